Context: an optimization exercise on an open-source flow, tuned for small area and few clock cycles per item. The choices shown serve that exercise and are no tape-out recipe.
Function was checked by simulation only, so behaviour that the tests miss may differ from the original.
The runs stand in the order in which they began. Some may have run side by side, so a run need not build on the results above it, and the first need not be the original design.
Not every run is shown, and edits may drop behaviour that the tests do not exercise.

--- flow/design.v ---
package stv_pkg;
    localparam int SINE_TABLE_BITS_DEF = 10;
    localparam int COUNT_BITS_DEF      = 20;
    localparam logic [2:0] REG_WAVE_TYPE       = 3'd0;
    localparam logic [2:0] REG_START_INCREMENT = 3'd1;
    localparam logic [2:0] REG_SWEEP_FACTOR    = 3'd2;
    localparam logic [2:0] REG_ATTACK_SAMPLES  = 3'd3;
    localparam logic [2:0] REG_ATTACK_STEP     = 3'd4;
    localparam logic [2:0] REG_DECAY_START     = 3'd5;
    localparam logic [2:0] REG_DECAY_FACTOR    = 3'd6;
    localparam logic [2:0] REG_NOTE_LENGTH     = 3'd7;
    localparam logic [1:0] WAVE_SINE     = 2'd0;
    localparam logic [1:0] WAVE_SQUARE   = 2'd1;
    localparam logic [1:0] WAVE_SAW      = 2'd2;
    localparam logic [1:0] WAVE_TRIANGLE = 2'd3;
    localparam logic OP_START = 1'b0;
    localparam logic OP_TICK  = 1'b1;
    localparam logic [31:0] SWEEP_RESET  = 32'h4000_0000;
    localparam logic [23:0] DECAY_RESET  = 24'hFF_FFFF;
    localparam logic [19:0] LENGTH_RESET = 20'd1;
    localparam logic [23:0] ENV_MAX   = 24'hFF_FFFF;
    localparam logic [40:0] ENV_ROUND = 41'h80_0000;
    localparam logic [14:0] PCM_SCALE = 15'd30000;
    localparam logic [16:0] WAVE_PEAK = 17'd32768;
    typedef struct packed {
        logic [1:0]  wave_type;
        logic [30:0] start_increment;
        logic [31:0] sweep_factor;
        logic [19:0] attack_samples;
        logic [23:0] attack_step;
        logic [23:0] decay_start;
        logic [23:0] decay_factor;
        logic [19:0] note_length;
    } t_cfg;
    typedef struct packed {
        logic        valid;
        logic        active;
        logic [31:0] phase;
        logic [23:0] env;
        logic [15:0] sine;
        logic [17:0] mix_in;
    } t_stage1;
endpackage
import stv_pkg::*;
module stv_voice_state #(
    parameter int SINE_TABLE_BITS = stv_pkg::SINE_TABLE_BITS_DEF,
    parameter int COUNT_BITS      = stv_pkg::COUNT_BITS_DEF
) (
    input  logic             i_clk,
    input  logic             i_rst_n,
    input  stv_pkg::t_cfg    i_cfg,
    input  logic             i_valid,
    input  logic             i_opcode,
    input  logic [17:0]      i_mix_in,
    input  logic             i_next_ready,
    output logic             o_ready,
    output stv_pkg::t_stage1 o_s1
);
    localparam int QSIZE = (1 << SINE_TABLE_BITS) + 1;
    localparam int AW    = SINE_TABLE_BITS + 1;
    logic [31:0]           r_phase, n_phase;
    logic [31:0]           r_inc, n_inc;
    logic [COUNT_BITS-1:0] r_idx, n_idx;
    logic [23:0]           r_env, n_env;
    logic                  r_note_on, n_note_on;
    logic                  r_v1;
    logic                  r_active;
    logic [31:0]           r_s1_phase;
    logic [23:0]           r_s1_env;
    logic [15:0]           r_sine;
    logic [17:0]           r_mix_in;
    logic                  w_accept;
    logic                  w_start;
    logic [31:0]           e_phase, e_inc;
    logic [COUNT_BITS-1:0] e_idx, w_len, w_att, w_idx_next;
    logic [23:0]           e_env, w_env_used, w_env_next;
    logic                  e_on, w_active;
    logic [24:0]           w_att_sum;
    logic [47:0]           w_dec_prod;
    logic [63:0]           w_inc_prod;
    logic [31:0]           w_inc_next;
    logic [AW-1:0]         w_addr;
    logic [SINE_TABLE_BITS-1:0] w_qidx;
    logic [15:0]           w_qsin [0:QSIZE-1];
    initial $readmemh("stv_qsin.hex", w_qsin);
    assign o_ready  = !r_v1 || i_next_ready;
    assign w_accept = i_valid && o_ready;
    assign w_start  = (i_opcode == OP_START);
    always_comb begin
        e_phase = w_start ? 32'd0 : r_phase;
        e_inc   = w_start ? {1'b0, i_cfg.start_increment} : r_inc;
        e_idx   = w_start ? '0 : r_idx;
        e_env   = w_start ? 24'd0 : r_env;
        e_on    = w_start || r_note_on;
        w_len   = COUNT_BITS'(i_cfg.note_length);
        w_att   = COUNT_BITS'(i_cfg.attack_samples);
        w_active = e_on && (e_idx < w_len);
        w_att_sum  = {1'b0, e_env} + {1'b0, i_cfg.attack_step};
        w_dec_prod = '0;
        if (e_idx < w_att) begin
            w_env_used = e_env;
            w_env_next = w_att_sum[24] ? ENV_MAX : w_att_sum[23:0];
        end else begin
            w_env_used = (e_idx == w_att) ? i_cfg.decay_start : e_env;
            w_dec_prod = {24'd0, w_env_used} * {24'd0, i_cfg.decay_factor};
            w_env_next = w_dec_prod[47:24];
        end
        w_inc_prod = {32'd0, e_inc} * {32'd0, i_cfg.sweep_factor};
        w_inc_next = (|w_inc_prod[63:62]) ? 32'hFFFF_FFFF : w_inc_prod[61:30];
        w_idx_next = e_idx + 1'b1;
        n_phase   = e_phase;
        n_inc     = e_inc;
        n_idx     = e_idx;
        n_env     = e_env;
        n_note_on = 1'b0;
        if (w_active) begin
            n_phase   = e_phase + e_inc;
            n_inc     = w_inc_next;
            n_idx     = w_idx_next;
            n_env     = w_env_next;
            n_note_on = (w_idx_next < w_len);
        end
    end
    assign w_qidx = n_phase[29 -: SINE_TABLE_BITS];
    assign w_addr = n_phase[30] ? AW'(QSIZE - 1) - {1'b0, w_qidx} : {1'b0, w_qidx};
    always_ff @(posedge i_clk) begin
        if (!i_rst_n) begin
            r_phase   <= '0;
            r_inc     <= '0;
            r_idx     <= '0;
            r_env     <= '0;
            r_note_on <= 1'b0;
        end else if (w_accept) begin
            r_phase   <= n_phase;
            r_inc     <= n_inc;
            r_idx     <= n_idx;
            r_env     <= n_env;
            r_note_on <= n_note_on;
        end
    end
    always_ff @(posedge i_clk) begin
        if (!i_rst_n) begin
            r_v1 <= 1'b0;
        end else if (o_ready) begin
            r_v1 <= i_valid;
        end
    end
    always_ff @(posedge i_clk) begin
        if (o_ready) begin
            r_active   <= w_active;
            r_s1_phase <= n_phase;
            r_s1_env   <= w_env_used;
            r_mix_in   <= i_mix_in;
            r_sine     <= w_qsin[w_addr];
        end
    end
    assign o_s1 = {r_v1, r_active, r_s1_phase, r_s1_env, r_sine, r_mix_in};
endmodule
import stv_pkg::*;
module stv_mix_out (
    input  logic             i_clk,
    input  logic             i_rst_n,
    input  logic [1:0]       i_wave_type,
    input  stv_pkg::t_stage1 i_s1,
    output logic             o_ready,
    input  logic             i_m_ready,
    output logic             o_valid,
    output logic [17:0]      o_mix_out,
    output logic [15:0]      o_pcm_out,
    output logic             o_voice_active
);
    logic        r_v2;
    logic        r_neg;
    logic [16:0] r_prod;
    logic [17:0] r_mix_in;
    logic        r_act2;
    logic        r_v3;
    logic [17:0] r_mix_out;
    logic [15:0] r_pcm_out;
    logic        r_active;
    logic        w_ready3;
    logic [16:0] w_mag, w_ramp;
    logic        w_neg;
    logic [31:0] w_tri;
    logic [40:0] w_prod;
    logic [16:0] w_prod_q;
    logic signed [17:0] w_voice;
    logic signed [18:0] w_sum;
    logic signed [17:0] w_sat, w_clamp, w_nclamp;
    logic [15:0] w_cmag;
    logic [30:0] w_pcm_prod;
    logic [15:0] w_pcm_mag, w_pcm;
    assign w_ready3 = !r_v3 || i_m_ready;
    assign o_ready  = !r_v2 || w_ready3;
    always_comb begin
        w_tri = i_s1.phase[31] ? (i_s1.phase - 32'h8000_0000)
                               : (32'h8000_0000 - i_s1.phase);
        w_ramp = (i_wave_type == WAVE_SAW) ? i_s1.phase[31:15] : w_tri[31:15];
        case (i_wave_type)
            WAVE_SINE: begin
                w_mag = {1'b0, i_s1.sine};
                w_neg = i_s1.phase[31];
            end
            WAVE_SQUARE: begin
                w_mag = WAVE_PEAK;
                w_neg = i_s1.phase[31];
            end
            default: begin
                w_neg = (w_ramp < WAVE_PEAK);
                w_mag = w_neg ? (WAVE_PEAK - w_ramp) : (w_ramp - WAVE_PEAK);
            end
        endcase
        w_prod   = {24'd0, w_mag} * {17'd0, i_s1.env} + ENV_ROUND;
        w_prod_q = i_s1.active ? w_prod[40:24] : 17'd0;
    end
    always_ff @(posedge i_clk) begin
        if (!i_rst_n) begin
            r_v2 <= 1'b0;
        end else if (o_ready) begin
            r_v2 <= i_s1.valid;
        end
    end
    always_ff @(posedge i_clk) begin
        if (o_ready) begin
            r_neg    <= w_neg;
            r_prod   <= w_prod_q;
            r_mix_in <= i_s1.mix_in;
            r_act2   <= i_s1.active;
        end
    end
    always_comb begin
        w_voice = r_neg ? -$signed({1'b0, r_prod}) : $signed({1'b0, r_prod});
        w_sum   = {r_mix_in[17], r_mix_in} + {w_voice[17], w_voice};
        if (w_sum > 19'sd131071) begin
            w_sat = 18'sd131071;
        end else if (w_sum < -19'sd131072) begin
            w_sat = -18'sd131072;
        end else begin
            w_sat = w_sum[17:0];
        end
        if (w_sat > 18'sd32768) begin
            w_clamp = 18'sd32768;
        end else if (w_sat < -18'sd32768) begin
            w_clamp = -18'sd32768;
        end else begin
            w_clamp = w_sat;
        end
        w_nclamp   = -w_clamp;
        w_cmag     = w_clamp[17] ? w_nclamp[15:0] : w_clamp[15:0];
        w_pcm_prod = {15'd0, w_cmag} * {16'd0, PCM_SCALE};
        w_pcm_mag  = {1'b0, w_pcm_prod[29:15]};
        w_pcm      = w_clamp[17] ? -w_pcm_mag : w_pcm_mag;
    end
    always_ff @(posedge i_clk) begin
        if (!i_rst_n) begin
            r_v3 <= 1'b0;
        end else if (w_ready3) begin
            r_v3 <= r_v2;
        end
    end
    always_ff @(posedge i_clk) begin
        if (w_ready3) begin
            r_mix_out <= w_sat;
            r_pcm_out <= w_pcm;
            r_active  <= r_act2;
        end
    end
    assign o_valid        = r_v3;
    assign o_mix_out      = r_mix_out;
    assign o_pcm_out      = r_pcm_out;
    assign o_voice_active = r_active;
endmodule
import stv_pkg::*;
module swept_tone_voice #(
    parameter int SINE_TABLE_BITS = stv_pkg::SINE_TABLE_BITS_DEF,
    parameter int COUNT_BITS      = stv_pkg::COUNT_BITS_DEF
) (
    input  logic        i_clk,
    input  logic        i_rst_n,
    input  logic        s_axis_tvalid,
    output logic        s_axis_tready,
    input  logic [23:0] s_axis_tdata,    
    input  logic [0:0]  s_axis_tuser,    
    output logic        m_axis_tvalid,
    input  logic        m_axis_tready,
    output logic [39:0] m_axis_tdata,    
    output logic [0:0]  m_axis_tuser,    
    input  logic        i_cfg_we,
    input  logic [2:0]  i_cfg_index,
    input  logic [31:0] i_cfg_data
);
    stv_pkg::t_cfg    r_cfg;
    stv_pkg::t_stage1 w_s1;
    logic    w_ready2;
    logic [17:0] w_mix_out;
    logic [15:0] w_pcm_out;
    logic        w_active;
    always_ff @(posedge i_clk) begin
        if (!i_rst_n) begin
            r_cfg.wave_type       <= WAVE_SINE;
            r_cfg.start_increment <= '0;
            r_cfg.sweep_factor    <= SWEEP_RESET;
            r_cfg.attack_samples  <= '0;
            r_cfg.attack_step     <= '0;
            r_cfg.decay_start     <= '0;
            r_cfg.decay_factor    <= DECAY_RESET;
            r_cfg.note_length     <= LENGTH_RESET;
        end else if (i_cfg_we) begin
            case (i_cfg_index)
                REG_WAVE_TYPE:       r_cfg.wave_type       <= i_cfg_data[1:0];
                REG_START_INCREMENT: r_cfg.start_increment <= i_cfg_data[30:0];
                REG_SWEEP_FACTOR:    r_cfg.sweep_factor    <= i_cfg_data;
                REG_ATTACK_SAMPLES:  r_cfg.attack_samples  <= i_cfg_data[19:0];
                REG_ATTACK_STEP:     r_cfg.attack_step     <= i_cfg_data[23:0];
                REG_DECAY_START:     r_cfg.decay_start     <= i_cfg_data[23:0];
                REG_DECAY_FACTOR:    r_cfg.decay_factor    <= i_cfg_data[23:0];
                REG_NOTE_LENGTH:     r_cfg.note_length     <= i_cfg_data[19:0];
                default: ;
            endcase
        end
    end
    stv_voice_state #(
        .SINE_TABLE_BITS (SINE_TABLE_BITS),
        .COUNT_BITS      (COUNT_BITS)
    ) u_state (
        .i_clk        (i_clk),
        .i_rst_n      (i_rst_n),
        .i_cfg        (r_cfg),
        .i_valid      (s_axis_tvalid),
        .i_opcode     (s_axis_tuser[0]),
        .i_mix_in     (s_axis_tdata[17:0]),
        .i_next_ready (w_ready2),
        .o_ready      (s_axis_tready),
        .o_s1         (w_s1)
    );
    stv_mix_out u_mix (
        .i_clk          (i_clk),
        .i_rst_n        (i_rst_n),
        .i_wave_type    (r_cfg.wave_type),
        .i_s1           (w_s1),
        .o_ready        (w_ready2),
        .i_m_ready      (m_axis_tready),
        .o_valid        (m_axis_tvalid),
        .o_mix_out      (w_mix_out),
        .o_pcm_out      (w_pcm_out),
        .o_voice_active (w_active)
    );
    assign m_axis_tdata = {6'd0, w_pcm_out, w_mix_out};
    assign m_axis_tuser = w_active;
endmodule
--- flow/stv_qsin.hex ---
0000
0032
0065
0097
00c9
00fb
012e
0160
0192
01c4
01f7
0229
025b
028d
02c0
02f2
0324
0356
0389
03bb
03ed
041f
0452
0484
04b6
04e8
051b
054d
057f
05b1
05e3
0616
0648
067a
06ac
06de
0711
0743
0775
07a7
07d9
080c
083e
0870
08a2
08d4
0906
0938
096b
099d
09cf
0a01
0a33
0a65
0a97
0ac9
0afb
0b2d
0b60
0b92
0bc4
0bf6
0c28
0c5a
0c8c
0cbe
0cf0
0d22
0d54
0d86
0db8
0dea
0e1c
0e4e
0e80
0eb2
0ee4
0f15
0f47
0f79
0fab
0fdd
100f
1041
1073
10a4
10d6
1108
113a
116c
119e
11cf
1201
1233
1265
1296
12c8
12fa
132b
135d
138f
13c1
13f2
1424
1455
1487
14b9
14ea
151c
154d
157f
15b1
15e2
1614
1645
1677
16a8
16da
170b
173c
176e
179f
17d1
1802
1833
1865
1896
18c7
18f9
192a
195b
198d
19be
19ef
1a20
1a51
1a83
1ab4
1ae5
1b16
1b47
1b78
1ba9
1bda
1c0c
1c3d
1c6e
1c9f
1cd0
1d01
1d31
1d62
1d93
1dc4
1df5
1e26
1e57
1e88
1eb8
1ee9
1f1a
1f4b
1f7b
1fac
1fdd
200e
203e
206f
209f
20d0
2101
2131
2162
2192
21c3
21f3
2224
2254
2284
22b5
22e5
2316
2346
2376
23a7
23d7
2407
2437
2467
2498
24c8
24f8
2528
2558
2588
25b8
25e8
2618
2648
2678
26a8
26d8
2708
2738
2768
2797
27c7
27f7
2827
2856
2886
28b6
28e5
2915
2945
2974
29a4
29d3
2a03
2a32
2a62
2a91
2ac1
2af0
2b1f
2b4f
2b7e
2bad
2bdc
2c0c
2c3b
2c6a
2c99
2cc8
2cf7
2d26
2d55
2d84
2db3
2de2
2e11
2e40
2e6f
2e9e
2ecc
2efb
2f2a
2f59
2f87
2fb6
2fe5
3013
3042
3070
309f
30cd
30fc
312a
3159
3187
31b5
31e4
3212
3240
326e
329d
32cb
32f9
3327
3355
3383
33b1
33df
340d
343b
3469
3497
34c4
34f2
3520
354e
357b
35a9
35d7
3604
3632
365f
368d
36ba
36e8
3715
3742
3770
379d
37ca
37f7
3825
3852
387f
38ac
38d9
3906
3933
3960
398d
39ba
39e7
3a13
3a40
3a6d
3a9a
3ac6
3af3
3b20
3b4c
3b79
3ba5
3bd2
3bfe
3c2a
3c57
3c83
3caf
3cdc
3d08
3d34
3d60
3d8c
3db8
3de4
3e10
3e3c
3e68
3e94
3ec0
3eec
3f17
3f43
3f6f
3f9a
3fc6
3ff1
401d
4048
4074
409f
40cb
40f6
4121
414d
4178
41a3
41ce
41f9
4224
424f
427a
42a5
42d0
42fb
4326
4351
437b
43a6
43d1
43fb
4426
4450
447b
44a5
44d0
44fa
4524
454f
4579
45a3
45cd
45f7
4621
464b
4675
469f
46c9
46f3
471d
4747
4770
479a
47c4
47ed
4817
4840
486a
4893
48bd
48e6
490f
4939
4962
498b
49b4
49dd
4a06
4a2f
4a58
4a81
4aaa
4ad3
4afb
4b24
4b4d
4b75
4b9e
4bc7
4bef
4c17
4c40
4c68
4c91
4cb9
4ce1
4d09
4d31
4d59
4d81
4da9
4dd1
4df9
4e21
4e49
4e71
4e98
4ec0
4ee8
4f0f
4f37
4f5e
4f85
4fad
4fd4
4ffb
5023
504a
5071
5098
50bf
50e6
510d
5134
515b
5181
51a8
51cf
51f5
521c
5243
5269
5290
52b6
52dc
5303
5329
534f
5375
539b
53c1
53e7
540d
5433
5459
547f
54a4
54ca
54f0
5515
553b
5560
5586
55ab
55d0
55f6
561b
5640
5665
568a
56af
56d4
56f9
571e
5743
5767
578c
57b1
57d5
57fa
581e
5843
5867
588c
58b0
58d4
58f8
591c
5940
5964
5988
59ac
59d0
59f4
5a18
5a3b
5a5f
5a82
5aa6
5ac9
5aed
5b10
5b34
5b57
5b7a
5b9d
5bc0
5be3
5c06
5c29
5c4c
5c6f
5c91
5cb4
5cd7
5cf9
5d1c
5d3e
5d61
5d83
5da5
5dc8
5dea
5e0c
5e2e
5e50
5e72
5e94
5eb6
5ed7
5ef9
5f1b
5f3c
5f5e
5f80
5fa1
5fc2
5fe4
6005
6026
6047
6068
6089
60aa
60cb
60ec
610d
612e
614e
616f
6190
61b0
61d1
61f1
6211
6232
6252
6272
6292
62b2
62d2
62f2
6312
6332
6351
6371
6391
63b0
63d0
63ef
640f
642e
644d
646c
648b
64ab
64ca
64e9
6507
6526
6545
6564
6582
65a1
65c0
65de
65fc
661b
6639
6657
6675
6693
66b2
66d0
66ed
670b
6729
6747
6764
6782
67a0
67bd
67da
67f8
6815
6832
6850
686d
688a
68a7
68c4
68e0
68fd
691a
6937
6953
6970
698c
69a9
69c5
69e1
69fd
6a1a
6a36
6a52
6a6e
6a89
6aa5
6ac1
6add
6af8
6b14
6b30
6b4b
6b66
6b82
6b9d
6bb8
6bd3
6bee
6c09
6c24
6c3f
6c5a
6c75
6c8f
6caa
6cc4
6cdf
6cf9
6d14
6d2e
6d48
6d62
6d7c
6d96
6db0
6dca
6de4
6dfe
6e17
6e31
6e4a
6e64
6e7d
6e97
6eb0
6ec9
6ee2
6efb
6f14
6f2d
6f46
6f5f
6f78
6f90
6fa9
6fc2
6fda
6ff2
700b
7023
703b
7053
706b
7083
709b
70b3
70cb
70e3
70fa
7112
712a
7141
7158
7170
7187
719e
71b5
71cc
71e3
71fa
7211
7228
723f
7255
726c
7282
7299
72af
72c5
72dc
72f2
7308
731e
7334
734a
735f
7375
738b
73a0
73b6
73cb
73e1
73f6
740b
7421
7436
744b
7460
7475
7489
749e
74b3
74c7
74dc
74f0
7505
7519
752d
7542
7556
756a
757e
7592
75a6
75b9
75cd
75e1
75f4
7608
761b
762e
7642
7655
7668
767b
768e
76a1
76b4
76c7
76d9
76ec
76fe
7711
7723
7736
7748
775a
776c
777e
7790
77a2
77b4
77c6
77d8
77e9
77fb
780c
781e
782f
7840
7851
7863
7874
7885
7895
78a6
78b7
78c8
78d8
78e9
78f9
790a
791a
792a
793a
794a
795b
796a
797a
798a
799a
79aa
79b9
79c9
79d8
79e7
79f7
7a06
7a15
7a24
7a33
7a42
7a51
7a60
7a6e
7a7d
7a8c
7a9a
7aa8
7ab7
7ac5
7ad3
7ae1
7aef
7afd
7b0b
7b19
7b27
7b34
7b42
7b50
7b5d
7b6a
7b78
7b85
7b92
7b9f
7bac
7bb9
7bc6
7bd3
7bdf
7bec
7bf9
7c05
7c11
7c1e
7c2a
7c36
7c42
7c4e
7c5a
7c66
7c72
7c7e
7c89
7c95
7ca0
7cac
7cb7
7cc2
7cce
7cd9
7ce4
7cef
7cfa
7d05
7d0f
7d1a
7d25
7d2f
7d3a
7d44
7d4e
7d58
7d63
7d6d
7d77
7d81
7d8a
7d94
7d9e
7da7
7db1
7dba
7dc4
7dcd
7dd6
7de0
7de9
7df2
7dfb
7e03
7e0c
7e15
7e1e
7e26
7e2f
7e37
7e3f
7e48
7e50
7e58
7e60
7e68
7e70
7e78
7e7f
7e87
7e8e
7e96
7e9d
7ea5
7eac
7eb3
7eba
7ec1
7ec8
7ecf
7ed6
7edd
7ee3
7eea
7ef0
7ef7
7efd
7f03
7f0a
7f10
7f16
7f1c
7f22
7f27
7f2d
7f33
7f38
7f3e
7f43
7f49
7f4e
7f53
7f58
7f5d
7f62
7f67
7f6c
7f71
7f75
7f7a
7f7e
7f83
7f87
7f8b
7f90
7f94
7f98
7f9c
7fa0
7fa3
7fa7
7fab
7fae
7fb2
7fb5
7fb9
7fbc
7fbf
7fc2
7fc5
7fc8
7fcb
7fce
7fd1
7fd3
7fd6
7fd9
7fdb
7fdd
7fe0
7fe2
7fe4
7fe6
7fe8
7fea
7fec
7fed
7fef
7ff1
7ff2
7ff4
7ff5
7ff6
7ff7
7ff8
7ff9
7ffa
7ffb
7ffc
7ffd
7ffe
7ffe
7fff
7fff
7fff
8000
8000
8000
8000
--- flow/run.sh ---
#!/bin/bash
# synth_recipe.tcl (not shown) runs the flow's synth.tcl, then flattens the netlist and writes it again
# the make line also repeats each setting of config.mk as NAME=value (left out here)
make -C /OpenROAD-flow-scripts/flow DESIGN_CONFIG=/design/flow/config.mk WORK_HOME=/design/flow/orfs CLKGATE_MAP_FILE= SYNTH_SCRIPT=/design/flow/synth_recipe.tcl finish
--- flow/config.mk ---
export PLATFORM = sky130hd
export DESIGN_NAME = swept_tone_voice
export DESIGN_NICKNAME = swept_tone_voice
export VERILOG_FILES = /design/flow/design.v
export SDC_FILE = /design/flow/constraint.sdc
export NUM_CORES = 4
export LEC_CHECK = 0
export CAP_MARGIN = 20
export CORE_MARGIN = 2
export CORE_UTILIZATION = 40
export SLEW_MARGIN = 20
export SYNTH_MEMORY_MAX_BITS = 32768
--- flow/constraint.sdc ---
create_clock -name core_clock -period 13.0 [get_ports {i_clk}]
set_input_delay 2.6000 -clock core_clock [delete_from_list [all_inputs] [get_ports {i_clk}]]
set_output_delay 2.6000 -clock core_clock [all_outputs]
set_load 0.01 [all_outputs]
==> qor.csv, run 1 <==
stage,metric,value,unit
clock_network,setup bufs post-CTS,0,
timing,Setup Viol. Count Final,0,
critical_path,CP Launch Type,input pin,
min_path,WHS Endpoint,u_mix.r_mix_in[8],
min_path,Hold Path Class,reg -> reg,
critical_path,cell mode on critical path,fa_1,
routing,# DRC,0,
grt,GRT Overall Usage,29.5,%
min_path,Worst Hold Depth,0,
placement,pre-CTS WS,79.7,ps
routing,vias per cell,5.71,
synthesis,Syn Area/Cell,8.39,um2
synthesis,Mapped Cells,12006,
run,maxcap violations,0,
run_status,status,timing/DRC/antenna clean,
routing,routed length per instance,24.5,um
floorplan,DIE WIDTH,506,um
critical_path,Critical-path top delay cell,mux2_2,
synthesis,Synth Warn #,3,
critical_path,Crit. End Element,flop,
floorplan,Initial Util,40.1,%
routing,DRT iter0 DRCs,8340,
synthesis,Synth area leaders,"fa_1 (35%), ha_1 (9.8%), nand2_1 (8.6%)",
synthesis,Netlist cell types,121,
critical_path,Reg2Reg Depth,40,
clock_network,CTS tree,done,
critical_path,largest stage delay on the critical path,730,ps
timing,setup TNS,0,ps
clock_network,H-tree depth,2,
critical_path,crit path DAT,12890,ps
routing,via count,88145,
grt,largest net degree at the start of global routing,120,
timing,RSZ-0062 raised after global routing,no,
cells_and_area,final net count,14659,
timing,Setup WS post-layout,643,ps
synthesis,top cell type's share of synthesized area,35.1,%
placement,GP Congestion,1.03,
routing,Routed WL,379000,um
critical_path,Critical R2R Capture,u_mix.r_pcm_out[11],
timing,skew final,67.9,ps
floorplan,num ports,108,
floorplan,Core Rows,184,
cells_and_area,Non-Filler Instances,15443,
min_path,hold path startpoint,u_state.r_mix_in[8],
grt,initial antenna violation count,20,
floorplan,chip height,506,um
cells_and_area,"commonest cells after routing, fill and taps aside","nand2_1 (2309), inv_1 (2004), fa_1 (1765), ha_1 (787), buf_4 (620)",
synthesis,ys async rst share,0,%
placement,IO buf count,95,
clock_network,clk slew on worst S/H paths,60,ps
cells_and_area,final core occ,43.8,%
cells_and_area,"commonest non-fill, non-tap cell in the layout",nand2_1,
clock_network,CTS Buffer Depth,3,
routing,drt first pass iters,9,
timing,period utilization,95.1,%
synthesis,cell taking the most area after synthesis,fa_1,
timing,f_max,80.9,MHz
cells_and_area,P&R area growth vs syn,9.11,%
synthesis,mapped cell area,101000,um2
clock_network,worst-skew pair later-pin latency,690,ps
timing,"Slew Viols, Final",0,
cells_and_area,Multi-input gate area,79700,um2
floorplan,core footprint,251000,um2
grt,GR Overflow Total,0,
placement,Placed Cells,15334,
critical_path,CP Data Required Time,13530,ps
timing,Rel. slew slack,17.7,%
cells_and_area,Storage cell area,10700,um2
floorplan,die area,256000,um2
cells_and_area,layout cell share with drive strength beyond 1,7.77,%
routing,Final ANT Viol Nets,0,
critical_path,Crit Path Category,in -> reg,
synthesis,number of synthesized flops with an enable pin,163,
synthesis,Synth Register Bits,452,
cells_and_area,fill count,24819,
timing,Least-Margin Pin Slew,1230,ps
critical_path,R2R Setup Slk,710,ps
timing,Tmin final,12360,ps
synthesis,register area share after synthesis,10.6,%
clock_network,CTS Buf Count,53,
synthesis,ys flop type,dfxtp_1,
grt,vias in the first global route,92208,
critical_path,Reg2Reg Launch Point,u_mix.r_prod[5],
clock_network,clock root cell,clkbuf_16,
timing,hold violation count in the final report,0,
placement,Final HPWL DP,290000,um
grt,first-pass GRT wire length,576000,um
clock_network,CTS Sinks,452,
critical_path,crit path max fanout,56,
-- stage by stage --
stage	hold WS (ps)	area, um2
global placement	405	108000
CTS	428	110000
floorplan	400	101000
global route	435	110000
finish	422	110000
detailed placement	405	108000
-- worst max-delay path: cells and delay by family --
family | cells | cell delay [ps]
AOI/OAI and AO/OA | 9 | 2220
xor gates and xnor gates | 1 | 160
adders and majority gates | 9 | 3830
buffers and inverters | 7 | 1030
muxes | 1 | 730
and+or+nand+nor | 5 | 2200
-- worst max-delay path by stage --
stage,from,end,slack (ps),cells past startpoint
global route,u_mix.r_prod[5],u_mix.r_pcm_out[11],80,40
global placement,s_axis_tuser[0],u_state.r_inc[22],150,32
CTS,u_mix.r_prod[5],u_mix.r_pcm_out[11],570,39
floorplan,s_axis_tuser[0],u_state.r_env[23],500,45
finish,s_axis_tuser[0],u_state.r_inc[8],640,32
detailed placement,s_axis_tuser[0],u_state.r_inc[23],80,32
-- timing repair --
| action | in CTS | in global routing |
|---|---|---|
| hold buffers | 0 | 0 |
| gates resized for setup | 0 | 1 |
| setup endpoints to repair | 0 | 2 |
-- per-layer routing --
layer	track usage, %	wire [um]
met1	39.3	155000
met5	0	73
met3	5.08	32200
met2	47.2	172000
met4	12.4	19300
-- registers in the layout (all words and copies together), names as in the netlist, 16 cells and up --
register / flops
r_cfg: 177
u_state.r_inc: 32
u_state.r_phase: 32
u_state.r_s1_phase: 32
u_state.r_env: 24
u_state.r_s1_env: 24
u_state.r_idx: 20
u_mix.r_mix_in: 18
u_mix.r_mix_out: 18
u_state.r_mix_in: 18
u_mix.r_prod: 17
u_mix.r_pcm_out: 16
u_state.r_sine: 16
-- synthesized netlist by cell type, types with 21 or more instances --
master / n
a2111oi_0: 29
nand2b_1: 50
a211oi_1: 70
o21ai_0: 337
mux2i_1: 34
clkbuf_1: 544
fa_1: 1765
buf_2: 132
o221ai_1: 57
a21oi_1: 450
nor3_1: 130
o21a_1: 35
nor4_1: 39
dfxtp_1: 289
a311oi_1: 39
o22ai_1: 33
a21o_1: 111
buf_4: 33
or3_1: 33
and3_1: 67
edfxtp_1: 163
o21ai_1: 47
and2_1: 508
nand2_1: 2311
xnor2_1: 144
a21boi_0: 197
a22oi_1: 22
nor2b_1: 155
xor2_1: 98
o2111ai_1: 21
buf_1: 46
nor2_1: 348
ha_1: 787
nand3_1: 183
mux2_2: 56
nand4_1: 48
o31ai_1: 35
inv_1: 2005
a31oi_1: 76
a221oi_1: 46
o211ai_1: 61
-- logic make-up (layout without fill, tap and decap cells) --
logic type               Yosys count  count (layout)  share of synthesized area [%]
adder cells (fa/ha/maj)         2552            2552                           44.8
buffers and inverters           2780            2855                           10.7
flip-flops                       452             452                           10.6
XOR/XNOR                         246             246                           2.18
AO/OA/AOI/OAI                   1909            1909                           12.8
other                              1              15                        0.00372
AND/OR/NAND/NOR                 3972            3972                           17.8
multiplexers                      94              94                           1.04
-- final cells by class --
type	count	share of cell area, %
antenna	9	0.0205
clock inverter	28	0.238
timing repair buffer	739	5.54
multi-input combinational	8779	72.5
sequential	452	9.72
inverter	2017	6.90
tap	3348	3.81
clock buffer	71	1.30
Testbench counts, summed over its fixed seeds: cycles 19,570, items 18,162.
Power of run 1 is not shown: the default activity estimate is doubtful for this run.
--- run 2: outline of the changes from run 1 ---
flow/design.v: 350 -> 7366 lines; modules unchanged: 0
  stv_mul_inc: new, 2865 lines, shown in part
  stv_mul_dec: new, 1577 lines, not shown
  stv_s1: new, 1510 lines, not shown
  stv_sine_rom: new, 1178 lines, not shown
  stv_fa: new, 4 lines
  stv_ha: new, 4 lines
  swept_tone_voice: edited, 77 -> 184 lines
  removed: stv_voice_state, stv_mix_out
  code outside the modules changed too, not shown
==> module stv_mul_inc as of run 2, first 60 of 2865 lines <==
module stv_mul_inc (
    input  logic [31:0] a,
    input  logic [31:0] b,
    output logic [33:0] q
);
    logic [31:0] npp0;
    assign npp0 = ~(a & {32{b[0]}});
    logic [31:0] npp1;
    assign npp1 = ~(a & {32{b[1]}});
    logic [31:0] npp2;
    assign npp2 = ~(a & {32{b[2]}});
    logic [31:0] npp3;
    assign npp3 = ~(a & {32{b[3]}});
    logic [31:0] npp4;
    assign npp4 = ~(a & {32{b[4]}});
    logic [31:0] npp5;
    assign npp5 = ~(a & {32{b[5]}});
    logic [31:0] npp6;
    assign npp6 = ~(a & {32{b[6]}});
    logic [31:0] npp7;
    assign npp7 = ~(a & {32{b[7]}});
    logic [31:0] npp8;
    assign npp8 = ~(a & {32{b[8]}});
    logic [31:0] npp9;
    assign npp9 = ~(a & {32{b[9]}});
    logic [31:0] npp10;
    assign npp10 = ~(a & {32{b[10]}});
    logic [31:0] npp11;
    assign npp11 = ~(a & {32{b[11]}});
    logic [31:0] npp12;
    assign npp12 = ~(a & {32{b[12]}});
    logic [31:0] npp13;
    assign npp13 = ~(a & {32{b[13]}});
    logic [31:0] npp14;
    assign npp14 = ~(a & {32{b[14]}});
    logic [31:0] npp15;
    assign npp15 = ~(a & {32{b[15]}});
    logic [31:0] npp16;
    assign npp16 = ~(a & {32{b[16]}});
    logic [31:0] npp17;
    assign npp17 = ~(a & {32{b[17]}});
    logic [31:0] npp18;
    assign npp18 = ~(a & {32{b[18]}});
    logic [31:0] npp19;
    assign npp19 = ~(a & {32{b[19]}});
    logic [31:0] npp20;
    assign npp20 = ~(a & {32{b[20]}});
    logic [31:0] npp21;
    assign npp21 = ~(a & {32{b[21]}});
    logic [31:0] npp22;
    assign npp22 = ~(a & {32{b[22]}});
    logic [31:0] npp23;
    assign npp23 = ~(a & {32{b[23]}});
    logic [31:0] npp24;
    assign npp24 = ~(a & {32{b[24]}});
    logic [31:0] npp25;
    assign npp25 = ~(a & {32{b[25]}});
    logic [31:0] npp26;
    assign npp26 = ~(a & {32{b[26]}});
    logic [31:0] npp27;
==> module stv_fa as of run 2 <==
module stv_fa (input logic a, input logic b, input logic c, output logic s, output logic co);
    assign s  = a ^ b ^ c;
    assign co = (a & b) | (a & c) | (b & c);
endmodule
==> module stv_ha as of run 2 <==
module stv_ha (input logic a, input logic b, output logic s, output logic co);
    assign s  = a ^ b;
    assign co = a & b;
endmodule
==> module swept_tone_voice as of run 2 <==
module swept_tone_voice #(
    parameter int SINE_TABLE_BITS = stv_pkg::SINE_TABLE_BITS_DEF,
    parameter int COUNT_BITS      = stv_pkg::COUNT_BITS_DEF
) (
    input  logic        i_clk,
    input  logic        i_rst_n,
    input  logic        s_axis_tvalid,
    output logic        s_axis_tready,
    input  logic [23:0] s_axis_tdata,    
    input  logic [0:0]  s_axis_tuser,    
    output logic        m_axis_tvalid,
    input  logic        m_axis_tready,
    output logic [39:0] m_axis_tdata,    
    output logic [0:0]  m_axis_tuser,    
    input  logic        i_cfg_we,
    input  logic [2:0]  i_cfg_index,
    input  logic [31:0] i_cfg_data
);
    stv_pkg::t_cfg r_cfg;
    always_ff @(posedge i_clk) begin
        if (!i_rst_n) begin
            r_cfg.wave_type       <= WAVE_SINE;
            r_cfg.start_increment <= '0;
            r_cfg.sweep_factor    <= SWEEP_RESET;
            r_cfg.attack_samples  <= '0;
            r_cfg.attack_step     <= '0;
            r_cfg.decay_start     <= '0;
            r_cfg.decay_factor    <= DECAY_RESET;
            r_cfg.note_length     <= LENGTH_RESET;
        end else if (i_cfg_we) begin
            case (i_cfg_index)
                REG_WAVE_TYPE:       r_cfg.wave_type       <= i_cfg_data[1:0];
                REG_START_INCREMENT: r_cfg.start_increment <= i_cfg_data[30:0];
                REG_SWEEP_FACTOR:    r_cfg.sweep_factor    <= i_cfg_data;
                REG_ATTACK_SAMPLES:  r_cfg.attack_samples  <= i_cfg_data[19:0];
                REG_ATTACK_STEP:     r_cfg.attack_step     <= i_cfg_data[23:0];
                REG_DECAY_START:     r_cfg.decay_start     <= i_cfg_data[23:0];
                REG_DECAY_FACTOR:    r_cfg.decay_factor    <= i_cfg_data[23:0];
                REG_NOTE_LENGTH:     r_cfg.note_length     <= i_cfg_data[19:0];
                default: ;
            endcase
        end
    end
    logic r_v1, r_v2;
    logic w_ready2, w_ready1, w_accept;
    assign w_ready2      = !r_v2 || m_axis_tready;
    assign w_ready1      = !r_v1 || w_ready2;
    assign s_axis_tready = w_ready1;
    assign w_accept      = s_axis_tvalid && w_ready1;
    logic [31:0] r_phase, r_inc;
    logic [19:0] r_idx;
    logic [23:0] r_env;
    logic        r_note_on;
    logic        w_start, e_on, w_active, w_in_att;
    logic [31:0] e_phase, e_inc, w_phase_new, w_inc_next;
    logic [19:0] e_idx, w_idx_next;
    logic [23:0] e_env, w_env_used, w_env_next, w_dec_next;
    logic [24:0] w_att_sum;
    logic [33:0] w_inc_prod;
    assign w_start = (s_axis_tuser[0] == OP_START);
    always_comb begin
        e_phase  = w_start ? 32'd0 : r_phase;
        e_inc    = w_start ? {1'b0, r_cfg.start_increment} : r_inc;
        e_idx    = w_start ? 20'd0 : r_idx;
        e_env    = w_start ? 24'd0 : r_env;
        e_on     = w_start || r_note_on;
        w_active = e_on && (e_idx < r_cfg.note_length);
        w_in_att = (e_idx < r_cfg.attack_samples);
        w_phase_new = w_start ? {1'b0, r_cfg.start_increment} : (r_phase + r_inc);
        w_att_sum  = {1'b0, e_env} + {1'b0, r_cfg.attack_step};
        if (w_in_att) begin
            w_env_used = e_env;
            w_env_next = w_att_sum[24] ? ENV_MAX : w_att_sum[23:0];
        end else begin
            w_env_used = (e_idx == r_cfg.attack_samples) ? r_cfg.decay_start : e_env;
            w_env_next = w_dec_next;
        end
        w_inc_next = (|w_inc_prod[33:32]) ? 32'hFFFF_FFFF : w_inc_prod[31:0];
        w_idx_next = e_idx + 1'b1;
    end
    stv_mul_inc u_mul_inc (.a(e_inc), .b(r_cfg.sweep_factor), .q(w_inc_prod));
    stv_mul_dec u_mul_dec (.a(w_env_used), .b(r_cfg.decay_factor), .q(w_dec_next));
    always_ff @(posedge i_clk) begin
        if (!i_rst_n) begin
            r_phase   <= '0;
            r_inc     <= '0;
            r_idx     <= '0;
            r_env     <= '0;
            r_note_on <= 1'b0;
        end else if (w_accept) begin
            if (w_active) begin
                r_phase   <= w_phase_new;
                r_inc     <= w_inc_next;
                r_idx     <= w_idx_next;
                r_env     <= w_env_next;
                r_note_on <= (w_idx_next != r_cfg.note_length);
            end else begin
                r_phase   <= e_phase;
                r_inc     <= e_inc;
                r_idx     <= e_idx;
                r_env     <= e_env;
                r_note_on <= 1'b0;
            end
        end
    end
    logic [10:0] w_addr;
    logic [15:0] w_sine;
    logic [16:0] w_ramp, w_mag;
    logic [16:0] w_tri;
    logic        w_neg;
    assign w_addr = w_phase_new[30] ? (11'd1024 - {1'b0, w_phase_new[29:20]})
                                    : {1'b0, w_phase_new[29:20]};
    stv_sine_rom u_rom (.a(w_addr), .q(w_sine));
    assign w_tri  = w_phase_new[31] ? {1'b0, w_phase_new[30:15]}
                                    : ({1'b0, ~w_phase_new[30:15]} + {16'd0, (w_phase_new[14:0] == 15'd0)});
    always_comb begin
        w_ramp = (r_cfg.wave_type == WAVE_SAW) ? w_phase_new[31:15] : w_tri;
        case (r_cfg.wave_type)
            WAVE_SINE: begin
                w_mag = {1'b0, w_sine};
                w_neg = w_phase_new[31];
            end
            WAVE_SQUARE: begin
                w_mag = WAVE_PEAK;
                w_neg = w_phase_new[31];
            end
            default: begin
                w_neg = (w_ramp[16:15] == 2'b00);
                w_mag = w_neg ? ({2'b00, ~w_ramp[14:0]} + 17'd1)
                              : {w_ramp[16:15] - 2'd1, w_ramp[14:0]};
            end
        endcase
    end
    logic        r_act1, r_neg1;
    logic [16:0] r_mag1;
    logic [23:0] r_env1;
    logic [17:0] r_mix1;
    always_ff @(posedge i_clk) begin
        if (!i_rst_n) begin
            r_v1 <= 1'b0;
        end else if (w_ready1) begin
            r_v1 <= s_axis_tvalid;
        end
    end
    always_ff @(posedge i_clk) begin
        if (w_ready1) begin
            r_act1 <= w_active;
            r_neg1 <= w_neg;
            r_mag1 <= w_active ? w_mag : 17'd0;
            r_env1 <= w_env_used;
            r_mix1 <= s_axis_tdata[17:0];
        end
    end
    logic [17:0] w_mix_out;
    logic [15:0] w_pcm;
    stv_s1 u_s1 (
        .i_mag (r_mag1),
        .i_env (r_env1),
        .i_neg (r_neg1),
        .i_mix (r_mix1),
        .o_mix (w_mix_out),
        .o_pcm (w_pcm)
    );
    logic        r_act2;
    logic [17:0] r_mix2;
    logic [15:0] r_pcm2;
    always_ff @(posedge i_clk) begin
        if (!i_rst_n) begin
            r_v2 <= 1'b0;
        end else if (w_ready2) begin
            r_v2 <= r_v1;
        end
    end
    always_ff @(posedge i_clk) begin
        if (w_ready2) begin
            r_mix2 <= w_mix_out;
            r_pcm2 <= w_pcm;
            r_act2 <= r_act1;
        end
    end
    assign m_axis_tvalid = r_v2;
    assign m_axis_tdata  = {6'd0, r_pcm2, r_mix2};
    assign m_axis_tuser  = r_act2;
endmodule
removed: flow/stv_qsin.hex
--- a/flow/config.mk
+++ b/flow/config.mk
@@ -7,6 +7,8 @@
 export LEC_CHECK = 0
 export CAP_MARGIN = 20
 export CORE_MARGIN = 2
-export CORE_UTILIZATION = 40
+export CORE_UTILIZATION = 60
 export SLEW_MARGIN = 20
+export SYNTH_HIERARCHICAL = 1
 export SYNTH_MEMORY_MAX_BITS = 32768
+export SYNTH_MINIMUM_KEEP_SIZE = 0
==> run 2 against run 1 <==
Against the previous run: final area shrank 19%; utilization rose by 20 points; sequential share of layout area hardly changed; routed wire length is 26% lower; die area shrank 44%; final cell count decreased by 31%; clock skew decreased by 33 ps; flip-flop and latch count shrank 68; critical endpoint is now r_pcm2[15]; largest cell class unchanged.
==> qor.csv, run 2 <==
stage,metric,value,unit
run_status,status,timing/DRC/antenna clean,
grt,largest net degree at the start of global routing,113,
critical_path,crit path DAT,12910,ps
timing,RSZ-0062 raised after global routing,no,
critical_path,CP Data Required Time,13440,ps
placement,Final HPWL DP,201000,um
cells_and_area,layout cell share with drive strength beyond 1,6.74,%
routing,drt first pass iters,6,
floorplan,num ports,108,
timing,hold violation count in the final report,0,
clock_network,CTS Sinks,384,
critical_path,Crit. End Element,flop,
floorplan,Initial Util,60.5,%
timing,period utilization,95.9,%
floorplan,die area,142000,um2
critical_path,kind of cell adding the most delay to the critical path,adder cells,
critical_path,Reg2Reg Launch Point,r_env1[13],
clock_network,clk slew on worst S/H paths,60,ps
run,maxcap violations,0,
timing,Least-Margin Pin Slew,1190,ps
timing,Tmin final,12460,ps
synthesis,Synth Register Bits,384,
critical_path,Crit Path Category,reg -> reg,
placement,GP Congestion,0.968,
clock_network,clock root cell,clkbuf_16,
clock_network,CTS tree,done,
synthesis,ys flop type,dfxtp_1,
critical_path,CP Depth,40,
critical_path,crit path max fanout,12,
synthesis,register area share after synthesis,10.4,%
cells_and_area,"commonest cells after routing, fill and taps aside","nand2_1 (2761), fa_1 (1897), ha_1 (412), a21oi_1 (343), buf_4 (313)",
synthesis,mapped cell area,83400,um2
critical_path,CP Buf/Inv Count,4,
cells_and_area,"commonest non-fill, non-tap cell in the layout",nand2_1,
critical_path,worst setup path end,r_pcm2[15],
grt,vias in the first global route,73283,
grt,initial antenna violation count,5,
synthesis,Synth area leaders,"fa_1 (46%), nand2_1 (12%), dfxtp_1 (6.9%)",
routing,Routed WL,280000,um
grt,first-pass GRT wire length,434000,um
cells_and_area,top flop regs,"r_cfg: 177 flops, r_inc: 32 flops, r_phase: 32 flops",
floorplan,Core Rows,136,
synthesis,"count leader, synth",nand2_1,
min_path,Hold Path Class,reg -> reg,
routing,Final ANT Viol Nets,0,
timing,f_max,80.2,MHz
critical_path,CP Launch Type,flop,
cells_and_area,final net count,11207,
synthesis,Syn Area/Cell,9.35,um2
critical_path,Reg2Reg Depth,40,
timing,setup TNS,0,ps
routing,# DRC,0,
floorplan,core footprint,138000,um2
routing,DRT iter0 DRCs,7223,
routing,via count,69723,
timing,Setup Viol. Count Final,0,
synthesis,top cell type's share of synthesized area,45.5,%
clock_network,CTS Buf Count,43,
grt,GRT Overall Usage,40.1,%
clock_network,worst-skew pair later-pin latency,630,ps
synthesis,cell taking the most area after synthesis,fa_1,
critical_path,Critical R2R Capture,r_pcm2[15],
timing,skew final,35.2,ps
critical_path,Critical-path top delay cell,edfxtp_1,
cells_and_area,max reg flops,177,
grt,GR Overflow Total,0,
synthesis,Synth Warn #,8,
routing,vias per cell,6.54,
clock_network,CTS Buffer Depth,3,
synthesis,number of synthesized flops with an enable pin,96,
synthesis,ys async rst share,0,%
critical_path,R2R Setup Slk,540,ps
cells_and_area,"Most flops, register",r_cfg,
routing,routed length per instance,26.3,um
timing,Hold WS,430,ps
cells_and_area,P&R area growth vs syn,6.20,%
floorplan,DIE WIDTH,377,um
placement,IO buf count,95,
synthesis,"top cells by count, synth","nand2_1 (2765), fa_1 (1897), clkbuf_1 (530), ha_1 (412), a21oi_1 (344)",
floorplan,chip height,377,um
timing,"Slew Viols, Final",0,
critical_path,CP startpoint,r_env1[13],
clock_network,H-tree depth,2,
synthesis,Mapped Cells,8927,
critical_path,largest stage delay on the critical path,820,ps
synthesis,Netlist cell types,122,
cells_and_area,final core occ,64.3,%
critical_path,cell mode on critical path,fa_1,
timing,Rel. slew slack,20.4,%
==> run 2: routing by layer <==
layer	routed length [um]	global-route usage [%]	share of wire (%)	vias up
met4	14500	17.2	5.2	0
li1	-	-	-	29060
met5	0	0	0	-
met3	29700	8.93	11	982
met2	128000	62.3	46	4278
met1	108000	54.4	39	35403
==> run 2: area by class of cell <==
class / count / area, um2
Multi-Input combinational cell: 7752 / 71900
Fill cell: 11532 / 49200
Sequential cell: 384 / 8650
Timing Repair Buffer: 418 / 3500
Tap cell: 1794 / 2240
Clock buffer: 52 / 1180
Inverter: 234 / 878
Clock inverter: 27 / 298
Antenna cell: 5 / 12.5
==> run 2: how the worst min path moves through the flow <==
stage	start	cells past startpoint	end
after floorplan	r_act1	0	r_act2
after global placement	r_act1	0	r_act2
after detailed placement	r_act1	0	r_act2
after CTS	r_env[9]	2	r_env[9]
after global routing	r_act1	0	r_act2
final	r_act1	0	r_act2
==> run 2: logic make-up (layout without fill, tap and decap cells) <==
| family | after synthesis | in the layout | synth area share, % |
|---|---|---|---|
| multiplexers | 95 | 95 | 1.53 |
| AND/OR/NAND/NOR | 3647 | 3647 | 18.3 |
| XOR/XNOR | 223 | 223 | 2.34 |
| flip-flops | 384 | 384 | 10.4 |
| buffers and inverters | 863 | 731 | 4.11 |
| AO/OA/AOI/OAI | 1401 | 1401 | 11.6 |
| other | 5 | 82 | 0.0225 |
| adder cells (fa/ha/maj) | 2309 | 2309 | 51.7 |
==> run 2: repair_timing <==
item / 4_1_cts / 5_1_grt
endpoints found under the setup margin: 0 / 6
hold buffers: 0 / 0
gates resized for setup: 0 / 4
setup buffers: 0 / 23
==> run 2: metrics by stage <==
| stage | setup slack, ps | cell area [um2] | instances |
|---|---|---|---|
| floorplan | 19.6 | 83700 | 8999 |
| global placement | 231 | 86900 | 10559 |
| global route | 3.74 | 88600 | 10665 |
| CTS | 374 | 88400 | 10638 |
| finish | 537 | 88600 | 10666 |
| detailed placement | 154 | 86900 | 10559 |
==> run 2: worst register-to-register path, delay by kind of cell (launching register included) <==
kind | cells | cell delay [ps]
adders and majority gates | 14 | 6360
AOI/OAI and AO/OA | 11 | 2620
and+or+nand+nor | 10 | 1750
DFF | 1 | 820
buffers and inverters | 4 | 450
xor gates and xnor gates | 1 | 320
==> run 2: modules after synthesis, one instance, submodules excluded <==
module	flip-flops and latches	cell area [um2]
stv_sine_rom	0	6490
stv_ha	0	12.5
stv_mul_inc	0	7450
swept_tone_voice	384	21300
stv_mul_dec	0	4430
stv_s1	0	5790
stv_fa	0	20.0
Testbench counts for the RTL of run 2, summed over its fixed seeds: cycles 19,442, items 18,162.
Power of run 2 is left out: the tool's default activity adds up to more than one toggle a clock period on the data nets, which glitch-free logic cannot reach.
==> run 3: changes to the inputs <==
--- a/flow/config.mk
+++ b/flow/config.mk
@@ -7,7 +7,7 @@
 export LEC_CHECK = 0
 export CAP_MARGIN = 20
 export CORE_MARGIN = 2
-export CORE_UTILIZATION = 60
+export CORE_UTILIZATION = 40
 export SLEW_MARGIN = 20
 export SYNTH_HIERARCHICAL = 1
 export SYNTH_MEMORY_MAX_BITS = 32768
==> run 3 against run 2 <==
Against the previous run: non-clock buffer count fell by 50; still clean; register-to-register slack improved by 70 ps; count of clock-buffer cells in the layout is 11 higher.
==> qor.csv, run 3 <==
stage,metric,value,unit
run_status,status,timing/DRC/antenna clean,
critical_path,Crit. End Element,flop,
critical_path,CP Data Required Time,13390,ps
synthesis,"count leader, synth",nand2_1,
cells_and_area,"commonest non-fill, non-tap cell in the layout",nand2_1,
min_path,Hold Path Class,reg -> reg,
clock_network,CTS Buffer Depth,3,
timing,f_max,80.7,MHz
synthesis,number of synthesized flops with an enable pin,96,
timing,setup TNS,0,ps
placement,GP Congestion,0.943,
timing,Setup Viol. Count Final,0,
clock_network,cts hold-fix bufs,0,
critical_path,largest stage delay on the critical path,770,ps
clock_network,CTS tree,done,
routing,# DRC,0,
timing,Hold WS,429,ps
critical_path,cell mode on critical path,fa_1,
critical_path,Critical-path top delay cell,edfxtp_1,
routing,Final ANT Viol Nets,0,
critical_path,CP startpoint,r_mag1[14],
floorplan,core footprint,207000,um2
floorplan,DIE WIDTH,461,um
cells_and_area,max reg flops,177,
grt,initial antenna violation count,10,
cells_and_area,Storage cell area,8650,um2
synthesis,Synth Warn #,8,
floorplan,chip height,461,um
placement,IO buf count,95,
placement,Final HPWL DP,202000,um
clock_network,CTS Sinks,384,
synthesis,Synth Register Bits,384,
timing,period utilization,95.3,%
min_path,hold path startpoint,r_act1,
cells_and_area,layout cell share with drive strength beyond 1,6.12,%
grt,largest net degree at the start of global routing,116,
grt,first-pass GRT wire length,440000,um
synthesis,mapped cell area,83400,um2
timing,RSZ-0062 raised after global routing,no,
timing,Tmin final,12390,ps
critical_path,crit path max fanout,14,
routing,DRT iter0 DRCs,7019,
critical_path,crit path DAT,12790,ps
synthesis,cell taking the most area after synthesis,fa_1,
clock_network,CTS Buf Count,46,
synthesis,ys async rst share,0,%
routing,vias per cell,5.91,
floorplan,die area,212000,um2
cells_and_area,Multi-input gate area,71800,um2
synthesis,top cell type's share of synthesized area,45.5,%
synthesis,ys flop type,dfxtp_1,
timing,skew final,59.2,ps
routing,drt first pass iters,7,
cells_and_area,"Most flops, register",r_cfg,
timing,"Slew Viols, Final",0,
cells_and_area,final net count,11160,
grt,vias in the first global route,73099,
critical_path,Crit Path Category,reg -> reg,
run,maxcap violations,0,
routing,via count,68677,
grt,GR Overflow Total,0,
clock_network,worst-skew pair later-pin latency,680,ps
timing,Least-Margin Pin Slew,1190,ps
synthesis,Syn Area/Cell,9.35,um2
grt,GRT Overall Usage,27.0,%
cells_and_area,"commonest cells after routing, fill and taps aside","nand2_1 (2762), fa_1 (1897), ha_1 (412), a21oi_1 (343), dfxtp_1 (286)",
cells_and_area,final core occ,43.2,%
timing,Rel. slew slack,20.6,%
clock_network,H-tree depth,2,
timing,hold violation count in the final report,0,
synthesis,Synth area leaders,"fa_1 (46%), nand2_1 (12%), dfxtp_1 (6.9%)",
floorplan,Initial Util,40.3,%
floorplan,Core Rows,167,
clock_network,clock root cell,clkbuf_16,
clock_network,clk slew on worst S/H paths,80,ps
cells_and_area,top flop regs,"r_cfg: 177 flops, r_inc: 32 flops, r_phase: 32 flops",
synthesis,register area share after synthesis,10.4,%
routing,routed length per instance,24.7,um
cells_and_area,P&R area growth vs syn,7.31,%
synthesis,Netlist cell types,122,
synthesis,"top cells by count, synth","nand2_1 (2765), fa_1 (1897), clkbuf_1 (530), ha_1 (412), a21oi_1 (344)",
critical_path,Reg2Reg Launch Point,r_mag1[14],
routing,Routed WL,287000,um
synthesis,Mapped Cells,8927,
critical_path,CP Launch Type,flop,
cells_and_area,fill count,20070,
floorplan,num ports,108,
run 3: cell counts after synthesis:
Identical to the previous run, type by type.
run 3: layer usage:
metal	wire length [um]	vias to the layer above	GRT usage, %
met3	28200	768	5.76
met4	11900	16	9.74
met5	115	-	0
met1	116000	35147	36.5
li1	-	28941	-
met2	130000	3805	42.6
run 3: cell families (layout without fill, tap and decap cells):
kind of cell,count (synthesis),in the layout,synth area share (%)
and+or+nand+nor,3647,3647,18.3
adders and majority gates,2309,2309,51.7
AOI/OAI and AO/OA,1401,1401,11.6
buffers and inverters,863,687,4.11
DFF,384,384,10.4
xor gates and xnor gates,223,223,2.34
muxes,95,95,1.53
other,5,79,0.0225
run 3: final cells by class:
type	count	share of cell area, %
Antenna cell	2	0.00559
Clock buffer	63	1.45
Clock inverter	22	0.355
Timing Repair Buffer	368	3.45
Inverter	234	0.981
Sequential cell	384	9.66
Tap cell	2788	3.90
Multi-Input combinational cell	7752	80.2
run 3: worst paths after layout:
kind,endpoint,slack [ps],cells after the start
worst max-delay path,r_pcm2[8],610,36
worst min-delay path,r_act2,430,0
worst max register to register,r_pcm2[8],610,36
worst min register to register,r_act2,430,0
run 3: through the flow:
step | instances | setup WS, ps | area (um2)
global route | 11612 | 0.859 | 89500
global placement | 11513 | 413 | 87800
CTS | 11598 | 514 | 89400
floorplan | 8999 | 19.6 | 83700
finish | 11613 | 606 | 89500
detailed placement | 11513 | 396 | 87800
run 3: critical path: cells and delay by family, from the launching register on:
| family | cells | cell delay (ps) |
|---|---|---|
| adder cells (fa/ha/maj) | 15 | 7150 |
| AO/OA/AOI/OAI | 10 | 2170 |
| flip-flops | 1 | 770 |
| buffers and inverters | 3 | 710 |
| AND/OR/NAND/NOR | 6 | 670 |
| XOR/XNOR | 2 | 640 |
run 3: timing repair:
action                                  4_1_cts  5_1_grt
endpoints found under the setup margin        0        3
endpoints found under the hold margin         0        0
resized for setup                             0        1
setup buffers                                 0       13
run 3: per-module statistics from Yosys, one instance, submodules excluded:
module            area [um2]  flip-flops and latches
swept_tone_voice       21300                     384
stv_mul_inc             7450                       0
stv_sine_rom            6490                       0
stv_s1                  5790                       0
stv_mul_dec             4430                       0
stv_fa                  20.0                       0
stv_ha                  12.5                       0
Power of run 3 is left out for the same reason.
==> run 4: changes to the inputs <==
--- a/flow/design.v
+++ b/flow/design.v
@@ -7234,14 +7234,13 @@
     logic [23:0] r_env;
     logic        r_note_on;
     logic        w_start, e_on, w_active, w_in_att;
-    logic [31:0] e_phase, e_inc, w_phase_new, w_inc_next;
+    logic [31:0] e_inc, w_phase_new, w_inc_next;
     logic [19:0] e_idx, w_idx_next;
     logic [23:0] e_env, w_env_used, w_env_next, w_dec_next;
     logic [24:0] w_att_sum;
     logic [33:0] w_inc_prod;
     assign w_start = (s_axis_tuser[0] == OP_START);
     always_comb begin
-        e_phase  = w_start ? 32'd0 : r_phase;
         e_inc    = w_start ? {1'b0, r_cfg.start_increment} : r_inc;
         e_idx    = w_start ? 20'd0 : r_idx;
         e_env    = w_start ? 24'd0 : r_env;
@@ -7262,27 +7261,21 @@
     end
     stv_mul_inc u_mul_inc (.a(e_inc), .b(r_cfg.sweep_factor), .q(w_inc_prod));
     stv_mul_dec u_mul_dec (.a(w_env_used), .b(r_cfg.decay_factor), .q(w_dec_next));
+    logic w_load;
+    assign w_load = w_accept && (w_active || w_start);
+    always_ff @(posedge i_clk) begin
+        if (w_load) begin
+            r_phase <= w_active ? w_phase_new : 32'd0;
+            r_inc   <= w_active ? w_inc_next : {1'b0, r_cfg.start_increment};
+            r_idx   <= w_active ? w_idx_next : 20'd0;
+            r_env   <= w_active ? w_env_next : 24'd0;
+        end
+    end
     always_ff @(posedge i_clk) begin
         if (!i_rst_n) begin
-            r_phase   <= '0;
-            r_inc     <= '0;
-            r_idx     <= '0;
-            r_env     <= '0;
             r_note_on <= 1'b0;
         end else if (w_accept) begin
-            if (w_active) begin
-                r_phase   <= w_phase_new;
-                r_inc     <= w_inc_next;
-                r_idx     <= w_idx_next;
-                r_env     <= w_env_next;
-                r_note_on <= (w_idx_next != r_cfg.note_length);
-            end else begin
-                r_phase   <= e_phase;
-                r_inc     <= e_inc;
-                r_idx     <= e_idx;
-                r_env     <= e_env;
-                r_note_on <= 1'b0;
-            end
+            r_note_on <= w_active && (w_idx_next != r_cfg.note_length);
         end
     end
     logic [10:0] w_addr;
@@ -7327,7 +7320,7 @@
     always_ff @(posedge i_clk) begin
         if (w_ready1) begin
             r_act1 <= w_active;
-            r_neg1 <= w_neg;
+            r_neg1 <= w_active && w_neg;
             r_mag1 <= w_active ? w_mag : 17'd0;
             r_env1 <= w_env_used;
             r_mix1 <= s_axis_tdata[17:0];
==> run 4 against run 3 <==
Against the previous run: sequential share of layout area rose by 1.1 points; setup slack lost 48 ps; flip-flop and latch count unchanged; clock skew about the same; via count decreased by 1.1%; largest cell class unchanged.
==> qor.csv, run 4 <==
stage,metric,value,unit
run_status,status,timing/DRC/antenna clean,
clock_network,worst-skew pair later-pin latency,670,ps
synthesis,Netlist cell types,140,
clock_network,post-cts sizing count,0,
grt,largest net degree at the start of global routing,101,
grt,vias in the first global route,72569,
clock_network,H-tree depth,2,
timing,Setup WS post-layout,558,ps
timing,skew final,59.0,ps
cells_and_area,fill count,20089,
cells_and_area,max reg flops,177,
timing,f_max,80.4,MHz
routing,vias per cell,5.88,
timing,setup TNS,0,ps
floorplan,core footprint,209000,um2
min_path,hold path startpoint,r_cfg[99],
clock_network,setup bufs post-CTS,0,
grt,GRT Overall Usage,27.2,%
floorplan,die area,213000,um2
synthesis,ys flop type,edfxtp_1,
critical_path,CP startpoint,r_env1[16],
cells_and_area,"commonest cells after routing, fill and taps aside","nand2_1 (2665), fa_1 (1897), ha_1 (412), a21oi_1 (334), nor2_1 (311)",
timing,Setup Viol. Count Final,0,
floorplan,Core Rows,168,
grt,GR Overflow Total,0,
routing,drt first pass iters,7,
floorplan,chip height,462,um
placement,pre-CTS WS,335,ps
synthesis,top cell type's share of synthesized area,45.3,%
clock_network,clk slew on worst S/H paths,60,ps
cells_and_area,Non-Filler Instances,11549,
clock_network,CTS Buffer Depth,3,
placement,IO buf count,95,
grt,first-pass GRT wire length,442000,um
critical_path,crit path max fanout,13,
clock_network,clock root cell,clkbuf_16,
timing,RSZ-0062 raised after global routing,no,
routing,# DRC,0,
synthesis,Synth Register Bits,384,
synthesis,Synth area leaders,"fa_1 (45%), nand2_1 (12%), edfxtp_1 (7.3%)",
critical_path,largest stage delay on the critical path,870,ps
critical_path,crit path DAT,12830,ps
synthesis,"top cells by count, synth","nand2_1 (2666), fa_1 (1897), clkbuf_1 (512), ha_1 (412), a21oi_1 (336)",
floorplan,num ports,108,
placement,Final HPWL DP,208000,um
critical_path,CP Data Required Time,13390,ps
critical_path,Critical-path top delay cell,edfxtp_1,
timing,Hold WS,466,ps
cells_and_area,Storage cell area,9730,um2
routing,Routed WL,289000,um
routing,DRT iter0 DRCs,6461,
cells_and_area,"Most flops, register",r_cfg,
timing,Tmin final,12440,ps
critical_path,Reg2Reg Launch Point,r_env1[16],
synthesis,Mapped Cells,8797,
timing,period utilization,95.7,%
synthesis,cell taking the most area after synthesis,fa_1,
timing,Rel. slew slack,18.1,%
cells_and_area,top flop regs,"r_cfg: 177 flops, r_inc: 32 flops, r_phase: 32 flops",
timing,Least-Margin Pin Slew,1220,ps
clock_network,cts hold-fix bufs,0,
synthesis,number of synthesized flops with an enable pin,204,
critical_path,Crit. End Element,flop,
synthesis,ys async rst share,0,%
synthesis,Syn Area/Cell,9.53,um2
cells_and_area,Multi-input gate area,71100,um2
floorplan,Initial Util,40.1,%
clock_network,CTS Sinks,384,
min_path,Hold Path Class,reg -> reg,
floorplan,DIE WIDTH,462,um
run,maxcap violations,0,
clock_network,CTS tree,done,
routing,via count,67905,
grt,initial antenna violation count,7,
timing,"Slew Viols, Final",0,
synthesis,"count leader, synth",nand2_1,
routing,Final ANT Viol Nets,0,
placement,Placed Cells,11458,
synthesis,register area share after synthesis,11.6,%
critical_path,R2R Setup Slk,560,ps
routing,routed length per instance,25.1,um
cells_and_area,layout cell share with drive strength beyond 1,6.80,%
critical_path,Crit Path Category,reg -> reg,
synthesis,mapped cell area,83800,um2
timing,hold violation count in the final report,0,
synthesis,Synth Warn #,8,
critical_path,CP Launch Type,flop,
cells_and_area,"commonest non-fill, non-tap cell in the layout",nand2_1,
placement,GP Congestion,0.944,
critical_path,cell mode on critical path,fa_1,
clock_network,CTS Buf Count,47,
cells_and_area,final net count,11076,
cells_and_area,P&R area growth vs syn,7.57,%
## run 4: per-layer routing
layer	track usage, %	wire length, um	vias to the layer above
met5	0	41	-
met4	10.7	12600	6
met3	5.45	26500	723
met2	44.2	136000	3622
met1	35.7	114000	35009
li1	-	-	28545
## run 4: final timing paths
path / to / cells past startpoint
max: r_pcm2[13] / 40
min: r_cfg[99] / 2
max reg2reg: r_pcm2[13] / 40
min reg2reg: r_cfg[99] / 2
## run 4: critical path: cells and delay by family (launching register included)
kind | cells | cell delay, ps
and+or+nand+nor | 10 | 1780
xor gates and xnor gates | 2 | 410
DFF | 1 | 870
buffers and inverters | 4 | 500
AOI/OAI and AO/OA | 10 | 2160
adders and majority gates | 14 | 6460
## run 4: kinds of logic after synthesis
| group | synth area share, % |
|---|---|
| buf+inv | 4.09 |
| mux | 1.52 |
| fa+ha+maj | 51.5 |
| flops | 11.6 |
| other cells | 0.0224 |
| simple gates | 18.0 |
| compound gates | 10.8 |
| xor+xnor | 2.44 |
## run 4: modules after synthesis (local to each module, per instance)
module / cells inside / times used
stv_fa: 1 / 1876
swept_tone_voice: 2355 / 1
stv_ha: 1 / 36
stv_sine_rom: 929 / 1
stv_mul_inc: 1623 / 1
stv_s1: 1044 / 1
stv_mul_dec: 934 / 1
## run 4: per-stage QoR
stage | util (%) | cell area [um2]
after floorplan | - | 84100
after global placement | 42.4 | 88500
after detailed placement | 42.4 | 88500
after CTS | 43.1 | 90100
after global routing | 43.1 | 90100
final | 43.1 | 90100
## run 4: final cells by class
cell class / count / area share [%]
Multi-Input combinational cell: 7634 / 78.8
Sequential cell: 384 / 10.8
Tap cell: 2805 / 3.89
Timing Repair Buffer: 399 / 3.67
Clock buffer: 64 / 1.45
Inverter: 236 / 0.983
Clock inverter: 24 / 0.348
Antenna cell: 3 / 0.00833
Testbench counts for the RTL of run 4, summed over its fixed seeds: cycles 19,442, items 18,162.
Power of run 4 is left out for the same reason.
==> run 5: changes to the inputs <==
--- a/flow/design.v
+++ b/flow/design.v
@@ -5993,6 +5993,320 @@
     assign w_p = w_p0 + w_p1 + 31'd181403648;
     assign o_pcm = w_over ? 16'd30000 : w_under ? -16'sd30000 : w_p[30:15];
 endmodule
+module stv_add24 (input logic [23:0] a, input logic [23:0] b, output logic [24:0] s);
+    logic k1;
+    logic k2;
+    logic k3;
+    logic k4;
+    logic k5;
+    logic k6;
+    logic k7;
+    logic k8;
+    logic k9;
+    logic k10;
+    logic k11;
+    logic k12;
+    logic k13;
+    logic k14;
+    logic k15;
+    logic k16;
+    logic k17;
+    logic k18;
+    logic k19;
+    logic k20;
+    logic k21;
+    logic k22;
+    logic k23;
+    logic k24;
+    logic k25;
+    logic k26;
+    logic k27;
+    logic k28;
+    logic k29;
+    logic k30;
+    logic k31;
+    logic k32;
+    logic k33;
+    logic k34;
+    logic k35;
+    logic k36;
+    logic k37;
+    logic k38;
+    logic k39;
+    logic k40;
+    logic k41;
+    logic k42;
+    logic k43;
+    logic k44;
+    logic k45;
+    logic k46;
+    logic k47;
+    logic k48;
+    logic k49;
+    logic k50;
+    logic k51;
+    logic k52;
+    logic k53;
+    logic k54;
+    logic k55;
+    logic k56;
+    logic k57;
+    logic k58;
+    logic k59;
+    logic k60;
+    logic k61;
+    logic k62;
+    logic k63;
+    logic k64;
+    logic k65;
+    logic k66;
+    logic k67;
+    logic k68;
+    logic k69;
+    logic k70;
+    logic k71;
+    logic k72;
+    logic k73;
+    logic k74;
+    logic k75;
+    logic k76;
+    logic k77;
+    logic k78;
+    logic k79;
+    logic k80;
+    logic k81;
+    logic k82;
+    logic k83;
+    logic k84;
+    logic k85;
+    logic k86;
+    logic k87;
+    logic k88;
+    logic k89;
+    logic k90;
+    logic k91;
+    logic k92;
+    logic k93;
+    logic k94;
+    logic k95;
+    logic k96;
+    logic k97;
+    logic k98;
+    logic k99;
+    logic k100;
+    logic k101;
+    logic k102;
+    logic k103;
+    logic k104;
+    logic k105;
+    logic k106;
+    logic k107;
+    logic k108;
+    logic k109;
+    logic k110;
+    logic k111;
+    logic k112;
+    logic k113;
+    logic k114;
+    logic k115;
+    logic k116;
+    logic k117;
+    logic k118;
+    logic k119;
+    logic k120;
+    logic k121;
+    logic k122;
+    logic k123;
+    logic k124;
+    logic k125;
+    logic k126;
+    logic k127;
+    logic k128;
+    logic k129;
+    logic k130;
+    logic k131;
+    logic k132;
+    logic k133;
+    logic k134;
+    logic k135;
+    logic k136;
+    logic k137;
+    logic k138;
+    logic k139;
+    logic k140;
+    logic k141;
+    logic k142;
+    logic k143;
+    logic k144;
+    logic k145;
+    logic k146;
+    logic k147;
+    logic k148;
+    logic k149;
+    logic k150;
+    logic k151;
+    logic k152;
+    logic k153;
+    assign k1 = a[0] & b[0];
+    assign k2 = a[0] ^ b[0];
+    assign k3 = a[1] & b[1];
+    assign k4 = a[1] ^ b[1];
+    assign k5 = a[2] & b[2];
+    assign k6 = a[2] ^ b[2];
+    assign k7 = a[3] & b[3];
+    assign k8 = a[3] ^ b[3];
+    assign k9 = a[4] & b[4];
+    assign k10 = a[4] ^ b[4];
+    assign k11 = a[5] & b[5];
+    assign k12 = a[5] ^ b[5];
+    assign k13 = a[6] & b[6];
+    assign k14 = a[6] ^ b[6];
+    assign k15 = a[7] & b[7];
+    assign k16 = a[7] ^ b[7];
+    assign k17 = a[8] & b[8];
+    assign k18 = a[8] ^ b[8];
+    assign k19 = a[9] & b[9];
+    assign k20 = a[9] ^ b[9];
+    assign k21 = a[10] & b[10];
+    assign k22 = a[10] ^ b[10];
+    assign k23 = a[11] & b[11];
+    assign k24 = a[11] ^ b[11];
+    assign k25 = a[12] & b[12];
+    assign k26 = a[12] ^ b[12];
+    assign k27 = a[13] & b[13];
+    assign k28 = a[13] ^ b[13];
+    assign k29 = a[14] & b[14];
+    assign k30 = a[14] ^ b[14];
+    assign k31 = a[15] & b[15];
+    assign k32 = a[15] ^ b[15];
+    assign k33 = a[16] & b[16];
+    assign k34 = a[16] ^ b[16];
+    assign k35 = a[17] & b[17];
+    assign k36 = a[17] ^ b[17];
+    assign k37 = a[18] & b[18];
+    assign k38 = a[18] ^ b[18];
+    assign k39 = a[19] & b[19];
+    assign k40 = a[19] ^ b[19];
+    assign k41 = a[20] & b[20];
+    assign k42 = a[20] ^ b[20];
+    assign k43 = a[21] & b[21];
+    assign k44 = a[21] ^ b[21];
+    assign k45 = a[22] & b[22];
+    assign k46 = a[22] ^ b[22];
+    assign k47 = a[23] & b[23];
+    assign k48 = a[23] ^ b[23];
+    assign k49 = k3 | (k4 & k1);
+    assign k50 = k4 & k2;
+    assign k51 = k7 | (k8 & k5);
+    assign k52 = k8 & k6;
+    assign k53 = k11 | (k12 & k9);
+    assign k54 = k12 & k10;
+    assign k55 = k15 | (k16 & k13);
+    assign k56 = k16 & k14;
+    assign k57 = k19 | (k20 & k17);
+    assign k58 = k20 & k18;
+    assign k59 = k23 | (k24 & k21);
+    assign k60 = k24 & k22;
+    assign k61 = k27 | (k28 & k25);
+    assign k62 = k28 & k26;
+    assign k63 = k31 | (k32 & k29);
+    assign k64 = k32 & k30;
+    assign k65 = k35 | (k36 & k33);
+    assign k66 = k36 & k34;
+    assign k67 = k39 | (k40 & k37);
+    assign k68 = k40 & k38;
+    assign k69 = k43 | (k44 & k41);
+    assign k70 = k44 & k42;
+    assign k71 = k47 | (k48 & k45);
+    assign k72 = k48 & k46;
+    assign k73 = k51 | (k52 & k49);
+    assign k74 = k52 & k50;
+    assign k75 = k55 | (k56 & k53);
+    assign k76 = k56 & k54;
+    assign k77 = k59 | (k60 & k57);
+    assign k78 = k60 & k58;
+    assign k79 = k63 | (k64 & k61);
+    assign k80 = k64 & k62;
+    assign k81 = k67 | (k68 & k65);
+    assign k82 = k68 & k66;
+    assign k83 = k71 | (k72 & k69);
+    assign k84 = k72 & k70;
+    assign k85 = k75 | (k76 & k73);
+    assign k86 = k76 & k74;
+    assign k87 = k79 | (k80 & k77);
+    assign k88 = k80 & k78;
+    assign k89 = k83 | (k84 & k81);
+    assign k90 = k84 & k82;
+    assign k91 = k87 | (k88 & k85);
+    assign k92 = k88 & k86;
+    assign k93 = k89 | (k90 & k91);
+    assign k94 = k90 & k92;
+    assign k95 = k77 | (k78 & k85);
+    assign k96 = k78 & k86;
+    assign k97 = k81 | (k82 & k91);
+    assign k98 = k82 & k92;
+    assign k99 = k53 | (k54 & k73);
+    assign k100 = k54 & k74;
+    assign k101 = k57 | (k58 & k85);
+    assign k102 = k58 & k86;
+    assign k103 = k61 | (k62 & k95);
+    assign k104 = k62 & k96;
+    assign k105 = k65 | (k66 & k91);
+    assign k106 = k66 & k92;
+    assign k107 = k69 | (k70 & k97);
+    assign k108 = k70 & k98;
+    assign k109 = k5 | (k6 & k49);
+    assign k110 = k6 & k50;
+    assign k111 = k9 | (k10 & k73);
+    assign k112 = k10 & k74;
+    assign k113 = k13 | (k14 & k99);
+    assign k114 = k14 & k100;
+    assign k115 = k17 | (k18 & k85);
+    assign k116 = k18 & k86;
+    assign k117 = k21 | (k22 & k101);
+    assign k118 = k22 & k102;
+    assign k119 = k25 | (k26 & k95);
+    assign k120 = k26 & k96;
+    assign k121 = k29 | (k30 & k103);
+    assign k122 = k30 & k104;
+    assign k123 = k33 | (k34 & k91);
+    assign k124 = k34 & k92;
+    assign k125 = k37 | (k38 & k105);
+    assign k126 = k38 & k106;
+    assign k127 = k41 | (k42 & k97);
+    assign k128 = k42 & k98;
+    assign k129 = k45 | (k46 & k107);
+    assign k130 = k46 & k108;
+    assign k131 = k4 ^ k1;
+    assign k132 = k6 ^ k49;
+    assign k133 = k8 ^ k109;
+    assign k134 = k10 ^ k73;
+    assign k135 = k12 ^ k111;
+    assign k136 = k14 ^ k99;
+    assign k137 = k16 ^ k113;
+    assign k138 = k18 ^ k85;
+    assign k139 = k20 ^ k115;
+    assign k140 = k22 ^ k101;
+    assign k141 = k24 ^ k117;
+    assign k142 = k26 ^ k95;
+    assign k143 = k28 ^ k119;
+    assign k144 = k30 ^ k103;
+    assign k145 = k32 ^ k121;
+    assign k146 = k34 ^ k91;
+    assign k147 = k36 ^ k123;
+    assign k148 = k38 ^ k105;
+    assign k149 = k40 ^ k125;
+    assign k150 = k42 ^ k97;
+    assign k151 = k44 ^ k127;
+    assign k152 = k46 ^ k107;
+    assign k153 = k48 ^ k129;
+    assign s = {k93, {k153, k152, k151, k150, k149, k148, k147, k146, k145, k144, k143, k142, k141, k140, k139, k138, k137, k136, k135, k134, k133, k132, k131, k2}};
+endmodule
+module stv_cfg_data (input logic [31:0] i_data, input logic i_rst_n,
+                     output logic [31:0] o_d0, output logic [31:0] o_d1);
+    assign o_d0 = i_data & {32{i_rst_n}};
+    assign o_d1 = i_data | {32{~i_rst_n}};
+endmodule
 module stv_sine_rom (input logic [10:0] a, output logic [15:0] q);
     logic [15:0] w_base;
     logic [9:0] w_slope;
@@ -7199,29 +7513,21 @@
     input  logic [31:0] i_cfg_data
 );
     stv_pkg::t_cfg r_cfg;
+    logic [31:0] w_cfg_d0, w_cfg_d1;
+    logic [7:0]  w_cfg_en;
+    stv_cfg_data u_cfg_data (.i_data(i_cfg_data), .i_rst_n(i_rst_n), .o_d0(w_cfg_d0), .o_d1(w_cfg_d1));
+    always_comb begin
+        for (int k = 0; k < 8; k++) w_cfg_en[k] = !i_rst_n || (i_cfg_we && (i_cfg_index == 3'(k)));
+    end
     always_ff @(posedge i_clk) begin
-        if (!i_rst_n) begin
-            r_cfg.wave_type       <= WAVE_SINE;
-            r_cfg.start_increment <= '0;
-            r_cfg.sweep_factor    <= SWEEP_RESET;
-            r_cfg.attack_samples  <= '0;
-            r_cfg.attack_step     <= '0;
-            r_cfg.decay_start     <= '0;
-            r_cfg.decay_factor    <= DECAY_RESET;
-            r_cfg.note_length     <= LENGTH_RESET;
-        end else if (i_cfg_we) begin
-            case (i_cfg_index)
-                REG_WAVE_TYPE:       r_cfg.wave_type       <= i_cfg_data[1:0];
-                REG_START_INCREMENT: r_cfg.start_increment <= i_cfg_data[30:0];
-                REG_SWEEP_FACTOR:    r_cfg.sweep_factor    <= i_cfg_data;
-                REG_ATTACK_SAMPLES:  r_cfg.attack_samples  <= i_cfg_data[19:0];
-                REG_ATTACK_STEP:     r_cfg.attack_step     <= i_cfg_data[23:0];
-                REG_DECAY_START:     r_cfg.decay_start     <= i_cfg_data[23:0];
-                REG_DECAY_FACTOR:    r_cfg.decay_factor    <= i_cfg_data[23:0];
-                REG_NOTE_LENGTH:     r_cfg.note_length     <= i_cfg_data[19:0];
-                default: ;
-            endcase
-        end
+        if (w_cfg_en[REG_WAVE_TYPE])       r_cfg.wave_type       <= w_cfg_d0[1:0];
+        if (w_cfg_en[REG_START_INCREMENT]) r_cfg.start_increment <= w_cfg_d0[30:0];
+        if (w_cfg_en[REG_SWEEP_FACTOR])    r_cfg.sweep_factor    <= {w_cfg_d0[31], w_cfg_d1[30], w_cfg_d0[29:0]};
+        if (w_cfg_en[REG_ATTACK_SAMPLES])  r_cfg.attack_samples  <= w_cfg_d0[19:0];
+        if (w_cfg_en[REG_ATTACK_STEP])     r_cfg.attack_step     <= w_cfg_d0[23:0];
+        if (w_cfg_en[REG_DECAY_START])     r_cfg.decay_start     <= w_cfg_d0[23:0];
+        if (w_cfg_en[REG_DECAY_FACTOR])    r_cfg.decay_factor    <= w_cfg_d1[23:0];
+        if (w_cfg_en[REG_NOTE_LENGTH])     r_cfg.note_length     <= {w_cfg_d0[19:1], w_cfg_d1[0]};
     end
     logic r_v1, r_v2;
     logic w_ready2, w_ready1, w_accept;
@@ -7233,31 +7539,38 @@
     logic [19:0] r_idx;
     logic [23:0] r_env;
     logic        r_note_on;
-    logic        w_start, e_on, w_active, w_in_att;
+    logic        w_start, w_active, w_in_att, w_at_att, w_not_end;
     logic [31:0] e_inc, w_phase_new, w_inc_next;
-    logic [19:0] e_idx, w_idx_next;
-    logic [23:0] e_env, w_env_used, w_env_next, w_dec_next;
-    logic [24:0] w_att_sum;
+    logic [19:0] w_idx_inc, w_idx_next;
+    logic [23:0] e_env, w_env_used, w_env_next, w_dec_next, w_att_next;
+    logic [24:0] w_att_sum, w_att_r;
     logic [33:0] w_inc_prod;
     assign w_start = (s_axis_tuser[0] == OP_START);
+    assign w_idx_inc = r_idx + 1'b1;
+    stv_add24 u_att_add (.a(r_env), .b(r_cfg.attack_step), .s(w_att_r));
     always_comb begin
-        e_inc    = w_start ? {1'b0, r_cfg.start_increment} : r_inc;
-        e_idx    = w_start ? 20'd0 : r_idx;
-        e_env    = w_start ? 24'd0 : r_env;
-        e_on     = w_start || r_note_on;
-        w_active = e_on && (e_idx < r_cfg.note_length);
-        w_in_att = (e_idx < r_cfg.attack_samples);
-        w_phase_new = w_start ? {1'b0, r_cfg.start_increment} : (r_phase + r_inc);
-        w_att_sum  = {1'b0, e_env} + {1'b0, r_cfg.attack_step};
-        if (w_in_att) begin
-            w_env_used = e_env;
-            w_env_next = w_att_sum[24] ? ENV_MAX : w_att_sum[23:0];
+        if (w_start) begin
+            w_active  = (r_cfg.note_length != 20'd0);
+            w_in_att  = (r_cfg.attack_samples != 20'd0);
+            w_at_att  = (r_cfg.attack_samples == 20'd0);
+            w_not_end = (r_cfg.note_length != 20'd1);
+            w_idx_next = 20'd1;
+            w_att_sum = {1'b0, r_cfg.attack_step};
         end else begin
-            w_env_used = (e_idx == r_cfg.attack_samples) ? r_cfg.decay_start : e_env;
-            w_env_next = w_dec_next;
+            w_active  = r_note_on && (r_idx < r_cfg.note_length);
+            w_in_att  = (r_idx < r_cfg.attack_samples);
+            w_at_att  = (r_idx == r_cfg.attack_samples);
+            w_not_end = (w_idx_inc != r_cfg.note_length);
+            w_idx_next = w_idx_inc;
+            w_att_sum = w_att_r;
         end
-        w_inc_next = (|w_inc_prod[33:32]) ? 32'hFFFF_FFFF : w_inc_prod[31:0];
-        w_idx_next = e_idx + 1'b1;
+        e_inc   = w_start ? {1'b0, r_cfg.start_increment} : r_inc;
+        e_env   = w_start ? 24'd0 : r_env;
+        w_phase_new = w_start ? {1'b0, r_cfg.start_increment} : (r_phase + r_inc);
+        w_att_next  = w_att_sum[24] ? ENV_MAX : w_att_sum[23:0];
+        w_env_used  = (!w_in_att && w_at_att) ? r_cfg.decay_start : e_env;
+        w_env_next  = w_in_att ? w_att_next : w_dec_next;
+        w_inc_next  = (|w_inc_prod[33:32]) ? 32'hFFFF_FFFF : w_inc_prod[31:0];
     end
     stv_mul_inc u_mul_inc (.a(e_inc), .b(r_cfg.sweep_factor), .q(w_inc_prod));
     stv_mul_dec u_mul_dec (.a(w_env_used), .b(r_cfg.decay_factor), .q(w_dec_next));
@@ -7275,7 +7588,7 @@
         if (!i_rst_n) begin
             r_note_on <= 1'b0;
         end else if (w_accept) begin
-            r_note_on <= w_active && (w_idx_next != r_cfg.note_length);
+            r_note_on <= w_active && w_not_end;
         end
     end
     logic [10:0] w_addr;
==> run 5 against run 4 <==
Against the previous run: setup slack better by 79 ps; synthesized cell count down 5.4%; die area down 1.1%; clock skew up 11 ps; flip-flop and latch count unchanged; utilization up 0.23 points; routed wire length down 4.2%; register-to-register slack better by 80 ps.
==> qor.csv, run 5 <==
stage,metric,value,unit
run_status,status,timing/DRC/antenna clean,
floorplan,num ports,108,
routing,Final ANT Viol Nets,0,
grt,GR Overflow Total,0,
clock_network,clk slew on worst S/H paths,60,ps
timing,"Slew Viols, Final",0,
synthesis,mapped cell area,82800,um2
grt,initial antenna violation count,5,
min_path,Hold Path Class,reg -> reg,
routing,# DRC,0,
floorplan,core footprint,206000,um2
critical_path,largest stage delay on the critical path,570,ps
grt,first-pass GRT wire length,427000,um
timing,Tmin final,12360,ps
critical_path,Critical-path top delay cell,fa_1,
floorplan,DIE WIDTH,459,um
cells_and_area,top flop regs,"r_cfg: 177 flops, r_inc: 32 flops, r_phase: 32 flops",
run,maxcap violations,0,
cells_and_area,"commonest non-fill, non-tap cell in the layout",nand2_1,
cells_and_area,fill count,19618,
floorplan,Core Rows,167,
timing,RSZ-0062 raised after global routing,no,
floorplan,Initial Util,40.1,%
cells_and_area,design area,89500,um2
timing,skew final,69.8,ps
routing,DRT iter0 DRCs,6227,
grt,GRT Overall Usage,26.4,%
timing,period utilization,95.1,%
placement,GP Congestion,0.957,
critical_path,Crit. End Element,flop,
clock_network,worst-skew pair later-pin latency,680,ps
cells_and_area,"commonest cells after routing, fill and taps aside","nand2_1 (2366), fa_1 (1907), ha_1 (410), edfxtp_1 (381), a21oi_1 (327)",
synthesis,Synth Warn #,8,
timing,f_max,80.9,MHz
clock_network,H-tree depth,2,
clock_network,CTS Buf Count,46,
routing,routed length per instance,25.2,um
cells_and_area,final net count,10646,
critical_path,crit path DAT,12690,ps
timing,setup TNS,0,ps
critical_path,Crit Path Category,reg -> reg,
clock_network,cts hold-fix bufs,0,
placement,IO buf count,95,
grt,vias in the first global route,70620,
grt,largest net degree at the start of global routing,88,
critical_path,cell mode on critical path,fa_1,
placement,Post-DP Area,87500,um2
placement,Final HPWL DP,199000,um
cells_and_area,max reg flops,177,
clock_network,clock root cell,clkbuf_16,
timing,Rel. slew slack,17.9,%
routing,via count,65229,
cells_and_area,"Most flops, register",r_cfg,
critical_path,CP Launch Type,flop,
min_path,Worst Hold Depth,2,
timing,Least-Margin Pin Slew,1230,ps
routing,drt first pass iters,6,
clock_network,CTS Sinks,384,
floorplan,chip height,459,um
critical_path,CP Data Required Time,13320,ps
synthesis,Mapped Cells,8322,
critical_path,crit path max fanout,4,
synthesis,Syn Area/Cell,9.96,um2
timing,Setup Viol. Count Final,0,
clock_network,CTS Buffer Depth,3,
clock_network,CTS tree,done,
cells_and_area,layout cell share with drive strength beyond 1,7.07,%
routing,vias per cell,5.93,
floorplan,die area,211000,um2
cells_and_area,P&R area growth vs syn,8.06,%
critical_path,Reg2Reg Depth,41,
routing,Routed WL,277000,um
timing,hold violation count in the final report,0,
==> run 5: cell types whose count changed in the layout (fill, tap and decap cells not counted), sizes merged, moves of 51 or more <==
cell,delta
nand2,-297
dfxtp,-177
edfxtp,+177
a21boi,-145
o21ai,+80
nor3,-51
==> run 5: timing repair <==
| action | 4_1_cts | 5_1_grt |
|---|---|---|
| setup endpoints to repair | 0 | 11 |
| endpoints found under the hold margin | 0 | 0 |
| resized for setup | 0 | 12 |
| setup buffers | 0 | 36 |
==> run 5: path summary, 6_finish.rpt <==
path / start / to / slack, ps
hold / removal: r_note_on / r_note_on / 530
hold reg to reg: r_note_on / r_note_on / 530
setup reg to reg: r_mag1[16] / r_pcm2[15] / 640
setup / recovery: r_mag1[16] / r_pcm2[15] / 640
==> run 5: area by class of cell <==
| cell class | instances | area, um2 | share of cell area [%] |
|---|---|---|---|
| sequential | 384 | 11500 | 12.8 |
| inverter | 274 | 1030 | 1.15 |
| tap | 2704 | 3380 | 3.78 |
| multi-input combinational | 7135 | 68400 | 76.3 |
| clock buffer | 47 | 1150 | 1.29 |
| timing repair buffer | 422 | 3680 | 4.11 |
| clock inverter | 37 | 422 | 0.471 |
| antenna | 3 | 7.51 | 0.00839 |
==> run 5: metal layers <==
| metal | vias to the layer above | global-route usage [%] | wire, um |
|---|---|---|---|
| met5 | - | 0 | 27 |
| met2 | 3603 | 43.4 | 132000 |
| met1 | 33731 | 34.0 | 107000 |
| met3 | 784 | 5.16 | 24900 |
| met4 | 4 | 11.3 | 13100 |
| li1 | 27107 | - | - |
==> run 5: per-stage QoR <==
stage                     hold WS, ps  instances  util (%)  setup slack [ps]
after global placement            499      10881      42.4               310
after floorplan                   400       8394         -               216
after global routing              547      11003      43.4              65.3
after CTS                         530      10965      43.1               203
final                             532      11006      43.4               637
after detailed placement          516      10881      42.4               249
==> run 5: worst max-delay path: cells and delay by family, from the launching register on <==
family                     cells  cell delay, ps
AOI/OAI and AO/OA             13            2530
xor gates and xnor gates       2             420
adders and majority gates     14            6770
buffers and inverters          7             890
DFF                            1             320
muxes                          1             300
and+or+nand+nor                4             830
Testbench counts for the RTL of run 5, summed over its fixed seeds: cycles 19,442, items 18,162.
Power of run 5 is left out for the same reason.
==> run 6: too many edits to list; what changed since run 5 <==
flow/design.v: 7672 -> 6605 lines; modules unchanged: 7
  stv_mul_inc: edited, 2865 -> 1783 lines, shown in part
  stv_r8pp: new, 5 lines
  stv_r8enc: new, 10 lines
  swept_tone_voice: edited, 176 -> 176 lines
==> module stv_mul_inc as of run 6, first 93 of 1783 lines <==
module stv_mul_inc (
    input  logic [31:0] a,
    input  logic [31:0] m,
    output logic [33:0] q
);
    logic [33:0] xb;
    assign xb = {1'd0, a, 1'b0};
    logic [10:0] s1, s2, s3, s4, neg;
    always_comb begin
        for (int i = 0; i < 11; i++) begin
            s1[i]  = (xb[3*i+1] ^ xb[3*i]) & ~(xb[3*i+3] ^ xb[3*i+2]);
            s3[i]  = (xb[3*i+1] ^ xb[3*i]) & (xb[3*i+3] ^ xb[3*i+2]);
            s2[i]  = ~(xb[3*i+1] ^ xb[3*i]) & (xb[3*i+2] ^ xb[3*i+1]);
            s4[i]  = ~(xb[3*i+1] ^ xb[3*i]) & ~(xb[3*i+2] ^ xb[3*i+1]) & (xb[3*i+3] ^ xb[3*i+2]);
            neg[i] = xb[3*i+3] & ~(xb[3*i+2] & xb[3*i+1] & xb[3*i]);
        end
    end
    logic h1;
    logic h2;
    logic h3;
    logic h4;
    logic h5;
    logic h6;
    logic h7;
    logic h8;
    logic h9;
    logic h10;
    logic h11;
    logic h12;
    logic h13;
    logic h14;
    logic h15;
    logic h16;
    logic h17;
    logic h18;
    logic h19;
    logic h20;
    logic h21;
    logic h22;
    logic h23;
    logic h24;
    logic h25;
    logic h26;
    logic h27;
    logic h28;
    logic h29;
    logic h30;
    logic h31;
    logic h32;
    logic h33;
    logic h34;
    logic h35;
    logic h36;
    logic h37;
    logic h38;
    logic h39;
    logic h40;
    logic h41;
    logic h42;
    logic h43;
    logic h44;
    logic h45;
    logic h46;
    logic h47;
    logic h48;
    logic h49;
    logic h50;
    logic h51;
    logic h52;
    logic h53;
    logic h54;
    logic h55;
    logic h56;
    logic h57;
    logic h58;
    logic h59;
    logic h60;
    logic h61;
    logic h62;
    logic h63;
    logic h64;
    logic h65;
    logic h66;
    logic h67;
    logic h68;
    logic h69;
    logic h70;
    logic h71;
    logic h72;
    logic h73;
    logic h74;
    logic h75;
    logic h76;
==> module stv_r8pp as of run 6 <==
module stv_r8pp (input logic m1, input logic m2, input logic m3, input logic m4,
                 input logic s1, input logic s2, input logic s3, input logic s4, input logic neg,
                 output logic p);
    assign p = ((m1 & s1) | (m2 & s2) | (m3 & s3) | (m4 & s4)) ^ neg;
endmodule
==> module stv_r8enc as of run 6 <==
module stv_r8enc (input logic bm, input logic b0, input logic b1, input logic b2,
                  output logic s1, output logic s2, output logic s3, output logic s4, output logic neg);
    logic e;
    assign e   = ~(b0 ^ bm);
    assign s1  = ~e & ~(b2 ^ b1);
    assign s3  = ~e & (b2 ^ b1);
    assign s2  = e & (b1 ^ b0);
    assign s4  = e & ~(b1 ^ b0) & (b2 ^ b1);
    assign neg = b2 & ~(b1 & b0 & bm);
endmodule
==> module swept_tone_voice, changes in run 6 <==
@@ -76,7 +76,7 @@
         w_env_next  = w_in_att ? w_att_next : w_dec_next;
         w_inc_next  = (|w_inc_prod[33:32]) ? 32'hFFFF_FFFF : w_inc_prod[31:0];
     end
-    stv_mul_inc u_mul_inc (.a(e_inc), .b(r_cfg.sweep_factor), .q(w_inc_prod));
+    stv_mul_inc u_mul_inc (.a(e_inc), .m(r_cfg.sweep_factor), .q(w_inc_prod));
     stv_mul_dec u_mul_dec (.a(w_env_used), .b(r_cfg.decay_factor), .q(w_dec_next));
     logic w_load;
     assign w_load = w_accept && (w_active || w_start);
--- a/flow/config.mk
+++ b/flow/config.mk
@@ -9,6 +9,4 @@
 export CORE_MARGIN = 2
 export CORE_UTILIZATION = 40
 export SLEW_MARGIN = 20
-export SYNTH_HIERARCHICAL = 1
 export SYNTH_MEMORY_MAX_BITS = 32768
-export SYNTH_MINIMUM_KEEP_SIZE = 0
==> run 6 against run 5 <==
Against the previous run: global-route usage rose by 1.7 points; final area rose by 4.3%; critical path type unchanged; hold slack got worse by 110 ps; largest cell class unchanged.
==> qor.csv, run 6 <==
stage,metric,value,unit
run_status,status,timing/DRC/antenna clean,
routing,vias per cell,5.76,
synthesis,Netlist cell types,105,
critical_path,kind of cell adding the most delay to the critical path,adder cells,
timing,Setup Viol. Count Final,0,
synthesis,Synth area leaders,"fa_1 (29%), edfxtp_1 (14%), ha_1 (8.9%)",
synthesis,cell taking the most area after synthesis,fa_1,
clock_network,worst-skew pair later-pin latency,650,ps
timing,period utilization,98.3,%
synthesis,"count leader, synth",inv_1,
timing,setup TNS,0,ps
synthesis,Synth Register Bits,384,
cells_and_area,"Most flops, register",r_cfg,
routing,# DRC,0,
synthesis,Syn Area/Cell,8.68,um2
critical_path,CP Launch Type,flop,
timing,Hold WS,421,ps
synthesis,ys async rst share,0,%
floorplan,DIE WIDTH,460,um
critical_path,Crit Path Category,reg -> reg,
grt,first-pass GRT wire length,457000,um
grt,largest net degree at the start of global routing,75,
timing,skew final,49.4,ps
clock_network,CTS Buffer Depth,3,
placement,Placed Cells,12430,
cells_and_area,Non-Filler Instances,12552,
critical_path,crit path DAT,13110,ps
min_path,Hold Path Class,reg -> reg,
timing,RSZ-0062 raised after global routing,yes,
cells_and_area,layout cell share with drive strength beyond 1,10.5,%
cells_and_area,P&R area growth vs syn,12.1,%
routing,drt first pass iters,9,
routing,routed length per instance,23.9,um
cells_and_area,max reg flops,177,
synthesis,Synth Warn #,3,
clock_network,clk slew on worst S/H paths,70,ps
clock_network,H-tree depth,2,
timing,Least-Margin Pin Slew,1180,ps
timing,"Slew Viols, Final",0,
cells_and_area,"commonest non-fill, non-tap cell in the layout",inv_1,
run,maxcap violations,0,
floorplan,num ports,108,
routing,Final ANT Viol Nets,0,
cells_and_area,top flop regs,"r_cfg: 177 flops, r_inc: 32 flops, r_phase: 32 flops",
routing,DRT iter0 DRCs,8154,
critical_path,CP Buf/Inv Count,10,
critical_path,crit path max fanout,4,
placement,GP Congestion,1.00,
grt,GR Overflow Total,0,
grt,GRT Overall Usage,28.1,%
synthesis,Mapped Cells,9596,
floorplan,core footprint,207000,um2
clock_network,CTS Buf Count,44,
cells_and_area,final net count,11597,
cells_and_area,"commonest cells after routing, fill and taps aside","inv_1 (1442), fa_1 (1191), nand2_1 (922), and2_1 (718), buf_4 (652)",
placement,IO buf count,95,
timing,Rel. slew slack,21.5,%
critical_path,largest stage delay on the critical path,540,ps
routing,Routed WL,300000,um
synthesis,mapped cell area,83300,um2
synthesis,ys flop type,edfxtp_1,
critical_path,CP Data Required Time,13340,ps
clock_network,CTS Sinks,384,
clock_network,clock root cell,clkbuf_16,
placement,Final HPWL DP,226000,um
grt,initial antenna violation count,13,
synthesis,number of synthesized flops with an enable pin,381,
timing,f_max,78.3,MHz
synthesis,"top cells by count, synth","inv_1 (1450), fa_1 (1213), nand2_1 (928), and2_1 (723), ha_1 (593)",
floorplan,Initial Util,40.2,%
floorplan,Core Rows,167,
clock_network,CTS tree,done,
floorplan,die area,212000,um2
synthesis,top cell type's share of synthesized area,29.2,%
timing,Tmin final,12770,ps
critical_path,Critical-path top delay cell,fa_1,
grt,vias in the first global route,73933,
floorplan,chip height,460,um
routing,via count,72245,
critical_path,cell mode on critical path,fa_1,
synthesis,register area share after synthesis,13.8,%
timing,hold violation count in the final report,0,
critical_path,Crit. End Element,flop,
-- run 6: layout make-up --
type                       count  area, um2
antenna                        5       12.5
clock buffer                  48       1120
clock inverter                31        399
fill                       20062     114000
inverter                    1460       5480
multi-input combinational   7053      64900
sequential                   384      11500
tap                         2788       3490
timing repair buffer         783       6470
-- run 6: worst register-to-register path: cells and delay by family (launching register included) --
kind / cells / cell delay [ps]
buffers and inverters: 10 / 1040
XOR/XNOR: 2 / 340
adder cells (fa/ha/maj): 14 / 6230
AND/OR/NAND/NOR: 3 / 360
flip-flops: 1 / 470
multiplexers: 1 / 320
AO/OA/AOI/OAI: 24 / 3720
-- run 6: routing by layer --
layer	vias to the layer above	GRT usage, %	wire length [um]
met5	-	0.138	105
met4	12	12.8	16100
met3	739	5.77	28900
met2	3667	43.5	132000
met1	36022	37.8	123000
li1	31805	-	-
-- run 6: worst paths after layout --
check | slack [ps] | start | cells after the start | end
min | 420 | r_act1 | 0 | r_act2
max | 230 | r_mag1[10] | 54 | r_pcm2[15]
max reg2reg | 230 | r_mag1[10] | 54 | r_pcm2[15]
min reg2reg | 420 | r_act1 | 0 | r_act2
-- run 6: logic make-up (layout without fill, tap and decap cells) --
kind of cell               count (synthesis)  count (layout)  share of synthesized area [%]
and+or+nand+nor                         2722            2722                           16.0
AOI/OAI and AO/OA                       1884            1884                           15.5
other                                      1              11                        0.00450
xor gates and xnor gates                 604             604                           6.37
DFF                                      384             384                           13.8
buffers and inverters                   2164            2322                           9.85
adders and majority gates               1806            1806                           38.1
muxes                                     31              31                          0.400
-- run 6: metrics by stage --
step	setup slack, ps	util, %	instance area, um2
floorplan	-77.3	-	83500
global placement	-529	43.9	90900
detailed placement	-738	43.9	90900
CTS	1.13	44.7	92600
global route	-342	45.1	93300
finish	226	45.1	93300
-- run 6: timing repair --
| action | 4_1_cts | 5_1_grt |
|---|---|---|
| cloned | 0 | 3 |
| setup endpoints to repair | 39 | 46 |
| pin swaps | 43 | 115 |
| setup buffers | 14 | 25 |
| resized for setup | 29 | 99 |
| hold buffers | 0 | 0 |
Testbench counts for the RTL of run 6, summed over its fixed seeds: cycles 19,442, items 18,162.
Power of run 6 is left out for the same reason.
==> run 7: too many edits to list; what changed since run 6 <==
flow/design.v: 6605 -> 8188 lines; modules unchanged: 5
  stv_mul_inc: edited, 1783 -> 2865 lines, shown in part
  stv_mul_dec: edited, 1577 -> 2172 lines, not shown
  stv_s1: edited, 1510 -> 1431 lines
  swept_tone_voice: edited, 176 -> 176 lines
  removed: stv_r8pp, stv_r8enc
==> module stv_mul_inc as of run 7, first 60 of 2865 lines <==
module stv_mul_inc (
    input  logic [31:0] a,
    input  logic [31:0] b,
    output logic [33:0] q
);
    logic [31:0] npp0;
    assign npp0 = ~(a & {32{b[0]}});
    logic [31:0] npp1;
    assign npp1 = ~(a & {32{b[1]}});
    logic [31:0] npp2;
    assign npp2 = ~(a & {32{b[2]}});
    logic [31:0] npp3;
    assign npp3 = ~(a & {32{b[3]}});
    logic [31:0] npp4;
    assign npp4 = ~(a & {32{b[4]}});
    logic [31:0] npp5;
    assign npp5 = ~(a & {32{b[5]}});
    logic [31:0] npp6;
    assign npp6 = ~(a & {32{b[6]}});
    logic [31:0] npp7;
    assign npp7 = ~(a & {32{b[7]}});
    logic [31:0] npp8;
    assign npp8 = ~(a & {32{b[8]}});
    logic [31:0] npp9;
    assign npp9 = ~(a & {32{b[9]}});
    logic [31:0] npp10;
    assign npp10 = ~(a & {32{b[10]}});
    logic [31:0] npp11;
    assign npp11 = ~(a & {32{b[11]}});
    logic [31:0] npp12;
    assign npp12 = ~(a & {32{b[12]}});
    logic [31:0] npp13;
    assign npp13 = ~(a & {32{b[13]}});
    logic [31:0] npp14;
    assign npp14 = ~(a & {32{b[14]}});
    logic [31:0] npp15;
    assign npp15 = ~(a & {32{b[15]}});
    logic [31:0] npp16;
    assign npp16 = ~(a & {32{b[16]}});
    logic [31:0] npp17;
    assign npp17 = ~(a & {32{b[17]}});
    logic [31:0] npp18;
    assign npp18 = ~(a & {32{b[18]}});
    logic [31:0] npp19;
    assign npp19 = ~(a & {32{b[19]}});
    logic [31:0] npp20;
    assign npp20 = ~(a & {32{b[20]}});
    logic [31:0] npp21;
    assign npp21 = ~(a & {32{b[21]}});
    logic [31:0] npp22;
    assign npp22 = ~(a & {32{b[22]}});
    logic [31:0] npp23;
    assign npp23 = ~(a & {32{b[23]}});
    logic [31:0] npp24;
    assign npp24 = ~(a & {32{b[24]}});
    logic [31:0] npp25;
    assign npp25 = ~(a & {32{b[25]}});
    logic [31:0] npp26;
    assign npp26 = ~(a & {32{b[26]}});
    logic [31:0] npp27;
==> module stv_s1, changes in run 7 <==
@@ -1225,7 +1225,9 @@
     assign w_over  = ($signed(w_sum) > 19'sd32768);
     assign w_under = ($signed(w_sum) < -19'sd32768);
     logic w_ns16;
+    logic [15:0] w_nsum;
     assign w_ns16 = ~w_sum[16];
+    assign w_nsum = ~w_sum[15:0];
     logic v1;
     logic v2;
     logic v3;
@@ -1356,155 +1358,74 @@
     logic v128;
     logic v129;
     logic v130;
-    logic v131;
-    logic v132;
-    logic v133;
-    logic v134;
-    logic v135;
-    logic v136;
-    logic v137;
-    logic v138;
-    logic v139;
-    logic v140;
-    logic v141;
-    logic v142;
-    logic v143;
-    logic v144;
-    logic v145;
-    logic v146;
-    logic v147;
-    logic v148;
-    logic v149;
-    logic v150;
-    logic v151;
-    logic v152;
-    logic v153;
-    logic v154;
-    logic v155;
-    logic v156;
-    logic v157;
-    logic v158;
-    logic v159;
-    logic v160;
-    logic v161;
-    logic v162;
-    logic v163;
-    logic v164;
-    logic v165;
-    logic v166;
-    logic v167;
-    logic v168;
-    logic v169;
-    logic v170;
-    logic v171;
-    logic v172;
-    logic v173;
-    logic v174;
-    logic v175;
-    logic v176;
-    logic v177;
-    logic v178;
-    logic v179;
-    logic v180;
-    logic v181;
-    logic v182;
-    logic v183;
-    logic v184;
-    stv_ha u_v1 (.a(w_sum[9]), .b(w_sum[8]), .s(v1), .co(v2));
-    stv_fa u_v3 (.a(w_sum[10]), .b(w_sum[9]), .c(w_sum[6]), .s(v3), .co(v4));
-    stv_ha u_v5 (.a(w_sum[4]), .b(w_sum[2]), .s(v5), .co(v6));
-    stv_fa u_v7 (.a(w_sum[11]), .b(w_sum[10]), .c(w_sum[7]), .s(v7), .co(v8));
-    stv_ha u_v9 (.a(w_sum[5]), .b(w_sum[3]), .s(v9), .co(v10));
-    stv_fa u_v11 (.a(w_sum[12]), .b(w_sum[11]), .c(w_sum[8]), .s(v11), .co(v12));
-    stv_ha u_v13 (.a(w_sum[6]), .b(w_sum[4]), .s(v13), .co(v14));
-    stv_fa u_v15 (.a(w_sum[13]), .b(w_sum[12]), .c(w_sum[9]), .s(v15), .co(v16));
-    stv_ha u_v17 (.a(w_sum[7]), .b(w_sum[5]), .s(v17), .co(v18));
-    stv_fa u_v19 (.a(w_sum[14]), .b(w_sum[13]), .c(w_sum[10]), .s(v19), .co(v20));
-    stv_ha u_v21 (.a(w_sum[8]), .b(w_sum[6]), .s(v21), .co(v22));
-    stv_fa u_v23 (.a(w_sum[15]), .b(w_sum[14]), .c(w_sum[11]), .s(v23), .co(v24));
-    stv_ha u_v25 (.a(w_sum[9]), .b(w_sum[7]), .s(v25), .co(v26));
-    stv_fa u_v27 (.a(w_ns16), .b(w_sum[15]), .c(w_sum[12]), .s(v27), .co(v28));
-    stv_ha u_v29 (.a(w_sum[10]), .b(w_sum[8]), .s(v29), .co(v30));
-    stv_fa u_v31 (.a(w_ns16), .b(w_sum[13]), .c(w_sum[11]), .s(v31), .co(v32));
-    stv_ha u_v33 (.a(w_sum[6]), .b(w_sum[5]), .s(v33), .co(v34));
-    stv_fa u_v35 (.a(w_sum[7]), .b(w_sum[6]), .c(w_sum[3]), .s(v35), .co(v36));
-    stv_fa u_v37 (.a(w_sum[8]), .b(w_sum[7]), .c(w_sum[4]), .s(v37), .co(v38));
-    stv_ha u_v39 (.a(w_sum[2]), .b(w_sum[0]), .s(v39), .co(v40));
-    stv_fa u_v41 (.a(v1), .b(w_sum[5]), .c(w_sum[3]), .s(v41), .co(v42));
-    stv_fa u_v43 (.a(w_sum[1]), .b(w_sum[0]), .c(w_sum[16]), .s(v43), .co(v44));
-    stv_fa u_v45 (.a(v3), .b(v5), .c(w_sum[1]), .s(v45), .co(v46));
-    stv_fa u_v47 (.a(w_sum[0]), .b(w_sum[16]), .c(v2), .s(v47), .co(v48));
-    stv_fa u_v49 (.a(v7), .b(v9), .c(w_sum[2]), .s(v49), .co(v50));
-    stv_fa u_v51 (.a(w_sum[1]), .b(v4), .c(v6), .s(v51), .co(v52));
-    stv_fa u_v53 (.a(v11), .b(v13), .c(w_sum[3]), .s(v53), .co(v54));
-    stv_fa u_v55 (.a(w_sum[2]), .b(v8), .c(v10), .s(v55), .co(v56));
-    stv_fa u_v57 (.a(v15), .b(v17), .c(w_sum[4]), .s(v57), .co(v58));
-    stv_fa u_v59 (.a(w_sum[3]), .b(v12), .c(v14), .s(v59), .co(v60));
-    stv_fa u_v61 (.a(v19), .b(v21), .c(w_sum[5]), .s(v61), .co(v62));
-    stv_fa u_v63 (.a(w_sum[4]), .b(v16), .c(v18), .s(v63), .co(v64));
-    stv_fa u_v65 (.a(v23), .b(v25), .c(w_sum[6]), .s(v65), .co(v66));
-    stv_fa u_v67 (.a(w_sum[5]), .b(v20), .c(v22), .s(v67), .co(v68));
-    stv_fa u_v69 (.a(v27), .b(v29), .c(w_sum[7]), .s(v69), .co(v70));
-    stv_fa u_v71 (.a(w_sum[6]), .b(v24), .c(v26), .s(v71), .co(v72));
-    stv_fa u_v73 (.a(v31), .b(w_sum[9]), .c(w_sum[8]), .s(v73), .co(v74));
-    stv_fa u_v75 (.a(w_sum[7]), .b(v28), .c(v30), .s(v75), .co(v76));
-    stv_fa u_v77 (.a(w_sum[14]), .b(w_sum[12]), .c(w_sum[10]), .s(v77), .co(v78));
-    stv_fa u_v79 (.a(w_sum[9]), .b(w_sum[8]), .c(v32), .s(v79), .co(v80));
-    stv_fa u_v81 (.a(w_sum[15]), .b(w_sum[13]), .c(w_sum[11]), .s(v81), .co(v82));
-    stv_ha u_v83 (.a(w_sum[10]), .b(w_sum[9]), .s(v83), .co(v84));
-    stv_fa u_v85 (.a(w_ns16), .b(w_sum[14]), .c(w_sum[12]), .s(v85), .co(v86));
-    stv_ha u_v87 (.a(w_sum[11]), .b(w_sum[10]), .s(v87), .co(v88));
-    stv_fa u_v89 (.a(w_sum[15]), .b(w_sum[13]), .c(w_sum[12]), .s(v89), .co(v90));
-    stv_ha u_v91 (.a(w_ns16), .b(w_sum[14]), .s(v91), .co(v92));
-    stv_ha u_v93 (.a(w_sum[4]), .b(w_sum[3]), .s(v93), .co(v94));
-    stv_fa u_v95 (.a(w_sum[5]), .b(w_sum[4]), .c(w_sum[1]), .s(v95), .co(v96));
-    stv_fa u_v97 (.a(v33), .b(w_sum[2]), .c(w_sum[0]), .s(v97), .co(v98));
-    stv_fa u_v99 (.a(v35), .b(w_sum[1]), .c(w_sum[16]), .s(v99), .co(v100));
-    stv_fa u_v101 (.a(v37), .b(v39), .c(w_sum[16]), .s(v101), .co(v102));
-    stv_fa u_v103 (.a(v41), .b(v43), .c(v38), .s(v103), .co(v104));
-    stv_fa u_v105 (.a(v45), .b(v47), .c(v42), .s(v105), .co(v106));
-    stv_fa u_v107 (.a(v49), .b(v51), .c(v46), .s(v107), .co(v108));
-    stv_fa u_v109 (.a(v53), .b(v55), .c(v50), .s(v109), .co(v110));
-    stv_fa u_v111 (.a(v57), .b(v59), .c(v54), .s(v111), .co(v112));
-    stv_fa u_v113 (.a(v61), .b(v63), .c(v58), .s(v113), .co(v114));
-    stv_fa u_v115 (.a(v65), .b(v67), .c(v62), .s(v115), .co(v116));
-    stv_fa u_v117 (.a(v69), .b(v71), .c(v66), .s(v117), .co(v118));
-    stv_fa u_v119 (.a(v73), .b(v75), .c(v70), .s(v119), .co(v120));
-    stv_fa u_v121 (.a(v77), .b(v79), .c(v74), .s(v121), .co(v122));
-    stv_fa u_v123 (.a(v81), .b(v83), .c(v78), .s(v123), .co(v124));
-    stv_fa u_v125 (.a(v85), .b(v87), .c(v82), .s(v125), .co(v126));
-    stv_fa u_v127 (.a(v89), .b(w_sum[11]), .c(v86), .s(v127), .co(v128));
-    stv_fa u_v129 (.a(v91), .b(w_sum[13]), .c(w_sum[12]), .s(v129), .co(v130));
-    stv_fa u_v131 (.a(w_sum[15]), .b(w_sum[14]), .c(w_sum[13]), .s(v131), .co(v132));
-    stv_ha u_v133 (.a(w_ns16), .b(w_sum[15]), .s(v133), .co(v134));
-    stv_ha u_v135 (.a(w_sum[1]), .b(w_sum[0]), .s(v135), .co(v136));
-    stv_fa u_v137 (.a(w_sum[2]), .b(w_sum[1]), .c(w_sum[16]), .s(v137), .co(v138));
-    stv_fa u_v139 (.a(w_sum[3]), .b(w_sum[2]), .c(w_sum[16]), .s(v139), .co(v140));
-    stv_fa u_v141 (.a(v93), .b(w_sum[0]), .c(w_sum[16]), .s(v141), .co(v142));
-    stv_fa u_v143 (.a(v95), .b(w_sum[16]), .c(v94), .s(v143), .co(v144));
-    stv_fa u_v145 (.a(v97), .b(w_sum[16]), .c(v96), .s(v145), .co(v146));
-    stv_fa u_v147 (.a(v99), .b(v34), .c(v98), .s(v147), .co(v148));
-    stv_fa u_v149 (.a(v101), .b(v36), .c(v100), .s(v149), .co(v150));
-    stv_fa u_v151 (.a(v103), .b(v40), .c(v102), .s(v151), .co(v152));
-    stv_fa u_v153 (.a(v105), .b(v44), .c(v104), .s(v153), .co(v154));
-    stv_fa u_v155 (.a(v107), .b(v48), .c(v106), .s(v155), .co(v156));
-    stv_fa u_v157 (.a(v109), .b(v52), .c(v108), .s(v157), .co(v158));
-    stv_fa u_v159 (.a(v111), .b(v56), .c(v110), .s(v159), .co(v160));
-    stv_fa u_v161 (.a(v113), .b(v60), .c(v112), .s(v161), .co(v162));
-    stv_fa u_v163 (.a(v115), .b(v64), .c(v114), .s(v163), .co(v164));
-    stv_fa u_v165 (.a(v117), .b(v68), .c(v116), .s(v165), .co(v166));
-    stv_fa u_v167 (.a(v119), .b(v72), .c(v118), .s(v167), .co(v168));
-    stv_fa u_v169 (.a(v121), .b(v76), .c(v120), .s(v169), .co(v170));
-    stv_fa u_v171 (.a(v123), .b(v80), .c(v122), .s(v171), .co(v172));
-    stv_fa u_v173 (.a(v125), .b(v84), .c(v124), .s(v173), .co(v174));
-    stv_fa u_v175 (.a(v127), .b(v88), .c(v126), .s(v175), .co(v176));
-    stv_fa u_v177 (.a(v129), .b(v90), .c(v128), .s(v177), .co(v178));
-    stv_fa u_v179 (.a(v131), .b(v92), .c(v130), .s(v179), .co(v180));
-    stv_fa u_v181 (.a(v133), .b(w_sum[14]), .c(v132), .s(v181), .co(v182));
-    stv_fa u_v183 (.a(w_ns16), .b(w_sum[15]), .c(v134), .s(v183), .co(v184));
+    stv_ha u_v1 (.a(w_sum[0]), .b(w_nsum[4]), .s(v1), .co(v2));
+    stv_ha u_v3 (.a(w_sum[1]), .b(w_nsum[5]), .s(v3), .co(v4));
+    stv_ha u_v5 (.a(w_sum[2]), .b(w_nsum[6]), .s(v5), .co(v6));
+    stv_ha u_v7 (.a(w_sum[3]), .b(w_nsum[7]), .s(v7), .co(v8));
+    stv_ha u_v9 (.a(w_sum[4]), .b(w_nsum[8]), .s(v9), .co(v10));
+    stv_ha u_v11 (.a(w_sum[5]), .b(w_nsum[9]), .s(v11), .co(v12));
+    stv_ha u_v13 (.a(w_nsum[0]), .b(w_nsum[2]), .s(v13), .co(v14));
+    stv_fa u_v15 (.a(w_nsum[1]), .b(w_nsum[3]), .c(w_nsum[5]), .s(v15), .co(v16));
+    stv_fa u_v17 (.a(w_nsum[2]), .b(w_nsum[4]), .c(w_nsum[6]), .s(v17), .co(v18));
+    stv_fa u_v19 (.a(w_nsum[3]), .b(w_nsum[5]), .c(w_nsum[7]), .s(v19), .co(v20));
+    stv_fa u_v21 (.a(v1), .b(w_nsum[6]), .c(w_nsum[8]), .s(v21), .co(v22));
+    stv_ha u_v23 (.a(w_nsum[9]), .b(w_nsum[11]), .s(v23), .co(v24));
+    stv_fa u_v25 (.a(v3), .b(w_nsum[7]), .c(w_nsum[9]), .s(v25), .co(v26));
+    stv_fa u_v27 (.a(w_nsum[10]), .b(w_nsum[12]), .c(v2), .s(v27), .co(v28));
+    stv_fa u_v29 (.a(v5), .b(w_nsum[8]), .c(w_nsum[10]), .s(v29), .co(v30));
+    stv_fa u_v31 (.a(w_nsum[11]), .b(w_nsum[13]), .c(v4), .s(v31), .co(v32));
+    stv_fa u_v33 (.a(v7), .b(w_nsum[9]), .c(w_nsum[11]), .s(v33), .co(v34));
+    stv_fa u_v35 (.a(w_nsum[12]), .b(w_nsum[14]), .c(v6), .s(v35), .co(v36));
+    stv_fa u_v37 (.a(v9), .b(w_nsum[10]), .c(w_nsum[12]), .s(v37), .co(v38));
+    stv_fa u_v39 (.a(w_nsum[13]), .b(w_nsum[15]), .c(v8), .s(v39), .co(v40));
+    stv_fa u_v41 (.a(v11), .b(w_nsum[11]), .c(w_nsum[13]), .s(v41), .co(v42));
+    stv_fa u_v43 (.a(w_nsum[14]), .b(w_sum[16]), .c(v10), .s(v43), .co(v44));
+    stv_fa u_v45 (.a(w_sum[6]), .b(w_nsum[10]), .c(w_nsum[12]), .s(v45), .co(v46));
+    stv_fa u_v47 (.a(w_nsum[14]), .b(w_nsum[15]), .c(v12), .s(v47), .co(v48));
+    stv_fa u_v49 (.a(w_sum[7]), .b(w_nsum[11]), .c(w_nsum[13]), .s(v49), .co(v50));
+    stv_ha u_v51 (.a(w_nsum[15]), .b(w_sum[16]), .s(v51), .co(v52));
+    stv_fa u_v53 (.a(w_sum[8]), .b(w_nsum[12]), .c(w_nsum[14]), .s(v53), .co(v54));
+    stv_ha u_v55 (.a(w_nsum[0]), .b(w_nsum[2]), .s(v55), .co(v56));
+    stv_fa u_v57 (.a(w_nsum[1]), .b(w_nsum[3]), .c(w_nsum[4]), .s(v57), .co(v58));
+    stv_fa u_v59 (.a(v13), .b(w_nsum[4]), .c(w_nsum[5]), .s(v59), .co(v60));
+    stv_fa u_v61 (.a(v15), .b(w_nsum[6]), .c(w_nsum[8]), .s(v61), .co(v62));
+    stv_fa u_v63 (.a(v17), .b(w_nsum[7]), .c(w_nsum[9]), .s(v63), .co(v64));
+    stv_fa u_v65 (.a(v19), .b(w_nsum[8]), .c(w_nsum[10]), .s(v65), .co(v66));
+    stv_fa u_v67 (.a(v21), .b(v23), .c(w_sum[16]), .s(v67), .co(v68));
+    stv_fa u_v69 (.a(v25), .b(v27), .c(v22), .s(v69), .co(v70));
+    stv_fa u_v71 (.a(v29), .b(v31), .c(v26), .s(v71), .co(v72));
+    stv_fa u_v73 (.a(v33), .b(v35), .c(v30), .s(v73), .co(v74));
+    stv_fa u_v75 (.a(v37), .b(v39), .c(v34), .s(v75), .co(v76));
+    stv_fa u_v77 (.a(v41), .b(v43), .c(v38), .s(v77), .co(v78));
+    stv_fa u_v79 (.a(v45), .b(v47), .c(v42), .s(v79), .co(v80));
+    stv_fa u_v81 (.a(v49), .b(v51), .c(v46), .s(v81), .co(v82));
+    stv_fa u_v83 (.a(v53), .b(w_sum[16]), .c(v50), .s(v83), .co(v84));
+    stv_fa u_v85 (.a(w_sum[9]), .b(w_nsum[13]), .c(w_nsum[15]), .s(v85), .co(v86));
+    stv_ha u_v87 (.a(w_sum[10]), .b(w_nsum[14]), .s(v87), .co(v88));
+    stv_ha u_v89 (.a(w_nsum[0]), .b(w_nsum[1]), .s(v89), .co(v90));
+    stv_fa u_v91 (.a(w_nsum[1]), .b(w_nsum[2]), .c(w_nsum[4]), .s(v91), .co(v92));
+    stv_fa u_v93 (.a(v55), .b(w_nsum[3]), .c(w_nsum[5]), .s(v93), .co(v94));
+    stv_fa u_v95 (.a(v57), .b(w_nsum[6]), .c(v56), .s(v95), .co(v96));
+    stv_fa u_v97 (.a(v59), .b(w_nsum[7]), .c(v58), .s(v97), .co(v98));
+    stv_fa u_v99 (.a(v61), .b(v14), .c(v60), .s(v99), .co(v100));
+    stv_fa u_v101 (.a(v63), .b(v16), .c(v62), .s(v101), .co(v102));
+    stv_fa u_v103 (.a(v65), .b(v18), .c(v64), .s(v103), .co(v104));
+    stv_fa u_v105 (.a(v67), .b(v20), .c(v66), .s(v105), .co(v106));
+    stv_fa u_v107 (.a(v69), .b(v24), .c(v68), .s(v107), .co(v108));
+    stv_fa u_v109 (.a(v71), .b(v28), .c(v70), .s(v109), .co(v110));
+    stv_fa u_v111 (.a(v73), .b(v32), .c(v72), .s(v111), .co(v112));
+    stv_fa u_v113 (.a(v75), .b(v36), .c(v74), .s(v113), .co(v114));
+    stv_fa u_v115 (.a(v77), .b(v40), .c(v76), .s(v115), .co(v116));
+    stv_fa u_v117 (.a(v79), .b(v44), .c(v78), .s(v117), .co(v118));
+    stv_fa u_v119 (.a(v81), .b(v48), .c(v80), .s(v119), .co(v120));
+    stv_fa u_v121 (.a(v83), .b(v52), .c(v82), .s(v121), .co(v122));
+    stv_fa u_v123 (.a(v85), .b(v54), .c(v84), .s(v123), .co(v124));
+    stv_fa u_v125 (.a(v87), .b(w_sum[16]), .c(v86), .s(v125), .co(v126));
+    stv_fa u_v127 (.a(w_sum[11]), .b(w_nsum[15]), .c(v88), .s(v127), .co(v128));
+    stv_ha u_v129 (.a(w_sum[12]), .b(w_sum[16]), .s(v129), .co(v130));
     logic [30:0] w_p0, w_p1, w_p;
-    assign w_p0 = {w_ns16, v183, v181, v179, v177, v175, v173, v171, v169, v167, v165, v163, v161, v159, v157, v155, v153, v151, v149, v147, v145, v143, v141, v139, v137, v135, w_sum[0], w_sum[16], w_sum[16], w_sum[16], w_sum[16]};
-    assign w_p1 = {v184, v182, v180, v178, v176, v174, v172, v170, v168, v166, v164, v162, v160, v158, v156, v154, v152, v150, v148, v146, v144, v142, v140, v138, v136, w_sum[16], w_sum[16], 1'b0, 1'b0, 1'b0, 1'b0};
-    assign w_p = w_p0 + w_p1 + 31'd181403648;
+    assign w_p0 = {w_sum[15], w_sum[14], w_sum[13], v129, v127, v125, v123, v121, v119, v117, v115, v113, v111, v109, v107, v105, v103, v101, v99, v97, v95, v93, v91, v89, w_nsum[0], w_nsum[1], w_nsum[0], 1'b0, 1'b0, 1'b0, w_ns16};
+    assign w_p1 = {1'b0, 1'b0, v130, v128, v126, v124, v122, v120, v118, v116, v114, v112, v110, v108, v106, v104, v102, v100, v98, v96, v94, v92, v90, w_nsum[3], w_nsum[2], 1'b0, 1'b0, 1'b0, 1'b0, 1'b0, 1'b0};
+    assign w_p = w_p0 + w_p1 + 31'd1966082767;
     assign o_pcm = w_over ? 16'd30000 : w_under ? -16'sd30000 : w_p[30:15];
 endmodule
==> module swept_tone_voice, changes in run 7 <==
@@ -76,7 +76,7 @@
         w_env_next  = w_in_att ? w_att_next : w_dec_next;
         w_inc_next  = (|w_inc_prod[33:32]) ? 32'hFFFF_FFFF : w_inc_prod[31:0];
     end
-    stv_mul_inc u_mul_inc (.a(e_inc), .m(r_cfg.sweep_factor), .q(w_inc_prod));
+    stv_mul_inc u_mul_inc (.a(e_inc), .b(r_cfg.sweep_factor), .q(w_inc_prod));
     stv_mul_dec u_mul_dec (.a(w_env_used), .b(r_cfg.decay_factor), .q(w_dec_next));
     logic w_load;
     assign w_load = w_accept && (w_active || w_start);
--- a/flow/config.mk
+++ b/flow/config.mk
@@ -9,4 +9,6 @@
 export CORE_MARGIN = 2
 export CORE_UTILIZATION = 40
 export SLEW_MARGIN = 20
+export SYNTH_HIERARCHICAL = 1
 export SYNTH_MEMORY_MAX_BITS = 32768
+export SYNTH_MINIMUM_KEEP_SIZE = 0
==> run 7 against run 6 <==
Against the previous run: maximum frequency is 3.7% higher; utilization decreased by 1.7 points; register-to-register slack improved by 460 ps; synthesized cell count fell by 15%; first-iteration DRC count shrank 24%; global-route usage shrank 2.1 points; non-clock buffer count fell by 407.
==> qor.csv, run 7 <==
stage,metric,value,unit
synthesis,Mapped Cells,8180,
clock_network,worst-skew pair later-pin latency,690,ps
clock_network,cts hold-fix bufs,0,
grt,GR Overflow Total,0,
critical_path,CP Launch Type,flop,
floorplan,Core Rows,165,
grt,initial antenna violation count,6,
clock_network,H-tree depth,2,
routing,Routed WL,270000,um
critical_path,Crit Path Category,reg -> reg,
clock_network,post-cts sizing count,0,
cells_and_area,final net count,10452,
placement,GP Congestion,0.927,
critical_path,Critical R2R Capture,r_pcm2[15],
clock_network,CTS Buffer Depth,3,
cells_and_area,"commonest non-fill, non-tap cell in the layout",nand2_1,
timing,Least-Margin Pin Slew,1330,ps
cells_and_area,Antenna Cells,0,
critical_path,largest stage delay on the critical path,720,ps
floorplan,chip height,456,um
placement,Final HPWL DP,194000,um
grt,largest net degree at the start of global routing,94,
critical_path,R2R Setup Slk,680,ps
clock_network,CTS tree,done,
floorplan,core footprint,203000,um2
timing,"Slew Viols, Final",0,
critical_path,Crit. End Element,flop,
critical_path,Reg2Reg Depth,39,
grt,vias in the first global route,68911,
grt,first-pass GRT wire length,416000,um
timing,hold violation count in the final report,0,
critical_path,CP startpoint,r_mag1[7],
clock_network,CTS Sinks,384,
routing,via count,63481,
run_status,status,timing/DRC/antenna clean,
critical_path,CP Buf/Inv Count,4,
timing,setup TNS,0,ps
floorplan,die area,208000,um2
routing,routed length per instance,25.0,um
run,maxcap violations,0,
routing,DRT iter0 DRCs,6169,
critical_path,Critical-path top delay cell,edfxtp_1,
critical_path,Reg2Reg Launch Point,r_mag1[7],
cells_and_area,fill count,19188,
timing,Tmin final,12320,ps
critical_path,worst setup path end,r_pcm2[15],
routing,vias per cell,5.88,
cells_and_area,Multi-input gate area,67200,um2
critical_path,CP Data Required Time,13390,ps
cells_and_area,"commonest cells after routing, fill and taps aside","nand2_1 (2357), fa_1 (1896), ha_1 (402), edfxtp_1 (381), a21oi_1 (305)",
cells_and_area,Storage cell area,11500,um2
min_path,Hold Path Class,reg -> reg,
timing,Rel. slew slack,11.5,%
critical_path,kind of cell adding the most delay to the critical path,adder cells,
placement,IO buf count,95,
synthesis,Syn Area/Cell,9.99,um2
routing,drt first pass iters,6,
critical_path,CP Depth,39,
timing,f_max,81.2,MHz
synthesis,mapped cell area,81700,um2
routing,Final ANT Viol Nets,0,
floorplan,Initial Util,40.3,%
cells_and_area,"Most flops, register",r_cfg,
floorplan,num ports,108,
timing,RSZ-0062 raised after global routing,no,
cells_and_area,layout cell share with drive strength beyond 1,6.61,%
clock_network,CTS Buf Count,46,
critical_path,cell mode on critical path,fa_1,
clock_network,clock root cell,clkbuf_16,
timing,Setup Viol. Count Final,0,
routing,# DRC,0,
critical_path,crit path max fanout,11,
grt,GRT Overall Usage,26.0,%
cells_and_area,top flop regs,"r_cfg: 177 flops, r_inc: 32 flops, r_phase: 32 flops",
clock_network,setup bufs post-CTS,0,
cells_and_area,max reg flops,177,
clock_network,clk slew on worst S/H paths,70,ps
cells_and_area,P&R area growth vs syn,7.51,%
timing,period utilization,94.7,%
floorplan,DIE WIDTH,456,um
timing,skew final,71.9,ps
synthesis,Synth Warn #,8,
critical_path,crit path DAT,12710,ps
## run 7: changes by cell type in the layout (fill, tap and decap cells not counted), moves of 137 or more
cell	previous run	this run
nand2_1	922	2357
inv_1	1442	292
fa_1	1191	1896
and2_1	718	64
buf_4	652	278
a221oi_1	303	12
xnor2_1	383	157
nor2_1	482	291
a21oi_1	487	305
ha_1	579	402
a211oi_1	197	60
## run 7: layout make-up
type / instances / area share, %
tap: 2672 / 3.81
clock buffer: 52 / 1.34
timing repair buffer: 376 / 3.54
multi-input combinational: 6984 / 76.5
sequential: 384 / 13.1
inverter: 297 / 1.27
clock inverter: 32 / 0.459
## run 7: worst min-delay path by stage
stage	start	endpoint	slack [ps]	cells after the start
floorplan	r_act1	r_act2	400	0
global placement	r_act1	r_act2	500	0
detailed placement	r_act1	r_act2	500	0
CTS	r_act1	r_act2	530	0
global route	r_act1	r_act2	540	0
finish	r_act1	r_act2	540	0
## run 7: routing by layer
metal	routed length, um	vias to the layer above	part of all wire, %	GRT usage, %
met5	42	-	0.016	0.207
met4	14200	4	5.3	12.2
met3	24900	823	9.2	5.23
met2	128000	3455	47	42.6
met1	103000	32748	38	33.1
li1	-	26451	-	-
## run 7: per-stage QoR
stage	setup WS, ps	utilization (%)	cell area, um2	hold WS [ps]	cells
2_1_floorplan	216	-	82000	400	8252
3_3_place_gp	769	42.6	86200	504	10711
4_1_cts	811	43.3	87800	527	10795
5_1_grt	182	43.4	87800	542	10797
3_5_place_dp	666	42.6	86200	503	10711
6_report	683	43.4	87800	541	10797
Testbench counts for the RTL of run 7, summed over its fixed seeds: cycles 19,442, items 18,162.
Power of run 7 is left out for the same reason.
==> run 8: changes to the inputs <==
==> flow/design.v: back to that of run 5 <==
--- a/flow/config.mk
+++ b/flow/config.mk
@@ -8,6 +8,8 @@
 export CAP_MARGIN = 20
 export CORE_MARGIN = 2
 export CORE_UTILIZATION = 40
+export CTS_CLUSTER_DIAMETER = 80
+export CTS_CLUSTER_SIZE = 30
 export SLEW_MARGIN = 20
 export SYNTH_HIERARCHICAL = 1
 export SYNTH_MEMORY_MAX_BITS = 32768
==> run 8 against run 7 <==
Against the previous run: clock skew grew 1.2 ps; sequential share of layout area shrank 0.19 points; maximum frequency shrank 0.72%; final area grew 1.5%; hold slack lost 5.1 ps; count of clock-buffer cells in the layout shrank 23; utilization shrank 0.19 points; first-iteration DRC count grew 3.3%; critical path depth grew 2; die area grew 1.4%; global-route usage grew 0.27 points; critical path type unchanged.
==> qor.csv, run 8 <==
stage,metric,value,unit
critical_path,Crit Path Category,reg -> reg,
cells_and_area,"commonest non-fill, non-tap cell in the layout",nand2_1,
placement,GP Congestion,0.957,
floorplan,core footprint,206000,um2
clock_network,CTS Sinks,384,
critical_path,R2R Setup Slk,590,ps
critical_path,CP Launch Type,flop,
routing,via count,65061,
timing,Rel. slew slack,18.9,%
cells_and_area,Antenna Cells,0,
synthesis,Synth Warn #,8,
critical_path,CP Data Required Time,13370,ps
grt,vias in the first global route,70381,
run_status,status,timing/DRC/antenna clean,
cells_and_area,fill count,19631,
synthesis,mapped cell area,82800,um2
clock_network,CTS Buffer Depth,3,
placement,IO buf count,95,
routing,vias per cell,5.93,
grt,first-pass GRT wire length,425000,um
grt,largest net degree at the start of global routing,88,
timing,setup TNS,0,ps
clock_network,cts hold-fix bufs,0,
timing,Least-Margin Pin Slew,1220,ps
routing,Final ANT Viol Nets,0,
grt,GRT Overall Usage,26.3,%
timing,period utilization,95.4,%
placement,Placed Cells,10881,
timing,Tmin final,12410,ps
critical_path,largest stage delay on the critical path,570,ps
cells_and_area,"Most flops, register",r_cfg,
timing,RSZ-0062 raised after global routing,no,
cells_and_area,final net count,10629,
cells_and_area,top flop regs,"r_cfg: 177 flops, r_inc: 32 flops, r_phase: 32 flops",
cells_and_area,P&R area growth vs syn,7.58,%
critical_path,CP Depth,41,
critical_path,CP startpoint,r_mag1[16],
timing,hold violation count in the final report,0,
cells_and_area,layout cell share with drive strength beyond 1,6.87,%
routing,DRT iter0 DRCs,6374,
critical_path,Reg2Reg Depth,41,
placement,Final HPWL DP,199000,um
critical_path,Critical-path top delay cell,fa_1,
critical_path,crit path DAT,12780,ps
min_path,Hold Path Class,reg -> reg,
cells_and_area,Multi-input gate area,68400,um2
routing,drt first pass iters,6,
floorplan,Core Rows,167,
synthesis,Syn Area/Cell,9.96,um2
run,maxcap violations,0,
critical_path,kind of cell adding the most delay to the critical path,adder cells,
clock_network,CTS Buf Count,29,
cells_and_area,max reg flops,177,
timing,skew final,73.1,ps
cells_and_area,Storage cell area,11500,um2
critical_path,Critical R2R Capture,r_pcm2[15],
min_path,Worst Hold Depth,2,
critical_path,Reg2Reg Launch Point,r_mag1[16],
cells_and_area,"commonest cells after routing, fill and taps aside","nand2_1 (2366), fa_1 (1907), ha_1 (410), edfxtp_1 (381), a21oi_1 (327)",
floorplan,DIE WIDTH,459,um
critical_path,cell mode on critical path,fa_1,
cells_and_area,final core occ,43.2,%
timing,f_max,80.6,MHz
floorplan,Initial Util,40.1,%
floorplan,die area,211000,um2
timing,"Slew Viols, Final",0,
timing,Setup Viol. Count Final,0,
routing,routed length per instance,25.2,um
routing,# DRC,0,
clock_network,clk slew on worst S/H paths,100,ps
grt,GR Overflow Total,0,
critical_path,crit path max fanout,4,
critical_path,CP Buf/Inv Count,7,
timing,Hold WS,536,ps
floorplan,num ports,108,
clock_network,H-tree depth,1,
synthesis,Mapped Cells,8322,
grt,initial antenna violation count,5,
clock_network,CTS tree,done,
critical_path,Crit. End Element,flop,
critical_path,worst setup path end,r_pcm2[15],
cells_and_area,Non-Filler Instances,10972,
clock_network,clock root cell,clkbuf_16,
routing,Routed WL,276000,um
clock_network,worst-skew pair later-pin latency,700,ps
floorplan,chip height,459,um
run 8: cell types whose count changed in the layout (fill, tap and decap cells not counted), sizes merged, moves of 8 or more:
| cell | change |
|---|---|
| a21o | +13 |
| a21oi | +22 |
| buf | +46 |
| clkbuf | -23 |
| clkinv | -8 |
| fa | +12 |
| ha | +8 |
| inv | -14 |
| nand2 | +9 |
| nand3 | +14 |
| nor2 | +8 |
| o211ai | +8 |
| o21a | +10 |
| xor2 | +8 |
run 8: how the worst min path moves through the flow:
stage | start | to | slack (ps)
after floorplan | r_act1 | r_act2 | 400
after global placement | r_note_on | r_note_on | 500
after detailed placement | r_note_on | r_note_on | 520
after CTS | r_note_on | r_note_on | 540
after global routing | r_note_on | r_note_on | 550
final | r_note_on | r_note_on | 540
run 8: area by class of cell:
cell class	instances	share of cell area (%)
Clock inverter	24	0.498
Sequential cell	384	12.9
Multi-Input combinational cell	7135	76.7
Tap cell	2704	3.80
Timing Repair Buffer	422	4.15
Clock buffer	29	0.814
Inverter	274	1.15
run 8: tightest hold or removal path, stage by stage (launching register included):
cell     delay [ps]
dfxtp_1         330
a21oi_1         120
nor2b_1          50
run 8: per-stage QoR:
stage,area (um2),setup WS (ps)
floorplan,83100,216
global placement,87500,310
detailed placement,87500,249
CTS,88600,185
finish,89100,593
global route,89100,55.0
run 8: what timing repair did:
action / in CTS / in global routing
resized for setup: 0 / 12
setup endpoints to repair: 0 / 11
setup buffers: 0 / 35
run 8: routing by layer:
| metal | GRT usage [%] | vias to the layer above | wire [um] |
|---|---|---|---|
| met5 | 0 | - | 47 |
| met4 | 11.0 | 6 | 13400 |
| met3 | 4.81 | 771 | 24600 |
| met2 | 43.4 | 3580 | 131000 |
| met1 | 34.0 | 33630 | 107000 |
| li1 | - | 27074 | - |
Testbench counts for the RTL of run 8, summed over its fixed seeds: cycles 19,442, items 18,162.
Power of run 8 is left out for the same reason.
==> run 9: changes to the inputs <==
--- a/flow/design.v
+++ b/flow/design.v
@@ -2903,7 +2903,814 @@
     logic [63:0] nr0, nr1, p;
     assign nr0 = {1'b1, npp31[31], t1859, t1857, t1855, t1853, t1851, t1849, t1847, t1845, t1843, t1841, t1839, t1837, t1835, t1833, t1831, t1829, t1827, t1825, t1823, t1821, t1819, t1817, t1815, t1813, t1811, t1809, t1807, t1805, t1803, t1801, t1799, t1797, t1795, t1793, t1791, t1789, t1787, t1785, t1783, t1781, t1779, t1777, t1775, t1773, t1771, t1769, t1767, t1765, t1763, t1761, t1759, t1757, t1755, t1753, t1751, t1749, t1747, t1745, t1743, t1741, npp0[1], npp0[0]};
     assign nr1 = {1'b1, t1860, t1858, t1856, t1854, t1852, t1850, t1848, t1846, t1844, t1842, t1840, t1838, t1836, t1834, t1832, t1830, t1828, t1826, t1824, t1822, t1820, t1818, t1816, t1814, t1812, t1810, t1808, t1806, t1804, t1802, t1800, t1798, t1796, t1794, t1792, t1790, t1788, t1786, t1784, t1782, t1780, t1778, t1776, t1774, t1772, t1770, t1768, t1766, t1764, t1762, t1760, t1758, t1756, t1754, t1752, t1750, t1748, t1746, t1744, t1742, npp2[0], npp1[0], 1'b1};
-    assign p = ~(nr0 + nr1 + 64'd1);
+    logic k1;
+    logic k2;
+    logic k3;
+    logic k4;
+    logic k5;
+    logic k6;
+    logic k7;
+    logic k8;
+    logic k9;
+    logic k10;
+    logic k11;
+    logic k12;
+    logic k13;
+    logic k14;
+    logic k15;
+    logic k16;
+    logic k17;
+    logic k18;
+    logic k19;
+    logic k20;
+    logic k21;
+    logic k22;
+    logic k23;
+    logic k24;
+    logic k25;
+    logic k26;
+    logic k27;
+    logic k28;
+    logic k29;
+    logic k30;
+    logic k31;
+    logic k32;
+    logic k33;
+    logic k34;
+    logic k35;
+    logic k36;
+    logic k37;
+    logic k38;
+    logic k39;
+    logic k40;
+    logic k41;
+    logic k42;
+    logic k43;
+    logic k44;
+    logic k45;
+    logic k46;
+    logic k47;
+    logic k48;
+    logic k49;
+    logic k50;
+    logic k51;
+    logic k52;
+    logic k53;
+    logic k54;
+    logic k55;
+    logic k56;
+    logic k57;
+    logic k58;
+    logic k59;
+    logic k60;
+    logic k61;
+    logic k62;
+    logic k63;
+    logic k64;
+    logic k65;
+    logic k66;
+    logic k67;
+    logic k68;
+    logic k69;
+    logic k70;
+    logic k71;
+    logic k72;
+    logic k73;
+    logic k74;
+    logic k75;
+    logic k76;
+    logic k77;
+    logic k78;
+    logic k79;
+    logic k80;
+    logic k81;
+    logic k82;
+    logic k83;
+    logic k84;
+    logic k85;
+    logic k86;
+    logic k87;
+    logic k88;
+    logic k89;
+    logic k90;
+    logic k91;
+    logic k92;
+    logic k93;
+    logic k94;
+    logic k95;
+    logic k96;
+    logic k97;
+    logic k98;
+    logic k99;
+    logic k100;
+    logic k101;
+    logic k102;
+    logic k103;
+    logic k104;
+    logic k105;
+    logic k106;
+    logic k107;
+    logic k108;
+    logic k109;
+    logic k110;
+    logic k111;
+    logic k112;
+    logic k113;
+    logic k114;
+    logic k115;
+    logic k116;
+    logic k117;
+    logic k118;
+    logic k119;
+    logic k120;
+    logic k121;
+    logic k122;
+    logic k123;
+    logic k124;
+    logic k125;
+    logic k126;
+    logic k127;
+    logic k128;
+    logic k129;
+    logic k130;
+    logic k131;
+    logic k132;
+    logic k133;
+    logic k134;
+    logic k135;
+    logic k136;
+    logic k137;
+    logic k138;
+    logic k139;
+    logic k140;
+    logic k141;
+    logic k142;
+    logic k143;
+    logic k144;
+    logic k145;
+    logic k146;
+    logic k147;
+    logic k148;
+    logic k149;
+    logic k150;
+    logic k151;
+    logic k152;
+    logic k153;
+    logic k154;
+    logic k155;
+    logic k156;
+    logic k157;
+    logic k158;
+    logic k159;
+    logic k160;
+    logic k161;
+    logic k162;
+    logic k163;
+    logic k164;
+    logic k165;
+    logic k166;
+    logic k167;
+    logic k168;
+    logic k169;
+    logic k170;
+    logic k171;
+    logic k172;
+    logic k173;
+    logic k174;
+    logic k175;
+    logic k176;
+    logic k177;
+    logic k178;
+    logic k179;
+    logic k180;
+    logic k181;
+    logic k182;
+    logic k183;
+    logic k184;
+    logic k185;
+    logic k186;
+    logic k187;
+    logic k188;
+    logic k189;
+    logic k190;
+    logic k191;
+    logic k192;
+    logic k193;
+    logic k194;
+    logic k195;
+    logic k196;
+    logic k197;
+    logic k198;
+    logic k199;
+    logic k200;
+    logic k201;
+    logic k202;
+    logic k203;
+    logic k204;
+    logic k205;
+    logic k206;
+    logic k207;
+    logic k208;
+    logic k209;
+    logic k210;
+    logic k211;
+    logic k212;
+    logic k213;
+    logic k214;
+    logic k215;
+    logic k216;
+    logic k217;
+    logic k218;
+    logic k219;
+    logic k220;
+    logic k221;
+    logic k222;
+    logic k223;
+    logic k224;
+    logic k225;
+    logic k226;
+    logic k227;
+    logic k228;
+    logic k229;
+    logic k230;
+    logic k231;
+    logic k232;
+    logic k233;
+    logic k234;
+    logic k235;
+    logic k236;
+    logic k237;
+    logic k238;
+    logic k239;
+    logic k240;
+    logic k241;
+    logic k242;
+    logic k243;
+    logic k244;
+    logic k245;
+    logic k246;
+    logic k247;
+    logic k248;
+    logic k249;
+    logic k250;
+    logic k251;
+    logic k252;
+    logic k253;
+    logic k254;
+    logic k255;
+    logic k256;
+    logic k257;
+    logic k258;
+    logic k259;
+    logic k260;
+    logic k261;
+    logic k262;
+    logic k263;
+    logic k264;
+    logic k265;
+    logic k266;
+    logic k267;
+    logic k268;
+    logic k269;
+    logic k270;
+    logic k271;
+    logic k272;
+    logic k273;
+    logic k274;
+    logic k275;
+    logic k276;
+    logic k277;
+    logic k278;
+    logic k279;
+    logic k280;
+    logic k281;
+    logic k282;
+    logic k283;
+    logic k284;
+    logic k285;
+    logic k286;
+    logic k287;
+    logic k288;
+    logic k289;
+    logic k290;
+    logic k291;
+    logic k292;
+    logic k293;
+    logic k294;
+    logic k295;
+    logic k296;
+    logic k297;
+    logic k298;
+    logic k299;
+    logic k300;
+    logic k301;
+    logic k302;
+    logic k303;
+    logic k304;
+    logic k305;
+    logic k306;
+    logic k307;
+    logic k308;
+    logic k309;
+    logic k310;
+    logic k311;
+    logic k312;
+    logic k313;
+    logic k314;
+    logic k315;
+    logic k316;
+    logic k317;
+    logic k318;
+    logic k319;
+    logic k320;
+    logic k321;
+    logic k322;
+    logic k323;
+    logic k324;
+    logic k325;
+    logic k326;
+    logic k327;
+    logic k328;
+    logic k329;
+    logic k330;
+    logic k331;
+    logic k332;
+    logic k333;
+    logic k334;
+    logic k335;
+    logic k336;
+    logic k337;
+    logic k338;
+    logic k339;
+    logic k340;
+    logic k341;
+    logic k342;
+    logic k343;
+    logic k344;
+    logic k345;
+    logic k346;
+    logic k347;
+    logic k348;
+    logic k349;
+    logic k350;
+    logic k351;
+    logic k352;
+    logic k353;
+    logic k354;
+    logic k355;
+    logic k356;
+    logic k357;
+    logic k358;
+    logic k359;
+    logic k360;
+    logic k361;
+    logic k362;
+    logic k363;
+    logic k364;
+    logic k365;
+    logic k366;
+    logic k367;
+    logic k368;
+    logic k369;
+    logic k370;
+    logic k371;
+    logic k372;
+    logic k373;
+    logic k374;
+    logic k375;
+    logic k376;
+    logic k377;
+    logic k378;
+    logic k379;
+    logic k380;
+    logic k381;
+    logic k382;
+    logic k383;
+    logic k384;
+    logic k385;
+    logic k386;
+    logic k387;
+    logic k388;
+    logic k389;
+    logic k390;
+    logic k391;
+    logic k392;
+    logic k393;
+    logic k394;
+    logic k395;
+    logic k396;
+    logic k397;
+    logic k398;
+    logic k399;
+    logic k400;
+    logic k401;
+    logic k402;
+    logic k403;
+    assign k1 = nr0[0] & nr1[0];
+    assign k2 = nr0[0] ^ nr1[0];
+    assign k3 = nr0[1] & nr1[1];
+    assign k4 = nr0[1] ^ nr1[1];
+    assign k5 = nr0[2] & nr1[2];
+    assign k6 = nr0[2] ^ nr1[2];
+    assign k7 = nr0[3] & nr1[3];
+    assign k8 = nr0[3] ^ nr1[3];
+    assign k9 = nr0[4] & nr1[4];
+    assign k10 = nr0[4] ^ nr1[4];
+    assign k11 = nr0[5] & nr1[5];
+    assign k12 = nr0[5] ^ nr1[5];
+    assign k13 = nr0[6] & nr1[6];
+    assign k14 = nr0[6] ^ nr1[6];
+    assign k15 = nr0[7] & nr1[7];
+    assign k16 = nr0[7] ^ nr1[7];
+    assign k17 = nr0[8] & nr1[8];
+    assign k18 = nr0[8] ^ nr1[8];
+    assign k19 = nr0[9] & nr1[9];
+    assign k20 = nr0[9] ^ nr1[9];
+    assign k21 = nr0[10] & nr1[10];
+    assign k22 = nr0[10] ^ nr1[10];
+    assign k23 = nr0[11] & nr1[11];
+    assign k24 = nr0[11] ^ nr1[11];
+    assign k25 = nr0[12] & nr1[12];
+    assign k26 = nr0[12] ^ nr1[12];
+    assign k27 = nr0[13] & nr1[13];
+    assign k28 = nr0[13] ^ nr1[13];
+    assign k29 = nr0[14] & nr1[14];
+    assign k30 = nr0[14] ^ nr1[14];
+    assign k31 = nr0[15] & nr1[15];
+    assign k32 = nr0[15] ^ nr1[15];
+    assign k33 = nr0[16] & nr1[16];
+    assign k34 = nr0[16] ^ nr1[16];
+    assign k35 = nr0[17] & nr1[17];
+    assign k36 = nr0[17] ^ nr1[17];
+    assign k37 = nr0[18] & nr1[18];
+    assign k38 = nr0[18] ^ nr1[18];
+    assign k39 = nr0[19] & nr1[19];
+    assign k40 = nr0[19] ^ nr1[19];
+    assign k41 = nr0[20] & nr1[20];
+    assign k42 = nr0[20] ^ nr1[20];
+    assign k43 = nr0[21] & nr1[21];
+    assign k44 = nr0[21] ^ nr1[21];
+    assign k45 = nr0[22] & nr1[22];
+    assign k46 = nr0[22] ^ nr1[22];
+    assign k47 = nr0[23] & nr1[23];
+    assign k48 = nr0[23] ^ nr1[23];
+    assign k49 = nr0[24] & nr1[24];
+    assign k50 = nr0[24] ^ nr1[24];
+    assign k51 = nr0[25] & nr1[25];
+    assign k52 = nr0[25] ^ nr1[25];
+    assign k53 = nr0[26] & nr1[26];
+    assign k54 = nr0[26] ^ nr1[26];
+    assign k55 = nr0[27] & nr1[27];
+    assign k56 = nr0[27] ^ nr1[27];
+    assign k57 = nr0[28] & nr1[28];
+    assign k58 = nr0[28] ^ nr1[28];
+    assign k59 = nr0[29] & nr1[29];
+    assign k60 = nr0[29] ^ nr1[29];
+    assign k61 = nr0[30] & nr1[30];
+    assign k62 = nr0[30] ^ nr1[30];
+    assign k63 = nr0[31] & nr1[31];
+    assign k64 = nr0[31] ^ nr1[31];
+    assign k65 = nr0[32] & nr1[32];
+    assign k66 = nr0[32] ^ nr1[32];
+    assign k67 = nr0[33] & nr1[33];
+    assign k68 = nr0[33] ^ nr1[33];
+    assign k69 = nr0[34] & nr1[34];
+    assign k70 = nr0[34] ^ nr1[34];
+    assign k71 = nr0[35] & nr1[35];
+    assign k72 = nr0[35] ^ nr1[35];
+    assign k73 = nr0[36] & nr1[36];
+    assign k74 = nr0[36] ^ nr1[36];
+    assign k75 = nr0[37] & nr1[37];
+    assign k76 = nr0[37] ^ nr1[37];
+    assign k77 = nr0[38] & nr1[38];
+    assign k78 = nr0[38] ^ nr1[38];
+    assign k79 = nr0[39] & nr1[39];
+    assign k80 = nr0[39] ^ nr1[39];
+    assign k81 = nr0[40] & nr1[40];
+    assign k82 = nr0[40] ^ nr1[40];
+    assign k83 = nr0[41] & nr1[41];
+    assign k84 = nr0[41] ^ nr1[41];
+    assign k85 = nr0[42] & nr1[42];
+    assign k86 = nr0[42] ^ nr1[42];
+    assign k87 = nr0[43] & nr1[43];
+    assign k88 = nr0[43] ^ nr1[43];
+    assign k89 = nr0[44] & nr1[44];
+    assign k90 = nr0[44] ^ nr1[44];
+    assign k91 = nr0[45] & nr1[45];
+    assign k92 = nr0[45] ^ nr1[45];
+    assign k93 = nr0[46] & nr1[46];
+    assign k94 = nr0[46] ^ nr1[46];
+    assign k95 = nr0[47] & nr1[47];
+    assign k96 = nr0[47] ^ nr1[47];
+    assign k97 = nr0[48] & nr1[48];
+    assign k98 = nr0[48] ^ nr1[48];
+    assign k99 = nr0[49] & nr1[49];
+    assign k100 = nr0[49] ^ nr1[49];
+    assign k101 = nr0[50] & nr1[50];
+    assign k102 = nr0[50] ^ nr1[50];
+    assign k103 = nr0[51] & nr1[51];
+    assign k104 = nr0[51] ^ nr1[51];
+    assign k105 = nr0[52] & nr1[52];
+    assign k106 = nr0[52] ^ nr1[52];
+    assign k107 = nr0[53] & nr1[53];
+    assign k108 = nr0[53] ^ nr1[53];
+    assign k109 = nr0[54] & nr1[54];
+    assign k110 = nr0[54] ^ nr1[54];
+    assign k111 = nr0[55] & nr1[55];
+    assign k112 = nr0[55] ^ nr1[55];
+    assign k113 = nr0[56] & nr1[56];
+    assign k114 = nr0[56] ^ nr1[56];
+    assign k115 = nr0[57] & nr1[57];
+    assign k116 = nr0[57] ^ nr1[57];
+    assign k117 = nr0[58] & nr1[58];
+    assign k118 = nr0[58] ^ nr1[58];
+    assign k119 = nr0[59] & nr1[59];
+    assign k120 = nr0[59] ^ nr1[59];
+    assign k121 = nr0[60] & nr1[60];
+    assign k122 = nr0[60] ^ nr1[60];
+    assign k123 = nr0[61] & nr1[61];
+    assign k124 = nr0[61] ^ nr1[61];
+    assign k125 = nr0[62] & nr1[62];
+    assign k126 = nr0[62] ^ nr1[62];
+    assign k127 = nr0[63] & nr1[63];
+    assign k128 = nr0[63] ^ nr1[63];
+    assign k129 = k1 | (k2 & 1'b1);
+    assign k130 = k3 | (k4 & k129);
+    assign k131 = k4 & k2;
+    assign k132 = k7 | (k8 & k5);
+    assign k133 = k8 & k6;
+    assign k134 = k11 | (k12 & k9);
+    assign k135 = k12 & k10;
+    assign k136 = k15 | (k16 & k13);
+    assign k137 = k16 & k14;
+    assign k138 = k19 | (k20 & k17);
+    assign k139 = k20 & k18;
+    assign k140 = k23 | (k24 & k21);
+    assign k141 = k24 & k22;
+    assign k142 = k27 | (k28 & k25);
+    assign k143 = k28 & k26;
+    assign k144 = k31 | (k32 & k29);
+    assign k145 = k32 & k30;
+    assign k146 = k35 | (k36 & k33);
+    assign k147 = k36 & k34;
+    assign k148 = k39 | (k40 & k37);
+    assign k149 = k40 & k38;
+    assign k150 = k43 | (k44 & k41);
+    assign k151 = k44 & k42;
+    assign k152 = k47 | (k48 & k45);
+    assign k153 = k48 & k46;
+    assign k154 = k51 | (k52 & k49);
+    assign k155 = k52 & k50;
+    assign k156 = k55 | (k56 & k53);
+    assign k157 = k56 & k54;
+    assign k158 = k59 | (k60 & k57);
+    assign k159 = k60 & k58;
+    assign k160 = k63 | (k64 & k61);
+    assign k161 = k64 & k62;
+    assign k162 = k67 | (k68 & k65);
+    assign k163 = k68 & k66;
+    assign k164 = k71 | (k72 & k69);
+    assign k165 = k72 & k70;
+    assign k166 = k75 | (k76 & k73);
+    assign k167 = k76 & k74;
+    assign k168 = k79 | (k80 & k77);
+    assign k169 = k80 & k78;
+    assign k170 = k83 | (k84 & k81);
+    assign k171 = k84 & k82;
+    assign k172 = k87 | (k88 & k85);
+    assign k173 = k88 & k86;
+    assign k174 = k91 | (k92 & k89);
+    assign k175 = k92 & k90;
+    assign k176 = k95 | (k96 & k93);
+    assign k177 = k96 & k94;
+    assign k178 = k99 | (k100 & k97);
+    assign k179 = k100 & k98;
+    assign k180 = k103 | (k104 & k101);
+    assign k181 = k104 & k102;
+    assign k182 = k107 | (k108 & k105);
+    assign k183 = k108 & k106;
+    assign k184 = k111 | (k112 & k109);
+    assign k185 = k112 & k110;
+    assign k186 = k115 | (k116 & k113);
+    assign k187 = k116 & k114;
+    assign k188 = k119 | (k120 & k117);
+    assign k189 = k120 & k118;
+    assign k190 = k123 | (k124 & k121);
+    assign k191 = k124 & k122;
+    assign k192 = k127 | (k128 & k125);
+    assign k193 = k128 & k126;
+    assign k194 = k132 | (k133 & k130);
+    assign k195 = k133 & k131;
+    assign k196 = k136 | (k137 & k134);
+    assign k197 = k137 & k135;
+    assign k198 = k140 | (k141 & k138);
+    assign k199 = k141 & k139;
+    assign k200 = k144 | (k145 & k142);
+    assign k201 = k145 & k143;
+    assign k202 = k148 | (k149 & k146);
+    assign k203 = k149 & k147;
+    assign k204 = k152 | (k153 & k150);
+    assign k205 = k153 & k151;
+    assign k206 = k156 | (k157 & k154);
+    assign k207 = k157 & k155;
+    assign k208 = k160 | (k161 & k158);
+    assign k209 = k161 & k159;
+    assign k210 = k164 | (k165 & k162);
+    assign k211 = k165 & k163;
+    assign k212 = k168 | (k169 & k166);
+    assign k213 = k169 & k167;
+    assign k214 = k172 | (k173 & k170);
+    assign k215 = k173 & k171;
+    assign k216 = k176 | (k177 & k174);
+    assign k217 = k177 & k175;
+    assign k218 = k180 | (k181 & k178);
+    assign k219 = k181 & k179;
+    assign k220 = k184 | (k185 & k182);
+    assign k221 = k185 & k183;
+    assign k222 = k188 | (k189 & k186);
+    assign k223 = k189 & k187;
+    assign k224 = k192 | (k193 & k190);
+    assign k225 = k193 & k191;
+    assign k226 = k196 | (k197 & k194);
+    assign k227 = k197 & k195;
+    assign k228 = k200 | (k201 & k198);
+    assign k229 = k201 & k199;
+    assign k230 = k204 | (k205 & k202);
+    assign k231 = k205 & k203;
+    assign k232 = k208 | (k209 & k206);
+    assign k233 = k209 & k207;
+    assign k234 = k212 | (k213 & k210);
+    assign k235 = k213 & k211;
+    assign k236 = k216 | (k217 & k214);
+    assign k237 = k217 & k215;
+    assign k238 = k220 | (k221 & k218);
+    assign k239 = k221 & k219;
+    assign k240 = k224 | (k225 & k222);
+    assign k241 = k225 & k223;
+    assign k242 = k228 | (k229 & k226);
+    assign k243 = k229 & k227;
+    assign k244 = k232 | (k233 & k230);
+    assign k245 = k233 & k231;
+    assign k246 = k236 | (k237 & k234);
+    assign k247 = k237 & k235;
+    assign k248 = k240 | (k241 & k238);
+    assign k249 = k241 & k239;
+    assign k250 = k244 | (k245 & k242);
+    assign k251 = k245 & k243;
+    assign k252 = k248 | (k249 & k246);
+    assign k253 = k249 & k247;
+    assign k254 = k252 | (k253 & k250);
+    assign k255 = k253 & k251;
+    assign k256 = k246 | (k247 & k250);
+    assign k257 = k247 & k251;
+    assign k258 = k230 | (k231 & k242);
+    assign k259 = k231 & k243;
+    assign k260 = k234 | (k235 & k250);
+    assign k261 = k235 & k251;
+    assign k262 = k238 | (k239 & k256);
+    assign k263 = k239 & k257;
+    assign k264 = k198 | (k199 & k226);
+    assign k265 = k199 & k227;
+    assign k266 = k202 | (k203 & k242);
+    assign k267 = k203 & k243;
+    assign k268 = k206 | (k207 & k258);
+    assign k269 = k207 & k259;
+    assign k270 = k210 | (k211 & k250);
+    assign k271 = k211 & k251;
+    assign k272 = k214 | (k215 & k260);
+    assign k273 = k215 & k261;
+    assign k274 = k218 | (k219 & k256);
+    assign k275 = k219 & k257;
+    assign k276 = k222 | (k223 & k262);
+    assign k277 = k223 & k263;
+    assign k278 = k134 | (k135 & k194);
+    assign k279 = k135 & k195;
+    assign k280 = k138 | (k139 & k226);
+    assign k281 = k139 & k227;
+    assign k282 = k142 | (k143 & k264);
+    assign k283 = k143 & k265;
+    assign k284 = k146 | (k147 & k242);
+    assign k285 = k147 & k243;
+    assign k286 = k150 | (k151 & k266);
+    assign k287 = k151 & k267;
+    assign k288 = k154 | (k155 & k258);
+    assign k289 = k155 & k259;
+    assign k290 = k158 | (k159 & k268);
+    assign k291 = k159 & k269;
+    assign k292 = k162 | (k163 & k250);
+    assign k293 = k163 & k251;
+    assign k294 = k166 | (k167 & k270);
+    assign k295 = k167 & k271;
+    assign k296 = k170 | (k171 & k260);
+    assign k297 = k171 & k261;
+    assign k298 = k174 | (k175 & k272);
+    assign k299 = k175 & k273;
+    assign k300 = k178 | (k179 & k256);
+    assign k301 = k179 & k257;
+    assign k302 = k182 | (k183 & k274);
+    assign k303 = k183 & k275;
+    assign k304 = k186 | (k187 & k262);
+    assign k305 = k187 & k263;
+    assign k306 = k190 | (k191 & k276);
+    assign k307 = k191 & k277;
+    assign k308 = k5 | (k6 & k130);
+    assign k309 = k6 & k131;
+    assign k310 = k9 | (k10 & k194);
+    assign k311 = k10 & k195;
+    assign k312 = k13 | (k14 & k278);
+    assign k313 = k14 & k279;
+    assign k314 = k17 | (k18 & k226);
+    assign k315 = k18 & k227;
+    assign k316 = k21 | (k22 & k280);
+    assign k317 = k22 & k281;
+    assign k318 = k25 | (k26 & k264);
+    assign k319 = k26 & k265;
+    assign k320 = k29 | (k30 & k282);
+    assign k321 = k30 & k283;
+    assign k322 = k33 | (k34 & k242);
+    assign k323 = k34 & k243;
+    assign k324 = k37 | (k38 & k284);
+    assign k325 = k38 & k285;
+    assign k326 = k41 | (k42 & k266);
+    assign k327 = k42 & k267;
+    assign k328 = k45 | (k46 & k286);
+    assign k329 = k46 & k287;
+    assign k330 = k49 | (k50 & k258);
+    assign k331 = k50 & k259;
+    assign k332 = k53 | (k54 & k288);
+    assign k333 = k54 & k289;
+    assign k334 = k57 | (k58 & k268);
+    assign k335 = k58 & k269;
+    assign k336 = k61 | (k62 & k290);
+    assign k337 = k62 & k291;
+    assign k338 = k65 | (k66 & k250);
+    assign k339 = k66 & k251;
+    assign k340 = k69 | (k70 & k292);
+    assign k341 = k70 & k293;
+    assign k342 = k73 | (k74 & k270);
+    assign k343 = k74 & k271;
+    assign k344 = k77 | (k78 & k294);
+    assign k345 = k78 & k295;
+    assign k346 = k81 | (k82 & k260);
+    assign k347 = k82 & k261;
+    assign k348 = k85 | (k86 & k296);
+    assign k349 = k86 & k297;
+    assign k350 = k89 | (k90 & k272);
+    assign k351 = k90 & k273;
+    assign k352 = k93 | (k94 & k298);
+    assign k353 = k94 & k299;
+    assign k354 = k97 | (k98 & k256);
+    assign k355 = k98 & k257;
+    assign k356 = k101 | (k102 & k300);
+    assign k357 = k102 & k301;
+    assign k358 = k105 | (k106 & k274);
+    assign k359 = k106 & k275;
+    assign k360 = k109 | (k110 & k302);
+    assign k361 = k110 & k303;
+    assign k362 = k113 | (k114 & k262);
+    assign k363 = k114 & k263;
+    assign k364 = k117 | (k118 & k304);
+    assign k365 = k118 & k305;
+    assign k366 = k121 | (k122 & k276);
+    assign k367 = k122 & k277;
+    assign k368 = k125 | (k126 & k306);
+    assign k369 = k126 & k307;
+    assign k370 = k62 ^ k290;
+    assign k371 = k64 ^ k336;
+    assign k372 = k66 ^ k250;
+    assign k373 = k68 ^ k338;
+    assign k374 = k70 ^ k292;
+    assign k375 = k72 ^ k340;
+    assign k376 = k74 ^ k270;
+    assign k377 = k76 ^ k342;
+    assign k378 = k78 ^ k294;
+    assign k379 = k80 ^ k344;
+    assign k380 = k82 ^ k260;
+    assign k381 = k84 ^ k346;
+    assign k382 = k86 ^ k296;
+    assign k383 = k88 ^ k348;
+    assign k384 = k90 ^ k272;
+    assign k385 = k92 ^ k350;
+    assign k386 = k94 ^ k298;
+    assign k387 = k96 ^ k352;
+    assign k388 = k98 ^ k256;
+    assign k389 = k100 ^ k354;
+    assign k390 = k102 ^ k300;
+    assign k391 = k104 ^ k356;
+    assign k392 = k106 ^ k274;
+    assign k393 = k108 ^ k358;
+    assign k394 = k110 ^ k302;
+    assign k395 = k112 ^ k360;
+    assign k396 = k114 ^ k262;
+    assign k397 = k116 ^ k362;
+    assign k398 = k118 ^ k304;
+    assign k399 = k120 ^ k364;
+    assign k400 = k122 ^ k276;
+    assign k401 = k124 ^ k366;
+    assign k402 = k126 ^ k306;
+    assign k403 = k128 ^ k368;
+    assign p[29:0] = '0;
+    assign p[63:30] = ~{k403, k402, k401, k400, k399, k398, k397, k396, k395, k394, k393, k392, k391, k390, k389, k388, k387, k386, k385, k384, k383, k382, k381, k380, k379, k378, k377, k376, k375, k374, k373, k372, k371, k370};
     assign q = p[63:30];
 endmodule
 module stv_mul_dec (
@@ -4480,7 +5287,602 @@
     logic [47:0] nr0, nr1, p;
     assign nr0 = {1'b1, npp23[23], t1011, t1009, t1007, t1005, t1003, t1001, t999, t997, t995, t993, t991, t989, t987, t985, t983, t981, t979, t977, t975, t973, t971, t969, t967, t965, t963, t961, t959, t957, t955, t953, t951, t949, t947, t945, t943, t941, t939, t937, t935, t933, t931, t929, t927, t925, npp0[1], npp0[0]};
     assign nr1 = {1'b1, t1012, t1010, t1008, t1006, t1004, t1002, t1000, t998, t996, t994, t992, t990, t988, t986, t984, t982, t980, t978, t976, t974, t972, t970, t968, t966, t964, t962, t960, t958, t956, t954, t952, t950, t948, t946, t944, t942, t940, t938, t936, t934, t932, t930, t928, t926, npp2[0], npp1[0], 1'b1};
-    assign p = ~(nr0 + nr1 + 48'd1);
+    logic k1;
+    logic k2;
+    logic k3;
+    logic k4;
+    logic k5;
+    logic k6;
+    logic k7;
+    logic k8;
+    logic k9;
+    logic k10;
+    logic k11;
+    logic k12;
+    logic k13;
+    logic k14;
+    logic k15;
+    logic k16;
+    logic k17;
+    logic k18;
+    logic k19;
+    logic k20;
+    logic k21;
+    logic k22;
+    logic k23;
+    logic k24;
+    logic k25;
+    logic k26;
+    logic k27;
+    logic k28;
+    logic k29;
+    logic k30;
+    logic k31;
+    logic k32;
+    logic k33;
+    logic k34;
+    logic k35;
+    logic k36;
+    logic k37;
+    logic k38;
+    logic k39;
+    logic k40;
+    logic k41;
+    logic k42;
+    logic k43;
+    logic k44;
+    logic k45;
+    logic k46;
+    logic k47;
+    logic k48;
+    logic k49;
+    logic k50;
+    logic k51;
+    logic k52;
+    logic k53;
+    logic k54;
+    logic k55;
+    logic k56;
+    logic k57;
+    logic k58;
+    logic k59;
+    logic k60;
+    logic k61;
+    logic k62;
+    logic k63;
+    logic k64;
+    logic k65;
+    logic k66;
+    logic k67;
+    logic k68;
+    logic k69;
+    logic k70;
+    logic k71;
+    logic k72;
+    logic k73;
+    logic k74;
+    logic k75;
+    logic k76;
+    logic k77;
+    logic k78;
+    logic k79;
+    logic k80;
+    logic k81;
+    logic k82;
+    logic k83;
+    logic k84;
+    logic k85;
+    logic k86;
+    logic k87;
+    logic k88;
+    logic k89;
+    logic k90;
+    logic k91;
+    logic k92;
+    logic k93;
+    logic k94;
+    logic k95;
+    logic k96;
+    logic k97;
+    logic k98;
+    logic k99;
+    logic k100;
+    logic k101;
+    logic k102;
+    logic k103;
+    logic k104;
+    logic k105;
+    logic k106;
+    logic k107;
+    logic k108;
+    logic k109;
+    logic k110;
+    logic k111;
+    logic k112;
+    logic k113;
+    logic k114;
+    logic k115;
+    logic k116;
+    logic k117;
+    logic k118;
+    logic k119;
+    logic k120;
+    logic k121;
+    logic k122;
+    logic k123;
+    logic k124;
+    logic k125;
+    logic k126;
+    logic k127;
+    logic k128;
+    logic k129;
+    logic k130;
+    logic k131;
+    logic k132;
+    logic k133;
+    logic k134;
+    logic k135;
+    logic k136;
+    logic k137;
+    logic k138;
+    logic k139;
+    logic k140;
+    logic k141;
+    logic k142;
+    logic k143;
+    logic k144;
+    logic k145;
+    logic k146;
+    logic k147;
+    logic k148;
+    logic k149;
+    logic k150;
+    logic k151;
+    logic k152;
+    logic k153;
+    logic k154;
+    logic k155;
+    logic k156;
+    logic k157;
+    logic k158;
+    logic k159;
+    logic k160;
+    logic k161;
+    logic k162;
+    logic k163;
+    logic k164;
+    logic k165;
+    logic k166;
+    logic k167;
+    logic k168;
+    logic k169;
+    logic k170;
+    logic k171;
+    logic k172;
+    logic k173;
+    logic k174;
+    logic k175;
+    logic k176;
+    logic k177;
+    logic k178;
+    logic k179;
+    logic k180;
+    logic k181;
+    logic k182;
+    logic k183;
+    logic k184;
+    logic k185;
+    logic k186;
+    logic k187;
+    logic k188;
+    logic k189;
+    logic k190;
+    logic k191;
+    logic k192;
+    logic k193;
+    logic k194;
+    logic k195;
+    logic k196;
+    logic k197;
+    logic k198;
+    logic k199;
+    logic k200;
+    logic k201;
+    logic k202;
+    logic k203;
+    logic k204;
+    logic k205;
+    logic k206;
+    logic k207;
+    logic k208;
+    logic k209;
+    logic k210;
+    logic k211;
+    logic k212;
+    logic k213;
+    logic k214;
+    logic k215;
+    logic k216;
+    logic k217;
+    logic k218;
+    logic k219;
+    logic k220;
+    logic k221;
+    logic k222;
+    logic k223;
+    logic k224;
+    logic k225;
+    logic k226;
+    logic k227;
+    logic k228;
+    logic k229;
+    logic k230;
+    logic k231;
+    logic k232;
+    logic k233;
+    logic k234;
+    logic k235;
+    logic k236;
+    logic k237;
+    logic k238;
+    logic k239;
+    logic k240;
+    logic k241;
+    logic k242;
+    logic k243;
+    logic k244;
+    logic k245;
+    logic k246;
+    logic k247;
+    logic k248;
+    logic k249;
+    logic k250;
+    logic k251;
+    logic k252;
+    logic k253;
+    logic k254;
+    logic k255;
+    logic k256;
+    logic k257;
+    logic k258;
+    logic k259;
+    logic k260;
+    logic k261;
+    logic k262;
+    logic k263;
+    logic k264;
+    logic k265;
+    logic k266;
+    logic k267;
+    logic k268;
+    logic k269;
+    logic k270;
+    logic k271;
+    logic k272;
+    logic k273;
+    logic k274;
+    logic k275;
+    logic k276;
+    logic k277;
+    logic k278;
+    logic k279;
+    logic k280;
+    logic k281;
+    logic k282;
+    logic k283;
+    logic k284;
+    logic k285;
+    logic k286;
+    logic k287;
+    logic k288;
+    logic k289;
+    logic k290;
+    logic k291;
+    logic k292;
+    logic k293;
+    logic k294;
+    logic k295;
+    logic k296;
+    logic k297;
+    assign k1 = nr0[0] & nr1[0];
+    assign k2 = nr0[0] ^ nr1[0];
+    assign k3 = nr0[1] & nr1[1];
+    assign k4 = nr0[1] ^ nr1[1];
+    assign k5 = nr0[2] & nr1[2];
+    assign k6 = nr0[2] ^ nr1[2];
+    assign k7 = nr0[3] & nr1[3];
+    assign k8 = nr0[3] ^ nr1[3];
+    assign k9 = nr0[4] & nr1[4];
+    assign k10 = nr0[4] ^ nr1[4];
+    assign k11 = nr0[5] & nr1[5];
+    assign k12 = nr0[5] ^ nr1[5];
+    assign k13 = nr0[6] & nr1[6];
+    assign k14 = nr0[6] ^ nr1[6];
+    assign k15 = nr0[7] & nr1[7];
+    assign k16 = nr0[7] ^ nr1[7];
+    assign k17 = nr0[8] & nr1[8];
+    assign k18 = nr0[8] ^ nr1[8];
+    assign k19 = nr0[9] & nr1[9];
+    assign k20 = nr0[9] ^ nr1[9];
+    assign k21 = nr0[10] & nr1[10];
+    assign k22 = nr0[10] ^ nr1[10];
+    assign k23 = nr0[11] & nr1[11];
+    assign k24 = nr0[11] ^ nr1[11];
+    assign k25 = nr0[12] & nr1[12];
+    assign k26 = nr0[12] ^ nr1[12];
+    assign k27 = nr0[13] & nr1[13];
+    assign k28 = nr0[13] ^ nr1[13];
+    assign k29 = nr0[14] & nr1[14];
+    assign k30 = nr0[14] ^ nr1[14];
+    assign k31 = nr0[15] & nr1[15];
+    assign k32 = nr0[15] ^ nr1[15];
+    assign k33 = nr0[16] & nr1[16];
+    assign k34 = nr0[16] ^ nr1[16];
+    assign k35 = nr0[17] & nr1[17];
+    assign k36 = nr0[17] ^ nr1[17];
+    assign k37 = nr0[18] & nr1[18];
+    assign k38 = nr0[18] ^ nr1[18];
+    assign k39 = nr0[19] & nr1[19];
+    assign k40 = nr0[19] ^ nr1[19];
+    assign k41 = nr0[20] & nr1[20];
+    assign k42 = nr0[20] ^ nr1[20];
+    assign k43 = nr0[21] & nr1[21];
+    assign k44 = nr0[21] ^ nr1[21];
+    assign k45 = nr0[22] & nr1[22];
+    assign k46 = nr0[22] ^ nr1[22];
+    assign k47 = nr0[23] & nr1[23];
+    assign k48 = nr0[23] ^ nr1[23];
+    assign k49 = nr0[24] & nr1[24];
+    assign k50 = nr0[24] ^ nr1[24];
+    assign k51 = nr0[25] & nr1[25];
+    assign k52 = nr0[25] ^ nr1[25];
+    assign k53 = nr0[26] & nr1[26];
+    assign k54 = nr0[26] ^ nr1[26];
+    assign k55 = nr0[27] & nr1[27];
+    assign k56 = nr0[27] ^ nr1[27];
+    assign k57 = nr0[28] & nr1[28];
+    assign k58 = nr0[28] ^ nr1[28];
+    assign k59 = nr0[29] & nr1[29];
+    assign k60 = nr0[29] ^ nr1[29];
+    assign k61 = nr0[30] & nr1[30];
+    assign k62 = nr0[30] ^ nr1[30];
+    assign k63 = nr0[31] & nr1[31];
+    assign k64 = nr0[31] ^ nr1[31];
+    assign k65 = nr0[32] & nr1[32];
+    assign k66 = nr0[32] ^ nr1[32];
+    assign k67 = nr0[33] & nr1[33];
+    assign k68 = nr0[33] ^ nr1[33];
+    assign k69 = nr0[34] & nr1[34];
+    assign k70 = nr0[34] ^ nr1[34];
+    assign k71 = nr0[35] & nr1[35];
+    assign k72 = nr0[35] ^ nr1[35];
+    assign k73 = nr0[36] & nr1[36];
+    assign k74 = nr0[36] ^ nr1[36];
+    assign k75 = nr0[37] & nr1[37];
+    assign k76 = nr0[37] ^ nr1[37];
+    assign k77 = nr0[38] & nr1[38];
+    assign k78 = nr0[38] ^ nr1[38];
+    assign k79 = nr0[39] & nr1[39];
+    assign k80 = nr0[39] ^ nr1[39];
+    assign k81 = nr0[40] & nr1[40];
+    assign k82 = nr0[40] ^ nr1[40];
+    assign k83 = nr0[41] & nr1[41];
+    assign k84 = nr0[41] ^ nr1[41];
+    assign k85 = nr0[42] & nr1[42];
+    assign k86 = nr0[42] ^ nr1[42];
+    assign k87 = nr0[43] & nr1[43];
+    assign k88 = nr0[43] ^ nr1[43];
+    assign k89 = nr0[44] & nr1[44];
+    assign k90 = nr0[44] ^ nr1[44];
+    assign k91 = nr0[45] & nr1[45];
+    assign k92 = nr0[45] ^ nr1[45];
+    assign k93 = nr0[46] & nr1[46];
+    assign k94 = nr0[46] ^ nr1[46];
+    assign k95 = nr0[47] & nr1[47];
+    assign k96 = nr0[47] ^ nr1[47];
+    assign k97 = k1 | (k2 & 1'b1);
+    assign k98 = k3 | (k4 & k97);
+    assign k99 = k4 & k2;
+    assign k100 = k7 | (k8 & k5);
+    assign k101 = k8 & k6;
+    assign k102 = k11 | (k12 & k9);
+    assign k103 = k12 & k10;
+    assign k104 = k15 | (k16 & k13);
+    assign k105 = k16 & k14;
+    assign k106 = k19 | (k20 & k17);
+    assign k107 = k20 & k18;
+    assign k108 = k23 | (k24 & k21);
+    assign k109 = k24 & k22;
+    assign k110 = k27 | (k28 & k25);
+    assign k111 = k28 & k26;
+    assign k112 = k31 | (k32 & k29);
+    assign k113 = k32 & k30;
+    assign k114 = k35 | (k36 & k33);
+    assign k115 = k36 & k34;
+    assign k116 = k39 | (k40 & k37);
+    assign k117 = k40 & k38;
+    assign k118 = k43 | (k44 & k41);
+    assign k119 = k44 & k42;
+    assign k120 = k47 | (k48 & k45);
+    assign k121 = k48 & k46;
+    assign k122 = k51 | (k52 & k49);
+    assign k123 = k52 & k50;
+    assign k124 = k55 | (k56 & k53);
+    assign k125 = k56 & k54;
+    assign k126 = k59 | (k60 & k57);
+    assign k127 = k60 & k58;
+    assign k128 = k63 | (k64 & k61);
+    assign k129 = k64 & k62;
+    assign k130 = k67 | (k68 & k65);
+    assign k131 = k68 & k66;
+    assign k132 = k71 | (k72 & k69);
+    assign k133 = k72 & k70;
+    assign k134 = k75 | (k76 & k73);
+    assign k135 = k76 & k74;
+    assign k136 = k79 | (k80 & k77);
+    assign k137 = k80 & k78;
+    assign k138 = k83 | (k84 & k81);
+    assign k139 = k84 & k82;
+    assign k140 = k87 | (k88 & k85);
+    assign k141 = k88 & k86;
+    assign k142 = k91 | (k92 & k89);
+    assign k143 = k92 & k90;
+    assign k144 = k95 | (k96 & k93);
+    assign k145 = k96 & k94;
+    assign k146 = k100 | (k101 & k98);
+    assign k147 = k101 & k99;
+    assign k148 = k104 | (k105 & k102);
+    assign k149 = k105 & k103;
+    assign k150 = k108 | (k109 & k106);
+    assign k151 = k109 & k107;
+    assign k152 = k112 | (k113 & k110);
+    assign k153 = k113 & k111;
+    assign k154 = k116 | (k117 & k114);
+    assign k155 = k117 & k115;
+    assign k156 = k120 | (k121 & k118);
+    assign k157 = k121 & k119;
+    assign k158 = k124 | (k125 & k122);
+    assign k159 = k125 & k123;
+    assign k160 = k128 | (k129 & k126);
+    assign k161 = k129 & k127;
+    assign k162 = k132 | (k133 & k130);
+    assign k163 = k133 & k131;
+    assign k164 = k136 | (k137 & k134);
+    assign k165 = k137 & k135;
+    assign k166 = k140 | (k141 & k138);
+    assign k167 = k141 & k139;
+    assign k168 = k144 | (k145 & k142);
+    assign k169 = k145 & k143;
+    assign k170 = k148 | (k149 & k146);
+    assign k171 = k149 & k147;
+    assign k172 = k152 | (k153 & k150);
+    assign k173 = k153 & k151;
+    assign k174 = k156 | (k157 & k154);
+    assign k175 = k157 & k155;
+    assign k176 = k160 | (k161 & k158);
+    assign k177 = k161 & k159;
+    assign k178 = k164 | (k165 & k162);
+    assign k179 = k165 & k163;
+    assign k180 = k168 | (k169 & k166);
+    assign k181 = k169 & k167;
+    assign k182 = k172 | (k173 & k170);
+    assign k183 = k173 & k171;
+    assign k184 = k176 | (k177 & k174);
+    assign k185 = k177 & k175;
+    assign k186 = k180 | (k181 & k178);
+    assign k187 = k181 & k179;
+    assign k188 = k184 | (k185 & k182);
+    assign k189 = k185 & k183;
+    assign k190 = k186 | (k187 & k188);
+    assign k191 = k187 & k189;
+    assign k192 = k174 | (k175 & k182);
+    assign k193 = k175 & k183;
+    assign k194 = k178 | (k179 & k188);
+    assign k195 = k179 & k189;
+    assign k196 = k150 | (k151 & k170);
+    assign k197 = k151 & k171;
+    assign k198 = k154 | (k155 & k182);
+    assign k199 = k155 & k183;
+    assign k200 = k158 | (k159 & k192);
+    assign k201 = k159 & k193;
+    assign k202 = k162 | (k163 & k188);
+    assign k203 = k163 & k189;
+    assign k204 = k166 | (k167 & k194);
+    assign k205 = k167 & k195;
+    assign k206 = k102 | (k103 & k146);
+    assign k207 = k103 & k147;
+    assign k208 = k106 | (k107 & k170);
+    assign k209 = k107 & k171;
+    assign k210 = k110 | (k111 & k196);
+    assign k211 = k111 & k197;
+    assign k212 = k114 | (k115 & k182);
+    assign k213 = k115 & k183;
+    assign k214 = k118 | (k119 & k198);
+    assign k215 = k119 & k199;
+    assign k216 = k122 | (k123 & k192);
+    assign k217 = k123 & k193;
+    assign k218 = k126 | (k127 & k200);
+    assign k219 = k127 & k201;
+    assign k220 = k130 | (k131 & k188);
+    assign k221 = k131 & k189;
+    assign k222 = k134 | (k135 & k202);
+    assign k223 = k135 & k203;
+    assign k224 = k138 | (k139 & k194);
+    assign k225 = k139 & k195;
+    assign k226 = k142 | (k143 & k204);
+    assign k227 = k143 & k205;
+    assign k228 = k5 | (k6 & k98);
+    assign k229 = k6 & k99;
+    assign k230 = k9 | (k10 & k146);
+    assign k231 = k10 & k147;
+    assign k232 = k13 | (k14 & k206);
+    assign k233 = k14 & k207;
+    assign k234 = k17 | (k18 & k170);
+    assign k235 = k18 & k171;
+    assign k236 = k21 | (k22 & k208);
+    assign k237 = k22 & k209;
+    assign k238 = k25 | (k26 & k196);
+    assign k239 = k26 & k197;
+    assign k240 = k29 | (k30 & k210);
+    assign k241 = k30 & k211;
+    assign k242 = k33 | (k34 & k182);
+    assign k243 = k34 & k183;
+    assign k244 = k37 | (k38 & k212);
+    assign k245 = k38 & k213;
+    assign k246 = k41 | (k42 & k198);
+    assign k247 = k42 & k199;
+    assign k248 = k45 | (k46 & k214);
+    assign k249 = k46 & k215;
+    assign k250 = k49 | (k50 & k192);
+    assign k251 = k50 & k193;
+    assign k252 = k53 | (k54 & k216);
+    assign k253 = k54 & k217;
+    assign k254 = k57 | (k58 & k200);
+    assign k255 = k58 & k201;
+    assign k256 = k61 | (k62 & k218);
+    assign k257 = k62 & k219;
+    assign k258 = k65 | (k66 & k188);
+    assign k259 = k66 & k189;
+    assign k260 = k69 | (k70 & k220);
+    assign k261 = k70 & k221;
+    assign k262 = k73 | (k74 & k202);
+    assign k263 = k74 & k203;
+    assign k264 = k77 | (k78 & k222);
+    assign k265 = k78 & k223;
+    assign k266 = k81 | (k82 & k194);
+    assign k267 = k82 & k195;
+    assign k268 = k85 | (k86 & k224);
+    assign k269 = k86 & k225;
+    assign k270 = k89 | (k90 & k204);
+    assign k271 = k90 & k205;
+    assign k272 = k93 | (k94 & k226);
+    assign k273 = k94 & k227;
+    assign k274 = k50 ^ k192;
+    assign k275 = k52 ^ k250;
+    assign k276 = k54 ^ k216;
+    assign k277 = k56 ^ k252;
+    assign k278 = k58 ^ k200;
+    assign k279 = k60 ^ k254;
+    assign k280 = k62 ^ k218;
+    assign k281 = k64 ^ k256;
+    assign k282 = k66 ^ k188;
+    assign k283 = k68 ^ k258;
+    assign k284 = k70 ^ k220;
+    assign k285 = k72 ^ k260;
+    assign k286 = k74 ^ k202;
+    assign k287 = k76 ^ k262;
+    assign k288 = k78 ^ k222;
+    assign k289 = k80 ^ k264;
+    assign k290 = k82 ^ k194;
+    assign k291 = k84 ^ k266;
+    assign k292 = k86 ^ k224;
+    assign k293 = k88 ^ k268;
+    assign k294 = k90 ^ k204;
+    assign k295 = k92 ^ k270;
+    assign k296 = k94 ^ k226;
+    assign k297 = k96 ^ k272;
+    assign p[23:0] = '0;
+    assign p[47:24] = ~{k297, k296, k295, k294, k293, k292, k291, k290, k289, k288, k287, k286, k285, k284, k283, k282, k281, k280, k279, k278, k277, k276, k275, k274};
     assign q = p[47:24];
 endmodule
 module stv_s1 (
@@ -5710,7 +7112,9 @@
     assign w_over  = ($signed(w_sum) > 19'sd32768);
     assign w_under = ($signed(w_sum) < -19'sd32768);
     logic w_ns16;
+    logic [15:0] w_nsum;
     assign w_ns16 = ~w_sum[16];
+    assign w_nsum = ~w_sum[15:0];
     logic v1;
     logic v2;
     logic v3;
@@ -5841,471 +7245,81 @@
     logic v128;
     logic v129;
     logic v130;
-    logic v131;
-    logic v132;
-    logic v133;
-    logic v134;
-    logic v135;
-    logic v136;
-    logic v137;
-    logic v138;
-    logic v139;
-    logic v140;
-    logic v141;
-    logic v142;
-    logic v143;
-    logic v144;
-    logic v145;
-    logic v146;
-    logic v147;
-    logic v148;
-    logic v149;
-    logic v150;
-    logic v151;
-    logic v152;
-    logic v153;
-    logic v154;
-    logic v155;
-    logic v156;
-    logic v157;
-    logic v158;
-    logic v159;
-    logic v160;
-    logic v161;
-    logic v162;
-    logic v163;
-    logic v164;
-    logic v165;
-    logic v166;
-    logic v167;
-    logic v168;
-    logic v169;
-    logic v170;
-    logic v171;
-    logic v172;
-    logic v173;
-    logic v174;
-    logic v175;
-    logic v176;
-    logic v177;
-    logic v178;
-    logic v179;
-    logic v180;
-    logic v181;
-    logic v182;
-    logic v183;
-    logic v184;
-    stv_ha u_v1 (.a(w_sum[9]), .b(w_sum[8]), .s(v1), .co(v2));
-    stv_fa u_v3 (.a(w_sum[10]), .b(w_sum[9]), .c(w_sum[6]), .s(v3), .co(v4));
-    stv_ha u_v5 (.a(w_sum[4]), .b(w_sum[2]), .s(v5), .co(v6));
-    stv_fa u_v7 (.a(w_sum[11]), .b(w_sum[10]), .c(w_sum[7]), .s(v7), .co(v8));
-    stv_ha u_v9 (.a(w_sum[5]), .b(w_sum[3]), .s(v9), .co(v10));
-    stv_fa u_v11 (.a(w_sum[12]), .b(w_sum[11]), .c(w_sum[8]), .s(v11), .co(v12));
-    stv_ha u_v13 (.a(w_sum[6]), .b(w_sum[4]), .s(v13), .co(v14));
-    stv_fa u_v15 (.a(w_sum[13]), .b(w_sum[12]), .c(w_sum[9]), .s(v15), .co(v16));
-    stv_ha u_v17 (.a(w_sum[7]), .b(w_sum[5]), .s(v17), .co(v18));
-    stv_fa u_v19 (.a(w_sum[14]), .b(w_sum[13]), .c(w_sum[10]), .s(v19), .co(v20));
-    stv_ha u_v21 (.a(w_sum[8]), .b(w_sum[6]), .s(v21), .co(v22));
-    stv_fa u_v23 (.a(w_sum[15]), .b(w_sum[14]), .c(w_sum[11]), .s(v23), .co(v24));
-    stv_ha u_v25 (.a(w_sum[9]), .b(w_sum[7]), .s(v25), .co(v26));
-    stv_fa u_v27 (.a(w_ns16), .b(w_sum[15]), .c(w_sum[12]), .s(v27), .co(v28));
-    stv_ha u_v29 (.a(w_sum[10]), .b(w_sum[8]), .s(v29), .co(v30));
-    stv_fa u_v31 (.a(w_ns16), .b(w_sum[13]), .c(w_sum[11]), .s(v31), .co(v32));
-    stv_ha u_v33 (.a(w_sum[6]), .b(w_sum[5]), .s(v33), .co(v34));
-    stv_fa u_v35 (.a(w_sum[7]), .b(w_sum[6]), .c(w_sum[3]), .s(v35), .co(v36));
-    stv_fa u_v37 (.a(w_sum[8]), .b(w_sum[7]), .c(w_sum[4]), .s(v37), .co(v38));
-    stv_ha u_v39 (.a(w_sum[2]), .b(w_sum[0]), .s(v39), .co(v40));
-    stv_fa u_v41 (.a(v1), .b(w_sum[5]), .c(w_sum[3]), .s(v41), .co(v42));
-    stv_fa u_v43 (.a(w_sum[1]), .b(w_sum[0]), .c(w_sum[16]), .s(v43), .co(v44));
-    stv_fa u_v45 (.a(v3), .b(v5), .c(w_sum[1]), .s(v45), .co(v46));
-    stv_fa u_v47 (.a(w_sum[0]), .b(w_sum[16]), .c(v2), .s(v47), .co(v48));
-    stv_fa u_v49 (.a(v7), .b(v9), .c(w_sum[2]), .s(v49), .co(v50));
-    stv_fa u_v51 (.a(w_sum[1]), .b(v4), .c(v6), .s(v51), .co(v52));
-    stv_fa u_v53 (.a(v11), .b(v13), .c(w_sum[3]), .s(v53), .co(v54));
-    stv_fa u_v55 (.a(w_sum[2]), .b(v8), .c(v10), .s(v55), .co(v56));
-    stv_fa u_v57 (.a(v15), .b(v17), .c(w_sum[4]), .s(v57), .co(v58));
-    stv_fa u_v59 (.a(w_sum[3]), .b(v12), .c(v14), .s(v59), .co(v60));
-    stv_fa u_v61 (.a(v19), .b(v21), .c(w_sum[5]), .s(v61), .co(v62));
-    stv_fa u_v63 (.a(w_sum[4]), .b(v16), .c(v18), .s(v63), .co(v64));
-    stv_fa u_v65 (.a(v23), .b(v25), .c(w_sum[6]), .s(v65), .co(v66));
-    stv_fa u_v67 (.a(w_sum[5]), .b(v20), .c(v22), .s(v67), .co(v68));
-    stv_fa u_v69 (.a(v27), .b(v29), .c(w_sum[7]), .s(v69), .co(v70));
-    stv_fa u_v71 (.a(w_sum[6]), .b(v24), .c(v26), .s(v71), .co(v72));
-    stv_fa u_v73 (.a(v31), .b(w_sum[9]), .c(w_sum[8]), .s(v73), .co(v74));
-    stv_fa u_v75 (.a(w_sum[7]), .b(v28), .c(v30), .s(v75), .co(v76));
-    stv_fa u_v77 (.a(w_sum[14]), .b(w_sum[12]), .c(w_sum[10]), .s(v77), .co(v78));
-    stv_fa u_v79 (.a(w_sum[9]), .b(w_sum[8]), .c(v32), .s(v79), .co(v80));
-    stv_fa u_v81 (.a(w_sum[15]), .b(w_sum[13]), .c(w_sum[11]), .s(v81), .co(v82));
-    stv_ha u_v83 (.a(w_sum[10]), .b(w_sum[9]), .s(v83), .co(v84));
-    stv_fa u_v85 (.a(w_ns16), .b(w_sum[14]), .c(w_sum[12]), .s(v85), .co(v86));
-    stv_ha u_v87 (.a(w_sum[11]), .b(w_sum[10]), .s(v87), .co(v88));
-    stv_fa u_v89 (.a(w_sum[15]), .b(w_sum[13]), .c(w_sum[12]), .s(v89), .co(v90));
-    stv_ha u_v91 (.a(w_ns16), .b(w_sum[14]), .s(v91), .co(v92));
-    stv_ha u_v93 (.a(w_sum[4]), .b(w_sum[3]), .s(v93), .co(v94));
-    stv_fa u_v95 (.a(w_sum[5]), .b(w_sum[4]), .c(w_sum[1]), .s(v95), .co(v96));
-    stv_fa u_v97 (.a(v33), .b(w_sum[2]), .c(w_sum[0]), .s(v97), .co(v98));
-    stv_fa u_v99 (.a(v35), .b(w_sum[1]), .c(w_sum[16]), .s(v99), .co(v100));
-    stv_fa u_v101 (.a(v37), .b(v39), .c(w_sum[16]), .s(v101), .co(v102));
-    stv_fa u_v103 (.a(v41), .b(v43), .c(v38), .s(v103), .co(v104));
-    stv_fa u_v105 (.a(v45), .b(v47), .c(v42), .s(v105), .co(v106));
-    stv_fa u_v107 (.a(v49), .b(v51), .c(v46), .s(v107), .co(v108));
-    stv_fa u_v109 (.a(v53), .b(v55), .c(v50), .s(v109), .co(v110));
-    stv_fa u_v111 (.a(v57), .b(v59), .c(v54), .s(v111), .co(v112));
-    stv_fa u_v113 (.a(v61), .b(v63), .c(v58), .s(v113), .co(v114));
-    stv_fa u_v115 (.a(v65), .b(v67), .c(v62), .s(v115), .co(v116));
-    stv_fa u_v117 (.a(v69), .b(v71), .c(v66), .s(v117), .co(v118));
-    stv_fa u_v119 (.a(v73), .b(v75), .c(v70), .s(v119), .co(v120));
-    stv_fa u_v121 (.a(v77), .b(v79), .c(v74), .s(v121), .co(v122));
-    stv_fa u_v123 (.a(v81), .b(v83), .c(v78), .s(v123), .co(v124));
-    stv_fa u_v125 (.a(v85), .b(v87), .c(v82), .s(v125), .co(v126));
-    stv_fa u_v127 (.a(v89), .b(w_sum[11]), .c(v86), .s(v127), .co(v128));
-    stv_fa u_v129 (.a(v91), .b(w_sum[13]), .c(w_sum[12]), .s(v129), .co(v130));
-    stv_fa u_v131 (.a(w_sum[15]), .b(w_sum[14]), .c(w_sum[13]), .s(v131), .co(v132));
-    stv_ha u_v133 (.a(w_ns16), .b(w_sum[15]), .s(v133), .co(v134));
-    stv_ha u_v135 (.a(w_sum[1]), .b(w_sum[0]), .s(v135), .co(v136));
-    stv_fa u_v137 (.a(w_sum[2]), .b(w_sum[1]), .c(w_sum[16]), .s(v137), .co(v138));
-    stv_fa u_v139 (.a(w_sum[3]), .b(w_sum[2]), .c(w_sum[16]), .s(v139), .co(v140));
-    stv_fa u_v141 (.a(v93), .b(w_sum[0]), .c(w_sum[16]), .s(v141), .co(v142));
-    stv_fa u_v143 (.a(v95), .b(w_sum[16]), .c(v94), .s(v143), .co(v144));
-    stv_fa u_v145 (.a(v97), .b(w_sum[16]), .c(v96), .s(v145), .co(v146));
-    stv_fa u_v147 (.a(v99), .b(v34), .c(v98), .s(v147), .co(v148));
-    stv_fa u_v149 (.a(v101), .b(v36), .c(v100), .s(v149), .co(v150));
-    stv_fa u_v151 (.a(v103), .b(v40), .c(v102), .s(v151), .co(v152));
-    stv_fa u_v153 (.a(v105), .b(v44), .c(v104), .s(v153), .co(v154));
-    stv_fa u_v155 (.a(v107), .b(v48), .c(v106), .s(v155), .co(v156));
-    stv_fa u_v157 (.a(v109), .b(v52), .c(v108), .s(v157), .co(v158));
-    stv_fa u_v159 (.a(v111), .b(v56), .c(v110), .s(v159), .co(v160));
-    stv_fa u_v161 (.a(v113), .b(v60), .c(v112), .s(v161), .co(v162));
-    stv_fa u_v163 (.a(v115), .b(v64), .c(v114), .s(v163), .co(v164));
-    stv_fa u_v165 (.a(v117), .b(v68), .c(v116), .s(v165), .co(v166));
-    stv_fa u_v167 (.a(v119), .b(v72), .c(v118), .s(v167), .co(v168));
-    stv_fa u_v169 (.a(v121), .b(v76), .c(v120), .s(v169), .co(v170));
-    stv_fa u_v171 (.a(v123), .b(v80), .c(v122), .s(v171), .co(v172));
-    stv_fa u_v173 (.a(v125), .b(v84), .c(v124), .s(v173), .co(v174));
-    stv_fa u_v175 (.a(v127), .b(v88), .c(v126), .s(v175), .co(v176));
-    stv_fa u_v177 (.a(v129), .b(v90), .c(v128), .s(v177), .co(v178));
-    stv_fa u_v179 (.a(v131), .b(v92), .c(v130), .s(v179), .co(v180));
-    stv_fa u_v181 (.a(v133), .b(w_sum[14]), .c(v132), .s(v181), .co(v182));
-    stv_fa u_v183 (.a(w_ns16), .b(w_sum[15]), .c(v134), .s(v183), .co(v184));
+    stv_ha u_v1 (.a(w_sum[0]), .b(w_nsum[4]), .s(v1), .co(v2));
+    stv_ha u_v3 (.a(w_sum[1]), .b(w_nsum[5]), .s(v3), .co(v4));
+    stv_ha u_v5 (.a(w_sum[2]), .b(w_nsum[6]), .s(v5), .co(v6));
+    stv_ha u_v7 (.a(w_sum[3]), .b(w_nsum[7]), .s(v7), .co(v8));
+    stv_ha u_v9 (.a(w_sum[4]), .b(w_nsum[8]), .s(v9), .co(v10));
+    stv_ha u_v11 (.a(w_sum[5]), .b(w_nsum[9]), .s(v11), .co(v12));
+    stv_ha u_v13 (.a(w_nsum[0]), .b(w_nsum[2]), .s(v13), .co(v14));
+    stv_fa u_v15 (.a(w_nsum[1]), .b(w_nsum[3]), .c(w_nsum[5]), .s(v15), .co(v16));
+    stv_fa u_v17 (.a(w_nsum[2]), .b(w_nsum[4]), .c(w_nsum[6]), .s(v17), .co(v18));
+    stv_fa u_v19 (.a(w_nsum[3]), .b(w_nsum[5]), .c(w_nsum[7]), .s(v19), .co(v20));
+    stv_fa u_v21 (.a(v1), .b(w_nsum[6]), .c(w_nsum[8]), .s(v21), .co(v22));
+    stv_ha u_v23 (.a(w_nsum[9]), .b(w_nsum[11]), .s(v23), .co(v24));
+    stv_fa u_v25 (.a(v3), .b(w_nsum[7]), .c(w_nsum[9]), .s(v25), .co(v26));
+    stv_fa u_v27 (.a(w_nsum[10]), .b(w_nsum[12]), .c(v2), .s(v27), .co(v28));
+    stv_fa u_v29 (.a(v5), .b(w_nsum[8]), .c(w_nsum[10]), .s(v29), .co(v30));
+    stv_fa u_v31 (.a(w_nsum[11]), .b(w_nsum[13]), .c(v4), .s(v31), .co(v32));
+    stv_fa u_v33 (.a(v7), .b(w_nsum[9]), .c(w_nsum[11]), .s(v33), .co(v34));
+    stv_fa u_v35 (.a(w_nsum[12]), .b(w_nsum[14]), .c(v6), .s(v35), .co(v36));
+    stv_fa u_v37 (.a(v9), .b(w_nsum[10]), .c(w_nsum[12]), .s(v37), .co(v38));
+    stv_fa u_v39 (.a(w_nsum[13]), .b(w_nsum[15]), .c(v8), .s(v39), .co(v40));
+    stv_fa u_v41 (.a(v11), .b(w_nsum[11]), .c(w_nsum[13]), .s(v41), .co(v42));
+    stv_fa u_v43 (.a(w_nsum[14]), .b(w_sum[16]), .c(v10), .s(v43), .co(v44));
+    stv_fa u_v45 (.a(w_sum[6]), .b(w_nsum[10]), .c(w_nsum[12]), .s(v45), .co(v46));
+    stv_fa u_v47 (.a(w_nsum[14]), .b(w_nsum[15]), .c(v12), .s(v47), .co(v48));
+    stv_fa u_v49 (.a(w_sum[7]), .b(w_nsum[11]), .c(w_nsum[13]), .s(v49), .co(v50));
+    stv_ha u_v51 (.a(w_nsum[15]), .b(w_sum[16]), .s(v51), .co(v52));
+    stv_fa u_v53 (.a(w_sum[8]), .b(w_nsum[12]), .c(w_nsum[14]), .s(v53), .co(v54));
+    stv_ha u_v55 (.a(w_nsum[0]), .b(w_nsum[2]), .s(v55), .co(v56));
+    stv_fa u_v57 (.a(w_nsum[1]), .b(w_nsum[3]), .c(w_nsum[4]), .s(v57), .co(v58));
+    stv_fa u_v59 (.a(v13), .b(w_nsum[4]), .c(w_nsum[5]), .s(v59), .co(v60));
+    stv_fa u_v61 (.a(v15), .b(w_nsum[6]), .c(w_nsum[8]), .s(v61), .co(v62));
+    stv_fa u_v63 (.a(v17), .b(w_nsum[7]), .c(w_nsum[9]), .s(v63), .co(v64));
+    stv_fa u_v65 (.a(v19), .b(w_nsum[8]), .c(w_nsum[10]), .s(v65), .co(v66));
+    stv_fa u_v67 (.a(v21), .b(v23), .c(w_sum[16]), .s(v67), .co(v68));
+    stv_fa u_v69 (.a(v25), .b(v27), .c(v22), .s(v69), .co(v70));
+    stv_fa u_v71 (.a(v29), .b(v31), .c(v26), .s(v71), .co(v72));
+    stv_fa u_v73 (.a(v33), .b(v35), .c(v30), .s(v73), .co(v74));
+    stv_fa u_v75 (.a(v37), .b(v39), .c(v34), .s(v75), .co(v76));
+    stv_fa u_v77 (.a(v41), .b(v43), .c(v38), .s(v77), .co(v78));
+    stv_fa u_v79 (.a(v45), .b(v47), .c(v42), .s(v79), .co(v80));
+    stv_fa u_v81 (.a(v49), .b(v51), .c(v46), .s(v81), .co(v82));
+    stv_fa u_v83 (.a(v53), .b(w_sum[16]), .c(v50), .s(v83), .co(v84));
+    stv_fa u_v85 (.a(w_sum[9]), .b(w_nsum[13]), .c(w_nsum[15]), .s(v85), .co(v86));
+    stv_ha u_v87 (.a(w_sum[10]), .b(w_nsum[14]), .s(v87), .co(v88));
+    stv_ha u_v89 (.a(w_nsum[0]), .b(w_nsum[1]), .s(v89), .co(v90));
+    stv_fa u_v91 (.a(w_nsum[1]), .b(w_nsum[2]), .c(w_nsum[4]), .s(v91), .co(v92));
+    stv_fa u_v93 (.a(v55), .b(w_nsum[3]), .c(w_nsum[5]), .s(v93), .co(v94));
+    stv_fa u_v95 (.a(v57), .b(w_nsum[6]), .c(v56), .s(v95), .co(v96));
+    stv_fa u_v97 (.a(v59), .b(w_nsum[7]), .c(v58), .s(v97), .co(v98));
+    stv_fa u_v99 (.a(v61), .b(v14), .c(v60), .s(v99), .co(v100));
+    stv_fa u_v101 (.a(v63), .b(v16), .c(v62), .s(v101), .co(v102));
+    stv_fa u_v103 (.a(v65), .b(v18), .c(v64), .s(v103), .co(v104));
+    stv_fa u_v105 (.a(v67), .b(v20), .c(v66), .s(v105), .co(v106));
+    stv_fa u_v107 (.a(v69), .b(v24), .c(v68), .s(v107), .co(v108));
+    stv_fa u_v109 (.a(v71), .b(v28), .c(v70), .s(v109), .co(v110));
+    stv_fa u_v111 (.a(v73), .b(v32), .c(v72), .s(v111), .co(v112));
+    stv_fa u_v113 (.a(v75), .b(v36), .c(v74), .s(v113), .co(v114));
+    stv_fa u_v115 (.a(v77), .b(v40), .c(v76), .s(v115), .co(v116));
+    stv_fa u_v117 (.a(v79), .b(v44), .c(v78), .s(v117), .co(v118));
+    stv_fa u_v119 (.a(v81), .b(v48), .c(v80), .s(v119), .co(v120));
+    stv_fa u_v121 (.a(v83), .b(v52), .c(v82), .s(v121), .co(v122));
+    stv_fa u_v123 (.a(v85), .b(v54), .c(v84), .s(v123), .co(v124));
+    stv_fa u_v125 (.a(v87), .b(w_sum[16]), .c(v86), .s(v125), .co(v126));
+    stv_fa u_v127 (.a(w_sum[11]), .b(w_nsum[15]), .c(v88), .s(v127), .co(v128));
+    stv_ha u_v129 (.a(w_sum[12]), .b(w_sum[16]), .s(v129), .co(v130));
     logic [30:0] w_p0, w_p1, w_p;
-    assign w_p0 = {w_ns16, v183, v181, v179, v177, v175, v173, v171, v169, v167, v165, v163, v161, v159, v157, v155, v153, v151, v149, v147, v145, v143, v141, v139, v137, v135, w_sum[0], w_sum[16], w_sum[16], w_sum[16], w_sum[16]};
-    assign w_p1 = {v184, v182, v180, v178, v176, v174, v172, v170, v168, v166, v164, v162, v160, v158, v156, v154, v152, v150, v148, v146, v144, v142, v140, v138, v136, w_sum[16], w_sum[16], 1'b0, 1'b0, 1'b0, 1'b0};
-    assign w_p = w_p0 + w_p1 + 31'd181403648;
+    assign w_p0 = {w_sum[15], w_sum[14], w_sum[13], v129, v127, v125, v123, v121, v119, v117, v115, v113, v111, v109, v107, v105, v103, v101, v99, v97, v95, v93, v91, v89, w_nsum[0], w_nsum[1], w_nsum[0], 1'b0, 1'b0, 1'b0, w_ns16};
+    assign w_p1 = {1'b0, 1'b0, v130, v128, v126, v124, v122, v120, v118, v116, v114, v112, v110, v108, v106, v104, v102, v100, v98, v96, v94, v92, v90, w_nsum[3], w_nsum[2], 1'b0, 1'b0, 1'b0, 1'b0, 1'b0, 1'b0};
+    assign w_p = w_p0 + w_p1 + 31'd1966082767;
     assign o_pcm = w_over ? 16'd30000 : w_under ? -16'sd30000 : w_p[30:15];
 endmodule
-module stv_add24 (input logic [23:0] a, input logic [23:0] b, output logic [24:0] s);
-    logic k1;
-    logic k2;
-    logic k3;
-    logic k4;
-    logic k5;
-    logic k6;
-    logic k7;
-    logic k8;
-    logic k9;
-    logic k10;
-    logic k11;
-    logic k12;
-    logic k13;
-    logic k14;
-    logic k15;
-    logic k16;
-    logic k17;
-    logic k18;
-    logic k19;
-    logic k20;
-    logic k21;
-    logic k22;
-    logic k23;
-    logic k24;
-    logic k25;
-    logic k26;
-    logic k27;
-    logic k28;
-    logic k29;
-    logic k30;
-    logic k31;
-    logic k32;
-    logic k33;
-    logic k34;
-    logic k35;
-    logic k36;
-    logic k37;
-    logic k38;
-    logic k39;
-    logic k40;
-    logic k41;
-    logic k42;
-    logic k43;
-    logic k44;
-    logic k45;
-    logic k46;
-    logic k47;
-    logic k48;
-    logic k49;
-    logic k50;
-    logic k51;
-    logic k52;
-    logic k53;
-    logic k54;
-    logic k55;
-    logic k56;
-    logic k57;
-    logic k58;
-    logic k59;
-    logic k60;
-    logic k61;
-    logic k62;
-    logic k63;
-    logic k64;
-    logic k65;
-    logic k66;
-    logic k67;
-    logic k68;
-    logic k69;
-    logic k70;
-    logic k71;
-    logic k72;
-    logic k73;
-    logic k74;
-    logic k75;
-    logic k76;
-    logic k77;
-    logic k78;
-    logic k79;
-    logic k80;
-    logic k81;
-    logic k82;
-    logic k83;
-    logic k84;
-    logic k85;
-    logic k86;
-    logic k87;
-    logic k88;
-    logic k89;
-    logic k90;
-    logic k91;
-    logic k92;
-    logic k93;
-    logic k94;
-    logic k95;
-    logic k96;
-    logic k97;
-    logic k98;
-    logic k99;
-    logic k100;
-    logic k101;
-    logic k102;
-    logic k103;
-    logic k104;
-    logic k105;
-    logic k106;
-    logic k107;
-    logic k108;
-    logic k109;
-    logic k110;
-    logic k111;
-    logic k112;
-    logic k113;
-    logic k114;
-    logic k115;
-    logic k116;
-    logic k117;
-    logic k118;
-    logic k119;
-    logic k120;
-    logic k121;
-    logic k122;
-    logic k123;
-    logic k124;
-    logic k125;
-    logic k126;
-    logic k127;
-    logic k128;
-    logic k129;
-    logic k130;
-    logic k131;
-    logic k132;
-    logic k133;
-    logic k134;
-    logic k135;
-    logic k136;
-    logic k137;
-    logic k138;
-    logic k139;
-    logic k140;
-    logic k141;
-    logic k142;
-    logic k143;
-    logic k144;
-    logic k145;
-    logic k146;
-    logic k147;
-    logic k148;
-    logic k149;
-    logic k150;
-    logic k151;
-    logic k152;
-    logic k153;
-    assign k1 = a[0] & b[0];
-    assign k2 = a[0] ^ b[0];
-    assign k3 = a[1] & b[1];
-    assign k4 = a[1] ^ b[1];
-    assign k5 = a[2] & b[2];
-    assign k6 = a[2] ^ b[2];
-    assign k7 = a[3] & b[3];
-    assign k8 = a[3] ^ b[3];
-    assign k9 = a[4] & b[4];
-    assign k10 = a[4] ^ b[4];
-    assign k11 = a[5] & b[5];
-    assign k12 = a[5] ^ b[5];
-    assign k13 = a[6] & b[6];
-    assign k14 = a[6] ^ b[6];
-    assign k15 = a[7] & b[7];
-    assign k16 = a[7] ^ b[7];
-    assign k17 = a[8] & b[8];
-    assign k18 = a[8] ^ b[8];
-    assign k19 = a[9] & b[9];
-    assign k20 = a[9] ^ b[9];
-    assign k21 = a[10] & b[10];
-    assign k22 = a[10] ^ b[10];
-    assign k23 = a[11] & b[11];
-    assign k24 = a[11] ^ b[11];
-    assign k25 = a[12] & b[12];
-    assign k26 = a[12] ^ b[12];
-    assign k27 = a[13] & b[13];
-    assign k28 = a[13] ^ b[13];
-    assign k29 = a[14] & b[14];
-    assign k30 = a[14] ^ b[14];
-    assign k31 = a[15] & b[15];
-    assign k32 = a[15] ^ b[15];
-    assign k33 = a[16] & b[16];
-    assign k34 = a[16] ^ b[16];
-    assign k35 = a[17] & b[17];
-    assign k36 = a[17] ^ b[17];
-    assign k37 = a[18] & b[18];
-    assign k38 = a[18] ^ b[18];
-    assign k39 = a[19] & b[19];
-    assign k40 = a[19] ^ b[19];
-    assign k41 = a[20] & b[20];
-    assign k42 = a[20] ^ b[20];
-    assign k43 = a[21] & b[21];
-    assign k44 = a[21] ^ b[21];
-    assign k45 = a[22] & b[22];
-    assign k46 = a[22] ^ b[22];
-    assign k47 = a[23] & b[23];
-    assign k48 = a[23] ^ b[23];
-    assign k49 = k3 | (k4 & k1);
-    assign k50 = k4 & k2;
-    assign k51 = k7 | (k8 & k5);
-    assign k52 = k8 & k6;
-    assign k53 = k11 | (k12 & k9);
-    assign k54 = k12 & k10;
-    assign k55 = k15 | (k16 & k13);
-    assign k56 = k16 & k14;
-    assign k57 = k19 | (k20 & k17);
-    assign k58 = k20 & k18;
-    assign k59 = k23 | (k24 & k21);
-    assign k60 = k24 & k22;
-    assign k61 = k27 | (k28 & k25);
-    assign k62 = k28 & k26;
-    assign k63 = k31 | (k32 & k29);
-    assign k64 = k32 & k30;
-    assign k65 = k35 | (k36 & k33);
-    assign k66 = k36 & k34;
-    assign k67 = k39 | (k40 & k37);
-    assign k68 = k40 & k38;
-    assign k69 = k43 | (k44 & k41);
-    assign k70 = k44 & k42;
-    assign k71 = k47 | (k48 & k45);
-    assign k72 = k48 & k46;
-    assign k73 = k51 | (k52 & k49);
-    assign k74 = k52 & k50;
-    assign k75 = k55 | (k56 & k53);
-    assign k76 = k56 & k54;
-    assign k77 = k59 | (k60 & k57);
-    assign k78 = k60 & k58;
-    assign k79 = k63 | (k64 & k61);
-    assign k80 = k64 & k62;
-    assign k81 = k67 | (k68 & k65);
-    assign k82 = k68 & k66;
-    assign k83 = k71 | (k72 & k69);
-    assign k84 = k72 & k70;
-    assign k85 = k75 | (k76 & k73);
-    assign k86 = k76 & k74;
-    assign k87 = k79 | (k80 & k77);
-    assign k88 = k80 & k78;
-    assign k89 = k83 | (k84 & k81);
-    assign k90 = k84 & k82;
-    assign k91 = k87 | (k88 & k85);
-    assign k92 = k88 & k86;
-    assign k93 = k89 | (k90 & k91);
-    assign k94 = k90 & k92;
-    assign k95 = k77 | (k78 & k85);
-    assign k96 = k78 & k86;
-    assign k97 = k81 | (k82 & k91);
-    assign k98 = k82 & k92;
-    assign k99 = k53 | (k54 & k73);
-    assign k100 = k54 & k74;
-    assign k101 = k57 | (k58 & k85);
-    assign k102 = k58 & k86;
-    assign k103 = k61 | (k62 & k95);
-    assign k104 = k62 & k96;
-    assign k105 = k65 | (k66 & k91);
-    assign k106 = k66 & k92;
-    assign k107 = k69 | (k70 & k97);
-    assign k108 = k70 & k98;
-    assign k109 = k5 | (k6 & k49);
-    assign k110 = k6 & k50;
-    assign k111 = k9 | (k10 & k73);
-    assign k112 = k10 & k74;
-    assign k113 = k13 | (k14 & k99);
-    assign k114 = k14 & k100;
-    assign k115 = k17 | (k18 & k85);
-    assign k116 = k18 & k86;
-    assign k117 = k21 | (k22 & k101);
-    assign k118 = k22 & k102;
-    assign k119 = k25 | (k26 & k95);
-    assign k120 = k26 & k96;
-    assign k121 = k29 | (k30 & k103);
-    assign k122 = k30 & k104;
-    assign k123 = k33 | (k34 & k91);
-    assign k124 = k34 & k92;
-    assign k125 = k37 | (k38 & k105);
-    assign k126 = k38 & k106;
-    assign k127 = k41 | (k42 & k97);
-    assign k128 = k42 & k98;
-    assign k129 = k45 | (k46 & k107);
-    assign k130 = k46 & k108;
-    assign k131 = k4 ^ k1;
-    assign k132 = k6 ^ k49;
-    assign k133 = k8 ^ k109;
-    assign k134 = k10 ^ k73;
-    assign k135 = k12 ^ k111;
-    assign k136 = k14 ^ k99;
-    assign k137 = k16 ^ k113;
-    assign k138 = k18 ^ k85;
-    assign k139 = k20 ^ k115;
-    assign k140 = k22 ^ k101;
-    assign k141 = k24 ^ k117;
-    assign k142 = k26 ^ k95;
-    assign k143 = k28 ^ k119;
-    assign k144 = k30 ^ k103;
-    assign k145 = k32 ^ k121;
-    assign k146 = k34 ^ k91;
-    assign k147 = k36 ^ k123;
-    assign k148 = k38 ^ k105;
-    assign k149 = k40 ^ k125;
-    assign k150 = k42 ^ k97;
-    assign k151 = k44 ^ k127;
-    assign k152 = k46 ^ k107;
-    assign k153 = k48 ^ k129;
-    assign s = {k93, {k153, k152, k151, k150, k149, k148, k147, k146, k145, k144, k143, k142, k141, k140, k139, k138, k137, k136, k135, k134, k133, k132, k131, k2}};
-endmodule
 module stv_cfg_data (input logic [31:0] i_data, input logic i_rst_n,
-                     output logic [31:0] o_d0, output logic [31:0] o_d1);
+                     output logic [31:0] o_d0, output logic [24:0] o_d1);
     assign o_d0 = i_data & {32{i_rst_n}};
-    assign o_d1 = i_data | {32{~i_rst_n}};
+    assign o_d1 = {i_data[30], i_data[23:0]} | {25{~i_rst_n}};
 endmodule
 module stv_sine_rom (input logic [10:0] a, output logic [15:0] q);
     logic [15:0] w_base;
@@ -7513,7 +8527,8 @@
     input  logic [31:0] i_cfg_data
 );
     stv_pkg::t_cfg r_cfg;
-    logic [31:0] w_cfg_d0, w_cfg_d1;
+    logic [31:0] w_cfg_d0;
+    logic [24:0] w_cfg_d1;    
     logic [7:0]  w_cfg_en;
     stv_cfg_data u_cfg_data (.i_data(i_cfg_data), .i_rst_n(i_rst_n), .o_d0(w_cfg_d0), .o_d1(w_cfg_d1));
     always_comb begin
@@ -7522,7 +8537,7 @@
     always_ff @(posedge i_clk) begin
         if (w_cfg_en[REG_WAVE_TYPE])       r_cfg.wave_type       <= w_cfg_d0[1:0];
         if (w_cfg_en[REG_START_INCREMENT]) r_cfg.start_increment <= w_cfg_d0[30:0];
-        if (w_cfg_en[REG_SWEEP_FACTOR])    r_cfg.sweep_factor    <= {w_cfg_d0[31], w_cfg_d1[30], w_cfg_d0[29:0]};
+        if (w_cfg_en[REG_SWEEP_FACTOR])    r_cfg.sweep_factor    <= {w_cfg_d0[31], w_cfg_d1[24], w_cfg_d0[29:0]};
         if (w_cfg_en[REG_ATTACK_SAMPLES])  r_cfg.attack_samples  <= w_cfg_d0[19:0];
         if (w_cfg_en[REG_ATTACK_STEP])     r_cfg.attack_step     <= w_cfg_d0[23:0];
         if (w_cfg_en[REG_DECAY_START])     r_cfg.decay_start     <= w_cfg_d0[23:0];
@@ -7547,7 +8562,7 @@
     logic [33:0] w_inc_prod;
     assign w_start = (s_axis_tuser[0] == OP_START);
     assign w_idx_inc = r_idx + 1'b1;
-    stv_add24 u_att_add (.a(r_env), .b(r_cfg.attack_step), .s(w_att_r));
+    assign w_att_r = {1'b0, r_env} + {1'b0, r_cfg.attack_step};
     always_comb begin
         if (w_start) begin
             w_active  = (r_cfg.note_length != 20'd0);
--- a/flow/config.mk
+++ b/flow/config.mk
@@ -8,8 +8,6 @@
 export CAP_MARGIN = 20
 export CORE_MARGIN = 2
 export CORE_UTILIZATION = 40
-export CTS_CLUSTER_DIAMETER = 80
-export CTS_CLUSTER_SIZE = 30
 export SLEW_MARGIN = 20
 export SYNTH_HIERARCHICAL = 1
 export SYNTH_MEMORY_MAX_BITS = 32768
==> run 9 against run 8 <==
Against the previous run: still clean; flip-flop and latch count is the same; synthesized cell count fell by 4.5%; count of clock-buffer cells in the layout up 28; highest routed layer unchanged; non-clock buffer count is 8 higher; critical path type unchanged; hold slack worse by 120 ps; setup slack gained 25 ps; register-to-register slack better by 30 ps.
==> qor.csv, run 9 <==
stage,metric,value,unit
cells_and_area,final net count,10312,
run_status,status,timing/DRC/antenna clean,
routing,# DRC,0,
synthesis,register area share after synthesis,14.3,%
cells_and_area,layout cell share with drive strength beyond 1,7.21,%
clock_network,CTS Buffer Depth,3,
synthesis,top cell type's share of synthesized area,47.3,%
cells_and_area,"commonest non-fill, non-tap cell in the layout",nand2_1,
cells_and_area,max reg flops,177,
synthesis,ys flop type,edfxtp_1,
cells_and_area,Non-Filler Instances,10642,
clock_network,worst-skew pair later-pin latency,680,ps
routing,via count,62579,
timing,Setup Viol. Count Final,0,
critical_path,Critical-path top delay cell,edfxtp_1,
floorplan,core footprint,200000,um2
critical_path,Crit. End Element,flop,
placement,Final HPWL DP,187000,um
grt,GRT Overall Usage,26.2,%
routing,Final ANT Viol Nets,0,
cells_and_area,P&R area growth vs syn,8.77,%
critical_path,crit path DAT,12750,ps
clock_network,CTS Sinks,384,
grt,first-pass GRT wire length,412000,um
timing,Least-Margin Pin Slew,1200,ps
routing,routed length per instance,25.1,um
floorplan,Core Rows,164,
grt,vias in the first global route,68329,
timing,f_max,80.8,MHz
synthesis,Synth Warn #,8,
clock_network,cts hold-fix bufs,0,
run,maxcap violations,0,
timing,Setup WS post-layout,618,ps
synthesis,"count leader, synth",nand2_1,
grt,largest net degree at the start of global routing,97,
synthesis,Syn Area/Cell,10.1,um2
cells_and_area,Storage cell area,11500,um2
placement,Placed Cells,10518,
synthesis,number of synthesized flops with an enable pin,381,
floorplan,Initial Util,40.3,%
timing,"Slew Viols, Final",0,
synthesis,Netlist cell types,127,
critical_path,cell mode on critical path,fa_1,
routing,Routed WL,267000,um
synthesis,Mapped Cells,7950,
cells_and_area,fill count,18961,
placement,IO buf count,95,
cells_and_area,"Most flops, register",r_cfg,
synthesis,mapped cell area,80500,um2
timing,period utilization,95.2,%
floorplan,die area,205000,um2
critical_path,largest stage delay on the critical path,760,ps
cells_and_area,Multi-input gate area,66400,um2
timing,hold violation count in the final report,0,
cells_and_area,top flop regs,"r_cfg: 177 flops, r_inc: 32 flops, r_phase: 32 flops",
critical_path,CP Data Required Time,13360,ps
clock_network,H-tree depth,2,
synthesis,Synth area leaders,"fa_1 (47%), edfxtp_1 (14%), nand2_1 (11%)",
timing,skew final,73.0,ps
critical_path,CP Launch Type,flop,
floorplan,chip height,453,um
routing,DRT iter0 DRCs,5567,
clock_network,CTS tree,done,
timing,Rel. slew slack,20.0,%
critical_path,crit path max fanout,11,
critical_path,R2R Setup Slk,620,ps
synthesis,ys async rst share,0,%
routing,vias per cell,5.88,
critical_path,Crit Path Category,reg -> reg,
grt,initial antenna violation count,7,
synthesis,Synth Register Bits,384,
floorplan,DIE WIDTH,453,um
floorplan,num ports,108,
synthesis,"top cells by count, synth","nand2_1 (2361), fa_1 (1902), clkbuf_1 (473), ha_1 (402), edfxtp_1 (381)",
cells_and_area,"commonest cells after routing, fill and taps aside","nand2_1 (2360), fa_1 (1902), ha_1 (402), edfxtp_1 (381), buf_4 (311)",
timing,RSZ-0062 raised after global routing,no,
grt,GR Overflow Total,0,
clock_network,clk slew on worst S/H paths,60,ps
timing,setup TNS,0,ps
synthesis,cell taking the most area after synthesis,fa_1,
clock_network,clock root cell,clkbuf_16,
clock_network,CTS Buf Count,46,
routing,drt first pass iters,8,
placement,GP Congestion,0.905,
timing,Tmin final,12380,ps
placement,Post-DP Area,85500,um2
placement,pre-CTS WS,557,ps
min_path,Hold Path Class,reg -> reg,
cells_and_area,design area,87600,um2
## run 9: path summary, 6_finish.rpt
kind              start         end  cells past startpoint
max reg2reg  r_env1[11]  r_pcm2[15]                     37
min              r_act1      r_act2                      0
min reg2reg      r_act1      r_act2                      0
max          r_env1[11]  r_pcm2[15]                     37
## run 9: kinds of logic after synthesis
kind of cell	Yosys count	synth area share [%]
flip-flops	384	14.3
AO/OA/AOI/OAI	998	8.15
AND/OR/NAND/NOR	3125	16.3
multiplexers	88	1.29
adder cells (fa/ha/maj)	2305	53.5
other	5	0.0233
buffers and inverters	826	4.02
XOR/XNOR	219	2.41
## run 9: layout make-up
class	instances	share of cell area, %
tap	2656	3.79
clock inverter	27	0.476
clock buffer	57	1.40
antenna	7	0.0200
inverter	269	1.15
sequential	384	13.1
multi-input combinational	6812	75.7
timing repair buffer	430	4.30
## run 9: per-module statistics from Yosys, one instance, submodules excluded
module            copies in the design  cells
swept_tone_voice                     1   1767
stv_mul_inc                          1   1462
stv_sine_rom                         1    938
stv_s1                               1   1000
stv_mul_dec                          1    835
stv_cfg_data                         1     63
stv_fa                            1852      1
stv_ha                              33      1
## run 9: repair_timing
item                                    4_1_cts  5_1_grt
gates resized for setup                       0        0
endpoints found under the setup margin        0        4
setup buffers                                 0       32
## run 9: metrics by stage
stage          util [%]  hold slack, ps
6_report           43.8             421
5_1_grt            43.8             430
4_1_cts            43.6             422
3_5_place_dp       42.8             409
3_3_place_gp       42.8             403
2_1_floorplan         -             400
## run 9: critical path: cells and delay by family, from the launching register on
kind / cells / cell delay [ps]
buffers and inverters: 2 / 580
AOI/OAI and AO/OA: 9 / 1860
DFF: 1 / 760
and+or+nand+nor: 7 / 1030
adders and majority gates: 15 / 7010
muxes: 1 / 180
xor gates and xnor gates: 3 / 720
## run 9: routing by layer
layer  global-route usage (%)  up-vias  share of wire [%]
met5                        0        -              0.011
met4                     10.9        4                4.8
met3                     5.21      802                9.2
met2                     42.7     3506                 47
met1                     34.1    32405                 39
li1                         -    25862                  -
Testbench counts for the RTL of run 9, summed over its fixed seeds: cycles 19,442, items 18,162.
Power of run 9 is left out for the same reason.
==> run 10: changes to the inputs <==
--- a/flow/config.mk
+++ b/flow/config.mk
@@ -8,6 +8,7 @@
 export CAP_MARGIN = 20
 export CORE_MARGIN = 2
 export CORE_UTILIZATION = 40
+export GPL_TIMING_DRIVEN = 0
 export SLEW_MARGIN = 20
 export SYNTH_HIERARCHICAL = 1
 export SYNTH_MEMORY_MAX_BITS = 32768
==> run 10 against run 9 <==
Against the previous run: setup slack worse by 390 ps; area after synthesis stayed put; non-clock buffer count is 282 higher; largest cell class unchanged; still clean.
==> qor.csv, run 10 <==
stage,metric,value,unit
critical_path,Reg2Reg Depth,39,
run,maxcap violations,0,
routing,Routed WL,285000,um
cells_and_area,final net count,10594,
clock_network,clock root cell,clkbuf_16,
critical_path,CP startpoint,s_axis_tuser[0],
synthesis,ys flop type,edfxtp_1,
min_path,Hold Path Class,reg -> reg,
placement,Post-DP Area,85700,um2
grt,GR Overflow Total,0,
cells_and_area,Non-Filler Instances,10923,
synthesis,"top cells by count, synth","nand2_1 (2361), fa_1 (1902), clkbuf_1 (473), ha_1 (402), edfxtp_1 (381)",
run_status,status,timing/DRC/antenna clean,
grt,GRT Overall Usage,28.0,%
critical_path,largest stage delay on the critical path,650,ps
critical_path,crit path max fanout,10,
clock_network,worst-skew pair later-pin latency,640,ps
clock_network,cts hold-fix bufs,0,
synthesis,"count leader, synth",nand2_1,
synthesis,Synth Warn #,8,
synthesis,Mapped Cells,7950,
routing,DRT iter0 DRCs,6309,
clock_network,CTS tree,done,
cells_and_area,top flop regs,"r_cfg: 177 flops, r_inc: 32 flops, r_phase: 32 flops",
floorplan,num ports,108,
routing,via count,63135,
routing,WL met2,132000,um
placement,GP Congestion,1.00,
timing,Rel. slew slack,14.0,%
grt,initial antenna violation count,15,
clock_network,CTS Buf Count,46,
critical_path,Crit. End Element,flop,
placement,Final HPWL DP,229000,um
cells_and_area,max reg flops,177,
synthesis,mapped cell area,80500,um2
clock_network,CTS Sinks,384,
floorplan,chip height,453,um
cells_and_area,P&R area growth vs syn,9.29,%
routing,uppermost routed layer,met5,
synthesis,register area share after synthesis,14.3,%
cells_and_area,"commonest non-fill, non-tap cell in the layout",nand2_1,
critical_path,Reg2Reg Launch Point,r_mag1[8],
critical_path,Crit Path Category,in -> reg,
routing,# DRC,0,
clock_network,CTS Buffer Depth,3,
floorplan,Core Rows,164,
routing,metal3 WL,27600,um
critical_path,CP Launch Type,input pin,
synthesis,Synth area leaders,"fa_1 (47%), edfxtp_1 (14%), nand2_1 (11%)",
synthesis,Synth Register Bits,384,
placement,IO buf count,94,
timing,RSZ-0062 raised after global routing,yes,
routing,M1 wire length,110000,um
timing,skew final,38.9,ps
cells_and_area,design area,88000,um2
synthesis,cell taking the most area after synthesis,fa_1,
critical_path,crit path DAT,13170,ps
critical_path,worst setup path end,r_inc[13],
synthesis,Syn Area/Cell,10.1,um2
timing,Setup Viol. Count Final,0,
timing,period utilization,98.3,%
grt,largest net degree at the start of global routing,44,
floorplan,core footprint,200000,um2
cells_and_area,layout cell share with drive strength beyond 1,5.80,%
routing,Final ANT Viol Nets,0,
timing,f_max,78.3,MHz
synthesis,ys async rst share,0,%
grt,vias in the first global route,67517,
critical_path,Critical-path top delay cell,clkbuf_1,
grt,first-pass GRT wire length,431000,um
critical_path,CP Data Required Time,13400,ps
critical_path,cell mode on critical path,fa_1,
critical_path,Critical R2R Capture,r_pcm2[15],
routing,vias per cell,5.78,
timing,Least-Margin Pin Slew,1280,ps
cells_and_area,"Most flops, register",r_cfg,
timing,"Slew Viols, Final",0,
floorplan,DIE WIDTH,453,um
synthesis,number of synthesized flops with an enable pin,381,
synthesis,Netlist cell types,127,
critical_path,R2R Setup Slk,490,ps
synthesis,top cell type's share of synthesized area,47.3,%
floorplan,die area,205000,um2
cells_and_area,"commonest cells after routing, fill and taps aside","nand2_1 (2355), fa_1 (1900), ha_1 (401), edfxtp_1 (381), clkbuf_1 (377)",
floorplan,Initial Util,40.3,%
routing,routed length per instance,26.1,um
clock_network,H-tree depth,2,
routing,drt first pass iters,6,
timing,Tmin final,12770,ps
cells_and_area,fill count,19133,
clock_network,clk slew on worst S/H paths,70,ps
placement,Placed Cells,10805,
timing,hold violation count in the final report,0,
==> run 10: per-layer routing <==
| metal | track usage, % | up-vias |
|---|---|---|
| met2 | 44.5 | 3460 |
| met3 | 6.16 | 583 |
| met5 | 0 | - |
| met1 | 36.6 | 32623 |
| met4 | 12.9 | 12 |
| li1 | - | 26457 |
==> run 10: logic make-up (layout without fill, tap and decap cells) <==
family | Yosys count | in the layout | share of synthesized area [%]
buf+inv | 826 | 1064 | 4.02
flops | 384 | 384 | 14.3
simple gates | 3125 | 3125 | 16.3
mux | 88 | 88 | 1.29
fa+ha+maj | 2305 | 2305 | 53.5
xor+xnor | 219 | 219 | 2.41
other cells | 5 | 84 | 0.0233
compound gates | 998 | 998 | 8.15
==> run 10: stage by stage <==
stage	worst slack (ps)	util [%]	TNS, ps	hold WS (ps)
finish	227	44.0	0	432
detailed placement	-4640	42.9	-181560	416
floorplan	66.7	-	0	400
CTS	0.201	43.9	0	432
global placement	-4640	42.6	-317520	408
global route	-17.3	44.0	-21.8	436
==> run 10: timing repair <==
action | 4_1_cts | 5_1_grt
setup buffers | 29 | 20
setup endpoints to repair | 68 | 52
cloned | 0 | 0
pin swaps | 3 | 9
gates resized for setup | 125 | 83
==> run 10: worst min path at each step <==
stage	startpoint	cells after the start	slack (ps)	to
final	r_act1	0	430	r_act2
after global routing	r_act1	0	440	r_act2
after CTS	r_act1	0	430	r_act2
after detailed placement	r_act1	0	420	r_act2
after global placement	r_act1	0	410	r_act2
after floorplan	r_act1	0	400	r_act2
==> run 10: cell type report <==
| cell class | instances | area [um2] | share of cell area (%) |
|---|---|---|---|
| clock inverters | 28 | 363 | 0.412 |
| flip-flops and latches | 384 | 11500 | 13.1 |
| diodes | 7 | 17.5 | 0.0199 |
| clock buffers | 55 | 1210 | 1.37 |
| multi-input cells | 6812 | 66500 | 75.5 |
| plain buffers | 536 | 2340 | 2.66 |
| well taps | 2656 | 3320 | 3.78 |
| inverters | 269 | 1010 | 1.15 |
| repair buffers | 176 | 1770 | 2.01 |
==> run 10: critical path, delay by kind of cell <==
family / cells / cell delay [ps]
compound gates: 9 / 2390
fa+ha+maj: 9 / 4630
buf+inv: 12 / 2890
simple gates: 3 / 600
==> run 10: modules after synthesis, one instance, submodules excluded, excerpt <==
module | area, um2 | copies in the design
stv_fa | 20.0 | 1852
stv_ha | 12.5 | 33
stv_mul_dec | 3990 | 1
stv_mul_inc | 6720 | 1
stv_s1 | 5440 | 1
stv_sine_rom | 6410 | 1
swept_tone_voice | 20100 | 1
Power of run 10 is left out for the same reason.
==> run 11: changes to the inputs <==
--- a/flow/config.mk
+++ b/flow/config.mk
@@ -8,7 +8,8 @@
 export CAP_MARGIN = 20
 export CORE_MARGIN = 2
 export CORE_UTILIZATION = 40
-export GPL_TIMING_DRIVEN = 0
+export CTS_CLUSTER_DIAMETER = 60
+export CTS_CLUSTER_SIZE = 25
 export SLEW_MARGIN = 20
 export SYNTH_HIERARCHICAL = 1
 export SYNTH_MEMORY_MAX_BITS = 32768
==> run 11 against run 10 <==
Against the previous run: first-iteration DRC count is 8.5% lower; critical endpoint is now r_pcm2[15]; critical path type is now reg -> reg; utilization is 0.34 points lower; setup slack better by 390 ps; hold slack worse by 2.6 ps; maximum frequency is 3.1% higher; final area is 0.76% lower.
==> qor.csv, run 11 <==
stage,metric,value,unit
synthesis,Netlist cell types,127,
critical_path,Crit Path Category,reg -> reg,
timing,Least-Margin Pin Slew,1190,ps
cells_and_area,"commonest non-fill, non-tap cell in the layout",nand2_1,
synthesis,compound-cell area share of the yosys netlist,8.15,%
cells_and_area,P&R area growth vs syn,8.45,%
synthesis,ys async rst share,0,%
cells_and_area,"commonest cells after routing, fill and taps aside","nand2_1 (2360), fa_1 (1902), ha_1 (402), edfxtp_1 (381), buf_4 (310)",
grt,initial antenna violation count,6,
timing,"Slew Viols, Final",0,
floorplan,Core Rows,164,
synthesis,Synth Register Bits,384,
clock_network,setup bufs post-CTS,0,
clock_network,H-tree depth,2,
synthesis,"count leader, synth",nand2_1,
cells_and_area,layout cell share with drive strength beyond 1,7.13,%
placement,IO buf count,95,
synthesis,cell taking the most area after synthesis,fa_1,
run,maxcap violations,0,
synthesis,xor/xnor share of the synthesized area,2.41,%
timing,Tmin final,12390,ps
synthesis,register area share after synthesis,14.3,%
routing,Final ANT Viol Nets,0,
timing,skew final,54.0,ps
timing,period utilization,95.3,%
floorplan,core footprint,200000,um2
clock_network,cts hold-fix bufs,0,
floorplan,num ports,108,
clock_network,CTS Buf Count,39,
placement,Placed Cells,10518,
timing,Hold WS,429,ps
synthesis,mux cell area share after synthesis,1.29,%
clock_network,worst-skew pair later-pin latency,640,ps
critical_path,cell mode on critical path,fa_1,
critical_path,largest stage delay on the critical path,770,ps
synthesis,adder-cell area share of the yosys netlist,53.5,%
routing,# DRC,0,
clock_network,clk slew on worst S/H paths,80,ps
cells_and_area,fill count,18986,
placement,GP Congestion,0.905,
timing,Setup Viol. Count Final,0,
routing,Routed WL,267000,um
min_path,Hold Path Class,reg -> reg,
routing,routed length per instance,25.1,um
critical_path,Critical-path top delay cell,edfxtp_1,
timing,hold violation count in the final report,0,
synthesis,ys flop type,edfxtp_1,
clock_network,CTS Buffer Depth,3,
grt,GR Overflow Total,0,
cells_and_area,Storage cell area,11500,um2
routing,drt first pass iters,6,
grt,first-pass GRT wire length,411000,um
routing,via count,62526,
synthesis,simple-gate share of the synthesized area,16.3,%
clock_network,CTS Sinks,384,
synthesis,"top cells by count, synth","nand2_1 (2361), fa_1 (1902), clkbuf_1 (473), ha_1 (402), edfxtp_1 (381)",
grt,vias in the first global route,68252,
routing,DRT iter0 DRCs,5773,
critical_path,CP Launch Type,flop,
floorplan,DIE WIDTH,453,um
cells_and_area,"Most flops, register",r_cfg,
grt,largest net degree at the start of global routing,97,
critical_path,Crit. End Element,flop,
synthesis,largest family of logic cells by synthesized area,adder cells,
synthesis,top cell type's share of synthesized area,47.3,%
routing,vias per cell,5.89,
floorplan,chip height,453,um
synthesis,mapped cell area,80500,um2
critical_path,crit path DAT,12750,ps
synthesis,Syn Area/Cell,10.1,um2
run_status,status,timing/DRC/antenna clean,
critical_path,crit path max fanout,11,
timing,setup TNS,0,ps
placement,Final HPWL DP,187000,um
clock_network,clock root cell,clkbuf_16,
floorplan,Initial Util,40.3,%
floorplan,die area,205000,um2
cells_and_area,final net count,10303,
grt,GRT Overall Usage,26.2,%
synthesis,number of synthesized flops with an enable pin,381,
timing,Rel. slew slack,20.8,%
cells_and_area,max reg flops,177,
clock_network,post-cts sizing count,0,
critical_path,CP Data Required Time,13360,ps
cells_and_area,top flop regs,"r_cfg: 177 flops, r_inc: 32 flops, r_phase: 32 flops",
cells_and_area,Non-Filler Instances,10624,
timing,f_max,80.7,MHz
cells_and_area,Multi-input gate area,66400,um2
synthesis,Synth area leaders,"fa_1 (47%), edfxtp_1 (14%), nand2_1 (11%)",
clock_network,CTS tree,done,
timing,RSZ-0062 raised after global routing,no,
synthesis,Synth Warn #,8,
synthesis,Mapped Cells,7950,
-- run 11: final cells by class --
cell class	instances	share of cell area [%]
Sequential cell	384	13.2
Clock buffer	41	1.13
Multi-Input combinational cell	6812	76.0
Timing Repair Buffer	428	4.29
Clock inverter	31	0.500
Tap cell	2656	3.80
Inverter	269	1.16
Antenna cell	3	0.00859
-- run 11: modules after synthesis (local to each module, per instance) --
module,flops+latches,copies in the design,area (um2),cells
stv_mul_inc,0,1,6720,1462
stv_sine_rom,0,1,6410,938
stv_ha,0,33,12.5,1
stv_s1,0,1,5440,1000
stv_mul_dec,0,1,3990,835
swept_tone_voice,384,1,20100,1767
stv_cfg_data,0,1,398,63
stv_fa,0,1852,20.0,1
-- run 11: critical path: cells and delay by family, from the launching register on --
family                   cells  cell delay [ps]
buffers and inverters        4              270
AND/OR/NAND/NOR              9             1360
adder cells (fa/ha/maj)     13             6040
multiplexers                 1              270
AO/OA/AOI/OAI               11             3070
XOR/XNOR                     2              330
flip-flops                   1              770
-- run 11: logic make-up (layout without fill, tap and decap cells) --
| group | Yosys count | in the layout |
|---|---|---|
| DFF | 384 | 384 |
| muxes | 88 | 88 |
| buffers and inverters | 826 | 769 |
| adders and majority gates | 2305 | 2305 |
| other | 5 | 80 |
| AOI/OAI and AO/OA | 998 | 998 |
| and+or+nand+nor | 3125 | 3125 |
| xor gates and xnor gates | 219 | 219 |
-- run 11: final timing paths --
kind / startpoint / to / slack [ps] / cells past startpoint
max: r_env1[11] / r_pcm2[15] / 610 / 40
min: r_act1 / r_act2 / 430 / 0
max reg2reg: r_env1[11] / r_pcm2[15] / 610 / 40
min reg2reg: r_act1 / r_act2 / 430 / 0
-- run 11: routing by layer --
| metal | track usage (%) | part of all wire [%] | wire length, um | vias to the layer above |
|---|---|---|---|---|
| met1 | 34.1 | 39 | 103000 | 32297 |
| li1 | - | - | - | 25830 |
| met2 | 42.7 | 47 | 125000 | 3595 |
| met3 | 5.24 | 9.6 | 25600 | 804 |
| met5 | 0 | 0 | 0 | - |
| met4 | 10.6 | 4.8 | 12800 | 0 |
-- run 11: stage by stage --
step	util, %	instance area (um2)	worst slack (ps)
finish	43.7	87400	612
global route	43.7	87400	26.2
CTS	43.5	86900	494
detailed placement	42.8	85500	557
global placement	42.8	85500	632
floorplan	-	80800	66.7
Power of run 11 is left out for the same reason.
==> run 12: changes to the inputs <==
--- a/flow/design.v
+++ b/flow/design.v
@@ -5890,8 +5890,7 @@
     input  logic [23:0] i_env,      
     input  logic        i_neg,      
     input  logic [17:0] i_mix,      
-    output logic [17:0] o_mix,      
-    output logic [15:0] o_pcm       
+    output logic [17:0] o_mix       
 );
     logic [16:0] npp0;
     assign npp0 = ~(i_mag & {17{i_env[0]}});
@@ -6982,10 +6981,266 @@
     logic [40:0] nr0, nr1;
     assign nr0 = {1'b1, npp23[16], t691, t689, t687, t685, t683, t681, t679, t677, t675, t673, t671, t669, t667, t665, t663, t661, t659, t657, t655, t653, t651, t649, t647, t645, t643, t641, t639, t637, t635, t633, t631, t629, t627, t625, t623, t621, t619, npp0[1], npp0[0]};
     assign nr1 = {1'b1, t692, t690, t688, t686, t684, t682, t680, t678, t676, t674, t672, t670, t668, t666, t664, t662, t660, t658, t656, t654, t652, t650, t648, t646, t644, t642, t640, t638, t636, t634, t632, t630, t628, t626, t624, t622, t620, npp2[0], npp1[0], 1'b1};
-    logic [24:0] w_lo;
-    logic        w_c;
-    assign w_lo = {1'b0, ~nr0[23:0]} + {1'b0, ~nr1[23:0]};
-    assign w_c  = w_lo[24];
+    logic k1;
+    logic k2;
+    logic k3;
+    logic k4;
+    logic k5;
+    logic k6;
+    logic k7;
+    logic k8;
+    logic k9;
+    logic k10;
+    logic k11;
+    logic k12;
+    logic k13;
+    logic k14;
+    logic k15;
+    logic k16;
+    logic k17;
+    logic k18;
+    logic k19;
+    logic k20;
+    logic k21;
+    logic k22;
+    logic k23;
+    logic k24;
+    logic k25;
+    logic k26;
+    logic k27;
+    logic k28;
+    logic k29;
+    logic k30;
+    logic k31;
+    logic k32;
+    logic k33;
+    logic k34;
+    logic k35;
+    logic k36;
+    logic k37;
+    logic k38;
+    logic k39;
+    logic k40;
+    logic k41;
+    logic k42;
+    logic k43;
+    logic k44;
+    logic k45;
+    logic k46;
+    logic k47;
+    logic k48;
+    logic k49;
+    logic k50;
+    logic k51;
+    logic k52;
+    logic k53;
+    logic k54;
+    logic k55;
+    logic k56;
+    logic k57;
+    logic k58;
+    logic k59;
+    logic k60;
+    logic k61;
+    logic k62;
+    logic k63;
+    logic k64;
+    logic k65;
+    logic k66;
+    logic k67;
+    logic k68;
+    logic k69;
+    logic k70;
+    logic k71;
+    logic k72;
+    logic k73;
+    logic k74;
+    logic k75;
+    logic k76;
+    logic k77;
+    logic k78;
+    logic k79;
+    logic k80;
+    logic k81;
+    logic k82;
+    logic k83;
+    logic k84;
+    logic k85;
+    logic k86;
+    logic k87;
+    logic k88;
+    logic k89;
+    logic k90;
+    logic k91;
+    logic k92;
+    logic k93;
+    logic k94;
+    logic k95;
+    logic k96;
+    logic k97;
+    logic k98;
+    logic k99;
+    logic k100;
+    logic k101;
+    logic k102;
+    logic k103;
+    logic k104;
+    logic k105;
+    logic k106;
+    logic k107;
+    logic k108;
+    logic k109;
+    logic k110;
+    logic k111;
+    logic k112;
+    logic k113;
+    logic k114;
+    logic k115;
+    logic k116;
+    logic k117;
+    logic k118;
+    logic k119;
+    logic k120;
+    logic k121;
+    logic k122;
+    logic k123;
+    logic k124;
+    logic k125;
+    logic k126;
+    logic k127;
+    logic k128;
+    logic k129;
+    logic k130;
+    assign k1 = ~nr0[0] & ~nr1[0];
+    assign k2 = ~nr0[0] ^ ~nr1[0];
+    assign k3 = ~nr0[1] & ~nr1[1];
+    assign k4 = ~nr0[1] ^ ~nr1[1];
+    assign k5 = ~nr0[2] & ~nr1[2];
+    assign k6 = ~nr0[2] ^ ~nr1[2];
+    assign k7 = ~nr0[3] & ~nr1[3];
+    assign k8 = ~nr0[3] ^ ~nr1[3];
+    assign k9 = ~nr0[4] & ~nr1[4];
+    assign k10 = ~nr0[4] ^ ~nr1[4];
+    assign k11 = ~nr0[5] & ~nr1[5];
+    assign k12 = ~nr0[5] ^ ~nr1[5];
+    assign k13 = ~nr0[6] & ~nr1[6];
+    assign k14 = ~nr0[6] ^ ~nr1[6];
+    assign k15 = ~nr0[7] & ~nr1[7];
+    assign k16 = ~nr0[7] ^ ~nr1[7];
+    assign k17 = ~nr0[8] & ~nr1[8];
+    assign k18 = ~nr0[8] ^ ~nr1[8];
+    assign k19 = ~nr0[9] & ~nr1[9];
+    assign k20 = ~nr0[9] ^ ~nr1[9];
+    assign k21 = ~nr0[10] & ~nr1[10];
+    assign k22 = ~nr0[10] ^ ~nr1[10];
+    assign k23 = ~nr0[11] & ~nr1[11];
+    assign k24 = ~nr0[11] ^ ~nr1[11];
+    assign k25 = ~nr0[12] & ~nr1[12];
+    assign k26 = ~nr0[12] ^ ~nr1[12];
+    assign k27 = ~nr0[13] & ~nr1[13];
+    assign k28 = ~nr0[13] ^ ~nr1[13];
+    assign k29 = ~nr0[14] & ~nr1[14];
+    assign k30 = ~nr0[14] ^ ~nr1[14];
+    assign k31 = ~nr0[15] & ~nr1[15];
+    assign k32 = ~nr0[15] ^ ~nr1[15];
+    assign k33 = ~nr0[16] & ~nr1[16];
+    assign k34 = ~nr0[16] ^ ~nr1[16];
+    assign k35 = ~nr0[17] & ~nr1[17];
+    assign k36 = ~nr0[17] ^ ~nr1[17];
+    assign k37 = ~nr0[18] & ~nr1[18];
+    assign k38 = ~nr0[18] ^ ~nr1[18];
+    assign k39 = ~nr0[19] & ~nr1[19];
+    assign k40 = ~nr0[19] ^ ~nr1[19];
+    assign k41 = ~nr0[20] & ~nr1[20];
+    assign k42 = ~nr0[20] ^ ~nr1[20];
+    assign k43 = ~nr0[21] & ~nr1[21];
+    assign k44 = ~nr0[21] ^ ~nr1[21];
+    assign k45 = ~nr0[22] & ~nr1[22];
+    assign k46 = ~nr0[22] ^ ~nr1[22];
+    assign k47 = ~nr0[23] & ~nr1[23];
+    assign k48 = ~nr0[23] ^ ~nr1[23];
+    assign k49 = k3 | (k4 & k1);
+    assign k50 = k4 & k2;
+    assign k51 = k7 | (k8 & k5);
+    assign k52 = k8 & k6;
+    assign k53 = k11 | (k12 & k9);
+    assign k54 = k12 & k10;
+    assign k55 = k15 | (k16 & k13);
+    assign k56 = k16 & k14;
+    assign k57 = k19 | (k20 & k17);
+    assign k58 = k20 & k18;
+    assign k59 = k23 | (k24 & k21);
+    assign k60 = k24 & k22;
+    assign k61 = k27 | (k28 & k25);
+    assign k62 = k28 & k26;
+    assign k63 = k31 | (k32 & k29);
+    assign k64 = k32 & k30;
+    assign k65 = k35 | (k36 & k33);
+    assign k66 = k36 & k34;
+    assign k67 = k39 | (k40 & k37);
+    assign k68 = k40 & k38;
+    assign k69 = k43 | (k44 & k41);
+    assign k70 = k44 & k42;
+    assign k71 = k47 | (k48 & k45);
+    assign k72 = k48 & k46;
+    assign k73 = k51 | (k52 & k49);
+    assign k74 = k52 & k50;
+    assign k75 = k55 | (k56 & k53);
+    assign k76 = k56 & k54;
+    assign k77 = k59 | (k60 & k57);
+    assign k78 = k60 & k58;
+    assign k79 = k63 | (k64 & k61);
+    assign k80 = k64 & k62;
+    assign k81 = k67 | (k68 & k65);
+    assign k82 = k68 & k66;
+    assign k83 = k71 | (k72 & k69);
+    assign k84 = k72 & k70;
+    assign k85 = k75 | (k76 & k73);
+    assign k86 = k76 & k74;
+    assign k87 = k79 | (k80 & k77);
+    assign k88 = k80 & k78;
+    assign k89 = k83 | (k84 & k81);
+    assign k90 = k84 & k82;
+    assign k91 = k87 | (k88 & k85);
+    assign k92 = k88 & k86;
+    assign k93 = k89 | (k90 & k91);
+    assign k94 = k90 & k92;
+    assign k95 = k77 | (k78 & k85);
+    assign k96 = k78 & k86;
+    assign k97 = k81 | (k82 & k91);
+    assign k98 = k82 & k92;
+    assign k99 = k53 | (k54 & k73);
+    assign k100 = k54 & k74;
+    assign k101 = k57 | (k58 & k85);
+    assign k102 = k58 & k86;
+    assign k103 = k61 | (k62 & k95);
+    assign k104 = k62 & k96;
+    assign k105 = k65 | (k66 & k91);
+    assign k106 = k66 & k92;
+    assign k107 = k69 | (k70 & k97);
+    assign k108 = k70 & k98;
+    assign k109 = k5 | (k6 & k49);
+    assign k110 = k6 & k50;
+    assign k111 = k9 | (k10 & k73);
+    assign k112 = k10 & k74;
+    assign k113 = k13 | (k14 & k99);
+    assign k114 = k14 & k100;
+    assign k115 = k17 | (k18 & k85);
+    assign k116 = k18 & k86;
+    assign k117 = k21 | (k22 & k101);
+    assign k118 = k22 & k102;
+    assign k119 = k25 | (k26 & k95);
+    assign k120 = k26 & k96;
+    assign k121 = k29 | (k30 & k103);
+    assign k122 = k30 & k104;
+    assign k123 = k33 | (k34 & k91);
+    assign k124 = k34 & k92;
+    assign k125 = k37 | (k38 & k105);
+    assign k126 = k38 & k106;
+    assign k127 = k41 | (k42 & k97);
+    assign k128 = k42 & k98;
+    assign k129 = k45 | (k46 & k107);
+    assign k130 = k46 & k108;
     logic [16:0] w_a, w_b;
     assign w_a = ~nr0[40:24] ^ {17{i_neg}};
     assign w_b = ~nr1[40:24] ^ {17{i_neg}};
@@ -7103,18 +7358,8 @@
     stv_fa u_u71 (.a(u33), .b(w_b[16]), .c(u32), .s(u71), .co(u72));
     stv_fa u_u73 (.a(u35), .b(i_neg), .c(u34), .s(u73), .co(u74));
     stv_fa u_u75 (.a(u37), .b(i_neg), .c(u36), .s(u75), .co(u76));
-    logic [18:0] w_s0, w_s1, w_sum;
-    assign w_s0 = {u75, u73, u71, u69, u67, u65, u63, u61, u59, u57, u55, u53, u51, u49, u47, u45, u43, u41, u39};
-    assign w_s1 = {u74, u72, u70, u68, u66, u64, u62, u60, u58, u56, u54, u52, u50, u48, u46, u44, u42, u40, i_neg};
-    assign w_sum = w_s0 + w_s1 + {18'd0, w_c ^ i_neg};
-    logic w_over, w_under;
-    assign o_mix   = (w_sum[18] != w_sum[17]) ? {w_sum[18], {17{~w_sum[18]}}} : w_sum[17:0];
-    assign w_over  = ($signed(w_sum) > 19'sd32768);
-    assign w_under = ($signed(w_sum) < -19'sd32768);
-    logic w_ns16;
-    logic [15:0] w_nsum;
-    assign w_ns16 = ~w_sum[16];
-    assign w_nsum = ~w_sum[15:0];
+    logic w_cin;
+    assign w_cin = k93 ^ i_neg;
     logic v1;
     logic v2;
     logic v3;
@@ -7233,94 +7478,340 @@
     logic v116;
     logic v117;
     logic v118;
-    logic v119;
-    logic v120;
-    logic v121;
-    logic v122;
-    logic v123;
-    logic v124;
-    logic v125;
-    logic v126;
-    logic v127;
-    logic v128;
-    logic v129;
-    logic v130;
-    stv_ha u_v1 (.a(w_sum[0]), .b(w_nsum[4]), .s(v1), .co(v2));
-    stv_ha u_v3 (.a(w_sum[1]), .b(w_nsum[5]), .s(v3), .co(v4));
-    stv_ha u_v5 (.a(w_sum[2]), .b(w_nsum[6]), .s(v5), .co(v6));
-    stv_ha u_v7 (.a(w_sum[3]), .b(w_nsum[7]), .s(v7), .co(v8));
-    stv_ha u_v9 (.a(w_sum[4]), .b(w_nsum[8]), .s(v9), .co(v10));
-    stv_ha u_v11 (.a(w_sum[5]), .b(w_nsum[9]), .s(v11), .co(v12));
-    stv_ha u_v13 (.a(w_nsum[0]), .b(w_nsum[2]), .s(v13), .co(v14));
-    stv_fa u_v15 (.a(w_nsum[1]), .b(w_nsum[3]), .c(w_nsum[5]), .s(v15), .co(v16));
-    stv_fa u_v17 (.a(w_nsum[2]), .b(w_nsum[4]), .c(w_nsum[6]), .s(v17), .co(v18));
-    stv_fa u_v19 (.a(w_nsum[3]), .b(w_nsum[5]), .c(w_nsum[7]), .s(v19), .co(v20));
-    stv_fa u_v21 (.a(v1), .b(w_nsum[6]), .c(w_nsum[8]), .s(v21), .co(v22));
-    stv_ha u_v23 (.a(w_nsum[9]), .b(w_nsum[11]), .s(v23), .co(v24));
-    stv_fa u_v25 (.a(v3), .b(w_nsum[7]), .c(w_nsum[9]), .s(v25), .co(v26));
-    stv_fa u_v27 (.a(w_nsum[10]), .b(w_nsum[12]), .c(v2), .s(v27), .co(v28));
-    stv_fa u_v29 (.a(v5), .b(w_nsum[8]), .c(w_nsum[10]), .s(v29), .co(v30));
-    stv_fa u_v31 (.a(w_nsum[11]), .b(w_nsum[13]), .c(v4), .s(v31), .co(v32));
-    stv_fa u_v33 (.a(v7), .b(w_nsum[9]), .c(w_nsum[11]), .s(v33), .co(v34));
-    stv_fa u_v35 (.a(w_nsum[12]), .b(w_nsum[14]), .c(v6), .s(v35), .co(v36));
-    stv_fa u_v37 (.a(v9), .b(w_nsum[10]), .c(w_nsum[12]), .s(v37), .co(v38));
-    stv_fa u_v39 (.a(w_nsum[13]), .b(w_nsum[15]), .c(v8), .s(v39), .co(v40));
-    stv_fa u_v41 (.a(v11), .b(w_nsum[11]), .c(w_nsum[13]), .s(v41), .co(v42));
-    stv_fa u_v43 (.a(w_nsum[14]), .b(w_sum[16]), .c(v10), .s(v43), .co(v44));
-    stv_fa u_v45 (.a(w_sum[6]), .b(w_nsum[10]), .c(w_nsum[12]), .s(v45), .co(v46));
-    stv_fa u_v47 (.a(w_nsum[14]), .b(w_nsum[15]), .c(v12), .s(v47), .co(v48));
-    stv_fa u_v49 (.a(w_sum[7]), .b(w_nsum[11]), .c(w_nsum[13]), .s(v49), .co(v50));
-    stv_ha u_v51 (.a(w_nsum[15]), .b(w_sum[16]), .s(v51), .co(v52));
-    stv_fa u_v53 (.a(w_sum[8]), .b(w_nsum[12]), .c(w_nsum[14]), .s(v53), .co(v54));
-    stv_ha u_v55 (.a(w_nsum[0]), .b(w_nsum[2]), .s(v55), .co(v56));
-    stv_fa u_v57 (.a(w_nsum[1]), .b(w_nsum[3]), .c(w_nsum[4]), .s(v57), .co(v58));
-    stv_fa u_v59 (.a(v13), .b(w_nsum[4]), .c(w_nsum[5]), .s(v59), .co(v60));
-    stv_fa u_v61 (.a(v15), .b(w_nsum[6]), .c(w_nsum[8]), .s(v61), .co(v62));
-    stv_fa u_v63 (.a(v17), .b(w_nsum[7]), .c(w_nsum[9]), .s(v63), .co(v64));
-    stv_fa u_v65 (.a(v19), .b(w_nsum[8]), .c(w_nsum[10]), .s(v65), .co(v66));
-    stv_fa u_v67 (.a(v21), .b(v23), .c(w_sum[16]), .s(v67), .co(v68));
-    stv_fa u_v69 (.a(v25), .b(v27), .c(v22), .s(v69), .co(v70));
-    stv_fa u_v71 (.a(v29), .b(v31), .c(v26), .s(v71), .co(v72));
-    stv_fa u_v73 (.a(v33), .b(v35), .c(v30), .s(v73), .co(v74));
-    stv_fa u_v75 (.a(v37), .b(v39), .c(v34), .s(v75), .co(v76));
-    stv_fa u_v77 (.a(v41), .b(v43), .c(v38), .s(v77), .co(v78));
-    stv_fa u_v79 (.a(v45), .b(v47), .c(v42), .s(v79), .co(v80));
-    stv_fa u_v81 (.a(v49), .b(v51), .c(v46), .s(v81), .co(v82));
-    stv_fa u_v83 (.a(v53), .b(w_sum[16]), .c(v50), .s(v83), .co(v84));
-    stv_fa u_v85 (.a(w_sum[9]), .b(w_nsum[13]), .c(w_nsum[15]), .s(v85), .co(v86));
-    stv_ha u_v87 (.a(w_sum[10]), .b(w_nsum[14]), .s(v87), .co(v88));
-    stv_ha u_v89 (.a(w_nsum[0]), .b(w_nsum[1]), .s(v89), .co(v90));
-    stv_fa u_v91 (.a(w_nsum[1]), .b(w_nsum[2]), .c(w_nsum[4]), .s(v91), .co(v92));
-    stv_fa u_v93 (.a(v55), .b(w_nsum[3]), .c(w_nsum[5]), .s(v93), .co(v94));
-    stv_fa u_v95 (.a(v57), .b(w_nsum[6]), .c(v56), .s(v95), .co(v96));
-    stv_fa u_v97 (.a(v59), .b(w_nsum[7]), .c(v58), .s(v97), .co(v98));
-    stv_fa u_v99 (.a(v61), .b(v14), .c(v60), .s(v99), .co(v100));
-    stv_fa u_v101 (.a(v63), .b(v16), .c(v62), .s(v101), .co(v102));
-    stv_fa u_v103 (.a(v65), .b(v18), .c(v64), .s(v103), .co(v104));
-    stv_fa u_v105 (.a(v67), .b(v20), .c(v66), .s(v105), .co(v106));
-    stv_fa u_v107 (.a(v69), .b(v24), .c(v68), .s(v107), .co(v108));
-    stv_fa u_v109 (.a(v71), .b(v28), .c(v70), .s(v109), .co(v110));
-    stv_fa u_v111 (.a(v73), .b(v32), .c(v72), .s(v111), .co(v112));
-    stv_fa u_v113 (.a(v75), .b(v36), .c(v74), .s(v113), .co(v114));
-    stv_fa u_v115 (.a(v77), .b(v40), .c(v76), .s(v115), .co(v116));
-    stv_fa u_v117 (.a(v79), .b(v44), .c(v78), .s(v117), .co(v118));
-    stv_fa u_v119 (.a(v81), .b(v48), .c(v80), .s(v119), .co(v120));
-    stv_fa u_v121 (.a(v83), .b(v52), .c(v82), .s(v121), .co(v122));
-    stv_fa u_v123 (.a(v85), .b(v54), .c(v84), .s(v123), .co(v124));
-    stv_fa u_v125 (.a(v87), .b(w_sum[16]), .c(v86), .s(v125), .co(v126));
-    stv_fa u_v127 (.a(w_sum[11]), .b(w_nsum[15]), .c(v88), .s(v127), .co(v128));
-    stv_ha u_v129 (.a(w_sum[12]), .b(w_sum[16]), .s(v129), .co(v130));
+    assign v1 = u39 & i_neg;
+    assign v2 = u39 ^ i_neg;
+    assign v3 = u41 & u40;
+    assign v4 = u41 ^ u40;
+    assign v5 = u43 & u42;
+    assign v6 = u43 ^ u42;
+    assign v7 = u45 & u44;
+    assign v8 = u45 ^ u44;
+    assign v9 = u47 & u46;
+    assign v10 = u47 ^ u46;
+    assign v11 = u49 & u48;
+    assign v12 = u49 ^ u48;
+    assign v13 = u51 & u50;
+    assign v14 = u51 ^ u50;
+    assign v15 = u53 & u52;
+    assign v16 = u53 ^ u52;
+    assign v17 = u55 & u54;
+    assign v18 = u55 ^ u54;
+    assign v19 = u57 & u56;
+    assign v20 = u57 ^ u56;
+    assign v21 = u59 & u58;
+    assign v22 = u59 ^ u58;
+    assign v23 = u61 & u60;
+    assign v24 = u61 ^ u60;
+    assign v25 = u63 & u62;
+    assign v26 = u63 ^ u62;
+    assign v27 = u65 & u64;
+    assign v28 = u65 ^ u64;
+    assign v29 = u67 & u66;
+    assign v30 = u67 ^ u66;
+    assign v31 = u69 & u68;
+    assign v32 = u69 ^ u68;
+    assign v33 = u71 & u70;
+    assign v34 = u71 ^ u70;
+    assign v35 = u73 & u72;
+    assign v36 = u73 ^ u72;
+    assign v37 = u75 & u74;
+    assign v38 = u75 ^ u74;
+    assign v39 = v1 | (v2 & w_cin);
+    assign v40 = v3 | (v4 & v39);
+    assign v41 = v4 & v2;
+    assign v42 = v7 | (v8 & v5);
+    assign v43 = v8 & v6;
+    assign v44 = v11 | (v12 & v9);
+    assign v45 = v12 & v10;
+    assign v46 = v15 | (v16 & v13);
+    assign v47 = v16 & v14;
+    assign v48 = v19 | (v20 & v17);
+    assign v49 = v20 & v18;
+    assign v50 = v23 | (v24 & v21);
+    assign v51 = v24 & v22;
+    assign v52 = v27 | (v28 & v25);
+    assign v53 = v28 & v26;
+    assign v54 = v31 | (v32 & v29);
+    assign v55 = v32 & v30;
+    assign v56 = v35 | (v36 & v33);
+    assign v57 = v36 & v34;
+    assign v58 = v42 | (v43 & v40);
+    assign v59 = v43 & v41;
+    assign v60 = v46 | (v47 & v44);
+    assign v61 = v47 & v45;
+    assign v62 = v50 | (v51 & v48);
+    assign v63 = v51 & v49;
+    assign v64 = v54 | (v55 & v52);
+    assign v65 = v55 & v53;
+    assign v66 = v60 | (v61 & v58);
+    assign v67 = v61 & v59;
+    assign v68 = v64 | (v65 & v62);
+    assign v69 = v65 & v63;
+    assign v70 = v68 | (v69 & v66);
+    assign v71 = v69 & v67;
+    assign v72 = v62 | (v63 & v66);
+    assign v73 = v63 & v67;
+    assign v74 = v44 | (v45 & v58);
+    assign v75 = v45 & v59;
+    assign v76 = v48 | (v49 & v66);
+    assign v77 = v49 & v67;
+    assign v78 = v52 | (v53 & v72);
+    assign v79 = v53 & v73;
+    assign v80 = v56 | (v57 & v70);
+    assign v81 = v57 & v71;
+    assign v82 = v5 | (v6 & v40);
+    assign v83 = v6 & v41;
+    assign v84 = v9 | (v10 & v58);
+    assign v85 = v10 & v59;
+    assign v86 = v13 | (v14 & v74);
+    assign v87 = v14 & v75;
+    assign v88 = v17 | (v18 & v66);
+    assign v89 = v18 & v67;
+    assign v90 = v21 | (v22 & v76);
+    assign v91 = v22 & v77;
+    assign v92 = v25 | (v26 & v72);
+    assign v93 = v26 & v73;
+    assign v94 = v29 | (v30 & v78);
+    assign v95 = v30 & v79;
+    assign v96 = v33 | (v34 & v70);
+    assign v97 = v34 & v71;
+    assign v98 = v37 | (v38 & v80);
+    assign v99 = v38 & v81;
+    assign v100 = v2 ^ w_cin;
+    assign v101 = v4 ^ v39;
+    assign v102 = v6 ^ v40;
+    assign v103 = v8 ^ v82;
+    assign v104 = v10 ^ v58;
+    assign v105 = v12 ^ v84;
+    assign v106 = v14 ^ v74;
+    assign v107 = v16 ^ v86;
+    assign v108 = v18 ^ v66;
+    assign v109 = v20 ^ v88;
+    assign v110 = v22 ^ v76;
+    assign v111 = v24 ^ v90;
+    assign v112 = v26 ^ v72;
+    assign v113 = v28 ^ v92;
+    assign v114 = v30 ^ v78;
+    assign v115 = v32 ^ v94;
+    assign v116 = v34 ^ v70;
+    assign v117 = v36 ^ v96;
+    assign v118 = v38 ^ v80;
+    logic [18:0] w_sum;
+    assign w_sum = {v118, v117, v116, v115, v114, v113, v112, v111, v110, v109, v108, v107, v106, v105, v104, v103, v102, v101, v100};
+    assign o_mix = (w_sum[18] != w_sum[17]) ? {w_sum[18], {17{~w_sum[18]}}} : w_sum[17:0];
+endmodule
+module stv_pcm (
+    input  logic [17:0] i_mix,      
+    output logic [15:0] o_pcm
+);
+    logic w_over, w_under;
+    assign w_over  = ($signed(i_mix) > 18'sd32768);
+    assign w_under = ($signed(i_mix) < -18'sd32768);
+    logic w_ns16;
+    logic [15:0] w_ns;
+    assign w_ns16 = ~i_mix[16];
+    assign w_ns = ~i_mix[15:0];
+    logic p1;
+    logic p2;
+    logic p3;
+    logic p4;
+    logic p5;
+    logic p6;
+    logic p7;
+    logic p8;
+    logic p9;
+    logic p10;
+    logic p11;
+    logic p12;
+    logic p13;
+    logic p14;
+    logic p15;
+    logic p16;
+    logic p17;
+    logic p18;
+    logic p19;
+    logic p20;
+    logic p21;
+    logic p22;
+    logic p23;
+    logic p24;
+    logic p25;
+    logic p26;
+    logic p27;
+    logic p28;
+    logic p29;
+    logic p30;
+    logic p31;
+    logic p32;
+    logic p33;
+    logic p34;
+    logic p35;
+    logic p36;
+    logic p37;
+    logic p38;
+    logic p39;
+    logic p40;
+    logic p41;
+    logic p42;
+    logic p43;
+    logic p44;
+    logic p45;
+    logic p46;
+    logic p47;
+    logic p48;
+    logic p49;
+    logic p50;
+    logic p51;
+    logic p52;
+    logic p53;
+    logic p54;
+    logic p55;
+    logic p56;
+    logic p57;
+    logic p58;
+    logic p59;
+    logic p60;
+    logic p61;
+    logic p62;
+    logic p63;
+    logic p64;
+    logic p65;
+    logic p66;
+    logic p67;
+    logic p68;
+    logic p69;
+    logic p70;
+    logic p71;
+    logic p72;
+    logic p73;
+    logic p74;
+    logic p75;
+    logic p76;
+    logic p77;
+    logic p78;
+    logic p79;
+    logic p80;
+    logic p81;
+    logic p82;
+    logic p83;
+    logic p84;
+    logic p85;
+    logic p86;
+    logic p87;
+    logic p88;
+    logic p89;
+    logic p90;
+    logic p91;
+    logic p92;
+    logic p93;
+    logic p94;
+    logic p95;
+    logic p96;
+    logic p97;
+    logic p98;
+    logic p99;
+    logic p100;
+    logic p101;
+    logic p102;
+    logic p103;
+    logic p104;
+    logic p105;
+    logic p106;
+    logic p107;
+    logic p108;
+    logic p109;
+    logic p110;
+    logic p111;
+    logic p112;
+    logic p113;
+    logic p114;
+    logic p115;
+    logic p116;
+    logic p117;
+    logic p118;
+    logic p119;
+    logic p120;
+    logic p121;
+    logic p122;
+    logic p123;
+    logic p124;
+    logic p125;
+    logic p126;
+    logic p127;
+    logic p128;
+    logic p129;
+    logic p130;
+    stv_ha u_p1 (.a(i_mix[0]), .b(w_ns[4]), .s(p1), .co(p2));
+    stv_ha u_p3 (.a(i_mix[1]), .b(w_ns[5]), .s(p3), .co(p4));
+    stv_ha u_p5 (.a(i_mix[2]), .b(w_ns[6]), .s(p5), .co(p6));
+    stv_ha u_p7 (.a(i_mix[3]), .b(w_ns[7]), .s(p7), .co(p8));
+    stv_ha u_p9 (.a(i_mix[4]), .b(w_ns[8]), .s(p9), .co(p10));
+    stv_ha u_p11 (.a(i_mix[5]), .b(w_ns[9]), .s(p11), .co(p12));
+    stv_ha u_p13 (.a(w_ns[0]), .b(w_ns[2]), .s(p13), .co(p14));
+    stv_fa u_p15 (.a(w_ns[1]), .b(w_ns[3]), .c(w_ns[5]), .s(p15), .co(p16));
+    stv_fa u_p17 (.a(w_ns[2]), .b(w_ns[4]), .c(w_ns[6]), .s(p17), .co(p18));
+    stv_fa u_p19 (.a(w_ns[3]), .b(w_ns[5]), .c(w_ns[7]), .s(p19), .co(p20));
+    stv_fa u_p21 (.a(p1), .b(w_ns[6]), .c(w_ns[8]), .s(p21), .co(p22));
+    stv_ha u_p23 (.a(w_ns[9]), .b(w_ns[11]), .s(p23), .co(p24));
+    stv_fa u_p25 (.a(p3), .b(w_ns[7]), .c(w_ns[9]), .s(p25), .co(p26));
+    stv_fa u_p27 (.a(w_ns[10]), .b(w_ns[12]), .c(p2), .s(p27), .co(p28));
+    stv_fa u_p29 (.a(p5), .b(w_ns[8]), .c(w_ns[10]), .s(p29), .co(p30));
+    stv_fa u_p31 (.a(w_ns[11]), .b(w_ns[13]), .c(p4), .s(p31), .co(p32));
+    stv_fa u_p33 (.a(p7), .b(w_ns[9]), .c(w_ns[11]), .s(p33), .co(p34));
+    stv_fa u_p35 (.a(w_ns[12]), .b(w_ns[14]), .c(p6), .s(p35), .co(p36));
+    stv_fa u_p37 (.a(p9), .b(w_ns[10]), .c(w_ns[12]), .s(p37), .co(p38));
+    stv_fa u_p39 (.a(w_ns[13]), .b(w_ns[15]), .c(p8), .s(p39), .co(p40));
+    stv_fa u_p41 (.a(p11), .b(w_ns[11]), .c(w_ns[13]), .s(p41), .co(p42));
+    stv_fa u_p43 (.a(w_ns[14]), .b(i_mix[16]), .c(p10), .s(p43), .co(p44));
+    stv_fa u_p45 (.a(i_mix[6]), .b(w_ns[10]), .c(w_ns[12]), .s(p45), .co(p46));
+    stv_fa u_p47 (.a(w_ns[14]), .b(w_ns[15]), .c(p12), .s(p47), .co(p48));
+    stv_fa u_p49 (.a(i_mix[7]), .b(w_ns[11]), .c(w_ns[13]), .s(p49), .co(p50));
+    stv_ha u_p51 (.a(w_ns[15]), .b(i_mix[16]), .s(p51), .co(p52));
+    stv_fa u_p53 (.a(i_mix[8]), .b(w_ns[12]), .c(w_ns[14]), .s(p53), .co(p54));
+    stv_ha u_p55 (.a(w_ns[0]), .b(w_ns[2]), .s(p55), .co(p56));
+    stv_fa u_p57 (.a(w_ns[1]), .b(w_ns[3]), .c(w_ns[4]), .s(p57), .co(p58));
+    stv_fa u_p59 (.a(p13), .b(w_ns[4]), .c(w_ns[5]), .s(p59), .co(p60));
+    stv_fa u_p61 (.a(p15), .b(w_ns[6]), .c(w_ns[8]), .s(p61), .co(p62));
+    stv_fa u_p63 (.a(p17), .b(w_ns[7]), .c(w_ns[9]), .s(p63), .co(p64));
+    stv_fa u_p65 (.a(p19), .b(w_ns[8]), .c(w_ns[10]), .s(p65), .co(p66));
+    stv_fa u_p67 (.a(p21), .b(p23), .c(i_mix[16]), .s(p67), .co(p68));
+    stv_fa u_p69 (.a(p25), .b(p27), .c(p22), .s(p69), .co(p70));
+    stv_fa u_p71 (.a(p29), .b(p31), .c(p26), .s(p71), .co(p72));
+    stv_fa u_p73 (.a(p33), .b(p35), .c(p30), .s(p73), .co(p74));
+    stv_fa u_p75 (.a(p37), .b(p39), .c(p34), .s(p75), .co(p76));
+    stv_fa u_p77 (.a(p41), .b(p43), .c(p38), .s(p77), .co(p78));
+    stv_fa u_p79 (.a(p45), .b(p47), .c(p42), .s(p79), .co(p80));
+    stv_fa u_p81 (.a(p49), .b(p51), .c(p46), .s(p81), .co(p82));
+    stv_fa u_p83 (.a(p53), .b(i_mix[16]), .c(p50), .s(p83), .co(p84));
+    stv_fa u_p85 (.a(i_mix[9]), .b(w_ns[13]), .c(w_ns[15]), .s(p85), .co(p86));
+    stv_ha u_p87 (.a(i_mix[10]), .b(w_ns[14]), .s(p87), .co(p88));
+    stv_ha u_p89 (.a(w_ns[0]), .b(w_ns[1]), .s(p89), .co(p90));
+    stv_fa u_p91 (.a(w_ns[1]), .b(w_ns[2]), .c(w_ns[4]), .s(p91), .co(p92));
+    stv_fa u_p93 (.a(p55), .b(w_ns[3]), .c(w_ns[5]), .s(p93), .co(p94));
+    stv_fa u_p95 (.a(p57), .b(w_ns[6]), .c(p56), .s(p95), .co(p96));
+    stv_fa u_p97 (.a(p59), .b(w_ns[7]), .c(p58), .s(p97), .co(p98));
+    stv_fa u_p99 (.a(p61), .b(p14), .c(p60), .s(p99), .co(p100));
+    stv_fa u_p101 (.a(p63), .b(p16), .c(p62), .s(p101), .co(p102));
+    stv_fa u_p103 (.a(p65), .b(p18), .c(p64), .s(p103), .co(p104));
+    stv_fa u_p105 (.a(p67), .b(p20), .c(p66), .s(p105), .co(p106));
+    stv_fa u_p107 (.a(p69), .b(p24), .c(p68), .s(p107), .co(p108));
+    stv_fa u_p109 (.a(p71), .b(p28), .c(p70), .s(p109), .co(p110));
+    stv_fa u_p111 (.a(p73), .b(p32), .c(p72), .s(p111), .co(p112));
+    stv_fa u_p113 (.a(p75), .b(p36), .c(p74), .s(p113), .co(p114));
+    stv_fa u_p115 (.a(p77), .b(p40), .c(p76), .s(p115), .co(p116));
+    stv_fa u_p117 (.a(p79), .b(p44), .c(p78), .s(p117), .co(p118));
+    stv_fa u_p119 (.a(p81), .b(p48), .c(p80), .s(p119), .co(p120));
+    stv_fa u_p121 (.a(p83), .b(p52), .c(p82), .s(p121), .co(p122));
+    stv_fa u_p123 (.a(p85), .b(p54), .c(p84), .s(p123), .co(p124));
+    stv_fa u_p125 (.a(p87), .b(i_mix[16]), .c(p86), .s(p125), .co(p126));
+    stv_fa u_p127 (.a(i_mix[11]), .b(w_ns[15]), .c(p88), .s(p127), .co(p128));
+    stv_ha u_p129 (.a(i_mix[12]), .b(i_mix[16]), .s(p129), .co(p130));
     logic [30:0] w_p0, w_p1, w_p;
-    assign w_p0 = {w_sum[15], w_sum[14], w_sum[13], v129, v127, v125, v123, v121, v119, v117, v115, v113, v111, v109, v107, v105, v103, v101, v99, v97, v95, v93, v91, v89, w_nsum[0], w_nsum[1], w_nsum[0], 1'b0, 1'b0, 1'b0, w_ns16};
-    assign w_p1 = {1'b0, 1'b0, v130, v128, v126, v124, v122, v120, v118, v116, v114, v112, v110, v108, v106, v104, v102, v100, v98, v96, v94, v92, v90, w_nsum[3], w_nsum[2], 1'b0, 1'b0, 1'b0, 1'b0, 1'b0, 1'b0};
+    assign w_p0 = {i_mix[15], i_mix[14], i_mix[13], p129, p127, p125, p123, p121, p119, p117, p115, p113, p111, p109, p107, p105, p103, p101, p99, p97, p95, p93, p91, p89, w_ns[0], w_ns[1], w_ns[0], 1'b0, 1'b0, 1'b0, w_ns16};
+    assign w_p1 = {1'b0, 1'b0, p130, p128, p126, p124, p122, p120, p118, p116, p114, p112, p110, p108, p106, p104, p102, p100, p98, p96, p94, p92, p90, w_ns[3], w_ns[2], 1'b0, 1'b0, 1'b0, 1'b0, 1'b0, 1'b0};
     assign w_p = w_p0 + w_p1 + 31'd1966082767;
     assign o_pcm = w_over ? 16'd30000 : w_under ? -16'sd30000 : w_p[30:15];
 endmodule
-module stv_cfg_data (input logic [31:0] i_data, input logic i_rst_n,
-                     output logic [31:0] o_d0, output logic [24:0] o_d1);
-    assign o_d0 = i_data & {32{i_rst_n}};
-    assign o_d1 = {i_data[30], i_data[23:0]} | {25{~i_rst_n}};
-endmodule
 module stv_sine_rom (input logic [10:0] a, output logic [15:0] q);
     logic [15:0] w_base;
     logic [9:0] w_slope;
@@ -8499,6 +8990,11 @@
     assign w_lin = w_slope * a[3:0];
     assign q = w_base + {6'd0, w_lin[13:4]} + {14'd0, w_res};
 endmodule
+module stv_cfg_data (input logic [31:0] i_data, input logic i_rst_n,
+                     output logic [31:0] o_d0, output logic [24:0] o_d1);
+    assign o_d0 = i_data & {32{i_rst_n}};
+    assign o_d1 = {i_data[30], i_data[23:0]} | {25{~i_rst_n}};
+endmodule
 module stv_fa (input logic a, input logic b, input logic c, output logic s, output logic co);
     assign s  = a ^ b ^ c;
     assign co = (a & b) | (a & c) | (b & c);
@@ -8661,12 +9157,10 @@
         .i_env (r_env1),
         .i_neg (r_neg1),
         .i_mix (r_mix1),
-        .o_mix (w_mix_out),
-        .o_pcm (w_pcm)
+        .o_mix (w_mix_out)
     );
     logic        r_act2;
     logic [17:0] r_mix2;
-    logic [15:0] r_pcm2;
     always_ff @(posedge i_clk) begin
         if (!i_rst_n) begin
             r_v2 <= 1'b0;
@@ -8677,11 +9171,11 @@
     always_ff @(posedge i_clk) begin
         if (w_ready2) begin
             r_mix2 <= w_mix_out;
-            r_pcm2 <= w_pcm;
             r_act2 <= r_act1;
         end
     end
     assign m_axis_tvalid = r_v2;
-    assign m_axis_tdata  = {6'd0, r_pcm2, r_mix2};
+    stv_pcm u_pcm (.i_mix(r_mix2), .o_pcm(w_pcm));
+    assign m_axis_tdata  = {6'd0, w_pcm, r_mix2};
     assign m_axis_tuser  = r_act2;
 endmodule
==> run 12 against run 11 <==
Against the previous run: final area down 1.3%; count of clock-buffer cells in the layout up 3; maximum frequency up 3.0%; die area down 0.28%.
==> qor.csv, run 12 <==
stage,metric,value,unit
clock_network,CTS Buf Count,41,
synthesis,Mapped Cells,7966,
clock_network,worst-skew pair later-pin latency,630,ps
timing,RSZ-0062 raised after global routing,no,
critical_path,CP Launch Type,input pin,
routing,Routed WL,267000,um
critical_path,cell mode on critical path,fa_1,
grt,largest net degree at the start of global routing,97,
synthesis,Synth area leaders,"fa_1 (48%), edfxtp_1 (14%), nand2_1 (11%)",
cells_and_area,layout cell share with drive strength beyond 1,6.01,%
synthesis,Synth Warn #,8,
floorplan,Core Rows,164,
synthesis,Synth Register Bits,368,
clock_network,H-tree depth,2,
timing,hold violation count in the final report,0,
timing,skew final,51.2,ps
grt,GR Overflow Total,0,
clock_network,CTS Buffer Depth,3,
routing,# DRC,0,
grt,first-pass GRT wire length,408000,um
critical_path,CP Data Required Time,13330,ps
cells_and_area,top flop regs,"r_cfg: 177 flops, r_inc: 32 flops, r_phase: 32 flops",
cells_and_area,"Most flops, register",r_cfg,
synthesis,ys async rst share,0,%
timing,Least-Margin Pin Slew,1170,ps
floorplan,core footprint,200000,um2
synthesis,ys flop type,edfxtp_1,
synthesis,mapped cell area,80300,um2
floorplan,die area,204000,um2
min_path,Hold Path Class,reg -> reg,
routing,Final ANT Viol Nets,0,
synthesis,Syn Area/Cell,10.1,um2
floorplan,chip height,452,um
critical_path,Critical-path top delay cell,xnor2_2,
placement,GP Congestion,0.926,
placement,IO buf count,95,
clock_network,CTS tree,done,
routing,DRT iter0 DRCs,6017,
run,maxcap violations,0,
synthesis,top cell type's share of synthesized area,47.6,%
timing,setup TNS,0,ps
floorplan,num ports,108,
cells_and_area,max reg flops,177,
placement,Final HPWL DP,187000,um
cells_and_area,"commonest cells after routing, fill and taps aside","nand2_1 (2368), fa_1 (1910), ha_1 (401), edfxtp_1 (365), inv_1 (259)",
timing,Tmin final,12020,ps
timing,Rel. slew slack,22.0,%
synthesis,"count leader, synth",nand2_1,
floorplan,DIE WIDTH,452,um
cells_and_area,"commonest non-fill, non-tap cell in the layout",nand2_1,
grt,initial antenna violation count,11,
critical_path,crit path DAT,12360,ps
critical_path,Crit. End Element,flop,
clock_network,CTS Sinks,368,
synthesis,Netlist cell types,129,
synthesis,cell taking the most area after synthesis,fa_1,
timing,Setup Viol. Count Final,0,
synthesis,number of synthesized flops with an enable pin,365,
timing,"Slew Viols, Final",0,
clock_network,setup bufs post-CTS,0,
clock_network,cts hold-fix bufs,0,
clock_network,clock root cell,clkbuf_16,
grt,GRT Overall Usage,26.1,%
synthesis,register area share after synthesis,13.7,%
timing,f_max,83.2,MHz
clock_network,clk slew on worst S/H paths,60,ps
grt,vias in the first global route,67788,
routing,drt first pass iters,6,
cells_and_area,fill count,18819,
cells_and_area,final net count,10228,
cells_and_area,P&R area growth vs syn,7.33,%
critical_path,largest stage delay on the critical path,700,ps
routing,routed length per instance,25.3,um
timing,period utilization,92.5,%
synthesis,"top cells by count, synth","nand2_1 (2369), fa_1 (1910), clkbuf_1 (480), ha_1 (401), edfxtp_1 (365)",
floorplan,Initial Util,40.2,%
routing,via count,62337,
clock_network,post-cts sizing count,0,
critical_path,crit path max fanout,28,
routing,vias per cell,5.91,
run_status,status,timing/DRC/antenna clean,
critical_path,Crit Path Category,in -> reg,
-- run 12: Yosys stat by module, one instance, submodules excluded --
module	flip-flops and latches	cell area, um2
stv_cfg_data	0	398
stv_fa	0	20.0
stv_ha	0	12.5
stv_mul_dec	0	3980
stv_mul_inc	0	6680
stv_pcm	0	1870
stv_s1	0	3870
stv_sine_rom	0	6410
swept_tone_voice	368	19600
-- run 12: cell type report --
| class | instances | area (um2) | share of cell area [%] |
|---|---|---|---|
| multi-input cells | 6838 | 66600 | 77.2 |
| flip-flops and latches | 368 | 11000 | 12.8 |
| diodes | 3 | 7.51 | 0.00871 |
| clock buffers | 44 | 1040 | 1.20 |
| well taps | 2656 | 3320 | 3.86 |
| clock inverters | 29 | 439 | 0.509 |
| repair buffers | 335 | 2790 | 3.23 |
| inverters | 268 | 1010 | 1.17 |
-- run 12: logic make-up after synthesis --
| kind of cell | count (synthesis) | synth area share [%] |
|---|---|---|
| muxes | 86 | 1.27 |
| DFF | 368 | 13.7 |
| other | 5 | 0.0234 |
| and+or+nand+nor | 3162 | 16.6 |
| buffers and inverters | 832 | 4.06 |
| AOI/OAI and AO/OA | 995 | 8.19 |
| adders and majority gates | 2312 | 53.9 |
| xor gates and xnor gates | 206 | 2.25 |
-- run 12: metrics by stage --
stage	instances	cell area, um2	util [%]	hold slack (ps)	setup slack, ps
2_1_floorplan	8038	80600	-	400	217
3_3_place_gp	10463	84700	42.4	405	544
3_5_place_dp	10463	84700	42.4	407	454
4_1_cts	10536	86200	43.2	432	1050
5_1_grt	10541	86200	43.2	435	446
6_report	10541	86200	43.2	427	977
-- run 12: per-layer routing --
layer	track usage, %	vias up	routed length [um]
met3	4.80	765	24200
met2	43.2	3608	127000
met5	0.303	-	90
met4	11.3	2	12500
met1	33.5	32236	103000
li1	-	25726	-
-- run 12: final timing paths --
path / startpoint / endpoint / slack, ps / depth (start not counted)
setup / recovery: s_axis_tuser[0] / r_mag1[13] / 980 / 37
hold / removal: r_act1 / r_act2 / 430 / 0
setup reg to reg: r_inc[0] / r_mag1[13] / 1150 / 43
hold reg to reg: r_act1 / r_act2 / 430 / 0
-- run 12: critical path, delay by kind of cell --
family,cells,cell delay [ps]
buffers and inverters,6,1210
muxes,1,90
xor gates and xnor gates,3,1030
adders and majority gates,7,2920
AOI/OAI and AO/OA,9,2050
and+or+nand+nor,11,2450
Testbench counts for the RTL of run 12, summed over its fixed seeds: cycles 19,442, items 18,162.
Power of run 12 is left out for the same reason.
==> run 13: changes to the inputs <==
--- a/flow/design.v
+++ b/flow/design.v
@@ -7741,75 +7741,483 @@
     logic p128;
     logic p129;
     logic p130;
+    logic p131;
+    logic p132;
+    logic p133;
+    logic p134;
+    logic p135;
+    logic p136;
+    logic p137;
+    logic p138;
+    logic p139;
+    logic p140;
+    logic p141;
+    logic p142;
+    logic p143;
+    logic p144;
+    logic p145;
+    logic p146;
+    logic p147;
+    logic p148;
+    logic p149;
+    logic p150;
+    logic p151;
+    logic p152;
+    logic p153;
+    logic p154;
+    logic p155;
+    logic p156;
+    logic p157;
+    logic p158;
+    logic p159;
+    logic p160;
     stv_ha u_p1 (.a(i_mix[0]), .b(w_ns[4]), .s(p1), .co(p2));
     stv_ha u_p3 (.a(i_mix[1]), .b(w_ns[5]), .s(p3), .co(p4));
     stv_ha u_p5 (.a(i_mix[2]), .b(w_ns[6]), .s(p5), .co(p6));
     stv_ha u_p7 (.a(i_mix[3]), .b(w_ns[7]), .s(p7), .co(p8));
     stv_ha u_p9 (.a(i_mix[4]), .b(w_ns[8]), .s(p9), .co(p10));
-    stv_ha u_p11 (.a(i_mix[5]), .b(w_ns[9]), .s(p11), .co(p12));
-    stv_ha u_p13 (.a(w_ns[0]), .b(w_ns[2]), .s(p13), .co(p14));
-    stv_fa u_p15 (.a(w_ns[1]), .b(w_ns[3]), .c(w_ns[5]), .s(p15), .co(p16));
-    stv_fa u_p17 (.a(w_ns[2]), .b(w_ns[4]), .c(w_ns[6]), .s(p17), .co(p18));
-    stv_fa u_p19 (.a(w_ns[3]), .b(w_ns[5]), .c(w_ns[7]), .s(p19), .co(p20));
-    stv_fa u_p21 (.a(p1), .b(w_ns[6]), .c(w_ns[8]), .s(p21), .co(p22));
-    stv_ha u_p23 (.a(w_ns[9]), .b(w_ns[11]), .s(p23), .co(p24));
-    stv_fa u_p25 (.a(p3), .b(w_ns[7]), .c(w_ns[9]), .s(p25), .co(p26));
-    stv_fa u_p27 (.a(w_ns[10]), .b(w_ns[12]), .c(p2), .s(p27), .co(p28));
-    stv_fa u_p29 (.a(p5), .b(w_ns[8]), .c(w_ns[10]), .s(p29), .co(p30));
-    stv_fa u_p31 (.a(w_ns[11]), .b(w_ns[13]), .c(p4), .s(p31), .co(p32));
-    stv_fa u_p33 (.a(p7), .b(w_ns[9]), .c(w_ns[11]), .s(p33), .co(p34));
-    stv_fa u_p35 (.a(w_ns[12]), .b(w_ns[14]), .c(p6), .s(p35), .co(p36));
-    stv_fa u_p37 (.a(p9), .b(w_ns[10]), .c(w_ns[12]), .s(p37), .co(p38));
-    stv_fa u_p39 (.a(w_ns[13]), .b(w_ns[15]), .c(p8), .s(p39), .co(p40));
-    stv_fa u_p41 (.a(p11), .b(w_ns[11]), .c(w_ns[13]), .s(p41), .co(p42));
-    stv_fa u_p43 (.a(w_ns[14]), .b(i_mix[16]), .c(p10), .s(p43), .co(p44));
-    stv_fa u_p45 (.a(i_mix[6]), .b(w_ns[10]), .c(w_ns[12]), .s(p45), .co(p46));
-    stv_fa u_p47 (.a(w_ns[14]), .b(w_ns[15]), .c(p12), .s(p47), .co(p48));
-    stv_fa u_p49 (.a(i_mix[7]), .b(w_ns[11]), .c(w_ns[13]), .s(p49), .co(p50));
-    stv_ha u_p51 (.a(w_ns[15]), .b(i_mix[16]), .s(p51), .co(p52));
-    stv_fa u_p53 (.a(i_mix[8]), .b(w_ns[12]), .c(w_ns[14]), .s(p53), .co(p54));
-    stv_ha u_p55 (.a(w_ns[0]), .b(w_ns[2]), .s(p55), .co(p56));
-    stv_fa u_p57 (.a(w_ns[1]), .b(w_ns[3]), .c(w_ns[4]), .s(p57), .co(p58));
-    stv_fa u_p59 (.a(p13), .b(w_ns[4]), .c(w_ns[5]), .s(p59), .co(p60));
-    stv_fa u_p61 (.a(p15), .b(w_ns[6]), .c(w_ns[8]), .s(p61), .co(p62));
-    stv_fa u_p63 (.a(p17), .b(w_ns[7]), .c(w_ns[9]), .s(p63), .co(p64));
-    stv_fa u_p65 (.a(p19), .b(w_ns[8]), .c(w_ns[10]), .s(p65), .co(p66));
-    stv_fa u_p67 (.a(p21), .b(p23), .c(i_mix[16]), .s(p67), .co(p68));
-    stv_fa u_p69 (.a(p25), .b(p27), .c(p22), .s(p69), .co(p70));
-    stv_fa u_p71 (.a(p29), .b(p31), .c(p26), .s(p71), .co(p72));
-    stv_fa u_p73 (.a(p33), .b(p35), .c(p30), .s(p73), .co(p74));
-    stv_fa u_p75 (.a(p37), .b(p39), .c(p34), .s(p75), .co(p76));
-    stv_fa u_p77 (.a(p41), .b(p43), .c(p38), .s(p77), .co(p78));
-    stv_fa u_p79 (.a(p45), .b(p47), .c(p42), .s(p79), .co(p80));
-    stv_fa u_p81 (.a(p49), .b(p51), .c(p46), .s(p81), .co(p82));
-    stv_fa u_p83 (.a(p53), .b(i_mix[16]), .c(p50), .s(p83), .co(p84));
-    stv_fa u_p85 (.a(i_mix[9]), .b(w_ns[13]), .c(w_ns[15]), .s(p85), .co(p86));
-    stv_ha u_p87 (.a(i_mix[10]), .b(w_ns[14]), .s(p87), .co(p88));
-    stv_ha u_p89 (.a(w_ns[0]), .b(w_ns[1]), .s(p89), .co(p90));
-    stv_fa u_p91 (.a(w_ns[1]), .b(w_ns[2]), .c(w_ns[4]), .s(p91), .co(p92));
-    stv_fa u_p93 (.a(p55), .b(w_ns[3]), .c(w_ns[5]), .s(p93), .co(p94));
-    stv_fa u_p95 (.a(p57), .b(w_ns[6]), .c(p56), .s(p95), .co(p96));
-    stv_fa u_p97 (.a(p59), .b(w_ns[7]), .c(p58), .s(p97), .co(p98));
-    stv_fa u_p99 (.a(p61), .b(p14), .c(p60), .s(p99), .co(p100));
-    stv_fa u_p101 (.a(p63), .b(p16), .c(p62), .s(p101), .co(p102));
-    stv_fa u_p103 (.a(p65), .b(p18), .c(p64), .s(p103), .co(p104));
-    stv_fa u_p105 (.a(p67), .b(p20), .c(p66), .s(p105), .co(p106));
-    stv_fa u_p107 (.a(p69), .b(p24), .c(p68), .s(p107), .co(p108));
-    stv_fa u_p109 (.a(p71), .b(p28), .c(p70), .s(p109), .co(p110));
-    stv_fa u_p111 (.a(p73), .b(p32), .c(p72), .s(p111), .co(p112));
-    stv_fa u_p113 (.a(p75), .b(p36), .c(p74), .s(p113), .co(p114));
-    stv_fa u_p115 (.a(p77), .b(p40), .c(p76), .s(p115), .co(p116));
-    stv_fa u_p117 (.a(p79), .b(p44), .c(p78), .s(p117), .co(p118));
-    stv_fa u_p119 (.a(p81), .b(p48), .c(p80), .s(p119), .co(p120));
-    stv_fa u_p121 (.a(p83), .b(p52), .c(p82), .s(p121), .co(p122));
-    stv_fa u_p123 (.a(p85), .b(p54), .c(p84), .s(p123), .co(p124));
-    stv_fa u_p125 (.a(p87), .b(i_mix[16]), .c(p86), .s(p125), .co(p126));
-    stv_fa u_p127 (.a(i_mix[11]), .b(w_ns[15]), .c(p88), .s(p127), .co(p128));
-    stv_ha u_p129 (.a(i_mix[12]), .b(i_mix[16]), .s(p129), .co(p130));
-    logic [30:0] w_p0, w_p1, w_p;
-    assign w_p0 = {i_mix[15], i_mix[14], i_mix[13], p129, p127, p125, p123, p121, p119, p117, p115, p113, p111, p109, p107, p105, p103, p101, p99, p97, p95, p93, p91, p89, w_ns[0], w_ns[1], w_ns[0], 1'b0, 1'b0, 1'b0, w_ns16};
-    assign w_p1 = {1'b0, 1'b0, p130, p128, p126, p124, p122, p120, p118, p116, p114, p112, p110, p108, p106, p104, p102, p100, p98, p96, p94, p92, p90, w_ns[3], w_ns[2], 1'b0, 1'b0, 1'b0, 1'b0, 1'b0, 1'b0};
-    assign w_p = w_p0 + w_p1 + 31'd1966082767;
+    stv_fa u_p11 (.a(i_mix[5]), .b(w_ns[9]), .c(w_ns[11]), .s(p11), .co(p12));
+    stv_ha u_p13 (.a(i_mix[6]), .b(w_ns[10]), .s(p13), .co(p14));
+    stv_ha u_p15 (.a(w_ns[0]), .b(w_ns[2]), .s(p15), .co(p16));
+    stv_ha u_p17 (.a(w_ns[1]), .b(w_ns[3]), .s(p17), .co(p18));
+    stv_fa u_p19 (.a(w_ns[0]), .b(w_ns[2]), .c(w_ns[4]), .s(p19), .co(p20));
+    stv_ha u_p21 (.a(w_ns[5]), .b(w_ns[7]), .s(p21), .co(p22));
+    stv_fa u_p23 (.a(w_ns[1]), .b(w_ns[3]), .c(w_ns[5]), .s(p23), .co(p24));
+    stv_ha u_p25 (.a(w_ns[6]), .b(w_ns[8]), .s(p25), .co(p26));
+    stv_fa u_p27 (.a(w_ns[2]), .b(w_ns[4]), .c(w_ns[6]), .s(p27), .co(p28));
+    stv_ha u_p29 (.a(w_ns[7]), .b(w_ns[9]), .s(p29), .co(p30));
+    stv_fa u_p31 (.a(w_ns[3]), .b(w_ns[5]), .c(w_ns[7]), .s(p31), .co(p32));
+    stv_ha u_p33 (.a(w_ns[8]), .b(w_ns[10]), .s(p33), .co(p34));
+    stv_fa u_p35 (.a(p1), .b(w_ns[6]), .c(w_ns[8]), .s(p35), .co(p36));
+    stv_fa u_p37 (.a(w_ns[9]), .b(w_ns[11]), .c(i_mix[16]), .s(p37), .co(p38));
+    stv_fa u_p39 (.a(p3), .b(w_ns[7]), .c(w_ns[9]), .s(p39), .co(p40));
+    stv_fa u_p41 (.a(w_ns[10]), .b(w_ns[12]), .c(p2), .s(p41), .co(p42));
+    stv_fa u_p43 (.a(p5), .b(w_ns[8]), .c(w_ns[10]), .s(p43), .co(p44));
+    stv_fa u_p45 (.a(w_ns[11]), .b(w_ns[13]), .c(p4), .s(p45), .co(p46));
+    stv_fa u_p47 (.a(p7), .b(w_ns[9]), .c(w_ns[11]), .s(p47), .co(p48));
+    stv_fa u_p49 (.a(w_ns[12]), .b(w_ns[14]), .c(p6), .s(p49), .co(p50));
+    stv_fa u_p51 (.a(p9), .b(w_ns[10]), .c(w_ns[12]), .s(p51), .co(p52));
+    stv_fa u_p53 (.a(w_ns[13]), .b(w_ns[15]), .c(p8), .s(p53), .co(p54));
+    stv_fa u_p55 (.a(p11), .b(w_ns[13]), .c(w_ns[14]), .s(p55), .co(p56));
+    stv_fa u_p57 (.a(i_mix[16]), .b(1'b1), .c(p10), .s(p57), .co(p58));
+    stv_fa u_p59 (.a(p13), .b(w_ns[12]), .c(w_ns[14]), .s(p59), .co(p60));
+    stv_fa u_p61 (.a(w_ns[15]), .b(1'b1), .c(p12), .s(p61), .co(p62));
+    stv_fa u_p63 (.a(i_mix[7]), .b(w_ns[11]), .c(w_ns[13]), .s(p63), .co(p64));
+    stv_fa u_p65 (.a(w_ns[15]), .b(i_mix[16]), .c(p14), .s(p65), .co(p66));
+    stv_fa u_p67 (.a(i_mix[8]), .b(w_ns[12]), .c(w_ns[14]), .s(p67), .co(p68));
+    stv_ha u_p69 (.a(i_mix[9]), .b(w_ns[13]), .s(p69), .co(p70));
+    stv_ha u_p71 (.a(w_ns[0]), .b(w_ns[1]), .s(p71), .co(p72));
+    stv_ha u_p73 (.a(w_ns[1]), .b(w_ns[2]), .s(p73), .co(p74));
+    stv_fa u_p75 (.a(p15), .b(w_ns[3]), .c(w_ns[5]), .s(p75), .co(p76));
+    stv_fa u_p77 (.a(p17), .b(w_ns[4]), .c(w_ns[6]), .s(p77), .co(p78));
+    stv_fa u_p79 (.a(p19), .b(p21), .c(1'b1), .s(p79), .co(p80));
+    stv_fa u_p81 (.a(p23), .b(p25), .c(p20), .s(p81), .co(p82));
+    stv_fa u_p83 (.a(p27), .b(p29), .c(p24), .s(p83), .co(p84));
+    stv_fa u_p85 (.a(p31), .b(p33), .c(p28), .s(p85), .co(p86));
+    stv_fa u_p87 (.a(p35), .b(p37), .c(p32), .s(p87), .co(p88));
+    stv_fa u_p89 (.a(p39), .b(p41), .c(p36), .s(p89), .co(p90));
+    stv_fa u_p91 (.a(p43), .b(p45), .c(p40), .s(p91), .co(p92));
+    stv_fa u_p93 (.a(p47), .b(p49), .c(p44), .s(p93), .co(p94));
+    stv_fa u_p95 (.a(p51), .b(p53), .c(p48), .s(p95), .co(p96));
+    stv_fa u_p97 (.a(p55), .b(p57), .c(p52), .s(p97), .co(p98));
+    stv_fa u_p99 (.a(p59), .b(p61), .c(p56), .s(p99), .co(p100));
+    stv_fa u_p101 (.a(p63), .b(p65), .c(p60), .s(p101), .co(p102));
+    stv_fa u_p103 (.a(p67), .b(i_mix[16]), .c(p64), .s(p103), .co(p104));
+    stv_fa u_p105 (.a(p69), .b(w_ns[15]), .c(1'b1), .s(p105), .co(p106));
+    stv_fa u_p107 (.a(i_mix[10]), .b(w_ns[14]), .c(i_mix[16]), .s(p107), .co(p108));
+    stv_ha u_p109 (.a(i_mix[11]), .b(w_ns[15]), .s(p109), .co(p110));
+    stv_ha u_p111 (.a(w_ns[0]), .b(w_ns[2]), .s(p111), .co(p112));
+    stv_fa u_p113 (.a(p71), .b(w_ns[3]), .c(1'b1), .s(p113), .co(p114));
+    stv_fa u_p115 (.a(p73), .b(w_ns[4]), .c(p72), .s(p115), .co(p116));
+    stv_fa u_p117 (.a(p75), .b(1'b1), .c(p74), .s(p117), .co(p118));
+    stv_fa u_p119 (.a(p77), .b(p16), .c(p76), .s(p119), .co(p120));
+    stv_fa u_p121 (.a(p79), .b(p18), .c(p78), .s(p121), .co(p122));
+    stv_fa u_p123 (.a(p81), .b(p22), .c(p80), .s(p123), .co(p124));
+    stv_fa u_p125 (.a(p83), .b(p26), .c(p82), .s(p125), .co(p126));
+    stv_fa u_p127 (.a(p85), .b(p30), .c(p84), .s(p127), .co(p128));
+    stv_fa u_p129 (.a(p87), .b(p34), .c(p86), .s(p129), .co(p130));
+    stv_fa u_p131 (.a(p89), .b(p38), .c(p88), .s(p131), .co(p132));
+    stv_fa u_p133 (.a(p91), .b(p42), .c(p90), .s(p133), .co(p134));
+    stv_fa u_p135 (.a(p93), .b(p46), .c(p92), .s(p135), .co(p136));
+    stv_fa u_p137 (.a(p95), .b(p50), .c(p94), .s(p137), .co(p138));
+    stv_fa u_p139 (.a(p97), .b(p54), .c(p96), .s(p139), .co(p140));
+    stv_fa u_p141 (.a(p99), .b(p58), .c(p98), .s(p141), .co(p142));
+    stv_fa u_p143 (.a(p101), .b(p62), .c(p100), .s(p143), .co(p144));
+    stv_fa u_p145 (.a(p103), .b(p66), .c(p102), .s(p145), .co(p146));
+    stv_fa u_p147 (.a(p105), .b(p68), .c(p104), .s(p147), .co(p148));
+    stv_fa u_p149 (.a(p107), .b(p70), .c(p106), .s(p149), .co(p150));
+    stv_fa u_p151 (.a(p109), .b(1'b1), .c(p108), .s(p151), .co(p152));
+    stv_fa u_p153 (.a(i_mix[12]), .b(i_mix[16]), .c(p110), .s(p153), .co(p154));
+    stv_ha u_p155 (.a(i_mix[13]), .b(1'b1), .s(p155), .co(p156));
+    stv_ha u_p157 (.a(i_mix[14]), .b(1'b1), .s(p157), .co(p158));
+    stv_ha u_p159 (.a(i_mix[15]), .b(1'b1), .s(p159), .co(p160));
+    logic q1;
+    logic q2;
+    logic q3;
+    logic q4;
+    logic q5;
+    logic q6;
+    logic q7;
+    logic q8;
+    logic q9;
+    logic q10;
+    logic q11;
+    logic q12;
+    logic q13;
+    logic q14;
+    logic q15;
+    logic q16;
+    logic q17;
+    logic q18;
+    logic q19;
+    logic q20;
+    logic q21;
+    logic q22;
+    logic q23;
+    logic q24;
+    logic q25;
+    logic q26;
+    logic q27;
+    logic q28;
+    logic q29;
+    logic q30;
+    logic q31;
+    logic q32;
+    logic q33;
+    logic q34;
+    logic q35;
+    logic q36;
+    logic q37;
+    logic q38;
+    logic q39;
+    logic q40;
+    logic q41;
+    logic q42;
+    logic q43;
+    logic q44;
+    logic q45;
+    logic q46;
+    logic q47;
+    logic q48;
+    logic q49;
+    logic q50;
+    logic q51;
+    logic q52;
+    logic q53;
+    logic q54;
+    logic q55;
+    logic q56;
+    logic q57;
+    logic q58;
+    logic q59;
+    logic q60;
+    logic q61;
+    logic q62;
+    logic q63;
+    logic q64;
+    logic q65;
+    logic q66;
+    logic q67;
+    logic q68;
+    logic q69;
+    logic q70;
+    logic q71;
+    logic q72;
+    logic q73;
+    logic q74;
+    logic q75;
+    logic q76;
+    logic q77;
+    logic q78;
+    logic q79;
+    logic q80;
+    logic q81;
+    logic q82;
+    logic q83;
+    logic q84;
+    logic q85;
+    logic q86;
+    logic q87;
+    logic q88;
+    logic q89;
+    logic q90;
+    logic q91;
+    logic q92;
+    logic q93;
+    logic q94;
+    logic q95;
+    logic q96;
+    logic q97;
+    logic q98;
+    logic q99;
+    logic q100;
+    logic q101;
+    logic q102;
+    logic q103;
+    logic q104;
+    logic q105;
+    logic q106;
+    logic q107;
+    logic q108;
+    logic q109;
+    logic q110;
+    logic q111;
+    logic q112;
+    logic q113;
+    logic q114;
+    logic q115;
+    logic q116;
+    logic q117;
+    logic q118;
+    logic q119;
+    logic q120;
+    logic q121;
+    logic q122;
+    logic q123;
+    logic q124;
+    logic q125;
+    logic q126;
+    logic q127;
+    logic q128;
+    logic q129;
+    logic q130;
+    logic q131;
+    logic q132;
+    logic q133;
+    logic q134;
+    logic q135;
+    logic q136;
+    logic q137;
+    logic q138;
+    logic q139;
+    logic q140;
+    logic q141;
+    logic q142;
+    logic q143;
+    logic q144;
+    logic q145;
+    logic q146;
+    logic q147;
+    logic q148;
+    logic q149;
+    logic q150;
+    logic q151;
+    logic q152;
+    logic q153;
+    logic q154;
+    logic q155;
+    logic q156;
+    logic q157;
+    logic q158;
+    logic q159;
+    logic q160;
+    logic q161;
+    logic q162;
+    logic q163;
+    logic q164;
+    logic q165;
+    logic q166;
+    logic q167;
+    logic q168;
+    logic q169;
+    logic q170;
+    logic q171;
+    logic q172;
+    logic q173;
+    logic q174;
+    logic q175;
+    logic q176;
+    logic q177;
+    logic q178;
+    logic q179;
+    logic q180;
+    logic q181;
+    logic q182;
+    assign q1 = w_ns16 & 1'b1;
+    assign q2 = w_ns16 ^ 1'b1;
+    assign q3 = 1'b1 & 1'b0;
+    assign q4 = 1'b1 ^ 1'b0;
+    assign q5 = 1'b1 & 1'b0;
+    assign q6 = 1'b1 ^ 1'b0;
+    assign q7 = 1'b1 & 1'b0;
+    assign q8 = 1'b1 ^ 1'b0;
+    assign q9 = w_ns[0] & 1'b0;
+    assign q10 = w_ns[0] ^ 1'b0;
+    assign q11 = w_ns[1] & 1'b0;
+    assign q12 = w_ns[1] ^ 1'b0;
+    assign q13 = p111 & 1'b1;
+    assign q14 = p111 ^ 1'b1;
+    assign q15 = p113 & p112;
+    assign q16 = p113 ^ p112;
+    assign q17 = p115 & p114;
+    assign q18 = p115 ^ p114;
+    assign q19 = p117 & p116;
+    assign q20 = p117 ^ p116;
+    assign q21 = p119 & p118;
+    assign q22 = p119 ^ p118;
+    assign q23 = p121 & p120;
+    assign q24 = p121 ^ p120;
+    assign q25 = p123 & p122;
+    assign q26 = p123 ^ p122;
+    assign q27 = p125 & p124;
+    assign q28 = p125 ^ p124;
+    assign q29 = p127 & p126;
+    assign q30 = p127 ^ p126;
+    assign q31 = p129 & p128;
+    assign q32 = p129 ^ p128;
+    assign q33 = p131 & p130;
+    assign q34 = p131 ^ p130;
+    assign q35 = p133 & p132;
+    assign q36 = p133 ^ p132;
+    assign q37 = p135 & p134;
+    assign q38 = p135 ^ p134;
+    assign q39 = p137 & p136;
+    assign q40 = p137 ^ p136;
+    assign q41 = p139 & p138;
+    assign q42 = p139 ^ p138;
+    assign q43 = p141 & p140;
+    assign q44 = p141 ^ p140;
+    assign q45 = p143 & p142;
+    assign q46 = p143 ^ p142;
+    assign q47 = p145 & p144;
+    assign q48 = p145 ^ p144;
+    assign q49 = p147 & p146;
+    assign q50 = p147 ^ p146;
+    assign q51 = p149 & p148;
+    assign q52 = p149 ^ p148;
+    assign q53 = p151 & p150;
+    assign q54 = p151 ^ p150;
+    assign q55 = p153 & p152;
+    assign q56 = p153 ^ p152;
+    assign q57 = p155 & p154;
+    assign q58 = p155 ^ p154;
+    assign q59 = p157 & p156;
+    assign q60 = p157 ^ p156;
+    assign q61 = p159 & p158;
+    assign q62 = p159 ^ p158;
+    assign q63 = q3 | (q4 & q1);
+    assign q64 = q4 & q2;
+    assign q65 = q7 | (q8 & q5);
+    assign q66 = q8 & q6;
+    assign q67 = q11 | (q12 & q9);
+    assign q68 = q12 & q10;
+    assign q69 = q15 | (q16 & q13);
+    assign q70 = q16 & q14;
+    assign q71 = q19 | (q20 & q17);
+    assign q72 = q20 & q18;
+    assign q73 = q23 | (q24 & q21);
+    assign q74 = q24 & q22;
+    assign q75 = q27 | (q28 & q25);
+    assign q76 = q28 & q26;
+    assign q77 = q31 | (q32 & q29);
+    assign q78 = q32 & q30;
+    assign q79 = q35 | (q36 & q33);
+    assign q80 = q36 & q34;
+    assign q81 = q39 | (q40 & q37);
+    assign q82 = q40 & q38;
+    assign q83 = q43 | (q44 & q41);
+    assign q84 = q44 & q42;
+    assign q85 = q47 | (q48 & q45);
+    assign q86 = q48 & q46;
+    assign q87 = q51 | (q52 & q49);
+    assign q88 = q52 & q50;
+    assign q89 = q55 | (q56 & q53);
+    assign q90 = q56 & q54;
+    assign q91 = q59 | (q60 & q57);
+    assign q92 = q60 & q58;
+    assign q93 = q65 | (q66 & q63);
+    assign q94 = q66 & q64;
+    assign q95 = q69 | (q70 & q67);
+    assign q96 = q70 & q68;
+    assign q97 = q73 | (q74 & q71);
+    assign q98 = q74 & q72;
+    assign q99 = q77 | (q78 & q75);
+    assign q100 = q78 & q76;
+    assign q101 = q81 | (q82 & q79);
+    assign q102 = q82 & q80;
+    assign q103 = q85 | (q86 & q83);
+    assign q104 = q86 & q84;
+    assign q105 = q89 | (q90 & q87);
+    assign q106 = q90 & q88;
+    assign q107 = q95 | (q96 & q93);
+    assign q108 = q96 & q94;
+    assign q109 = q99 | (q100 & q97);
+    assign q110 = q100 & q98;
+    assign q111 = q103 | (q104 & q101);
+    assign q112 = q104 & q102;
+    assign q113 = q109 | (q110 & q107);
+    assign q114 = q110 & q108;
+    assign q115 = q111 | (q112 & q113);
+    assign q116 = q112 & q114;
+    assign q117 = q97 | (q98 & q107);
+    assign q118 = q98 & q108;
+    assign q119 = q101 | (q102 & q113);
+    assign q120 = q102 & q114;
+    assign q121 = q105 | (q106 & q115);
+    assign q122 = q106 & q116;
+    assign q123 = q67 | (q68 & q93);
+    assign q124 = q68 & q94;
+    assign q125 = q71 | (q72 & q107);
+    assign q126 = q72 & q108;
+    assign q127 = q75 | (q76 & q117);
+    assign q128 = q76 & q118;
+    assign q129 = q79 | (q80 & q113);
+    assign q130 = q80 & q114;
+    assign q131 = q83 | (q84 & q119);
+    assign q132 = q84 & q120;
+    assign q133 = q87 | (q88 & q115);
+    assign q134 = q88 & q116;
+    assign q135 = q91 | (q92 & q121);
+    assign q136 = q92 & q122;
+    assign q137 = q5 | (q6 & q63);
+    assign q138 = q6 & q64;
+    assign q139 = q9 | (q10 & q93);
+    assign q140 = q10 & q94;
+    assign q141 = q13 | (q14 & q123);
+    assign q142 = q14 & q124;
+    assign q143 = q17 | (q18 & q107);
+    assign q144 = q18 & q108;
+    assign q145 = q21 | (q22 & q125);
+    assign q146 = q22 & q126;
+    assign q147 = q25 | (q26 & q117);
+    assign q148 = q26 & q118;
+    assign q149 = q29 | (q30 & q127);
+    assign q150 = q30 & q128;
+    assign q151 = q33 | (q34 & q113);
+    assign q152 = q34 & q114;
+    assign q153 = q37 | (q38 & q129);
+    assign q154 = q38 & q130;
+    assign q155 = q41 | (q42 & q119);
+    assign q156 = q42 & q120;
+    assign q157 = q45 | (q46 & q131);
+    assign q158 = q46 & q132;
+    assign q159 = q49 | (q50 & q115);
+    assign q160 = q50 & q116;
+    assign q161 = q53 | (q54 & q133);
+    assign q162 = q54 & q134;
+    assign q163 = q57 | (q58 & q121);
+    assign q164 = q58 & q122;
+    assign q165 = q61 | (q62 & q135);
+    assign q166 = q62 & q136;
+    assign q167 = q32 ^ q149;
+    assign q168 = q34 ^ q113;
+    assign q169 = q36 ^ q151;
+    assign q170 = q38 ^ q129;
+    assign q171 = q40 ^ q153;
+    assign q172 = q42 ^ q119;
+    assign q173 = q44 ^ q155;
+    assign q174 = q46 ^ q131;
+    assign q175 = q48 ^ q157;
+    assign q176 = q50 ^ q115;
+    assign q177 = q52 ^ q159;
+    assign q178 = q54 ^ q133;
+    assign q179 = q56 ^ q161;
+    assign q180 = q58 ^ q121;
+    assign q181 = q60 ^ q163;
+    assign q182 = q62 ^ q135;
+    logic [30:0] w_p;
+    assign w_p[14:0] = '0;
+    assign w_p[30:15] = {q182, q181, q180, q179, q178, q177, q176, q175, q174, q173, q172, q171, q170, q169, q168, q167};
     assign o_pcm = w_over ? 16'd30000 : w_under ? -16'sd30000 : w_p[30:15];
 endmodule
 module stv_sine_rom (input logic [10:0] a, output logic [15:0] q);
==> run 13 against run 12 <==
Against the previous run: setup slack improved by 400 ps; final cell count shrank 1.2%; area after synthesis down 0.67%; final area shrank 0.69%; synthesized cell count fell by 1.4%; routed wire length shrank 0.97%; non-clock buffer count decreased by 11; clock skew is 23 ps higher; global-route usage fell by 0.14 points; via count shrank 1.1%.
==> qor.csv, run 13 <==
stage,metric,value,unit
critical_path,crit path DAT,11930,ps
critical_path,Reg2Reg Depth,38,
timing,skew final,74.6,ps
timing,RSZ-0062 raised after global routing,no,
floorplan,die area,203000,um2
cells_and_area,"commonest non-fill, non-tap cell in the layout",nand2_1,
timing,hold violation count in the final report,0,
grt,vias in the first global route,67709,
critical_path,CP Launch Type,input pin,
timing,Rel. slew slack,20.0,%
timing,f_max,86.1,MHz
routing,routed length per instance,25.4,um
critical_path,Critical-path top delay cell,xnor2_2,
clock_network,clk slew on worst S/H paths,70,ps
placement,GP Congestion,0.951,
critical_path,CP Data Required Time,13310,ps
timing,Setup Viol. Count Final,0,
synthesis,Netlist cell types,124,
synthesis,"count leader, synth",nand2_1,
cells_and_area,design area,85600,um2
clock_network,CTS Sinks,368,
synthesis,"top cells by count, synth","nand2_1 (2357), fa_1 (1925), clkbuf_1 (474), ha_1 (384), edfxtp_1 (365)",
cells_and_area,P&R area growth vs syn,7.30,%
synthesis,ys flop type,edfxtp_1,
placement,IO buf count,95,
synthesis,Syn Area/Cell,10.2,um2
floorplan,chip height,451,um
grt,GRT Overall Usage,26.0,%
min_path,Worst Hold Depth,0,
clock_network,setup bufs post-CTS,0,
synthesis,mapped cell area,79800,um2
cells_and_area,layout cell share with drive strength beyond 1,5.88,%
critical_path,Reg2Reg Launch Point,r_idx[5],
run_status,status,timing/DRC/antenna clean,
grt,largest net degree at the start of global routing,96,
min_path,Hold Path Class,reg -> reg,
grt,first-pass GRT wire length,406000,um
cells_and_area,final net count,10117,
routing,DRT iter0 DRCs,5829,
floorplan,core footprint,198000,um2
synthesis,Synth Register Bits,368,
critical_path,Crit Path Category,in -> reg,
critical_path,R2R Setup Slk,1410,ps
critical_path,Crit. End Element,flop,
synthesis,ys async rst share,0,%
clock_network,CTS tree,done,
routing,Final ANT Viol Nets,0,
cells_and_area,"commonest cells after routing, fill and taps aside","nand2_1 (2356), fa_1 (1925), ha_1 (384), edfxtp_1 (365), a21oi_1 (239)",
routing,via count,61649,
clock_network,CTS Buffer Depth,3,
critical_path,Critical R2R Capture,r_env[22],
clock_network,worst-skew pair later-pin latency,650,ps
floorplan,Initial Util,40.3,%
synthesis,top cell type's share of synthesized area,48.3,%
synthesis,Synth area leaders,"fa_1 (48%), edfxtp_1 (14%), nand2_1 (11%)",
run,maxcap violations,0,
timing,"Slew Viols, Final",0,
grt,GR Overflow Total,0,
synthesis,number of synthesized flops with an enable pin,365,
grt,initial antenna violation count,11,
critical_path,largest stage delay on the critical path,640,ps
synthesis,cell taking the most area after synthesis,fa_1,
placement,Post-DP Area,84100,um2
floorplan,DIE WIDTH,451,um
clock_network,clock root cell,clkbuf_16,
routing,drt first pass iters,7,
timing,period utilization,89.4,%
cells_and_area,top flop regs,"r_cfg: 177 flops, r_inc: 32 flops, r_phase: 32 flops",
cells_and_area,max reg flops,177,
clock_network,H-tree depth,2,
clock_network,CTS Buf Count,40,
clock_network,cts hold-fix bufs,0,
timing,setup TNS,0,ps
critical_path,crit path max fanout,17,
cells_and_area,"Most flops, register",r_cfg,
cells_and_area,Non-Filler Instances,10415,
placement,Placed Cells,10339,
synthesis,register area share after synthesis,13.8,%
min_path,hold path startpoint,r_act1,
timing,Tmin final,11620,ps
min_path,WHS Endpoint,r_act2,
floorplan,num ports,108,
floorplan,Core Rows,163,
routing,# DRC,0,
synthesis,Synth Warn #,8,
timing,Least-Margin Pin Slew,1200,ps
placement,Final HPWL DP,183000,um
clock_network,post-cts sizing count,0,
routing,vias per cell,5.92,
routing,Routed WL,264000,um
synthesis,Mapped Cells,7853,
[run 13: changes by cell type after synthesis, moves of 7 or more]
cell     before   now
nor2_1      218   207
ha_1        401   384
o21ai_0     252   245
inv_1       261   239
fa_1       1910  1925
nand2_1    2369  2357
a21oi_1     252   241
a21o_1      109   101
[run 13: cell families after synthesis]
| logic type | synth area share [%] |
|---|---|
| compound gates | 7.88 |
| xor+xnor | 2.27 |
| fa+ha+maj | 54.3 |
| buf+inv | 3.95 |
| flops | 13.8 |
| mux | 1.27 |
| other cells | 0.0282 |
| simple gates | 16.4 |
[run 13: how the worst max path moves through the flow]
stage | to | slack, ps | cells past startpoint | startpoint
2_1_floorplan | r_inc[20] | 220 | 35 | s_axis_tuser[0]
4_1_cts | r_mag1[15] | 1460 | 37 | s_axis_tuser[0]
5_1_grt | r_env[22] | 730 | 38 | r_idx[5]
3_5_place_dp | r_mag1[15] | 860 | 37 | s_axis_tuser[0]
3_3_place_gp | r_mag1[15] | 860 | 39 | s_axis_tuser[0]
6_report | r_mag1[15] | 1380 | 37 | s_axis_tuser[0]
[run 13: critical path, delay by kind of cell]
family,cells,cell delay (ps)
multiplexers,1,80
adder cells (fa/ha/maj),5,2110
buffers and inverters,6,1020
AND/OR/NAND/NOR,12,2720
XOR/XNOR,2,780
AO/OA/AOI/OAI,11,2570
[run 13: area by class of cell]
type | instances | area, um2
inverter | 246 | 926
tap | 2640 | 3300
fill | 18744 | 112000
timing repair buffer | 324 | 2760
clock inverter | 28 | 400
antenna | 2 | 5.00
clock buffer | 44 | 1020
sequential | 368 | 11000
multi-input combinational | 6763 | 66200
[run 13: layer usage]
layer / track usage, % / routed length [um] / up-vias
met5: 0 / 68 / -
li1: - / - / 25288
met4: 10.8 / 12500 / 8
met2: 42.4 / 124000 / 3627
met1: 33.6 / 102000 / 31935
met3: 5.30 / 25600 / 791
[run 13: per-module statistics from Yosys, one instance, submodules excluded, a selection]
module	area, um2	times used	flops+latches
swept_tone_voice	19600	1	368
stv_fa	20.0	1860	0
stv_sine_rom	6410	1	0
stv_s1	3870	1	0
stv_cfg_data	398	1	0
stv_mul_dec	3980	1	0
stv_ha	12.5	40	0
[run 13: stage by stage]
| stage | util [%] | setup slack [ps] | hold WS [ps] |
|---|---|---|---|
| 2_1_floorplan | - | 217 | 400 |
| 3_3_place_gp | 42.5 | 863 | 403 |
| 3_5_place_dp | 42.5 | 861 | 428 |
| 4_1_cts | 43.2 | 1460 | 445 |
| 5_1_grt | 43.3 | 733 | 443 |
| 6_report | 43.3 | 1380 | 439 |
Testbench counts for the RTL of run 13, summed over its fixed seeds: cycles 19,442, items 18,162.
Power of run 13 is left out for the same reason.
==> run 14: changes to the inputs <==
--- a/flow/design.v
+++ b/flow/design.v
@@ -8224,7 +8224,6 @@
     logic [15:0] w_base;
     logic [9:0] w_slope;
     logic [1:0] w_res;
-    logic [13:0] w_lin;
     always_comb begin
         case (a[10:4])
             7'd0: w_base = 16'd0;
@@ -9395,8 +9394,115 @@
             default: w_res = 2'd0;
         endcase
     end
-    assign w_lin = w_slope * a[3:0];
-    assign q = w_base + {6'd0, w_lin[13:4]} + {14'd0, w_res};
+    logic [9:0] w_pp0;
+    assign w_pp0 = w_slope & {10{a[0]}};
+    logic [9:0] w_pp1;
+    assign w_pp1 = w_slope & {10{a[1]}};
+    logic [9:0] w_pp2;
+    assign w_pp2 = w_slope & {10{a[2]}};
+    logic [9:0] w_pp3;
+    assign w_pp3 = w_slope & {10{a[3]}};
+    logic r1;
+    logic r2;
+    logic r3;
+    logic r4;
+    logic r5;
+    logic r6;
+    logic r7;
+    logic r8;
+    logic r9;
+    logic r10;
+    logic r11;
+    logic r12;
+    logic r13;
+    logic r14;
+    logic r15;
+    logic r16;
+    logic r17;
+    logic r18;
+    logic r19;
+    logic r20;
+    logic r21;
+    logic r22;
+    logic r23;
+    logic r24;
+    logic r25;
+    logic r26;
+    logic r27;
+    logic r28;
+    logic r29;
+    logic r30;
+    logic r31;
+    logic r32;
+    logic r33;
+    logic r34;
+    logic r35;
+    logic r36;
+    logic r37;
+    logic r38;
+    logic r39;
+    logic r40;
+    logic r41;
+    logic r42;
+    logic r43;
+    logic r44;
+    logic r45;
+    logic r46;
+    logic r47;
+    logic r48;
+    logic r49;
+    logic r50;
+    logic r51;
+    logic r52;
+    logic r53;
+    logic r54;
+    logic r55;
+    logic r56;
+    logic r57;
+    logic r58;
+    logic r59;
+    logic r60;
+    logic r61;
+    logic r62;
+    logic r63;
+    logic r64;
+    stv_fa u_r1 (.a(w_pp0[4]), .b(w_pp1[3]), .c(w_pp2[2]), .s(r1), .co(r2));
+    stv_fa u_r3 (.a(w_pp0[5]), .b(w_pp1[4]), .c(w_pp2[3]), .s(r3), .co(r4));
+    stv_ha u_r5 (.a(w_pp3[2]), .b(w_base[1]), .s(r5), .co(r6));
+    stv_fa u_r7 (.a(w_pp0[6]), .b(w_pp1[5]), .c(w_pp2[4]), .s(r7), .co(r8));
+    stv_ha u_r9 (.a(w_pp3[3]), .b(w_base[2]), .s(r9), .co(r10));
+    stv_fa u_r11 (.a(w_pp0[7]), .b(w_pp1[6]), .c(w_pp2[5]), .s(r11), .co(r12));
+    stv_ha u_r13 (.a(w_pp3[4]), .b(w_base[3]), .s(r13), .co(r14));
+    stv_fa u_r15 (.a(w_pp0[8]), .b(w_pp1[7]), .c(w_pp2[6]), .s(r15), .co(r16));
+    stv_ha u_r17 (.a(w_pp3[5]), .b(w_base[4]), .s(r17), .co(r18));
+    stv_fa u_r19 (.a(w_pp0[9]), .b(w_pp1[8]), .c(w_pp2[7]), .s(r19), .co(r20));
+    stv_ha u_r21 (.a(w_pp3[6]), .b(w_base[5]), .s(r21), .co(r22));
+    stv_fa u_r23 (.a(w_pp1[9]), .b(w_pp2[8]), .c(w_pp3[7]), .s(r23), .co(r24));
+    stv_ha u_r25 (.a(w_pp0[3]), .b(w_pp1[2]), .s(r25), .co(r26));
+    stv_fa u_r27 (.a(r1), .b(w_pp3[1]), .c(w_base[0]), .s(r27), .co(r28));
+    stv_fa u_r29 (.a(r3), .b(r5), .c(w_res[1]), .s(r29), .co(r30));
+    stv_fa u_r31 (.a(r7), .b(r9), .c(r4), .s(r31), .co(r32));
+    stv_fa u_r33 (.a(r11), .b(r13), .c(r8), .s(r33), .co(r34));
+    stv_fa u_r35 (.a(r15), .b(r17), .c(r12), .s(r35), .co(r36));
+    stv_fa u_r37 (.a(r19), .b(r21), .c(r16), .s(r37), .co(r38));
+    stv_fa u_r39 (.a(r23), .b(w_base[6]), .c(r20), .s(r39), .co(r40));
+    stv_fa u_r41 (.a(w_pp2[9]), .b(w_pp3[8]), .c(w_base[7]), .s(r41), .co(r42));
+    stv_ha u_r43 (.a(w_pp0[2]), .b(w_pp1[1]), .s(r43), .co(r44));
+    stv_fa u_r45 (.a(r25), .b(w_pp2[1]), .c(w_pp3[0]), .s(r45), .co(r46));
+    stv_fa u_r47 (.a(r27), .b(w_res[0]), .c(r26), .s(r47), .co(r48));
+    stv_fa u_r49 (.a(r29), .b(r2), .c(r28), .s(r49), .co(r50));
+    stv_fa u_r51 (.a(r31), .b(r6), .c(r30), .s(r51), .co(r52));
+    stv_fa u_r53 (.a(r33), .b(r10), .c(r32), .s(r53), .co(r54));
+    stv_fa u_r55 (.a(r35), .b(r14), .c(r34), .s(r55), .co(r56));
+    stv_fa u_r57 (.a(r37), .b(r18), .c(r36), .s(r57), .co(r58));
+    stv_fa u_r59 (.a(r39), .b(r22), .c(r38), .s(r59), .co(r60));
+    stv_fa u_r61 (.a(r41), .b(r24), .c(r40), .s(r61), .co(r62));
+    stv_fa u_r63 (.a(w_pp3[9]), .b(w_base[8]), .c(r42), .s(r63), .co(r64));
+    logic [19:0] w_r0, w_r1, w_sum;
+    assign w_r0 = {w_base[15], w_base[14], w_base[13], w_base[12], w_base[11], w_base[10], w_base[9], r63, r61, r59, r57, r55, r53, r51, r49, r47, r45, r43, w_pp0[1], w_pp0[0]};
+    assign w_r1 = {1'b0, 1'b0, 1'b0, 1'b0, 1'b0, 1'b0, r64, r62, r60, r58, r56, r54, r52, r50, r48, r46, r44, w_pp2[0], w_pp1[0], 1'b0};
+    assign w_sum = w_r0 + w_r1;
+    assign q = w_sum[19:4];
 endmodule
 module stv_cfg_data (input logic [31:0] i_data, input logic i_rst_n,
                      output logic [31:0] o_d0, output logic [24:0] o_d1);
==> run 14 against run 13 <==
Against the previous run: still clean on timing, DRC and antenna; synthesized cell count fell by 1.2%; utilization fell by 0.13 points; maximum frequency is 0.86% higher; via count decreased by 1.2%; area after synthesis shrank 0.83%; largest cell class unchanged; highest routed layer unchanged.
==> qor.csv, run 14 <==
stage,metric,value,unit
run_status,status,timing/DRC/antenna clean,
clock_network,CTS Buf Count,40,
cells_and_area,"Most flops, register",r_cfg,
synthesis,"top cells by count, synth","nand2_1 (2348), fa_1 (1932), clkbuf_1 (489), ha_1 (368), edfxtp_1 (365)",
synthesis,Synth area leaders,"fa_1 (49%), edfxtp_1 (14%), nand2_1 (11%)",
placement,GP Congestion,0.910,
placement,pre-CTS WS,1080,ps
critical_path,largest stage delay on the critical path,600,ps
timing,Least-Margin Pin Slew,1120,ps
floorplan,die area,201000,um2
clock_network,clock root cell,clkbuf_16,
grt,first-pass GRT wire length,400000,um
critical_path,CP Launch Type,input pin,
cells_and_area,max reg flops,177,
floorplan,Core Rows,163,
placement,Final HPWL DP,182000,um
routing,via count,60903,
synthesis,number of synthesized flops with an enable pin,365,
floorplan,num ports,108,
clock_network,cts hold-fix bufs,0,
timing,Setup Viol. Count Final,0,
placement,IO buf count,95,
timing,skew final,26.5,ps
routing,vias per cell,5.90,
synthesis,Netlist cell types,116,
cells_and_area,top flop regs,"r_cfg: 177 flops, r_inc: 32 flops, r_phase: 32 flops",
timing,f_max,86.8,MHz
clock_network,post-cts sizing count,0,
synthesis,top cell type's share of synthesized area,48.9,%
cells_and_area,layout cell share with drive strength beyond 1,5.87,%
min_path,Hold Path Class,reg -> reg,
grt,initial antenna violation count,10,
synthesis,ys async rst share,0,%
cells_and_area,Storage cell area,11000,um2
timing,Setup WS post-layout,1480,ps
run,maxcap violations,0,
routing,Routed WL,260000,um
synthesis,Mapped Cells,7759,
cells_and_area,final core occ,43.1,%
timing,"Slew Viols, Final",0,
synthesis,cell taking the most area after synthesis,fa_1,
synthesis,register area share after synthesis,13.9,%
synthesis,Syn Area/Cell,10.2,um2
synthesis,ys flop type,edfxtp_1,
routing,drt first pass iters,6,
critical_path,cell mode on critical path,fa_1,
timing,RSZ-0062 raised after global routing,no,
synthesis,"count leader, synth",nand2_1,
routing,Final ANT Viol Nets,0,
critical_path,crit path max fanout,50,
grt,vias in the first global route,66044,
cells_and_area,P&R area growth vs syn,7.44,%
floorplan,DIE WIDTH,449,um
floorplan,Initial Util,40.2,%
clock_network,CTS Buffer Depth,3,
critical_path,CP Data Required Time,13470,ps
clock_network,clk slew on worst S/H paths,80,ps
critical_path,Crit Path Category,in -> reg,
routing,routed length per instance,25.2,um
grt,GRT Overall Usage,25.8,%
clock_network,worst-skew pair later-pin latency,610,ps
clock_network,setup bufs post-CTS,0,
cells_and_area,Multi-input gate area,65700,um2
cells_and_area,final net count,10021,
timing,Rel. slew slack,24.6,%
synthesis,mapped cell area,79100,um2
timing,Tmin final,11520,ps
grt,GR Overflow Total,0,
critical_path,Crit. End Element,flop,
critical_path,crit path DAT,11990,ps
clock_network,H-tree depth,2,
floorplan,chip height,449,um
synthesis,Synth Register Bits,368,
cells_and_area,fill count,18746,
cells_and_area,"commonest non-fill, non-tap cell in the layout",nand2_1,
clock_network,CTS tree,done,
synthesis,Synth Warn #,8,
grt,largest net degree at the start of global routing,116,
timing,setup TNS,0,ps
routing,DRT iter0 DRCs,6316,
routing,# DRC,0,
critical_path,Critical-path top delay cell,nand2_1,
timing,period utilization,88.6,%
clock_network,CTS Sinks,368,
timing,hold violation count in the final report,0,
cells_and_area,"commonest cells after routing, fill and taps aside","nand2_1 (2347), fa_1 (1932), ha_1 (368), edfxtp_1 (365), a21oi_1 (241)",
floorplan,core footprint,197000,um2
[run 14: changes by cell type in the layout (fill, tap and decap cells not counted), moves of 11 or more]
| cell | before | now |
|---|---|---|
| a21o_1 | 100 | 87 |
| ha_1 | 384 | 368 |
| inv_1 | 236 | 213 |
| nor2b_1 | 52 | 37 |
| nor4_1 | 28 | 17 |
| o21ai_0 | 213 | 201 |
| or3_1 | 26 | 13 |
[run 14: per-layer routing]
layer	share of wire (%)	GRT usage, %
met5	0.0058	0
met4	4.8	10.3
met3	9.8	5.09
met2	47	42.5
met1	38	33.3
[run 14: per-stage QoR]
| stage | cell area [um2] | std cells | hold slack [ps] |
|---|---|---|---|
| 2_1_floorplan | 79400 | 7840 | 400 |
| 3_3_place_gp | 83500 | 10253 | 405 |
| 3_5_place_dp | 83500 | 10253 | 407 |
| 4_1_cts | 85000 | 10327 | 420 |
| 5_1_grt | 85000 | 10329 | 441 |
| 6_report | 85000 | 10329 | 418 |
[run 14: final cells by class]
class	instances	share of cell area, %
diodes	1	0.00294
clock buffers	42	1.19
clock inverters	32	0.492
inverters	221	0.976
multi-input cells	6696	77.3
flip-flops and latches	368	13.0
well taps	2640	3.89
repair buffers	329	3.23
[run 14: Yosys stat by module (local to each module, per instance)]
module	copies in the design	area, um2	flip-flops and latches
stv_cfg_data	1	398	0
stv_pcm	1	1090	0
stv_mul_dec	1	4010	0
stv_sine_rom	1	5310	0
stv_fa	1885	20.0	0
stv_mul_inc	1	6640	0
stv_ha	47	12.5	0
swept_tone_voice	1	19600	368
stv_s1	1	3730	0
[run 14: path summary, 6_finish.rpt]
kind	from	to	slack (ps)	cells after the start
max	s_axis_tuser[0]	r_inc[19]	1480	25
min reg2reg	r_act1	r_act2	420	0
min	r_act1	r_act2	420	0
max reg2reg	r_idx[5]	r_env[22]	1890	37
[run 14: cell families (layout without fill, tap and decap cells)]
logic type | after synthesis | count (layout) | synth area share (%)
AND/OR/NAND/NOR | 3063 | 3063 | 16.1
other | 6 | 88 | 0.0285
AO/OA/AOI/OAI | 956 | 956 | 7.91
adder cells (fa/ha/maj) | 2317 | 2317 | 54.9
flip-flops | 368 | 368 | 13.9
XOR/XNOR | 196 | 196 | 2.19
buffers and inverters | 776 | 624 | 3.79
multiplexers | 77 | 77 | 1.14
[run 14: critical path: cells and delay by family]
family / cells / cell delay, ps
fa+ha+maj: 9 / 4510
simple gates: 9 / 2600
buf+inv: 4 / 1340
compound gates: 3 / 820
Testbench counts for the RTL of run 14, summed over its fixed seeds: cycles 19,442, items 18,162.
Power of run 14 is left out for the same reason.
==> run 15: changes to the inputs <==
--- a/flow/config.mk
+++ b/flow/config.mk
@@ -8,6 +8,7 @@
 export CAP_MARGIN = 20
 export CORE_MARGIN = 2
 export CORE_UTILIZATION = 40
+export CTS_BUF_LIST = sky130_fd_sc_hd__clkbuf_8 sky130_fd_sc_hd__clkbuf_16
 export CTS_CLUSTER_DIAMETER = 60
 export CTS_CLUSTER_SIZE = 25
 export SLEW_MARGIN = 20
==> run 15 against run 14 <==
Against the previous run: area after synthesis unchanged; global-route usage unchanged; register-to-register slack about the same; die area unchanged; critical path type unchanged; hold slack about the same; routed wire length about the same; first-iteration DRC count unchanged.
==> qor.csv, run 15 <==
stage,metric,value,unit
run_status,status,timing/DRC/antenna clean,
synthesis,Synth Warn #,8,
cells_and_area,final net count,10021,
routing,# DRC,0,
floorplan,num ports,108,
timing,Least-Margin Pin Slew,1130,ps
routing,DRT iter0 DRCs,6316,
timing,skew final,27.8,ps
cells_and_area,layout cell share with drive strength beyond 1,5.87,%
synthesis,number of synthesized flops with an enable pin,365,
critical_path,crit path DAT,11970,ps
grt,initial antenna violation count,10,
clock_network,worst-skew pair later-pin latency,610,ps
critical_path,worst setup path end,r_inc[19],
critical_path,Critical R2R Capture,r_env[22],
timing,RSZ-0062 raised after global routing,no,
critical_path,CP Launch Type,input pin,
grt,first-pass GRT wire length,400000,um
clock_network,CTS Buf Count,40,
synthesis,"top cells by count, synth","nand2_1 (2348), fa_1 (1932), clkbuf_1 (489), ha_1 (368), edfxtp_1 (365)",
critical_path,Crit Path Category,in -> reg,
critical_path,CP Data Required Time,13460,ps
critical_path,Reg2Reg Depth,37,
routing,Routed WL,260000,um
critical_path,crit path max fanout,50,
routing,vias per cell,5.90,
critical_path,R2R Setup Slk,1900,ps
placement,GP Congestion,0.910,
synthesis,"count leader, synth",nand2_1,
synthesis,mapped cell area,79100,um2
routing,via count,60950,
cells_and_area,"Most flops, register",r_cfg,
grt,vias in the first global route,66044,
placement,Final HPWL DP,182000,um
synthesis,ys flop type,edfxtp_1,
floorplan,DIE WIDTH,449,um
clock_network,CTS Buffer Depth,3,
cells_and_area,top flop regs,"r_cfg: 177 flops, r_inc: 32 flops, r_phase: 32 flops",
timing,"Slew Viols, Final",0,
synthesis,cell taking the most area after synthesis,fa_1,
clock_network,clock root cell,clkbuf_16,
timing,f_max,86.9,MHz
grt,GRT Overall Usage,25.8,%
floorplan,Initial Util,40.2,%
routing,drt first pass iters,5,
placement,IO buf count,95,
synthesis,top cell type's share of synthesized area,48.9,%
floorplan,die area,201000,um2
min_path,Hold Path Class,reg -> reg,
floorplan,chip height,449,um
critical_path,CP startpoint,s_axis_tuser[0],
synthesis,Synth Register Bits,368,
critical_path,Reg2Reg Launch Point,r_idx[5],
routing,routed length per instance,25.2,um
cells_and_area,"commonest cells after routing, fill and taps aside","nand2_1 (2347), fa_1 (1932), ha_1 (368), edfxtp_1 (365), a21oi_1 (241)",
grt,largest net degree at the start of global routing,116,
timing,setup TNS,0,ps
clock_network,H-tree depth,2,
cells_and_area,max reg flops,177,
clock_network,post-cts sizing count,0,
synthesis,ys async rst share,0,%
floorplan,Core Rows,163,
synthesis,register area share after synthesis,13.9,%
grt,GR Overflow Total,0,
timing,Tmin final,11510,ps
synthesis,Syn Area/Cell,10.2,um2
cells_and_area,fill count,18748,
floorplan,core footprint,197000,um2
synthesis,Mapped Cells,7759,
clock_network,CTS Sinks,368,
timing,period utilization,88.5,%
synthesis,Netlist cell types,116,
cells_and_area,"commonest non-fill, non-tap cell in the layout",nand2_1,
run,maxcap violations,0,
routing,Final ANT Viol Nets,0,
clock_network,cts hold-fix bufs,0,
clock_network,setup bufs post-CTS,0,
synthesis,Synth area leaders,"fa_1 (49%), edfxtp_1 (14%), nand2_1 (11%)",
clock_network,CTS tree,done,
timing,Rel. slew slack,24.5,%
timing,hold violation count in the final report,0,
critical_path,Crit. End Element,flop,
timing,Setup Viol. Count Final,0,
cells_and_area,P&R area growth vs syn,7.45,%
clock_network,clk slew on worst S/H paths,80,ps
timing,Hold WS,418,ps
-- run 15: cell counts after synthesis --
Identical to the previous run, type by type.
-- run 15: logic make-up after synthesis --
kind of cell / Yosys count / share of synthesized area (%)
AOI/OAI and AO/OA: 956 / 7.91
muxes: 77 / 1.14
adders and majority gates: 2317 / 54.9
xor gates and xnor gates: 196 / 2.19
other: 6 / 0.0285
DFF: 368 / 13.9
and+or+nand+nor: 3063 / 16.1
buffers and inverters: 776 / 3.79
-- run 15: area by class of cell --
class	instances	area [um2]	share of cell area, %
Inverter	221	830	0.976
Sequential cell	368	11000	13.0
Timing Repair Buffer	329	2740	3.22
Clock inverter	34	425	0.500
Clock buffer	40	1000	1.18
Multi-Input combinational cell	6696	65700	77.3
Antenna cell	4	10.0	0.0118
Tap cell	2640	3300	3.89
-- run 15: critical path, stage by stage --
cell and delay, ps:
buf_4 420, buf_12 300, nand2_1 90, nand2_1 630
buf_4 510, nand2_1 170, fa_1 580, fa_1 470
fa_1 530, fa_1 530, fa_1 560, fa_1 530
fa_1 490, ha_1 300, nand4_1 280, nor3_1 530
a21oi_4 170, o21ai_2 410, nand3b_1 180, a31oi_1 200
fa_1 430, inv_1 50, or2_2 560, o21ai_0 220
nand2_1 110
-- run 15: metal layers --
layer	track usage, %	wire, um	up-vias
met5	0	15	-
met4	10.3	12500	2
met3	5.09	25200	757
met2	42.5	123000	3492
met1	33.3	99400	31702
li1	-	-	24997
-- run 15: how the worst min path moves through the flow --
stage               startpoint  endpoint  slack [ps]  depth (start not counted)
floorplan               r_act1    r_act2         400                          0
global placement        r_act1    r_act2         410                          0
detailed placement      r_act1    r_act2         410                          0
CTS                     r_act1    r_act2         420                          0
global route            r_act1    r_act2         440                          0
finish                  r_act1    r_act2         420                          0
-- run 15: per-module statistics from Yosys (local to each module, per instance) --
module | times used | cells inside | area (um2) | flops+latches
stv_cfg_data | 1 | 63 | 398 | 0
stv_fa | 1885 | 1 | 20.0 | 0
stv_ha | 47 | 1 | 12.5 | 0
stv_mul_dec | 1 | 844 | 4010 | 0
stv_mul_inc | 1 | 1453 | 6640 | 0
stv_pcm | 1 | 147 | 1090 | 0
stv_s1 | 1 | 723 | 3730 | 0
stv_sine_rom | 1 | 846 | 5310 | 0
swept_tone_voice | 1 | 1751 | 19600 | 368
-- run 15: metrics by stage --
stage	util, %	setup slack [ps]	instance area, um2	std cells
floorplan	-	217	79400	7840
global route	43.1	1070	85000	10329
CTS	43.1	1720	85000	10327
finish	43.2	1490	85000	10332
global placement	42.4	1080	83500	10253
detailed placement	42.4	1080	83500	10253
Power of run 15 is left out for the same reason.
==> run 16: changes to the inputs <==
--- a/flow/design.v
+++ b/flow/design.v
@@ -9572,7 +9572,733 @@
     logic [33:0] w_inc_prod;
     assign w_start = (s_axis_tuser[0] == OP_START);
     assign w_idx_inc = r_idx + 1'b1;
-    assign w_att_r = {1'b0, r_env} + {1'b0, r_cfg.attack_step};
+    logic [32:0] w_phase_sum;
+    logic bp1;
+    logic bp2;
+    logic bp3;
+    logic bp4;
+    logic bp5;
+    logic bp6;
+    logic bp7;
+    logic bp8;
+    logic bp9;
+    logic bp10;
+    logic bp11;
+    logic bp12;
+    logic bp13;
+    logic bp14;
+    logic bp15;
+    logic bp16;
+    logic bp17;
+    logic bp18;
+    logic bp19;
+    logic bp20;
+    logic bp21;
+    logic bp22;
+    logic bp23;
+    logic bp24;
+    logic bp25;
+    logic bp26;
+    logic bp27;
+    logic bp28;
+    logic bp29;
+    logic bp30;
+    logic bp31;
+    logic bp32;
+    logic bp33;
+    logic bp34;
+    logic bp35;
+    logic bp36;
+    logic bp37;
+    logic bp38;
+    logic bp39;
+    logic bp40;
+    logic bp41;
+    logic bp42;
+    logic bp43;
+    logic bp44;
+    logic bp45;
+    logic bp46;
+    logic bp47;
+    logic bp48;
+    logic bp49;
+    logic bp50;
+    logic bp51;
+    logic bp52;
+    logic bp53;
+    logic bp54;
+    logic bp55;
+    logic bp56;
+    logic bp57;
+    logic bp58;
+    logic bp59;
+    logic bp60;
+    logic bp61;
+    logic bp62;
+    logic bp63;
+    logic bp64;
+    logic bp65;
+    logic bp66;
+    logic bp67;
+    logic bp68;
+    logic bp69;
+    logic bp70;
+    logic bp71;
+    logic bp72;
+    logic bp73;
+    logic bp74;
+    logic bp75;
+    logic bp76;
+    logic bp77;
+    logic bp78;
+    logic bp79;
+    logic bp80;
+    logic bp81;
+    logic bp82;
+    logic bp83;
+    logic bp84;
+    logic bp85;
+    logic bp86;
+    logic bp87;
+    logic bp88;
+    logic bp89;
+    logic bp90;
+    logic bp91;
+    logic bp92;
+    logic bp93;
+    logic bp94;
+    logic bp95;
+    logic bp96;
+    logic bp97;
+    logic bp98;
+    logic bp99;
+    logic bp100;
+    logic bp101;
+    logic bp102;
+    logic bp103;
+    logic bp104;
+    logic bp105;
+    logic bp106;
+    logic bp107;
+    logic bp108;
+    logic bp109;
+    logic bp110;
+    logic bp111;
+    logic bp112;
+    logic bp113;
+    logic bp114;
+    logic bp115;
+    logic bp116;
+    logic bp117;
+    logic bp118;
+    logic bp119;
+    logic bp120;
+    logic bp121;
+    logic bp122;
+    logic bp123;
+    logic bp124;
+    logic bp125;
+    logic bp126;
+    logic bp127;
+    logic bp128;
+    logic bp129;
+    logic bp130;
+    logic bp131;
+    logic bp132;
+    logic bp133;
+    logic bp134;
+    logic bp135;
+    logic bp136;
+    logic bp137;
+    logic bp138;
+    logic bp139;
+    logic bp140;
+    logic bp141;
+    logic bp142;
+    logic bp143;
+    logic bp144;
+    logic bp145;
+    logic bp146;
+    logic bp147;
+    logic bp148;
+    logic bp149;
+    logic bp150;
+    logic bp151;
+    logic bp152;
+    logic bp153;
+    logic bp154;
+    logic bp155;
+    logic bp156;
+    logic bp157;
+    logic bp158;
+    logic bp159;
+    logic bp160;
+    logic bp161;
+    logic bp162;
+    logic bp163;
+    logic bp164;
+    logic bp165;
+    logic bp166;
+    logic bp167;
+    logic bp168;
+    logic bp169;
+    logic bp170;
+    logic bp171;
+    logic bp172;
+    logic bp173;
+    logic bp174;
+    logic bp175;
+    logic bp176;
+    logic bp177;
+    logic bp178;
+    logic bp179;
+    logic bp180;
+    logic bp181;
+    logic bp182;
+    logic bp183;
+    logic bp184;
+    logic bp185;
+    logic bp186;
+    logic bp187;
+    logic bp188;
+    logic bp189;
+    logic bp190;
+    logic bp191;
+    logic bp192;
+    logic bp193;
+    logic bp194;
+    logic bp195;
+    logic bp196;
+    logic bp197;
+    logic bp198;
+    logic bp199;
+    logic bp200;
+    logic bp201;
+    logic bp202;
+    logic bp203;
+    logic bp204;
+    logic bp205;
+    logic bp206;
+    logic bp207;
+    logic bp208;
+    logic bp209;
+    assign bp1 = r_phase[0] & r_inc[0];
+    assign bp2 = r_phase[0] ^ r_inc[0];
+    assign bp3 = r_phase[1] & r_inc[1];
+    assign bp4 = r_phase[1] ^ r_inc[1];
+    assign bp5 = r_phase[2] & r_inc[2];
+    assign bp6 = r_phase[2] ^ r_inc[2];
+    assign bp7 = r_phase[3] & r_inc[3];
+    assign bp8 = r_phase[3] ^ r_inc[3];
+    assign bp9 = r_phase[4] & r_inc[4];
+    assign bp10 = r_phase[4] ^ r_inc[4];
+    assign bp11 = r_phase[5] & r_inc[5];
+    assign bp12 = r_phase[5] ^ r_inc[5];
+    assign bp13 = r_phase[6] & r_inc[6];
+    assign bp14 = r_phase[6] ^ r_inc[6];
+    assign bp15 = r_phase[7] & r_inc[7];
+    assign bp16 = r_phase[7] ^ r_inc[7];
+    assign bp17 = r_phase[8] & r_inc[8];
+    assign bp18 = r_phase[8] ^ r_inc[8];
+    assign bp19 = r_phase[9] & r_inc[9];
+    assign bp20 = r_phase[9] ^ r_inc[9];
+    assign bp21 = r_phase[10] & r_inc[10];
+    assign bp22 = r_phase[10] ^ r_inc[10];
+    assign bp23 = r_phase[11] & r_inc[11];
+    assign bp24 = r_phase[11] ^ r_inc[11];
+    assign bp25 = r_phase[12] & r_inc[12];
+    assign bp26 = r_phase[12] ^ r_inc[12];
+    assign bp27 = r_phase[13] & r_inc[13];
+    assign bp28 = r_phase[13] ^ r_inc[13];
+    assign bp29 = r_phase[14] & r_inc[14];
+    assign bp30 = r_phase[14] ^ r_inc[14];
+    assign bp31 = r_phase[15] & r_inc[15];
+    assign bp32 = r_phase[15] ^ r_inc[15];
+    assign bp33 = r_phase[16] & r_inc[16];
+    assign bp34 = r_phase[16] ^ r_inc[16];
+    assign bp35 = r_phase[17] & r_inc[17];
+    assign bp36 = r_phase[17] ^ r_inc[17];
+    assign bp37 = r_phase[18] & r_inc[18];
+    assign bp38 = r_phase[18] ^ r_inc[18];
+    assign bp39 = r_phase[19] & r_inc[19];
+    assign bp40 = r_phase[19] ^ r_inc[19];
+    assign bp41 = r_phase[20] & r_inc[20];
+    assign bp42 = r_phase[20] ^ r_inc[20];
+    assign bp43 = r_phase[21] & r_inc[21];
+    assign bp44 = r_phase[21] ^ r_inc[21];
+    assign bp45 = r_phase[22] & r_inc[22];
+    assign bp46 = r_phase[22] ^ r_inc[22];
+    assign bp47 = r_phase[23] & r_inc[23];
+    assign bp48 = r_phase[23] ^ r_inc[23];
+    assign bp49 = r_phase[24] & r_inc[24];
+    assign bp50 = r_phase[24] ^ r_inc[24];
+    assign bp51 = r_phase[25] & r_inc[25];
+    assign bp52 = r_phase[25] ^ r_inc[25];
+    assign bp53 = r_phase[26] & r_inc[26];
+    assign bp54 = r_phase[26] ^ r_inc[26];
+    assign bp55 = r_phase[27] & r_inc[27];
+    assign bp56 = r_phase[27] ^ r_inc[27];
+    assign bp57 = r_phase[28] & r_inc[28];
+    assign bp58 = r_phase[28] ^ r_inc[28];
+    assign bp59 = r_phase[29] & r_inc[29];
+    assign bp60 = r_phase[29] ^ r_inc[29];
+    assign bp61 = r_phase[30] & r_inc[30];
+    assign bp62 = r_phase[30] ^ r_inc[30];
+    assign bp63 = r_phase[31] & r_inc[31];
+    assign bp64 = r_phase[31] ^ r_inc[31];
+    assign bp65 = bp3 | (bp4 & bp1);
+    assign bp66 = bp4 & bp2;
+    assign bp67 = bp7 | (bp8 & bp5);
+    assign bp68 = bp8 & bp6;
+    assign bp69 = bp11 | (bp12 & bp9);
+    assign bp70 = bp12 & bp10;
+    assign bp71 = bp15 | (bp16 & bp13);
+    assign bp72 = bp16 & bp14;
+    assign bp73 = bp19 | (bp20 & bp17);
+    assign bp74 = bp20 & bp18;
+    assign bp75 = bp23 | (bp24 & bp21);
+    assign bp76 = bp24 & bp22;
+    assign bp77 = bp27 | (bp28 & bp25);
+    assign bp78 = bp28 & bp26;
+    assign bp79 = bp31 | (bp32 & bp29);
+    assign bp80 = bp32 & bp30;
+    assign bp81 = bp35 | (bp36 & bp33);
+    assign bp82 = bp36 & bp34;
+    assign bp83 = bp39 | (bp40 & bp37);
+    assign bp84 = bp40 & bp38;
+    assign bp85 = bp43 | (bp44 & bp41);
+    assign bp86 = bp44 & bp42;
+    assign bp87 = bp47 | (bp48 & bp45);
+    assign bp88 = bp48 & bp46;
+    assign bp89 = bp51 | (bp52 & bp49);
+    assign bp90 = bp52 & bp50;
+    assign bp91 = bp55 | (bp56 & bp53);
+    assign bp92 = bp56 & bp54;
+    assign bp93 = bp59 | (bp60 & bp57);
+    assign bp94 = bp60 & bp58;
+    assign bp95 = bp63 | (bp64 & bp61);
+    assign bp96 = bp64 & bp62;
+    assign bp97 = bp67 | (bp68 & bp65);
+    assign bp98 = bp68 & bp66;
+    assign bp99 = bp71 | (bp72 & bp69);
+    assign bp100 = bp72 & bp70;
+    assign bp101 = bp75 | (bp76 & bp73);
+    assign bp102 = bp76 & bp74;
+    assign bp103 = bp79 | (bp80 & bp77);
+    assign bp104 = bp80 & bp78;
+    assign bp105 = bp83 | (bp84 & bp81);
+    assign bp106 = bp84 & bp82;
+    assign bp107 = bp87 | (bp88 & bp85);
+    assign bp108 = bp88 & bp86;
+    assign bp109 = bp91 | (bp92 & bp89);
+    assign bp110 = bp92 & bp90;
+    assign bp111 = bp95 | (bp96 & bp93);
+    assign bp112 = bp96 & bp94;
+    assign bp113 = bp99 | (bp100 & bp97);
+    assign bp114 = bp100 & bp98;
+    assign bp115 = bp103 | (bp104 & bp101);
+    assign bp116 = bp104 & bp102;
+    assign bp117 = bp107 | (bp108 & bp105);
+    assign bp118 = bp108 & bp106;
+    assign bp119 = bp111 | (bp112 & bp109);
+    assign bp120 = bp112 & bp110;
+    assign bp121 = bp115 | (bp116 & bp113);
+    assign bp122 = bp116 & bp114;
+    assign bp123 = bp119 | (bp120 & bp117);
+    assign bp124 = bp120 & bp118;
+    assign bp125 = bp123 | (bp124 & bp121);
+    assign bp126 = bp124 & bp122;
+    assign bp127 = bp117 | (bp118 & bp121);
+    assign bp128 = bp118 & bp122;
+    assign bp129 = bp101 | (bp102 & bp113);
+    assign bp130 = bp102 & bp114;
+    assign bp131 = bp105 | (bp106 & bp121);
+    assign bp132 = bp106 & bp122;
+    assign bp133 = bp109 | (bp110 & bp127);
+    assign bp134 = bp110 & bp128;
+    assign bp135 = bp69 | (bp70 & bp97);
+    assign bp136 = bp70 & bp98;
+    assign bp137 = bp73 | (bp74 & bp113);
+    assign bp138 = bp74 & bp114;
+    assign bp139 = bp77 | (bp78 & bp129);
+    assign bp140 = bp78 & bp130;
+    assign bp141 = bp81 | (bp82 & bp121);
+    assign bp142 = bp82 & bp122;
+    assign bp143 = bp85 | (bp86 & bp131);
+    assign bp144 = bp86 & bp132;
+    assign bp145 = bp89 | (bp90 & bp127);
+    assign bp146 = bp90 & bp128;
+    assign bp147 = bp93 | (bp94 & bp133);
+    assign bp148 = bp94 & bp134;
+    assign bp149 = bp5 | (bp6 & bp65);
+    assign bp150 = bp6 & bp66;
+    assign bp151 = bp9 | (bp10 & bp97);
+    assign bp152 = bp10 & bp98;
+    assign bp153 = bp13 | (bp14 & bp135);
+    assign bp154 = bp14 & bp136;
+    assign bp155 = bp17 | (bp18 & bp113);
+    assign bp156 = bp18 & bp114;
+    assign bp157 = bp21 | (bp22 & bp137);
+    assign bp158 = bp22 & bp138;
+    assign bp159 = bp25 | (bp26 & bp129);
+    assign bp160 = bp26 & bp130;
+    assign bp161 = bp29 | (bp30 & bp139);
+    assign bp162 = bp30 & bp140;
+    assign bp163 = bp33 | (bp34 & bp121);
+    assign bp164 = bp34 & bp122;
+    assign bp165 = bp37 | (bp38 & bp141);
+    assign bp166 = bp38 & bp142;
+    assign bp167 = bp41 | (bp42 & bp131);
+    assign bp168 = bp42 & bp132;
+    assign bp169 = bp45 | (bp46 & bp143);
+    assign bp170 = bp46 & bp144;
+    assign bp171 = bp49 | (bp50 & bp127);
+    assign bp172 = bp50 & bp128;
+    assign bp173 = bp53 | (bp54 & bp145);
+    assign bp174 = bp54 & bp146;
+    assign bp175 = bp57 | (bp58 & bp133);
+    assign bp176 = bp58 & bp134;
+    assign bp177 = bp61 | (bp62 & bp147);
+    assign bp178 = bp62 & bp148;
+    assign bp179 = bp4 ^ bp1;
+    assign bp180 = bp6 ^ bp65;
+    assign bp181 = bp8 ^ bp149;
+    assign bp182 = bp10 ^ bp97;
+    assign bp183 = bp12 ^ bp151;
+    assign bp184 = bp14 ^ bp135;
+    assign bp185 = bp16 ^ bp153;
+    assign bp186 = bp18 ^ bp113;
+    assign bp187 = bp20 ^ bp155;
+    assign bp188 = bp22 ^ bp137;
+    assign bp189 = bp24 ^ bp157;
+    assign bp190 = bp26 ^ bp129;
+    assign bp191 = bp28 ^ bp159;
+    assign bp192 = bp30 ^ bp139;
+    assign bp193 = bp32 ^ bp161;
+    assign bp194 = bp34 ^ bp121;
+    assign bp195 = bp36 ^ bp163;
+    assign bp196 = bp38 ^ bp141;
+    assign bp197 = bp40 ^ bp165;
+    assign bp198 = bp42 ^ bp131;
+    assign bp199 = bp44 ^ bp167;
+    assign bp200 = bp46 ^ bp143;
+    assign bp201 = bp48 ^ bp169;
+    assign bp202 = bp50 ^ bp127;
+    assign bp203 = bp52 ^ bp171;
+    assign bp204 = bp54 ^ bp145;
+    assign bp205 = bp56 ^ bp173;
+    assign bp206 = bp58 ^ bp133;
+    assign bp207 = bp60 ^ bp175;
+    assign bp208 = bp62 ^ bp147;
+    assign bp209 = bp64 ^ bp177;
+    assign w_phase_sum = {bp125, {bp209, bp208, bp207, bp206, bp205, bp204, bp203, bp202, bp201, bp200, bp199, bp198, bp197, bp196, bp195, bp194, bp193, bp192, bp191, bp190, bp189, bp188, bp187, bp186, bp185, bp184, bp183, bp182, bp181, bp180, bp179, bp2}};
+    logic ba1;
+    logic ba2;
+    logic ba3;
+    logic ba4;
+    logic ba5;
+    logic ba6;
+    logic ba7;
+    logic ba8;
+    logic ba9;
+    logic ba10;
+    logic ba11;
+    logic ba12;
+    logic ba13;
+    logic ba14;
+    logic ba15;
+    logic ba16;
+    logic ba17;
+    logic ba18;
+    logic ba19;
+    logic ba20;
+    logic ba21;
+    logic ba22;
+    logic ba23;
+    logic ba24;
+    logic ba25;
+    logic ba26;
+    logic ba27;
+    logic ba28;
+    logic ba29;
+    logic ba30;
+    logic ba31;
+    logic ba32;
+    logic ba33;
+    logic ba34;
+    logic ba35;
+    logic ba36;
+    logic ba37;
+    logic ba38;
+    logic ba39;
+    logic ba40;
+    logic ba41;
+    logic ba42;
+    logic ba43;
+    logic ba44;
+    logic ba45;
+    logic ba46;
+    logic ba47;
+    logic ba48;
+    logic ba49;
+    logic ba50;
+    logic ba51;
+    logic ba52;
+    logic ba53;
+    logic ba54;
+    logic ba55;
+    logic ba56;
+    logic ba57;
+    logic ba58;
+    logic ba59;
+    logic ba60;
+    logic ba61;
+    logic ba62;
+    logic ba63;
+    logic ba64;
+    logic ba65;
+    logic ba66;
+    logic ba67;
+    logic ba68;
+    logic ba69;
+    logic ba70;
+    logic ba71;
+    logic ba72;
+    logic ba73;
+    logic ba74;
+    logic ba75;
+    logic ba76;
+    logic ba77;
+    logic ba78;
+    logic ba79;
+    logic ba80;
+    logic ba81;
+    logic ba82;
+    logic ba83;
+    logic ba84;
+    logic ba85;
+    logic ba86;
+    logic ba87;
+    logic ba88;
+    logic ba89;
+    logic ba90;
+    logic ba91;
+    logic ba92;
+    logic ba93;
+    logic ba94;
+    logic ba95;
+    logic ba96;
+    logic ba97;
+    logic ba98;
+    logic ba99;
+    logic ba100;
+    logic ba101;
+    logic ba102;
+    logic ba103;
+    logic ba104;
+    logic ba105;
+    logic ba106;
+    logic ba107;
+    logic ba108;
+    logic ba109;
+    logic ba110;
+    logic ba111;
+    logic ba112;
+    logic ba113;
+    logic ba114;
+    logic ba115;
+    logic ba116;
+    logic ba117;
+    logic ba118;
+    logic ba119;
+    logic ba120;
+    logic ba121;
+    logic ba122;
+    logic ba123;
+    logic ba124;
+    logic ba125;
+    logic ba126;
+    logic ba127;
+    logic ba128;
+    logic ba129;
+    logic ba130;
+    logic ba131;
+    logic ba132;
+    logic ba133;
+    logic ba134;
+    logic ba135;
+    logic ba136;
+    logic ba137;
+    logic ba138;
+    logic ba139;
+    logic ba140;
+    logic ba141;
+    logic ba142;
+    logic ba143;
+    logic ba144;
+    logic ba145;
+    logic ba146;
+    logic ba147;
+    logic ba148;
+    logic ba149;
+    logic ba150;
+    logic ba151;
+    logic ba152;
+    logic ba153;
+    assign ba1 = r_env[0] & r_cfg.attack_step[0];
+    assign ba2 = r_env[0] ^ r_cfg.attack_step[0];
+    assign ba3 = r_env[1] & r_cfg.attack_step[1];
+    assign ba4 = r_env[1] ^ r_cfg.attack_step[1];
+    assign ba5 = r_env[2] & r_cfg.attack_step[2];
+    assign ba6 = r_env[2] ^ r_cfg.attack_step[2];
+    assign ba7 = r_env[3] & r_cfg.attack_step[3];
+    assign ba8 = r_env[3] ^ r_cfg.attack_step[3];
+    assign ba9 = r_env[4] & r_cfg.attack_step[4];
+    assign ba10 = r_env[4] ^ r_cfg.attack_step[4];
+    assign ba11 = r_env[5] & r_cfg.attack_step[5];
+    assign ba12 = r_env[5] ^ r_cfg.attack_step[5];
+    assign ba13 = r_env[6] & r_cfg.attack_step[6];
+    assign ba14 = r_env[6] ^ r_cfg.attack_step[6];
+    assign ba15 = r_env[7] & r_cfg.attack_step[7];
+    assign ba16 = r_env[7] ^ r_cfg.attack_step[7];
+    assign ba17 = r_env[8] & r_cfg.attack_step[8];
+    assign ba18 = r_env[8] ^ r_cfg.attack_step[8];
+    assign ba19 = r_env[9] & r_cfg.attack_step[9];
+    assign ba20 = r_env[9] ^ r_cfg.attack_step[9];
+    assign ba21 = r_env[10] & r_cfg.attack_step[10];
+    assign ba22 = r_env[10] ^ r_cfg.attack_step[10];
+    assign ba23 = r_env[11] & r_cfg.attack_step[11];
+    assign ba24 = r_env[11] ^ r_cfg.attack_step[11];
+    assign ba25 = r_env[12] & r_cfg.attack_step[12];
+    assign ba26 = r_env[12] ^ r_cfg.attack_step[12];
+    assign ba27 = r_env[13] & r_cfg.attack_step[13];
+    assign ba28 = r_env[13] ^ r_cfg.attack_step[13];
+    assign ba29 = r_env[14] & r_cfg.attack_step[14];
+    assign ba30 = r_env[14] ^ r_cfg.attack_step[14];
+    assign ba31 = r_env[15] & r_cfg.attack_step[15];
+    assign ba32 = r_env[15] ^ r_cfg.attack_step[15];
+    assign ba33 = r_env[16] & r_cfg.attack_step[16];
+    assign ba34 = r_env[16] ^ r_cfg.attack_step[16];
+    assign ba35 = r_env[17] & r_cfg.attack_step[17];
+    assign ba36 = r_env[17] ^ r_cfg.attack_step[17];
+    assign ba37 = r_env[18] & r_cfg.attack_step[18];
+    assign ba38 = r_env[18] ^ r_cfg.attack_step[18];
+    assign ba39 = r_env[19] & r_cfg.attack_step[19];
+    assign ba40 = r_env[19] ^ r_cfg.attack_step[19];
+    assign ba41 = r_env[20] & r_cfg.attack_step[20];
+    assign ba42 = r_env[20] ^ r_cfg.attack_step[20];
+    assign ba43 = r_env[21] & r_cfg.attack_step[21];
+    assign ba44 = r_env[21] ^ r_cfg.attack_step[21];
+    assign ba45 = r_env[22] & r_cfg.attack_step[22];
+    assign ba46 = r_env[22] ^ r_cfg.attack_step[22];
+    assign ba47 = r_env[23] & r_cfg.attack_step[23];
+    assign ba48 = r_env[23] ^ r_cfg.attack_step[23];
+    assign ba49 = ba3 | (ba4 & ba1);
+    assign ba50 = ba4 & ba2;
+    assign ba51 = ba7 | (ba8 & ba5);
+    assign ba52 = ba8 & ba6;
+    assign ba53 = ba11 | (ba12 & ba9);
+    assign ba54 = ba12 & ba10;
+    assign ba55 = ba15 | (ba16 & ba13);
+    assign ba56 = ba16 & ba14;
+    assign ba57 = ba19 | (ba20 & ba17);
+    assign ba58 = ba20 & ba18;
+    assign ba59 = ba23 | (ba24 & ba21);
+    assign ba60 = ba24 & ba22;
+    assign ba61 = ba27 | (ba28 & ba25);
+    assign ba62 = ba28 & ba26;
+    assign ba63 = ba31 | (ba32 & ba29);
+    assign ba64 = ba32 & ba30;
+    assign ba65 = ba35 | (ba36 & ba33);
+    assign ba66 = ba36 & ba34;
+    assign ba67 = ba39 | (ba40 & ba37);
+    assign ba68 = ba40 & ba38;
+    assign ba69 = ba43 | (ba44 & ba41);
+    assign ba70 = ba44 & ba42;
+    assign ba71 = ba47 | (ba48 & ba45);
+    assign ba72 = ba48 & ba46;
+    assign ba73 = ba51 | (ba52 & ba49);
+    assign ba74 = ba52 & ba50;
+    assign ba75 = ba55 | (ba56 & ba53);
+    assign ba76 = ba56 & ba54;
+    assign ba77 = ba59 | (ba60 & ba57);
+    assign ba78 = ba60 & ba58;
+    assign ba79 = ba63 | (ba64 & ba61);
+    assign ba80 = ba64 & ba62;
+    assign ba81 = ba67 | (ba68 & ba65);
+    assign ba82 = ba68 & ba66;
+    assign ba83 = ba71 | (ba72 & ba69);
+    assign ba84 = ba72 & ba70;
+    assign ba85 = ba75 | (ba76 & ba73);
+    assign ba86 = ba76 & ba74;
+    assign ba87 = ba79 | (ba80 & ba77);
+    assign ba88 = ba80 & ba78;
+    assign ba89 = ba83 | (ba84 & ba81);
+    assign ba90 = ba84 & ba82;
+    assign ba91 = ba87 | (ba88 & ba85);
+    assign ba92 = ba88 & ba86;
+    assign ba93 = ba89 | (ba90 & ba91);
+    assign ba94 = ba90 & ba92;
+    assign ba95 = ba77 | (ba78 & ba85);
+    assign ba96 = ba78 & ba86;
+    assign ba97 = ba81 | (ba82 & ba91);
+    assign ba98 = ba82 & ba92;
+    assign ba99 = ba53 | (ba54 & ba73);
+    assign ba100 = ba54 & ba74;
+    assign ba101 = ba57 | (ba58 & ba85);
+    assign ba102 = ba58 & ba86;
+    assign ba103 = ba61 | (ba62 & ba95);
+    assign ba104 = ba62 & ba96;
+    assign ba105 = ba65 | (ba66 & ba91);
+    assign ba106 = ba66 & ba92;
+    assign ba107 = ba69 | (ba70 & ba97);
+    assign ba108 = ba70 & ba98;
+    assign ba109 = ba5 | (ba6 & ba49);
+    assign ba110 = ba6 & ba50;
+    assign ba111 = ba9 | (ba10 & ba73);
+    assign ba112 = ba10 & ba74;
+    assign ba113 = ba13 | (ba14 & ba99);
+    assign ba114 = ba14 & ba100;
+    assign ba115 = ba17 | (ba18 & ba85);
+    assign ba116 = ba18 & ba86;
+    assign ba117 = ba21 | (ba22 & ba101);
+    assign ba118 = ba22 & ba102;
+    assign ba119 = ba25 | (ba26 & ba95);
+    assign ba120 = ba26 & ba96;
+    assign ba121 = ba29 | (ba30 & ba103);
+    assign ba122 = ba30 & ba104;
+    assign ba123 = ba33 | (ba34 & ba91);
+    assign ba124 = ba34 & ba92;
+    assign ba125 = ba37 | (ba38 & ba105);
+    assign ba126 = ba38 & ba106;
+    assign ba127 = ba41 | (ba42 & ba97);
+    assign ba128 = ba42 & ba98;
+    assign ba129 = ba45 | (ba46 & ba107);
+    assign ba130 = ba46 & ba108;
+    assign ba131 = ba4 ^ ba1;
+    assign ba132 = ba6 ^ ba49;
+    assign ba133 = ba8 ^ ba109;
+    assign ba134 = ba10 ^ ba73;
+    assign ba135 = ba12 ^ ba111;
+    assign ba136 = ba14 ^ ba99;
+    assign ba137 = ba16 ^ ba113;
+    assign ba138 = ba18 ^ ba85;
+    assign ba139 = ba20 ^ ba115;
+    assign ba140 = ba22 ^ ba101;
+    assign ba141 = ba24 ^ ba117;
+    assign ba142 = ba26 ^ ba95;
+    assign ba143 = ba28 ^ ba119;
+    assign ba144 = ba30 ^ ba103;
+    assign ba145 = ba32 ^ ba121;
+    assign ba146 = ba34 ^ ba91;
+    assign ba147 = ba36 ^ ba123;
+    assign ba148 = ba38 ^ ba105;
+    assign ba149 = ba40 ^ ba125;
+    assign ba150 = ba42 ^ ba97;
+    assign ba151 = ba44 ^ ba127;
+    assign ba152 = ba46 ^ ba107;
+    assign ba153 = ba48 ^ ba129;
+    assign w_att_r = {ba93, {ba153, ba152, ba151, ba150, ba149, ba148, ba147, ba146, ba145, ba144, ba143, ba142, ba141, ba140, ba139, ba138, ba137, ba136, ba135, ba134, ba133, ba132, ba131, ba2}};
     always_comb begin
         if (w_start) begin
             w_active  = (r_cfg.note_length != 20'd0);
@@ -9591,7 +10317,7 @@
         end
         e_inc   = w_start ? {1'b0, r_cfg.start_increment} : r_inc;
         e_env   = w_start ? 24'd0 : r_env;
-        w_phase_new = w_start ? {1'b0, r_cfg.start_increment} : (r_phase + r_inc);
+        w_phase_new = w_start ? {1'b0, r_cfg.start_increment} : w_phase_sum[31:0];
         w_att_next  = w_att_sum[24] ? ENV_MAX : w_att_sum[23:0];
         w_env_used  = (!w_in_att && w_at_att) ? r_cfg.decay_start : e_env;
         w_env_next  = w_in_att ? w_att_next : w_dec_next;
--- a/flow/config.mk
+++ b/flow/config.mk
@@ -8,7 +8,6 @@
 export CAP_MARGIN = 20
 export CORE_MARGIN = 2
 export CORE_UTILIZATION = 40
-export CTS_BUF_LIST = sky130_fd_sc_hd__clkbuf_8 sky130_fd_sc_hd__clkbuf_16
 export CTS_CLUSTER_DIAMETER = 60
 export CTS_CLUSTER_SIZE = 25
 export SLEW_MARGIN = 20
==> run 16 against run 15 <==
Against the previous run: non-clock buffer count decreased by 21; via count is 2.9% lower; final cell count down 2.1%; flip-flop and latch count unchanged; count of clock-buffer cells in the layout is 2 higher; still clean on timing, DRC and antenna; maximum frequency is 0.67% lower; routed wire length decreased by 2.6%; utilization about the same.
==> qor.csv, run 16 <==
stage,metric,value,unit
timing,"Slew Viols, Final",0,
floorplan,num ports,108,
cells_and_area,"commonest non-fill, non-tap cell in the layout",nand2_1,
synthesis,ys flop type,edfxtp_1,
critical_path,Crit. End Element,flop,
critical_path,CP Data Required Time,13370,ps
min_path,Hold Path Class,reg -> reg,
clock_network,CTS Sinks,368,
cells_and_area,"commonest cells after routing, fill and taps aside","nand2_1 (2315), fa_1 (1958), ha_1 (365), edfxtp_1 (365), inv_1 (221)",
cells_and_area,"Most flops, register",r_cfg,
run,maxcap violations,0,
synthesis,Syn Area/Cell,10.4,um2
floorplan,core footprint,195000,um2
timing,RSZ-0062 raised after global routing,no,
timing,Least-Margin Pin Slew,1210,ps
synthesis,mapped cell area,78500,um2
routing,Routed WL,254000,um
cells_and_area,max reg flops,177,
clock_network,clk slew on worst S/H paths,70,ps
grt,GRT Overall Usage,25.7,%
clock_network,post-cts sizing count,0,
clock_network,CTS Buf Count,39,
floorplan,die area,200000,um2
synthesis,Netlist cell types,123,
timing,skew final,38.0,ps
routing,routed length per instance,25.1,um
grt,first-pass GRT wire length,391000,um
placement,Final HPWL DP,177000,um
critical_path,crit path DAT,11960,ps
synthesis,Mapped Cells,7555,
routing,vias per cell,5.85,
synthesis,Synth area leaders,"fa_1 (50%), edfxtp_1 (14%), nand2_1 (11%)",
clock_network,cts hold-fix bufs,0,
routing,drt first pass iters,6,
cells_and_area,final net count,9840,
synthesis,"count leader, synth",nand2_1,
floorplan,chip height,447,um
floorplan,DIE WIDTH,447,um
grt,GR Overflow Total,0,
clock_network,H-tree depth,2,
routing,# DRC,0,
synthesis,number of synthesized flops with an enable pin,365,
timing,period utilization,89.1,%
cells_and_area,final core occ,43.2,%
grt,initial antenna violation count,4,
synthesis,Synth Register Bits,368,
critical_path,Crit Path Category,in -> reg,
clock_network,worst-skew pair later-pin latency,620,ps
placement,IO buf count,95,
cells_and_area,layout cell share with drive strength beyond 1,6.28,%
routing,Final ANT Viol Nets,0,
floorplan,Core Rows,162,
timing,f_max,86.3,MHz
timing,Rel. slew slack,19.2,%
min_path,Worst Hold Depth,1,
clock_network,CTS tree,done,
synthesis,register area share after synthesis,14.0,%
routing,DRT iter0 DRCs,5742,
timing,hold violation count in the final report,0,
critical_path,Reg2Reg Depth,40,
grt,largest net degree at the start of global routing,74,
synthesis,"top cells by count, synth","nand2_1 (2316), fa_1 (1958), clkbuf_1 (451), edfxtp_1 (365), ha_1 (365)",
timing,setup TNS,0,ps
critical_path,CP Launch Type,input pin,
grt,vias in the first global route,65359,
cells_and_area,P&R area growth vs syn,7.32,%
run_status,status,timing/DRC/antenna clean,
synthesis,cell taking the most area after synthesis,fa_1,
clock_network,clock root cell,clkbuf_16,
synthesis,ys async rst share,0,%
placement,GP Congestion,0.921,
clock_network,CTS Buffer Depth,3,
timing,Tmin final,11590,ps
floorplan,Initial Util,40.2,%
synthesis,Synth Warn #,8,
timing,Hold WS,517,ps
cells_and_area,top flop regs,"r_cfg: 177 flops, r_inc: 32 flops, r_phase: 32 flops",
routing,via count,59193,
clock_network,setup bufs post-CTS,0,
critical_path,crit path max fanout,61,
timing,Setup Viol. Count Final,0,
synthesis,top cell type's share of synthesized area,50.0,%
## run 16: through the flow
stage | std cells | instance area, um2 | worst slack (ps)
4_1_cts | 10107 | 84200 | 1550
5_1_grt | 10108 | 84200 | 724
6_report | 10112 | 84200 | 1410
3_3_place_gp | 10035 | 82800 | 946
3_5_place_dp | 10035 | 82800 | 937
2_1_floorplan | 7636 | 78800 | 873
## run 16: kinds of logic (layout without fill, tap and decap cells)
group           Yosys count  after routing  synth area share [%]
buf+inv                 760            607                  3.84
flops                   368            368                  14.0
compound gates          862            862                  7.32
xor+xnor                179            179                  2.04
other cells               6             92                0.0287
fa+ha+maj              2340           2340                  56.0
simple gates           2965           2965                  15.6
mux                      75             75                  1.07
## run 16: layout make-up
type | instances | area [um2]
fill | 18485 | 111000
multi-input combinational | 6508 | 65000
sequential | 368 | 11000
tap | 2624 | 3280
timing repair buffer | 308 | 2610
clock buffer | 42 | 987
inverter | 227 | 852
clock inverter | 30 | 414
antenna | 5 | 12.5
## run 16: worst max-delay path, stage by stage
cell,delay [ps]
buf_6,440
inv_2,370
buf_12,310
o21ai_2,470
buf_4,420
nand2_1,130
fa_1,530
fa_1,450
fa_1,520
fa_1,580
fa_1,470
fa_1,570
fa_1,520
ha_1,240
a21oi_1,120
o21ai_0,240
a221oi_1,540
o21ai_0,330
a211oi_1,280
o21a_1,220
o31ai_2,110
fa_1,490
inv_1,30
or2_2,490
o21ai_0,300
nand2_1,100
## run 16: final timing paths
path	start	slack [ps]	to
setup / recovery	s_axis_tuser[0]	1410	r_inc[0]
hold / removal	r_note_on	520	r_note_on
setup reg to reg	r_inc[0]	1500	r_mag1[14]
hold reg to reg	r_note_on	520	r_note_on
## run 16: routing by layer
layer  up-vias  track usage [%]  wire length [um]
li1      24274                -                 -
met1     30875             33.0             96600
met2      3313             42.8            123000
met3       727             5.08             23700
met4         4             9.96             10600
met5         -            0.317                57
## run 16: Yosys stat by module, one instance, submodules excluded
module            cells  cell area, um2  copies in the design  flip-flops and latches
stv_cfg_data         63             398                     1                       0
stv_fa                1            20.0                  1885                       0
stv_ha                1            12.5                    47                       0
stv_mul_dec         835            3990                     1                       0
stv_mul_inc        1466            6670                     1                       0
stv_pcm             148            1080                     1                       0
stv_s1              723            3730                     1                       0
stv_sine_rom        847            5250                     1                       0
swept_tone_voice   1541           19000                     1                     368
Testbench counts for the RTL of run 16, summed over its fixed seeds: cycles 19,442, items 18,162.
Power of run 16 is left out for the same reason.
==> run 17: changes to the inputs <==
--- a/flow/config.mk
+++ b/flow/config.mk
@@ -7,7 +7,7 @@
 export LEC_CHECK = 0
 export CAP_MARGIN = 20
 export CORE_MARGIN = 2
-export CORE_UTILIZATION = 40
+export CORE_UTILIZATION = 55
 export CTS_CLUSTER_DIAMETER = 60
 export CTS_CLUSTER_SIZE = 25
 export SLEW_MARGIN = 20
==> run 17 against run 16 <==
Against the previous run: critical path depth stayed put; setup slack worse by 98 ps; register-to-register slack better by 180 ps.
==> qor.csv, run 17 <==
stage,metric,value,unit
run_status,status,timing/DRC/antenna clean,
timing,f_max,85.6,MHz
clock_network,CTS Sinks,368,
min_path,Hold Path Class,reg -> reg,
clock_network,cts hold-fix bufs,0,
routing,# DRC,0,
grt,GR Overflow Total,0,
synthesis,mapped cell area,78500,um2
cells_and_area,Antenna Cells,0,
routing,vias per cell,6.31,
routing,Routed WL,250000,um
synthesis,"top cells by count, synth","nand2_1 (2316), fa_1 (1958), clkbuf_1 (451), edfxtp_1 (365), ha_1 (365)",
grt,largest net degree at the start of global routing,93,
synthesis,ys flop type,edfxtp_1,
critical_path,crit path max fanout,32,
critical_path,cell mode on critical path,fa_1,
cells_and_area,Multi-input gate area,65000,um2
synthesis,ys async rst share,0,%
synthesis,number of synthesized flops with an enable pin,365,
timing,period utilization,89.9,%
timing,hold violation count in the final report,0,
synthesis,compound-cell area share of the yosys netlist,7.32,%
synthesis,simple-gate share of the synthesized area,15.6,%
synthesis,register area share after synthesis,14.0,%
floorplan,Initial Util,55.4,%
floorplan,Core Rows,138,
floorplan,die area,146000,um2
clock_network,worst-skew pair later-pin latency,660,ps
cells_and_area,final net count,9860,
floorplan,num ports,108,
critical_path,Crit Path Category,in -> reg,
routing,drt first pass iters,6,
routing,via count,59190,
run,maxcap violations,0,
clock_network,post-cts sizing count,0,
cells_and_area,Storage cell area,11000,um2
timing,"Slew Viols, Final",0,
synthesis,Synth Register Bits,368,
synthesis,"count leader, synth",nand2_1,
critical_path,CP Data Required Time,13390,ps
timing,setup TNS,0,ps
critical_path,Crit. End Element,flop,
timing,Setup Viol. Count Final,0,
cells_and_area,layout cell share with drive strength beyond 1,6.50,%
routing,routed length per instance,26.7,um
floorplan,core footprint,142000,um2
synthesis,mux cell area share after synthesis,1.07,%
critical_path,Reg2Reg Depth,39,
synthesis,Mapped Cells,7555,
cells_and_area,"commonest non-fill, non-tap cell in the layout",nand2_1,
synthesis,xor/xnor share of the synthesized area,2.04,%
clock_network,setup bufs post-CTS,0,
cells_and_area,fill count,11993,
synthesis,Synth Warn #,8,
grt,GRT Overall Usage,35.0,%
synthesis,Syn Area/Cell,10.4,um2
critical_path,Critical-path top delay cell,a221oi_1,
critical_path,largest stage delay on the critical path,700,ps
timing,Tmin final,11680,ps
floorplan,DIE WIDTH,382,um
cells_and_area,max reg flops,177,
clock_network,clock root cell,clkbuf_16,
placement,IO buf count,95,
critical_path,crit path DAT,12070,ps
min_path,hold path startpoint,r_act1,
min_path,Worst Hold Depth,0,
critical_path,R2R Setup Slk,1680,ps
timing,skew final,41.4,ps
timing,Least-Margin Pin Slew,1200,ps
routing,Final ANT Viol Nets,0,
min_path,WHS Endpoint,r_act2,
routing,DRT iter0 DRCs,5436,
critical_path,Critical R2R Capture,r_mag1[14],
clock_network,H-tree depth,1,
cells_and_area,top flop regs,"r_cfg: 177 flops, r_inc: 32 flops, r_phase: 32 flops",
placement,Final HPWL DP,176000,um
timing,RSZ-0062 raised after global routing,no,
cells_and_area,"commonest cells after routing, fill and taps aside","nand2_1 (2315), fa_1 (1958), ha_1 (365), edfxtp_1 (365), buf_4 (237)",
synthesis,Synth area leaders,"fa_1 (50%), edfxtp_1 (14%), nand2_1 (11%)",
synthesis,top cell type's share of synthesized area,50.0,%
critical_path,CP Launch Type,input pin,
critical_path,kind of cell adding the most delay to the critical path,adder cells,
critical_path,Reg2Reg Launch Point,r_inc[0],
clock_network,CTS Buffer Depth,3,
clock_network,CTS Buf Count,31,
synthesis,adder-cell area share of the yosys netlist,56.0,%
placement,GP Congestion,0.935,
cells_and_area,"Most flops, register",r_cfg,
synthesis,cell taking the most area after synthesis,fa_1,
clock_network,clk slew on worst S/H paths,80,ps
synthesis,largest family of logic cells by synthesized area,adder cells,
grt,first-pass GRT wire length,387000,um
cells_and_area,P&R area growth vs syn,6.25,%
critical_path,CP Buf/Inv Count,5,
clock_network,CTS tree,done,
synthesis,Netlist cell types,123,
timing,Rel. slew slack,19.9,%
floorplan,chip height,382,um
grt,vias in the first global route,63972,
grt,initial antenna violation count,1,
-- run 17: worst register-to-register path: cells and delay by family, from the launching register on --
kind                       cells  cell delay [ps]
adders and majority gates      8             3390
buffers and inverters          3              950
and+or+nand+nor                7             1090
AOI/OAI and AO/OA             21             5220
DFF                            1              410
-- run 17: worst max-delay path by stage --
stage               depth (start not counted)  slack, ps            start         to
floorplan                                  34        870  s_axis_tuser[0]  r_inc[22]
global placement                           26        900  s_axis_tuser[0]   r_inc[0]
detailed placement                         26        800  s_axis_tuser[0]  r_inc[17]
CTS                                        26       1490  s_axis_tuser[0]   r_inc[1]
global route                               26       1070  s_axis_tuser[0]   r_inc[1]
finish                                     26       1320  s_axis_tuser[0]   r_inc[1]
-- run 17: cells by family (layout without fill, tap and decap cells) --
kind of cell / after synthesis / count (layout)
xor gates and xnor gates: 179 / 179
buffers and inverters: 760 / 621
adders and majority gates: 2340 / 2340
muxes: 75 / 75
and+or+nand+nor: 2965 / 2965
DFF: 368 / 368
AOI/OAI and AO/OA: 862 / 862
other: 6 / 87
-- run 17: Yosys stat by module (local to each module, per instance) --
module / copies in the design / cells inside / flip-flops and latches / area (um2)
stv_sine_rom: 1 / 847 / 0 / 5250
stv_mul_dec: 1 / 835 / 0 / 3990
stv_mul_inc: 1 / 1466 / 0 / 6670
stv_cfg_data: 1 / 63 / 0 / 398
stv_s1: 1 / 723 / 0 / 3730
stv_pcm: 1 / 148 / 0 / 1080
swept_tone_voice: 1 / 1541 / 368 / 19000
stv_fa: 1885 / 1 / 0 / 20.0
stv_ha: 47 / 1 / 0 / 12.5
-- run 17: layout make-up --
class                      count  area share, %
inverter                     227           1.02
tap                         1890           2.84
clock buffer                  33          0.940
multi-input combinational   6508           78.0
clock inverter                25          0.552
sequential                   368           13.2
timing repair buffer         336           3.40
-- run 17: through the flow --
step	hold slack, ps	setup slack, ps	util [%]	cells	instance area, um2
final	436	1320	58.9	9387	83400
after global routing	439	1070	58.9	9387	83400
after CTS	435	1490	58.9	9387	83400
after detailed placement	415	804	58.0	9329	82100
after global placement	416	897	58.0	9329	82100
after floorplan	400	873	-	7636	78800
-- run 17: routing by layer --
layer | track usage [%] | share of wire [%]
met5 | 0 | 0
met2 | 56.2 | 47
met1 | 47.4 | 39
met3 | 6.50 | 9.4
met4 | 13.8 | 4.6
Power of run 17 is left out for the same reason.
==> run 18: changes to the inputs <==
--- a/flow/config.mk
+++ b/flow/config.mk
@@ -5,12 +5,12 @@
 export SDC_FILE = /design/flow/constraint.sdc
 export NUM_CORES = 4
 export LEC_CHECK = 0
-export CAP_MARGIN = 20
+export CAP_MARGIN = 10
 export CORE_MARGIN = 2
-export CORE_UTILIZATION = 55
+export CORE_UTILIZATION = 40
 export CTS_CLUSTER_DIAMETER = 60
 export CTS_CLUSTER_SIZE = 25
-export SLEW_MARGIN = 20
+export SLEW_MARGIN = 10
 export SYNTH_HIERARCHICAL = 1
 export SYNTH_MEMORY_MAX_BITS = 32768
 export SYNTH_MINIMUM_KEEP_SIZE = 0
==> run 18 against run 17 <==
Against the previous run: setup slack better by 110 ps; routed wire length increased by 1.4%; final cell count up 7.7%; maximum frequency is 0.92% higher; via count is essentially flat; count of clock-buffer cells in the layout increased by 9; highest routed layer is now met5.
==> qor.csv, run 18 <==
stage,metric,value,unit
routing,vias per cell,5.85,
timing,Tmin final,11580,ps
timing,period utilization,89.1,%
critical_path,crit path DAT,11950,ps
timing,Setup Viol. Count Final,0,
clock_network,H-tree depth,2,
critical_path,crit path max fanout,61,
cells_and_area,layout cell share with drive strength beyond 1,6.28,%
synthesis,ys flop type,edfxtp_1,
clock_network,cts hold-fix bufs,0,
synthesis,Synth area leaders,"fa_1 (50%), edfxtp_1 (14%), nand2_1 (11%)",
floorplan,Core Rows,162,
grt,initial antenna violation count,4,
synthesis,"top cells by count, synth","nand2_1 (2316), fa_1 (1958), clkbuf_1 (451), edfxtp_1 (365), ha_1 (365)",
cells_and_area,top flop regs,"r_cfg: 177 flops, r_inc: 32 flops, r_phase: 32 flops",
cells_and_area,final net count,9840,
floorplan,core footprint,195000,um2
min_path,Hold Path Class,reg -> reg,
synthesis,Syn Area/Cell,10.4,um2
floorplan,chip height,447,um
timing,RSZ-0062 raised after global routing,no,
cells_and_area,"Most flops, register",r_cfg,
cells_and_area,max reg flops,177,
timing,skew final,42.2,ps
synthesis,number of synthesized flops with an enable pin,365,
grt,GRT Overall Usage,25.7,%
clock_network,CTS Sinks,368,
critical_path,largest stage delay on the critical path,750,ps
routing,routed length per instance,25.1,um
routing,via count,59185,
critical_path,Critical-path top delay cell,nand2_1,
floorplan,die area,200000,um2
cells_and_area,"commonest cells after routing, fill and taps aside","nand2_1 (2315), fa_1 (1958), ha_1 (365), edfxtp_1 (365), inv_1 (221)",
grt,first-pass GRT wire length,391000,um
synthesis,Mapped Cells,7555,
placement,GP Congestion,0.921,
timing,"Slew Viols, Final",0,
clock_network,setup bufs post-CTS,0,
cells_and_area,P&R area growth vs syn,7.30,%
synthesis,mapped cell area,78500,um2
grt,GR Overflow Total,0,
synthesis,Netlist cell types,123,
grt,largest net degree at the start of global routing,74,
synthesis,register area share after synthesis,14.0,%
critical_path,cell mode on critical path,fa_1,
clock_network,post-cts sizing count,0,
run_status,status,timing/DRC/antenna clean,
placement,IO buf count,95,
clock_network,clock root cell,clkbuf_16,
synthesis,cell taking the most area after synthesis,fa_1,
floorplan,Initial Util,40.2,%
clock_network,CTS Buf Count,39,
timing,setup TNS,0,ps
routing,drt first pass iters,6,
synthesis,Synth Register Bits,368,
timing,hold violation count in the final report,0,
clock_network,CTS tree,done,
synthesis,top cell type's share of synthesized area,50.0,%
critical_path,CP Launch Type,input pin,
floorplan,num ports,108,
cells_and_area,"commonest non-fill, non-tap cell in the layout",nand2_1,
synthesis,ys async rst share,0,%
routing,# DRC,0,
run,maxcap violations,0,
routing,DRT iter0 DRCs,5683,
routing,Final ANT Viol Nets,0,
critical_path,CP Data Required Time,13370,ps
routing,Routed WL,254000,um
grt,vias in the first global route,65359,
clock_network,worst-skew pair later-pin latency,630,ps
timing,f_max,86.4,MHz
synthesis,Synth Warn #,8,
clock_network,CTS Buffer Depth,3,
floorplan,DIE WIDTH,447,um
placement,Final HPWL DP,177000,um
critical_path,Crit. End Element,flop,
timing,Least-Margin Pin Slew,1220,ps
timing,Rel. slew slack,18.9,%
synthesis,"count leader, synth",nand2_1,
clock_network,clk slew on worst S/H paths,70,ps
critical_path,Crit Path Category,in -> reg,
-- run 18: cell types whose count changed in the layout (fill, tap and decap cells not counted), moves of 2 or more --
cell,previous run,this run
buf_4,237,209
clkbuf_16,31,39
clkinv_16,6,2
clkinv_2,2,0
clkinv_4,0,2
diode_2,0,2
inv_12,2,5
inv_16,5,3
inv_6,3,8
inv_8,3,5
o21ai_2,34,37
o21ai_4,8,4
-- run 18: per-module statistics from Yosys (local to each module, per instance) --
module,times used,flops+latches
swept_tone_voice,1,368
stv_mul_inc,1,0
stv_sine_rom,1,0
stv_mul_dec,1,0
stv_s1,1,0
stv_pcm,1,0
stv_cfg_data,1,0
stv_fa,1885,0
stv_ha,47,0
-- run 18: cell families (layout without fill, tap and decap cells) --
| group | after synthesis | in the layout | synth area share (%) |
|---|---|---|---|
| buffers and inverters | 760 | 607 | 3.84 |
| and+or+nand+nor | 2965 | 2965 | 15.6 |
| AOI/OAI and AO/OA | 862 | 862 | 7.32 |
| muxes | 75 | 75 | 1.07 |
| adders and majority gates | 2340 | 2340 | 56.0 |
| DFF | 368 | 368 | 14.0 |
| xor gates and xnor gates | 179 | 179 | 2.04 |
| other | 6 | 89 | 0.0287 |
-- run 18: path summary, 6_finish.rpt --
kind / startpoint / end / slack [ps] / cells after the start
worst max-delay path: s_axis_tuser[0] / r_inc[0] / 1420 / 26
worst min-delay path: r_note_on / r_note_on / 520 / 1
worst max register to register: r_inc[0] / r_mag1[14] / 1490 / 40
worst min register to register: r_note_on / r_note_on / 520 / 1
-- run 18: cell type report --
class,count,area [um2]
Sequential cell,368,11000
Clock inverter,30,414
Inverter,227,852
Fill cell,18490,111000
Tap cell,2624,3280
Antenna cell,2,5.00
Clock buffer,42,987
Timing Repair Buffer,308,2610
Multi-Input combinational cell,6508,65000
-- run 18: worst max-delay path: cells and delay by family --
family | cells | cell delay [ps]
fa+ha+maj | 9 | 4580
simple gates | 6 | 1960
compound gates | 7 | 1600
buf+inv | 4 | 1090
-- run 18: per-layer routing --
layer	GRT usage (%)	up-vias	share of wire [%]
li1	-	24267	-
met1	33.0	30814	38
met2	42.8	3350	48
met3	5.08	748	9.2
met4	9.96	6	4.3
met5	0.317	-	0.027
-- run 18: through the flow --
stage          instances  hold WS, ps  worst slack, ps  area (um2)  util, %
2_1_floorplan       7636          400              873       78800        -
3_3_place_gp       10035          486              946       82800     42.5
3_5_place_dp       10035          501              937       82800     42.5
4_1_cts            10107          518             1550       84200     43.2
5_1_grt            10108          537              724       84200     43.2
6_report           10109          518             1420       84200     43.2
Power of run 18 is left out for the same reason.
==> run 19: changes to the inputs <==
--- a/flow/design.v
+++ b/flow/design.v
@@ -10326,13 +10326,13 @@
     stv_mul_inc u_mul_inc (.a(e_inc), .b(r_cfg.sweep_factor), .q(w_inc_prod));
     stv_mul_dec u_mul_dec (.a(w_env_used), .b(r_cfg.decay_factor), .q(w_dec_next));
     logic w_load;
-    assign w_load = w_accept && (w_active || w_start);
+    assign w_load = w_accept && w_active;
     always_ff @(posedge i_clk) begin
         if (w_load) begin
-            r_phase <= w_active ? w_phase_new : 32'd0;
-            r_inc   <= w_active ? w_inc_next : {1'b0, r_cfg.start_increment};
-            r_idx   <= w_active ? w_idx_next : 20'd0;
-            r_env   <= w_active ? w_env_next : 24'd0;
+            r_phase <= w_phase_new;
+            r_inc   <= w_inc_next;
+            r_idx   <= w_idx_next;
+            r_env   <= w_env_next;
         end
     end
     always_ff @(posedge i_clk) begin
--- a/flow/config.mk
+++ b/flow/config.mk
@@ -5,12 +5,12 @@
 export SDC_FILE = /design/flow/constraint.sdc
 export NUM_CORES = 4
 export LEC_CHECK = 0
-export CAP_MARGIN = 10
+export CAP_MARGIN = 20
 export CORE_MARGIN = 2
 export CORE_UTILIZATION = 40
 export CTS_CLUSTER_DIAMETER = 60
 export CTS_CLUSTER_SIZE = 25
-export SLEW_MARGIN = 10
+export SLEW_MARGIN = 20
 export SYNTH_HIERARCHICAL = 1
 export SYNTH_MEMORY_MAX_BITS = 32768
 export SYNTH_MINIMUM_KEEP_SIZE = 0
==> run 19 against run 18 <==
Against the previous run: critical endpoint is now r_inc[1]; die area hardly changed; maximum frequency is 0.78% lower; utilization is 0.051 points higher.
==> qor.csv, run 19 <==
stage,metric,value,unit
cells_and_area,final net count,9814,
critical_path,CP Data Required Time,13370,ps
synthesis,"count leader, synth",nand2_1,
synthesis,mapped cell area,78500,um2
critical_path,largest stage delay on the critical path,760,ps
critical_path,R2R Setup Slk,1880,ps
run_status,status,timing/DRC/antenna clean,
timing,period utilization,89.8,%
timing,setup TNS,0,ps
cells_and_area,P&R area growth vs syn,7.41,%
cells_and_area,max reg flops,177,
floorplan,DIE WIDTH,447,um
floorplan,Core Rows,162,
clock_network,CTS Buffer Depth,3,
clock_network,cts hold-fix bufs,0,
timing,"Slew Viols, Final",0,
synthesis,Syn Area/Cell,10.4,um2
routing,drt first pass iters,6,
synthesis,ys async rst share,0,%
timing,f_max,85.7,MHz
timing,skew final,31.3,ps
routing,routed length per instance,25.6,um
timing,Least-Margin Pin Slew,1170,ps
clock_network,CTS tree,done,
critical_path,CP Buf/Inv Count,4,
critical_path,crit path max fanout,47,
synthesis,top cell type's share of synthesized area,50.0,%
grt,initial antenna violation count,6,
routing,via count,59528,
synthesis,Netlist cell types,130,
timing,Rel. slew slack,22.1,%
cells_and_area,"commonest cells after routing, fill and taps aside","nand2_1 (2259), fa_1 (1958), ha_1 (365), edfxtp_1 (365), inv_1 (240)",
routing,vias per cell,5.90,
routing,# DRC,0,
timing,Tmin final,11670,ps
cells_and_area,"commonest non-fill, non-tap cell in the layout",nand2_1,
floorplan,Initial Util,40.2,%
clock_network,worst-skew pair later-pin latency,630,ps
clock_network,clock root cell,clkbuf_16,
floorplan,die area,200000,um2
floorplan,core footprint,195000,um2
critical_path,Reg2Reg Depth,31,
grt,first-pass GRT wire length,397000,um
critical_path,CP Depth,24,
critical_path,cell mode on critical path,fa_1,
critical_path,Crit. End Element,flop,
synthesis,"top cells by count, synth","nand2_1 (2260), fa_1 (1958), clkbuf_1 (448), edfxtp_1 (365), ha_1 (365)",
synthesis,number of synthesized flops with an enable pin,365,
min_path,Hold Path Class,reg -> reg,
cells_and_area,top flop regs,"r_cfg: 177 flops, r_inc: 32 flops, r_phase: 32 flops",
synthesis,Synth Warn #,8,
placement,GP Congestion,0.883,
synthesis,Synth area leaders,"fa_1 (50%), edfxtp_1 (14%), nand2_1 (11%)",
clock_network,post-cts sizing count,0,
clock_network,CTS Buf Count,38,
critical_path,Critical-path top delay cell,a21o_1,
clock_network,H-tree depth,2,
routing,DRT iter0 DRCs,5494,
clock_network,clk slew on worst S/H paths,80,ps
run,maxcap violations,0,
synthesis,cell taking the most area after synthesis,fa_1,
grt,vias in the first global route,65504,
synthesis,Synth Register Bits,368,
critical_path,worst setup path end,r_inc[1],
placement,Final HPWL DP,179000,um
synthesis,ys flop type,edfxtp_1,
cells_and_area,layout cell share with drive strength beyond 1,6.05,%
clock_network,CTS Sinks,368,
critical_path,Reg2Reg Launch Point,r_idx[18],
timing,Setup Viol. Count Final,0,
clock_network,setup bufs post-CTS,0,
synthesis,register area share after synthesis,14.0,%
critical_path,CP startpoint,s_axis_tuser[0],
synthesis,Mapped Cells,7523,
critical_path,CP cell instances,"buf_4, buf_12, nor2b_1, a21o_1, buf_4, nand2_1, fa_1, fa_1, fa_1, fa_1, fa_1, fa_1, fa_1, ha_1, a21oi_1, o21ai_0, a221oi_1, o21ai_0, a211oi_1, o21a_1, o31ai_2, fa_1, inv_1, or3_1",
grt,GRT Overall Usage,26.1,%
grt,largest net degree at the start of global routing,86,
critical_path,Critical R2R Capture,r_env[15],
placement,IO buf count,95,
timing,hold violation count in the final report,0,
routing,Routed WL,258000,um
floorplan,chip height,447,um
routing,Final ANT Viol Nets,0,
cells_and_area,"Most flops, register",r_cfg,
floorplan,num ports,108,
timing,RSZ-0062 raised after global routing,no,
critical_path,Crit Path Category,in -> reg,
critical_path,CP Launch Type,input pin,
critical_path,crit path DAT,12040,ps
cells_and_area,fill count,18561,
grt,GR Overflow Total,0,
critical_path,kind of cell adding the most delay to the critical path,adder cells,
[run 19: cell count changes after synthesis, moves of 15 or more]
cell,delta
o221a_2,-23
nor2_1,-26
nand2_1,-56
a21o_1,+15
or3_1,+38
inv_1,+19
o21ai_0,-24
a211oi_1,+15
[run 19: per-stage QoR]
stage / util (%) / hold WS (ps) / setup slack, ps / area [um2] / std cells
finish: 43.2 / 531 / 1330 / 84300 / 10081
global route: 43.2 / 534 / 1010 / 84300 / 10079
CTS: 43.2 / 532 / 1370 / 84200 / 10076
detailed placement: 42.5 / 513 / 692 / 82800 / 10007
global placement: 42.4 / 530 / 841 / 82700 / 10005
floorplan: - / 400 / 1230 / 78800 / 7604
[run 19: worst reg2reg max path: cells and delay by family, from the launching register on]
kind	cells	cell delay, ps
simple gates	5	780
flops	1	550
compound gates	11	3650
buf+inv	3	960
fa+ha+maj	9	4270
xor+xnor	1	190
mux	2	460
[run 19: worst min path at each step]
stage / startpoint / end / slack (ps) / cells past startpoint
final: r_act1 / r_act2 / 530 / 0
after global routing: r_act1 / r_act2 / 530 / 0
after CTS: r_act1 / r_act2 / 530 / 0
after detailed placement: r_act1 / r_act2 / 510 / 0
after global placement: r_act1 / r_act2 / 530 / 0
after floorplan: r_act1 / r_act2 / 400 / 0
[run 19: routing by layer]
metal  vias to the layer above  GRT usage, %  wire, um
li1                      24199             -         -
met1                     31001          33.5     97900
met2                      3572          42.3    121000
met3                       754          6.15     26000
met4                         2          11.4     13000
met5                         -             0        18
[run 19: Yosys stat by module, one instance, submodules excluded, excerpt]
module | times used | area, um2 | cells | flip-flops and latches
stv_mul_dec | 1 | 3990 | 835 | 0
stv_cfg_data | 1 | 398 | 63 | 0
stv_pcm | 1 | 1070 | 148 | 0
stv_mul_inc | 1 | 6670 | 1466 | 0
stv_ha | 47 | 12.5 | 1 | 0
stv_fa | 1885 | 20.0 | 1 | 0
[run 19: layout make-up]
type,count,area [um2],area share [%]
Clock buffer,38,951,1.13
Multi-Input combinational cell,6463,65000,77.1
Sequential cell,368,11000,13.1
Clock inverter,31,500,0.594
Tap cell,2624,3280,3.90
Inverter,247,932,1.11
Antenna cell,2,5.00,0.00594
Timing Repair Buffer,308,2630,3.12
[run 19: cells by family (layout without fill, tap and decap cells)]
kind of cell,after synthesis,after routing,synth area share (%)
compound gates,852,852,7.26
xor+xnor,171,171,1.97
fa+ha+maj,2340,2340,56.0
mux,83,83,1.16
simple gates,2930,2930,15.6
other cells,6,89,0.0287
flops,368,368,14.0
buf+inv,773,624,3.91
Testbench counts for the RTL of run 19, summed over its fixed seeds: cycles 19,442, items 18,162.
Power of run 19 is left out for the same reason.

-- afterwards: timing with drivers on the ports --
In the flow no input, the clock included, has a driving cell. The finished layouts below were timed again as built, in two steps.
Step 1 (the two cells are an assumption about what drives the block):
set clk [get_ports {i_clk}]
set_driving_cell -lib_cell sky130_fd_sc_hd__clkbuf_16 $clk
set_driving_cell -lib_cell sky130_fd_sc_hd__buf_2 [delete_from_list [all_inputs] $clk]
Step 2 adds t to the input delays and takes it off the output delays; t is the mean of the earliest and latest rising clock arrival at the registers after step 1. Input paths then give back, and output paths get back, about the clock's delay inside the block.
Slacks: ideal ports / drivers / drivers and shift; pairs: ideal ports / drivers.
run | t (ns) | slack for setup (ns) | worst register clock-pin slew, ns | pins driven straight from the clock port
run 1 | 0.727 | 0.643 / 0.685 / -0.042 | 0.07 / 0.07 | 1
run 2 | 0.677 | 0.537 / 0.537 / 0.115 | 0.07 / 0.07 | 1
run 3 | 0.732 | 0.606 / 0.606 / -0.074 | 0.08 / 0.08 | 1
run 4 | 0.714 | 0.558 / 0.558 / -0.049 | 0.07 / 0.07 | 1
run 5 | 0.715 | 0.637 / 0.637 / 0.517 | 0.08 / 0.08 | 1
run 6 | 0.708 | 0.226 / 0.226 / -0.030 | 0.08 / 0.08 | 1
run 7 | 0.727 | 0.683 / 0.683 / 0.513 | 0.07 / 0.07 | 1
run 8 | 0.741 | 0.593 / 0.593 / 0.397 | 0.12 / 0.12 | 1
run 9 | 0.706 | 0.618 / 0.618 / 0.307 | 0.08 / 0.08 | 1
run 10 | 0.692 | 0.227 / 0.135 / -0.557 | 0.08 / 0.08 | 1
run 11 | 0.678 | 0.612 / 0.612 / 0.352 | 0.09 / 0.09 | 1
run 12 | 0.667 | 0.977 / 0.924 / 0.257 | 0.09 / 0.09 | 1
run 13 | 0.668 | 1.379 / 1.321 / 0.652 | 0.08 / 0.08 | 1
run 14 | 0.655 | 1.479 / 1.383 / 0.729 | 0.09 / 0.09 | 1
run 15 | 0.654 | 1.491 / 1.382 / 0.728 | 0.09 / 0.09 | 1
run 16 | 0.677 | 1.413 / 1.355 / 0.678 | 0.09 / 0.09 | 1
run 17 | 0.704 | 1.316 / 1.318 / 0.614 | 0.10 / 0.10 | 1
run 18 | 0.679 | 1.422 / 1.367 / 0.688 | 0.09 / 0.09 | 1
run 19 | 0.683 | 1.331 / 1.318 / 0.635 | 0.09 / 0.09 | 1
Met with ideal ports but missed after step 2: setup timing in 5 of these runs. The setup slack of run 10, which loses most, moves by -0.092 ns with the drivers and by -0.784 ns with both steps.
